Context: an optimization exercise on an open-source flow, tuned for small area and a short achievable clock period. The choices shown serve that exercise and are no tape-out recipe. The RTL was checked by simulation tests, not by an equivalence proof against the original design. Order is by start time. A run may have started before the one above it ended, and the first run may already hold edits. The series may have gaps, and a smaller design here may also do less where the tests do not look.

**run.sh**
```bash
#!/bin/bash
# synth_recipe.tcl (not shown) runs the flow's synth.tcl, then flattens the netlist and writes it again
# the make line also repeats each setting of config.mk as NAME=value (left out here)
make -C /OpenROAD-flow-scripts/flow DESIGN_CONFIG=/design/flow/config.mk WORK_HOME=/design/flow/orfs CLKGATE_MAP_FILE= SYNTH_SCRIPT=/design/flow/synth_recipe.tcl finish
```
**constraint.sdc**
```tcl
create_clock -name core_clock -period 5.5 [get_ports {CPUbus}]
set_input_delay 1.1000 -clock core_clock [delete_from_list [all_inputs] [get_ports {CPUbus}]]
set_output_delay 1.1000 -clock core_clock [all_outputs]
set_load 0.01 [all_outputs]
```
**design.v**
```verilog
`default_nettype none
package timerPkg;
  localparam logic [1:0] HTRANS_IDLE   = 2'b00;
  localparam logic [1:0] HTRANS_BUSY   = 2'b01;
  localparam logic [1:0] HTRANS_NONSEQ = 2'b10;
  localparam logic [1:0] HTRANS_SEQ    = 2'b11;
  typedef logic [1:0] evSel;   
  typedef enum logic [1:0] {
    EDGE_NONE,
    EDGE_RISE,
    EDGE_FALL,
    EDGE_BOTH
  } edgeMode;
  typedef struct packed {
    evSel capSel;
    evSel cntSel;
    evSel stopSel;
    evSel startSel;
  } cmcReg;
  typedef struct packed {
    logic capChain;
    logic stopClears;
    logic startClears;
    logic centerAligned;
  } tmsReg;
  typedef struct packed {
    logic       lowActive;
    edgeMode    edgeSel;
    logic [1:0] filtCode;
  } evCfg;
  typedef logic [14:0] ecrReg;   
  typedef struct packed {
    logic ev0Detect;
    logic cmpMatchUp;
    logic periodMatchUp;
  } intReg;
endpackage
`default_nettype wire
`timescale 1ns/1ps
`default_nettype none
module ahbRegFile #(
  parameter logic [32-1:0] BASE_ADDR = '0
) (
  input  wire                                     CPUbus,
  input  wire                                     arstN,
  input  wire                                     hSel,
  input  wire [32-1:0]                      hAddr,
  input  wire [1:0]                               hTrans,
  input  wire                                     hWrite,
  input  wire [32-1:0]                     hWdata,
  input  wire                                     hReady,
  input  wire [32-1:0]                     timerValue,
  input  wire                                     running,
  input  wire                                     countDown,
  input  wire                                     periodMatch,
  input  wire [2-1:0]                 cmpMatch,
  input  wire                                     shadowXfer,
  input  wire                                     evEdge0,
  input  wire [32-1:0]                     cap0,
  input  wire [32-1:0]                     cap1,
  input  wire [1:0]                               capFull,
  output logic [32-1:0]                    hRdata,
  output logic                                    hReadyOut,
  output logic                                    hResp,
  output logic [32-1:0]                    period,
  output logic [2-1:0][32-1:0] compare,
  output timerPkg::cmcReg                         cmc,
  output timerPkg::tmsReg                         tms,
  output timerPkg::ecrReg                         ecr,
  output logic [2-1:0]                polarity,
  output logic                                    runSet,
  output logic                                    runClear,
  output logic                                    swClear,
  output logic                                    cap0Read,
  output logic                                    cap1Read,
  output logic                                    tvWrite,
  output logic                                    intr
);
  logic                                    accept;
  logic                                    wrEn;
  logic                                    rdEn;
  logic [6-1:0]                      regAddr;
  logic [32-1:0]                     addrOff;
  logic [32-1:0]                    periodSh;
  logic [2-1:0][32-1:0] compareSh;
  timerPkg::intReg                         isr;
  timerPkg::intReg                         iec;
  timerPkg::intReg                         intSet;
  timerPkg::intReg                         intClr;
  function automatic logic [6-1:0] cmpAddr(input int ch);
    logic [6-1:0] off;
    off = 2 * ch;
    cmpAddr = 6'd16 + off;
  endfunction
  assign accept = hSel && hReady &&
                  (hTrans == timerPkg::HTRANS_NONSEQ || hTrans == timerPkg::HTRANS_SEQ);
  assign addrOff   = hAddr - BASE_ADDR;
  assign hReadyOut = 1'b1;   
  assign hResp     = 1'b0;   
  always_ff @(posedge CPUbus or negedge arstN) begin
    if (!arstN) begin
      wrEn    <= 1'b0;
      rdEn    <= 1'b0;
      regAddr <= '0;
    end else if (hReady) begin
      wrEn    <= accept && hWrite;
      rdEn    <= accept && !hWrite;
      regAddr <= addrOff[6+1:2];
    end
  end
  assign runSet   = wrEn && regAddr == 6'd5 && hWdata[0];
  assign runClear = wrEn && regAddr == 6'd5 && hWdata[1];
  assign swClear  = wrEn && regAddr == 6'd5 && hWdata[2];
  assign tvWrite  = wrEn && regAddr == 6'd0;
  assign cap0Read = rdEn && regAddr == 6'd3;
  assign cap1Read = rdEn && regAddr == 6'd4;
  always_ff @(posedge CPUbus or negedge arstN) begin
    if (!arstN) begin
      period    <= '0;
      periodSh  <= '0;
      compare   <= '0;
      compareSh <= '0;
      cmc       <= '0;
      tms       <= '0;
      ecr       <= '0;
      iec       <= '0;
      polarity  <= '0;
    end else begin
      if (wrEn && (regAddr == 6'd1 || (regAddr == 6'd2 && !running))) begin
        period <= hWdata;   
      end else if (running && shadowXfer) begin
        period <= periodSh;
      end
      if (wrEn && regAddr == 6'd2) periodSh <= hWdata;
      for (int i = 0; i < 2; i++) begin
        if (wrEn && (regAddr == cmpAddr(i) ||
                     (regAddr == cmpAddr(i) + 1'b1 && !running))) begin
          compare[i] <= hWdata;
        end else if (running && shadowXfer) begin
          compare[i] <= compareSh[i];
        end
        if (wrEn && regAddr == cmpAddr(i) + 1'b1) compareSh[i] <= hWdata;
      end
      if (wrEn && regAddr == 6'd10) cmc <= hWdata[$bits(cmc)-1:0];
      if (wrEn && regAddr == 6'd8) tms <= hWdata[$bits(tms)-1:0];
      if (wrEn && regAddr == 6'd9) ecr <= hWdata[$bits(ecr)-1:0];
      if (wrEn && regAddr == 6'd12) iec <= hWdata[$bits(iec)-1:0];
      if (wrEn && regAddr == 6'd14) polarity <= hWdata[2-1:0];
    end
  end
  assign intSet.periodMatchUp = running && periodMatch && !countDown;
  assign intSet.cmpMatchUp    = running && (|cmpMatch) && !countDown;
  assign intSet.ev0Detect     = evEdge0;
  assign intClr = (wrEn && regAddr == 6'd13) ? hWdata[$bits(intClr)-1:0] : '0;
  always_ff @(posedge CPUbus or negedge arstN) begin
    if (!arstN) begin
      isr <= '0;
    end else begin
      isr <= (isr & ~intClr) | (intSet & iec);   
    end
  end
  assign intr = |isr;
  always_comb begin
    hRdata = '0;
    case (regAddr)
      6'd0:  hRdata = timerValue;
      6'd1:   hRdata = period;
      6'd2: hRdata = periodSh;
      6'd3: hRdata = cap0;
      6'd4: hRdata = cap1;
      6'd6:   hRdata[1:0] = capFull;
      6'd7:   hRdata[1:0] = {countDown, running};
      6'd8:    hRdata[$bits(tms)-1:0] = tms;
      6'd9:    hRdata[$bits(ecr)-1:0] = ecr;
      6'd10:    hRdata[$bits(cmc)-1:0] = cmc;
      6'd11:    hRdata[$bits(isr)-1:0] = isr;
      6'd12:    hRdata[$bits(iec)-1:0] = iec;
      6'd14:    hRdata[2-1:0] = polarity;
      default: begin
        for (int i = 0; i < 2; i++) begin
          if (regAddr == cmpAddr(i)) hRdata = compare[i];
          if (regAddr == cmpAddr(i) + 1'b1) hRdata = compareSh[i];
        end
      end
    endcase
  end
endmodule
`default_nettype wire
`timescale 1ns/1ps
`default_nettype none
module eventConditioner (
  input  wire               CPUbus,
  input  wire               arstN,
  input  wire               evIn,
  input  wire [1:0]         filtCode,
  input  timerPkg::edgeMode edgeSel,
  input  wire               lowActive,
  output logic              evEdge,
  output logic              evLevel
);
  logic [2:0] holdLen;
  logic [2:0] holdCnt;
  logic       evFilt;
  logic       evFiltDly;
  logic       rise;
  logic       fall;
  always_comb begin
    case (filtCode)
      2'd0:    holdLen = 0;
      2'd1:    holdLen = 3;
      2'd2:    holdLen = 5;
      default: holdLen = 7;
    endcase
  end
  assign rise = evFilt && !evFiltDly;
  assign fall = !evFilt && evFiltDly;
  always_ff @(posedge CPUbus or negedge arstN) begin
    if (!arstN) begin
      holdCnt   <= '0;
      evFilt    <= 1'b0;
      evFiltDly <= 1'b0;
      evEdge    <= 1'b0;
      evLevel   <= 1'b0;
    end else begin
      if (evIn == evFilt) begin
        holdCnt <= '0;   
      end else if (holdCnt == holdLen) begin
        evFilt  <= evIn;
        holdCnt <= '0;
      end else begin
        holdCnt <= holdCnt + 3'd1;
      end
      evFiltDly <= evFilt;
      case (edgeSel)
        timerPkg::EDGE_RISE: evEdge <= rise;
        timerPkg::EDGE_FALL: evEdge <= fall;
        timerPkg::EDGE_BOTH: evEdge <= rise || fall;
        default:             evEdge <= 1'b0;
      endcase
      evLevel <= evFilt ^ lowActive;   
    end
  end
endmodule
`default_nettype wire
`timescale 1ns/1ps
`default_nettype none
module timerCore (
  input  wire                                     CPUbus,
  input  wire                                     arstN,
  input  wire [32-1:0]                     period,
  input  wire [2-1:0][32-1:0]  compare0,   
  input  timerPkg::cmcReg                         cmc,
  input  timerPkg::tmsReg                         tms,
  input  wire [2:0]                               evEdge,
  input  wire                                     runSet,
  input  wire                                     runClear,
  input  wire                                     swClear,
  input  wire                                     cap0Read,
  input  wire                                     cap1Read,
  input  wire                                     tvWrite,    
  input  wire [32-1:0]                     hWdata,
  output logic [32-1:0]                    timerValue,
  output logic                                    running,
  output logic                                    countDown,
  output logic                                    periodMatch,
  output logic                                    zeroMatch,
  output logic [2-1:0]                cmpMatch,
  output logic                                    shadowXfer,
  output logic                                    countEnable,
  output logic [32-1:0]                    cap0,
  output logic [32-1:0]                    cap1,
  output logic [1:0]                              capFull
);
  logic evStart;
  logic evStop;
  logic evCount;
  logic evCapture;
  logic startReq;
  logic stopReq;
  logic timerClear;
  logic cap1Wr;
  function automatic logic pickEvent(input timerPkg::evSel sel, input logic [2:0] ev);
    pickEvent = (sel == 2'd0) ? 1'b0 : ev[sel - 2'd1];
  endfunction
  assign evStart   = pickEvent(cmc.startSel, evEdge);
  assign evStop    = pickEvent(cmc.stopSel, evEdge);
  assign evCount   = pickEvent(cmc.cntSel, evEdge);
  assign evCapture = pickEvent(cmc.capSel, evEdge);
  assign startReq    = runSet || evStart;
  assign stopReq     = runClear || evStop;
  assign timerClear  = swClear || (startReq && tms.startClears) || (stopReq && tms.stopClears);
  assign countEnable = (cmc.cntSel == 2'd0) || evCount;   
  assign periodMatch = timerValue == period;
  assign zeroMatch   = timerValue == '0;
  assign shadowXfer  = (periodMatch && !countDown) || (zeroMatch && countDown) || !running;
  assign cap1Wr      = evCapture && (tms.capChain || capFull[0]);
  always_comb begin
    for (int i = 0; i < 2; i++) begin
      cmpMatch[i] = timerValue == compare0[i];
    end
  end
  always_ff @(posedge CPUbus or negedge arstN) begin
    if (!arstN) begin
      running    <= 1'b0;
      timerValue <= '0;
      countDown  <= 1'b0;
      capFull    <= '0;
    end else begin
      if (startReq) begin
        running <= 1'b1;
      end else if (stopReq) begin
        running <= 1'b0;
      end
      if (timerClear) begin
        timerValue <= '0;
        countDown  <= 1'b0;
      end else if (tvWrite) begin
        timerValue <= hWdata;   
      end else if (running && countEnable) begin
        if (!tms.centerAligned) begin
          countDown  <= 1'b0;
          timerValue <= (timerValue >= period) ? '0 : timerValue + 1'b1;   
        end else if (countDown) begin
          if (zeroMatch) begin
            countDown  <= 1'b0;
            timerValue <= timerValue + 1'b1;
          end else begin
            timerValue <= timerValue - 1'b1;
          end
        end else if (timerValue >= period) begin
          countDown  <= 1'b1;   
          timerValue <= timerValue - 1'b1;
        end else begin
          timerValue <= timerValue + 1'b1;
        end
      end
      if (evCapture) begin
        capFull[0] <= 1'b1;
      end else if (cap0Read) begin
        capFull[0] <= 1'b0;
      end
      if (cap1Wr) begin
        capFull[1] <= 1'b1;
      end else if (cap1Read) begin
        capFull[1] <= 1'b0;
      end
    end
  end
  always_ff @(posedge CPUbus) begin
    if (evCapture) cap0 <= timerValue;
    if (cap1Wr) cap1 <= cap0;   
  end
endmodule
`default_nettype wire
`timescale 1ns/1ps
`default_nettype none
module pwmGen (
  input  wire                                     CPUbus,
  input  wire                                     arstN,
  input  wire                                     running,
  input  wire                                     countDown,
  input  wire                                     centerAligned,
  input  wire                                     countEnable,
  input  wire [32-1:0]                     timerValue,
  input  wire [2-1:0][32-1:0]  compare,
  input  wire [2-1:0]                 cmpMatch,
  input  wire                                     zeroMatch,
  input  wire                                     periodMatch,
  input  wire [2-1:0]                 polarity,
  output logic [2-1:0]                pwm
);
  logic [2-1:0] pwmState;
  always_ff @(posedge CPUbus or negedge arstN) begin
    if (!arstN) begin
      pwmState <= '0;
    end else begin
      for (int i = 0; i < 2; i++) begin
        if (!running) begin
          pwmState[i] <= timerValue > compare[i];   
        end else if (countEnable) begin
          if (centerAligned) begin
            if (cmpMatch[i]) begin
              pwmState[i] <= !pwmState[i];
            end else if (zeroMatch && countDown) begin
              pwmState[i] <= 1'b0;
            end
          end else if (cmpMatch[i]) begin
            pwmState[i] <= 1'b1;
          end else if (periodMatch) begin
            pwmState[i] <= 1'b0;
          end
        end
      end
    end
  end
  assign pwm = pwmState ^ polarity;   
endmodule
`default_nettype wire
`timescale 1ns/1ps
`default_nettype none
module timerTop (
  input  wire                       CPUbus,
  input  wire                       arstN,
  input  wire                       hSel,
  input  wire [32-1:0]        hAddr,
  input  wire [1:0]                 hTrans,
  input  wire                       hWrite,
  input  wire [32-1:0]       hWdata,
  input  wire                       hReady,
  input  wire [2:0]                 evnt,
  output logic [32-1:0]      hRdata,
  output logic                      hReadyOut,
  output logic                      hResp,
  output logic [2-1:0]  pwm,
  output logic                      intr
);
  logic [32-1:0]                    period;
  logic [2-1:0][32-1:0] compare;
  timerPkg::cmcReg                         cmc;
  timerPkg::tmsReg                         tms;
  timerPkg::ecrReg                         ecr;
  logic [2-1:0]                polarity;
  logic                                    runSet;
  logic                                    runClear;
  logic                                    swClear;
  logic                                    cap0Read;
  logic                                    cap1Read;
  logic                                    tvWrite;
  logic [2:0]                              evEdge;
  logic [32-1:0]                    timerValue;
  logic                                    running;
  logic                                    countDown;
  logic                                    periodMatch;
  logic                                    zeroMatch;
  logic [2-1:0]                cmpMatch;
  logic                                    shadowXfer;
  logic                                    countEnable;
  logic [32-1:0]                    cap0;
  logic [32-1:0]                    cap1;
  logic [1:0]                              capFull;
  ahbRegFile i_regFile (
    .evEdge0(evEdge[0]),
    .*
  );
  for (genvar g = 0; g < 3; g++) begin : genEvent
    eventConditioner i_evCond (
      .CPUbus,
      .arstN,
      .evIn(evnt[g]),
      .filtCode(ecr[5*g +: 2]),
      .edgeSel(ecr[5*g+2 +: 2]),
      .lowActive(ecr[5*g+4]),
      .evEdge(evEdge[g]),
      .evLevel()   
    );
  end
  timerCore i_core (
    .compare0(compare),
    .*
  );
  pwmGen i_pwm (
    .centerAligned(tms.centerAligned),
    .*
  );
endmodule
`default_nettype wire
```
**config.mk**
```make
export PLATFORM = sky130hd
export DESIGN_NAME = timerTop
export DESIGN_NICKNAME = timerTop
export VERILOG_FILES = /design/flow/design.v
export SDC_FILE = /design/flow/constraint.sdc
export NUM_CORES = 4
export LEC_CHECK = 0
export CAP_MARGIN = 20
export CORE_MARGIN = 2
export CORE_UTILIZATION = 40
export SLEW_MARGIN = 20
```
==> results of run 1 <==
==> worst reg2reg max path: cells and delay by family (launching register included) <==
family	cells	cell delay, ps
flip-flops	1	460
buffers and inverters	2	720
AND/OR/NAND/NOR	4	1140
AO/OA/AOI/OAI	3	1110
adder cells (fa/ha/maj)	1	190
==> per-stage QoR <==
step / cells / instance area (sq um) / worst slack, ps / util (%)
final: 3007 / 24000 / 823 / 45.6
after global routing: 3007 / 24000 / 768 / 45.6
after CTS: 3007 / 24000 / 835 / 45.6
after detailed placement: 2931 / 22600 / 1430 / 43.1
after global placement: 2930 / 22600 / 1440 / 43.0
after floorplan: 2269 / 21200 / 1500 / -
==> cell families (layout without fill, tap and decap cells) <==
family	count (synthesis)	in the layout	synth area share, %
AOI/OAI and AO/OA	648	648	19.0
DFF	355	355	43.4
buffers and inverters	290	340	5.98
adders and majority gates	112	112	6.60
other	2	2	0.0354
muxes	175	175	9.48
xor gates and xnor gates	27	27	1.11
and+or+nand+nor	660	660	14.4
==> flip-flops by register name, indices dropped and copies added, names as in the netlist, 2 cells and up <==
register                     flops
i_regFile.period                32
i_core.timerValue               32
i_core.cap0                     32
genEvent.i_evCond.evEdge         3
i_regFile.regAddr                6
i_regFile.ecr                   15
i_core.capFull                   2
i_regFile.iec                    3
i_regFile.cmc                    8
i_regFile.compareSh             64
i_regFile.periodSh              32
i_regFile.tms                    4
i_pwm.pwmState                   2
genEvent.i_evCond.evFilt         3
genEvent.i_evCond.evFiltDly      3
i_regFile.isr                    3
i_regFile.polarity               2
i_regFile.compare               64
genEvent.i_evCond.holdCnt        9
i_core.cap1                     32
==> how the worst max path moves through the flow <==
stage | to | cells after the start | slack [ps] | startpoint
after global placement | hRdata[4] | 7 | 1440 | i_regFile.regAddr[2]
final | hRdata[4] | 7 | 820 | i_regFile.regAddr[2]
after floorplan | i_core.cap1[0] | 6 | 1500 | i_regFile.cmc[6]
after CTS | hRdata[5] | 9 | 840 | i_regFile.regAddr[1]
after global routing | hRdata[5] | 9 | 770 | i_regFile.regAddr[1]
after detailed placement | i_core.timerValue[5] | 7 | 1430 | hWdata[1]
==> routing by layer <==
layer | vias to the layer above | GRT usage, % | routed length [microns]
met5 | - | 0 | 0
met1 | 8944 | 33.5 | 29600
met4 | 0 | 8.69 | 2010
li1 | 8272 | - | -
met3 | 125 | 2.99 | 4070
met2 | 695 | 41.4 | 32200
==> Yosys cell counts, drive strengths merged (10+ instances only) <==
master / n / area [sq um]
a22oi: 54 / 405
nor3: 31 / 165
a31oi: 15 / 93.8
edfxtp: 64 / 1920
a22o: 10 / 87.6
a222oi: 25 / 250
nor4: 22 / 159
a21o: 30 / 225
mux2i: 30 / 300
o21ai: 150 / 754
a21oi: 250 / 1250
dfrtp: 291 / 7280
nand3: 55 / 280
buf: 61 / 408
o22ai: 11 / 68.8
a221oi: 11 / 96.3
mux2: 138 / 1550
clkbuf: 99 / 373
ha: 112 / 1400
nand4: 37 / 231
nand2b: 10 / 65.1
nand2: 195 / 732
xnor2: 20 / 175
nor2: 236 / 906
o211ai: 12 / 90.1
a211oi: 15 / 113
inv: 130 / 488
and3: 20 / 130
==> layout make-up <==
class / count / area, sq um
sequential: 355 / 9210
tap: 688 / 861
fill: 4986 / 28600
multi-input combinational: 1624 / 10800
inverter: 130 / 488
clock buffer: 68 / 1220
clock inverter: 8 / 100
timing repair buffer: 134 / 1250
==> summary.txt, run 1 <==
Run status
  • Outcome: finished clean

Timing
  • Unrepaired setup endpoints after global routing: false
  • Worst Tran Pin Value: 1120 ps
  • Final setup fails: 0
  • Final setup skew: 13.7 ps
  • Worst Hold Margin: 345 ps
  • Fin. Hold Viols: 0
  • Fin crit share: 85.0%
  • Max Fclk: 214 MHz
  • Clock period minus worst slack: 4680 ps
  • Headroom to the max-slew limit: 25.2%
  • Setup TNS: 0 ps
  • Max-slew violations: 0

Worst setup path
  • Startpoint types: register
  • Crit-path max cell delay: 740 ps
  • Worst-path cell chain: nor4_1, and2_0, buf_4, a22o_1, a221oi_1, o211ai_1, clkdlybuf4s50_1
  • Reg2reg end: i_regFile.compare[7]
  • CP Class: register to primary output
  • R2r startpoint: i_core.timerValue[0]
  • Crit path required time: 4400 ps
  • R2R depth: 10
  • Worst R2R Setup Slack: 1720 ps
  • Crit path max-delay family: simple AND/OR/NAND/NOR gates
  • Critical-path top delay cell: nor4_1
  • Worst setup EP type: primary output
  • Buf/Inv on CP: 2
  • Worst-path fanout max: 16
  • Data arrival, critical path: 3580 ps

Global routing
  • Total Routing Usage GR: 24.9%
  • Largest net degree at the start of global routing: 146
  • GR Overflow Total: 0
  • Initial antenna violation count: 0
  • Number of global-route vias before repair: 17800
  • First-pass GRT wire length: 105 mm

Logic synthesis
  • Syn. warnings: 4
  • Syn avg cell area: 9.35 sq um
  • Async S/R FF share, synth: 82.0%
  • EDFF count, synth: 64
  • Sequential share of the synthesized area: 43.4%
  • Syn nets: 2455
  • Mapped Area: 21200 sq um
  • Synth Instances: 2269
  • Post-synth top flop: dfrtp_1
  • Synth Register Bits: 355
  • Number of distinct library cells after synthesis: 90

CTS
  • Setup bufs post-CTS: 0
  • CTS tree: built
  • Post-CTS Hold Buffers: 0
  • CTS resizes: 0
  • Clock sink count: 355
  • Root Driver: clkbuf_16
  • CTS max path bufs: 3
  • Reg clk slew, reported paths: 60 ps
  • CTS buffer count: 42
  • H-tree depth: 2
  • Clock latency (worst-skew pair): 570 ps

Routing
  • DRT antenna net count: 0
  • Post-DR vias/cell: 6.00
  • 1st-iter DRT viols: 1732
  • DR WL/cell: 22.5 microns
  • DRC Markers: 0
  • WL final: 67.8 mm
  • TritonRoute pass-1 iters: 6
  • Vias: 18000

Layout
  • Layout Area Growth over Synthesis: 12.9%
  • Commonest non-fill, non-tap cell in the layout: dfrtp_1
  • Share of cells above drive strength 1: 12.8%
  • Ant. Diodes: 0
  • Total Nets Final: 2473
  • Most frequent cells in the layout: dfrtp_1 (289), a21oi_1 (249), nor2_1 (229)

Place
  • I/O Buffers: 81
  • Final GP Congestion: 0.933
  • Dpl hpwl: 46.0 mm

Floorplan
  • Initial Utilization: 40.4%
  • I/O pins: 111
  • Core area: 52600 sq um
  • Die area: 54900 sq um
  • Die X: 234 microns
  • Die height: 234 microns
  • Site row count: 84

Hold path
  • Worst min path class: input port to asynchronous set/reset pin

Job
  • Number of max-cap violations: 0
Power of run 1 is not shown: the default activity estimate is doubtful for this run.
==> run 2, diff against run 1 <==
==> design.v (replaced) <==
`default_nettype none
package timerPkg;
  localparam logic [1:0] HTRANS_IDLE   = 2'b00;
  localparam logic [1:0] HTRANS_BUSY   = 2'b01;
  localparam logic [1:0] HTRANS_NONSEQ = 2'b10;
  localparam logic [1:0] HTRANS_SEQ    = 2'b11;
  typedef logic [1:0] evSel;   
  typedef enum logic [1:0] {
    EDGE_NONE,
    EDGE_RISE,
    EDGE_FALL,
    EDGE_BOTH
  } edgeMode;
  typedef struct packed {
    evSel capSel;
    evSel cntSel;
    evSel stopSel;
    evSel startSel;
  } cmcReg;
  typedef struct packed {
    logic capChain;
    logic stopClears;
    logic startClears;
    logic centerAligned;
  } tmsReg;
  typedef struct packed {
    logic       lowActive;
    edgeMode    edgeSel;
    logic [1:0] filtCode;
  } evCfg;
  typedef logic [14:0] ecrReg;   
  typedef struct packed {
    logic ev0Detect;
    logic cmpMatchUp;
    logic periodMatchUp;
  } intReg;
endpackage
`default_nettype wire
`timescale 1ns/1ps
`default_nettype none
module timerTop (
  input  wire                       CPUbus,
  input  wire                       arstN,
  input  wire                       hSel,
  input  wire [32-1:0]        hAddr,
  input  wire [1:0]                 hTrans,
  input  wire                       hWrite,
  input  wire [32-1:0]       hWdata,
  input  wire                       hReady,
  input  wire [2:0]                 evnt,
  output logic [32-1:0]      hRdata,
  output logic                      hReadyOut,
  output logic                      hResp,
  output logic [2-1:0]  pwm,
  output logic                      intr
);
  logic        wrEn, rdEn;
  logic [5:0]  regAddr;
  logic        accept;
  assign accept    = hSel && hReady && hTrans[1];
  assign hReadyOut = 1'b1;
  assign hResp     = 1'b0;
  always_ff @(posedge CPUbus or negedge arstN) begin
    if (!arstN) begin
      wrEn <= 1'b0;
      rdEn <= 1'b0;
    end else begin
      wrEn <= accept && hWrite;
      rdEn <= accept && !hWrite;
    end
  end
  always_ff @(posedge CPUbus) regAddr <= hAddr[7:2];
  logic wrTV, wrPR, wrPRSH, wrTRS, wrTMS, wrECR, wrCMC, wrIEC, wrISC, wrPLC;
  logic [1:0] wrCMP, wrCMPSH;
  assign wrTV   = wrEn && regAddr == 6'd0;
  assign wrPR   = wrEn && regAddr == 6'd1;
  assign wrPRSH = wrEn && regAddr == 6'd2;
  assign wrTRS  = wrEn && regAddr == 6'd5;
  assign wrTMS  = wrEn && regAddr == 6'd8;
  assign wrECR  = wrEn && regAddr == 6'd9;
  assign wrCMC  = wrEn && regAddr == 6'd10;
  assign wrIEC  = wrEn && regAddr == 6'd12;
  assign wrISC  = wrEn && regAddr == 6'd13;
  assign wrPLC  = wrEn && regAddr == 6'd14;
  assign wrCMP[0]   = wrEn && regAddr == 6'd16;
  assign wrCMPSH[0] = wrEn && regAddr == 6'd17;
  assign wrCMP[1]   = wrEn && regAddr == 6'd18;
  assign wrCMPSH[1] = wrEn && regAddr == 6'd19;
  logic [31:0] period, periodSh;
  logic [31:0] compare0, compare1, compareSh0, compareSh1;
  logic [7:0]  cmc;       
  logic [3:0]  tms;       
  logic [14:0] ecr;
  logic [2:0]  iec, isr;
  logic [1:0]  polarity;
  logic        running, countDown;
  logic [31:0] timerValue;
  logic [1:0]  capFull;
  logic [31:0] cap0, cap1;
  logic [1:0]  pwmState;
  logic [2:0]  evEdge;
  for (genvar g = 0; g < 3; g++) begin : genEvent
    logic [2:0] holdCnt;
    logic [2:0] holdLen;
    logic       evFilt, evFiltDly;
    logic [1:0] filtCode, edgeSel;
    assign filtCode = ecr[5*g +: 2];
    assign edgeSel  = ecr[5*g+2 +: 2];
    always_comb begin
      case (filtCode)
        2'd0:    holdLen = 3'd0;
        2'd1:    holdLen = 3'd3;
        2'd2:    holdLen = 3'd5;
        default: holdLen = 3'd7;
      endcase
    end
    always_ff @(posedge CPUbus or negedge arstN) begin
      if (!arstN) begin
        holdCnt   <= '0;
        evFilt    <= 1'b0;
        evFiltDly <= 1'b0;
        evEdge[g] <= 1'b0;
      end else begin
        if (evnt[g] == evFilt) begin
          holdCnt <= '0;
        end else if (holdCnt == holdLen) begin
          evFilt  <= evnt[g];
          holdCnt <= '0;
        end else begin
          holdCnt <= holdCnt + 3'd1;
        end
        evFiltDly <= evFilt;
        evEdge[g] <= (evFilt ^ evFiltDly) && (evFilt ? edgeSel[0] : edgeSel[1]);
      end
    end
  end
  function automatic logic pickEvent(input logic [1:0] sel, input logic [2:0] ev);
    case (sel)
      2'd1:    pickEvent = ev[0];
      2'd2:    pickEvent = ev[1];
      2'd3:    pickEvent = ev[2];
      default: pickEvent = 1'b0;
    endcase
  endfunction
  logic evStart, evStop, evCount, evCapture;
  assign evStart   = pickEvent(cmc[1:0], evEdge);
  assign evStop    = pickEvent(cmc[3:2], evEdge);
  assign evCount   = pickEvent(cmc[5:4], evEdge);
  assign evCapture = pickEvent(cmc[7:6], evEdge);
  logic startReq, stopReq, timerClear, countEnable, step;
  assign startReq    = (wrTRS && hWdata[0]) || evStart;
  assign stopReq     = (wrTRS && hWdata[1]) || evStop;
  assign timerClear  = (wrTRS && hWdata[2]) || (startReq && tms[1]) || (stopReq && tms[2]);
  assign countEnable = (cmc[5:4] == 2'd0) || evCount;
  assign step        = running && countEnable;
  function automatic logic [1:0] cmpGtEq(input logic [31:0] a, input logic [31:0] b);
    logic [31:0] g, e;
    g = a & ~b;
    e = ~(a ^ b);
    for (int w = 1; w < 32; w = w * 2) begin
      for (int i = 0; i < 32; i = i + 2 * w) begin
        g[i] = g[i + w] | (e[i + w] & g[i]);
        e[i] = e[i + w] & e[i];
      end
    end
    cmpGtEq = {g[0], e[0]};
  endfunction
  logic periodMatch, zeroMatch, tvGePeriod, tvGtPeriod;
  logic [1:0] cmpMatch, tvGtCmp;
  assign {tvGtPeriod, periodMatch} = cmpGtEq(timerValue, period);
  assign {tvGtCmp[0], cmpMatch[0]} = cmpGtEq(timerValue, compare0);
  assign {tvGtCmp[1], cmpMatch[1]} = cmpGtEq(timerValue, compare1);
  assign tvGePeriod  = tvGtPeriod | periodMatch;
  assign zeroMatch   = ~|timerValue;
  logic xfer;   
  assign xfer = running && (countDown ? zeroMatch : periodMatch);
  logic [31:0] tvInc, tvDec, tvNext;
  logic        cdNext;
  always_comb begin
    for (int i = 0; i < 32; i++) begin
      tvInc[i] = timerValue[i] ^ (i == 0 ? 1'b1 :  (&(timerValue & ((32'd1 << i) - 32'd1) | ~((32'd1 << i) - 32'd1))));
      tvDec[i] = timerValue[i] ^ (i == 0 ? 1'b1 : ~(|(timerValue & ((32'd1 << i) - 32'd1))));
    end
  end
  always_comb begin
    cdNext = countDown;
    tvNext = timerValue;
    if (!tms[0]) begin
      cdNext = 1'b0;
      tvNext = tvGePeriod ? 32'd0 : tvInc;
    end else if (countDown) begin
      cdNext = !zeroMatch;
      tvNext = zeroMatch ? tvInc : tvDec;
    end else begin
      cdNext = tvGePeriod;
      tvNext = tvGePeriod ? tvDec : tvInc;
    end
  end
  logic cap1Wr;
  assign cap1Wr = evCapture && (tms[3] || capFull[0]);
  always_ff @(posedge CPUbus or negedge arstN) begin
    if (!arstN) begin
      running    <= 1'b0;
      timerValue <= '0;
      countDown  <= 1'b0;
      capFull    <= '0;
      pwmState   <= '0;
    end else begin
      if (startReq)     running <= 1'b1;
      else if (stopReq) running <= 1'b0;
      if (timerClear) begin
        timerValue <= '0;
        countDown  <= 1'b0;
      end else if (wrTV) begin
        timerValue <= hWdata;
      end else if (step) begin
        timerValue <= tvNext;
        countDown  <= cdNext;
      end
      if (evCapture)                         capFull[0] <= 1'b1;
      else if (rdEn && regAddr == 6'd3)      capFull[0] <= 1'b0;
      if (cap1Wr)                            capFull[1] <= 1'b1;
      else if (rdEn && regAddr == 6'd4)      capFull[1] <= 1'b0;
      for (int i = 0; i < 2; i++) begin
        if (!running) begin
          pwmState[i] <= tvGtCmp[i];
        end else if (countEnable) begin
          if (tms[0]) begin
            if (cmpMatch[i])                  pwmState[i] <= !pwmState[i];
            else if (zeroMatch && countDown)  pwmState[i] <= 1'b0;
          end else begin
            if (cmpMatch[i])                  pwmState[i] <= 1'b1;
            else if (periodMatch)             pwmState[i] <= 1'b0;
          end
        end
      end
    end
  end
  always_ff @(posedge CPUbus) begin
    if (evCapture) cap0 <= timerValue;
    if (cap1Wr)    cap1 <= cap0;
  end
  always_ff @(posedge CPUbus or negedge arstN) begin
    if (!arstN) begin
      period     <= '0;
      periodSh   <= '0;
      compare0   <= '0;
      compare1   <= '0;
      compareSh0 <= '0;
      compareSh1 <= '0;
      cmc        <= '0;
      tms        <= '0;
      ecr        <= '0;
      iec        <= '0;
      polarity   <= '0;
      isr        <= '0;
    end else begin
      if (wrPR || (wrPRSH && !running)) period <= hWdata;
      else if (xfer)                    period <= periodSh;
      if (wrPRSH) periodSh <= hWdata;
      if (wrCMP[0] || (wrCMPSH[0] && !running)) compare0 <= hWdata;
      else if (xfer)                            compare0 <= compareSh0;
      if (wrCMPSH[0]) compareSh0 <= hWdata;
      if (wrCMP[1] || (wrCMPSH[1] && !running)) compare1 <= hWdata;
      else if (xfer)                            compare1 <= compareSh1;
      if (wrCMPSH[1]) compareSh1 <= hWdata;
      if (wrCMC) cmc      <= hWdata[7:0];
      if (wrTMS) tms      <= hWdata[3:0];
      if (wrECR) ecr      <= hWdata[14:0];
      if (wrIEC) iec      <= hWdata[2:0];
      if (wrPLC) polarity <= hWdata[1:0];
      isr <= (isr & ~(wrISC ? hWdata[2:0] : 3'd0)) |
             ({evEdge[0], running && !countDown && (|cmpMatch),
               running && !countDown && periodMatch} & iec);
    end
  end
  assign intr = |isr;
  assign pwm  = pwmState ^ polarity;
  always_comb begin
    hRdata = '0;
    case (regAddr)
      6'd0:  hRdata = timerValue;
      6'd1:  hRdata = period;
      6'd2:  hRdata = periodSh;
      6'd3:  hRdata = cap0;
      6'd4:  hRdata = cap1;
      6'd6:  hRdata[1:0]  = capFull;
      6'd7:  hRdata[1:0]  = {countDown, running};
      6'd8:  hRdata[3:0]  = tms;
      6'd9:  hRdata[14:0] = ecr;
      6'd10: hRdata[7:0]  = cmc;
      6'd11: hRdata[2:0]  = isr;
      6'd12: hRdata[2:0]  = iec;
      6'd14: hRdata[1:0]  = polarity;
      6'd16: hRdata = compare0;
      6'd17: hRdata = compareSh0;
      6'd18: hRdata = compare1;
      6'd19: hRdata = compareSh1;
      default: hRdata = '0;
    endcase
  end
endmodule
`default_nettype wire
==> run 2 against run 1 <==
Effect of this change:
- die area decreased by 3.6%
- cell area fell by 2.2%
- critical path type unchanged
- highest routed layer is now met5
- via count is 7.2% lower
- non-clock buffer count increased by 4
- count of clock-buffer cells in the layout down 6
- register-to-register slack worse by 440 ps
- synthesized cell count shrank 11%
- setup slack worse by 120 ps
- maximum frequency is 2.5% lower
==> summary.txt, run 2 <==
Timing
  • Setup TNS: 0 ps
  • Worst Tran Pin Value: 1070 ps
  • Max-slew violations: 0
  • Unrepaired setup endpoints after global routing: false
  • Final setup skew: 15.6 ps
  • Clock period minus worst slack: 4800 ps
  • Final setup fails: 0
  • Headroom to the max-slew limit: 28.7%
  • Fin. Hold Viols: 0
  • Fin crit share: 87.2%
  • Max Fclk: 208 MHz

Global routing
  • Total Routing Usage GR: 24.4%
  • Number of global-route vias before repair: 16500
  • First-pass GRT wire length: 101 mm
  • Largest net degree at the start of global routing: 109
  • GR Overflow Total: 0
  • Initial antenna violation count: 1

CTS
  • Clock latency (worst-skew pair): 570 ps
  • H-tree depth: 2
  • CTS max path bufs: 3
  • CTS resizes: 0
  • Post-CTS Hold Buffers: 0
  • Root Driver: clkbuf_16
  • Clock sink count: 355
  • Setup bufs post-CTS: 0
  • Reg clk slew, reported paths: 60 ps
  • CTS tree: built
  • CTS buffer count: 42

Floorplan
  • Core area: 50300 sq um
  • Site row count: 82
  • Die height: 230 microns
  • Die X: 230 microns
  • I/O pins: 111
  • Die area: 52900 sq um
  • Initial Utilization: 40.6%

Logic synthesis
  • Compound-Gate Fraction of Synth Area: 17.1%
  • Mapped Area: 20400 sq um
  • Simple-Gate Fraction of Synth Area: 11.7%
  • Largest family of logic cells by synthesized area: compound AO/OA/AOI/OAI gates
  • Most common cell in the netlist: dfrtp_1
  • Sequential share of the synthesized area: 44.9%
  • EDFF count, synth: 64
  • Post-synth top cells: dfrtp_1 (285), nand2_1 (172), mux2_2 (137), mux2i_1 (120), o21ai_0 (118)
  • Syn avg cell area: 10.2 sq um
  • Synth top area share: 34.9%
  • Syn nets: 2195
  • Post-synthesis mux area share: 13.7%
  • Async S/R FF share, synth: 80.3%
  • Largest cells by area after synthesis: dfrtp_1 (35%), edfxtp_1 (9.4%), mux2_2 (7.6%)
  • Synth Register Bits: 355
  • Post-synth top flop: dfrtp_1
  • Post-synthesis cell type with the largest combined area: dfrtp_1
  • Number of distinct library cells after synthesis: 81
  • Adder-cell share of the synthesized area: 6.68%
  • Syn. warnings: 1
  • Synth Instances: 2012
  • XOR/XNOR share of the synthesized area: 0.729%

Worst setup path
  • Worst-path fanout max: 21
  • Crit path required time: 4400 ps
  • Startpoint types: register
  • CP Class: register to primary output
  • Worst setup EP type: primary output
  • Data arrival, critical path: 3700 ps

Routing
  • Vias: 16700
  • 1st-iter DRT viols: 1917
  • TritonRoute pass-1 iters: 7
  • Post-DR vias/cell: 6.06
  • DRC Markers: 0
  • WL final: 64.9 mm
  • DR WL/cell: 23.5 microns
  • DRT antenna net count: 0

Place
  • Final GP Congestion: 0.923
  • I/O Buffers: 81
  • Dpl hpwl: 43.3 mm

Layout
  • Commonest non-fill, non-tap cell in the layout: dfrtp_1
  • Ant. Diodes: 0
  • Most frequent cells in the layout: dfrtp_1 (285), nand2_1 (168), mux2_2 (137)
  • Share of cells above drive strength 1: 14.0%
  • Layout Area Growth over Synthesis: 14.7%
  • Total Nets Final: 2238

Hold path
  • Worst min path class: register to register

Run status
  • Outcome: finished clean

Job
  • Number of max-cap violations: 0
run 2: changes by cell type in the layout (fill, tap and decap cells not counted), moves of 14 or more:
cell and change:
a21oi_1 -147, nor2_1 -138, mux2i_1 +90, o21ai_0 -25
nand2_1 -24, a221oi_1 +21, a22o_1 +14
run 2: final timing paths:
check                           cells past startpoint  slack, ps          start             end
max in group asynchronous                           2       3710          arstN  compareSh1[12]
min in group asynchronous                           1        510          arstN            rdEn
worst min register to register                      0        450       cap0[28]        cap1[28]
worst max-delay path                                8        700     regAddr[2]       hRdata[6]
worst min-delay path                                0        450       cap0[28]        cap1[28]
worst max register to register                     11       1280  timerValue[0]      period[19]
run 2: cell type report:
cell class,count,area (sq um)
Fill cell,4753,26800
Inverter,119,447
Tap cell,672,841
Timing Repair Buffer,138,1280
Clock inverter,15,180
Sequential cell,355,9180
Multi-Input combinational cell,1399,10300
Clock buffer,62,1230
run 2: through the flow:
stage / setup WS, ps / area (sq um) / instances / utilization (%) / hold WS (ps)
floorplan: 1290 / 20400 / 2012 / - / 423
global placement: 1350 / 22000 / 2683 / 43.8 / 428
detailed placement: 1310 / 22000 / 2683 / 43.8 / 433
CTS: 710 / 23400 / 2760 / 46.6 / 447
global route: 658 / 23400 / 2760 / 46.6 / 454
finish: 702 / 23400 / 2760 / 46.6 / 446
run 2: metal layers:
metal	track usage [%]	vias up	part of all wire, %
met5	0	-	0.018
met4	8.25	2	2.9
met3	3.48	119	6.7
met2	38.3	722	45
met1	34.5	8314	45
li1	-	7574	-
run 2: cell families (layout without fill, tap and decap cells):
kind of cell             Yosys count  after routing
AO/OA/AOI/OAI                    517            517
other                              2              2
adder cells (fa/ha/maj)          109            109
XOR/XNOR                          17             17
buffers and inverters            258            334
flip-flops                       355            355
AND/OR/NAND/NOR                  495            495
multiplexers                     259            259
run 2: worst max-delay path: stages, from the launching register on:
cell	delay [ps]
dfxtp_1	300
buf_4	220
nor4b_2	800
and2_1	550
buf_4	350
a22o_1	180
a221oi_1	50
nand3_1	140
clkdlybuf4s50_1	540
Power of run 2 is not shown: the default activity estimate is doubtful for this run.
==> run 3, diff against run 2 <==
--- a/design.v
+++ b/design.v
@@ -72,2 +72,14 @@
   always_ff @(posedge CPUbus) regAddr <= hAddr[7:2];
+  logic [8:0] rdSel;
+  always_ff @(posedge CPUbus) begin
+    rdSel[0] <= hAddr[7:2] == 6'd0;
+    rdSel[1] <= hAddr[7:2] == 6'd1;
+    rdSel[2] <= hAddr[7:2] == 6'd2;
+    rdSel[3] <= hAddr[7:2] == 6'd3;
+    rdSel[4] <= hAddr[7:2] == 6'd4;
+    rdSel[5] <= hAddr[7:2] == 6'd16;
+    rdSel[6] <= hAddr[7:2] == 6'd17;
+    rdSel[7] <= hAddr[7:2] == 6'd18;
+    rdSel[8] <= hAddr[7:2] == 6'd19;
+  end
   logic wrTV, wrPR, wrPRSH, wrTRS, wrTMS, wrECR, wrCMC, wrIEC, wrISC, wrPLC;
@@ -278,25 +290,27 @@
   assign pwm  = pwmState ^ polarity;
+  logic [31:0] rdSmall;
   always_comb begin
-    hRdata = '0;
+    rdSmall = '0;
     case (regAddr)
-      6'd0:  hRdata = timerValue;
-      6'd1:  hRdata = period;
-      6'd2:  hRdata = periodSh;
-      6'd3:  hRdata = cap0;
-      6'd4:  hRdata = cap1;
-      6'd6:  hRdata[1:0]  = capFull;
-      6'd7:  hRdata[1:0]  = {countDown, running};
-      6'd8:  hRdata[3:0]  = tms;
-      6'd9:  hRdata[14:0] = ecr;
-      6'd10: hRdata[7:0]  = cmc;
-      6'd11: hRdata[2:0]  = isr;
-      6'd12: hRdata[2:0]  = iec;
-      6'd14: hRdata[1:0]  = polarity;
-      6'd16: hRdata = compare0;
-      6'd17: hRdata = compareSh0;
-      6'd18: hRdata = compare1;
-      6'd19: hRdata = compareSh1;
-      default: hRdata = '0;
+      6'd6:  rdSmall[1:0]  = capFull;
+      6'd7:  rdSmall[1:0]  = {countDown, running};
+      6'd8:  rdSmall[3:0]  = tms;
+      6'd9:  rdSmall[14:0] = ecr;
+      6'd10: rdSmall[7:0]  = cmc;
+      6'd11: rdSmall[2:0]  = isr;
+      6'd12: rdSmall[2:0]  = iec;
+      6'd14: rdSmall[1:0]  = polarity;
+      default: rdSmall = '0;
     endcase
   end
+  assign hRdata = ({32{rdSel[0]}} & timerValue) |
+                  ({32{rdSel[1]}} & period)     |
+                  ({32{rdSel[2]}} & periodSh)   |
+                  ({32{rdSel[3]}} & cap0)       |
+                  ({32{rdSel[4]}} & cap1)       |
+                  ({32{rdSel[5]}} & compare0)   |
+                  ({32{rdSel[6]}} & compareSh0) |
+                  ({32{rdSel[7]}} & compare1)   |
+                  ({32{rdSel[8]}} & compareSh1) |
+                  rdSmall;
 endmodule
--- a/config.mk
+++ b/config.mk
@@ -7,5 +7,7 @@
 export LEC_CHECK = 0
+export ABC_CLOCK_PERIOD_IN_PS = 3000
 export CAP_MARGIN = 20
 export CORE_MARGIN = 2
-export CORE_UTILIZATION = 40
+export CORE_UTILIZATION = 50
+export SETUP_SLACK_MARGIN = 2.2
 export SLEW_MARGIN = 20
==> run 3 against run 2 <==
Effect of this change:
- utilization increased by 13 points
- via count up 2.7%
- sequential share of layout area up 0.37 points
- hold slack better by 2.7 ps
==> summary.txt, run 3 <==
Worst setup path
  • Worst setup EP type: primary output
  • R2R depth: 11
  • Worst-path cell chain: buf_6, a222oi_1, nand3_1, a221oi_2, o21ai_2, buf_2
  • Crit path required time: 4400 ps
  • Data arrival, critical path: 2230 ps
  • Reg2reg end: timerValue[23]
  • R2r startpoint: timerValue[7]
  • Startpoint types: register
  • CP Class: register to primary output
  • Critical Path Sink: hRdata[4]
  • Worst-path fanout max: 5
  • Crit-path max cell delay: 400 ps
  • Critical-path top delay cell: dfxtp_4
  • Worst R2R Setup Slack: 2280 ps
  • Worst Setup SP: rdSel[6]

Timing
  • Final setup skew: 15.9 ps
  • Fin. Hold Viols: 0
  • Max Fclk: 300 MHz
  • Final setup fails: 0
  • Headroom to the max-slew limit: 24.3%
  • Clock period minus worst slack: 3330 ps
  • Setup TNS: 0 ps
  • Worst Tran Pin Value: 1140 ps
  • Max-slew violations: 0
  • Fin crit share: 60.6%
  • Unrepaired setup endpoints after global routing: true
  • Worst Hold Margin: 449 ps

Routing
  • Post-DR vias/cell: 6.28
  • TritonRoute pass-1 iters: 7
  • 1st-iter DRT viols: 1733
  • WL final: 65.1 mm
  • DR WL/cell: 23.8 microns
  • Vias: 17200
  • DRC Markers: 0
  • DRT antenna net count: 0

Place
  • I/O Buffers: 81
  • Dpl hpwl: 40.9 mm
  • Final GP Congestion: 0.910

Logic synthesis
  • Synth top area share: 35.5%
  • Syn. warnings: 1
  • Syn avg cell area: 9.67 sq um
  • Largest family of logic cells by synthesized area: compound AO/OA/AOI/OAI gates
  • Post-synthesis cell type with the largest combined area: dfrtp_1
  • Post-synth top flop: dfrtp_1
  • Sequential share of the synthesized area: 46.5%
  • Synth Register Bits: 364
  • Post-synth top cells: dfrtp_1 (285), nand2_1 (243), nor2_1 (164), a21oi_1 (133), mux2_2 (132)
  • XOR/XNOR share of the synthesized area: 0.740%
  • Largest cells by area after synthesis: dfrtp_1 (35%), edfxtp_1 (9.6%), mux2_2 (7.4%)
  • Number of distinct library cells after synthesis: 81
  • Adder-cell share of the synthesized area: 6.78%
  • EDFF count, synth: 64
  • Compound-Gate Fraction of Synth Area: 18.7%
  • Mapped Area: 20100 sq um
  • Most common cell in the netlist: dfrtp_1
  • Post-synthesis mux area share: 7.96%
  • Synth Instances: 2079
  • Simple-Gate Fraction of Synth Area: 14.3%
  • Syn nets: 2262
  • Async S/R FF share, synth: 78.3%

Global routing
  • GR Overflow Total: 0
  • Total Routing Usage GR: 30.9%
  • Initial antenna violation count: 0
  • Number of global-route vias before repair: 16600
  • Largest net degree at the start of global routing: 129
  • First-pass GRT wire length: 98.9 mm

CTS
  • CTS tree: built
  • CTS buffer count: 43
  • Root Driver: clkbuf_16
  • CTS max path bufs: 3
  • Clock latency (worst-skew pair): 570 ps
  • H-tree depth: 2
  • Clock sink count: 364
  • Reg clk slew, reported paths: 60 ps

Floorplan
  • Initial Utilization: 50.6%
  • Core area: 39700 sq um
  • Die X: 205 microns
  • I/O pins: 111
  • Die area: 41800 sq um
  • Die height: 205 microns
  • Site row count: 73

Layout
  • Fill count: 3454
  • Register area: 9420 sq um
  • Share of cells above drive strength 1: 18.9%
  • Most frequent cells in the layout: dfrtp_1 (261), nand2_1 (240), nor2_1 (155)
  • Ant. Diodes: 0
  • Area of the multi-input gates: 10100 sq um
  • Commonest non-fill, non-tap cell in the layout: dfrtp_1
  • Total Nets Final: 2360
  • Layout Area Growth over Synthesis: 18.5%

Hold path
  • Worst min path class: register to register
  • Hold path depth: 0

Run status
  • Outcome: finished clean

Job
  • Number of max-cap violations: 0
==> run 3: cell types whose count changed in the layout (fill, tap and decap cells not counted), sizes merged, moves of 31 or more <==
| cell | previous run | this run |
|---|---|---|
| a21oi | 102 | 133 |
| a31oi | 2 | 40 |
| buf | 58 | 114 |
| clkdlybuf4s50 | 80 | 49 |
| mux2i | 120 | 7 |
| nand2 | 172 | 243 |
| nor2 | 96 | 164 |
==> run 3: worst max-delay path, delay by kind of cell (launching register included) <==
kind	cells	cell delay (ps)
buf+inv	2	300
flops	1	400
compound gates	3	810
simple gates	1	140
==> run 3: cell type report <==
class,count,area share (%)
Sequential cell,364,39.5
Clock buffer,60,4.95
Clock inverter,20,0.750
Timing Repair Buffer,188,7.61
Multi-Input combinational cell,1462,42.6
Tap cell,525,2.76
Inverter,118,1.86
==> run 3: metal layers <==
layer | routed length [microns] | part of all wire, % | GRT usage, % | vias to the layer above
li1 | - | - | - | 7852
met2 | 30300 | 47 | 49.8 | 694
met1 | 28200 | 43 | 43.1 | 8516
met3 | 4650 | 7.1 | 4.01 | 118
met5 | 0 | 0 | 0 | -
met4 | 1930 | 3.0 | 10.2 | 0
==> run 3: worst min path at each step <==
| stage | from | to | slack [ps] |
|---|---|---|---|
| final | cap0[8] | cap1[8] | 450 |
| after global routing | genEvent[1].evFiltDly | evEdge[1] | 460 |
| after CTS | genEvent[0].evFiltDly | evEdge[0] | 450 |
| after detailed placement | cap0[0] | cap1[0] | 440 |
| after global placement | cap0[21] | cap1[21] | 430 |
| after floorplan | genEvent[0].evFiltDly | evEdge[0] | 420 |
==> run 3: cells by family (layout without fill, tap and decap cells) <==
kind of cell | count (synthesis) | after routing
muxes | 141 | 141
adders and majority gates | 109 | 109
DFF | 364 | 364
xor gates and xnor gates | 17 | 17
AOI/OAI and AO/OA | 565 | 565
buffers and inverters | 253 | 386
other | 2 | 2
and+or+nand+nor | 628 | 628
==> run 3: timing repair <==
action / 4_1_cts / 5_1_grt
pin swaps: 25 / 22
resized for setup: 128 / 62
hold buffers: 0 / 0
endpoints found under the setup margin: 124 / 148
setup buffers: 33 / 34
cloned: 1 / 2
==> run 3: stage by stage <==
| step | utilization [%] | worst slack [ps] | cell area, sq um | cells |
|---|---|---|---|---|
| after floorplan | - | 2630 | 20100 | 2079 |
| final | 60.0 | 2170 | 23800 | 2737 |
| after CTS | 58.7 | 2030 | 23300 | 2701 |
| after global placement | 53.9 | 1640 | 21400 | 2587 |
| after detailed placement | 54.0 | 1590 | 21400 | 2587 |
| after global routing | 60.0 | 2110 | 23800 | 2737 |
Power of run 3 is not shown: the default activity estimate is doubtful for this run.
==> run 4, diff against run 3 <==
==> design.v (replaced) <==
`default_nettype none
package timerPkg;
  localparam logic [1:0] HTRANS_IDLE   = 2'b00;
  localparam logic [1:0] HTRANS_BUSY   = 2'b01;
  localparam logic [1:0] HTRANS_NONSEQ = 2'b10;
  localparam logic [1:0] HTRANS_SEQ    = 2'b11;
  typedef logic [1:0] evSel;   
  typedef enum logic [1:0] {
    EDGE_NONE,
    EDGE_RISE,
    EDGE_FALL,
    EDGE_BOTH
  } edgeMode;
  typedef struct packed {
    evSel capSel;
    evSel cntSel;
    evSel stopSel;
    evSel startSel;
  } cmcReg;
  typedef struct packed {
    logic capChain;
    logic stopClears;
    logic startClears;
    logic centerAligned;
  } tmsReg;
  typedef struct packed {
    logic       lowActive;
    edgeMode    edgeSel;
    logic [1:0] filtCode;
  } evCfg;
  typedef logic [14:0] ecrReg;   
  typedef struct packed {
    logic ev0Detect;
    logic cmpMatchUp;
    logic periodMatchUp;
  } intReg;
endpackage
`default_nettype wire
`timescale 1ns/1ps
`default_nettype none
module timerTop (
  input  wire                       CPUbus,
  input  wire                       arstN,
  input  wire                       hSel,
  input  wire [32-1:0]        hAddr,
  input  wire [1:0]                 hTrans,
  input  wire                       hWrite,
  input  wire [32-1:0]       hWdata,
  input  wire                       hReady,
  input  wire [2:0]                 evnt,
  output logic [32-1:0]      hRdata,
  output logic                      hReadyOut,
  output logic                      hResp,
  output logic [2-1:0]  pwm,
  output logic                      intr
);
  logic        wrEn, rdEn;
  logic [5:0]  regAddr;
  logic        accept;
  assign accept    = hSel && hReady && hTrans[1];
  assign hReadyOut = 1'b1;
  assign hResp     = 1'b0;
  always_ff @(posedge CPUbus or negedge arstN) begin
    if (!arstN) begin
      wrEn <= 1'b0;
      rdEn <= 1'b0;
    end else begin
      wrEn <= accept && hWrite;
      rdEn <= accept && !hWrite;
    end
  end
  always_ff @(posedge CPUbus) regAddr <= hAddr[7:2];
  logic wrTV, wrPR, wrPRSH, wrTRS, wrTMS, wrECR, wrCMC, wrIEC, wrISC, wrPLC;
  logic wrCMP0, wrCMPSH0, wrCMP1, wrCMPSH1, rdCAP0, rdCAP1;
  assign wrTV     = wrEn && regAddr == 6'd0;
  assign wrPR     = wrEn && regAddr == 6'd1;
  assign wrPRSH   = wrEn && regAddr == 6'd2;
  assign wrTRS    = wrEn && regAddr == 6'd5;
  assign wrTMS    = wrEn && regAddr == 6'd8;
  assign wrECR    = wrEn && regAddr == 6'd9;
  assign wrCMC    = wrEn && regAddr == 6'd10;
  assign wrIEC    = wrEn && regAddr == 6'd12;
  assign wrISC    = wrEn && regAddr == 6'd13;
  assign wrPLC    = wrEn && regAddr == 6'd14;
  assign wrCMP0   = wrEn && regAddr == 6'd16;
  assign wrCMPSH0 = wrEn && regAddr == 6'd17;
  assign wrCMP1   = wrEn && regAddr == 6'd18;
  assign wrCMPSH1 = wrEn && regAddr == 6'd19;
  assign rdCAP0   = rdEn && regAddr == 6'd3;
  assign rdCAP1   = rdEn && regAddr == 6'd4;
  logic [31:0] period, periodSh, compare0, compare1, compareSh0, compareSh1;
  logic [31:0] periodD, periodShD, compare0D, compare1D, compareSh0D, compareSh1D;
  logic [7:0]  cmc, cmcD;           
  logic [3:0]  tms, tmsD;           
  logic [14:0] ecr, ecrD;
  logic [2:0]  iec, iecD, isr, isrD;
  logic [1:0]  polarity, polarityD;
  logic        running, runningD, countDown, cdD;
  logic [31:0] timerValue, tvD;
  logic [1:0]  capFull, capFullD;
  logic [31:0] cap0, cap1, cap0D, cap1D;
  logic [1:0]  pwmState, pwmStateD;
  logic        intrD;
  logic [2:0]  evEdge;
  for (genvar g = 0; g < 3; g++) begin : genEvent
    logic [2:0] holdCnt;
    logic [2:0] holdLen;
    logic       evFilt, evFiltDly;
    logic [1:0] filtCode, edgeSel;
    assign filtCode = ecr[5*g +: 2];
    assign edgeSel  = ecr[5*g+2 +: 2];
    always_comb begin
      case (filtCode)
        2'd0:    holdLen = 3'd0;
        2'd1:    holdLen = 3'd3;
        2'd2:    holdLen = 3'd5;
        default: holdLen = 3'd7;
      endcase
    end
    always_ff @(posedge CPUbus or negedge arstN) begin
      if (!arstN) begin
        holdCnt   <= '0;
        evFilt    <= 1'b0;
        evFiltDly <= 1'b0;
        evEdge[g] <= 1'b0;
      end else begin
        if (evnt[g] == evFilt) begin
          holdCnt <= '0;
        end else if (holdCnt == holdLen) begin
          evFilt  <= evnt[g];
          holdCnt <= '0;
        end else begin
          holdCnt <= holdCnt + 3'd1;
        end
        evFiltDly <= evFilt;
        evEdge[g] <= (evFilt ^ evFiltDly) && (evFilt ? edgeSel[0] : edgeSel[1]);
      end
    end
  end
  function automatic logic pickEvent(input logic [1:0] sel, input logic [2:0] ev);
    case (sel)
      2'd1:    pickEvent = ev[0];
      2'd2:    pickEvent = ev[1];
      2'd3:    pickEvent = ev[2];
      default: pickEvent = 1'b0;
    endcase
  endfunction
  logic evStart, evStop, evCount, evCapture;
  assign evStart   = pickEvent(cmc[1:0], evEdge);
  assign evStop    = pickEvent(cmc[3:2], evEdge);
  assign evCount   = pickEvent(cmc[5:4], evEdge);
  assign evCapture = pickEvent(cmc[7:6], evEdge);
  function automatic logic [1:0] cmpGtEq(input logic [31:0] a, input logic [31:0] b);
    logic [31:0] g, e;
    g = a & ~b;
    e = ~(a ^ b);
    for (int w = 1; w < 32; w = w * 2) begin
      for (int i = 0; i < 32; i = i + 2 * w) begin
        g[i] = g[i + w] | (e[i + w] & g[i]);
        e[i] = e[i + w] & e[i];
      end
    end
    cmpGtEq = {g[0], e[0]};
  endfunction
  logic periodMatch, zeroMatch, tvGePeriod, tvGtPeriod;
  logic [1:0] cmpMatch, tvGtCmp;
  assign {tvGtPeriod, periodMatch} = cmpGtEq(timerValue, period);
  assign {tvGtCmp[0], cmpMatch[0]} = cmpGtEq(timerValue, compare0);
  assign {tvGtCmp[1], cmpMatch[1]} = cmpGtEq(timerValue, compare1);
  assign tvGePeriod = tvGtPeriod | periodMatch;
  assign zeroMatch  = ~|timerValue;
  logic startReq, stopReq, timerClear, countEnable, step, xfer;
  assign startReq    = (wrTRS && hWdata[0]) || evStart;
  assign stopReq     = (wrTRS && hWdata[1]) || evStop;
  assign timerClear  = (wrTRS && hWdata[2]) || (startReq && tms[1]) || (stopReq && tms[2]);
  assign countEnable = (cmc[5:4] == 2'd0) || evCount;
  assign step        = running && countEnable;
  assign xfer        = running && (countDown ? zeroMatch : periodMatch);   
  logic [31:0] tvInc, tvDec, tvNext;
  logic        cdNext;
  always_comb begin
    for (int i = 0; i < 32; i++) begin
      tvInc[i] = timerValue[i] ^ (i == 0 ? 1'b1 :  (&(timerValue & ((32'd1 << i) - 32'd1) | ~((32'd1 << i) - 32'd1))));
      tvDec[i] = timerValue[i] ^ (i == 0 ? 1'b1 : ~(|(timerValue & ((32'd1 << i) - 32'd1))));
    end
  end
  always_comb begin
    if (!tms[0]) begin
      cdNext = 1'b0;
      tvNext = tvGePeriod ? 32'd0 : tvInc;
    end else if (countDown) begin
      cdNext = !zeroMatch;
      tvNext = zeroMatch ? tvInc : tvDec;
    end else begin
      cdNext = tvGePeriod;
      tvNext = tvGePeriod ? tvDec : tvInc;
    end
  end
  logic cap1Wr;
  assign cap1Wr = evCapture && (tms[3] || capFull[0]);
  always_comb begin
    runningD = startReq ? 1'b1 : stopReq ? 1'b0 : running;
    if (timerClear) begin
      tvD = '0;
      cdD = 1'b0;
    end else if (wrTV) begin
      tvD = hWdata;
      cdD = countDown;
    end else if (step) begin
      tvD = tvNext;
      cdD = cdNext;
    end else begin
      tvD = timerValue;
      cdD = countDown;
    end
    capFullD[0] = evCapture ? 1'b1 : rdCAP0 ? 1'b0 : capFull[0];
    capFullD[1] = cap1Wr    ? 1'b1 : rdCAP1 ? 1'b0 : capFull[1];
    cap0D = evCapture ? timerValue : cap0;
    cap1D = cap1Wr    ? cap0       : cap1;
    for (int i = 0; i < 2; i++) begin
      pwmStateD[i] = pwmState[i];
      if (!running) begin
        pwmStateD[i] = tvGtCmp[i];
      end else if (countEnable) begin
        if (tms[0]) begin
          if (cmpMatch[i])                  pwmStateD[i] = !pwmState[i];
          else if (zeroMatch && countDown)  pwmStateD[i] = 1'b0;
        end else begin
          if (cmpMatch[i])                  pwmStateD[i] = 1'b1;
          else if (periodMatch)             pwmStateD[i] = 1'b0;
        end
      end
    end
    periodD     = (wrPR   || (wrPRSH   && !running)) ? hWdata : xfer ? periodSh   : period;
    compare0D   = (wrCMP0 || (wrCMPSH0 && !running)) ? hWdata : xfer ? compareSh0 : compare0;
    compare1D   = (wrCMP1 || (wrCMPSH1 && !running)) ? hWdata : xfer ? compareSh1 : compare1;
    periodShD   = wrPRSH   ? hWdata : periodSh;
    compareSh0D = wrCMPSH0 ? hWdata : compareSh0;
    compareSh1D = wrCMPSH1 ? hWdata : compareSh1;
    cmcD        = wrCMC ? hWdata[7:0]  : cmc;
    tmsD        = wrTMS ? hWdata[3:0]  : tms;
    ecrD        = wrECR ? hWdata[14:0] : ecr;
    iecD        = wrIEC ? hWdata[2:0]  : iec;
    polarityD   = wrPLC ? hWdata[1:0]  : polarity;
    isrD        = (isr & ~(wrISC ? hWdata[2:0] : 3'd0)) |
                  ({evEdge[0], running && !countDown && (|cmpMatch),
                    running && !countDown && periodMatch} & iec);
    intrD       = |isrD;
  end
  always_ff @(posedge CPUbus or negedge arstN) begin
    if (!arstN) begin
      running    <= 1'b0;
      timerValue <= '0;
      countDown  <= 1'b0;
      capFull    <= '0;
      pwmState   <= '0;
      pwm        <= '0;
      period     <= '0;
      periodSh   <= '0;
      compare0   <= '0;
      compare1   <= '0;
      compareSh0 <= '0;
      compareSh1 <= '0;
      cmc        <= '0;
      tms        <= '0;
      ecr        <= '0;
      iec        <= '0;
      polarity   <= '0;
      isr        <= '0;
      intr       <= 1'b0;
    end else begin
      running    <= runningD;
      timerValue <= tvD;
      countDown  <= cdD;
      capFull    <= capFullD;
      pwmState   <= pwmStateD;
      pwm        <= pwmStateD ^ polarityD;   
      period     <= periodD;
      periodSh   <= periodShD;
      compare0   <= compare0D;
      compare1   <= compare1D;
      compareSh0 <= compareSh0D;
      compareSh1 <= compareSh1D;
      cmc        <= cmcD;
      tms        <= tmsD;
      ecr        <= ecrD;
      iec        <= iecD;
      polarity   <= polarityD;
      isr        <= isrD;
      intr       <= intrD;
    end
  end
  always_ff @(posedge CPUbus) begin
    cap0 <= cap0D;
    cap1 <= cap1D;
  end
  logic [31:0] rdNext;
  always_comb begin
    rdNext = '0;
    case (hAddr[7:2])
      6'd0:  rdNext = tvD;
      6'd1:  rdNext = periodD;
      6'd2:  rdNext = periodShD;
      6'd3:  rdNext = cap0D;
      6'd4:  rdNext = cap1D;
      6'd6:  rdNext[1:0]  = capFullD;
      6'd7:  rdNext[1:0]  = {cdD, runningD};
      6'd8:  rdNext[3:0]  = tmsD;
      6'd9:  rdNext[14:0] = ecrD;
      6'd10: rdNext[7:0]  = cmcD;
      6'd11: rdNext[2:0]  = isrD;
      6'd12: rdNext[2:0]  = iecD;
      6'd14: rdNext[1:0]  = polarityD;
      6'd16: rdNext = compare0D;
      6'd17: rdNext = compareSh0D;
      6'd18: rdNext = compare1D;
      6'd19: rdNext = compareSh1D;
      default: rdNext = '0;
    endcase
  end
  always_ff @(posedge CPUbus) hRdata <= rdNext;
endmodule
`default_nettype wire
--- a/config.mk
+++ b/config.mk
@@ -7,3 +7,3 @@
 export LEC_CHECK = 0
-export ABC_CLOCK_PERIOD_IN_PS = 3000
+export ABC_CLOCK_PERIOD_IN_PS = 2500
 export CAP_MARGIN = 20
@@ -11,3 +11,3 @@
 export CORE_UTILIZATION = 50
-export SETUP_SLACK_MARGIN = 2.2
+export SETUP_SLACK_MARGIN = 2.8
 export SLEW_MARGIN = 20
==> run 4 against run 3 <==
Effect of this change:
- setup slack got worse by 100 ps
- register-to-register slack lost 210 ps
- first-iteration DRC count grew 48%
- synthesized area grew 7.6%
- die area increased by 7.4%
- clock skew grew 14 ps
- global-route usage is 6.0 points higher
- via count rose by 22%
- routed wire length increased by 32%
- critical path type is now register to register
- critical endpoint is now hRdata[13]
- largest cell class unchanged
- highest routed layer unchanged
==> summary.txt, run 4 <==
CTS
  • CTS max path bufs: 3
  • Clock sink count: 390
  • H-tree depth: 2
  • CTS tree: built
  • Clock latency (worst-skew pair): 610 ps
  • Reg clk slew, reported paths: 60 ps
  • Post-CTS Hold Buffers: 0
  • CTS buffer count: 46
  • Root Driver: clkbuf_16

Worst setup path
  • Worst R2R Setup Slack: 2070 ps
  • Data arrival, critical path: 3860 ps
  • Buf/Inv on CP: 4
  • Worst setup EP type: register
  • R2R depth: 12
  • Critical-path top delay cell: or4_4
  • Startpoint types: register
  • CP most frequent cell: buf_4
  • Crit-path max cell delay: 560 ps
  • CP Class: register to register
  • Crit path required time: 5930 ps
  • Cell count along the critical path: 12
  • Worst-path fanout max: 5
  • Crit path max-delay family: simple AND/OR/NAND/NOR gates
  • Worst-path cell chain: or4_4, or4b_4, buf_6, nor3_4, a21oi_4, o211ai_1, buf_4, buf_4, buf_4, nor2_1, a2111oi_4, o211ai_1

Routing
  • Post-DR vias/cell: 6.39
  • DRT antenna net count: 0
  • WL final: 86.1 mm
  • TritonRoute pass-1 iters: 8
  • 1st-iter DRT viols: 2562
  • DR WL/cell: 26.2 microns
  • Vias: 21000
  • DRC Markers: 0

Run status
  • Outcome: finished clean

Logic synthesis
  • Async S/R FF share, synth: 73.8%
  • Synth top area share: 33.3%
  • EDFF count, synth: 0
  • Mapped Area: 21600 sq um
  • Syn. warnings: 1
  • Number of distinct library cells after synthesis: 83
  • Synth Instances: 2381
  • Post-synth top flop: dfrtp_1
  • Largest cells by area after synthesis: dfrtp_1 (33%), dfxtp_1 (9.4%), mux2_2 (8.9%)
  • Sequential share of the synthesized area: 42.7%
  • Synth Register Bits: 390
  • Most common cell in the netlist: dfrtp_1
  • Syn nets: 2564
  • Post-synthesis cell type with the largest combined area: dfrtp_1
  • Post-synth top cells: dfrtp_1 (288), nor2_1 (269), a21oi_1 (248), nand2_1 (239), mux2_2 (171)
  • Syn avg cell area: 9.09 sq um

Floorplan
  • Initial Utilization: 50.5%
  • I/O pins: 111
  • Die area: 45000 sq um
  • Die height: 212 microns
  • Site row count: 76
  • Die X: 212 microns
  • Core area: 42900 sq um

Timing
  • Setup TNS: 0 ps
  • Max-slew violations: 0
  • Headroom to the max-slew limit: 42.2%
  • Fin crit share: 62.4%
  • Fin. Hold Viols: 0
  • Final setup fails: 0
  • Clock period minus worst slack: 3430 ps
  • Worst Tran Pin Value: 866 ps
  • Final setup skew: 30.2 ps
  • Unrepaired setup endpoints after global routing: true
  • Max Fclk: 291 MHz

Hold path
  • Worst min path class: register to register
  • Hold path depth: 1

Place
  • I/O Buffers: 81
  • Final GP Congestion: 0.947
  • Dpl hpwl: 50.4 mm

Global routing
  • First-pass GRT wire length: 123 mm
  • Initial antenna violation count: 0
  • Total Routing Usage GR: 36.9%
  • GR Overflow Total: 0
  • Largest net degree at the start of global routing: 100
  • Number of global-route vias before repair: 19900

Layout
  • Commonest non-fill, non-tap cell in the layout: dfrtp_1
  • Most frequent cells in the layout: dfrtp_1 (263), nor2_1 (235), nand2_1 (229)
  • Layout Area Growth over Synthesis: 37.1%
  • Ant. Diodes: 0
  • Fill count: 3207
  • Share of cells above drive strength 1: 35.2%
  • Total Nets Final: 2849

Job
  • Number of max-cap violations: 0
## run 4: cell types whose count changed after synthesis, sizes merged, moves of 39 or more
cell / change
edfxtp: -64
nor2: +107
clkbuf: +43
mux2: +39
a21oi: +116
o21ai: -60
dfxtp: +87
## run 4: final cells by class
type                            count  area, sq um  share of cell area [%]
Sequential cell                   390         9280                    31.3
Inverter                          121          457                    1.54
Clock buffer                       70         1360                    4.59
Clock inverter                     16          181                   0.612
Multi-Input combinational cell   1706        13400                    45.3
Tap cell                          585          732                    2.47
Timing Repair Buffer              401         4200                    14.2
## run 4: routing by layer
layer	up-vias	wire (microns)	GRT usage, %
li1	9144	-	-
met1	10400	34300	50.0
met2	1198	38500	56.9
met3	308	8910	7.49
met4	0	4450	16.9
met5	-	0	0
## run 4: repair_timing
action / CTS / global route
setup buffers: 156 / 96
gates resized for setup: 256 / 328
gates cloned: 11 / 4
endpoints found under the setup margin: 184 / 166
pin swaps: 113 / 151
## run 4: kinds of logic after synthesis
logic type                 synth area share [%]
buffers and inverters                      5.36
DFF                                        42.7
muxes                                      10.6
other                                    0.0347
and+or+nand+nor                            16.7
xor gates and xnor gates                  0.850
AOI/OAI and AO/OA                          17.5
adders and majority gates                  6.30
## run 4: worst register-to-register path, delay by kind of cell (launching register included)
family	cells	cell delay (ps)
compound gates	4	890
buf+inv	4	550
flops	1	450
simple gates	4	1400
## run 4: final timing paths
path                                       startpoint             end
worst max-delay path                   timerValue[25]      hRdata[13]
worst min-delay path            genEvent[1].evFiltDly       evEdge[1]
worst max register to register         timerValue[25]      hRdata[13]
worst min register to register  genEvent[1].evFiltDly       evEdge[1]
max in group asynchronous                       arstN  timerValue[15]
min in group asynchronous                       arstN            rdEn
## run 4: per-stage QoR
step	hold slack, ps	std cells	setup WS, ps	utilization, %	instance area, sq um
finish	439	3289	2070	69.2	29700
detailed placement	432	2936	1100	54.0	23200
global placement	435	2936	1180	54.0	23200
floorplan	418	2381	2420	-	21900
global route	458	3289	1970	69.2	29700
CTS	439	3189	2100	63.7	27300
Power of run 4 is not shown: the default activity estimate is doubtful for this run.
==> run 5, diff against run 4 <==
==> design.v: back to that of run 3 <==
--- a/config.mk
+++ b/config.mk
@@ -11,3 +11,3 @@
 export CORE_UTILIZATION = 50
-export SETUP_SLACK_MARGIN = 2.8
+export SETUP_SLACK_MARGIN = 3.0
 export SLEW_MARGIN = 20
==> run 5 against run 4 <==
Effect of this change:
- synthesized area is 7.1% lower
- maximum frequency is 2.6% lower
- highest routed layer unchanged
- flip-flop and latch count is 26 lower
- still clean on timing, DRC and antenna
- cell area is 4.4% lower
- routed wire length is 0.94% lower
- critical endpoint is now timerValue[21]
- largest cell class unchanged
- final cell count is 11% lower
- count of clock-buffer cells in the layout is 5 lower
- via count is 5.0% lower
- non-clock buffer count is 8 lower
- die area is 6.9% lower
- global-route usage is 1.1 points higher
- clock skew is 11 ps lower
==> summary.txt, run 5 <==
Run status
  • Outcome: finished clean

Place
  • Final GP Congestion: 0.911
  • Area post-placement: 21500 sq um
  • I/O Buffers: 81
  • Dpl hpwl: 41.5 mm

Routing
  • Metal2 WL: 37.2 mm
  • DR WL met3: 10.2 mm
  • WL final: 85.3 mm
  • Post-DR vias/cell: 6.78
  • DR WL/cell: 29.0 microns
  • Highest Signal Layer: met4
  • DRT antenna net count: 0
  • DRC Markers: 0
  • Met1 WL: 31.1 mm
  • TritonRoute pass-1 iters: 10
  • 1st-iter DRT viols: 2578
  • Vias: 20000

CTS
  • Reg clk slew, reported paths: 60 ps
  • Clock sink count: 364
  • CTS tree: built
  • CTS max path bufs: 3
  • H-tree depth: 2
  • CTS buffer count: 42
  • Root Driver: clkbuf_16
  • Post-CTS Hold Buffers: 0
  • Clock latency (worst-skew pair): 580 ps

Logic synthesis
  • Largest cells by area after synthesis: dfrtp_1 (35%), edfxtp_1 (9.6%), mux2_2 (7.4%)
  • Post-synthesis mux area share: 7.96%
  • Async S/R FF share, synth: 78.3%
  • Number of distinct library cells after synthesis: 81
  • Post-synth top flop: dfrtp_1
  • Compound-Gate Fraction of Synth Area: 18.7%
  • Post-synth top cells: dfrtp_1 (285), nand2_1 (243), nor2_1 (164), a21oi_1 (133), mux2_2 (132)
  • Synth Instances: 2079
  • Sequential share of the synthesized area: 46.5%
  • Syn. warnings: 1
  • Synth Register Bits: 364
  • Simple-Gate Fraction of Synth Area: 14.3%
  • Most common cell in the netlist: dfrtp_1
  • Syn nets: 2262
  • Adder-cell share of the synthesized area: 6.78%
  • Post-synthesis cell type with the largest combined area: dfrtp_1
  • Mapped Area: 20100 sq um
  • Syn avg cell area: 9.67 sq um
  • XOR/XNOR share of the synthesized area: 0.740%
  • Synth top area share: 35.5%
  • Largest family of logic cells by synthesized area: compound AO/OA/AOI/OAI gates
  • EDFF count, synth: 64

Timing
  • Setup TNS: 0 ps
  • Fin crit share: 64.1%
  • Max Fclk: 284 MHz
  • Fin. Hold Viols: 0
  • Final setup skew: 19.2 ps
  • Headroom to the max-slew limit: 35.5%
  • Unrepaired setup endpoints after global routing: true
  • Worst Tran Pin Value: 968 ps
  • Max-slew violations: 0
  • Final setup fails: 0
  • Clock period minus worst slack: 3520 ps

Global routing
  • Number of global-route vias before repair: 18900
  • GR Overflow Total: 0
  • Largest net degree at the start of global routing: 112
  • First-pass GRT wire length: 118 mm
  • Total Routing Usage GR: 38.0%
  • Initial antenna violation count: 1

Layout
  • Total Nets Final: 2566
  • Most frequent cells in the layout: dfrtp_1 (261), nand2_1 (205), buf_4 (165)
  • Commonest non-fill, non-tap cell in the layout: dfrtp_1
  • Final Cell Area: 28400 sq um
  • Share of cells above drive strength 1: 38.3%
  • Layout Area Growth over Synthesis: 41.0%

Worst setup path
  • Crit path required time: 5980 ps
  • Worst-path fanout max: 5
  • Crit path max-delay family: simple AND/OR/NAND/NOR gates
  • Data arrival, critical path: 4010 ps
  • Startpoint types: register
  • Worst setup EP type: register
  • CP Class: register to register
  • Crit-path max cell delay: 580 ps
  • Critical-path top delay cell: or4_4
  • Buf/Inv on CP: 3
  • Worst-path cell chain: ha_4, nand4_1, or4_4, or2_4, o22ai_4, buf_6, buf_6, buf_6, nor3_1, o311ai_2, a31oi_1, a21oi_1
  • CP most frequent cell: buf_6

Floorplan
  • Die area: 41800 sq um
  • Initial Utilization: 50.6%
  • Die X: 205 microns
  • Core area: 39700 sq um
  • I/O pins: 111
  • Site row count: 73
  • Die height: 205 microns

Job
  • Number of max-cap violations: 0

Hold path
  • Worst min path class: register to register
run 5: cell types whose count changed in the layout (fill, tap and decap cells not counted), moves of 39 or more:
cell	before	now
a21oi_1	109	62
a21oi_2	122	59
dfxtp_1	102	2
edfxtp_1	0	64
mux2_2	171	132
nor2_1	235	100
o21ai_1	12	78
run 5: layout make-up:
cell class / count / area [sq um]
clock buffer: 65 / 1220
fill: 2715 / 11400
sequential: 364 / 9430
timing repair buffer: 393 / 4550
inverter: 118 / 443
tap: 525 / 657
clock inverter: 12 / 166
multi-input combinational: 1464 / 11900
antenna: 1 / 2.50
run 5: repair_timing:
| action | CTS | global route |
|---|---|---|
| cloned | 35 | 2 |
| gates resized for setup | 524 | 253 |
| pin swaps | 141 | 198 |
| setup buffers | 158 | 78 |
| endpoints found under the setup margin | 231 | 198 |
run 5: worst paths after layout:
check	start	endpoint	slack, ps	depth (start not counted)
setup reg to reg	timerValue[30]	timerValue[21]	1980	12
hold reg to reg	genEvent[1].evFiltDly	evEdge[1]	440	1
min in group asynchronous	arstN	compareSh1[17]	640	1
hold / removal	genEvent[1].evFiltDly	evEdge[1]	440	1
max in group asynchronous	arstN	cmc[6]	3640	2
setup / recovery	timerValue[30]	timerValue[21]	1980	12
run 5: stage by stage:
step                worst slack [ps]  hold slack (ps)  util (%)  std cells
detailed placement              1390              436      54.1       2589
global placement                1380              429      54.0       2588
CTS                             2160              445      66.7       2859
finish                          1980              444      71.4       2942
floorplan                       2680              423         -       2079
global route                    2000              455      71.4       2941
run 5: cells by family (layout without fill, tap and decap cells):
kind of cell | count (synthesis) | count (layout)
adder cells (fa/ha/maj) | 109 | 109
AO/OA/AOI/OAI | 565 | 567
XOR/XNOR | 17 | 17
AND/OR/NAND/NOR | 628 | 628
buffers and inverters | 253 | 588
other | 2 | 3
flip-flops | 364 | 364
multiplexers | 141 | 141
run 5: per-layer routing:
| layer | vias to the layer above | global-route usage (%) |
|---|---|---|
| met5 | - | 0 |
| met4 | 0 | 21.8 |
| met3 | 487 | 9.32 |
| met2 | 1410 | 58.4 |
| met1 | 9764 | 48.9 |
| li1 | 8300 | - |
Power of run 5 is not shown: the default activity estimate is doubtful for this run.
==> run 6, diff against run 5 <==
--- a/design.v
+++ b/design.v
@@ -72,3 +72,3 @@
   always_ff @(posedge CPUbus) regAddr <= hAddr[7:2];
-  logic [8:0] rdSel;
+  logic [16:0] rdSel;
   always_ff @(posedge CPUbus) begin
@@ -83,2 +83,10 @@
     rdSel[8] <= hAddr[7:2] == 6'd19;
+    rdSel[9]  <= hAddr[7:2] == 6'd6;
+    rdSel[10] <= hAddr[7:2] == 6'd7;
+    rdSel[11] <= hAddr[7:2] == 6'd8;
+    rdSel[12] <= hAddr[7:2] == 6'd9;
+    rdSel[13] <= hAddr[7:2] == 6'd10;
+    rdSel[14] <= hAddr[7:2] == 6'd11;
+    rdSel[15] <= hAddr[7:2] == 6'd12;
+    rdSel[16] <= hAddr[7:2] == 6'd14;
   end
@@ -105,3 +113,3 @@
   logic [14:0] ecr;
-  logic [2:0]  iec, isr;
+  logic [2:0]  iec, isr, isrD;
   logic [1:0]  polarity;
@@ -111,3 +119,4 @@
   logic [31:0] cap0, cap1;
-  logic [1:0]  pwmState;
+  logic [1:0]  pwmState, pwmStateD, polarityD;
+  logic        intrD;
   logic [2:0]  evEdge;
@@ -218,3 +227,4 @@
       capFull    <= '0;
-      pwmState   <= '0;
+      pwm        <= '0;
+      intr       <= 1'b0;
     end else begin
@@ -235,13 +245,20 @@
       else if (rdEn && regAddr == 6'd4)      capFull[1] <= 1'b0;
-      for (int i = 0; i < 2; i++) begin
-        if (!running) begin
-          pwmState[i] <= tvGtCmp[i];
-        end else if (countEnable) begin
-          if (tms[0]) begin
-            if (cmpMatch[i])                  pwmState[i] <= !pwmState[i];
-            else if (zeroMatch && countDown)  pwmState[i] <= 1'b0;
-          end else begin
-            if (cmpMatch[i])                  pwmState[i] <= 1'b1;
-            else if (periodMatch)             pwmState[i] <= 1'b0;
-          end
+      pwm <= pwmStateD ^ polarityD;   
+      intr <= intrD;
+    end
+  end
+  assign pwmState  = pwm ^ polarity;
+  assign polarityD = wrPLC ? hWdata[1:0] : polarity;
+  always_comb begin
+    for (int i = 0; i < 2; i++) begin
+      pwmStateD[i] = pwmState[i];
+      if (!running) begin
+        pwmStateD[i] = tvGtCmp[i];
+      end else if (countEnable) begin
+        if (tms[0]) begin
+          if (cmpMatch[i])                  pwmStateD[i] = !pwmState[i];
+          else if (zeroMatch && countDown)  pwmStateD[i] = 1'b0;
+        end else begin
+          if (cmpMatch[i])                  pwmStateD[i] = 1'b1;
+          else if (periodMatch)             pwmStateD[i] = 1'b0;
         end
@@ -283,24 +300,18 @@
       if (wrPLC) polarity <= hWdata[1:0];
-      isr <= (isr & ~(wrISC ? hWdata[2:0] : 3'd0)) |
-             ({evEdge[0], running && !countDown && (|cmpMatch),
-               running && !countDown && periodMatch} & iec);
+      isr <= isrD;
     end
   end
-  assign intr = |isr;
-  assign pwm  = pwmState ^ polarity;
+  assign isrD  = (isr & ~(wrISC ? hWdata[2:0] : 3'd0)) |
+                 ({evEdge[0], running && !countDown && (|cmpMatch),
+                   running && !countDown && periodMatch} & iec);
+  assign intrD = |isrD;   
   logic [31:0] rdSmall;
-  always_comb begin
-    rdSmall = '0;
-    case (regAddr)
-      6'd6:  rdSmall[1:0]  = capFull;
-      6'd7:  rdSmall[1:0]  = {countDown, running};
-      6'd8:  rdSmall[3:0]  = tms;
-      6'd9:  rdSmall[14:0] = ecr;
-      6'd10: rdSmall[7:0]  = cmc;
-      6'd11: rdSmall[2:0]  = isr;
-      6'd12: rdSmall[2:0]  = iec;
-      6'd14: rdSmall[1:0]  = polarity;
-      default: rdSmall = '0;
-    endcase
-  end
+  assign rdSmall = {30'd0, {2{rdSel[9]}}  & capFull}           |
+                   {30'd0, {2{rdSel[10]}} & {countDown, running}} |
+                   {28'd0, {4{rdSel[11]}} & tms}               |
+                   {17'd0, {15{rdSel[12]}} & ecr}              |
+                   {24'd0, {8{rdSel[13]}} & cmc}               |
+                   {29'd0, {3{rdSel[14]}} & isr}               |
+                   {29'd0, {3{rdSel[15]}} & iec}               |
+                   {30'd0, {2{rdSel[16]}} & polarity};
   assign hRdata = ({32{rdSel[0]}} & timerValue) |
--- a/config.mk
+++ b/config.mk
@@ -10,4 +10,4 @@
 export CORE_MARGIN = 2
-export CORE_UTILIZATION = 50
-export SETUP_SLACK_MARGIN = 3.0
+export CORE_UTILIZATION = 60
+export SETUP_SLACK_MARGIN = 2.8
 export SLEW_MARGIN = 20
==> run 6 against run 5 <==
Effect of this change:
- count of clock-buffer cells in the layout down 2
- setup slack better by 78 ps
- global-route usage up 6.0 points
- non-clock buffer count down 14
- die area down 15%
- critical path depth up 1
- cell area down 2.3%
- flip-flop and latch count up 9
- sequential share of layout area up 1.5 points
- via count up 3.1%
- register-to-register slack better by 80 ps
- critical path type unchanged
- synthesized cell count down 2.5%
==> summary.txt, run 6 <==
Worst setup path
  • Worst R2R Setup Slack: 2050 ps
  • Worst-path fanout max: 6
  • CP Class: register to register
  • R2r startpoint: period[3]
  • Worst setup EP type: register
  • Startpoint types: register
  • R2R depth: 13
  • Crit path required time: 6000 ps
  • Reg2reg end: timerValue[15]
  • Data arrival, critical path: 3940 ps

Global routing
  • Number of global-route vias before repair: 19400
  • Total Routing Usage GR: 44.0%
  • Largest net degree at the start of global routing: 102
  • Initial antenna violation count: 2
  • GR Overflow Total: 0
  • First-pass GRT wire length: 118 mm

Logic synthesis
  • Post-synth top flop: dfrtp_1
  • Synth Register Bits: 373
  • Post-synthesis cell type with the largest combined area: dfrtp_1
  • Mapped Area: 20500 sq um
  • Syn. warnings: 1
  • Most common cell in the netlist: dfrtp_1
  • Synth Instances: 2028
  • Syn nets: 2211
  • EDFF count, synth: 64
  • Synth top area share: 34.9%
  • Number of distinct library cells after synthesis: 79
  • Post-synth top cells: dfrtp_1 (286), nand2_1 (215), mux2_2 (133), o21ai_0 (121), inv_1 (113)
  • Sequential share of the synthesized area: 46.5%
  • Async S/R FF share, synth: 76.7%
  • Largest cells by area after synthesis: dfrtp_1 (35%), edfxtp_1 (9.4%), mux2_2 (7.3%)
  • Syn avg cell area: 10.1 sq um

Layout
  • Most frequent cells in the layout: dfrtp_1 (252), buf_4 (177), nand2_1 (166)
  • Layout Utilization: 82.4%
  • Commonest non-fill, non-tap cell in the layout: dfrtp_1
  • Share of cells above drive strength 1: 35.4%
  • Fill count: 1821
  • Total Nets Final: 2516
  • Layout Area Growth over Synthesis: 35.0%

Floorplan
  • Die height: 189 microns
  • Die area: 35700 sq um
  • Site row count: 67
  • Core area: 33600 sq um
  • Die X: 189 microns
  • Initial Utilization: 61.1%
  • I/O pins: 111

Place
  • Final GP Congestion: 0.977
  • I/O Buffers: 81
  • Pre-CTS setup slack: 1610 ps
  • Dpl hpwl: 40.2 mm

Hold path
  • Worst min path class: register to register
  • Hold-critical path endpoint: evEdge[1]
  • Hold_sp: genEvent[1].evFiltDly
  • Hold path depth: 1

Run status
  • Outcome: finished clean

CTS
  • Clock latency (worst-skew pair): 560 ps
  • Reg clk slew, reported paths: 70 ps
  • CTS buffer count: 41
  • H-tree depth: 2
  • Root Driver: clkbuf_16
  • CTS tree: built
  • Post-CTS Hold Buffers: 0
  • Clock sink count: 373
  • CTS max path bufs: 3

Timing
  • Fin crit share: 62.7%
  • Max Fclk: 290 MHz
  • Worst Tran Pin Value: 983 ps
  • Setup TNS: 0 ps
  • Worst setup margin: 2050 ps
  • Unrepaired setup endpoints after global routing: true
  • Headroom to the max-slew limit: 34.3%
  • Max-slew violations: 0
  • Clock period minus worst slack: 3450 ps
  • Fin. Hold Viols: 0
  • Final setup fails: 0
  • Final setup skew: 26.0 ps

Job
  • Number of max-cap violations: 0

Routing
  • Post-DR vias/cell: 7.31
  • WL final: 86.9 mm
  • DRC Markers: 0
  • DR WL/cell: 30.9 microns
  • DRT antenna net count: 0
  • TritonRoute pass-1 iters: 14
  • 1st-iter DRT viols: 3128
  • Vias: 20600
run 6: changes by cell type in the layout (fill, tap and decap cells not counted), sizes merged, moves of 8 or more:
| cell | delta |
|---|---|
| xor2 | +12 |
| nand2 | -25 |
| nand4 | +9 |
| dfxtp | +8 |
| a222oi | -9 |
| nor3 | +9 |
| o221ai | -12 |
| a22oi | +25 |
| nand3 | -20 |
| nor2 | -65 |
| a21oi | -66 |
| mux2i | +62 |
| buf | -20 |
run 6: kinds of logic (layout without fill, tap and decap cells):
kind of cell	Yosys count	count (layout)	share of synthesized area, %
mux	202	202	10.7
xor+xnor	28	28	1.19
compound gates	521	527	17.3
flops	373	373	46.5
fa+ha+maj	109	109	6.64
buf+inv	243	565	4.88
other cells	2	4	0.0366
simple gates	550	557	12.8
run 6: routing by layer:
layer	GRT usage, %	vias to the layer above	wire length, microns	part of all wire (%)
li1	-	8169	-	-
met1	55.5	9849	29000	33
met2	67.0	1884	37000	43
met3	13.0	671	13000	15
met4	26.8	2	7880	9.1
met5	0	-	9	0.010
run 6: how the worst max path moves through the flow:
stage                              start              to  slack (ps)  cells after the start
after global placement    timerValue[27]  timerValue[25]        1680                      8
after CTS                       rdSel[3]       hRdata[5]        2480                      6
after global routing           period[3]  timerValue[15]        2080                     13
final                          period[3]  timerValue[15]        2050                     13
after floorplan           timerValue[30]    compare0[23]        2800                     11
after detailed placement  timerValue[27]  timerValue[25]        1610                      8
run 6: worst max-delay path: stages, from the launching register on:
cell and delay, ps:
dfrtp_1 370, inv_1 90, ha_1 320, o21ai_0 90, o211ai_1 640, a22oi_2 240, a21boi_4 380, buf_6 150
buf_6 120, buf_6 100, o21a_4 260, a21boi_2 100, o21ai_2 320, a32o_2 200
run 6: layout make-up:
class	count	area (sq um)	share of cell area, %
Multi-Input combinational cell	1425	11700	42.2
Sequential cell	373	9630	34.7
Timing Repair Buffer	379	4070	14.7
Clock buffer	63	1210	4.37
Tap cell	448	561	2.02
Inverter	113	428	1.54
Clock inverter	10	121	0.438
Antenna cell	2	5.00	0.0181
run 6: what timing repair did:
| item | 4_1_cts | 5_1_grt |
|---|---|---|
| setup endpoints to repair | 165 | 165 |
| gates resized for setup | 480 | 190 |
| setup buffers | 163 | 83 |
| gates cloned | 29 | 5 |
| pin swaps | 157 | 137 |
| hold endpoints to repair | 0 | 0 |
run 6: metrics by stage:
step,hold WS [ps],cells,instance area (sq um)
3_3_place_gp,430,2457,21600
6_report,441,2813,27700
3_5_place_dp,434,2457,21600
5_1_grt,447,2811,27700
4_1_cts,442,2722,26100
2_1_floorplan,423,2028,20600
Power of run 6 is not shown: the default activity estimate is doubtful for this run.
==> run 7, diff against run 6 <==
--- a/config.mk
+++ b/config.mk
@@ -7,3 +7,2 @@
 export LEC_CHECK = 0
-export ABC_CLOCK_PERIOD_IN_PS = 2500
 export CAP_MARGIN = 20
@@ -11,3 +10,3 @@
 export CORE_UTILIZATION = 60
-export SETUP_SLACK_MARGIN = 2.8
+export SETUP_SLACK_MARGIN = 2.4
 export SLEW_MARGIN = 20
==> run 7 against run 6 <==
Effect of this change:
- still clean
- final cell count fell by 6.3%
- sequential share of layout area rose by 4.3 points
- hold slack improved by 3.7 ps
- via count is 13% lower
- cell area shrank 11%
- flip-flop and latch count stayed put
==> summary.txt, run 7 <==
Run status
  • Outcome: finished clean

Floorplan
  • Core area: 33600 sq um
  • Die area: 35700 sq um
  • Initial Utilization: 61.1%
  • I/O pins: 111
  • Die X: 189 microns
  • Site row count: 67
  • Die height: 189 microns

Global routing
  • GR Overflow Total: 0
  • Largest net degree at the start of global routing: 115
  • Initial antenna violation count: 1
  • Number of global-route vias before repair: 17300
  • First-pass GRT wire length: 104 mm
  • Total Routing Usage GR: 38.3%

Timing
  • Clock period minus worst slack: 3100 ps
  • Fin. Hold Viols: 0
  • Setup TNS: 0 ps
  • Headroom to the max-slew limit: 29.4%
  • Max Fclk: 322 MHz
  • Worst Tran Pin Value: 1060 ps
  • Fin crit share: 56.4%
  • Final setup fails: 0
  • Max-slew violations: 0
  • Final setup skew: 28.7 ps
  • Unrepaired setup endpoints after global routing: true

Worst setup path
  • Worst R2R Setup Slack: 2430 ps
  • R2R depth: 11
  • CP Class: input port to register
  • Startpoint types: input port
  • Crit path required time: 5960 ps
  • R2r startpoint: timerValue[0]
  • Critical-path top delay cell: clkdlybuf4s50_1
  • Reg2reg end: timerValue[25]
  • Buf/Inv on CP: 4
  • Worst-path cell chain: clkdlybuf4s50_1, a21o_1, a221oi_2, buf_4, clkinvlp_4, buf_4, nor4_1
  • CP most frequent cell: buf_4
  • Worst-path fanout max: 25
  • Data arrival, critical path: 3560 ps
  • Crit path max-delay family: buffers and inverters
  • Worst setup EP type: register
  • Crit-path max cell delay: 720 ps

Layout
  • Layout Utilization: 73.3%
  • Layout Area Growth over Synthesis: 20.0%
  • Register area: 9610 sq um
  • Commonest non-fill, non-tap cell in the layout: dfrtp_1
  • Area of the multi-input gates: 10400 sq um
  • Ant. Diodes: 0
  • Fill count: 2462
  • Share of cells above drive strength 1: 21.8%
  • Total Nets Final: 2338
  • Most frequent cells in the layout: dfrtp_1 (265), nand2_1 (213), mux2_2 (133)

Hold path
  • Hold path depth: 1
  • Worst min path class: register to register
  • Hold-critical path endpoint: evEdge[2]
  • Hold_sp: genEvent[2].evFiltDly

Logic synthesis
  • Number of distinct library cells after synthesis: 79
  • Most common cell in the netlist: dfrtp_1
  • Async S/R FF share, synth: 76.7%
  • Mapped Area: 20500 sq um
  • Post-synth top flop: dfrtp_1
  • Post-synth top cells: dfrtp_1 (286), nand2_1 (215), mux2_2 (133), o21ai_0 (121), inv_1 (113)
  • Synth Instances: 2028
  • Post-synthesis cell type with the largest combined area: dfrtp_1
  • Sequential share of the synthesized area: 46.5%
  • Synth top area share: 34.9%
  • Syn. warnings: 1
  • Largest cells by area after synthesis: dfrtp_1 (35%), edfxtp_1 (9.4%), mux2_2 (7.3%)
  • EDFF count, synth: 64
  • Syn avg cell area: 10.1 sq um
  • Syn nets: 2211
  • Synth Register Bits: 373

CTS
  • CTS buffer count: 41
  • Reg clk slew, reported paths: 60 ps
  • Clock latency (worst-skew pair): 580 ps
  • CTS max path bufs: 3
  • Clock sink count: 373
  • CTS tree: built
  • H-tree depth: 2
  • Root Driver: clkbuf_16

Routing
  • DRT antenna net count: 0
  • 1st-iter DRT viols: 1939
  • DRC Markers: 0
  • TritonRoute pass-1 iters: 6
  • Post-DR vias/cell: 6.81
  • Vias: 17900
  • DR WL/cell: 26.5 microns
  • WL final: 69.8 mm

Job
  • Number of max-cap violations: 0

Place
  • Dpl hpwl: 41.0 mm
  • I/O Buffers: 81
  • Final GP Congestion: 0.981
run 7: cell counts after synthesis:
No cell type changed its count.
run 7: area by class of cell:
cell class / count / share of cell area, %
clock buffer: 62 / 4.93
inverter: 113 / 1.74
timing repair buffer: 212 / 9.21
tap: 448 / 2.28
sequential: 373 / 39.0
clock inverter: 13 / 0.483
multi-input combinational: 1414 / 42.4
run 7: timing repair:
action	CTS	global route
pin swaps	22	30
endpoints found under the hold margin	0	0
endpoints found under the setup margin	163	154
hold buffers	0	0
gates cloned	8	5
resized for setup	167	88
setup buffers	54	29
run 7: cell families after synthesis:
| family | Yosys count | synth area share (%) |
|---|---|---|
| muxes | 202 | 10.7 |
| buffers and inverters | 243 | 4.88 |
| other | 2 | 0.0366 |
| and+or+nand+nor | 550 | 12.8 |
| adders and majority gates | 109 | 6.64 |
| xor gates and xnor gates | 28 | 1.19 |
| AOI/OAI and AO/OA | 521 | 17.3 |
| DFF | 373 | 46.5 |
run 7: metal layers:
metal	track usage (%)	share of wire [%]	wire length [microns]
met1	51.2	39	27100
met2	60.4	46	32100
met3	7.25	10	7130
met4	18.1	5.0	3520
met5	0	0.019	13
run 7: per-stage QoR:
stage	cells	instance area, sq um	setup WS, ps	hold WS, ps
2_1_floorplan	2028	20500	2680	423
3_3_place_gp	2464	21700	1700	429
3_5_place_dp	2464	21700	1600	435
4_1_cts	2601	24000	2260	443
5_1_grt	2635	24600	2330	451
6_report	2635	24600	2400	445
run 7: worst max path at each step:
stage	slack, ps	cells after the start	start	to
floorplan	2680	9	timerValue[26]	timerValue[6]
global placement	1700	9	timerValue[30]	timerValue[6]
detailed placement	1600	9	timerValue[25]	timerValue[6]
CTS	2260	6	rdSel[7]	hRdata[23]
global route	2330	7	evEdge[0]	timerValue[26]
finish	2400	7	hWdata[0]	timerValue[21]
Power of run 7 is not shown: the default activity estimate is doubtful for this run.
==> run 8, diff against run 7 <==
--- a/design.v
+++ b/design.v
@@ -176,24 +176,11 @@
   assign step        = running && countEnable;
-  function automatic logic [1:0] cmpGtEq(input logic [31:0] a, input logic [31:0] b);
-    logic [31:0] g, e;
-    g = a & ~b;
-    e = ~(a ^ b);
-    for (int w = 1; w < 32; w = w * 2) begin
-      for (int i = 0; i < 32; i = i + 2 * w) begin
-        g[i] = g[i + w] | (e[i + w] & g[i]);
-        e[i] = e[i + w] & e[i];
-      end
-    end
-    cmpGtEq = {g[0], e[0]};
-  endfunction
-  logic periodMatch, zeroMatch, tvGePeriod, tvGtPeriod;
+  logic periodMatch, zeroMatch, tvGePeriod;
   logic [1:0] cmpMatch, tvGtCmp;
-  assign {tvGtPeriod, periodMatch} = cmpGtEq(timerValue, period);
-  assign {tvGtCmp[0], cmpMatch[0]} = cmpGtEq(timerValue, compare0);
-  assign {tvGtCmp[1], cmpMatch[1]} = cmpGtEq(timerValue, compare1);
-  assign tvGePeriod  = tvGtPeriod | periodMatch;
-  assign zeroMatch   = ~|timerValue;
+  timerCompare i_cmp (
+    .tv(timerValue), .period, .compare0, .compare1,
+    .periodMatch, .tvGePeriod, .zeroMatch, .cmpMatch, .tvGtCmp
+  );
   logic xfer;   
   assign xfer = running && (countDown ? zeroMatch : periodMatch);
-  logic [31:0] tvInc, tvDec, tvNext;
+  logic [31:0] tvInc, tvDec;
   logic        cdNext;
@@ -205,16 +192,21 @@
   end
-  always_comb begin
-    cdNext = countDown;
-    tvNext = timerValue;
-    if (!tms[0]) begin
-      cdNext = 1'b0;
-      tvNext = tvGePeriod ? 32'd0 : tvInc;
-    end else if (countDown) begin
-      cdNext = !zeroMatch;
-      tvNext = zeroMatch ? tvInc : tvDec;
-    end else begin
-      cdNext = tvGePeriod;
-      tvNext = tvGePeriod ? tvDec : tvInc;
-    end
-  end
+  logic        selAlt;     
+  logic [31:0] tvAlt, tvA, tvB, tvD;
+  assign selAlt = (tms[0] && countDown) ? !zeroMatch : tvGePeriod;
+  assign cdNext = tms[0] && selAlt;
+  assign tvAlt  = tms[0] ? tvDec : 32'd0;
+  assign tvA    = wrTV ? hWdata : step ? tvInc : timerValue;
+  assign tvB    = wrTV ? hWdata : step ? tvAlt : timerValue;
+  timerLateMux #(.W(32)) i_tvMux (.clr(timerClear), .sel(selAlt), .a(tvA), .b(tvB), .y(tvD));
+  logic wrPRany, wrCMP0any, wrCMP1any;
+  logic [31:0] periodBase, compare0Base, compare1Base, periodD, compare0D, compare1D;
+  assign wrPRany   = wrPR     || (wrPRSH   && !running);
+  assign wrCMP0any = wrCMP[0] || (wrCMPSH[0] && !running);
+  assign wrCMP1any = wrCMP[1] || (wrCMPSH[1] && !running);
+  assign periodBase   = wrPRany   ? hWdata : period;
+  assign compare0Base = wrCMP0any ? hWdata : compare0;
+  assign compare1Base = wrCMP1any ? hWdata : compare1;
+  timerSelMux #(.W(32)) i_prMux (.sel(xfer && !wrPRany),   .a(periodBase),   .b(periodSh),   .y(periodD));
+  timerSelMux #(.W(32)) i_c0Mux (.sel(xfer && !wrCMP0any), .a(compare0Base), .b(compareSh0), .y(compare0D));
+  timerSelMux #(.W(32)) i_c1Mux (.sel(xfer && !wrCMP1any), .a(compare1Base), .b(compareSh1), .y(compare1D));
   logic cap1Wr;
@@ -232,11 +224,5 @@
       else if (stopReq) running <= 1'b0;
-      if (timerClear) begin
-        timerValue <= '0;
-        countDown  <= 1'b0;
-      end else if (wrTV) begin
-        timerValue <= hWdata;
-      end else if (step) begin
-        timerValue <= tvNext;
-        countDown  <= cdNext;
-      end
+      timerValue <= tvD;
+      if (timerClear)  countDown <= 1'b0;
+      else if (!wrTV && step) countDown <= cdNext;
       if (evCapture)                         capFull[0] <= 1'b1;
@@ -286,10 +272,7 @@
     end else begin
-      if (wrPR || (wrPRSH && !running)) period <= hWdata;
-      else if (xfer)                    period <= periodSh;
+      period <= periodD;
       if (wrPRSH) periodSh <= hWdata;
-      if (wrCMP[0] || (wrCMPSH[0] && !running)) compare0 <= hWdata;
-      else if (xfer)                            compare0 <= compareSh0;
+      compare0 <= compare0D;
       if (wrCMPSH[0]) compareSh0 <= hWdata;
-      if (wrCMP[1] || (wrCMPSH[1] && !running)) compare1 <= hWdata;
-      else if (xfer)                            compare1 <= compareSh1;
+      compare1 <= compare1D;
       if (wrCMPSH[1]) compareSh1 <= hWdata;
@@ -327,2 +310,53 @@
 endmodule
+module timerCompare (
+  input  wire  [31:0] tv,
+  input  wire  [31:0] period,
+  input  wire  [31:0] compare0,
+  input  wire  [31:0] compare1,
+  output logic        periodMatch,
+  output logic        tvGePeriod,
+  output logic        zeroMatch,
+  output logic [1:0]  cmpMatch,
+  output logic [1:0]  tvGtCmp
+);
+  function automatic logic [1:0] cmpGtEq(input logic [31:0] a, input logic [31:0] b);
+    logic [31:0] g, e;
+    g = a & ~b;
+    e = ~(a ^ b);
+    for (int w = 1; w < 32; w = w * 2) begin
+      for (int i = 0; i < 32; i = i + 2 * w) begin
+        g[i] = g[i + w] | (e[i + w] & g[i]);
+        e[i] = e[i + w] & e[i];
+      end
+    end
+    cmpGtEq = {g[0], e[0]};
+  endfunction
+  logic tvGtPeriod;
+  assign {tvGtPeriod, periodMatch} = cmpGtEq(tv, period);
+  assign {tvGtCmp[0], cmpMatch[0]} = cmpGtEq(tv, compare0);
+  assign {tvGtCmp[1], cmpMatch[1]} = cmpGtEq(tv, compare1);
+  assign tvGePeriod = tvGtPeriod | periodMatch;
+  assign zeroMatch  = ~|tv;
+endmodule
+module timerSelMux #(
+  parameter int W = 32
+) (
+  input  wire          sel,
+  input  wire  [W-1:0] a,
+  input  wire  [W-1:0] b,
+  output logic [W-1:0] y
+);
+  assign y = sel ? b : a;
+endmodule
+module timerLateMux #(
+  parameter int W = 32
+) (
+  input  wire          clr,
+  input  wire          sel,
+  input  wire  [W-1:0] a,
+  input  wire  [W-1:0] b,
+  output logic [W-1:0] y
+);
+  assign y = clr ? '0 : sel ? b : a;
+endmodule
 `default_nettype wire
--- a/config.mk
+++ b/config.mk
@@ -10,3 +10,4 @@
 export CORE_UTILIZATION = 60
-export SETUP_SLACK_MARGIN = 2.4
+export SETUP_SLACK_MARGIN = 2.6
 export SLEW_MARGIN = 20
+export SYNTH_HIERARCHICAL = 1
==> run 8 against run 7 <==
Effect of this change:
- final cell count decreased by 1.4%
- die area increased by 5.5%
- still clean on timing, DRC and antenna
- count of clock-buffer cells in the layout decreased by 1
- synthesized cell count decreased by 5.2%
- cell area increased by 6.9%
- largest cell class unchanged
- first-iteration DRC count decreased by 19%
- setup slack got worse by 11 ps
- via count decreased by 4.8%
- routed wire length about the same
- utilization increased by 0.76 points
- highest routed layer is now met4
==> summary.txt, run 8 <==
Routing
  • Post-DR vias/cell: 6.58
  • 1st-iter DRT viols: 1563
  • WL final: 69.9 mm
  • Highest Signal Layer: met4
  • DRC Markers: 0
  • Met1 WL: 28.3 mm
  • Vias: 17100
  • DRT antenna net count: 0
  • DR WL met3: 5.78 mm
  • DR WL/cell: 26.9 microns
  • TritonRoute pass-1 iters: 6
  • Metal2 WL: 32.1 mm

Global routing
  • Largest net degree at the start of global routing: 91
  • Number of global-route vias before repair: 17000
  • Total Routing Usage GR: 36.0%
  • GR Overflow Total: 0
  • First-pass GRT wire length: 104 mm
  • Initial antenna violation count: 0

Logic synthesis
  • Synth top area share: 33.0%
  • Most common cell in the netlist: dfrtp_1
  • Sequential share of the synthesized area: 44.0%
  • Async S/R FF share, synth: 76.7%
  • EDFF count, synth: 64
  • Synth Instances: 1923
  • Post-synth top flop: dfrtp_1
  • Post-synthesis cell type with the largest combined area: dfrtp_1
  • Syn nets: 2106
  • Number of distinct library cells after synthesis: 75
  • Post-synth top cells: dfrtp_1 (286), mux2_1 (223), nor2_1 (113), ha_1 (109), inv_1 (109)
  • Mapped Area: 21700 sq um
  • Synth Register Bits: 373
  • Largest cells by area after synthesis: dfrtp_1 (33%), mux2_1 (12%), edfxtp_1 (8.9%)
  • Syn avg cell area: 11.3 sq um
  • Syn. warnings: 8

Layout
  • Commonest non-fill, non-tap cell in the layout: dfrtp_1
  • Layout Area Growth over Synthesis: 21.5%
  • Total Nets Final: 2286
  • Share of cells above drive strength 1: 24.2%
  • Final Cell Area: 26300 sq um
  • Most frequent cells in the layout: dfrtp_1 (260), mux2_1 (223), inv_1 (109)
  • Non-Filler Instances: 2597

Timing
  • Final setup fails: 0
  • Final setup skew: 22.9 ps
  • Clock period minus worst slack: 3110 ps
  • Unrepaired setup endpoints after global routing: true
  • Headroom to the max-slew limit: 23.7%
  • Fin. Hold Viols: 0
  • Max Fclk: 321 MHz
  • Worst Tran Pin Value: 1140 ps
  • Worst Hold Margin: 446 ps
  • Setup TNS: 0 ps
  • Fin crit share: 56.6%
  • Max-slew violations: 0

Floorplan
  • Initial Utilization: 60.9%
  • Die height: 194 microns
  • Core area: 35600 sq um
  • Die X: 194 microns
  • I/O pins: 111
  • Site row count: 69
  • Die area: 37700 sq um

Run status
  • Outcome: finished clean

Worst setup path
  • Crit path required time: 4400 ps
  • Critical-path top delay cell: dfxtp_4
  • Crit-path max cell delay: 360 ps
  • Data arrival, critical path: 2010 ps
  • Crit path max-delay family: compound AO/OA/AOI/OAI gates
  • CP Class: register to primary output
  • Worst-path fanout max: 10
  • Worst-path cell chain: buf_12, a22oi_2, nand2_1, a221oi_2, nand4_1, buf_2
  • Buf/Inv on CP: 2
  • Startpoint types: register
  • Worst setup EP type: primary output

Hold path
  • Worst min path class: register to register

Place
  • Area post-placement: 22800 sq um
  • Placed insts: 2387
  • Dpl hpwl: 40.4 mm
  • Final GP Congestion: 0.877
  • I/O Buffers: 81

CTS
  • Root Driver: clkbuf_16
  • Reg clk slew, reported paths: 60 ps
  • H-tree depth: 2
  • CTS buffer count: 42
  • Clock sink count: 373
  • Clock latency (worst-skew pair): 580 ps
  • CTS max path bufs: 3
  • CTS tree: built
  • Post-CTS Hold Buffers: 0

Job
  • Number of max-cap violations: 0
run 8: path summary, 6_finish.rpt:
kind                                                to                   from  slack, ps  cells past startpoint
max in group asynchronous       genEvent[2].holdCnt[0]                  arstN       3810                      2
worst max register to register            compare1[21]         timerValue[21]       2570                     14
min in group asynchronous                 compare1[17]                  arstN        560                      1
worst min register to register               evEdge[0]  genEvent[0].evFiltDly        450                      1
worst min-delay path                         evEdge[0]  genEvent[0].evFiltDly        450                      1
worst max-delay path                         hRdata[2]               rdSel[2]       2390                      6
run 8: layer usage:
metal,up-vias,track usage [%]
met4,0,16.5
met2,799,56.9
met5,-,0
li1,7526,-
met3,198,6.23
met1,8558,48.8
run 8: modules after synthesis (local to each module, per instance), excerpt:
| module | times used | cells |
|---|---|---|
| timerTop | 1 | 1389 |
| timerCompare | 1 | 355 |
run 8: what timing repair did:
item                       in CTS  in global routing
cloned                          9                  8
setup buffers                  82                 34
pin swaps                      57                 57
setup endpoints to repair     165                178
gates resized for setup       274                 62
run 8: final cells by class:
type / count / area [sq um]
flip-flops and latches: 373 / 9610
well taps: 461 / 577
inverters: 111 / 417
multi-input cells: 1323 / 11700
repair buffers: 252 / 2730
fillers: 2428 / 9240
clock buffers: 61 / 1210
diodes: 1 / 2.50
clock inverters: 15 / 78.8
run 8: cell families after synthesis:
kind of cell	count (synthesis)	share of synthesized area [%]
other	2	0.0346
and+or+nand+nor	448	10.9
muxes	357	19.9
xor gates and xnor gates	44	1.78
AOI/OAI and AO/OA	363	11.9
adders and majority gates	109	6.29
DFF	373	44.0
buffers and inverters	227	5.14
run 8: metrics by stage:
stage / setup slack (ps) / util (%)
global placement: 1410 / 64.1
CTS: 2440 / 71.6
global route: 2380 / 74.0
floorplan: 2850 / -
detailed placement: 1280 / 64.1
finish: 2390 / 74.0
Power of run 8 is not shown: the default activity estimate is doubtful for this run.
==> run 9, diff against run 8 <==
--- a/design.v
+++ b/design.v
@@ -57,3 +57,2 @@
   logic        wrEn, rdEn;
-  logic [5:0]  regAddr;
   logic        accept;
@@ -71,4 +70,3 @@
   end
-  always_ff @(posedge CPUbus) regAddr <= hAddr[7:2];
-  logic [16:0] rdSel;
+  logic [18:0] rdSel;
   always_ff @(posedge CPUbus) begin
@@ -91,2 +89,4 @@
     rdSel[16] <= hAddr[7:2] == 6'd14;
+    rdSel[17] <= hAddr[7:2] == 6'd5;
+    rdSel[18] <= hAddr[7:2] == 6'd13;
   end
@@ -94,16 +94,16 @@
   logic [1:0] wrCMP, wrCMPSH;
-  assign wrTV   = wrEn && regAddr == 6'd0;
-  assign wrPR   = wrEn && regAddr == 6'd1;
-  assign wrPRSH = wrEn && regAddr == 6'd2;
-  assign wrTRS  = wrEn && regAddr == 6'd5;
-  assign wrTMS  = wrEn && regAddr == 6'd8;
-  assign wrECR  = wrEn && regAddr == 6'd9;
-  assign wrCMC  = wrEn && regAddr == 6'd10;
-  assign wrIEC  = wrEn && regAddr == 6'd12;
-  assign wrISC  = wrEn && regAddr == 6'd13;
-  assign wrPLC  = wrEn && regAddr == 6'd14;
-  assign wrCMP[0]   = wrEn && regAddr == 6'd16;
-  assign wrCMPSH[0] = wrEn && regAddr == 6'd17;
-  assign wrCMP[1]   = wrEn && regAddr == 6'd18;
-  assign wrCMPSH[1] = wrEn && regAddr == 6'd19;
+  assign wrTV   = wrEn && rdSel[0];
+  assign wrPR   = wrEn && rdSel[1];
+  assign wrPRSH = wrEn && rdSel[2];
+  assign wrTRS  = wrEn && rdSel[17];
+  assign wrTMS  = wrEn && rdSel[11];
+  assign wrECR  = wrEn && rdSel[12];
+  assign wrCMC  = wrEn && rdSel[13];
+  assign wrIEC  = wrEn && rdSel[15];
+  assign wrISC  = wrEn && rdSel[18];
+  assign wrPLC  = wrEn && rdSel[16];
+  assign wrCMP[0]   = wrEn && rdSel[5];
+  assign wrCMPSH[0] = wrEn && rdSel[6];
+  assign wrCMP[1]   = wrEn && rdSel[7];
+  assign wrCMPSH[1] = wrEn && rdSel[8];
   logic [31:0] period, periodSh;
@@ -176,11 +176,24 @@
   assign step        = running && countEnable;
-  logic periodMatch, zeroMatch, tvGePeriod;
+  function automatic logic [1:0] cmpGtEq(input logic [31:0] a, input logic [31:0] b);
+    logic [31:0] g, e;
+    g = a & ~b;
+    e = ~(a ^ b);
+    for (int w = 1; w < 32; w = w * 2) begin
+      for (int i = 0; i < 32; i = i + 2 * w) begin
+        g[i] = g[i + w] | (e[i + w] & g[i]);
+        e[i] = e[i + w] & e[i];
+      end
+    end
+    cmpGtEq = {g[0], e[0]};
+  endfunction
+  logic periodMatch, zeroMatch, tvGePeriod, tvGtPeriod;
   logic [1:0] cmpMatch, tvGtCmp;
-  timerCompare i_cmp (
-    .tv(timerValue), .period, .compare0, .compare1,
-    .periodMatch, .tvGePeriod, .zeroMatch, .cmpMatch, .tvGtCmp
-  );
+  assign {tvGtPeriod, periodMatch} = cmpGtEq(timerValue, period);
+  assign {tvGtCmp[0], cmpMatch[0]} = cmpGtEq(timerValue, compare0);
+  assign {tvGtCmp[1], cmpMatch[1]} = cmpGtEq(timerValue, compare1);
+  assign tvGePeriod  = tvGtPeriod | periodMatch;
+  assign zeroMatch   = ~|timerValue;
   logic xfer;   
   assign xfer = running && (countDown ? zeroMatch : periodMatch);
-  logic [31:0] tvInc, tvDec;
+  logic [31:0] tvInc, tvDec, tvNext;
   logic        cdNext;
@@ -192,21 +205,16 @@
   end
-  logic        selAlt;     
-  logic [31:0] tvAlt, tvA, tvB, tvD;
-  assign selAlt = (tms[0] && countDown) ? !zeroMatch : tvGePeriod;
-  assign cdNext = tms[0] && selAlt;
-  assign tvAlt  = tms[0] ? tvDec : 32'd0;
-  assign tvA    = wrTV ? hWdata : step ? tvInc : timerValue;
-  assign tvB    = wrTV ? hWdata : step ? tvAlt : timerValue;
-  timerLateMux #(.W(32)) i_tvMux (.clr(timerClear), .sel(selAlt), .a(tvA), .b(tvB), .y(tvD));
-  logic wrPRany, wrCMP0any, wrCMP1any;
-  logic [31:0] periodBase, compare0Base, compare1Base, periodD, compare0D, compare1D;
-  assign wrPRany   = wrPR     || (wrPRSH   && !running);
-  assign wrCMP0any = wrCMP[0] || (wrCMPSH[0] && !running);
-  assign wrCMP1any = wrCMP[1] || (wrCMPSH[1] && !running);
-  assign periodBase   = wrPRany   ? hWdata : period;
-  assign compare0Base = wrCMP0any ? hWdata : compare0;
-  assign compare1Base = wrCMP1any ? hWdata : compare1;
-  timerSelMux #(.W(32)) i_prMux (.sel(xfer && !wrPRany),   .a(periodBase),   .b(periodSh),   .y(periodD));
-  timerSelMux #(.W(32)) i_c0Mux (.sel(xfer && !wrCMP0any), .a(compare0Base), .b(compareSh0), .y(compare0D));
-  timerSelMux #(.W(32)) i_c1Mux (.sel(xfer && !wrCMP1any), .a(compare1Base), .b(compareSh1), .y(compare1D));
+  always_comb begin
+    cdNext = countDown;
+    tvNext = timerValue;
+    if (!tms[0]) begin
+      cdNext = 1'b0;
+      tvNext = tvGePeriod ? 32'd0 : tvInc;
+    end else if (countDown) begin
+      cdNext = !zeroMatch;
+      tvNext = zeroMatch ? tvInc : tvDec;
+    end else begin
+      cdNext = tvGePeriod;
+      tvNext = tvGePeriod ? tvDec : tvInc;
+    end
+  end
   logic cap1Wr;
@@ -224,9 +232,15 @@
       else if (stopReq) running <= 1'b0;
-      timerValue <= tvD;
-      if (timerClear)  countDown <= 1'b0;
-      else if (!wrTV && step) countDown <= cdNext;
+      if (timerClear) begin
+        timerValue <= '0;
+        countDown  <= 1'b0;
+      end else if (wrTV) begin
+        timerValue <= hWdata;
+      end else if (step) begin
+        timerValue <= tvNext;
+        countDown  <= cdNext;
+      end
       if (evCapture)                         capFull[0] <= 1'b1;
-      else if (rdEn && regAddr == 6'd3)      capFull[0] <= 1'b0;
+      else if (rdEn && rdSel[3])      capFull[0] <= 1'b0;
       if (cap1Wr)                            capFull[1] <= 1'b1;
-      else if (rdEn && regAddr == 6'd4)      capFull[1] <= 1'b0;
+      else if (rdEn && rdSel[4])      capFull[1] <= 1'b0;
       pwm <= pwmStateD ^ polarityD;   
@@ -272,7 +286,10 @@
     end else begin
-      period <= periodD;
+      if (wrPR || (wrPRSH && !running)) period <= hWdata;
+      else if (xfer)                    period <= periodSh;
       if (wrPRSH) periodSh <= hWdata;
-      compare0 <= compare0D;
+      if (wrCMP[0] || (wrCMPSH[0] && !running)) compare0 <= hWdata;
+      else if (xfer)                            compare0 <= compareSh0;
       if (wrCMPSH[0]) compareSh0 <= hWdata;
-      compare1 <= compare1D;
+      if (wrCMP[1] || (wrCMPSH[1] && !running)) compare1 <= hWdata;
+      else if (xfer)                            compare1 <= compareSh1;
       if (wrCMPSH[1]) compareSh1 <= hWdata;
@@ -310,53 +327,2 @@
 endmodule
-module timerCompare (
-  input  wire  [31:0] tv,
-  input  wire  [31:0] period,
-  input  wire  [31:0] compare0,
-  input  wire  [31:0] compare1,
-  output logic        periodMatch,
-  output logic        tvGePeriod,
-  output logic        zeroMatch,
-  output logic [1:0]  cmpMatch,
-  output logic [1:0]  tvGtCmp
-);
-  function automatic logic [1:0] cmpGtEq(input logic [31:0] a, input logic [31:0] b);
-    logic [31:0] g, e;
-    g = a & ~b;
-    e = ~(a ^ b);
-    for (int w = 1; w < 32; w = w * 2) begin
-      for (int i = 0; i < 32; i = i + 2 * w) begin
-        g[i] = g[i + w] | (e[i + w] & g[i]);
-        e[i] = e[i + w] & e[i];
-      end
-    end
-    cmpGtEq = {g[0], e[0]};
-  endfunction
-  logic tvGtPeriod;
-  assign {tvGtPeriod, periodMatch} = cmpGtEq(tv, period);
-  assign {tvGtCmp[0], cmpMatch[0]} = cmpGtEq(tv, compare0);
-  assign {tvGtCmp[1], cmpMatch[1]} = cmpGtEq(tv, compare1);
-  assign tvGePeriod = tvGtPeriod | periodMatch;
-  assign zeroMatch  = ~|tv;
-endmodule
-module timerSelMux #(
-  parameter int W = 32
-) (
-  input  wire          sel,
-  input  wire  [W-1:0] a,
-  input  wire  [W-1:0] b,
-  output logic [W-1:0] y
-);
-  assign y = sel ? b : a;
-endmodule
-module timerLateMux #(
-  parameter int W = 32
-) (
-  input  wire          clr,
-  input  wire          sel,
-  input  wire  [W-1:0] a,
-  input  wire  [W-1:0] b,
-  output logic [W-1:0] y
-);
-  assign y = clr ? '0 : sel ? b : a;
-endmodule
 `default_nettype wire
--- a/config.mk
+++ b/config.mk
@@ -10,4 +10,4 @@
 export CORE_UTILIZATION = 60
-export SETUP_SLACK_MARGIN = 2.6
+export SETUP_SLACK_MARGIN = 2.5
 export SLEW_MARGIN = 20
-export SYNTH_HIERARCHICAL = 1
+export TNS_END_PERCENT = 10
==> run 9 against run 8 <==
Effect of this change:
- still clean on timing, DRC and antenna
- hold slack better by 1.1 ps
- first-iteration DRC count up 24%
- cell area down 9.0%
- sequential share of layout area up 3.3 points
- register-to-register slack worse by 190 ps
- largest cell class unchanged
- non-clock buffer count down 61
- final cell count down 1.8%
==> summary.txt, run 9 <==
CTS
  • CTS tree: built
  • Reg clk slew, reported paths: 60 ps
  • Post-CTS Hold Buffers: 0
  • H-tree depth: 2
  • CTS buffer count: 40
  • Clock sink count: 369
  • Clock latency (worst-skew pair): 560 ps
  • Root Driver: clkbuf_16
  • CTS max path bufs: 3

Logic synthesis
  • EDFF count, synth: 64
  • Simple-Gate Fraction of Synth Area: 11.1%
  • Largest family of logic cells by synthesized area: compound AO/OA/AOI/OAI gates
  • Synth Register Bits: 369
  • Compound-Gate Fraction of Synth Area: 17.5%
  • Syn nets: 2148
  • Largest cells by area after synthesis: dfrtp_1 (35%), edfxtp_1 (9.4%), mux2_2 (7.2%)
  • Number of distinct library cells after synthesis: 83
  • Mapped Area: 20400 sq um
  • Syn. warnings: 1
  • Most common cell in the netlist: dfrtp_1
  • Synth Instances: 1965
  • Async S/R FF share, synth: 77.5%
  • Post-synthesis cell type with the largest combined area: dfrtp_1
  • Post-synthesis mux area share: 12.3%
  • Synth top area share: 35.0%
  • XOR/XNOR share of the synthesized area: 0.901%
  • Syn avg cell area: 10.4 sq um
  • Adder-cell share of the synthesized area: 6.68%
  • Sequential share of the synthesized area: 46.3%
  • Post-synth top flop: dfrtp_1
  • Post-synth top cells: dfrtp_1 (286), nand2_1 (172), mux2_2 (131), inv_1 (125), ha_1 (109)

Routing
  • Post-DR vias/cell: 6.73
  • Vias: 17200
  • TritonRoute pass-1 iters: 8
  • DRT antenna net count: 0
  • WL final: 65.2 mm
  • DRC Markers: 0
  • 1st-iter DRT viols: 1943
  • DR WL/cell: 25.6 microns

Global routing
  • GR Overflow Total: 0
  • Initial antenna violation count: 0
  • Total Routing Usage GR: 35.7%
  • First-pass GRT wire length: 97.5 mm
  • Largest net degree at the start of global routing: 103
  • Number of global-route vias before repair: 16700

Worst setup path
  • CP Class: register to primary output
  • Crit path required time: 4400 ps
  • Startpoint types: register
  • Worst-path fanout max: 17
  • Worst setup EP type: primary output
  • Data arrival, critical path: 2110 ps

Timing
  • Max-slew violations: 0
  • Headroom to the max-slew limit: 25.7%
  • Final setup fails: 0
  • Worst Tran Pin Value: 1110 ps
  • Fin. Hold Viols: 0
  • Setup TNS: 0 ps
  • Clock period minus worst slack: 3210 ps
  • Fin crit share: 58.4%
  • Final setup skew: 20.4 ps
  • Max Fclk: 311 MHz
  • Unrepaired setup endpoints after global routing: true

Floorplan
  • I/O pins: 111
  • Die height: 188 microns
  • Die X: 188 microns
  • Core area: 33500 sq um
  • Site row count: 67
  • Initial Utilization: 60.9%
  • Die area: 35500 sq um

Layout
  • Ant. Diodes: 0
  • Most frequent cells in the layout: dfrtp_1 (257), nand2_1 (167), mux2_2 (131)
  • Commonest non-fill, non-tap cell in the layout: dfrtp_1
  • Share of cells above drive strength 1: 20.3%
  • Total Nets Final: 2253
  • Layout Area Growth over Synthesis: 17.4%

Place
  • I/O Buffers: 81
  • Dpl hpwl: 39.4 mm
  • Final GP Congestion: 0.960

Job
  • Number of max-cap violations: 0

Hold path
  • Worst min path class: register to register

Run status
  • Outcome: finished clean
-- run 9: cell types whose count changed after synthesis, sizes merged, moves of 13 or more --
cell   before  now
nor2      113   78
o21ai      64  151
inv       111  125
a21o       15   30
nand2     104  172
mux2      322  131
a22oi      63   83
mux2i      35  103
o22ai       3   16
-- run 9: repair_timing --
item | CTS | global route
resized for setup | 142 | 63
pin swaps | 23 | 12
endpoints found under the setup margin | 163 | 161
cloned | 2 | 4
setup buffers | 33 | 45
-- run 9: logic make-up after synthesis --
group                    Yosys count
AND/OR/NAND/NOR                  458
multiplexers                     234
AO/OA/AOI/OAI                    517
buffers and inverters            255
flip-flops                       369
other                              2
adder cells (fa/ha/maj)          109
XOR/XNOR                          21
-- run 9: path summary, 6_finish.rpt --
check | from | to | slack, ps | depth (start not counted)
setup reg to reg | timerValue[1] | timerValue[30] | 2380 | 9
min in group asynchronous | arstN | compareSh1[17] | 590 | 1
max in group asynchronous | arstN | tms[0] | 3650 | 2
setup / recovery | rdSel[7] | hRdata[22] | 2290 | 5
hold reg to reg | cap0[2] | cap1[2] | 450 | 0
hold / removal | cap0[2] | cap1[2] | 450 | 0
-- run 9: stage by stage --
| stage | setup slack [ps] | cells | instance area (sq um) | hold slack (ps) | utilization [%] |
|---|---|---|---|---|---|
| floorplan | 2820 | 1965 | 20400 | 423 | - |
| detailed placement | 1710 | 2392 | 21500 | 432 | 64.1 |
| global route | 2220 | 2550 | 24000 | 451 | 71.5 |
| finish | 2290 | 2550 | 24000 | 447 | 71.5 |
| global placement | 1700 | 2392 | 21500 | 429 | 64.0 |
| CTS | 2340 | 2501 | 23300 | 444 | 69.6 |
-- run 9: critical path: stages (launching register included) --
cell and delay, ps:
dfxtp_4 390, buf_12 170, a22o_1 240, a221oi_1 280
nand3_1 160, dlygate4sd2_1 310
-- run 9: layout make-up --
class	instances	area, sq um
Clock buffer	58	1140
Tap cell	448	561
Fill cell	2510	9560
Timing Repair Buffer	191	1820
Inverter	125	469
Clock inverter	16	170
Sequential cell	369	9530
Multi-Input combinational cell	1343	10300
-- run 9: metal layers --
metal  GRT usage, %  vias up  part of all wire [%]
met5              0        -                     0
met4           13.8        0                   4.6
met3           6.33      216                   9.6
met2           57.8      937                    46
met1           48.1     8474                    40
li1               -     7531                     -
Power of run 9 is not shown: the default activity estimate is doubtful for this run.
==> run 10, diff against run 9 <==
--- a/config.mk
+++ b/config.mk
@@ -9,4 +9,4 @@
 export CORE_MARGIN = 2
-export CORE_UTILIZATION = 60
-export SETUP_SLACK_MARGIN = 2.5
+export CORE_UTILIZATION = 45
+export SETUP_SLACK_MARGIN = 2.7
 export SLEW_MARGIN = 20
==> run 10 against run 9 <==
Effect of this change:
- still clean on timing, DRC and antenna
- routed wire length up 7.5%
- via count shrank 0.86%
- maximum frequency is 2.4% higher
- synthesized area did not move
- flip-flop and latch count unchanged
- die area up 33%
- utilization decreased by 17 points
- setup slack better by 77 ps
- count of clock-buffer cells in the layout increased by 9
- final cell count increased by 6.4%
- first-iteration DRC count decreased by 12%
==> summary.txt, run 10 <==
Run status
  • Outcome: finished clean

Global routing
  • First-pass GRT wire length: 102 mm
  • Number of global-route vias before repair: 16400
  • GR Overflow Total: 0
  • Largest net degree at the start of global routing: 116
  • Grt met1 use: 38.8%
  • Initial antenna violation count: 0
  • Grt met3 use: 5.72%
  • Routing usage on met2: 45.3%
  • Busiest grt layer: met2
  • Total Routing Usage GR: 28.5%

Layout
  • Share of cells above drive strength 1: 21.4%
  • Most frequent cells in the layout: dfrtp_1 (256), nand2_1 (168), mux2_2 (131)
  • Ant. Diodes: 0
  • Commonest non-fill, non-tap cell in the layout: dfrtp_1
  • Area of the multi-input gates: 10300 sq um
  • Register area: 9530 sq um
  • Layout Area Growth over Synthesis: 19.4%
  • Fill count: 3962
  • Total Nets Final: 2263
  • Final Cell Area: 24400 sq um

Logic synthesis
  • Async S/R FF share, synth: 77.5%
  • Largest cells by area after synthesis: dfrtp_1 (35%), edfxtp_1 (9.4%), mux2_2 (7.2%)
  • Synth Register Bits: 369
  • Syn avg cell area: 10.4 sq um
  • Most common cell in the netlist: dfrtp_1
  • EDFF count, synth: 64
  • Synth top area share: 35.0%
  • Post-synthesis cell type with the largest combined area: dfrtp_1
  • Syn. warnings: 1
  • Sequential share of the synthesized area: 46.3%
  • Number of distinct library cells after synthesis: 83
  • Syn nets: 2148
  • Synth Instances: 1965
  • Post-synth top flop: dfrtp_1
  • Mapped Area: 20400 sq um
  • Post-synth top cells: dfrtp_1 (286), nand2_1 (172), mux2_2 (131), inv_1 (125), ha_1 (109)

Floorplan
  • Initial Utilization: 45.3%
  • Die area: 47100 sq um
  • Core area: 45100 sq um
  • Die X: 217 microns
  • I/O pins: 111
  • Site row count: 78
  • Die height: 217 microns

Worst setup path
  • Startpoint types: register
  • Worst-path cell chain: buf_12, buf_12, buf_4, a222oi_1, nand3_1, buf_2
  • Crit-path max cell delay: 380 ps
  • Worst R2R Setup Slack: 2390 ps
  • Crit path max-delay family: buffers and inverters
  • CP Class: register to primary output
  • R2r startpoint: evEdge[0]
  • Cell count along the critical path: 6
  • R2R depth: 7
  • Critical-path top delay cell: dfxtp_4
  • Buf/Inv on CP: 4
  • Data arrival, critical path: 2040 ps
  • CP most frequent cell: buf_12
  • Worst setup EP type: primary output
  • Worst Setup SP: rdSel[5]
  • Crit path required time: 4400 ps
  • Worst-path fanout max: 7
  • Critical Path Sink: hRdata[21]
  • Reg2reg end: timerValue[29]

Job
  • Number of max-cap violations: 0

Routing
  • Vias: 17000
  • DRC Markers: 0
  • Post-DR vias/cell: 6.27
  • 1st-iter DRT viols: 1701
  • WL final: 70.2 mm
  • TritonRoute pass-1 iters: 7
  • DR WL/cell: 25.9 microns
  • DRT antenna net count: 0

CTS
  • Root Driver: clkbuf_16
  • CTS tree: built
  • Clock latency (worst-skew pair): 590 ps
  • Clock sink count: 369
  • CTS buffer count: 42
  • CTS max path bufs: 3
  • H-tree depth: 2
  • Reg clk slew, reported paths: 60 ps
  • Post-CTS Hold Buffers: 0

Timing
  • Max Fclk: 319 MHz
  • Clock period minus worst slack: 3140 ps
  • Unrepaired setup endpoints after global routing: true
  • Worst setup margin: 2360 ps
  • Final setup skew: 29.0 ps
  • Headroom to the max-slew limit: 27.4%
  • Fin crit share: 57.0%
  • Fin. Hold Viols: 0
  • Max-slew violations: 0
  • Setup TNS: 0 ps
  • Final setup fails: 0
  • Worst Tran Pin Value: 1090 ps

Place
  • Dpl hpwl: 42.5 mm
  • I/O Buffers: 81
  • Final GP Congestion: 0.912
  • Area post-placement: 21700 sq um
  • Pre-CTS setup slack: 1690 ps

Hold path
  • Hold_sp: genEvent[1].evFiltDly
  • Worst min path class: register to register
-- run 10: cell counts after synthesis --
Identical to the previous run, type by type.
-- run 10: timing repair --
action                                  4_1_cts  5_1_grt
endpoints found under the setup margin      164      165
gates cloned                                  3        7
setup buffers                                28       53
hold endpoints to repair                      0        0
pin swaps                                    34       16
resized for setup                           193       49
-- run 10: per-layer routing --
| layer | up-vias | wire length, microns | part of all wire (%) |
|---|---|---|---|
| met3 | 176 | 5850 | 8.3 |
| met5 | - | 0 | 0 |
| li1 | 7557 | - | - |
| met2 | 802 | 32100 | 46 |
| met4 | 0 | 2780 | 4.0 |
| met1 | 8476 | 29400 | 42 |
-- run 10: worst min path at each step --
stage	endpoint	cells past startpoint
6_report	evEdge[1]	1
2_1_floorplan	evEdge[0]	1
3_5_place_dp	cap1[13]	0
3_3_place_gp	cap1[29]	0
5_1_grt	cap1[2]	0
4_1_cts	cap1[3]	0
-- run 10: logic make-up (layout without fill, tap and decap cells) --
kind of cell / count (synthesis) / after routing / share of synthesized area, %
muxes: 234 / 234 / 12.3
DFF: 369 / 369 / 46.3
AOI/OAI and AO/OA: 517 / 519 / 17.5
xor gates and xnor gates: 21 / 21 / 0.901
other: 2 / 2 / 0.0368
buffers and inverters: 255 / 400 / 5.15
and+or+nand+nor: 458 / 458 / 11.1
adders and majority gates: 109 / 109 / 6.68
-- run 10: area by class of cell --
class                           instances  area share (%)
Clock buffer                           67            5.23
Timing Repair Buffer                  199            7.93
Multi-Input combinational cell       1343            42.3
Tap cell                              600            3.08
Inverter                              125            1.92
Sequential cell                       369            39.1
Clock inverter                          9           0.477
-- run 10: through the flow --
| step | hold slack (ps) | std cells | util [%] |
|---|---|---|---|
| after floorplan | 423 | 1965 | - |
| after global placement | 431 | 2544 | 48.1 |
| after detailed placement | 434 | 2545 | 48.2 |
| after CTS | 444 | 2652 | 52.6 |
| after global routing | 453 | 2712 | 54.1 |
| final | 440 | 2712 | 54.1 |
Power of run 10 is not shown: the default activity estimate is doubtful for this run.
==> run 11, diff against run 10 <==
--- a/config.mk
+++ b/config.mk
@@ -9,4 +9,6 @@
 export CORE_MARGIN = 2
-export CORE_UTILIZATION = 45
-export SETUP_SLACK_MARGIN = 2.7
+export CORE_UTILIZATION = 50
+export CTS_CLUSTER_DIAMETER = 60
+export CTS_CLUSTER_SIZE = 20
+export SETUP_SLACK_MARGIN = 2.5
 export SLEW_MARGIN = 20
==> run 11 against run 10 <==
Effect of this change:
- largest cell class unchanged
- cell area down 1.9%
- die area down 9.8%
- critical path depth decreased by 1
- global-route usage increased by 2.4 points
- utilization rose by 4.9 points
- flip-flop and latch count is the same
- via count fell by 2.0%
- setup slack improved by 48 ps
- clock skew down 1.4 ps
- first-iteration DRC count up 6.2%
- critical endpoint is now hRdata[3]
- synthesized area did not move
- still clean
- count of clock-buffer cells in the layout down 24
==> summary.txt, run 11 <==
Run status
  • Outcome: finished clean

Logic synthesis
  • Post-synth top cells: dfrtp_1 (286), nand2_1 (172), mux2_2 (131), inv_1 (125), ha_1 (109)
  • Compound-Gate Fraction of Synth Area: 17.5%
  • Post-synthesis mux area share: 12.3%
  • Post-synthesis cell type with the largest combined area: dfrtp_1
  • Synth Instances: 1965
  • Async S/R FF share, synth: 77.5%
  • Post-synth top flop: dfrtp_1
  • Mapped Area: 20400 sq um
  • Simple-Gate Fraction of Synth Area: 11.1%
  • Syn. warnings: 1
  • XOR/XNOR share of the synthesized area: 0.901%
  • Syn nets: 2148
  • Largest family of logic cells by synthesized area: compound AO/OA/AOI/OAI gates
  • Synth Register Bits: 369
  • Number of distinct library cells after synthesis: 83
  • Adder-cell share of the synthesized area: 6.68%
  • Sequential share of the synthesized area: 46.3%
  • Largest cells by area after synthesis: dfrtp_1 (35%), edfxtp_1 (9.4%), mux2_2 (7.2%)
  • Syn avg cell area: 10.4 sq um
  • Most common cell in the netlist: dfrtp_1
  • EDFF count, synth: 64
  • Synth top area share: 35.0%

Worst setup path
  • Critical-path top delay cell: dfxtp_4
  • Worst-path fanout max: 9
  • CP Class: register to primary output
  • Crit-path max cell delay: 440 ps
  • Worst-path cell chain: buf_12, a22o_1, a221oi_1, nand3_1, buf_2
  • Buf/Inv on CP: 2
  • Worst setup EP type: primary output
  • Startpoint types: register
  • Crit path required time: 4400 ps
  • Data arrival, critical path: 1990 ps
  • Crit path max-delay family: flip-flops

Global routing
  • Initial antenna violation count: 0
  • GR Overflow Total: 0
  • Largest net degree at the start of global routing: 81
  • First-pass GRT wire length: 98.9 mm
  • Number of global-route vias before repair: 16200
  • Total Routing Usage GR: 30.9%

Layout
  • Layout Area Growth over Synthesis: 17.1%
  • Ant. Diodes: 0
  • Most frequent cells in the layout: dfrtp_1 (255), nand2_1 (167), mux2_2 (131)
  • Share of cells above drive strength 1: 20.8%
  • Fill count: 3482
  • Total Nets Final: 2242
  • Commonest non-fill, non-tap cell in the layout: dfrtp_1

Place
  • Final GP Congestion: 0.895
  • I/O Buffers: 81
  • Pre-CTS setup slack: 1820 ps
  • Dpl hpwl: 42.1 mm

Routing
  • DRC Markers: 0
  • DR WL/cell: 25.1 microns
  • Vias: 16700
  • 1st-iter DRT viols: 1806
  • WL final: 65.6 mm
  • TritonRoute pass-1 iters: 7
  • Post-DR vias/cell: 6.37
  • DRT antenna net count: 0

Job
  • Number of max-cap violations: 0

Floorplan
  • Die X: 206 microns
  • Initial Utilization: 50.4%
  • Core area: 40600 sq um
  • Die height: 206 microns
  • Die area: 42500 sq um
  • I/O pins: 111
  • Site row count: 74

CTS
  • CTS max path bufs: 3
  • H-tree depth: 2
  • Reg clk slew, reported paths: 80 ps
  • Post-CTS Hold Buffers: 0
  • CTS tree: built
  • CTS buffer count: 35
  • Clock sink count: 369
  • Root Driver: clkbuf_16
  • Clock latency (worst-skew pair): 570 ps

Timing
  • Final setup fails: 0
  • Headroom to the max-slew limit: 28.6%
  • Worst Tran Pin Value: 1070 ps
  • Max-slew violations: 0
  • Fin. Hold Viols: 0
  • Fin crit share: 56.1%
  • Worst setup margin: 2410 ps
  • Setup TNS: 0 ps
  • Max Fclk: 324 MHz
  • Clock period minus worst slack: 3090 ps
  • Final setup skew: 27.6 ps
  • Unrepaired setup endpoints after global routing: true

Hold path
  • Worst min path class: register to register
==> run 11: changes by cell type in the layout (fill, tap and decap cells not counted), sizes merged <==
cell	before	now
o21a	15	14
bufbuf	1	0
clkdlybuf4s15	2	5
buf	139	123
clkbuf	69	51
dlygate4sd2	7	2
bufinv	2	3
clkinv	4	7
inv	127	134
==> run 11: cell families after synthesis <==
| kind of cell | count (synthesis) |
|---|---|
| xor+xnor | 21 |
| compound gates | 517 |
| simple gates | 458 |
| other cells | 2 |
| buf+inv | 255 |
| flops | 369 |
| fa+ha+maj | 109 |
| mux | 234 |
==> run 11: cell type report <==
class                      instances  area, sq um  share of cell area, %
multi-input combinational       1342        10300                   42.9
sequential                       369         9530                   39.9
inverter                         125          469                   1.96
tap                              532          666                   2.78
clock buffer                      43          980                   4.10
clock inverter                    20          268                   1.12
timing repair buffer             186         1750                   7.31
==> run 11: path summary, 6_finish.rpt <==
kind	cells after the start	slack, ps	to	from
setup reg to reg	9	2540	timerValue[25]	timerValue[11]
min in group asynchronous	1	540	compareSh0[18]	arstN
hold / removal	1	450	evEdge[1]	genEvent[1].evFiltDly
hold reg to reg	1	450	evEdge[1]	genEvent[1].evFiltDly
setup / recovery	5	2410	hRdata[3]	rdSel[6]
max in group asynchronous	2	3710	timerValue[0]	arstN
==> run 11: what timing repair did <==
| item | CTS | global route |
|---|---|---|
| gates cloned | 2 | 1 |
| resized for setup | 187 | 48 |
| setup buffers | 31 | 41 |
| pin swaps | 22 | 13 |
| endpoints found under the setup margin | 161 | 177 |
==> run 11: stage by stage <==
step / hold slack (ps) / instances / utilization, % / cell area, sq um
6_report: 445 / 2617 / 59.0 / 23900
3_3_place_gp: 431 / 2479 / 53.3 / 21600
4_1_cts: 441 / 2575 / 57.9 / 23500
5_1_grt: 457 / 2617 / 59.0 / 23900
3_5_place_dp: 435 / 2479 / 53.3 / 21600
2_1_floorplan: 423 / 1965 / - / 20400
==> run 11: layer usage <==
metal / share of wire, % / track usage [%]
met3: 7.2 / 4.08
met1: 43 / 42.9
met5: 0 / 0
met4: 3.8 / 12.4
met2: 46 / 49.0
==> run 11: worst register-to-register path: cells and delay by family (launching register included) <==
kind	cells	cell delay (ps)
buffers and inverters	1	200
and+or+nand+nor	2	390
adders and majority gates	1	370
AOI/OAI and AO/OA	5	1340
DFF	1	540
Power of run 11 is not shown: the default activity estimate is doubtful for this run.
==> run 12, diff against run 11 <==
--- a/design.v
+++ b/design.v
@@ -71,2 +71,3 @@
   logic [18:0] rdSel;
+  logic [8:0]  rdSelHi;   
   always_ff @(posedge CPUbus) begin
@@ -91,2 +92,5 @@
     rdSel[18] <= hAddr[7:2] == 6'd13;
+    rdSelHi   <= {9{accept && !hWrite}} & {hAddr[7:2] == 6'd19, hAddr[7:2] == 6'd18, hAddr[7:2] == 6'd17,
+                  hAddr[7:2] == 6'd16, hAddr[7:2] == 6'd4,  hAddr[7:2] == 6'd3,
+                  hAddr[7:2] == 6'd2,  hAddr[7:2] == 6'd1,  hAddr[7:2] == 6'd0};
   end
@@ -316,12 +320,13 @@
                    {30'd0, {2{rdSel[16]}} & polarity};
-  assign hRdata = ({32{rdSel[0]}} & timerValue) |
-                  ({32{rdSel[1]}} & period)     |
-                  ({32{rdSel[2]}} & periodSh)   |
-                  ({32{rdSel[3]}} & cap0)       |
-                  ({32{rdSel[4]}} & cap1)       |
-                  ({32{rdSel[5]}} & compare0)   |
-                  ({32{rdSel[6]}} & compareSh0) |
-                  ({32{rdSel[7]}} & compare1)   |
-                  ({32{rdSel[8]}} & compareSh1) |
-                  rdSmall;
+  logic [31:0] rdWide;
+  for (genvar b = 0; b < 32; b++) begin : genRd
+    logic [8:0] sel;
+    assign sel = (b < 16) ? rdSel[8:0] : rdSelHi;
+    assign rdWide[b] = (sel[0] & timerValue[b]) | (sel[1] & period[b])     |
+                       (sel[2] & periodSh[b])   | (sel[3] & cap0[b])       |
+                       (sel[4] & cap1[b])       | (sel[5] & compare0[b])   |
+                       (sel[6] & compareSh0[b]) | (sel[7] & compare1[b])   |
+                       (sel[8] & compareSh1[b]);
+  end
+  assign hRdata = rdWide | rdSmall;
 endmodule
==> run 12 against run 11 <==
Effect of this change:
- count of clock-buffer cells in the layout shrank 4
- setup slack lost 2.2 ps
- highest routed layer unchanged
- non-clock buffer count grew 4
- still clean on timing, DRC and antenna
- utilization grew 0.76 points
- critical endpoint is now timerValue[24]
- final cell count grew 4.6%
==> summary.txt, run 12 <==
Worst setup path
  • CP Class: register to register
  • CP most frequent cell: buf_4
  • Crit-path max cell delay: 370 ps
  • Startpoint types: register
  • Crit path required time: 5950 ps
  • Worst setup EP type: register
  • Worst-path cell chain: buf_4, ha_4, nand4_1, buf_4, nor4_4, buf_4, o311ai_4, nand4b_1, o21ai_4, clkbuf_16, a311o_1, a311oi_1
  • Crit path max-delay family: compound AO/OA/AOI/OAI gates
  • Worst-path fanout max: 15
  • Critical-path top delay cell: dfrtp_1
  • Buf/Inv on CP: 4
  • Data arrival, critical path: 3540 ps

Timing
  • Final setup skew: 32.3 ps
  • Final setup fails: 0
  • Max-slew violations: 0
  • Setup TNS: 0 ps
  • Max Fclk: 324 MHz
  • Clock period minus worst slack: 3090 ps
  • Fin. Hold Viols: 0
  • Fin crit share: 56.2%
  • Worst Hold Margin: 447 ps
  • Headroom to the max-slew limit: 28.5%
  • Unrepaired setup endpoints after global routing: true
  • Worst Tran Pin Value: 1070 ps

Logic synthesis
  • Post-synth top flop: dfrtp_1
  • Most common cell in the netlist: dfrtp_1
  • Synth Register Bits: 378
  • Post-synthesis cell type with the largest combined area: dfrtp_1
  • Synth top area share: 35.1%
  • Syn nets: 2274
  • Mapped Area: 20400 sq um
  • Syn avg cell area: 9.76 sq um
  • Largest cells by area after synthesis: dfrtp_1 (35%), edfxtp_1 (9.4%), mux2_2 (7.3%)
  • Syn. warnings: 1
  • Synth Instances: 2091
  • Number of distinct library cells after synthesis: 73
  • Post-synth top cells: dfrtp_1 (286), nand2_1 (282), nor2_1 (185), mux2_2 (132), inv_1 (117)
  • Async S/R FF share, synth: 75.7%
  • Sequential share of the synthesized area: 47.2%
  • EDFF count, synth: 64

Routing
  • DRT antenna net count: 0
  • Vias: 17600
  • DRC Markers: 0
  • TritonRoute pass-1 iters: 6
  • Post-DR vias/cell: 6.41
  • DR WL/cell: 25.0 microns
  • 1st-iter DRT viols: 1969
  • WL final: 68.5 mm

Place
  • I/O Buffers: 81
  • Dpl hpwl: 41.6 mm
  • Final GP Congestion: 0.878

CTS
  • CTS tree: built
  • Clock sink count: 378
  • Clock latency (worst-skew pair): 570 ps
  • Reg clk slew, reported paths: 80 ps
  • Post-CTS Hold Buffers: 0
  • Root Driver: clkbuf_16
  • CTS max path bufs: 3
  • H-tree depth: 2
  • CTS buffer count: 37

Global routing
  • Total Routing Usage GR: 32.0%
  • Largest net degree at the start of global routing: 109
  • Initial antenna violation count: 0
  • Number of global-route vias before repair: 16700
  • GR Overflow Total: 0
  • First-pass GRT wire length: 102 mm

Layout
  • Commonest non-fill, non-tap cell in the layout: nand2_1
  • Ant. Diodes: 0
  • Share of cells above drive strength 1: 19.8%
  • Most frequent cells in the layout: nand2_1 (277), dfrtp_1 (263), nor2_1 (181)
  • Total Nets Final: 2362
  • Layout Area Growth over Synthesis: 18.7%

Hold path
  • Worst min path class: register to register

Floorplan
  • Core area: 40600 sq um
  • Initial Utilization: 50.3%
  • I/O pins: 111
  • Die X: 206 microns
  • Die height: 206 microns
  • Site row count: 74
  • Die area: 42400 sq um

Run status
  • Outcome: finished clean

Job
  • Number of max-cap violations: 0
run 12: cell count changes in the layout (fill, tap and decap cells not counted), moves of 15 or more:
cell / delta
a22oi_1: -15
a31oi_1: +99
o21ai_0: -49
nor2_1: +104
o21ai_1: -53
mux2i_1: -96
nand2_1: +110
run 12: layout make-up:
cell class,instances,area (sq um)
Clock buffer,39,965
Clock inverter,26,405
Fill cell,3438,16300
Inverter,117,439
Multi-Input combinational cell,1455,10200
Sequential cell,378,9710
Tap cell,532,666
Timing Repair Buffer,190,1870
run 12: path summary, 6_finish.rpt:
path                                        from        endpoint  slack, ps  depth (start not counted)
setup / recovery                  timerValue[23]  timerValue[24]       2410                         12
hold / removal             genEvent[1].evFiltDly       evEdge[1]        450                          1
setup reg to reg                  timerValue[23]  timerValue[24]       2410                         12
hold reg to reg            genEvent[1].evFiltDly       evEdge[1]        450                          1
max in group asynchronous                  arstN  timerValue[21]       3800                          2
min in group asynchronous                  arstN    compare1[25]        510                          1
run 12: cell families after synthesis:
group / Yosys count / share of synthesized area, %
adder cells (fa/ha/maj): 109 / 6.68
flip-flops: 378 / 47.2
XOR/XNOR: 20 / 0.859
AND/OR/NAND/NOR: 670 / 14.6
buffers and inverters: 261 / 5.25
other: 2 / 0.0368
AO/OA/AOI/OAI: 512 / 17.7
multiplexers: 139 / 7.63
run 12: layer usage:
metal | GRT usage, % | vias to the layer above | share of wire (%)
met4 | 13.0 | 0 | 4.7
li1 | - | 7844 | -
met1 | 43.4 | 8659 | 41
met5 | 0 | - | 0
met2 | 50.9 | 850 | 46
met3 | 5.71 | 201 | 8.5
run 12: metrics by stage:
step | setup WS [ps] | instances | utilization [%] | cell area [sq um]
6_report | 2410 | 2737 | 59.7 | 24200
5_1_grt | 2310 | 2737 | 59.7 | 24200
4_1_cts | 2400 | 2704 | 58.4 | 23700
3_5_place_dp | 1310 | 2595 | 53.3 | 21600
3_3_place_gp | 1400 | 2595 | 53.3 | 21600
2_1_floorplan | 2620 | 2091 | - | 20400
run 12: what timing repair did:
item / 4_1_cts / 5_1_grt
pin swaps: 21 / 30
cloned: 5 / 4
endpoints found under the setup margin: 182 / 179
gates resized for setup: 145 / 73
setup buffers: 39 / 29
run 12: worst register-to-register path: cells and delay by family (launching register included):
family,cells,cell delay (ps)
AO/OA/AOI/OAI,4,910
buffers and inverters,4,800
AND/OR/NAND/NOR,3,620
flip-flops,1,370
adder cells (fa/ha/maj),1,290
Power of run 12 is not shown: the default activity estimate is doubtful for this run.
==> run 13, diff against run 12 <==
--- a/config.mk
+++ b/config.mk
@@ -7,3 +7,3 @@
 export LEC_CHECK = 0
-export CAP_MARGIN = 20
+export CAP_MARGIN = 0
 export CORE_MARGIN = 2
@@ -12,4 +12,4 @@
 export CTS_CLUSTER_SIZE = 20
-export SETUP_SLACK_MARGIN = 2.5
-export SLEW_MARGIN = 20
+export SETUP_SLACK_MARGIN = 2.6
+export SLEW_MARGIN = 0
 export TNS_END_PERCENT = 10
==> run 13 against run 12 <==
Effect of this change:
- global-route usage increased by 0.61 points
- critical path depth decreased by 7
- synthesized cell count unchanged
- clock skew about the same
- die area unchanged
- count of clock-buffer cells in the layout unchanged
- critical path type is now register to primary output
- critical endpoint is now hRdata[15]
- flip-flop and latch count unchanged
- setup slack improved by 24 ps
- maximum frequency increased by 0.79%
- synthesized area unchanged
==> summary.txt, run 13 <==
Run status
  • Outcome: finished clean

Routing
  • WL final: 71.2 mm
  • DRC Markers: 0
  • DRT antenna net count: 0
  • Vias: 18000
  • 1st-iter DRT viols: 2155
  • Post-DR vias/cell: 6.43
  • DR WL/cell: 25.5 microns
  • TritonRoute pass-1 iters: 8

Floorplan
  • Die height: 206 microns
  • Die area: 42400 sq um
  • Site row count: 74
  • I/O pins: 111
  • Die X: 206 microns
  • Core area: 40600 sq um
  • Initial Utilization: 50.3%

Layout
  • Share of cells above drive strength 1: 22.6%
  • Commonest non-fill, non-tap cell in the layout: nand2_1
  • Ant. Diodes: 0
  • Total Nets Final: 2415
  • Most frequent cells in the layout: nand2_1 (271), dfrtp_1 (263), nor2_1 (179)
  • Non-Filler Instances: 2790
  • Layout Area Growth over Synthesis: 22.4%

Worst setup path
  • Startpoint types: register
  • CP Class: register to primary output
  • Crit path required time: 4400 ps
  • Data arrival, critical path: 1970 ps
  • R2R depth: 6
  • R2r startpoint: evEdge[2]
  • Worst-path fanout max: 17
  • Worst setup EP type: primary output
  • Reg2reg end: cap1[14]
  • Worst R2R Setup Slack: 2450 ps

Logic synthesis
  • Syn. warnings: 1
  • Async S/R FF share, synth: 75.7%
  • Mapped Area: 20400 sq um
  • Sequential share of the synthesized area: 47.2%
  • Synth Instances: 2091
  • Most common cell in the netlist: dfrtp_1
  • Synth Register Bits: 378
  • Number of distinct library cells after synthesis: 73
  • EDFF count, synth: 64
  • Post-synthesis cell type with the largest combined area: dfrtp_1
  • Syn avg cell area: 9.76 sq um
  • Post-synth top flop: dfrtp_1
  • Syn nets: 2274
  • Largest cells by area after synthesis: dfrtp_1 (35%), edfxtp_1 (9.4%), mux2_2 (7.3%)
  • Synth top area share: 35.1%
  • Post-synth top cells: dfrtp_1 (286), nand2_1 (282), nor2_1 (185), mux2_2 (132), inv_1 (117)

Timing
  • Worst Tran Pin Value: 1030 ps
  • Worst setup margin: 2430 ps
  • Max-slew violations: 0
  • Setup TNS: 0 ps
  • Final setup fails: 0
  • Headroom to the max-slew limit: 31.4%
  • Unrepaired setup endpoints after global routing: true
  • Max Fclk: 326 MHz
  • Fin. Hold Viols: 0
  • Clock period minus worst slack: 3070 ps
  • Fin crit share: 55.7%
  • Final setup skew: 32.8 ps
  • Worst Hold Margin: 447 ps

CTS
  • Root Driver: clkbuf_16
  • CTS buffer count: 37
  • Clock sink count: 378
  • Post-CTS Hold Buffers: 0
  • H-tree depth: 2
  • CTS max path bufs: 3
  • CTS tree: built
  • Reg clk slew, reported paths: 80 ps
  • Clock latency (worst-skew pair): 580 ps

Place
  • Final GP Congestion: 0.878
  • Placed insts: 2595
  • Pre-CTS setup slack: 1310 ps
  • Dpl hpwl: 41.6 mm
  • I/O Buffers: 81

Global routing
  • Number of global-route vias before repair: 17100
  • Total Routing Usage GR: 32.6%
  • First-pass GRT wire length: 104 mm
  • Largest net degree at the start of global routing: 109
  • Initial antenna violation count: 1
  • GR Overflow Total: 0

Hold path
  • Hold_sp: genEvent[1].evFiltDly
  • Hold path depth: 1
  • Hold-critical path endpoint: evEdge[1]
  • Worst min path class: register to register

Job
  • Number of max-cap violations: 0
[run 13: worst max-delay path by stage]
stage | startpoint | endpoint | cells after the start
floorplan | timerValue[0] | compare0[0] | 14
CTS | rdSel[5] | hRdata[0] | 6
global placement | timerValue[26] | timerValue[22] | 10
global route | timerValue[13] | timerValue[31] | 12
finish | rdSel[7] | hRdata[15] | 5
detailed placement | timerValue[26] | timerValue[22] | 10
[run 13: through the flow]
stage	utilization (%)	cell area, sq um
after detailed placement	53.3	21600
after CTS	59.7	24200
after floorplan	-	20400
after global routing	61.6	25000
final	61.6	25000
after global placement	53.3	21600
[run 13: worst max-delay path, cell delays in order, from the launching register on]
cell and delay (ps):
dfxtp_1 330, buf_12 160, a22o_1 230, a221oi_2 170, nand3_1 150, dlygate4sd2_1 320
[run 13: repair_timing]
| item | 4_1_cts | 5_1_grt |
|---|---|---|
| setup buffers | 75 | 43 |
| pin swaps | 38 | 46 |
| gates cloned | 7 | 5 |
| endpoints found under the setup margin | 183 | 180 |
| endpoints found under the hold margin | 0 | 0 |
| resized for setup | 188 | 72 |
[run 13: layer usage]
layer / up-vias / share of wire [%] / track usage (%)
li1: 7947 / - / -
met1: 8840 / 40 / 43.7
met2: 927 / 46 / 52.2
met3: 237 / 8.9 / 5.76
met4: 2 / 5.1 / 13.8
met5: - / 0.018 / 0
[run 13: cell type report]
cell class	instances	area (sq um)
Clock inverter	26	405
Multi-Input combinational cell	1454	10300
Sequential cell	378	9710
Timing Repair Buffer	244	2460
Inverter	117	439
Clock buffer	39	965
Tap cell	532	666
Fill cell	3352	15600
[run 13: cell families (layout without fill, tap and decap cells)]
group / Yosys count / after routing / synth area share (%)
simple gates: 670 / 670 / 14.6
compound gates: 512 / 514 / 17.7
flops: 378 / 378 / 47.2
buf+inv: 261 / 426 / 5.25
mux: 139 / 139 / 7.63
fa+ha+maj: 109 / 109 / 6.68
xor+xnor: 20 / 20 / 0.859
other cells: 2 / 2 / 0.0368
Power of run 13 is not shown: the default activity estimate is doubtful for this run.
==> run 14, diff against run 13 <==
--- a/design.v
+++ b/design.v
@@ -71,3 +71,2 @@
   logic [18:0] rdSel;
-  logic [8:0]  rdSelHi;   
   always_ff @(posedge CPUbus) begin
@@ -92,5 +91,2 @@
     rdSel[18] <= hAddr[7:2] == 6'd13;
-    rdSelHi   <= {9{accept && !hWrite}} & {hAddr[7:2] == 6'd19, hAddr[7:2] == 6'd18, hAddr[7:2] == 6'd17,
-                  hAddr[7:2] == 6'd16, hAddr[7:2] == 6'd4,  hAddr[7:2] == 6'd3,
-                  hAddr[7:2] == 6'd2,  hAddr[7:2] == 6'd1,  hAddr[7:2] == 6'd0};
   end
@@ -320,13 +316,12 @@
                    {30'd0, {2{rdSel[16]}} & polarity};
-  logic [31:0] rdWide;
-  for (genvar b = 0; b < 32; b++) begin : genRd
-    logic [8:0] sel;
-    assign sel = (b < 16) ? rdSel[8:0] : rdSelHi;
-    assign rdWide[b] = (sel[0] & timerValue[b]) | (sel[1] & period[b])     |
-                       (sel[2] & periodSh[b])   | (sel[3] & cap0[b])       |
-                       (sel[4] & cap1[b])       | (sel[5] & compare0[b])   |
-                       (sel[6] & compareSh0[b]) | (sel[7] & compare1[b])   |
-                       (sel[8] & compareSh1[b]);
-  end
-  assign hRdata = rdWide | rdSmall;
+  assign hRdata = ({32{rdSel[0]}} & timerValue) |
+                  ({32{rdSel[1]}} & period)     |
+                  ({32{rdSel[2]}} & periodSh)   |
+                  ({32{rdSel[3]}} & cap0)       |
+                  ({32{rdSel[4]}} & cap1)       |
+                  ({32{rdSel[5]}} & compare0)   |
+                  ({32{rdSel[6]}} & compareSh0) |
+                  ({32{rdSel[7]}} & compare1)   |
+                  ({32{rdSel[8]}} & compareSh1) |
+                  rdSmall;
 endmodule
--- a/config.mk
+++ b/config.mk
@@ -7,9 +7,10 @@
 export LEC_CHECK = 0
-export CAP_MARGIN = 0
+export CAP_MARGIN = 20
 export CORE_MARGIN = 2
 export CORE_UTILIZATION = 50
+export CTS_BUF_LIST = sky130_fd_sc_hd__clkbuf_8
 export CTS_CLUSTER_DIAMETER = 60
 export CTS_CLUSTER_SIZE = 20
-export SETUP_SLACK_MARGIN = 2.6
-export SLEW_MARGIN = 0
+export SETUP_SLACK_MARGIN = 2.5
+export SLEW_MARGIN = 20
 export TNS_END_PERCENT = 10
==> run 14 against run 13 <==
Effect of this change:
- cell area down 4.0%
- utilization down 2.5 points
- first-iteration DRC count down 15%
- critical path type unchanged
- critical endpoint is now hRdata[24]
==> summary.txt, run 14 <==
Run status
  • Outcome: finished clean

Floorplan
  • Die X: 206 microns
  • Core area: 40600 sq um
  • Initial Utilization: 50.4%
  • Die height: 206 microns
  • I/O pins: 111
  • Die area: 42500 sq um
  • Site row count: 74

CTS
  • Root Driver: clkbuf_8
  • CTS buffer count: 35
  • Post-CTS Hold Buffers: 0
  • CTS tree: built
  • Clock latency (worst-skew pair): 630 ps
  • H-tree depth: 2
  • Clock sink count: 369
  • CTS max path bufs: 3
  • Reg clk slew, reported paths: 110 ps

Global routing
  • GR Overflow Total: 0
  • Initial antenna violation count: 0
  • Total Routing Usage GR: 31.1%
  • Number of global-route vias before repair: 16200
  • First-pass GRT wire length: 99.0 mm
  • Largest net degree at the start of global routing: 81

Place
  • Final GP Congestion: 0.895
  • I/O Buffers: 81
  • Dpl hpwl: 42.1 mm

Logic synthesis
  • Synth Register Bits: 369
  • Mapped Area: 20400 sq um
  • Async S/R FF share, synth: 77.5%
  • Syn nets: 2148
  • Synth Instances: 1965
  • Post-synth top flop: dfrtp_1
  • Post-synthesis cell type with the largest combined area: dfrtp_1
  • Syn. warnings: 1
  • Largest cells by area after synthesis: dfrtp_1 (35%), edfxtp_1 (9.4%), mux2_2 (7.2%)
  • Post-synth top cells: dfrtp_1 (286), nand2_1 (172), mux2_2 (131), inv_1 (125), ha_1 (109)
  • Number of distinct library cells after synthesis: 83
  • EDFF count, synth: 64
  • Synth top area share: 35.0%
  • Sequential share of the synthesized area: 46.3%
  • Most common cell in the netlist: dfrtp_1
  • Syn avg cell area: 10.4 sq um

Worst setup path
  • Crit-path max cell delay: 410 ps
  • Data arrival, critical path: 2020 ps
  • Startpoint types: register
  • R2R depth: 6
  • CP Class: register to primary output
  • Worst-path cell chain: bufbuf_16, buf_4, a222oi_1, nand3_1, buf_2
  • Crit path required time: 4400 ps
  • Worst setup EP type: primary output
  • Worst R2R Setup Slack: 2380 ps
  • Worst-path fanout max: 6
  • Critical-path top delay cell: dfxtp_4

Timing
  • Headroom to the max-slew limit: 31.0%
  • Final setup skew: 34.6 ps
  • Final setup fails: 0
  • Worst Tran Pin Value: 1030 ps
  • Clock period minus worst slack: 3120 ps
  • Fin crit share: 56.7%
  • Setup TNS: 0 ps
  • Fin. Hold Viols: 0
  • Max-slew violations: 0
  • Max Fclk: 321 MHz
  • Unrepaired setup endpoints after global routing: true

Layout
  • Ant. Diodes: 0
  • Commonest non-fill, non-tap cell in the layout: dfrtp_1
  • Total Nets Final: 2276
  • Layout Area Growth over Synthesis: 17.4%
  • Share of cells above drive strength 1: 23.5%
  • Most frequent cells in the layout: dfrtp_1 (253), nand2_1 (165), mux2_2 (131)

Routing
  • 1st-iter DRT viols: 1830
  • DR WL/cell: 25.1 microns
  • Post-DR vias/cell: 6.36
  • Vias: 16900
  • WL final: 66.5 mm
  • TritonRoute pass-1 iters: 6
  • DRT antenna net count: 0
  • DRC Markers: 0

Hold path
  • Worst min path class: register to register
  • Hold path depth: 1

Job
  • Number of max-cap violations: 0
-- run 14: logic make-up after synthesis --
group	count (synthesis)	share of synthesized area, %
AOI/OAI and AO/OA	517	17.5
xor gates and xnor gates	21	0.901
adders and majority gates	109	6.68
buffers and inverters	255	5.15
DFF	369	46.3
muxes	234	12.3
other	2	0.0368
and+or+nand+nor	458	11.1
-- run 14: routing by layer --
metal / GRT usage, % / wire (microns)
met5: 0 / 0
met4: 12.8 / 2790
met3: 4.54 / 4730
met2: 49.2 / 30800
met1: 42.9 / 28200
-- run 14: critical path, delay by kind of cell, from the launching register on --
kind	cells	cell delay (ps)
AOI/OAI and AO/OA	1	220
buffers and inverters	3	610
DFF	1	410
and+or+nand+nor	1	140
-- run 14: worst paths after layout --
| path | startpoint | to |
|---|---|---|
| setup / recovery | rdSel[5] | hRdata[24] |
| hold / removal | genEvent[1].evFiltDly | evEdge[1] |
| setup reg to reg | evEdge[2] | cap1[10] |
| hold reg to reg | genEvent[1].evFiltDly | evEdge[1] |
| max in group asynchronous | arstN | timerValue[3] |
| min in group asynchronous | arstN | compareSh0[18] |
-- run 14: cell type report --
class	instances	area, sq um
Sequential cell	369	9540
Timing Repair Buffer	218	2040
Clock inverter	25	313
Inverter	125	469
Tap cell	532	666
Fill cell	3490	16600
Clock buffer	38	523
Multi-Input combinational cell	1344	10400
-- run 14: repair_timing --
item / 4_1_cts / 5_1_grt
setup endpoints to repair: 161 / 177
gates resized for setup: 237 / 55
gates cloned: 3 / 3
pin swaps: 43 / 25
setup buffers: 36 / 67
-- run 14: through the flow --
step                instances  area [sq um]  utilization [%]  hold WS (ps)  worst slack, ps
finish                   2651         24000             59.1           434             2380
global route             2651         24000             59.1           456             2300
CTS                      2581         23200             57.2           440             2390
detailed placement       2479         21600             53.3           435             1820
global placement         2479         21600             53.3           431             1810
floorplan                1965         20400                -           423             2820
Power of run 14 is not shown: the default activity estimate is doubtful for this run.
==> run 15, diff against run 14 <==
--- a/config.mk
+++ b/config.mk
@@ -10,5 +10,4 @@
 export CORE_UTILIZATION = 50
-export CTS_BUF_LIST = sky130_fd_sc_hd__clkbuf_8
-export CTS_CLUSTER_DIAMETER = 60
-export CTS_CLUSTER_SIZE = 20
+export CTS_CLUSTER_DIAMETER = 50
+export CTS_CLUSTER_SIZE = 26
 export SETUP_SLACK_MARGIN = 2.5
==> run 15 against run 14 <==
Effect of this change:
- die area is the same
- cell area increased by 1.4%
- routed wire length fell by 0.96%
- critical path depth unchanged
- via count decreased by 0.98%
- maximum frequency rose by 0.74%
- non-clock buffer count is 30 lower
- final cell count down 0.45%
- critical endpoint is now hRdata[18]
==> summary.txt, run 15 <==
Timing
  • Max Fclk: 323 MHz
  • Fin crit share: 56.3%
  • Worst setup margin: 2410 ps
  • Final setup skew: 22.0 ps
  • Max-slew violations: 0
  • Setup TNS: 0 ps
  • Final setup fails: 0
  • Fin. Hold Viols: 0
  • Unrepaired setup endpoints after global routing: true
  • Worst Tran Pin Value: 1050 ps
  • Headroom to the max-slew limit: 30.1%
  • Clock period minus worst slack: 3090 ps

Logic synthesis
  • Largest family of logic cells by synthesized area: compound AO/OA/AOI/OAI gates
  • Post-synth top flop: dfrtp_1
  • XOR/XNOR share of the synthesized area: 0.901%
  • Number of distinct library cells after synthesis: 83
  • Post-synth top cells: dfrtp_1 (286), nand2_1 (172), mux2_2 (131), inv_1 (125), ha_1 (109)
  • Mapped Area: 20400 sq um
  • Post-synthesis cell type with the largest combined area: dfrtp_1
  • Synth top area share: 35.0%
  • Sequential share of the synthesized area: 46.3%
  • Synth Instances: 1965
  • EDFF count, synth: 64
  • Simple-Gate Fraction of Synth Area: 11.1%
  • Adder-cell share of the synthesized area: 6.68%
  • Largest cells by area after synthesis: dfrtp_1 (35%), edfxtp_1 (9.4%), mux2_2 (7.2%)
  • Async S/R FF share, synth: 77.5%
  • Syn nets: 2148
  • Post-synthesis mux area share: 12.3%
  • Syn. warnings: 1
  • Most common cell in the netlist: dfrtp_1
  • Syn avg cell area: 10.4 sq um
  • Compound-Gate Fraction of Synth Area: 17.5%
  • Synth Register Bits: 369

CTS
  • CTS tree: built
  • CTS buffer count: 46
  • Clock sink count: 369
  • CTS max path bufs: 3
  • Reg clk slew, reported paths: 60 ps
  • H-tree depth: 2
  • Post-CTS Hold Buffers: 0
  • Root Driver: clkbuf_16
  • Clock latency (worst-skew pair): 580 ps

Worst setup path
  • Worst setup EP type: primary output
  • Crit-path max cell delay: 390 ps
  • CP Class: register to primary output
  • Startpoint types: register
  • Data arrival, critical path: 1990 ps
  • Critical-path top delay cell: dfxtp_4
  • Worst-path cell chain: buf_12, a22o_1, a221oi_2, nand3_1, clkdlybuf4s15_2
  • Crit path required time: 4400 ps
  • Worst-path fanout max: 17
  • Worst R2R Setup Slack: 2540 ps

Layout
  • Total Nets Final: 2255
  • Most frequent cells in the layout: dfrtp_1 (256), nand2_1 (166), mux2_2 (131)
  • Non-Filler Instances: 2639
  • Register area: 9530 sq um
  • Layout Area Growth over Synthesis: 19.1%
  • Ant. Diodes: 0
  • Fill count: 3425
  • Commonest non-fill, non-tap cell in the layout: dfrtp_1
  • Area of the multi-input gates: 10300 sq um
  • Share of cells above drive strength 1: 22.1%

Global routing
  • GR Overflow Total: 0
  • Largest net degree at the start of global routing: 81
  • Total Routing Usage GR: 31.0%
  • Initial antenna violation count: 0
  • First-pass GRT wire length: 99.4 mm
  • Number of global-route vias before repair: 16400

Place
  • Dpl hpwl: 42.1 mm
  • I/O Buffers: 81
  • Final GP Congestion: 0.895
  • Placed insts: 2479
  • Pre-CTS setup slack: 1820 ps

Floorplan
  • I/O pins: 111
  • Core area: 40600 sq um
  • Die height: 206 microns
  • Site row count: 74
  • Die area: 42500 sq um
  • Initial Utilization: 50.4%
  • Die X: 206 microns

Routing
  • DRC Markers: 0
  • 1st-iter DRT viols: 1703
  • WL final: 65.9 mm
  • TritonRoute pass-1 iters: 6
  • DRT antenna net count: 0
  • Post-DR vias/cell: 6.33
  • Vias: 16700
  • DR WL/cell: 25.0 microns

Run status
  • Outcome: finished clean

Job
  • Number of max-cap violations: 0

Hold path
  • Worst min path class: register to register
run 15: cell counts after synthesis:
Identical to the previous run, type by type.
run 15: critical path: cells and delay by family (launching register included):
| family | cells | cell delay (ps) |
|---|---|---|
| compound gates | 2 | 450 |
| buf+inv | 2 | 420 |
| flops | 1 | 390 |
| simple gates | 1 | 130 |
run 15: final timing paths:
kind                                start        endpoint  depth (start not counted)
max                              rdSel[7]      hRdata[18]                          5
min                              cap0[20]        cap1[20]                          0
max reg2reg                timerValue[24]  timerValue[24]                         15
min reg2reg                      cap0[20]        cap1[20]                          0
max in group asynchronous           arstN   timerValue[0]                          2
min in group asynchronous           arstN  compareSh0[18]                          1
run 15: what timing repair did:
action,4_1_cts,5_1_grt
resized for setup,192,55
cloned,1,1
setup buffers,29,46
endpoints found under the setup margin,161,177
pin swaps,23,18
run 15: layout make-up:
cell class / instances / area share, %
clock inverter: 30 / 1.24
inverter: 125 / 1.93
timing repair buffer: 188 / 7.41
sequential: 369 / 39.2
clock buffer: 53 / 5.10
multi-input combinational: 1342 / 42.4
tap: 532 / 2.74
run 15: metal layers:
layer	global-route usage (%)	vias up	share of wire, %
li1	-	7514	-
met1	42.9	8343	43
met2	49.3	677	46
met3	4.10	160	6.9
met4	12.6	0	4.3
met5	0	-	0
run 15: logic make-up after synthesis:
| kind of cell | Yosys count |
|---|---|
| adders and majority gates | 109 |
| buffers and inverters | 255 |
| and+or+nand+nor | 458 |
| muxes | 234 |
| AOI/OAI and AO/OA | 517 |
| DFF | 369 |
| xor gates and xnor gates | 21 |
| other | 2 |
run 15: stage by stage:
stage | hold WS [ps] | util, % | area, sq um
6_report | 442 | 60.0 | 24300
5_1_grt | 455 | 60.0 | 24300
4_1_cts | 445 | 58.7 | 23800
3_5_place_dp | 435 | 53.3 | 21600
3_3_place_gp | 431 | 53.3 | 21600
2_1_floorplan | 423 | - | 20400
Power of run 15 is not shown: the default activity estimate is doubtful for this run.
==> run 16, diff against run 15 <==
--- a/design.v
+++ b/design.v
@@ -71,2 +71,3 @@
   logic [18:0] rdSel;
+  logic [8:0]  rdSelHi;
   always_ff @(posedge CPUbus) begin
@@ -81,4 +82,2 @@
     rdSel[8] <= hAddr[7:2] == 6'd19;
-    rdSel[9]  <= hAddr[7:2] == 6'd6;
-    rdSel[10] <= hAddr[7:2] == 6'd7;
     rdSel[11] <= hAddr[7:2] == 6'd8;
@@ -86,3 +85,2 @@
     rdSel[13] <= hAddr[7:2] == 6'd10;
-    rdSel[14] <= hAddr[7:2] == 6'd11;
     rdSel[15] <= hAddr[7:2] == 6'd12;
@@ -91,2 +89,6 @@
     rdSel[18] <= hAddr[7:2] == 6'd13;
+    rdSelHi   <= {9{accept && !hWrite}} &
+                 {hAddr[7:2] == 6'd19, hAddr[7:2] == 6'd18, hAddr[7:2] == 6'd17,
+                  hAddr[7:2] == 6'd16, hAddr[7:2] == 6'd4,  hAddr[7:2] == 6'd3,
+                  hAddr[7:2] == 6'd2,  hAddr[7:2] == 6'd1,  hAddr[7:2] == 6'd0};
   end
@@ -113,3 +115,8 @@
   logic [14:0] ecr;
-  logic [2:0]  iec, isr, isrD;
+  logic [2:0]  iec, isr, isrD, iecD;
+  logic [7:0]  cmcD;
+  logic [3:0]  tmsD;
+  logic [14:0] ecrD;
+  logic [1:0]  capFullD;
+  logic        runningD, cdD;
   logic [1:0]  polarity;
@@ -230,4 +237,3 @@
     end else begin
-      if (startReq)     running <= 1'b1;
-      else if (stopReq) running <= 1'b0;
+      running <= runningD;
       if (timerClear) begin
@@ -241,6 +247,3 @@
       end
-      if (evCapture)                         capFull[0] <= 1'b1;
-      else if (rdEn && rdSel[3])      capFull[0] <= 1'b0;
-      if (cap1Wr)                            capFull[1] <= 1'b1;
-      else if (rdEn && rdSel[4])      capFull[1] <= 1'b0;
+      capFull <= capFullD;
       pwm <= pwmStateD ^ polarityD;   
@@ -251,2 +254,10 @@
   assign polarityD = wrPLC ? hWdata[1:0] : polarity;
+  assign cmcD      = wrCMC ? hWdata[7:0]  : cmc;
+  assign tmsD      = wrTMS ? hWdata[3:0]  : tms;
+  assign ecrD      = wrECR ? hWdata[14:0] : ecr;
+  assign iecD      = wrIEC ? hWdata[2:0]  : iec;
+  assign runningD  = startReq ? 1'b1 : stopReq ? 1'b0 : running;
+  assign cdD       = timerClear ? 1'b0 : (!wrTV && step) ? cdNext : countDown;
+  assign capFullD[0] = evCapture ? 1'b1 : (rdEn && rdSel[3]) ? 1'b0 : capFull[0];
+  assign capFullD[1] = cap1Wr    ? 1'b1 : (rdEn && rdSel[4]) ? 1'b0 : capFull[1];
   always_comb begin
@@ -295,7 +306,7 @@
       if (wrCMPSH[1]) compareSh1 <= hWdata;
-      if (wrCMC) cmc      <= hWdata[7:0];
-      if (wrTMS) tms      <= hWdata[3:0];
-      if (wrECR) ecr      <= hWdata[14:0];
-      if (wrIEC) iec      <= hWdata[2:0];
-      if (wrPLC) polarity <= hWdata[1:0];
+      cmc      <= cmcD;
+      tms      <= tmsD;
+      ecr      <= ecrD;
+      iec      <= iecD;
+      polarity <= polarityD;
       isr <= isrD;
@@ -307,21 +318,29 @@
   assign intrD = |isrD;   
-  logic [31:0] rdSmall;
-  assign rdSmall = {30'd0, {2{rdSel[9]}}  & capFull}           |
-                   {30'd0, {2{rdSel[10]}} & {countDown, running}} |
-                   {28'd0, {4{rdSel[11]}} & tms}               |
-                   {17'd0, {15{rdSel[12]}} & ecr}              |
-                   {24'd0, {8{rdSel[13]}} & cmc}               |
-                   {29'd0, {3{rdSel[14]}} & isr}               |
-                   {29'd0, {3{rdSel[15]}} & iec}               |
-                   {30'd0, {2{rdSel[16]}} & polarity};
-  assign hRdata = ({32{rdSel[0]}} & timerValue) |
-                  ({32{rdSel[1]}} & period)     |
-                  ({32{rdSel[2]}} & periodSh)   |
-                  ({32{rdSel[3]}} & cap0)       |
-                  ({32{rdSel[4]}} & cap1)       |
-                  ({32{rdSel[5]}} & compare0)   |
-                  ({32{rdSel[6]}} & compareSh0) |
-                  ({32{rdSel[7]}} & compare1)   |
-                  ({32{rdSel[8]}} & compareSh1) |
-                  rdSmall;
+  logic [14:0] rdSmall, rdSmallD;
+  always_comb begin
+    rdSmallD = '0;
+    case (hAddr[7:2])
+      6'd6:  rdSmallD[1:0]  = capFullD;
+      6'd7:  rdSmallD[1:0]  = {cdD, runningD};
+      6'd8:  rdSmallD[3:0]  = tmsD;
+      6'd9:  rdSmallD[14:0] = ecrD;
+      6'd10: rdSmallD[7:0]  = cmcD;
+      6'd11: rdSmallD[2:0]  = isrD;
+      6'd12: rdSmallD[2:0]  = iecD;
+      6'd14: rdSmallD[1:0]  = polarityD;
+      default: rdSmallD = '0;
+    endcase
+  end
+  always_ff @(posedge CPUbus) rdSmall <= rdSmallD;
+  logic [31:0] rdWide;
+  for (genvar b = 0; b < 32; b++) begin : genRd
+    logic [8:0] sel;
+    assign sel = (b < 16) ? rdSel[8:0] : rdSelHi;
+    assign rdWide[b] = (sel[0] & timerValue[b]) | (sel[1] & period[b])     |
+                       (sel[2] & periodSh[b])   | (sel[3] & cap0[b])       |
+                       (sel[4] & cap1[b])       | (sel[5] & compare0[b])   |
+                       (sel[6] & compareSh0[b]) | (sel[7] & compare1[b])   |
+                       (sel[8] & compareSh1[b]);
+  end
+  assign hRdata = rdWide | {17'd0, rdSmall};
 endmodule
--- a/config.mk
+++ b/config.mk
@@ -10,4 +10,4 @@
 export CORE_UTILIZATION = 50
-export CTS_CLUSTER_DIAMETER = 50
-export CTS_CLUSTER_SIZE = 26
+export CTS_CLUSTER_DIAMETER = 60
+export CTS_CLUSTER_SIZE = 20
 export SETUP_SLACK_MARGIN = 2.5
==> run 16 against run 15 <==
Effect of this change:
- still clean on timing, DRC and antenna
- critical path depth stayed put
- non-clock buffer count is 16 lower
- setup slack got worse by 130 ps
- utilization is 0.41 points lower
- synthesized area rose by 1.3%
- critical path type unchanged
==> summary.txt, run 16 <==
Run status
  • Outcome: finished clean

Logic synthesis
  • Syn avg cell area: 10.4 sq um
  • Most common cell in the netlist: dfrtp_1
  • Post-synth top flop: dfrtp_1
  • Simple-Gate Fraction of Synth Area: 10.8%
  • Largest cells by area after synthesis: dfrtp_1 (35%), edfxtp_1 (9.3%), mux2_2 (7.2%)
  • Synth top area share: 34.6%
  • Post-synthesis cell type with the largest combined area: dfrtp_1
  • Mapped Area: 20700 sq um
  • Largest family of logic cells by synthesized area: compound AO/OA/AOI/OAI gates
  • Synth Register Bits: 390
  • Syn. warnings: 1
  • Syn nets: 2167
  • Post-synth top cells: dfrtp_1 (286), nor2_1 (187), a21oi_1 (171), mux2_2 (132), inv_1 (118)
  • Async S/R FF share, synth: 73.3%
  • Adder-cell share of the synthesized area: 6.59%
  • Sequential share of the synthesized area: 47.7%
  • EDFF count, synth: 64
  • Synth Instances: 1984
  • Number of distinct library cells after synthesis: 84
  • Compound-Gate Fraction of Synth Area: 16.9%
  • Post-synthesis mux area share: 12.5%
  • XOR/XNOR share of the synthesized area: 0.719%

Routing
  • 1st-iter DRT viols: 1566
  • TritonRoute pass-1 iters: 6
  • Post-DR vias/cell: 6.32
  • Vias: 16600
  • DR WL/cell: 24.0 microns
  • DRC Markers: 0
  • WL final: 63.1 mm
  • DRT antenna net count: 0

Worst setup path
  • Crit path required time: 4400 ps
  • Startpoint types: register
  • Data arrival, critical path: 2130 ps
  • Worst-path cell chain: buf_4, a22o_1, a221oi_2, nand4_1, dlygate4sd2_1
  • Crit-path max cell delay: 410 ps
  • Buf/Inv on CP: 2
  • Crit path max-delay family: buffers and inverters
  • Worst-path fanout max: 9
  • Critical-path top delay cell: dfxtp_4
  • CP Class: register to primary output
  • Worst setup EP type: primary output

Global routing
  • Initial antenna violation count: 0
  • GR Overflow Total: 0
  • First-pass GRT wire length: 97.4 mm
  • Total Routing Usage GR: 28.7%
  • Number of global-route vias before repair: 16700
  • Largest net degree at the start of global routing: 105

Layout
  • Ant. Diodes: 0
  • Fill count: 3464
  • Layout Area Growth over Synthesis: 17.5%
  • Most frequent cells in the layout: dfrtp_1 (263), nor2_1 (182), a21oi_1 (171)
  • Area of the multi-input gates: 10300 sq um
  • Total Nets Final: 2257
  • Commonest non-fill, non-tap cell in the layout: dfrtp_1
  • Register area: 9970 sq um
  • Share of cells above drive strength 1: 19.5%

Floorplan
  • Die X: 207 microns
  • Initial Utilization: 50.7%
  • I/O pins: 111
  • Die area: 43000 sq um
  • Core area: 40800 sq um
  • Site row count: 74
  • Die height: 207 microns

Place
  • Final GP Congestion: 0.900
  • I/O Buffers: 81
  • Dpl hpwl: 40.3 mm

CTS
  • H-tree depth: 2
  • Clock latency (worst-skew pair): 570 ps
  • CTS tree: built
  • Clock sink count: 390
  • CTS max path bufs: 3
  • Root Driver: clkbuf_16
  • Reg clk slew, reported paths: 80 ps
  • CTS buffer count: 37

Timing
  • Clock period minus worst slack: 3230 ps
  • Final setup skew: 21.9 ps
  • Final setup fails: 0
  • Fin. Hold Viols: 0
  • Setup TNS: 0 ps
  • Fin crit share: 58.7%
  • Worst Tran Pin Value: 1170 ps
  • Max-slew violations: 0
  • Max Fclk: 310 MHz
  • Headroom to the max-slew limit: 21.7%
  • Unrepaired setup endpoints after global routing: true

Hold path
  • Worst min path class: register to register

Job
  • Number of max-cap violations: 0
-- run 16: stage by stage --
step	setup slack [ps]	instance area (sq um)	utilization (%)	cells	hold slack, ps
final	2270	24300	59.6	2634	451
after global routing	2200	24300	59.6	2634	457
after CTS	2220	23900	58.4	2604	450
after detailed placement	1270	21900	53.7	2495	433
after global placement	1300	21900	53.6	2494	428
after floorplan	2610	20700	-	1984	418
-- run 16: cell type report --
type,count,share of cell area [%]
clock buffer,41,3.95
clock inverter,26,1.11
inverter,119,1.84
multi-input combinational,1354,42.4
sequential,390,41.0
tap,532,2.74
timing repair buffer,172,6.96
-- run 16: cells by family (layout without fill, tap and decap cells) --
| kind of cell | count (synthesis) | in the layout |
|---|---|---|
| AOI/OAI and AO/OA | 514 | 517 |
| xor gates and xnor gates | 17 | 17 |
| adders and majority gates | 109 | 109 |
| buffers and inverters | 243 | 358 |
| DFF | 390 | 390 |
| muxes | 241 | 241 |
| other | 2 | 2 |
| and+or+nand+nor | 468 | 468 |
-- run 16: timing repair --
item	CTS	global route
cloned	4	5
hold buffers	0	0
resized for setup	106	69
pin swaps	21	16
setup buffers	38	25
endpoints found under the setup margin	185	158
-- run 16: metal layers --
metal | part of all wire [%] | track usage (%)
met1 | 43 | 38.8
met4 | 3.4 | 9.36
met2 | 47 | 47.1
met5 | 0 | 0
met3 | 6.4 | 4.67
-- run 16: worst paths after layout --
path	endpoint	from	slack (ps)	depth (start not counted)
min in group asynchronous	compareSh0[26]	arstN	500	1
worst min-delay path	cap1[10]	cap0[10]	450	0
max in group asynchronous	timerValue[12]	arstN	3880	2
worst max-delay path	hRdata[1]	rdSel[1]	2270	5
worst max register to register	timerValue[18]	timerValue[7]	2410	11
worst min register to register	cap1[10]	cap0[10]	450	0
-- run 16: worst reg2reg max path, stage by stage, from the launching register on --
cell	delay, ps
dfrtp_1	620
ha_1	350
a21oi_1	140
o21ai_0	120
a22oi_1	290
a31oi_4	170
buf_12	160
clkbuf_16	140
o21a_4	240
or3_1	350
a221o_1	300
a21oi_1	140
Power of run 16 is not shown: the default activity estimate is doubtful for this run.
==> run 17, diff against run 16 <==
--- a/config.mk
+++ b/config.mk
@@ -12,3 +12,3 @@
 export CTS_CLUSTER_SIZE = 20
-export SETUP_SLACK_MARGIN = 2.5
+export SETUP_SLACK_MARGIN = 2.7
 export SLEW_MARGIN = 20
==> run 17 against run 16 <==
Effect of this change:
- still clean
- sequential share of layout area down 1.1 points
- hold slack better by 2.1 ps
- synthesized area stayed put
- setup slack improved by 170 ps
- synthesized cell count is the same
- critical path type unchanged
==> summary.txt, run 17 <==
Logic synthesis
  • Largest cells by area after synthesis: dfrtp_1 (35%), edfxtp_1 (9.3%), mux2_2 (7.2%)
  • Post-synth top flop: dfrtp_1
  • Post-synth top cells: dfrtp_1 (286), nor2_1 (187), a21oi_1 (171), mux2_2 (132), inv_1 (118)
  • Compound-Gate Fraction of Synth Area: 16.9%
  • EDFF count, synth: 64
  • Simple-Gate Fraction of Synth Area: 10.8%
  • XOR/XNOR share of the synthesized area: 0.719%
  • Most common cell in the netlist: dfrtp_1
  • Sequential share of the synthesized area: 47.7%
  • Async S/R FF share, synth: 73.3%
  • Largest family of logic cells by synthesized area: compound AO/OA/AOI/OAI gates
  • Syn. warnings: 1
  • Adder-cell share of the synthesized area: 6.59%
  • Synth Instances: 1984
  • Synth Register Bits: 390
  • Mapped Area: 20700 sq um
  • Syn avg cell area: 10.4 sq um
  • Number of distinct library cells after synthesis: 84
  • Post-synthesis mux area share: 12.5%
  • Post-synthesis cell type with the largest combined area: dfrtp_1
  • Syn nets: 2167
  • Synth top area share: 34.6%

Timing
  • Fin crit share: 55.6%
  • Worst Tran Pin Value: 1160 ps
  • Clock period minus worst slack: 3060 ps
  • Max-slew violations: 0
  • Final setup fails: 0
  • Setup TNS: 0 ps
  • Max Fclk: 327 MHz
  • Fin. Hold Viols: 0
  • Headroom to the max-slew limit: 22.5%
  • Unrepaired setup endpoints after global routing: true
  • Final setup skew: 17.3 ps

Worst setup path
  • Crit path required time: 4400 ps
  • Worst setup EP type: primary output
  • Crit path max-delay family: flip-flops
  • Worst-path cell chain: buf_12, a22o_1, a221oi_2, nand4_1, buf_2
  • Startpoint types: register
  • Data arrival, critical path: 1960 ps
  • Buf/Inv on CP: 2
  • Crit-path max cell delay: 410 ps
  • Critical-path top delay cell: dfxtp_4
  • CP Class: register to primary output
  • Worst-path fanout max: 7

Floorplan
  • Die height: 207 microns
  • I/O pins: 111
  • Die X: 207 microns
  • Die area: 43000 sq um
  • Site row count: 74
  • Core area: 40800 sq um
  • Initial Utilization: 50.7%

Hold path
  • Worst min path class: register to register

CTS
  • CTS max path bufs: 3
  • CTS buffer count: 37
  • Reg clk slew, reported paths: 80 ps
  • CTS tree: built
  • Clock latency (worst-skew pair): 570 ps
  • Post-CTS Hold Buffers: 0
  • H-tree depth: 2
  • Root Driver: clkbuf_16
  • Clock sink count: 390

Global routing
  • GR Overflow Total: 0
  • Total Routing Usage GR: 29.6%
  • First-pass GRT wire length: 100 mm
  • Initial antenna violation count: 0
  • Number of global-route vias before repair: 17100
  • Largest net degree at the start of global routing: 105

Place
  • Placed insts: 2495
  • I/O Buffers: 81
  • Final GP Congestion: 0.900
  • Area post-placement: 21900 sq um
  • Dpl hpwl: 40.3 mm

Routing
  • DRT antenna net count: 0
  • TritonRoute pass-1 iters: 6
  • DR WL/cell: 24.1 microns
  • Post-DR vias/cell: 6.29
  • WL final: 65.0 mm
  • 1st-iter DRT viols: 1560
  • Vias: 17000
  • DRC Markers: 0

Layout
  • Ant. Diodes: 0
  • Non-Filler Instances: 2696
  • Final Cell Area: 25000 sq um
  • Layout Area Growth over Synthesis: 20.7%
  • Share of cells above drive strength 1: 24.2%
  • Total Nets Final: 2319
  • Most frequent cells in the layout: dfrtp_1 (258), nor2_1 (181), a21oi_1 (169)
  • Commonest non-fill, non-tap cell in the layout: dfrtp_1

Job
  • Number of max-cap violations: 0

Run status
  • Outcome: finished clean
==> run 17: cell count changes in the layout (fill, tap and decap cells not counted), sizes merged <==
| cell | previous run | this run |
|---|---|---|
| buf | 89 | 171 |
| dlymetal6s2s | 12 | 1 |
| clkdlybuf4s50 | 55 | 46 |
| clkbuf | 48 | 43 |
| clkdlybuf4s15 | 2 | 7 |
| bufbuf | 1 | 0 |
| o21ba | 3 | 4 |
==> run 17: worst register-to-register path, cell delays in order (launching register included) <==
cell and delay, ps:
dfrtp_2 430, buf_6 120, or3_4 380, or4_4 460
nor4_4 290, nand4_2 260, buf_6 200, o21a_4 150
buf_4 150, o2111ai_1 190, o311ai_1 160, a21oi_1 180
==> run 17: area by class of cell <==
cell class | instances | area, sq um
fill | 3397 | 15900
multi-input combinational | 1355 | 10500
sequential | 390 | 9970
timing repair buffer | 233 | 2140
clock buffer | 41 | 961
tap | 532 | 666
inverter | 119 | 447
clock inverter | 26 | 269
==> run 17: cell families (layout without fill, tap and decap cells) <==
kind of cell / count (synthesis) / count (layout)
AND/OR/NAND/NOR: 468 / 468
adder cells (fa/ha/maj): 109 / 109
flip-flops: 390 / 390
XOR/XNOR: 17 / 17
other: 2 / 2
AO/OA/AOI/OAI: 514 / 518
buffers and inverters: 243 / 419
multiplexers: 241 / 241
==> run 17: path summary, 6_finish.rpt <==
check | cells past startpoint | startpoint | endpoint | slack (ps)
max | 5 | rdSel[1] | hRdata[2] | 2440
min | 0 | cap0[24] | cap1[24] | 450
max reg2reg | 11 | timerValue[25] | timerValue[24] | 2460
min reg2reg | 0 | cap0[24] | cap1[24] | 450
max in group asynchronous | 2 | arstN | compare0[10] | 3920
min in group asynchronous | 1 | arstN | compareSh0[26] | 500
==> run 17: what timing repair did <==
item	4_1_cts	5_1_grt
setup buffers	84	42
resized for setup	238	70
pin swaps	58	41
cloned	4	4
setup endpoints to repair	199	178
==> run 17: metal layers <==
layer	share of wire (%)	global-route usage, %	vias up	wire (microns)
li1	-	-	7697	-
met1	42	39.4	8462	27400
met2	48	49.0	645	31200
met3	6.4	4.67	153	4180
met4	3.5	10.7	0	2260
met5	0	0	-	0
==> run 17: per-stage QoR <==
step                util (%)  hold slack, ps  worst slack [ps]
finish                  61.2             453              2440
global route            61.2             458              2390
CTS                     59.5             450              2460
detailed placement      53.7             433              1270
global placement        53.6             428              1300
floorplan                  -             418              2610
Power of run 17 is not shown: the default activity estimate is doubtful for this run.
==> run 18, diff against run 17 <==
==> design.v: back to that of run 9 <==
==> flow/run.sh (new file) <==
#!/bin/bash
# Own layout flow: the standard flow (standard synthesis unchanged), with
# every input and output port buffered by a plain buf_2 instead of the buffer
# cell buffer_ports would pick by itself. Each tool's output goes to its own
# log file here; ORFS keeps its per-step logs under orfs/logs.
set -euo pipefail
export BUFFER_PORTS_ARGS="-buffer_cell sky130_fd_sc_hd__buf_2"
bash standard.sh synth > synth.log 2>&1
bash standard.sh finish > layout.log 2>&1
==> standard.sh (new file) <==
#!/bin/bash
# synth_recipe.tcl (not shown) runs the flow's synth.tcl, then flattens the netlist and writes it again
# the make line also repeats each setting of config.mk as NAME=value (left out here)
make -C /OpenROAD-flow-scripts/flow DESIGN_CONFIG=/design/flow/config.mk WORK_HOME=/design/flow/orfs CLKGATE_MAP_FILE= SYNTH_SCRIPT=/design/flow/synth_recipe.tcl "${@:-finish}"
--- a/config.mk
+++ b/config.mk
@@ -12,3 +12,3 @@
 export CTS_CLUSTER_SIZE = 20
-export SETUP_SLACK_MARGIN = 2.7
+export SETUP_SLACK_MARGIN = 2.5
 export SLEW_MARGIN = 20
removed: run.sh
==> run 18 against run 17 <==
Effect of this change:
- routed wire length grew 0.29%
- still clean
- final cell count is 3.2% lower
- utilization fell by 3.2 points
- sequential share of layout area grew 0.62 points
- highest routed layer unchanged
- count of clock-buffer cells in the layout decreased by 2
- via count fell by 2.0%
- synthesized area fell by 1.3%
- critical endpoint is now hRdata[3]
- hold slack got worse by 8.4 ps
- synthesized cell count shrank 0.96%
- register-to-register slack got worse by 30 ps
- die area fell by 1.3%
==> summary.txt, run 18 <==
Run status
  • Outcome: finished clean

Hold path
  • Hold-critical path endpoint: evEdge[0]
  • Hold path depth: 1
  • Hold_sp: genEvent[0].evFiltDly
  • Worst min path class: register to register

Place
  • I/O Buffers: 81
  • Dpl hpwl: 41.4 mm
  • Placed insts: 2475
  • Final GP Congestion: 0.898

Layout
  • Commonest non-fill, non-tap cell in the layout: dfrtp_1
  • Non-Filler Instances: 2609
  • Most frequent cells in the layout: dfrtp_1 (259), nand2_1 (166), mux2_2 (131)
  • Ant. Diodes: 0
  • Total Nets Final: 2234
  • Register area: 9530 sq um
  • Area of the multi-input gates: 10200 sq um
  • Share of cells above drive strength 1: 22.6%
  • Layout Area Growth over Synthesis: 15.0%
  • Fill count: 3471

Logic synthesis
  • Most common cell in the netlist: dfrtp_1
  • Synth Register Bits: 369
  • Syn. warnings: 1
  • Post-synth top flop: dfrtp_1
  • Number of distinct library cells after synthesis: 83
  • Synth Instances: 1965
  • EDFF count, synth: 64
  • Largest cells by area after synthesis: dfrtp_1 (35%), edfxtp_1 (9.4%), mux2_2 (7.2%)
  • Mapped Area: 20400 sq um
  • Syn nets: 2148
  • Post-synthesis cell type with the largest combined area: dfrtp_1
  • Synth top area share: 35.0%
  • Async S/R FF share, synth: 77.5%
  • Post-synth top cells: dfrtp_1 (286), nand2_1 (172), mux2_2 (131), inv_1 (125), ha_1 (109)
  • Sequential share of the synthesized area: 46.3%
  • Syn avg cell area: 10.4 sq um

Timing
  • Final setup skew: 17.0 ps
  • Fin crit share: 56.6%
  • Fin. Hold Viols: 0
  • Headroom to the max-slew limit: 24.6%
  • Max-slew violations: 0
  • Final setup fails: 0
  • Max Fclk: 321 MHz
  • Worst Hold Margin: 444 ps
  • Worst Tran Pin Value: 1130 ps
  • Unrepaired setup endpoints after global routing: true
  • Setup TNS: 0 ps
  • Clock period minus worst slack: 3110 ps

Worst setup path
  • CP Class: register to primary output
  • R2r startpoint: timerValue[1]
  • R2R depth: 9
  • Reg2reg end: period[20]
  • Data arrival, critical path: 2010 ps
  • Crit path required time: 4400 ps
  • Worst setup EP type: primary output
  • Startpoint types: register
  • Worst R2R Setup Slack: 2430 ps
  • Worst-path fanout max: 9

CTS
  • Post-CTS Hold Buffers: 0
  • H-tree depth: 2
  • Clock latency (worst-skew pair): 570 ps
  • CTS buffer count: 35
  • CTS max path bufs: 3
  • Reg clk slew, reported paths: 80 ps
  • Clock sink count: 369
  • Root Driver: clkbuf_16
  • CTS tree: built

Global routing
  • Initial antenna violation count: 0
  • Largest net degree at the start of global routing: 124
  • GR Overflow Total: 0
  • First-pass GRT wire length: 99.5 mm
  • Total Routing Usage GR: 31.0%
  • Number of global-route vias before repair: 16300

Routing
  • Vias: 16600
  • DR WL/cell: 25.0 microns
  • DRC Markers: 0
  • DRT antenna net count: 0
  • Post-DR vias/cell: 6.37
  • 1st-iter DRT viols: 1611
  • WL final: 65.2 mm
  • TritonRoute pass-1 iters: 9

Floorplan
  • I/O pins: 111
  • Die height: 206 microns
  • Site row count: 74
  • Initial Utilization: 50.4%
  • Core area: 40600 sq um
  • Die X: 206 microns
  • Die area: 42500 sq um

Job
  • Number of max-cap violations: 0
## run 18: worst max-delay path by stage
stage,startpoint,endpoint,slack (ps),depth (start not counted)
3_3_place_gp,timerValue[29],timerValue[25],1710,8
3_5_place_dp,timerValue[31],timerValue[19],1690,9
5_1_grt,rdSel[13],hRdata[3],2330,4
2_1_floorplan,evEdge[0],cap1[0],2820,3
4_1_cts,timerValue[21],timerValue[25],2420,10
6_report,rdSel[13],hRdata[3],2390,4
## run 18: worst max-delay path, cell delays in order (launching register included)
cell and delay [ps]:
dfxtp_1 470, a22o_1 300, a221oi_1 280, nand3_1 210
buf_2 190
## run 18: cell families after synthesis
group | synth area share (%)
AOI/OAI and AO/OA | 17.5
xor gates and xnor gates | 0.901
adders and majority gates | 6.68
buffers and inverters | 5.15
DFF | 46.3
muxes | 12.3
other | 0.0368
and+or+nand+nor | 11.1
## run 18: final cells by class
type	count	share of cell area, %
well taps	532	2.83
repair buffers	177	5.77
clock inverters	24	1.24
inverters	125	2.00
flip-flops and latches	369	40.6
multi-input cells	1343	43.5
clock buffers	39	4.06
## run 18: repair_timing
action                                  4_1_cts  5_1_grt
endpoints found under the setup margin      163      161
pin swaps                                    15       10
gates resized for setup                      84       27
setup buffers                                26       42
cloned                                        2        1
## run 18: stage by stage
| step | area [sq um] | utilization [%] | setup slack (ps) |
|---|---|---|---|
| 5_1_grt | 23500 | 57.9 | 2330 |
| 3_3_place_gp | 21200 | 52.2 | 1710 |
| 2_1_floorplan | 20400 | - | 2820 |
| 6_report | 23500 | 57.9 | 2390 |
| 3_5_place_dp | 21200 | 52.2 | 1690 |
| 4_1_cts | 23000 | 56.8 | 2420 |
## run 18: metal layers
| metal | vias to the layer above | track usage (%) | share of wire, % |
|---|---|---|---|
| met5 | - | 0 | 0 |
| met4 | 0 | 10.6 | 3.4 |
| met3 | 139 | 4.49 | 6.7 |
| met2 | 622 | 50.6 | 47 |
| met1 | 8370 | 42.5 | 43 |
| li1 | 7482 | - | - |
Power of run 18 is not shown: the default activity estimate is doubtful for this run.
==> run 19, diff against run 18 <==
--- a/design.v
+++ b/design.v
@@ -71,2 +71,3 @@
   logic [18:0] rdSel;
+  logic [8:0]  rdSelHi;
   always_ff @(posedge CPUbus) begin
@@ -81,4 +82,5 @@
     rdSel[8] <= hAddr[7:2] == 6'd19;
-    rdSel[9]  <= hAddr[7:2] == 6'd6;
-    rdSel[10] <= hAddr[7:2] == 6'd7;
+    rdSel[9]  <= 1'b0;
+    rdSel[10] <= 1'b0;
+    rdSel[14] <= 1'b0;
     rdSel[11] <= hAddr[7:2] == 6'd8;
@@ -86,3 +88,2 @@
     rdSel[13] <= hAddr[7:2] == 6'd10;
-    rdSel[14] <= hAddr[7:2] == 6'd11;
     rdSel[15] <= hAddr[7:2] == 6'd12;
@@ -91,2 +92,6 @@
     rdSel[18] <= hAddr[7:2] == 6'd13;
+    rdSelHi   <= {9{accept && !hWrite}} &
+                 {hAddr[7:2] == 6'd19, hAddr[7:2] == 6'd18, hAddr[7:2] == 6'd17,
+                  hAddr[7:2] == 6'd16, hAddr[7:2] == 6'd4,  hAddr[7:2] == 6'd3,
+                  hAddr[7:2] == 6'd2,  hAddr[7:2] == 6'd1,  hAddr[7:2] == 6'd0};
   end
@@ -113,3 +118,8 @@
   logic [14:0] ecr;
-  logic [2:0]  iec, isr, isrD;
+  logic [2:0]  iec, isr, isrD, iecD;
+  logic [7:0]  cmcD;
+  logic [3:0]  tmsD;
+  logic [14:0] ecrD;
+  logic [1:0]  capFullD;
+  logic        runningD, cdD;
   logic [1:0]  polarity;
@@ -230,4 +240,3 @@
     end else begin
-      if (startReq)     running <= 1'b1;
-      else if (stopReq) running <= 1'b0;
+      running <= runningD;
       if (timerClear) begin
@@ -241,6 +250,3 @@
       end
-      if (evCapture)                         capFull[0] <= 1'b1;
-      else if (rdEn && rdSel[3])      capFull[0] <= 1'b0;
-      if (cap1Wr)                            capFull[1] <= 1'b1;
-      else if (rdEn && rdSel[4])      capFull[1] <= 1'b0;
+      capFull <= capFullD;
       pwm <= pwmStateD ^ polarityD;   
@@ -251,2 +257,10 @@
   assign polarityD = wrPLC ? hWdata[1:0] : polarity;
+  assign cmcD      = wrCMC ? hWdata[7:0]  : cmc;
+  assign tmsD      = wrTMS ? hWdata[3:0]  : tms;
+  assign ecrD      = wrECR ? hWdata[14:0] : ecr;
+  assign iecD      = wrIEC ? hWdata[2:0]  : iec;
+  assign runningD  = startReq ? 1'b1 : stopReq ? 1'b0 : running;
+  assign cdD       = timerClear ? 1'b0 : (!wrTV && step) ? cdNext : countDown;
+  assign capFullD[0] = evCapture ? 1'b1 : (rdEn && rdSel[3]) ? 1'b0 : capFull[0];
+  assign capFullD[1] = cap1Wr    ? 1'b1 : (rdEn && rdSel[4]) ? 1'b0 : capFull[1];
   always_comb begin
@@ -295,7 +309,7 @@
       if (wrCMPSH[1]) compareSh1 <= hWdata;
-      if (wrCMC) cmc      <= hWdata[7:0];
-      if (wrTMS) tms      <= hWdata[3:0];
-      if (wrECR) ecr      <= hWdata[14:0];
-      if (wrIEC) iec      <= hWdata[2:0];
-      if (wrPLC) polarity <= hWdata[1:0];
+      cmc      <= cmcD;
+      tms      <= tmsD;
+      ecr      <= ecrD;
+      iec      <= iecD;
+      polarity <= polarityD;
       isr <= isrD;
@@ -307,21 +321,29 @@
   assign intrD = |isrD;   
-  logic [31:0] rdSmall;
-  assign rdSmall = {30'd0, {2{rdSel[9]}}  & capFull}           |
-                   {30'd0, {2{rdSel[10]}} & {countDown, running}} |
-                   {28'd0, {4{rdSel[11]}} & tms}               |
-                   {17'd0, {15{rdSel[12]}} & ecr}              |
-                   {24'd0, {8{rdSel[13]}} & cmc}               |
-                   {29'd0, {3{rdSel[14]}} & isr}               |
-                   {29'd0, {3{rdSel[15]}} & iec}               |
-                   {30'd0, {2{rdSel[16]}} & polarity};
-  assign hRdata = ({32{rdSel[0]}} & timerValue) |
-                  ({32{rdSel[1]}} & period)     |
-                  ({32{rdSel[2]}} & periodSh)   |
-                  ({32{rdSel[3]}} & cap0)       |
-                  ({32{rdSel[4]}} & cap1)       |
-                  ({32{rdSel[5]}} & compare0)   |
-                  ({32{rdSel[6]}} & compareSh0) |
-                  ({32{rdSel[7]}} & compare1)   |
-                  ({32{rdSel[8]}} & compareSh1) |
-                  rdSmall;
+  logic [14:0] rdSmall, rdSmallD;
+  always_comb begin
+    rdSmallD = '0;
+    case (hAddr[7:2])
+      6'd6:  rdSmallD[1:0]  = capFullD;
+      6'd7:  rdSmallD[1:0]  = {cdD, runningD};
+      6'd8:  rdSmallD[3:0]  = tmsD;
+      6'd9:  rdSmallD[14:0] = ecrD;
+      6'd10: rdSmallD[7:0]  = cmcD;
+      6'd11: rdSmallD[2:0]  = isrD;
+      6'd12: rdSmallD[2:0]  = iecD;
+      6'd14: rdSmallD[1:0]  = polarityD;
+      default: rdSmallD = '0;
+    endcase
+  end
+  always_ff @(posedge CPUbus) rdSmall <= rdSmallD;
+  logic [31:0] rdWide;
+  for (genvar b = 0; b < 32; b++) begin : genRd
+    logic [8:0] sel;
+    assign sel = (b < 16) ? rdSel[8:0] : rdSelHi;
+    assign rdWide[b] = (sel[0] & timerValue[b]) | (sel[1] & period[b])     |
+                       (sel[2] & periodSh[b])   | (sel[3] & cap0[b])       |
+                       (sel[4] & cap1[b])       | (sel[5] & compare0[b])   |
+                       (sel[6] & compareSh0[b]) | (sel[7] & compare1[b])   |
+                       (sel[8] & compareSh1[b]);
+  end
+  assign hRdata = rdWide | {17'd0, rdSmall};
 endmodule
==> run 19 against run 18 <==
Effect of this change:
- critical path depth did not move
- critical path type unchanged
- setup slack improved by 30 ps
- synthesized area rose by 1.5%
- routed wire length is 2.4% lower
- register-to-register slack gained 20 ps
- first-iteration DRC count decreased by 5.3%
- highest routed layer unchanged
- synthesized cell count rose by 1.7%
- still clean on timing, DRC and antenna
- via count grew 0.61%
- die area increased by 1.5%
- flip-flop and latch count grew 21
- cell area rose by 2.0%
- critical endpoint is now hRdata[1]
- largest cell class unchanged
==> summary.txt, run 19 <==
Run status
  • Outcome: finished clean

Floorplan
  • Core area: 40900 sq um
  • Initial Utilization: 50.7%
  • Die X: 208 microns
  • Site row count: 74
  • Die height: 208 microns
  • I/O pins: 111
  • Die area: 43100 sq um

Worst setup path
  • Worst R2R Setup Slack: 2450 ps
  • Data arrival, critical path: 1980 ps
  • Startpoint types: register
  • Crit path required time: 4400 ps
  • Worst-path fanout max: 17
  • CP Class: register to primary output
  • Worst setup EP type: primary output

CTS
  • Root Driver: clkbuf_16
  • Post-CTS Hold Buffers: 0
  • Clock latency (worst-skew pair): 570 ps
  • CTS max path bufs: 3
  • CTS buffer count: 36
  • Clock sink count: 390
  • Reg clk slew, reported paths: 80 ps
  • H-tree depth: 2
  • CTS tree: built

Global routing
  • Total Routing Usage GR: 29.3%
  • GR Overflow Total: 0
  • Initial antenna violation count: 0
  • First-pass GRT wire length: 98.5 mm
  • Largest net degree at the start of global routing: 104
  • Number of global-route vias before repair: 16700

Timing
  • Headroom to the max-slew limit: 39.0%
  • Worst Tran Pin Value: 914 ps
  • Worst setup margin: 2420 ps
  • Fin. Hold Viols: 0
  • Setup TNS: 0 ps
  • Final setup fails: 0
  • Max Fclk: 324 MHz
  • Worst Hold Margin: 454 ps
  • Final setup skew: 34.8 ps
  • Clock period minus worst slack: 3080 ps
  • Fin crit share: 56.1%
  • Unrepaired setup endpoints after global routing: true
  • Max-slew violations: 0

Layout
  • Layout Utilization: 58.5%
  • Fill count: 3537
  • Ant. Diodes: 0
  • Total Nets Final: 2280
  • Layout Area Growth over Synthesis: 15.5%
  • Most frequent cells in the layout: dfrtp_1 (263), nand2_1 (170), o21ai_0 (143)
  • Share of cells above drive strength 1: 24.0%
  • Commonest non-fill, non-tap cell in the layout: dfrtp_1

Logic synthesis
  • Largest cells by area after synthesis: dfrtp_1 (35%), edfxtp_1 (9.3%), mux2_2 (7.0%)
  • Post-synth top flop: dfrtp_1
  • Async S/R FF share, synth: 73.3%
  • Syn nets: 2181
  • Number of distinct library cells after synthesis: 81
  • EDFF count, synth: 64
  • Synth Instances: 1998
  • Synth top area share: 34.5%
  • Post-synth top cells: dfrtp_1 (286), nand2_1 (176), o21ai_0 (150), mux2_2 (128), inv_1 (126)
  • Most common cell in the netlist: dfrtp_1
  • Sequential share of the synthesized area: 47.6%
  • Syn. warnings: 1
  • Mapped Area: 20700 sq um
  • Syn avg cell area: 10.4 sq um
  • Post-synthesis cell type with the largest combined area: dfrtp_1
  • Synth Register Bits: 390

Place
  • Pre-CTS setup slack: 1410 ps
  • Final GP Congestion: 0.887
  • Dpl hpwl: 40.7 mm
  • I/O Buffers: 81

Routing
  • 1st-iter DRT viols: 1525
  • Vias: 16700
  • DRC Markers: 0
  • DRT antenna net count: 0
  • TritonRoute pass-1 iters: 6
  • DR WL/cell: 24.0 microns
  • Post-DR vias/cell: 6.30
  • WL final: 63.7 mm

Hold path
  • Worst min path class: register to register

Job
  • Number of max-cap violations: 0
run 19: changes by cell type after synthesis, sizes merged, moves of 7 or more:
cell and change:
a21oi +26, buf -10, nor3 +7, nor2 +8
a22oi -30, dfxtp +21, a21o -9, a22o +10
nor2b +11
run 19: cells by family (layout without fill, tap and decap cells):
group	count (synthesis)	after routing	synth area share, %
multiplexers	238	238	12.3
flip-flops	390	390	47.6
other	2	2	0.0362
adder cells (fa/ha/maj)	109	109	6.58
AO/OA/AOI/OAI	509	510	16.8
buffers and inverters	251	374	4.72
AND/OR/NAND/NOR	482	483	11.2
XOR/XNOR	17	17	0.718
run 19: final cells by class:
| class | count | area [sq um] | share of cell area [%] |
|---|---|---|---|
| clock inverters | 23 | 251 | 1.05 |
| inverters | 127 | 477 | 1.99 |
| clock buffers | 41 | 951 | 3.97 |
| well taps | 532 | 666 | 2.78 |
| repair buffers | 183 | 1310 | 5.47 |
| flip-flops and latches | 390 | 9930 | 41.5 |
| multi-input cells | 1359 | 10400 | 43.3 |
run 19: what timing repair did:
| item | in CTS | in global routing |
|---|---|---|
| setup endpoints to repair | 165 | 133 |
| pin swaps | 16 | 33 |
| setup buffers | 52 | 20 |
| gates resized for setup | 84 | 50 |
| gates cloned | 4 | 1 |
| hold endpoints to repair | 0 | 0 |
run 19: worst paths after layout:
check	startpoint	cells past startpoint	end
setup reg to reg	timerValue[25]	9	pwm[1]
hold / removal	cap0[18]	0	cap1[18]
min in group asynchronous	arstN	1	compareSh0[27]
hold reg to reg	cap0[18]	0	cap1[18]
setup / recovery	rdSel[3]	4	hRdata[1]
max in group asynchronous	arstN	2	wrEn
run 19: stage by stage:
stage               cells  instance area (sq um)
finish               2655                  24000
global route         2655                  24000
CTS                  2634                  23600
detailed placement   2514                  21600
global placement     2514                  21600
floorplan            1998                  20700
run 19: critical path, stage by stage (launching register included):
cell,delay [ps]
dfxtp_2,480
a22o_1,250
a221oi_1,260
nand4_1,220
buf_2,200
run 19: routing by layer:
layer  part of all wire, %  global-route usage (%)
met2                    47                    46.4
met1                    43                    39.7
met3                   6.6                    5.55
met5                     0                       0
met4                   3.7                    11.6
Power of run 19 is not shown: the default activity estimate is doubtful for this run.
==> run 20, diff against run 19 <==
==> design.v: back to that of run 9 <==
--- a/config.mk
+++ b/config.mk
@@ -12,3 +12,3 @@
 export CTS_CLUSTER_SIZE = 20
-export SETUP_SLACK_MARGIN = 2.5
+export SETUP_SLACK_MARGIN = 2.7
 export SLEW_MARGIN = 20
==> run 20 against run 19 <==
Effect of this change:
- clock skew fell by 16 ps
- die area fell by 1.5%
- hold slack got worse by 9.6 ps
- register-to-register slack improved by 60 ps
- utilization fell by 0.10 points
- synthesized area fell by 1.5%
==> summary.txt, run 20 <==
Routing
  • WL final: 66.0 mm
  • DRT antenna net count: 0
  • DR WL/cell: 25.2 microns
  • Vias: 16700
  • DRC Markers: 0
  • Post-DR vias/cell: 6.39
  • 1st-iter DRT viols: 1643
  • TritonRoute pass-1 iters: 5

Global routing
  • Number of global-route vias before repair: 16700
  • GR Overflow Total: 0
  • First-pass GRT wire length: 102 mm
  • Initial antenna violation count: 0
  • Largest net degree at the start of global routing: 124
  • Routing usage on met2: 51.4%
  • Grt met1 use: 42.9%
  • Busiest grt layer: met2
  • Grt met3 use: 5.14%
  • Total Routing Usage GR: 31.7%

Layout
  • Ant. Diodes: 0
  • Commonest non-fill, non-tap cell in the layout: dfrtp_1
  • Most frequent cells in the layout: dfrtp_1 (257), nand2_1 (166), mux2_2 (131)
  • Fill count: 3452
  • Layout Area Growth over Synthesis: 16.0%
  • Share of cells above drive strength 1: 23.8%
  • Total Nets Final: 2243

Worst setup path
  • Worst setup EP type: primary output
  • Data arrival, critical path: 1970 ps
  • Crit-path max cell delay: 390 ps
  • Worst-path cell chain: buf_8, a22o_1, a221oi_2, nand4_1, buf_2
  • Crit path max-delay family: compound AO/OA/AOI/OAI gates
  • Worst-path fanout max: 18
  • Crit path required time: 4400 ps
  • Critical-path top delay cell: dfxtp_4
  • CP Class: register to primary output
  • Buf/Inv on CP: 2
  • Startpoint types: register

Logic synthesis
  • Syn. warnings: 1
  • Mapped Area: 20400 sq um
  • Post-synth top flop: dfrtp_1
  • Sequential share of the synthesized area: 46.3%
  • EDFF count, synth: 64
  • Largest cells by area after synthesis: dfrtp_1 (35%), edfxtp_1 (9.4%), mux2_2 (7.2%)
  • Synth Instances: 1965
  • Synth Register Bits: 369
  • Post-synthesis cell type with the largest combined area: dfrtp_1
  • Async S/R FF share, synth: 77.5%
  • Syn avg cell area: 10.4 sq um
  • Syn nets: 2148
  • Post-synth top cells: dfrtp_1 (286), nand2_1 (172), mux2_2 (131), inv_1 (125), ha_1 (109)
  • Synth top area share: 35.0%
  • Most common cell in the netlist: dfrtp_1
  • Number of distinct library cells after synthesis: 83

Job
  • Number of max-cap violations: 0

CTS
  • H-tree depth: 2
  • Root Driver: clkbuf_16
  • Reg clk slew, reported paths: 80 ps
  • Clock sink count: 369
  • Clock latency (worst-skew pair): 570 ps
  • CTS buffer count: 35
  • CTS max path bufs: 3
  • CTS tree: built

Floorplan
  • Die height: 206 microns
  • Die X: 206 microns
  • Site row count: 74
  • I/O pins: 111
  • Core area: 40600 sq um
  • Die area: 42500 sq um
  • Initial Utilization: 50.4%

Timing
  • Headroom to the max-slew limit: 24.4%
  • Clock period minus worst slack: 3070 ps
  • Final setup skew: 18.3 ps
  • Max-slew violations: 0
  • Unrepaired setup endpoints after global routing: true
  • Worst Hold Margin: 445 ps
  • Setup TNS: 0 ps
  • Worst Tran Pin Value: 1130 ps
  • Fin crit share: 55.7%
  • Final setup fails: 0
  • Fin. Hold Viols: 0
  • Max Fclk: 326 MHz

Place
  • I/O Buffers: 81
  • Final GP Congestion: 0.898
  • Dpl hpwl: 41.4 mm

Hold path
  • Worst min path class: register to register

Run status
  • Outcome: finished clean
-- run 20: changes by cell type after synthesis, moves of 9 or more --
cell and delta:
a22oi_1 +30, dfxtp_1 -21, o21ai_1 +54, nor2b_1 -11, a21o_1 +9, a21oi_1 -26, a22o_1 -10, nor3_1 -9
o21ai_0 -56
-- run 20: through the flow --
stage          util, %  std cells  worst slack (ps)  area (sq um)
2_1_floorplan        -       1965              2820         20400
3_5_place_dp      52.2       2475              1690         21200
4_1_cts           58.1       2614              2420         23600
3_3_place_gp      52.2       2475              1710         21200
6_report          58.4       2618              2430         23700
5_1_grt           58.4       2618              2390         23700
-- run 20: kinds of logic after synthesis --
family          share of synthesized area [%]
compound gates                           17.5
simple gates                             11.1
flops                                    46.3
buf+inv                                  5.15
mux                                      12.3
fa+ha+maj                                6.68
xor+xnor                                0.901
other cells                            0.0368
-- run 20: worst paths after layout --
path	endpoint	from	slack, ps	cells past startpoint
setup / recovery	hRdata[2]	rdSel[3]	2430	5
min in group asynchronous	compare0[18]	arstN	640	1
hold / removal	evEdge[0]	genEvent[0].evFiltDly	440	1
setup reg to reg	pwm[0]	timerValue[29]	2510	10
max in group asynchronous	timerValue[29]	arstN	3750	2
hold reg to reg	evEdge[0]	genEvent[0].evFiltDly	440	1
-- run 20: routing by layer --
metal	vias up	share of wire, %
li1	7507	-
met2	731	47
met4	0	3.7
met3	166	7.4
met5	-	0
met1	8338	42
-- run 20: layout make-up --
type | count | area, sq um | share of cell area (%)
clock buffers | 39 | 955 | 4.03
clock inverters | 24 | 290 | 1.22
inverters | 125 | 469 | 1.98
multi-input cells | 1345 | 10300 | 43.7
flip-flops and latches | 369 | 9530 | 40.2
well taps | 532 | 666 | 2.81
repair buffers | 184 | 1440 | 6.08
-- run 20: repair_timing --
| item | CTS | global route |
|---|---|---|
| gates cloned | 5 | 0 |
| endpoints found under the hold margin | 0 | 0 |
| setup endpoints to repair | 196 | 163 |
| setup buffers | 71 | 4 |
| resized for setup | 115 | 30 |
| pin swaps | 34 | 17 |
| hold buffers | 0 | 0 |
Power of run 20 is not shown: the default activity estimate is doubtful for this run.
==> run 21, diff against run 20 <==
--- a/design.v
+++ b/design.v
@@ -176,5 +176,5 @@
   assign step        = running && countEnable;
-  function automatic logic [1:0] cmpGtEq(input logic [31:0] a, input logic [31:0] b);
-    logic [31:0] g, e;
-    g = a & ~b;
+  function automatic logic [1:0] cmpLtEq(input logic [31:0] a, input logic [31:0] b);
+    logic [31:0] l, e;
+    l = ~a & b;
     e = ~(a ^ b);
@@ -182,3 +182,3 @@
       for (int i = 0; i < 32; i = i + 2 * w) begin
-        g[i] = g[i + w] | (e[i + w] & g[i]);
+        l[i] = l[i + w] | (e[i + w] & l[i]);
         e[i] = e[i + w] & e[i];
@@ -186,11 +186,12 @@
     end
-    cmpGtEq = {g[0], e[0]};
+    cmpLtEq = {l[0], e[0]};
   endfunction
-  logic periodMatch, zeroMatch, tvGePeriod, tvGtPeriod;
-  logic [1:0] cmpMatch, tvGtCmp;
-  assign {tvGtPeriod, periodMatch} = cmpGtEq(timerValue, period);
-  assign {tvGtCmp[0], cmpMatch[0]} = cmpGtEq(timerValue, compare0);
-  assign {tvGtCmp[1], cmpMatch[1]} = cmpGtEq(timerValue, compare1);
-  assign tvGePeriod  = tvGtPeriod | periodMatch;
-  assign zeroMatch   = ~|timerValue;
+  logic periodMatch, zeroMatch, tvGePeriod, tvLtPeriod;
+  logic [1:0] cmpMatch, tvGtCmp, tvLtCmp;
+  assign {tvLtPeriod, periodMatch} = cmpLtEq(timerValue, period);
+  assign {tvLtCmp[0], cmpMatch[0]} = cmpLtEq(timerValue, compare0);
+  assign {tvLtCmp[1], cmpMatch[1]} = cmpLtEq(timerValue, compare1);
+  assign tvGePeriod = !tvLtPeriod;
+  assign tvGtCmp    = ~tvLtCmp & ~cmpMatch;
+  assign zeroMatch  = ~|timerValue;
   logic xfer;   
--- a/config.mk
+++ b/config.mk
@@ -12,3 +12,3 @@
 export CTS_CLUSTER_SIZE = 20
-export SETUP_SLACK_MARGIN = 2.7
+export SETUP_SLACK_MARGIN = 2.5
 export SLEW_MARGIN = 20
==> run 21 against run 20 <==
Effect of this change:
- hold slack gained 3.2 ps
- critical path depth is 1 higher
- maximum frequency is 1.2% higher
- via count is 0.71% lower
- critical path type unchanged
- largest cell class unchanged
- still clean
- routed wire length shrank 2.6%
==> summary.txt, run 21 <==
Hold path
  • Hold-critical path endpoint: cap1[29]
  • Hold_sp: cap0[29]
  • Worst min path class: register to register
  • Hold path depth: 0

Timing
  • Worst Tran Pin Value: 1110 ps
  • Headroom to the max-slew limit: 25.6%
  • Max-slew violations: 0
  • Max Fclk: 330 MHz
  • Fin. Hold Viols: 0
  • Worst Hold Margin: 448 ps
  • Clock period minus worst slack: 3030 ps
  • Final setup fails: 0
  • Fin crit share: 55.1%
  • Setup TNS: 0 ps
  • Final setup skew: 36.5 ps
  • Unrepaired setup endpoints after global routing: true

Logic synthesis
  • Largest cells by area after synthesis: dfrtp_1 (36%), edfxtp_1 (9.5%), mux2_2 (7.4%)
  • Synth Instances: 1905
  • Synth Register Bits: 369
  • Post-synth top flop: dfrtp_1
  • Syn nets: 2088
  • EDFF count, synth: 64
  • Mapped Area: 20100 sq um
  • Async S/R FF share, synth: 77.5%
  • Syn. warnings: 1
  • Post-synth top cells: dfrtp_1 (286), nand2_1 (186), mux2_2 (132), ha_1 (109), o21ai_0 (104)
  • Post-synthesis cell type with the largest combined area: dfrtp_1
  • Synth top area share: 35.5%
  • Number of distinct library cells after synthesis: 81
  • Sequential share of the synthesized area: 47.0%
  • Most common cell in the netlist: dfrtp_1
  • Syn avg cell area: 10.6 sq um

CTS
  • CTS tree: built
  • Clock sink count: 369
  • Clock latency (worst-skew pair): 580 ps
  • CTS buffer count: 34
  • Root Driver: clkbuf_16
  • Reg clk slew, reported paths: 80 ps
  • Post-CTS Hold Buffers: 0
  • H-tree depth: 2
  • CTS max path bufs: 3

Layout
  • Share of cells above drive strength 1: 25.2%
  • Ant. Diodes: 0
  • Layout Area Growth over Synthesis: 16.6%
  • Commonest non-fill, non-tap cell in the layout: dfrtp_1
  • Total Nets Final: 2193
  • Most frequent cells in the layout: dfrtp_1 (256), nand2_1 (180), mux2_2 (132)

Worst setup path
  • Worst-path fanout max: 14
  • Crit-path max cell delay: 350 ps
  • Worst-path cell chain: buf_12, a22o_1, a221oi_2, and3_1, nand2_1, buf_2
  • Reg2reg end: timerValue[5]
  • Critical-path top delay cell: dfxtp_2
  • Worst R2R Setup Slack: 2510 ps
  • Data arrival, critical path: 1930 ps
  • R2r startpoint: timerValue[7]
  • R2R depth: 11
  • Startpoint types: register
  • Worst setup EP type: primary output
  • Crit path required time: 4400 ps
  • CP Class: register to primary output

Routing
  • DRT antenna net count: 0
  • Vias: 16600
  • DRC Markers: 0
  • WL final: 64.3 mm
  • 1st-iter DRT viols: 1823
  • TritonRoute pass-1 iters: 6
  • Post-DR vias/cell: 6.49
  • DR WL/cell: 25.1 microns

Place
  • Final GP Congestion: 0.929
  • Dpl hpwl: 41.7 mm
  • I/O Buffers: 81

Floorplan
  • Die height: 205 microns
  • Initial Utilization: 50.7%
  • Die area: 41900 sq um
  • Core area: 39700 sq um
  • I/O pins: 111
  • Site row count: 73
  • Die X: 205 microns

Run status
  • Outcome: finished clean

Global routing
  • Number of global-route vias before repair: 16300
  • Total Routing Usage GR: 31.0%
  • GR Overflow Total: 0
  • Largest net degree at the start of global routing: 107
  • First-pass GRT wire length: 99.0 mm
  • Initial antenna violation count: 0

Job
  • Number of max-cap violations: 0
## run 21: how the worst max path moves through the flow
stage                              start        endpoint  slack, ps  cells after the start
after global routing            rdSel[1]      hRdata[27]       2410                      4
final                           rdSel[4]       hRdata[7]       2470                      6
after detailed placement  timerValue[23]   timerValue[6]       1690                     10
after floorplan           timerValue[29]  timerValue[11]       2600                     12
after CTS                       rdSel[6]       hRdata[2]       2440                      6
after global placement    timerValue[23]   timerValue[6]       1700                     10
## run 21: worst max-delay path, delay by kind of cell, from the launching register on
kind | cells | cell delay [ps]
and+or+nand+nor | 2 | 270
AOI/OAI and AO/OA | 2 | 390
DFF | 1 | 350
buffers and inverters | 2 | 310
## run 21: layout make-up
cell class	count	area (sq um)
multi-input cells	1366	10300
flip-flops and latches	369	9520
inverters	41	175
well taps	525	657
clock buffers	40	935
clock inverters	22	279
fillers	3370	16300
repair buffers	198	1580
## run 21: timing repair
item | CTS | global route
resized for setup | 95 | 56
endpoints found under the hold margin | 0 | 0
setup endpoints to repair | 165 | 159
pin swaps | 14 | 21
setup buffers | 38 | 46
cloned | 3 | 0
## run 21: cells by family (layout without fill, tap and decap cells)
kind of cell	Yosys count	after routing	synth area share (%)
AO/OA/AOI/OAI	517	517	17.5
XOR/XNOR	24	24	1.04
adder cells (fa/ha/maj)	109	109	6.77
buffers and inverters	170	301	3.58
flip-flops	369	369	47.0
multiplexers	232	232	12.4
other	2	2	0.0373
AND/OR/NAND/NOR	482	482	11.7
## run 21: stage by stage
stage / instance area [sq um] / cells / worst slack [ps] / util, %
6_report: 23500 / 2561 / 2470 / 59.1
5_1_grt: 23500 / 2561 / 2410 / 59.1
4_1_cts: 22900 / 2515 / 2440 / 57.6
3_3_place_gp: 20900 / 2412 / 1700 / 52.7
3_5_place_dp: 20900 / 2412 / 1690 / 52.7
2_1_floorplan: 20100 / 1905 / 2600 / -
## run 21: metal layers
layer  vias up  track usage (%)  part of all wire (%)
met3       137             4.80                   7.2
met1      8361             42.0                    42
li1       7431                -                     -
met5         -                0                     0
met2       694             50.6                    48
met4         0             10.8                   3.1
Power of run 21 is not shown: the default activity estimate is doubtful for this run.
==> run 22, diff against run 21 <==
--- a/config.mk
+++ b/config.mk
@@ -12,3 +12,3 @@
 export CTS_CLUSTER_SIZE = 20
-export SETUP_SLACK_MARGIN = 2.5
+export SETUP_SLACK_MARGIN = 2.8
 export SLEW_MARGIN = 20
==> run 22 against run 21 <==
Effect of this change:
- global-route usage up 0.88 points
- register-to-register slack worse by 30 ps
- utilization up 2.1 points
- sequential share of layout area down 1.3 points
- non-clock buffer count up 46
- synthesized area unchanged
- flip-flop and latch count unchanged
- final cell count up 1.8%
==> summary.txt, run 22 <==
Worst setup path
  • Crit-path max cell delay: 550 ps
  • Worst-path cell chain: inv_2, ha_1, nand4_1, nor3_2, a22oi_2, and2_1, nand3_4, nand2_2, or4_1, a22oi_2
  • Crit path required time: 5980 ps
  • Worst-path fanout max: 6
  • CP most frequent cell: a22oi_2
  • CP Class: register to register
  • Buf/Inv on CP: 1
  • Startpoint types: register
  • Worst setup EP type: register
  • Data arrival, critical path: 3510 ps
  • Crit path max-delay family: simple AND/OR/NAND/NOR gates
  • Critical-path top delay cell: or4_1

Logic synthesis
  • Post-synthesis cell type with the largest combined area: dfrtp_1
  • Synth Instances: 1905
  • Syn avg cell area: 10.6 sq um
  • Syn. warnings: 1
  • Post-synth top flop: dfrtp_1
  • Synth Register Bits: 369
  • Largest cells by area after synthesis: dfrtp_1 (36%), edfxtp_1 (9.5%), mux2_2 (7.4%)
  • Number of distinct library cells after synthesis: 81
  • Synth top area share: 35.5%
  • Async S/R FF share, synth: 77.5%
  • Post-synth top cells: dfrtp_1 (286), nand2_1 (186), mux2_2 (132), ha_1 (109), o21ai_0 (104)
  • Sequential share of the synthesized area: 47.0%
  • Syn nets: 2088
  • EDFF count, synth: 64
  • Most common cell in the netlist: dfrtp_1
  • Mapped Area: 20100 sq um

Timing
  • Max Fclk: 331 MHz
  • Headroom to the max-slew limit: 26.2%
  • Unrepaired setup endpoints after global routing: true
  • Fin crit share: 55.0%
  • Final setup skew: 35.8 ps
  • Fin. Hold Viols: 0
  • Clock period minus worst slack: 3020 ps
  • Max-slew violations: 0
  • Final setup fails: 0
  • Setup TNS: 0 ps
  • Worst Tran Pin Value: 1100 ps

Layout
  • Ant. Diodes: 0
  • Commonest non-fill, non-tap cell in the layout: dfrtp_1
  • Layout Area Growth over Synthesis: 20.7%
  • Most frequent cells in the layout: dfrtp_1 (252), nand2_1 (177), mux2_2 (132)
  • Share of cells above drive strength 1: 29.6%
  • Total Nets Final: 2240

CTS
  • CTS buffer count: 34
  • CTS tree: built
  • CTS max path bufs: 3
  • Clock sink count: 369
  • Clock latency (worst-skew pair): 580 ps
  • Root Driver: clkbuf_16
  • H-tree depth: 2
  • Reg clk slew, reported paths: 80 ps

Floorplan
  • I/O pins: 111
  • Initial Utilization: 50.7%
  • Site row count: 73
  • Die height: 205 microns
  • Die X: 205 microns
  • Core area: 39700 sq um
  • Die area: 41900 sq um

Global routing
  • GR Overflow Total: 0
  • Total Routing Usage GR: 31.9%
  • Number of global-route vias before repair: 16800
  • First-pass GRT wire length: 102 mm
  • Initial antenna violation count: 0
  • Largest net degree at the start of global routing: 107

Routing
  • WL final: 67.0 mm
  • DR WL/cell: 25.7 microns
  • TritonRoute pass-1 iters: 6
  • Post-DR vias/cell: 6.54
  • 1st-iter DRT viols: 1846
  • DRT antenna net count: 0
  • DRC Markers: 0
  • Vias: 17000

Job
  • Number of max-cap violations: 0

Hold path
  • Worst min path class: register to register

Place
  • I/O Buffers: 81
  • Dpl hpwl: 41.7 mm
  • Final GP Congestion: 0.929

Run status
  • Outcome: finished clean
-- run 22: cell counts after synthesis --
Identical to the previous run, type by type.
-- run 22: repair_timing --
item | CTS | global route
gates resized for setup | 187 | 62
hold buffers | 0 | 0
setup endpoints to repair | 212 | 165
setup buffers | 98 | 28
pin swaps | 58 | 31
gates cloned | 6 | 2
-- run 22: stage by stage --
stage / instances / setup slack, ps / util (%) / instance area [sq um] / hold WS (ps)
CTS: 2578 / 2470 / 59.8 / 23700 / 451
floorplan: 1905 / 2600 / - / 20100 / 420
finish: 2608 / 2480 / 61.2 / 24300 / 448
global placement: 2412 / 1700 / 52.7 / 20900 / 430
detailed placement: 2412 / 1690 / 52.7 / 20900 / 438
global route: 2608 / 2410 / 61.2 / 24300 / 459
-- run 22: area by class of cell --
cell class	instances	area (sq um)
timing repair buffer	244	2080
tap	525	657
multi-input combinational	1367	10700
sequential	369	9540
clock buffer	40	935
fill	3256	15400
clock inverter	22	279
inverter	41	178
-- run 22: cell families (layout without fill, tap and decap cells) --
family | Yosys count | in the layout | share of synthesized area [%]
flip-flops | 369 | 369 | 47.0
adder cells (fa/ha/maj) | 109 | 109 | 6.77
AND/OR/NAND/NOR | 482 | 482 | 11.7
multiplexers | 232 | 232 | 12.4
AO/OA/AOI/OAI | 517 | 518 | 17.5
XOR/XNOR | 24 | 24 | 1.04
buffers and inverters | 170 | 347 | 3.58
other | 2 | 2 | 0.0373
-- run 22: metal layers --
metal	GRT usage, %	part of all wire, %	vias up
met5	0	0	-
met3	5.41	7.7	184
li1	-	-	7546
met4	12.8	3.8	0
met1	42.6	41	8520
met2	51.6	47	796
-- run 22: path summary, 6_finish.rpt --
path                                          endpoint                   from  slack (ps)  cells after the start
worst max-delay path                     timerValue[6]         timerValue[20]        2480                     10
max in group asynchronous       genEvent[2].holdCnt[0]                  arstN        3710                      2
worst max register to register           timerValue[6]         timerValue[20]        2480                     10
worst min-delay path                         evEdge[1]  genEvent[1].evFiltDly         450                      1
min in group asynchronous           genEvent[2].evFilt                  arstN         610                      1
worst min register to register               evEdge[1]  genEvent[1].evFiltDly         450                      1
Power of run 22 is not shown: the default activity estimate is doubtful for this run.
==> run 23, diff against run 22 <==
--- a/config.mk
+++ b/config.mk
@@ -10,5 +10,5 @@
 export CORE_UTILIZATION = 50
-export CTS_CLUSTER_DIAMETER = 60
-export CTS_CLUSTER_SIZE = 20
-export SETUP_SLACK_MARGIN = 2.8
+export CTS_CLUSTER_DIAMETER = 80
+export CTS_CLUSTER_SIZE = 24
+export SETUP_SLACK_MARGIN = 2.5
 export SLEW_MARGIN = 20
==> run 23 against run 22 <==
Effect of this change:
- global-route usage down 1.1 points
- flip-flop and latch count unchanged
- setup slack about the same
- critical path type is now register to primary output
- non-clock buffer count down 50
- largest cell class unchanged
- routed wire length down 3.1%
- sequential share of layout area up 2.4 points
==> summary.txt, run 23 <==
Run status
  • Outcome: finished clean

Worst setup path
  • Crit path required time: 4400 ps
  • Worst setup EP type: primary output
  • Startpoint types: register
  • Worst-path cell chain: buf_8, a22o_1, a221oi_2, and3_1, nand2_1, buf_2
  • Crit path max-delay family: compound AO/OA/AOI/OAI gates
  • CP Class: register to primary output
  • Worst Setup SP: rdSel[4]
  • R2r startpoint: timerValue[7]
  • Critical-path top delay cell: dfxtp_2
  • Data arrival, critical path: 1920 ps
  • Crit-path max cell delay: 350 ps
  • Buf/Inv on CP: 2
  • Worst-path fanout max: 14

Floorplan
  • Die X: 205 microns
  • Initial Utilization: 50.7%
  • I/O pins: 111
  • Core area: 39700 sq um
  • Die height: 205 microns
  • Site row count: 73
  • Die area: 41900 sq um

Routing
  • Vias: 16600
  • DRC Markers: 0
  • WL final: 64.9 mm
  • Post-DR vias/cell: 6.53
  • TritonRoute pass-1 iters: 8
  • DRT antenna net count: 0
  • DR WL/cell: 25.6 microns
  • 1st-iter DRT viols: 1628

Global routing
  • Initial antenna violation count: 0
  • First-pass GRT wire length: 99.0 mm
  • Largest net degree at the start of global routing: 107
  • GR Overflow Total: 0
  • Number of global-route vias before repair: 16300
  • Total Routing Usage GR: 30.8%

Layout
  • Total Nets Final: 2180
  • Share of cells above drive strength 1: 24.5%
  • Commonest non-fill, non-tap cell in the layout: dfrtp_1
  • Ant. Diodes: 0
  • Fill count: 3455
  • Final Cell Area: 22900 sq um
  • Non-Filler Instances: 2538
  • Layout Area Growth over Synthesis: 13.6%
  • Most frequent cells in the layout: dfrtp_1 (254), nand2_1 (180), mux2_2 (132)

Timing
  • Clock period minus worst slack: 3020 ps
  • Unrepaired setup endpoints after global routing: true
  • Fin. Hold Viols: 0
  • Max Fclk: 331 MHz
  • Headroom to the max-slew limit: 25.7%
  • Worst setup margin: 2480 ps
  • Fin crit share: 55.0%
  • Setup TNS: 0 ps
  • Worst Tran Pin Value: 1110 ps
  • Final setup skew: 21.5 ps
  • Max-slew violations: 0
  • Final setup fails: 0

Logic synthesis
  • Post-synthesis cell type with the largest combined area: dfrtp_1
  • Synth Register Bits: 369
  • Mapped Area: 20100 sq um
  • Post-synth top flop: dfrtp_1
  • Syn nets: 2088
  • Synth Instances: 1905
  • Syn avg cell area: 10.6 sq um
  • Number of distinct library cells after synthesis: 81
  • Largest cells by area after synthesis: dfrtp_1 (36%), edfxtp_1 (9.5%), mux2_2 (7.4%)
  • Post-synth top cells: dfrtp_1 (286), nand2_1 (186), mux2_2 (132), ha_1 (109), o21ai_0 (104)
  • Sequential share of the synthesized area: 47.0%
  • Syn. warnings: 1
  • EDFF count, synth: 64
  • Most common cell in the netlist: dfrtp_1
  • Async S/R FF share, synth: 77.5%
  • Synth top area share: 35.5%

CTS
  • CTS buffer count: 23
  • Root Driver: clkbuf_16
  • Post-CTS Hold Buffers: 0
  • Reg clk slew, reported paths: 100 ps
  • H-tree depth: 1
  • Clock sink count: 369
  • CTS tree: built
  • Clock latency (worst-skew pair): 570 ps
  • CTS max path bufs: 3

Place
  • Area post-placement: 20900 sq um
  • Pre-CTS setup slack: 1690 ps
  • Final GP Congestion: 0.929
  • Dpl hpwl: 41.7 mm
  • Placed insts: 2412
  • I/O Buffers: 81

Hold path
  • Hold_sp: genEvent[1].evFiltDly
  • Worst min path class: register to register

Job
  • Number of max-cap violations: 0
==> run 23: cell counts after synthesis <==
No cell type changed its count.
==> run 23: logic make-up after synthesis <==
logic type / after synthesis / share of synthesized area [%]
xor+xnor: 24 / 1.04
buf+inv: 170 / 3.58
fa+ha+maj: 109 / 6.77
simple gates: 482 / 11.7
flops: 369 / 47.0
compound gates: 517 / 17.5
other cells: 2 / 0.0373
mux: 232 / 12.4
==> run 23: area by class of cell <==
class	count	area, sq um	share of cell area (%)
clock inverter	13	123	0.536
clock buffer	28	594	2.60
tap	525	657	2.87
timing repair buffer	194	1500	6.56
sequential	369	9530	41.7
inverter	41	169	0.738
multi-input combinational	1368	10300	45.0
==> run 23: stage by stage <==
step | hold WS (ps) | utilization (%)
floorplan | 420 | -
global placement | 430 | 52.7
detailed placement | 438 | 52.7
CTS | 453 | 56.2
global route | 461 | 57.6
finish | 451 | 57.6
==> run 23: timing repair <==
| action | CTS | global route |
|---|---|---|
| pin swaps | 13 | 27 |
| gates resized for setup | 88 | 70 |
| endpoints found under the setup margin | 165 | 162 |
| cloned | 3 | 3 |
| endpoints found under the hold margin | 0 | 0 |
| setup buffers | 45 | 34 |
==> run 23: layer usage <==
| metal | wire length [microns] | part of all wire, % | GRT usage [%] | up-vias |
|---|---|---|---|---|
| li1 | - | - | - | 7407 |
| met3 | 4190 | 6.5 | 3.74 | 140 |
| met1 | 27700 | 43 | 42.5 | 8348 |
| met5 | 0 | 0 | 0 | - |
| met2 | 30800 | 47 | 50.7 | 668 |
| met4 | 2220 | 3.4 | 9.60 | 0 |
==> run 23: worst paths after layout <==
path	endpoint	slack, ps	cells after the start
setup / recovery	hRdata[7]	2480	6
hold reg to reg	evEdge[1]	450	1
setup reg to reg	timerValue[6]	2540	11
min in group asynchronous	period[16]	600	1
hold / removal	evEdge[1]	450	1
max in group asynchronous	compare1[10]	3700	2
Power of run 23 is not shown: the default activity estimate is doubtful for this run.
==> run 24, diff against run 23 <==
--- a/design.v
+++ b/design.v
@@ -120,3 +120,2 @@
   logic [1:0]  pwmState, pwmStateD, polarityD;
-  logic        intrD;
   logic [2:0]  evEdge;
@@ -229,3 +228,2 @@
       pwm        <= '0;
-      intr       <= 1'b0;
     end else begin
@@ -247,3 +245,2 @@
       pwm <= pwmStateD ^ polarityD;   
-      intr <= intrD;
     end
@@ -307,3 +304,3 @@
                    running && !countDown && periodMatch} & iec);
-  assign intrD = |isrD;   
+  assign intr  = |isr;
   logic [31:0] rdSmall;
==> flow/run.sh (replaced) <==
#!/bin/bash
# Own layout flow: the standard flow, step by step, with the standard
# synthesis unchanged. The only difference from the standard layout is that
# every input and output port is buffered with a plain buf_2 instead of the
# buffer cell buffer_ports would otherwise pick. Each step's full output goes
# to its own log file here; ORFS also keeps its per-step logs under orfs/logs.
set -euo pipefail
export BUFFER_PORTS_ARGS="-buffer_cell sky130_fd_sc_hd__buf_2"
for step in synth floorplan place cts route finish; do
  bash standard.sh "$step" > "$step.log" 2>&1
done
--- a/config.mk
+++ b/config.mk
@@ -10,4 +10,4 @@
 export CORE_UTILIZATION = 50
-export CTS_CLUSTER_DIAMETER = 80
-export CTS_CLUSTER_SIZE = 24
+export CTS_CLUSTER_DIAMETER = 60
+export CTS_CLUSTER_SIZE = 20
 export SETUP_SLACK_MARGIN = 2.5
==> run 24 against run 23 <==
Effect of this change:
- register-to-register slack worse by 80 ps
- via count up 2.2%
- routed wire length up 5.3%
- die area up 0.35%
- cell area up 2.8%
- sequential share of layout area down 1.3 points
- maximum frequency down 1.6%
- highest routed layer unchanged
==> summary.txt, run 24 <==
Layout
  • Most frequent cells in the layout: dfrtp_1 (254), nand2_1 (182), mux2_2 (133)
  • Layout Area Growth over Synthesis: 16.3%
  • Register area: 9500 sq um
  • Area of the multi-input gates: 10300 sq um
  • Total Nets Final: 2190
  • Fill count: 3393
  • Commonest non-fill, non-tap cell in the layout: dfrtp_1
  • Share of cells above drive strength 1: 26.0%

CTS
  • Root Driver: clkbuf_16
  • Reg clk slew, reported paths: 70 ps
  • CTS tree: built
  • Clock latency (worst-skew pair): 580 ps
  • Post-CTS Hold Buffers: 0
  • Clock sink count: 368
  • H-tree depth: 2
  • CTS buffer count: 36
  • CTS max path bufs: 3

Timing
  • Fin crit share: 55.8%
  • Clock period minus worst slack: 3070 ps
  • Fin. Hold Viols: 0
  • Final setup fails: 0
  • Max-slew violations: 0
  • Max Fclk: 326 MHz
  • Final setup skew: 31.2 ps
  • Setup TNS: 0 ps
  • Headroom to the max-slew limit: 25.9%
  • Worst Hold Margin: 440 ps
  • Unrepaired setup endpoints after global routing: true
  • Worst Tran Pin Value: 1110 ps

Routing
  • TritonRoute pass-1 iters: 7
  • WL final: 68.3 mm
  • DRC Markers: 0
  • Vias: 16900
  • DR WL/cell: 26.7 microns
  • Post-DR vias/cell: 6.61
  • DRT antenna net count: 0
  • 1st-iter DRT viols: 1854

Job
  • Number of max-cap violations: 0

Worst setup path
  • Worst setup EP type: primary output
  • Data arrival, critical path: 1970 ps
  • R2R depth: 11
  • Critical Path Sink: hRdata[5]
  • Crit-path max cell delay: 380 ps
  • Reg2reg end: compare1[21]
  • Worst Setup SP: rdSel[1]
  • Critical-path top delay cell: dfxtp_4
  • Worst R2R Setup Slack: 2460 ps
  • CP Class: register to primary output
  • Worst-path fanout max: 8
  • Startpoint types: register
  • R2r startpoint: timerValue[0]
  • Crit path required time: 4400 ps
  • Worst-path cell chain: buf_12, a22o_1, a221oi_2, and3_1, nand2_1, buf_2

Logic synthesis
  • Synth top area share: 35.3%
  • Mapped Area: 20200 sq um
  • Most common cell in the netlist: dfrtp_1
  • Post-synthesis mux area share: 12.3%
  • Synth Instances: 1902
  • Largest cells by area after synthesis: dfrtp_1 (35%), edfxtp_1 (9.5%), mux2_2 (7.4%)
  • Sequential share of the synthesized area: 46.7%
  • Syn avg cell area: 10.6 sq um
  • Simple-Gate Fraction of Synth Area: 11.8%
  • Post-synth top flop: dfrtp_1
  • Synth Register Bits: 368
  • Syn. warnings: 1
  • Largest family of logic cells by synthesized area: compound AO/OA/AOI/OAI gates
  • Post-synth top cells: dfrtp_1 (285), nand2_1 (188), mux2_2 (133), ha_1 (109)
  • EDFF count, synth: 64
  • Adder-cell share of the synthesized area: 6.75%
  • XOR/XNOR share of the synthesized area: 1.13%
  • Post-synthesis cell type with the largest combined area: dfrtp_1
  • Compound-Gate Fraction of Synth Area: 17.3%
  • Syn nets: 2085
  • Async S/R FF share, synth: 77.4%
  • Number of distinct library cells after synthesis: 80

Floorplan
  • Core area: 39800 sq um
  • Die height: 205 microns
  • Initial Utilization: 50.8%
  • Die X: 205 microns
  • Site row count: 73
  • I/O pins: 111
  • Die area: 42000 sq um

Global routing
  • Number of global-route vias before repair: 16400
  • Largest net degree at the start of global routing: 115
  • Initial antenna violation count: 1
  • Total Routing Usage GR: 32.7%
  • GR Overflow Total: 0
  • First-pass GRT wire length: 103 mm

Run status
  • Outcome: finished clean

Place
  • I/O Buffers: 81
  • Final GP Congestion: 0.928
  • Dpl hpwl: 41.9 mm

Hold path
  • Worst min path class: register to register
-- run 24: changes by cell type after synthesis, sizes merged, moves of 5 or more --
cell,delta
a31oi,-7
or4,+5
nand3,-20
nor2,+7
o21ai,-16
a211o,-5
-- run 24: final cells by class --
class | instances | share of cell area (%)
antenna | 1 | 0.0106
clock inverter | 24 | 0.979
sequential | 368 | 40.4
timing repair buffer | 197 | 7.05
clock buffer | 41 | 4.13
tap | 525 | 2.79
multi-input combinational | 1362 | 43.9
inverter | 42 | 0.718
-- run 24: cell families after synthesis --
group	count (synthesis)
mux	232
fa+ha+maj	109
compound gates	508
flops	368
other cells	2
simple gates	482
xor+xnor	26
buf+inv	175
-- run 24: through the flow --
stage	instance area [sq um]	util, %	cells	setup slack, ps
after floorplan	20200	-	1902	2470
after global placement	21000	52.7	2411	1380
after detailed placement	21000	52.7	2411	1370
after CTS	23200	58.1	2534	2440
after global routing	23500	59.0	2560	2370
final	23500	59.0	2560	2430
-- run 24: worst min path at each step --
stage          cells past startpoint                   from        end  slack (ps)
2_1_floorplan                      0         timerValue[15]   cap0[15]         420
3_3_place_gp                       1  genEvent[0].evFiltDly  evEdge[0]         430
3_5_place_dp                       0                cap0[1]    cap1[1]         430
4_1_cts                            1  genEvent[0].evFiltDly  evEdge[0]         440
5_1_grt                            0                cap0[1]    cap1[1]         450
6_report                           1  genEvent[0].evFiltDly  evEdge[0]         440
-- run 24: critical path, delay by kind of cell (launching register included) --
| kind | cells | cell delay [ps] |
|---|---|---|
| AO/OA/AOI/OAI | 2 | 440 |
| flip-flops | 1 | 380 |
| buffers and inverters | 2 | 310 |
| AND/OR/NAND/NOR | 2 | 270 |
-- run 24: timing repair --
action | in CTS | in global routing
setup buffers | 51 | 23
cloned | 7 | 2
resized for setup | 118 | 34
pin swaps | 20 | 10
endpoints found under the setup margin | 164 | 159
-- run 24: layer usage --
layer	wire length [microns]	up-vias	track usage, %
li1	-	7445	-
met1	28300	8466	44.0
met2	31800	840	52.1
met3	5170	182	5.12
met4	3000	0	14.7
met5	0	-	0
Power of run 24 is not shown: the default activity estimate is doubtful for this run.
==> run 25, diff against run 24 <==
--- a/config.mk
+++ b/config.mk
@@ -10,4 +10,4 @@
 export CORE_UTILIZATION = 50
-export CTS_CLUSTER_DIAMETER = 60
-export CTS_CLUSTER_SIZE = 20
+export CTS_CLUSTER_DIAMETER = 90
+export CTS_CLUSTER_SIZE = 26
 export SETUP_SLACK_MARGIN = 2.5
==> run 25 against run 24 <==
Effect of this change:
- flip-flop and latch count stayed put
- clock skew is 1.3 ps higher
- setup slack better by 18 ps
- global-route usage is 1.6 points lower
- synthesized cell count stayed put
- sequential share of layout area is 0.41 points higher
- utilization is 0.62 points lower
- hold slack better by 8.3 ps
- synthesized area stayed put
==> summary.txt, run 25 <==
Run status
  • Outcome: finished clean

Timing
  • Unrepaired setup endpoints after global routing: true
  • Headroom to the max-slew limit: 25.3%
  • Fin crit share: 55.5%
  • Final setup fails: 0
  • Fin. Hold Viols: 0
  • Final setup skew: 32.5 ps
  • Setup TNS: 0 ps
  • Max-slew violations: 0
  • Clock period minus worst slack: 3050 ps
  • Max Fclk: 328 MHz
  • Worst Tran Pin Value: 1120 ps

Job
  • Number of max-cap violations: 0

Global routing
  • Total Routing Usage GR: 31.1%
  • Number of global-route vias before repair: 16000
  • First-pass GRT wire length: 99.5 mm
  • Largest net degree at the start of global routing: 115
  • GR Overflow Total: 0
  • Initial antenna violation count: 0

Worst setup path
  • Worst-path cell chain: buf_12, a22o_1, a221oi_2, and3_1, nand2_1, buf_2
  • Worst-path fanout max: 33
  • Worst Setup SP: rdSel[1]
  • Crit-path max cell delay: 340 ps
  • R2R depth: 11
  • Reg2reg end: period[25]
  • Critical-path top delay cell: dfxtp_1
  • Data arrival, critical path: 1950 ps
  • CP Class: register to primary output
  • Startpoint types: register
  • R2r startpoint: timerValue[1]
  • Crit path required time: 4400 ps
  • Worst setup EP type: primary output
  • Worst R2R Setup Slack: 2500 ps

Hold path
  • Hold-critical path endpoint: cap1[1]
  • Hold path depth: 0
  • Worst min path class: register to register
  • Hold_sp: cap0[1]

Layout
  • Layout Area Growth over Synthesis: 15.1%
  • Non-Filler Instances: 2550
  • Total Nets Final: 2194
  • Most frequent cells in the layout: dfrtp_1 (253), nand2_1 (182), mux2_2 (133)
  • Commonest non-fill, non-tap cell in the layout: dfrtp_1
  • Share of cells above drive strength 1: 26.4%
  • Final Cell Area: 23300 sq um

Place
  • I/O Buffers: 81
  • Placed insts: 2411
  • Area post-placement: 21000 sq um
  • Dpl hpwl: 41.9 mm
  • Final GP Congestion: 0.928

CTS
  • Clock latency (worst-skew pair): 570 ps
  • CTS max path bufs: 3
  • Post-CTS Hold Buffers: 0
  • CTS buffer count: 19
  • Root Driver: clkbuf_16
  • CTS tree: built
  • H-tree depth: 1
  • Reg clk slew, reported paths: 110 ps
  • Clock sink count: 368

Logic synthesis
  • Synth top area share: 35.3%
  • Post-synth top flop: dfrtp_1
  • Post-synthesis cell type with the largest combined area: dfrtp_1
  • Syn avg cell area: 10.6 sq um
  • Mapped Area: 20200 sq um
  • Async S/R FF share, synth: 77.4%
  • Synth Register Bits: 368
  • EDFF count, synth: 64
  • Post-synth top cells: dfrtp_1 (285), nand2_1 (188), mux2_2 (133), ha_1 (109)
  • Most common cell in the netlist: dfrtp_1
  • Syn nets: 2085
  • Largest cells by area after synthesis: dfrtp_1 (35%), edfxtp_1 (9.5%), mux2_2 (7.4%)
  • Sequential share of the synthesized area: 46.7%
  • Syn. warnings: 1
  • Number of distinct library cells after synthesis: 80
  • Synth Instances: 1902

Routing
  • WL final: 68.0 mm
  • Post-DR vias/cell: 6.62
  • DRT antenna net count: 0
  • Met1 WL: 28.2 mm
  • 1st-iter DRT viols: 1910
  • Vias: 16900
  • DR WL/cell: 26.7 microns
  • DRC Markers: 0
  • Highest Signal Layer: met4
  • Metal2 WL: 32.0 mm
  • DR WL met3: 5.26 mm
  • TritonRoute pass-1 iters: 8

Floorplan
  • Die X: 205 microns
  • Die area: 42000 sq um
  • Initial Utilization: 50.8%
  • Site row count: 73
  • Core area: 39800 sq um
  • I/O pins: 111
  • Die height: 205 microns
==> run 25: cell types whose count changed in the layout (fill, tap and decap cells not counted), sizes merged <==
cell      previous run  this run
o31a                 4         3
buf                192       211
clkinvlp             4         1
clkbuf              42        37
bufbuf               4         0
clkinv               8         1
inv                 54        45
==> run 25: per-stage QoR <==
| stage | setup slack (ps) | utilization (%) | hold WS (ps) |
|---|---|---|---|
| floorplan | 2470 | - | 420 |
| global placement | 1380 | 52.7 | 430 |
| detailed placement | 1370 | 52.7 | 434 |
| CTS | 2370 | 55.9 | 449 |
| global route | 2360 | 58.4 | 456 |
| finish | 2450 | 58.4 | 448 |
==> run 25: timing repair <==
item / in CTS / in global routing
gates resized for setup: 93 / 105
setup endpoints to repair: 164 / 162
pin swaps: 15 / 42
setup buffers: 45 / 46
gates cloned: 3 / 10
==> run 25: metal layers <==
layer  global-route usage (%)  vias to the layer above
met5                        0                        -
met4                     10.4                        0
met3                     3.87                      166
met2                     51.3                      840
met1                     42.6                     8443
li1                         -                     7428
==> run 25: area by class of cell <==
| type | instances | area, sq um |
|---|---|---|
| clock inverter | 5 | 58.8 |
| antenna | 1 | 2.50 |
| sequential | 368 | 9500 |
| clock buffer | 29 | 533 |
| timing repair buffer | 219 | 1860 |
| tap | 525 | 657 |
| inverter | 42 | 196 |
| multi-input combinational | 1361 | 10500 |
| fill | 3385 | 16600 |
==> run 25: logic make-up after synthesis <==
kind of cell             Yosys count  share of synthesized area [%]
AO/OA/AOI/OAI                    508                           17.3
XOR/XNOR                          26                           1.13
adder cells (fa/ha/maj)          109                           6.75
buffers and inverters            175                           4.04
flip-flops                       368                           46.7
multiplexers                     232                           12.3
other                              2                         0.0372
AND/OR/NAND/NOR                  482                           11.8
==> run 25: worst max path at each step <==
stage / cells past startpoint / end
after floorplan: 12 / timerValue[28]
after global placement: 11 / timerValue[13]
after detailed placement: 11 / timerValue[13]
after CTS: 6 / hRdata[5]
after global routing: 6 / hRdata[5]
final: 6 / hRdata[5]
==> run 25: worst max-delay path: cells and delay by family, from the launching register on <==
kind                   cells  cell delay, ps
AOI/OAI and AO/OA          2             450
DFF                        1             340
buffers and inverters      2             340
and+or+nand+nor            2             250
Power of run 25 is not shown: the default activity estimate is doubtful for this run.
==> run 26, diff against run 25 <==
--- a/design.v
+++ b/design.v
@@ -120,2 +120,3 @@
   logic [1:0]  pwmState, pwmStateD, polarityD;
+  logic        intrD;
   logic [2:0]  evEdge;
@@ -228,2 +229,3 @@
       pwm        <= '0;
+      intr       <= 1'b0;
     end else begin
@@ -245,2 +247,3 @@
       pwm <= pwmStateD ^ polarityD;   
+      intr <= intrD;
     end
@@ -304,3 +307,3 @@
                    running && !countDown && periodMatch} & iec);
-  assign intr  = |isr;
+  assign intrD = |isrD;   
   logic [31:0] rdSmall;
--- a/config.mk
+++ b/config.mk
@@ -10,6 +10,6 @@
 export CORE_UTILIZATION = 50
-export CTS_CLUSTER_DIAMETER = 90
-export CTS_CLUSTER_SIZE = 26
+export CTS_CLUSTER_DIAMETER = 80
+export CTS_CLUSTER_SIZE = 24
 export SETUP_SLACK_MARGIN = 2.5
 export SLEW_MARGIN = 20
-export TNS_END_PERCENT = 10
+export TNS_END_PERCENT = 5
==> run 26 against run 25 <==
Effect of this change:
- via count down 1.5%
- routed wire length fell by 4.5%
- clock skew fell by 9.4 ps
- flip-flop and latch count grew 1
- critical path depth stayed put
- global-route usage shrank 0.33 points
- highest routed layer unchanged
==> summary.txt, run 26 <==
Worst setup path
  • Worst-path fanout max: 14
  • CP Class: register to primary output
  • Critical-path top delay cell: dfxtp_2
  • Buf/Inv on CP: 2
  • Data arrival, critical path: 1920 ps
  • Worst-path cell chain: buf_8, a22o_1, a221oi_2, and3_1, nand2_1, buf_2
  • Crit-path max cell delay: 350 ps
  • Crit path max-delay family: compound AO/OA/AOI/OAI gates
  • Crit path required time: 4400 ps
  • Startpoint types: register
  • Worst setup EP type: primary output

CTS
  • H-tree depth: 1
  • CTS max path bufs: 3
  • CTS tree: built
  • Clock sink count: 369
  • Clock latency (worst-skew pair): 570 ps
  • Reg clk slew, reported paths: 100 ps
  • Root Driver: clkbuf_16
  • CTS buffer count: 23

Layout
  • Fill count: 3452
  • Share of cells above drive strength 1: 24.6%
  • Total Nets Final: 2183
  • Non-Filler Instances: 2541
  • Commonest non-fill, non-tap cell in the layout: dfrtp_1
  • Layout Area Growth over Synthesis: 13.7%
  • Most frequent cells in the layout: dfrtp_1 (254), nand2_1 (180), mux2_2 (132)
  • Area of the multi-input gates: 10300 sq um
  • Register area: 9530 sq um
  • Ant. Diodes: 0

Logic synthesis
  • Post-synthesis cell type with the largest combined area: dfrtp_1
  • Sequential share of the synthesized area: 47.0%
  • Synth top area share: 35.5%
  • Post-synth top flop: dfrtp_1
  • Async S/R FF share, synth: 77.5%
  • Syn avg cell area: 10.6 sq um
  • Most common cell in the netlist: dfrtp_1
  • Post-synth top cells: dfrtp_1 (286), nand2_1 (186), mux2_2 (132), ha_1 (109), o21ai_0 (104)
  • Syn. warnings: 1
  • Synth Instances: 1905
  • Mapped Area: 20100 sq um
  • Syn nets: 2088
  • Largest cells by area after synthesis: dfrtp_1 (36%), edfxtp_1 (9.5%), mux2_2 (7.4%)
  • Synth Register Bits: 369
  • Number of distinct library cells after synthesis: 81
  • EDFF count, synth: 64

Routing
  • DRC Markers: 0
  • Post-DR vias/cell: 6.55
  • DR WL/cell: 25.6 microns
  • WL final: 65.0 mm
  • TritonRoute pass-1 iters: 8
  • Vias: 16600
  • DRT antenna net count: 0
  • 1st-iter DRT viols: 1653

Timing
  • Setup TNS: 0 ps
  • Fin. Hold Viols: 0
  • Worst Hold Margin: 450 ps
  • Worst setup margin: 2480 ps
  • Clock period minus worst slack: 3020 ps
  • Worst Tran Pin Value: 1100 ps
  • Headroom to the max-slew limit: 26.3%
  • Final setup skew: 23.1 ps
  • Final setup fails: 0
  • Max-slew violations: 0
  • Unrepaired setup endpoints after global routing: true
  • Max Fclk: 331 MHz
  • Fin crit share: 54.9%

Hold path
  • Worst min path class: register to register

Global routing
  • Grt met1 use: 42.5%
  • Initial antenna violation count: 0
  • First-pass GRT wire length: 98.9 mm
  • Number of global-route vias before repair: 16200
  • Busiest grt layer: met2
  • Largest net degree at the start of global routing: 107
  • Routing usage on met2: 50.7%
  • GR Overflow Total: 0
  • Total Routing Usage GR: 30.8%
  • Grt met3 use: 3.71%

Place
  • Pre-CTS setup slack: 1690 ps
  • I/O Buffers: 81
  • Final GP Congestion: 0.929
  • Dpl hpwl: 41.7 mm
  • Placed insts: 2412

Floorplan
  • Core area: 39700 sq um
  • Die area: 41900 sq um
  • Site row count: 73
  • I/O pins: 111
  • Die X: 205 microns
  • Die height: 205 microns
  • Initial Utilization: 50.7%

Run status
  • Outcome: finished clean

Job
  • Number of max-cap violations: 0
run 26: cell count changes after synthesis, sizes merged, moves of 5 or more:
| cell | before | now |
|---|---|---|
| a211o | 0 | 5 |
| nor2 | 81 | 74 |
| nand3 | 54 | 74 |
| a31oi | 8 | 15 |
| o21ai | 144 | 160 |
| or4 | 8 | 3 |
run 26: final cells by class:
cell class                      instances  share of cell area (%)
Clock inverter                         13                   0.535
Tap cell                              525                    2.87
Inverter                               41                   0.738
Sequential cell                       369                    41.6
Timing Repair Buffer                  197                    6.65
Multi-Input combinational cell       1368                    45.0
Clock buffer                           28                    2.60
run 26: logic make-up after synthesis:
family,after synthesis,synth area share (%)
xor+xnor,24,1.04
flops,369,47.0
buf+inv,170,3.58
other cells,2,0.0373
compound gates,517,17.5
fa+ha+maj,109,6.77
mux,232,12.4
simple gates,482,11.7
run 26: path summary, 6_finish.rpt:
kind | start | endpoint | slack [ps] | cells past startpoint
worst max-delay path | rdSel[4] | hRdata[7] | 2480 | 6
worst min-delay path | genEvent[1].evFiltDly | evEdge[1] | 450 | 1
worst max register to register | timerValue[7] | timerValue[6] | 2540 | 11
worst min register to register | genEvent[1].evFiltDly | evEdge[1] | 450 | 1
max in group asynchronous | arstN | compare1[10] | 3710 | 2
min in group asynchronous | arstN | period[16] | 600 | 1
run 26: per-layer routing:
layer	part of all wire, %	vias up
li1	-	7408
met1	43	8400
met2	48	685
met3	6.4	138
met4	3.4	0
met5	0	-
run 26: per-stage QoR:
step	utilization [%]	area (sq um)
2_1_floorplan	-	20100
3_3_place_gp	52.7	20900
3_5_place_dp	52.7	20900
4_1_cts	56.1	22300
5_1_grt	57.6	22900
6_report	57.6	22900
run 26: repair_timing:
action	in CTS	in global routing
resized for setup	84	72
hold buffers	0	0
endpoints found under the hold margin	0	0
setup buffers	42	40
setup endpoints to repair	165	164
cloned	3	3
pin swaps	13	31
Power of run 26 is not shown: the default activity estimate is doubtful for this run.
==> run 27, diff against run 26 <==
--- a/config.mk
+++ b/config.mk
@@ -9,7 +9,8 @@
 export CORE_MARGIN = 2
-export CORE_UTILIZATION = 50
+export CORE_UTILIZATION = 60
 export CTS_CLUSTER_DIAMETER = 80
 export CTS_CLUSTER_SIZE = 24
+export PLACE_DENSITY = 0.75
 export SETUP_SLACK_MARGIN = 2.5
 export SLEW_MARGIN = 20
-export TNS_END_PERCENT = 5
+export TNS_END_PERCENT = 10
==> run 27 against run 26 <==
Effect of this change:
- still clean on timing, DRC and antenna
- flip-flop and latch count unchanged
- critical path depth decreased by 1
- synthesized area unchanged
- die area fell by 16%
- setup slack got worse by 40 ps
- non-clock buffer count up 18
- hold slack got worse by 2.3 ps
- register-to-register slack got worse by 30 ps
- synthesized cell count unchanged
- critical endpoint is now hRdata[4]
- largest cell class unchanged
- highest routed layer unchanged
==> summary.txt, run 27 <==
Floorplan
  • Site row count: 67
  • Initial Utilization: 60.5%
  • Core area: 33300 sq um
  • I/O pins: 111
  • Die height: 187 microns
  • Die X: 187 microns
  • Die area: 35000 sq um

Logic synthesis
  • Async S/R FF share, synth: 77.5%
  • Synth Instances: 1905
  • Syn avg cell area: 10.6 sq um
  • Sequential share of the synthesized area: 47.0%
  • Most common cell in the netlist: dfrtp_1
  • Synth top area share: 35.5%
  • Post-synth top flop: dfrtp_1
  • Number of distinct library cells after synthesis: 81
  • Post-synth top cells: dfrtp_1 (286), nand2_1 (186), mux2_2 (132), ha_1 (109), o21ai_0 (104)
  • EDFF count, synth: 64
  • Syn. warnings: 1
  • Mapped Area: 20100 sq um
  • Synth Register Bits: 369
  • Syn nets: 2088
  • Post-synthesis cell type with the largest combined area: dfrtp_1
  • Largest cells by area after synthesis: dfrtp_1 (36%), edfxtp_1 (9.5%), mux2_2 (7.4%)

Worst setup path
  • Critical-path top delay cell: dfxtp_4
  • Worst-path cell chain: a22o_1, a221oi_2, and3_1, nand2_1, buf_2
  • Data arrival, critical path: 1960 ps
  • CP Class: register to primary output
  • Worst-path fanout max: 16
  • Buf/Inv on CP: 1
  • Crit path max-delay family: compound AO/OA/AOI/OAI gates
  • Startpoint types: register
  • Crit path required time: 4400 ps
  • Worst setup EP type: primary output
  • Crit-path max cell delay: 450 ps
  • Worst R2R Setup Slack: 2510 ps

Timing
  • Final setup fails: 0
  • Clock period minus worst slack: 3060 ps
  • Headroom to the max-slew limit: 27.8%
  • Setup TNS: 0 ps
  • Fin. Hold Viols: 0
  • Worst Tran Pin Value: 1080 ps
  • Final setup skew: 34.5 ps
  • Fin crit share: 55.6%
  • Max Fclk: 327 MHz
  • Unrepaired setup endpoints after global routing: true
  • Worst setup margin: 2440 ps
  • Max-slew violations: 0

Global routing
  • GR Overflow Total: 0
  • Total Routing Usage GR: 34.1%
  • Number of global-route vias before repair: 16500
  • First-pass GRT wire length: 94.4 mm
  • Initial antenna violation count: 0
  • Largest net degree at the start of global routing: 114

Layout
  • Commonest non-fill, non-tap cell in the layout: dfrtp_1
  • Total Nets Final: 2198
  • Fill count: 2498
  • Area of the multi-input gates: 10300 sq um
  • Share of cells above drive strength 1: 25.0%
  • Most frequent cells in the layout: dfrtp_1 (252), nand2_1 (183), mux2_2 (132)
  • Ant. Diodes: 0
  • Layout Area Growth over Synthesis: 13.4%
  • Register area: 9540 sq um

Place
  • Pre-CTS setup slack: 1740 ps
  • Final GP Congestion: 0.985
  • Dpl hpwl: 40.4 mm
  • I/O Buffers: 81

Hold path
  • Worst min path class: input port to asynchronous set/reset pin

Routing
  • 1st-iter DRT viols: 2060
  • DR WL/cell: 24.8 microns
  • TritonRoute pass-1 iters: 9
  • Vias: 17100
  • Post-DR vias/cell: 6.89
  • DRT antenna net count: 0
  • WL final: 61.5 mm
  • DRC Markers: 0

CTS
  • Reg clk slew, reported paths: 100 ps
  • Clock latency (worst-skew pair): 560 ps
  • Root Driver: clkbuf_16
  • H-tree depth: 1
  • CTS buffer count: 22
  • CTS tree: built
  • Clock sink count: 369
  • Post-CTS Hold Buffers: 0
  • CTS max path bufs: 3

Run status
  • Outcome: finished clean

Job
  • Number of max-cap violations: 0
-- run 27: cell counts after synthesis --
Identical to the previous run, type by type.
-- run 27: final timing paths --
kind,to,from,cells past startpoint
setup / recovery,hRdata[4],rdSel[12],5
hold / removal,periodSh[17],arstN,1
setup reg to reg,timerValue[25],evEdge[2],9
hold reg to reg,cap1[22],cap0[22],0
max in group asynchronous,timerValue[28],arstN,2
min in group core_clock,cap1[22],cap0[22],0
-- run 27: metrics by stage --
stage | util (%) | hold WS [ps] | instance area, sq um | instances
finish | 68.6 | 447 | 22800 | 2479
global placement | 62.6 | 429 | 20800 | 2338
floorplan | - | 420 | 20100 | 1905
CTS | 66.5 | 451 | 22100 | 2421
detailed placement | 62.6 | 437 | 20800 | 2338
global route | 68.6 | 463 | 22800 | 2479
-- run 27: cell families (layout without fill, tap and decap cells) --
logic type               after synthesis  after routing  share of synthesized area [%]
XOR/XNOR                              24             24                           1.04
AND/OR/NAND/NOR                      482            482                           11.7
flip-flops                           369            369                           47.0
adder cells (fa/ha/maj)              109            109                           6.77
AO/OA/AOI/OAI                        517            517                           17.5
buffers and inverters                170            296                           3.58
other                                  2              2                         0.0373
multiplexers                         232            232                           12.4
-- run 27: cell type report --
cell class                 instances  area share (%)
multi-input combinational       1366            45.0
clock inverter                    12           0.542
timing repair buffer             215            6.82
sequential                       369            41.8
tap                              448            2.45
clock buffer                      28            2.60
inverter                          41           0.784
-- run 27: timing repair --
item / CTS / global route
setup buffers: 43 / 58
endpoints found under the setup margin: 182 / 105
resized for setup: 87 / 67
pin swaps: 14 / 21
-- run 27: layer usage --
metal | global-route usage [%] | up-vias | part of all wire, %
met1 | 46.1 | 8413 | 40
li1 | - | 7425 | -
met3 | 4.90 | 213 | 8.8
met2 | 55.8 | 1025 | 47
met4 | 13.4 | 0 | 4.3
met5 | 0 | - | 0
Power of run 27 is not shown: the default activity estimate is doubtful for this run.
==> run 28, diff against run 27 <==
--- a/config.mk
+++ b/config.mk
@@ -9,8 +9,7 @@
 export CORE_MARGIN = 2
-export CORE_UTILIZATION = 60
+export CORE_UTILIZATION = 50
 export CTS_CLUSTER_DIAMETER = 80
 export CTS_CLUSTER_SIZE = 24
-export PLACE_DENSITY = 0.75
-export SETUP_SLACK_MARGIN = 2.5
+export SETUP_SLACK_MARGIN = 2.65
 export SLEW_MARGIN = 20
-export TNS_END_PERCENT = 10
+export TNS_END_PERCENT = 5
==> run 28 against run 27 <==
Effect of this change:
- still clean
- synthesized area is the same
- clock skew shrank 9.1 ps
- register-to-register slack gained 30 ps
- count of clock-buffer cells in the layout is the same
- utilization shrank 9.6 points
- hold slack gained 3.3 ps
- final cell count grew 3.8%
- non-clock buffer count grew 12
- largest cell class unchanged
==> summary.txt, run 28 <==
Timing
  • Final setup fails: 0
  • Setup TNS: 0 ps
  • Headroom to the max-slew limit: 25.4%
  • Unrepaired setup endpoints after global routing: true
  • Max-slew violations: 0
  • Worst Tran Pin Value: 1110 ps
  • Worst setup margin: 2490 ps
  • Fin. Hold Viols: 0
  • Final setup skew: 25.3 ps
  • Fin crit share: 54.7%
  • Clock period minus worst slack: 3010 ps
  • Max Fclk: 333 MHz

Run status
  • Outcome: finished clean

Worst setup path
  • Worst setup EP type: primary output
  • Worst R2R Setup Slack: 2540 ps
  • Reg2reg end: timerValue[29]
  • Worst Setup SP: rdSel[4]
  • Crit path required time: 4400 ps
  • R2r startpoint: timerValue[30]
  • Critical Path Sink: hRdata[7]
  • Data arrival, critical path: 1910 ps
  • Worst-path fanout max: 14
  • Startpoint types: register
  • CP Class: register to primary output
  • R2R depth: 11

Floorplan
  • Initial Utilization: 50.7%
  • Site row count: 73
  • Core area: 39700 sq um
  • Die X: 205 microns
  • I/O pins: 111
  • Die height: 205 microns
  • Die area: 41900 sq um

Global routing
  • Largest net degree at the start of global routing: 107
  • Grt met3 use: 3.75%
  • First-pass GRT wire length: 99.7 mm
  • Number of global-route vias before repair: 16200
  • Initial antenna violation count: 1
  • Grt met1 use: 42.8%
  • Total Routing Usage GR: 31.0%
  • GR Overflow Total: 0
  • Routing usage on met2: 51.2%
  • Busiest grt layer: met2

Logic synthesis
  • Synth Instances: 1905
  • Syn. warnings: 1
  • Syn avg cell area: 10.6 sq um
  • Largest cells by area after synthesis: dfrtp_1 (36%), edfxtp_1 (9.5%), mux2_2 (7.4%)
  • Number of distinct library cells after synthesis: 81
  • Synth top area share: 35.5%
  • Mapped Area: 20100 sq um
  • Post-synthesis cell type with the largest combined area: dfrtp_1
  • Sequential share of the synthesized area: 47.0%
  • Most common cell in the netlist: dfrtp_1
  • Post-synth top flop: dfrtp_1
  • Async S/R FF share, synth: 77.5%
  • EDFF count, synth: 64
  • Post-synth top cells: dfrtp_1 (286), nand2_1 (186), mux2_2 (132), ha_1 (109), o21ai_0 (104)
  • Synth Register Bits: 369
  • Syn nets: 2088

CTS
  • H-tree depth: 1
  • CTS tree: built
  • Reg clk slew, reported paths: 100 ps
  • Root Driver: clkbuf_16
  • CTS max path bufs: 3
  • Post-CTS Hold Buffers: 0
  • CTS buffer count: 23
  • Clock latency (worst-skew pair): 570 ps
  • Clock sink count: 369

Job
  • Number of max-cap violations: 0

Place
  • Pre-CTS setup slack: 1690 ps
  • I/O Buffers: 81
  • Area post-placement: 20900 sq um
  • Final GP Congestion: 0.929
  • Dpl hpwl: 41.7 mm

Routing
  • Post-DR vias/cell: 6.55
  • TritonRoute pass-1 iters: 6
  • Vias: 16900
  • DRC Markers: 0
  • DRT antenna net count: 0
  • DR WL/cell: 25.8 microns
  • WL final: 66.5 mm
  • 1st-iter DRT viols: 1792

Layout
  • Final Cell Area: 23500 sq um
  • Commonest non-fill, non-tap cell in the layout: dfrtp_1
  • Share of cells above drive strength 1: 27.2%
  • Most frequent cells in the layout: dfrtp_1 (252), nand2_1 (179), mux2_2 (132)
  • Total Nets Final: 2214
  • Layout Area Growth over Synthesis: 16.5%

Hold path
  • Worst min path class: register to register
==> run 28: worst min-delay path by stage <==
stage,from,end,cells after the start
after CTS,cap0[8],cap1[8],0
after detailed placement,cap0[30],cap1[30],0
after global routing,genEvent[1].evFiltDly,evEdge[1],1
final,genEvent[1].evFiltDly,evEdge[1],1
after global placement,genEvent[1].evFiltDly,evEdge[1],1
after floorplan,timerValue[10],cap0[10],0
==> run 28: area by class of cell <==
class                           instances  area (sq um)
Fill cell                            3398         16300
Multi-Input combinational cell       1369         10500
Sequential cell                       369          9540
Timing Repair Buffer                  227          1850
Tap cell                              525           657
Clock buffer                           28           594
Inverter                               41           191
Clock inverter                         13           123
Antenna cell                            1          2.50
==> run 28: logic make-up (layout without fill, tap and decap cells) <==
family / after synthesis / count (layout) / share of synthesized area (%)
adder cells (fa/ha/maj): 109 / 109 / 6.77
flip-flops: 369 / 369 / 47.0
AO/OA/AOI/OAI: 517 / 519 / 17.5
multiplexers: 232 / 232 / 12.4
AND/OR/NAND/NOR: 482 / 483 / 11.7
XOR/XNOR: 24 / 24 / 1.04
buffers and inverters: 170 / 309 / 3.58
other: 2 / 3 / 0.0373
==> run 28: worst max-delay path: stages (launching register included) <==
cell and delay [ps]:
dfxtp_2 350, buf_12 160, a22o_1 230, a221oi_2 160, and3_1 200, nand2_1 70
buf_2 150
==> run 28: repair_timing <==
action	4_1_cts	5_1_grt
endpoints found under the hold margin	0	0
setup buffers	58	52
cloned	5	4
pin swaps	24	32
setup endpoints to repair	180	165
resized for setup	116	88
==> run 28: per-stage QoR <==
stage	hold WS, ps	utilization (%)	std cells
floorplan	420	-	1905
global placement	430	52.7	2412
detailed placement	438	52.7	2412
CTS	453	56.9	2516
global route	461	59.0	2573
finish	451	59.0	2573
==> run 28: layer usage <==
metal	part of all wire (%)	wire (microns)	up-vias
li1	-	-	7467
met1	42	27600	8445
met2	47	31500	797
met3	7.4	4930	156
met4	3.6	2400	0
met5	0	0	-
Power of run 28 is not shown: the default activity estimate is doubtful for this run.
==> run 29, diff against run 28 <==
--- a/design.v
+++ b/design.v
@@ -71,2 +71,3 @@
   logic [18:0] rdSel;
+  logic [8:0]  rdSelHi;   
   always_ff @(posedge CPUbus) begin
@@ -91,2 +92,6 @@
     rdSel[18] <= hAddr[7:2] == 6'd13;
+    rdSelHi   <= {9{accept && !hWrite}} &
+                 {hAddr[7:2] == 6'd19, hAddr[7:2] == 6'd18, hAddr[7:2] == 6'd17,
+                  hAddr[7:2] == 6'd16, hAddr[7:2] == 6'd4,  hAddr[7:2] == 6'd3,
+                  hAddr[7:2] == 6'd2,  hAddr[7:2] == 6'd1,  hAddr[7:2] == 6'd0};
   end
@@ -317,12 +322,13 @@
                    {30'd0, {2{rdSel[16]}} & polarity};
-  assign hRdata = ({32{rdSel[0]}} & timerValue) |
-                  ({32{rdSel[1]}} & period)     |
-                  ({32{rdSel[2]}} & periodSh)   |
-                  ({32{rdSel[3]}} & cap0)       |
-                  ({32{rdSel[4]}} & cap1)       |
-                  ({32{rdSel[5]}} & compare0)   |
-                  ({32{rdSel[6]}} & compareSh0) |
-                  ({32{rdSel[7]}} & compare1)   |
-                  ({32{rdSel[8]}} & compareSh1) |
-                  rdSmall;
+  logic [31:0] rdWide;
+  for (genvar b = 0; b < 32; b++) begin : genRd
+    logic [8:0] sel;
+    assign sel = (b < 16) ? rdSel[8:0] : rdSelHi;
+    assign rdWide[b] = (sel[0] & timerValue[b]) | (sel[1] & period[b])     |
+                       (sel[2] & periodSh[b])   | (sel[3] & cap0[b])       |
+                       (sel[4] & cap1[b])       | (sel[5] & compare0[b])   |
+                       (sel[6] & compareSh0[b]) | (sel[7] & compare1[b])   |
+                       (sel[8] & compareSh1[b]);
+  end
+  assign hRdata = rdWide | rdSmall;
 endmodule
--- a/config.mk
+++ b/config.mk
@@ -12,3 +12,3 @@
 export CTS_CLUSTER_SIZE = 24
-export SETUP_SLACK_MARGIN = 2.65
+export SETUP_SLACK_MARGIN = 2.5
 export SLEW_MARGIN = 20
==> run 29 against run 28 <==
Effect of this change:
- global-route usage about the same
- still clean
- flip-flop and latch count grew 9
- critical path depth grew 3
==> summary.txt, run 29 <==
CTS
  • CTS buffer count: 25
  • Reg clk slew, reported paths: 90 ps
  • Root Driver: clkbuf_16
  • Clock sink count: 378
  • CTS tree: built
  • Clock latency (worst-skew pair): 600 ps
  • H-tree depth: 1
  • Post-CTS Hold Buffers: 0
  • CTS max path bufs: 3

Global routing
  • Initial antenna violation count: 0
  • Largest net degree at the start of global routing: 132
  • GR Overflow Total: 0
  • Number of global-route vias before repair: 16100
  • Total Routing Usage GR: 31.0%
  • First-pass GRT wire length: 99.2 mm

Worst setup path
  • Crit path required time: 6020 ps
  • CP Class: register to register
  • Data arrival, critical path: 4080 ps
  • Worst setup EP type: register
  • R2R depth: 9
  • Worst Setup SP: timerValue[0]
  • Worst R2R Setup Slack: 1940 ps
  • R2r startpoint: timerValue[0]
  • Worst-path fanout max: 6
  • Critical Path Sink: pwm[1]
  • Worst-path cell chain: inv_2, ha_4, or3b_4, or4_4, or4_4, o41a_1, or4b_1, a31oi_2, xnor2_1
  • Reg2reg end: pwm[1]
  • Crit-path max cell delay: 560 ps
  • Critical-path top delay cell: o41a_1
  • CP most frequent cell: or4_4
  • Startpoint types: register

Routing
  • Vias: 16700
  • WL final: 65.6 mm
  • DRC Markers: 0
  • 1st-iter DRT viols: 1881
  • Post-DR vias/cell: 6.52
  • DRT antenna net count: 0
  • TritonRoute pass-1 iters: 6
  • DR WL/cell: 25.7 microns

Logic synthesis
  • Synth top area share: 35.6%
  • Most common cell in the netlist: dfrtp_1
  • Mapped Area: 20100 sq um
  • Sequential share of the synthesized area: 47.9%
  • Post-synth top flop: dfrtp_1
  • Post-synth top cells: dfrtp_1 (286), nor2_1 (170), a21oi_1 (165), mux2_2 (132), ha_1 (109)
  • Synth Instances: 1903
  • Largest cells by area after synthesis: dfrtp_1 (36%), edfxtp_1 (9.6%), mux2_2 (7.4%)
  • Syn avg cell area: 10.6 sq um
  • Post-synthesis cell type with the largest combined area: dfrtp_1
  • Syn. warnings: 1
  • Async S/R FF share, synth: 75.7%
  • Number of distinct library cells after synthesis: 69
  • Synth Register Bits: 378
  • Syn nets: 2086
  • EDFF count, synth: 64

Timing
  • Fin crit share: 64.8%
  • Unrepaired setup endpoints after global routing: true
  • Max-slew violations: 0
  • Final setup skew: 32.8 ps
  • Final setup fails: 0
  • Clock period minus worst slack: 3560 ps
  • Setup TNS: 0 ps
  • Max Fclk: 281 MHz
  • Headroom to the max-slew limit: 24.3%
  • Worst Tran Pin Value: 1130 ps
  • Fin. Hold Viols: 0

Floorplan
  • Site row count: 73
  • Die X: 205 microns
  • Die area: 41800 sq um
  • I/O pins: 111
  • Core area: 39700 sq um
  • Initial Utilization: 50.6%
  • Die height: 205 microns

Layout
  • Most frequent cells in the layout: dfrtp_1 (257), nor2_1 (166), a21oi_1 (160)
  • Layout Area Growth over Synthesis: 15.3%
  • Commonest non-fill, non-tap cell in the layout: dfrtp_1
  • Ant. Diodes: 0
  • Final Cell Area: 23200 sq um
  • Total Nets Final: 2193
  • Fill count: 3461
  • Share of cells above drive strength 1: 24.9%

Run status
  • Outcome: finished clean

Place
  • I/O Buffers: 81
  • Final GP Congestion: 0.937
  • Dpl hpwl: 41.9 mm
  • Area post-placement: 21000 sq um

Hold path
  • Worst min path class: register to register

Job
  • Number of max-cap violations: 0
run 29: changes by cell type in the layout (fill, tap and decap cells not counted), sizes merged, moves of 6 or more:
cell,delta
nor2,+96
dfxtp,+9
xnor2,-7
buf,-20
nand3,-12
o21ai,-91
nand2b,+9
nand2,-101
o22ai,+6
a21oi,+93
run 29: metrics by stage:
stage	hold WS (ps)	std cells	setup WS, ps	util [%]
2_1_floorplan	423	1903	2130	-
3_3_place_gp	428	2413	1270	52.8
3_5_place_dp	434	2413	1210	52.8
4_1_cts	445	2477	1920	55.9
5_1_grt	456	2554	1890	58.3
6_report	447	2554	1940	58.3
run 29: how the worst min path moves through the flow:
stage	startpoint	end	slack, ps	depth (start not counted)
finish	genEvent[1].evFiltDly	evEdge[1]	450	1
global route	genEvent[0].evFiltDly	evEdge[0]	460	1
CTS	genEvent[0].evFiltDly	evEdge[0]	450	1
detailed placement	genEvent[0].evFiltDly	evEdge[0]	430	1
global placement	genEvent[0].evFiltDly	evEdge[0]	430	1
floorplan	genEvent[0].evFiltDly	evEdge[0]	420	1
run 29: what timing repair did:
item | CTS | global route
gates cloned | 2 | 4
resized for setup | 45 | 103
setup buffers | 16 | 73
endpoints found under the setup margin | 166 | 165
pin swaps | 14 | 21
run 29: layout make-up:
type	instances	area (sq um)	share of cell area, %
multi-input cells	1362	10200	44.2
flip-flops and latches	378	9680	41.8
repair buffers	207	1600	6.91
well taps	525	657	2.83
clock buffers	28	637	2.75
clock inverters	18	196	0.847
inverters	36	169	0.729
run 29: cells by family (layout without fill, tap and decap cells):
group | count (synthesis) | after routing | share of synthesized area [%]
AO/OA/AOI/OAI | 514 | 514 | 17.2
AND/OR/NAND/NOR | 483 | 483 | 11.4
flip-flops | 378 | 378 | 47.9
multiplexers | 237 | 237 | 12.6
buffers and inverters | 163 | 289 | 3.27
adder cells (fa/ha/maj) | 109 | 109 | 6.78
XOR/XNOR | 17 | 17 | 0.741
other | 2 | 2 | 0.0374
run 29: metal layers:
metal  part of all wire [%]  global-route usage, %  vias up
met4                    3.6                   10.5        0
li1                       -                      -     7418
met3                    6.8                   3.58      151
met2                     48                   51.4      745
met1                     42                   42.4     8347
met5                      0                      0        -
run 29: critical path: cells and delay by family, from the launching register on:
| family | cells | cell delay [ps] |
|---|---|---|
| xor gates and xnor gates | 1 | 140 |
| buffers and inverters | 1 | 80 |
| DFF | 1 | 430 |
| and+or+nand+nor | 4 | 1910 |
| adders and majority gates | 1 | 130 |
| AOI/OAI and AO/OA | 2 | 790 |
Power of run 29 is not shown: the default activity estimate is doubtful for this run.
==> run 30, diff against run 29 <==
--- a/design.v
+++ b/design.v
@@ -71,3 +71,2 @@
   logic [18:0] rdSel;
-  logic [8:0]  rdSelHi;   
   always_ff @(posedge CPUbus) begin
@@ -92,6 +91,2 @@
     rdSel[18] <= hAddr[7:2] == 6'd13;
-    rdSelHi   <= {9{accept && !hWrite}} &
-                 {hAddr[7:2] == 6'd19, hAddr[7:2] == 6'd18, hAddr[7:2] == 6'd17,
-                  hAddr[7:2] == 6'd16, hAddr[7:2] == 6'd4,  hAddr[7:2] == 6'd3,
-                  hAddr[7:2] == 6'd2,  hAddr[7:2] == 6'd1,  hAddr[7:2] == 6'd0};
   end
@@ -322,13 +317,12 @@
                    {30'd0, {2{rdSel[16]}} & polarity};
-  logic [31:0] rdWide;
-  for (genvar b = 0; b < 32; b++) begin : genRd
-    logic [8:0] sel;
-    assign sel = (b < 16) ? rdSel[8:0] : rdSelHi;
-    assign rdWide[b] = (sel[0] & timerValue[b]) | (sel[1] & period[b])     |
-                       (sel[2] & periodSh[b])   | (sel[3] & cap0[b])       |
-                       (sel[4] & cap1[b])       | (sel[5] & compare0[b])   |
-                       (sel[6] & compareSh0[b]) | (sel[7] & compare1[b])   |
-                       (sel[8] & compareSh1[b]);
-  end
-  assign hRdata = rdWide | rdSmall;
+  assign hRdata = ({32{rdSel[0]}} & timerValue) |
+                  ({32{rdSel[1]}} & period)     |
+                  ({32{rdSel[2]}} & periodSh)   |
+                  ({32{rdSel[3]}} & cap0)       |
+                  ({32{rdSel[4]}} & cap1)       |
+                  ({32{rdSel[5]}} & compare0)   |
+                  ({32{rdSel[6]}} & compareSh0) |
+                  ({32{rdSel[7]}} & compare1)   |
+                  ({32{rdSel[8]}} & compareSh1) |
+                  rdSmall;
 endmodule
--- a/config.mk
+++ b/config.mk
@@ -12,2 +12,3 @@
 export CTS_CLUSTER_SIZE = 24
+export GPL_ROUTABILITY_DRIVEN = 0
 export SETUP_SLACK_MARGIN = 2.5
==> run 30 against run 29 <==
Effect of this change:
- clock skew down 9.7 ps
- non-clock buffer count down 10
- first-iteration DRC count shrank 12%
- critical endpoint is now hRdata[7]
- cell area decreased by 1.2%
- setup slack gained 550 ps
- synthesized cell count grew 0.11%
- largest cell class unchanged
- still clean
- utilization down 0.71 points
- maximum frequency is 18% higher
- critical path depth down 3
- hold slack better by 3.0 ps
==> summary.txt, run 30 <==
Hold path
  • Hold path depth: 1
  • Worst min path class: register to register

Logic synthesis
  • Post-synth top cells: dfrtp_1 (286), nand2_1 (186), mux2_2 (132), ha_1 (109), o21ai_0 (104)
  • Sequential share of the synthesized area: 47.0%
  • Post-synthesis cell type with the largest combined area: dfrtp_1
  • Number of distinct library cells after synthesis: 81
  • Largest cells by area after synthesis: dfrtp_1 (36%), edfxtp_1 (9.5%), mux2_2 (7.4%)
  • Most common cell in the netlist: dfrtp_1
  • Synth Instances: 1905
  • EDFF count, synth: 64
  • Post-synth top flop: dfrtp_1
  • Synth top area share: 35.5%
  • Async S/R FF share, synth: 77.5%
  • Synth Register Bits: 369
  • Mapped Area: 20100 sq um
  • Syn avg cell area: 10.6 sq um
  • Syn nets: 2088
  • Syn. warnings: 1

Worst setup path
  • Data arrival, critical path: 1920 ps
  • Startpoint types: register
  • Worst-path cell chain: buf_8, a22o_1, a221oi_2, and3_1, nand2_1, buf_2
  • Crit path required time: 4400 ps
  • Crit-path max cell delay: 350 ps
  • Worst-path fanout max: 14
  • Critical-path top delay cell: dfxtp_2
  • R2R depth: 11
  • CP Class: register to primary output
  • Worst setup EP type: primary output

Global routing
  • First-pass GRT wire length: 98.9 mm
  • Number of global-route vias before repair: 16200
  • Largest net degree at the start of global routing: 107
  • Initial antenna violation count: 0
  • GR Overflow Total: 0
  • Total Routing Usage GR: 30.8%

Timing
  • Max Fclk: 331 MHz
  • Worst Tran Pin Value: 1100 ps
  • Fin. Hold Viols: 0
  • Final setup fails: 0
  • Fin crit share: 54.9%
  • Max-slew violations: 0
  • Setup TNS: 0 ps
  • Unrepaired setup endpoints after global routing: true
  • Final setup skew: 23.1 ps
  • Headroom to the max-slew limit: 26.3%
  • Clock period minus worst slack: 3020 ps

Place
  • I/O Buffers: 81
  • Dpl hpwl: 41.7 mm

Layout
  • Commonest non-fill, non-tap cell in the layout: dfrtp_1
  • Layout Area Growth over Synthesis: 13.7%
  • Most frequent cells in the layout: dfrtp_1 (254), nand2_1 (180), mux2_2 (132)
  • Total Nets Final: 2183
  • Share of cells above drive strength 1: 24.6%
  • Ant. Diodes: 0

Routing
  • 1st-iter DRT viols: 1653
  • TritonRoute pass-1 iters: 8
  • DR WL/cell: 25.6 microns
  • DRT antenna net count: 0
  • WL final: 65.0 mm
  • Vias: 16600
  • Post-DR vias/cell: 6.55
  • DRC Markers: 0

CTS
  • H-tree depth: 1
  • Reg clk slew, reported paths: 100 ps
  • CTS max path bufs: 3
  • Post-CTS Hold Buffers: 0
  • Clock latency (worst-skew pair): 570 ps
  • CTS tree: built
  • Clock sink count: 369
  • Root Driver: clkbuf_16
  • CTS buffer count: 23

Floorplan
  • I/O pins: 111
  • Core area: 39700 sq um
  • Initial Utilization: 50.7%
  • Die area: 41900 sq um
  • Site row count: 73
  • Die height: 205 microns
  • Die X: 205 microns

Job
  • Number of max-cap violations: 0

Run status
  • Outcome: finished clean
-- run 30: cell types whose count changed in the layout (fill, tap and decap cells not counted), moves of 9 or more --
cell and delta:
a21oi_1 -90, a221oi_2 +10, buf_4 -13, dfxtp_1 -16, inv_1 +14, nand2_1 +97
nand2b_1 -9, nand3_1 +13, nor2_1 -97, o21ai_0 +43, o21ai_1 +52
-- run 30: worst max-delay path: cells and delay by family (launching register included) --
kind / cells / cell delay [ps]
buffers and inverters: 2 / 310
DFF: 1 / 350
AOI/OAI and AO/OA: 2 / 400
and+or+nand+nor: 2 / 270
-- run 30: cell type report --
type / instances / area, sq um
fill: 3452 / 16800
multi-input combinational: 1368 / 10300
sequential: 369 / 9530
timing repair buffer: 197 / 1520
tap: 525 / 657
clock buffer: 28 / 594
inverter: 41 / 169
clock inverter: 13 / 123
-- run 30: cell families after synthesis --
group           Yosys count  share of synthesized area, %
buf+inv                 170                          3.58
fa+ha+maj               109                          6.77
mux                     232                          12.4
flops                   369                          47.0
xor+xnor                 24                          1.04
other cells               2                        0.0373
compound gates          517                          17.5
simple gates            482                          11.7
-- run 30: repair_timing --
| action | CTS | global route |
|---|---|---|
| endpoints found under the hold margin | 0 | 0 |
| endpoints found under the setup margin | 165 | 164 |
| pin swaps | 13 | 31 |
| resized for setup | 84 | 72 |
| cloned | 3 | 3 |
| setup buffers | 42 | 40 |
-- run 30: layer usage --
metal | GRT usage [%] | up-vias | part of all wire [%]
met5 | 0 | - | 0
li1 | - | 7408 | -
met3 | 3.71 | 138 | 6.4
met1 | 42.5 | 8400 | 43
met4 | 9.60 | 0 | 3.4
met2 | 50.7 | 685 | 48
-- run 30: path summary, 6_finish.rpt --
check	start	endpoint	slack, ps
min reg2reg	genEvent[1].evFiltDly	evEdge[1]	450
max in group asynchronous	arstN	compare1[10]	3710
min in group asynchronous	arstN	period[16]	600
max reg2reg	timerValue[7]	timerValue[6]	2540
min	genEvent[1].evFiltDly	evEdge[1]	450
max	rdSel[4]	hRdata[7]	2480
-- run 30: through the flow --
stage | area, sq um | setup slack (ps) | instances | hold slack, ps | util, %
floorplan | 20100 | 2600 | 1905 | 420 | -
global placement | 20900 | 1700 | 2412 | 430 | 52.7
detailed placement | 20900 | 1690 | 2412 | 438 | 52.7
CTS | 22300 | 2420 | 2498 | 453 | 56.1
global route | 22900 | 2410 | 2541 | 461 | 57.6
finish | 22900 | 2480 | 2541 | 450 | 57.6
Power of run 30 is not shown: the default activity estimate is doubtful for this run.

-- static timing again, ports no longer ideal --
In the flow no input, the clock included, has a driving cell. The finished layouts below were timed again as built, in two steps.
Step 1, drivers: a clkbuf_16 drives CPUbus and a buf_2 each remaining input, both assumed.
Step 2 adds t to the input delays and takes it off the output delays; t is the mean of the earliest and latest rising clock arrival at the registers after step 1. Input paths then give back, and output paths get back, about the clock's delay inside the block.
Three values: no drivers, after step 1, after step 2; two values: the first two.
| run | t, ns | slack for setup (ns) | worst hold slack (ns) | worst register clock-pin slew, ns |
|---|---|---|---|---|
| run 1 | 0.619 | 0.823 / 0.767 / 1.340 | 0.345 / 0.345 / 0.451 | 0.06 / 0.06 |
| run 2 | 0.615 | 0.702 / 0.648 / 1.263 | 0.446 / 0.446 / 0.446 | 0.06 / 0.06 |
| run 3 | 0.623 | 2.167 / 2.110 / 1.859 | 0.449 / 0.449 / 0.449 | 0.06 / 0.06 |
| run 4 | 0.657 | 2.066 / 2.066 / 1.491 | 0.439 / 0.439 / 0.439 | 0.07 / 0.07 |
| run 5 | 0.624 | 1.975 / 1.975 / 1.752 | 0.444 / 0.444 / 0.444 | 0.07 / 0.07 |
| run 6 | 0.603 | 2.053 / 2.053 / 2.053 | 0.441 / 0.441 / 0.441 | 0.07 / 0.07 |
| run 7 | 0.623 | 2.398 / 2.355 / 1.810 | 0.445 / 0.445 / 0.445 | 0.07 / 0.07 |
| run 8 | 0.619 | 2.387 / 2.333 / 2.422 | 0.446 / 0.446 / 0.446 | 0.06 / 0.06 |
| run 9 | 0.609 | 2.287 / 2.229 / 2.042 | 0.447 / 0.447 / 0.447 | 0.07 / 0.07 |
| run 10 | 0.635 | 2.364 / 2.306 / 1.855 | 0.440 / 0.440 / 0.440 | 0.06 / 0.06 |
| run 11 | 0.615 | 2.412 / 2.354 / 2.064 | 0.445 / 0.445 / 0.445 | 0.08 / 0.08 |
| run 12 | 0.612 | 2.410 / 2.391 / 2.039 | 0.447 / 0.447 / 0.447 | 0.08 / 0.08 |
| run 13 | 0.615 | 2.434 / 2.379 / 1.881 | 0.447 / 0.447 / 0.447 | 0.08 / 0.08 |
| run 14 | 0.672 | 2.382 / 2.327 / 2.014 | 0.434 / 0.434 / 0.434 | 0.12 / 0.12 |
| run 15 | 0.628 | 2.405 / 2.349 / 2.066 | 0.442 / 0.442 / 0.442 | 0.07 / 0.07 |
| run 16 | 0.618 | 2.272 / 2.212 / 2.127 | 0.451 / 0.451 / 0.451 | 0.08 / 0.08 |
| run 17 | 0.622 | 2.445 / 2.384 / 2.063 | 0.453 / 0.453 / 0.453 | 0.08 / 0.08 |
| run 18 | 0.615 | 2.387 / 2.331 / 2.253 | 0.444 / 0.444 / 0.444 | 0.09 / 0.09 |
| run 19 | 0.607 | 2.416 / 2.362 / 2.347 | 0.454 / 0.454 / 0.454 | 0.08 / 0.08 |
| run 20 | 0.617 | 2.435 / 2.379 / 2.273 | 0.445 / 0.445 / 0.445 | 0.09 / 0.09 |
| run 21 | 0.620 | 2.470 / 2.413 / 2.265 | 0.448 / 0.448 / 0.448 | 0.08 / 0.08 |
| run 22 | 0.623 | 2.478 / 2.424 / 2.275 | 0.448 / 0.448 / 0.448 | 0.08 / 0.08 |
| run 23 | 0.618 | 2.478 / 2.420 / 2.279 | 0.451 / 0.451 / 0.451 | 0.10 / 0.10 |
| run 24 | 0.626 | 2.429 / 2.370 / 2.458 | 0.440 / 0.440 / 0.440 | 0.09 / 0.09 |
| run 25 | 0.613 | 2.447 / 2.387 / 2.503 | 0.448 / 0.448 / 0.448 | 0.11 / 0.11 |
| run 26 | 0.619 | 2.481 / 2.423 / 2.290 | 0.450 / 0.450 / 0.450 | 0.10 / 0.10 |
| run 27 | 0.599 | 2.441 / 2.387 / 2.254 | 0.447 / 0.445 / 0.450 | 0.10 / 0.10 |
| run 28 | 0.618 | 2.493 / 2.436 / 2.283 | 0.451 / 0.451 / 0.451 | 0.10 / 0.10 |
| run 29 | 0.635 | 1.935 / 1.935 / 1.935 | 0.447 / 0.447 / 0.447 | 0.10 / 0.10 |
| run 30 | 0.619 | 2.481 / 2.423 / 2.290 | 0.450 / 0.450 / 0.450 | 0.10 / 0.10 |
After both steps setup and hold are still met in every run listed. For run 7, which loses most, drivers alone change the setup slack by -0.043 ns; drivers and shift together by -0.588 ns.
